Context: an optimization exercise on an open-source flow, tuned for small area, a short achievable clock period and few clock cycles per item. The choices shown serve that exercise and are no tape-out recipe. At most, simulation tests tie the RTL to the original design; equivalence was not proved. The runs stand in the order in which they began. Some may have run side by side, so a run need not build on the results above it, and the first need not be the original design. Some runs may be left out. An edit can pass the tests and still lose a function that they never use. The RTL of runs 2 to 8 was laid out without a check of its function. Power and IR drop assume default switching activity.

`design/flow/config.mk`:
```
export PLATFORM = sky130hd
export DESIGN_NAME = json_key_value_extractor_core
export DESIGN_NICKNAME = json_key_value_extractor_core
export VERILOG_FILES = /design/flow/design.v
export SDC_FILE = /design/flow/constraint.sdc
export NUM_CORES = 4
export LEC_CHECK = 0
export CAP_MARGIN = 20
export CORE_MARGIN = 2
export CORE_UTILIZATION = 40
export SLEW_MARGIN = 20
```
`design/flow/constraint.sdc`:
```
create_clock -name core_clock -period 10.0 [get_ports {clock}]
set_input_delay 2.0000 -clock core_clock [delete_from_list [all_inputs] [get_ports {clock}]]
set_output_delay 2.0000 -clock core_clock [all_outputs]
set_load 0.01 [all_outputs]
```
`design/flow/design.v`:
```
package jkv_pkg;
   localparam int MAX_KEY_CHARS_DEF = 16;
   localparam int KEY_CHARS_FULL    = 16;
   localparam int KEY_BITS_W        = 8 * KEY_CHARS_FULL;
   localparam int KEY_IDX_W         = 4;
   localparam int KEY_LEN_W         = 5;
   localparam int EMIT_W            = 16;
   localparam int STR_CAP_W         = 16;
   localparam int ARR_CAP_W         = 11;
   localparam int MODE_W            = 2;
   localparam int CSR_IDX_W         = 3;
   localparam int CSR_DATA_W        = 64;
   localparam int QUEUE_DEPTH       = 4;
   localparam logic [CSR_IDX_W-1:0] CSR_KEY_FIRST  = 3'd0;
   localparam logic [CSR_IDX_W-1:0] CSR_KEY_SECOND = 3'd1;
   localparam logic [CSR_IDX_W-1:0] CSR_KEY_LENGTH = 3'd2;
   localparam logic [CSR_IDX_W-1:0] CSR_VALUE_MODE = 3'd3;
   localparam logic [CSR_IDX_W-1:0] CSR_STR_CAP    = 3'd4;
   localparam logic [CSR_IDX_W-1:0] CSR_ARR_CAP    = 3'd5;
   localparam logic [KEY_LEN_W-1:0] KEY_LENGTH_RST = 5'd1;
   localparam logic [MODE_W-1:0]    VALUE_MODE_RST = 2'd0;
   localparam logic [STR_CAP_W-1:0] STR_CAP_RST    = 16'd256;
   localparam logic [ARR_CAP_W-1:0] ARR_CAP_RST    = 11'd16;
   localparam logic [MODE_W-1:0] MODE_STRING = 2'd0;
   localparam logic [MODE_W-1:0] MODE_U32    = 2'd1;
   localparam logic [MODE_W-1:0] MODE_ARRAY  = 2'd2;
   localparam logic [1:0] KIND_CHAR  = 2'd0;
   localparam logic [1:0] KIND_ELEM  = 2'd1;
   localparam logic [1:0] KIND_FINAL = 2'd2;
   localparam logic [2:0] ST_OK        = 3'd0;
   localparam logic [2:0] ST_NOKEY     = 3'd1;
   localparam logic [2:0] ST_MALFORMED = 3'd2;
   localparam logic [2:0] ST_OVERFLOW  = 3'd3;
   localparam logic [2:0] ST_CAPACITY  = 3'd4;
   localparam logic [7:0] CH_QUOTE  = 8'h22;
   localparam logic [7:0] CH_COLON  = 8'h3A;
   localparam logic [7:0] CH_COMMA  = 8'h2C;
   localparam logic [7:0] CH_LBRACK = 8'h5B;
   localparam logic [7:0] CH_RBRACK = 8'h5D;
   localparam logic [7:0] CH_BSLASH = 8'h5C;
   localparam logic [7:0] CH_N      = 8'h6E;
   localparam logic [7:0] CH_T      = 8'h74;
   localparam logic [7:0] CH_R      = 8'h72;
   localparam logic [7:0] CH_LF     = 8'h0A;
   localparam logic [7:0] CH_TAB    = 8'h09;
   localparam logic [7:0] CH_CR     = 8'h0D;
   localparam logic [7:0] CH_SPACE  = 8'h20;
   localparam logic [7:0] CH_ZERO   = 8'h30;
   localparam logic [7:0] CH_NINE   = 8'h39;
   typedef struct packed {
      logic [1:0]  kind;
      logic [31:0] value;
      logic [2:0]  status;
      logic        run_end;
   } jkv_result_type;
   typedef struct packed {
      logic shift;
      logic restart;
      logic clear;
   } jkv_win_ctl_type;
   typedef struct packed {
      logic cont;
      logic fresh;
   } jkv_win_hit_type;
endpackage
import jkv_pkg::*;
module jkv_window #(
   parameter int MaxKeyChars = jkv_pkg::MAX_KEY_CHARS_DEF
) (
   input  logic                            clock,
   input  logic                            reset,
   input  jkv_pkg::jkv_win_ctl_type        win_ctl,
   input  logic [7:0]                      data_byte,
   input  logic [jkv_pkg::KEY_BITS_W-1:0]  key_bits,
   input  logic [jkv_pkg::KEY_LEN_W-1:0]   key_length,
   output jkv_pkg::jkv_win_hit_type        win_hit
);
   localparam int WinDepth = MaxKeyChars + 2;
   localparam int FillW    = $clog2(WinDepth + 1);
   logic [7:0]           win_ff [WinDepth];
   logic [7:0]           win_in [WinDepth];
   logic [FillW-1:0]     fill_ff;
   logic [FillW-1:0]     fill_in;
   logic [FillW-1:0]     fill_cont;
   logic [KEY_LEN_W-1:0] kc;
   logic [WinDepth-1:0]  pos_ok;
   logic                 match;
   logic                 hit_sel;
   assign kc = (key_length > KEY_LEN_W'(MaxKeyChars)) ? KEY_LEN_W'(MaxKeyChars) : key_length;
   always_comb begin
      logic [KEY_LEN_W-1:0] span;
      logic [KEY_LEN_W-1:0] idx;
      logic [7:0]           want;
      for (int j = 0; j < WinDepth - 1; j++) begin
         win_in[j] = win_ff[j+1];
      end
      win_in[WinDepth-1] = data_byte;
      for (int j = 0; j < WinDepth; j++) begin
         span = KEY_LEN_W'(WinDepth - 1 - j);
         idx  = kc - span;
         want = key_bits[8*idx[KEY_IDX_W-1:0] +: 8];
         if (span == '0 || span == kc + 1'b1) begin
            pos_ok[j] = (win_in[j] == CH_QUOTE);
         end else if (span <= kc) begin
            pos_ok[j] = (win_in[j] == want);
         end else begin
            pos_ok[j] = 1'b1;
         end
      end
   end
   assign match     = (kc != '0) && (&pos_ok);
   assign fill_cont = (fill_ff == FillW'(WinDepth)) ? fill_ff : fill_ff + 1'b1;
   assign win_hit.cont  = match && (int'(fill_cont) >= int'(kc) + 2);
   assign win_hit.fresh = match && (int'(kc) + 2 <= 1);
   assign hit_sel       = win_ctl.restart ? win_hit.fresh : win_hit.cont;
   always_comb begin
      fill_in = fill_ff;
      if (win_ctl.clear) begin
         fill_in = '0;
      end else if (win_ctl.shift) begin
         if (hit_sel) begin
            fill_in = '0;
         end else if (win_ctl.restart) begin
            fill_in = FillW'(1);
         end else begin
            fill_in = fill_cont;
         end
      end
   end
   always_ff @(posedge clock) begin
      if (reset) begin
         fill_ff <= '0;
      end else begin
         fill_ff <= fill_in;
      end
   end
   always_ff @(posedge clock) begin
      if (win_ctl.shift) begin
         for (int j = 0; j < WinDepth; j++) begin
            win_ff[j] <= win_in[j];
         end
      end
   end
endmodule
import jkv_pkg::*;
module jkv_rsp_queue (
   input  logic                    clock,
   input  logic                    reset,
   input  logic [1:0]              push_count,
   input  jkv_pkg::jkv_result_type push_res0,
   input  jkv_pkg::jkv_result_type push_res1,
   output logic                    room2,
   output logic                    rsp_valid,
   input  logic                    rsp_stall,
   output jkv_pkg::jkv_result_type head
);
   localparam int AddrW = $clog2(QUEUE_DEPTH);
   localparam int CntW  = $clog2(QUEUE_DEPTH + 1);
   logic [37:0]      mem_ff [QUEUE_DEPTH];
   logic [AddrW-1:0] wr_ff, wr_in;
   logic [AddrW-1:0] rd_ff, rd_in;
   logic [CntW-1:0]  cnt_ff, cnt_in;
   logic             pop;
   assign rsp_valid = (cnt_ff != '0);
   assign head      = mem_ff[rd_ff];
   assign pop       = rsp_valid && !rsp_stall;
   assign room2     = (int'(cnt_ff) <= QUEUE_DEPTH - 2);
   assign wr_in  = wr_ff + AddrW'(push_count);
   assign rd_in  = rd_ff + AddrW'(pop);
   assign cnt_in = cnt_ff + CntW'(push_count) - CntW'(pop);
   always_ff @(posedge clock) begin
      if (reset) begin
         wr_ff  <= '0;
         rd_ff  <= '0;
         cnt_ff <= '0;
      end else begin
         wr_ff  <= wr_in;
         rd_ff  <= rd_in;
         cnt_ff <= cnt_in;
      end
   end
   always_ff @(posedge clock) begin
      if (push_count != 2'd0) begin
         mem_ff[wr_ff] <= push_res0;
      end
      if (push_count == 2'd2) begin
         mem_ff[wr_ff + 1'b1] <= push_res1;
      end
   end
endmodule
import jkv_pkg::*;
module jkv_parse (
   input  logic                            clock,
   input  logic                            reset,
   input  logic                            step,
   input  logic [7:0]                      data_byte,
   input  logic                            last_byte,
   input  jkv_pkg::jkv_win_hit_type        win_hit,
   input  logic [jkv_pkg::MODE_W-1:0]      value_mode,
   input  logic [jkv_pkg::STR_CAP_W-1:0]   string_capacity,
   input  logic [jkv_pkg::ARR_CAP_W-1:0]   array_capacity,
   output jkv_pkg::jkv_win_ctl_type        win_ctl,
   output logic [1:0]                      push_count,
   output jkv_pkg::jkv_result_type         push_res0,
   output jkv_pkg::jkv_result_type         push_res1
);
   typedef enum logic [3:0] {
      PH_SEARCH,
      PH_AFTER_KEY,
      PH_AFTER_COLON,
      PH_STR,
      PH_U32,
      PH_ARR_OPEN,
      PH_ARR_NUM,
      PH_ARR_AFTER,
      PH_ARR_ELEM
   } phase_type;
   phase_type         phase_ff, phase_in;
   logic [31:0]       acc_ff, acc_in;
   logic              ovf_ff, ovf_in;
   logic              esc_ff, esc_in;
   logic [EMIT_W-1:0] cnt_ff, cnt_in;
   logic              fin_ff, fin_in;
   jkv_pkg::jkv_win_ctl_type   wctl;
   logic [1:0][37:0]  res;
   logic [1:0]        nres;
   function automatic logic is_ws(input logic [7:0] b);
      is_ws = b == CH_SPACE || b == CH_TAB || b == CH_LF || b == CH_CR;
   endfunction
   function automatic logic is_digit(input logic [7:0] b);
      is_digit = b >= CH_ZERO && b <= CH_NINE;
   endfunction
   function automatic logic [32:0] acc_step(input logic [31:0] a, input logic [7:0] b);
      logic [35:0] v;
      v = {4'd0, a} * 36'd10 + 36'(b - CH_ZERO);
      if (v[35:32] != '0) begin
         acc_step = {1'b1, 32'hFFFF_FFFF};
      end else begin
         acc_step = {1'b0, v[31:0]};
      end
   endfunction
   function automatic jkv_pkg::jkv_result_type mk_res(input logic [1:0] k, input logic [31:0] v,
                                                       input logic [2:0] s, input logic e);
      mk_res = {k, v, s, e};
   endfunction
   always_comb begin
      logic        done;
      logic        str_char;
      logic        run_after;
      logic [7:0]  ch;
      logic [32:0] st;
      phase_in  = phase_ff;
      acc_in    = acc_ff;
      ovf_in    = ovf_ff;
      esc_in    = esc_ff;
      cnt_in    = cnt_ff;
      fin_in    = fin_ff;
      wctl      = '0;
      res[0]    = '0;
      res[1]    = '0;
      nres      = '0;
      done      = 1'b0;
      str_char  = 1'b0;
      run_after = 1'b0;
      ch        = data_byte;
      st        = acc_step(acc_ff, data_byte);
      if (!fin_ff) begin
         case (phase_ff)
            PH_SEARCH: begin
               wctl.shift = 1'b1;
               if (win_hit.cont) begin
                  phase_in = PH_AFTER_KEY;
               end
            end
            PH_AFTER_KEY: begin
               if (!is_ws(data_byte)) begin
                  if (data_byte == CH_COLON) begin
                     phase_in = PH_AFTER_COLON;
                  end else begin
                     phase_in     = win_hit.fresh ? PH_AFTER_KEY : PH_SEARCH;
                     wctl.shift   = 1'b1;
                     wctl.restart = 1'b1;
                  end
               end
            end
            PH_AFTER_COLON: begin
               if (!is_ws(data_byte)) begin
                  cnt_in = '0;
                  esc_in = 1'b0;
                  if (value_mode == MODE_STRING && data_byte == CH_QUOTE) begin
                     phase_in = PH_STR;
                  end else if (value_mode == MODE_U32 && is_digit(data_byte)) begin
                     phase_in = PH_U32;
                     acc_in   = 32'(data_byte - CH_ZERO);
                     ovf_in   = 1'b0;
                  end else if (value_mode == MODE_ARRAY && data_byte == CH_LBRACK) begin
                     phase_in = PH_ARR_OPEN;
                  end else begin
                     done         = 1'b1;
                     res[nres[0]] = mk_res(KIND_FINAL, '0, ST_MALFORMED, 1'b1);
                     nres         = nres + 2'd1;
                  end
               end
            end
            PH_STR: begin
               if (esc_ff) begin
                  esc_in   = 1'b0;
                  str_char = 1'b1;
                  if (data_byte == CH_N) begin
                     ch = CH_LF;
                  end else if (data_byte == CH_T) begin
                     ch = CH_TAB;
                  end else if (data_byte == CH_R) begin
                     ch = CH_CR;
                  end
               end else if (data_byte == CH_BSLASH) begin
                  esc_in = 1'b1;
               end else if (data_byte == CH_QUOTE) begin
                  done         = 1'b1;
                  res[nres[0]] = mk_res(KIND_FINAL, 32'(cnt_ff), ST_OK, 1'b1);
                  nres         = nres + 2'd1;
               end else begin
                  str_char = 1'b1;
               end
            end
            PH_U32: begin
               if (is_digit(data_byte)) begin
                  acc_in = st[31:0];
                  ovf_in = ovf_ff | st[32];
               end else begin
                  done         = 1'b1;
                  res[nres[0]] = ovf_ff ? mk_res(KIND_FINAL, '0, ST_OVERFLOW, 1'b1)
                                        : mk_res(KIND_FINAL, acc_ff, ST_OK, 1'b1);
                  nres         = nres + 2'd1;
               end
            end
            PH_ARR_OPEN, PH_ARR_ELEM: begin
               if (!is_ws(data_byte)) begin
                  if (phase_ff == PH_ARR_OPEN && data_byte == CH_RBRACK) begin
                     done         = 1'b1;
                     res[nres[0]] = mk_res(KIND_FINAL, '0, ST_OK, 1'b1);
                     nres         = nres + 2'd1;
                  end else if (is_digit(data_byte)) begin
                     phase_in = PH_ARR_NUM;
                     acc_in   = 32'(data_byte - CH_ZERO);
                     ovf_in   = 1'b0;
                  end else begin
                     done         = 1'b1;
                     res[nres[0]] = mk_res(KIND_FINAL, '0, ST_MALFORMED, 1'b1);
                     nres         = nres + 2'd1;
                  end
               end
            end
            PH_ARR_NUM: begin
               if (is_digit(data_byte)) begin
                  acc_in = st[31:0];
                  ovf_in = ovf_ff | st[32];
               end else if (ovf_ff) begin
                  done         = 1'b1;
                  res[nres[0]] = mk_res(KIND_FINAL, '0, ST_OVERFLOW, 1'b1);
                  nres         = nres + 2'd1;
               end else if (cnt_ff >= EMIT_W'(array_capacity)) begin
                  done         = 1'b1;
                  res[nres[0]] = mk_res(KIND_FINAL, '0, ST_CAPACITY, 1'b1);
                  nres         = nres + 2'd1;
               end else begin
                  cnt_in       = cnt_ff + 1'b1;
                  phase_in     = PH_ARR_AFTER;
                  res[nres[0]] = mk_res(KIND_ELEM, acc_ff, ST_OK, 1'b0);
                  nres         = nres + 2'd1;
                  run_after    = 1'b1;
               end
            end
            PH_ARR_AFTER: begin
               run_after = 1'b1;
            end
            default: begin
               done         = 1'b1;
               res[nres[0]] = mk_res(KIND_FINAL, '0, ST_MALFORMED, 1'b1);
               nres         = nres + 2'd1;
            end
         endcase
         if (str_char) begin
            if ({1'b0, cnt_in} + 17'd1 >= {1'b0, string_capacity}) begin
               done         = 1'b1;
               res[nres[0]] = mk_res(KIND_FINAL, '0, ST_CAPACITY, 1'b1);
            end else begin
               cnt_in       = cnt_in + 1'b1;
               res[nres[0]] = mk_res(KIND_CHAR, 32'(ch), ST_OK, 1'b0);
            end
            nres = nres + 2'd1;
         end
         if (run_after && !is_ws(data_byte)) begin
            if (data_byte == CH_COMMA) begin
               phase_in = PH_ARR_ELEM;
            end else begin
               done = 1'b1;
               if (data_byte == CH_RBRACK) begin
                  res[nres[0]] = mk_res(KIND_FINAL, 32'(cnt_in), ST_OK, 1'b1);
               end else begin
                  res[nres[0]] = mk_res(KIND_FINAL, '0, ST_MALFORMED, 1'b1);
               end
               nres = nres + 2'd1;
            end
         end
         if (last_byte && !done) begin
            case (phase_in)
               PH_SEARCH, PH_AFTER_KEY, PH_AFTER_COLON: begin
                  res[nres[0]] = mk_res(KIND_FINAL, '0, ST_NOKEY, 1'b1);
               end
               PH_STR: begin
                  if (esc_in && {1'b0, cnt_in} + 17'd1 >= {1'b0, string_capacity}) begin
                     res[nres[0]] = mk_res(KIND_FINAL, '0, ST_CAPACITY, 1'b1);
                  end else begin
                     if (esc_in) begin
                        res[nres[0]] = mk_res(KIND_CHAR, 32'(CH_BSLASH), ST_OK, 1'b0);
                        nres         = nres + 2'd1;
                     end
                     res[nres[0]] = mk_res(KIND_FINAL, '0, ST_MALFORMED, 1'b1);
                  end
               end
               PH_U32: begin
                  res[nres[0]] = ovf_in ? mk_res(KIND_FINAL, '0, ST_OVERFLOW, 1'b1)
                                        : mk_res(KIND_FINAL, acc_in, ST_OK, 1'b1);
               end
               PH_ARR_NUM: begin
                  if (ovf_in) begin
                     res[nres[0]] = mk_res(KIND_FINAL, '0, ST_OVERFLOW, 1'b1);
                  end else if (cnt_in >= EMIT_W'(array_capacity)) begin
                     res[nres[0]] = mk_res(KIND_FINAL, '0, ST_CAPACITY, 1'b1);
                  end else begin
                     res[nres[0]] = mk_res(KIND_ELEM, acc_in, ST_OK, 1'b0);
                     nres         = nres + 2'd1;
                     res[nres[0]] = mk_res(KIND_FINAL, '0, ST_MALFORMED, 1'b1);
                  end
               end
               default: begin
                  res[nres[0]] = mk_res(KIND_FINAL, '0, ST_MALFORMED, 1'b1);
               end
            endcase
            nres = nres + 2'd1;
         end
      end
      if (last_byte) begin
         phase_in   = PH_SEARCH;
         acc_in     = '0;
         ovf_in     = 1'b0;
         esc_in     = 1'b0;
         cnt_in     = '0;
         fin_in     = 1'b0;
         wctl.clear = 1'b1;
      end else if (done) begin
         fin_in = 1'b1;
      end
   end
   assign win_ctl    = step ? wctl : '0;
   assign push_count = step ? nres : 2'd0;
   assign push_res0  = res[0];
   assign push_res1  = res[1];
   always_ff @(posedge clock) begin
      if (reset) begin
         phase_ff <= PH_SEARCH;
         acc_ff   <= '0;
         ovf_ff   <= 1'b0;
         esc_ff   <= 1'b0;
         cnt_ff   <= '0;
         fin_ff   <= 1'b0;
      end else if (step) begin
         phase_ff <= phase_in;
         acc_ff   <= acc_in;
         ovf_ff   <= ovf_in;
         esc_ff   <= esc_in;
         cnt_ff   <= cnt_in;
         fin_ff   <= fin_in;
      end
   end
endmodule
import jkv_pkg::*;
module json_key_value_extractor_core #(
   parameter int MaxKeyChars = jkv_pkg::MAX_KEY_CHARS_DEF
) (
   input  logic                            clock,
   input  logic                            reset,
   input  logic                            req_valid,
   output logic                            req_stall,
   input  logic [7:0]                      req_data_byte,
   input  logic                            req_last_byte,
   output logic                            rsp_valid,
   input  logic                            rsp_stall,
   output logic [1:0]                      rsp_item_kind,
   output logic [31:0]                     rsp_item_value,
   output logic [2:0]                      rsp_result_status,
   output logic                            rsp_end_of_run,
   input  logic                            csr_valid,
   output logic                            csr_ready,
   input  logic [jkv_pkg::CSR_IDX_W-1:0]   csr_index,
   input  logic [jkv_pkg::CSR_DATA_W-1:0]  csr_write_data
);
   logic [63:0]          key_first_ff;
   logic [63:0]          key_second_ff;
   logic [KEY_LEN_W-1:0] key_length_ff;
   logic [MODE_W-1:0]    value_mode_ff;
   logic [STR_CAP_W-1:0] str_cap_ff;
   logic [ARR_CAP_W-1:0] arr_cap_ff;
   logic                 in_valid_ff, in_valid_in;
   logic [7:0]           in_byte_ff;
   logic                 in_last_ff;
   logic                 room2;
   logic                 step;
   logic                 load;
   jkv_pkg::jkv_win_ctl_type      win_ctl;
   jkv_pkg::jkv_win_hit_type      win_hit;
   logic [1:0]           push_count;
   jkv_pkg::jkv_result_type       push_res0;
   jkv_pkg::jkv_result_type       push_res1;
   jkv_pkg::jkv_result_type       head;
   assign csr_ready = 1'b1;
   always_ff @(posedge clock) begin
      if (reset) begin
         key_first_ff  <= '0;
         key_second_ff <= '0;
         key_length_ff <= KEY_LENGTH_RST;
         value_mode_ff <= VALUE_MODE_RST;
         str_cap_ff    <= STR_CAP_RST;
         arr_cap_ff    <= ARR_CAP_RST;
      end else if (csr_valid && csr_ready) begin
         case (csr_index)
            CSR_KEY_FIRST:  key_first_ff  <= csr_write_data[63:0];
            CSR_KEY_SECOND: key_second_ff <= csr_write_data[63:0];
            CSR_KEY_LENGTH: key_length_ff <= csr_write_data[KEY_LEN_W-1:0];
            CSR_VALUE_MODE: value_mode_ff <= csr_write_data[MODE_W-1:0];
            CSR_STR_CAP:    str_cap_ff    <= csr_write_data[STR_CAP_W-1:0];
            CSR_ARR_CAP:    arr_cap_ff    <= csr_write_data[ARR_CAP_W-1:0];
            default: begin
            end
         endcase
      end
   end
   assign step      = in_valid_ff && room2;
   assign req_stall = in_valid_ff && !room2;
   assign load      = req_valid && !req_stall;
   always_comb begin
      in_valid_in = in_valid_ff;
      if (load) begin
         in_valid_in = 1'b1;
      end else if (step) begin
         in_valid_in = 1'b0;
      end
   end
   always_ff @(posedge clock) begin
      if (reset) begin
         in_valid_ff <= 1'b0;
      end else begin
         in_valid_ff <= in_valid_in;
      end
   end
   always_ff @(posedge clock) begin
      if (load) begin
         in_byte_ff <= req_data_byte;
         in_last_ff <= req_last_byte;
      end
   end
   jkv_window #(
      .MaxKeyChars (MaxKeyChars)
   ) u_window (
      .clock      (clock),
      .reset      (reset),
      .win_ctl    (win_ctl),
      .data_byte  (in_byte_ff),
      .key_bits   ({key_second_ff, key_first_ff}),
      .key_length (key_length_ff),
      .win_hit    (win_hit)
   );
   jkv_parse u_parse (
      .clock           (clock),
      .reset           (reset),
      .step            (step),
      .data_byte       (in_byte_ff),
      .last_byte       (in_last_ff),
      .win_hit         (win_hit),
      .value_mode      (value_mode_ff),
      .string_capacity (str_cap_ff),
      .array_capacity  (arr_cap_ff),
      .win_ctl         (win_ctl),
      .push_count      (push_count),
      .push_res0       (push_res0),
      .push_res1       (push_res1)
   );
   jkv_rsp_queue u_queue (
      .clock      (clock),
      .reset      (reset),
      .push_count (push_count),
      .push_res0  (push_res0),
      .push_res1  (push_res1),
      .room2      (room2),
      .rsp_valid  (rsp_valid),
      .rsp_stall  (rsp_stall),
      .head       (head)
   );
   assign rsp_item_kind     = head.kind;
   assign rsp_item_value    = head.value;
   assign rsp_result_status = head.status;
   assign rsp_end_of_run    = head.run_end;
endmodule
```
`design/flow/run.sh`:
```
#!/bin/bash
# synth_recipe.tcl (not shown) runs the flow's synth.tcl, then flattens the netlist and writes it again
# the make line also repeats each setting of config.mk as NAME=value (left out here)
make -C /OpenROAD-flow-scripts/flow DESIGN_CONFIG=/design/flow/config.mk WORK_HOME=/design/flow/orfs CLKGATE_MAP_FILE= SYNTH_SCRIPT=/design/flow/synth_recipe.tcl finish
```
==> results by group, run 1 <==
Outcome
  • Status: finished clean

Routing
  • WL per Instance: 26.5 um
  • First-pass DRT Iterations: 7
  • Vias post-DR: 37500
  • DRT iter0 DRCs: 4617
  • Vias/cell: 6.19
  • Detailed Route WL: 161 mm
  • DRC Markers: 0
  • Metal2 WL: 71.8 mm
  • Highest routed metal layer: met5
  • Post-route ant nets: 0
  • DRT met1 WL: 68.8 mm
  • Met3 WL post-DR: 12.3 mm

Logic synthesis
  • Cell taking the most area after synthesis: edfxtp_1
  • Top cells by area, synth: edfxtp_1 22%, dfxtp_1 11%, mux2i_1 9.0%, ha_1 5.8%, mux4_2 5.6%
  • Largest family of logic cells by synthesized area: compound AO/OA/AOI/OAI gates
  • Compound-Gate Fraction of Synth Area: 19.4%
  • Post-Syn Nets: 4817
  • Mapped Cells: 4545
  • Simple-Gate Fraction of Synth Area: 16.5%
  • Yosys top cell area share: 21.6%
  • Netlist cell types: 106
  • Mapped Area: 40800 um^2
  • Synth Flop Type: edfxtp_1
  • Mux cell area share after synthesis: 16.3%
  • Adder-cell share of the synthesized area: 5.91%
  • Sequential area share after synthesis: 32.8%
  • Post-synth EDFFs: 293
  • Synthesis-stage register bit count: 523
  • Ys Warns: 6
  • Syn avg cell area: 8.98 um^2
  • XOR/XNOR Fraction of Synth Area: 5.19%
  • FFs w/ async S/R, synth: 0%

Setup path
  • Nature of the critical path endpoint: flip-flop
  • Worst path max stage delay: 0.58 ns
  • RR Endpoint: u_queue.cnt_ff[2]
  • R2r worst-path depth: 45
  • CP Launch Type: flip-flop
  • Kind of cell adding the most delay to the critical path: simple AND/OR/NAND/NOR gates
  • Reg2Reg Setup Slack: 0.59 ns
  • Max FO, Critical Path: 6
  • Critical path class: reg2reg
  • WP data required: 10.54 ns
  • Worst Path Buf+Inv: 6
  • CP max stage cell: or4b_4
  • CP arrival: 9.95 ns
  • Reg-to-reg critical path startpoint: arr_cap_ff[10]

Placed design
  • Post-Place Cells: 5934
  • Placer Congestion: 0.990
  • Placed wire-length estimate: 123 mm
  • Pre-CTS setup slack: -0.0182 ns
  • Port Buffers: 120

Global route
  • Antenna violations before repair: 3
  • Vias in the first global route: 35300
  • Largest net degree at the start of global routing: 146
  • First-pass GRT wire length: 236 mm
  • Grt total ovfl: 0
  • Overall global routing resource usage: 30.0%

Pwr
  • Tot Pwr: 5.98 mW
  • Leak: 17.9 nW
  • P per Cell Area: 128 nW/um^2
  • VDD IR-drop max: 0.135 mV

Cells and area
  • Area growth syn-to-layout: 14.2%
  • Final Core Density: 46.0%
  • Cell Count, Final, Fillers Out: 6057
  • Share of layout cells above drive strength 1: 12.7%
  • Nets: 4910
  • FILL cells: 9701

Die
  • Die Width: 323 um
  • Row cnt: 117
  • Core area: 101000 um^2
  • Initial Util: 40.2%
  • Die H: 323 um
  • # IOs: 122
  • Die area: 105000 um^2

Worst hold path
  • Hold wc startpoint: arr_cap_ff[5]
  • Hold EP: arr_cap_ff[5]
  • Worst hold path class: reg2reg
  • WHS Path Cells: 2

Timing
  • Final period util: 94.1%
  • Worst-Margin Slew: 1.14 ns
  • Final setup vio count: 0
  • Worst setup margin: 0.594 ns
  • Slew Viols, Final: 0
  • Crit path time final: 9.41 ns
  • Worst slew margin: 23.7%
  • Final Hold Vio Count: 0
  • Skew final: 0.0582 ns
  • TNS Setup: 0 ns
  • Max Freq: 106 MHz

CTS
  • Cts bufs inserted: 59
  • Clock Latency Late Sink: 0.70 ns
  • Root Buffer: clkbuf_16
  • Worst-path clk slew: 0.06 ns
  • H-tree levels: 2
  • CTS tree: built
  • CTS Buffer Depth: 3
  • Hold buffers post-CTS: 0
  • Clk sinks: 523

Run
  • Max-cap viol count: 0
==> tightest hold or removal path: stages (launching register included) <==
cell	delay, ns
dfxtp_1	0.31
nand2_1	0.05
a21oi_1	0.05
==> what timing repair did <==
action,in CTS,in global routing
setup endpoints to repair,1,301
cloned,0,0
gates resized for setup,1,55
setup buffers,1,10
pin swaps,1,25
==> power by group <==
group / leakage, nW / internal [mW] / switching [mW] / total (mW)
registers: 4.48 / 2.41 / 0.122 / 2.53
logic: 12.4 / 0.497 / 0.722 / 1.22
clock network: 0.953 / 1.25 / 0.975 / 2.23
total: 17.9 / 4.16 / 1.82 / 5.98
==> kinds of logic (layout without fill, tap and decap cells) <==
logic type      count (synthesis)  count (layout)
compound gates               1194            1194
mux                           531             531
flops                         523             523
simple gates                 1453            1453
other cells                     1               2
buf+inv                       410             553
fa+ha+maj                     191             191
xor+xnor                      242             242
==> placed cells by master, fill, tap and decap left out, drive strengths merged, types with 35 or more instances in the layout <==
cell	netlist	final
a21o	49	49
buf	71	214
clkbuf	230	88
o21ai	189	189
nor3	72	72
and3	38	38
o22ai	61	61
dfxtp	230	230
a221oi	39	39
ha	188	188
edfxtp	293	293
o21a	41	41
inv	106	115
nor4b	35	35
mux2i	368	368
a22oi	114	114
nor2	366	366
clkdlybuf4s50	0	119
a21oi	376	376
mux2	62	62
xnor2	133	133
nand3	78	78
nor4	48	48
nand2b	44	44
mux4	101	101
xor2	109	109
nand2	596	596
nor2b	36	36
a211oi	54	54
==> flip-flops by register name, indices dropped and copies added, names as in the netlist, 2 cells and up <==
register	count
u_parse.cnt_ff	16
in_byte_ff	8
key_second_ff	64
u_parse.phase_ff	4
u_window.win_ff	136
u_window.fill_ff	5
key_first_ff	64
u_parse.acc_ff	32
key_length_ff	5
arr_cap_ff	11
u_queue.rd_ff	2
value_mode_ff	2
u_queue.mem_ff	148
str_cap_ff	16
u_queue.wr_ff	2
u_queue.cnt_ff	3
==> worst max path at each step <==
stage                               from  cells past startpoint                   end  slack [ns]
final                     arr_cap_ff[10]                     45     u_queue.cnt_ff[2]        0.59
after global routing      arr_cap_ff[10]                     49     u_queue.cnt_ff[2]       -0.03
after CTS                  arr_cap_ff[2]                     51     u_queue.cnt_ff[2]        0.01
after detailed placement   in_byte_ff[4]                     49     u_queue.cnt_ff[2]       -0.02
after global placement     in_byte_ff[4]                     49     u_queue.cnt_ff[2]        0.19
after floorplan            in_byte_ff[4]                     39  u_queue.mem_ff[1][0]       -0.10
==> cell usage after synthesis, types with 9 or more instances <==
master	n
nor3_1	71
nand3_1	78
nand2_1	596
a211o_1	9
dfxtp_1	230
nor4_1	47
a32oi_1	13
o211ai_1	28
a22oi_1	114
nor4b_1	34
mux2_2	60
edfxtp_1	293
ha_1	188
xor2_1	109
a21o_1	49
nor3b_1	17
a221oi_1	38
nor2b_1	36
or2_2	26
or3_1	17
clkbuf_1	229
o21bai_1	12
nand2b_1	44
buf_1	50
a22o_1	29
a31oi_1	25
o22ai_1	60
mux4_2	101
nor2_1	366
xnor2_1	133
o221ai_1	19
o2111ai_1	13
and2_1	26
buf_2	13
and3_1	38
a21oi_1	375
o32ai_1	11
mux2i_1	368
inv_1	105
o21a_1	40
a211oi_1	53
nand4_1	23
o21ai_0	179
o31ai_1	12
==> layer usage <==
metal | up-vias | track usage (%)
li1 | 17200 | -
met2 | 1651 | 47.1
met4 | 4 | 12.9
met5 | - | 0
met3 | 313 | 4.76
met1 | 18300 | 40.9
==> area by class of cell <==
| cell class | count | area, um^2 | share of cell area, % |
|---|---|---|---|
| Antenna cell | 1 | 2.50 | 0.00537 |
| Clock buffer | 88 | 1710 | 3.67 |
| Clock inverter | 23 | 251 | 0.539 |
| Inverter | 109 | 412 | 0.883 |
| Multi-Input combinational cell | 3612 | 26200 | 56.1 |
| Sequential cell | 523 | 13400 | 28.8 |
| Tap cell | 1368 | 1710 | 3.67 |
| Timing Repair Buffer | 333 | 2980 | 6.38 |
==> stage by stage <==
stage,cell area [um^2],hold WS (ns)
floorplan,40800,0.424
global placement,44400,0.444
detailed placement,44400,0.450
CTS,46400,0.460
global route,46600,0.481
finish,46600,0.459
Testbench counts, summed over its fixed seeds: cycles 202,262, bytes 201,750.
==> run 2, diff against run 1 <==
==> design/flow/design.v (replaced) <==
package jkv_pkg;
   localparam int MAX_KEY_CHARS_DEF = 16;
   localparam int KEY_CHARS_FULL    = 16;
   localparam int KEY_BITS_W        = 8 * KEY_CHARS_FULL;
   localparam int KEY_IDX_W         = 4;
   localparam int KEY_LEN_W         = 5;
   localparam int EMIT_W            = 16;
   localparam int STR_CAP_W         = 16;
   localparam int ARR_CAP_W         = 11;
   localparam int MODE_W            = 2;
   localparam int CSR_IDX_W         = 3;
   localparam int CSR_DATA_W        = 64;
   localparam int QUEUE_DEPTH       = 4;
   localparam logic [CSR_IDX_W-1:0] CSR_KEY_FIRST  = 3'd0;
   localparam logic [CSR_IDX_W-1:0] CSR_KEY_SECOND = 3'd1;
   localparam logic [CSR_IDX_W-1:0] CSR_KEY_LENGTH = 3'd2;
   localparam logic [CSR_IDX_W-1:0] CSR_VALUE_MODE = 3'd3;
   localparam logic [CSR_IDX_W-1:0] CSR_STR_CAP    = 3'd4;
   localparam logic [CSR_IDX_W-1:0] CSR_ARR_CAP    = 3'd5;
   localparam logic [KEY_LEN_W-1:0] KEY_LENGTH_RST = 5'd1;
   localparam logic [MODE_W-1:0]    VALUE_MODE_RST = 2'd0;
   localparam logic [STR_CAP_W-1:0] STR_CAP_RST    = 16'd256;
   localparam logic [ARR_CAP_W-1:0] ARR_CAP_RST    = 11'd16;
   localparam logic [MODE_W-1:0] MODE_STRING = 2'd0;
   localparam logic [MODE_W-1:0] MODE_U32    = 2'd1;
   localparam logic [MODE_W-1:0] MODE_ARRAY  = 2'd2;
   localparam logic [1:0] KIND_CHAR  = 2'd0;
   localparam logic [1:0] KIND_ELEM  = 2'd1;
   localparam logic [1:0] KIND_FINAL = 2'd2;
   localparam logic [2:0] ST_OK        = 3'd0;
   localparam logic [2:0] ST_NOKEY     = 3'd1;
   localparam logic [2:0] ST_MALFORMED = 3'd2;
   localparam logic [2:0] ST_OVERFLOW  = 3'd3;
   localparam logic [2:0] ST_CAPACITY  = 3'd4;
   localparam logic [7:0] CH_QUOTE  = 8'h22;
   localparam logic [7:0] CH_COLON  = 8'h3A;
   localparam logic [7:0] CH_COMMA  = 8'h2C;
   localparam logic [7:0] CH_LBRACK = 8'h5B;
   localparam logic [7:0] CH_RBRACK = 8'h5D;
   localparam logic [7:0] CH_BSLASH = 8'h5C;
   localparam logic [7:0] CH_N      = 8'h6E;
   localparam logic [7:0] CH_T      = 8'h74;
   localparam logic [7:0] CH_R      = 8'h72;
   localparam logic [7:0] CH_LF     = 8'h0A;
   localparam logic [7:0] CH_TAB    = 8'h09;
   localparam logic [7:0] CH_CR     = 8'h0D;
   localparam logic [7:0] CH_SPACE  = 8'h20;
   localparam logic [7:0] CH_ZERO   = 8'h30;
   localparam logic [7:0] CH_NINE   = 8'h39;
   typedef struct packed {
      logic [1:0]  kind;
      logic [31:0] value;
      logic [2:0]  status;
      logic        run_end;
   } jkv_result_type;
   typedef struct packed {
      logic shift;
      logic restart;
      logic clear;
   } jkv_win_ctl_type;
   typedef struct packed {
      logic cont;
      logic fresh;
   } jkv_win_hit_type;
endpackage
import jkv_pkg::*;
module json_key_value_extractor_core #(
   parameter int MaxKeyChars = jkv_pkg::MAX_KEY_CHARS_DEF
) (
   input  logic                            clock,
   input  logic                            reset,
   input  logic                            req_valid,
   output logic                            req_stall,
   input  logic [7:0]                      req_data_byte,
   input  logic                            req_last_byte,
   output logic                            rsp_valid,
   input  logic                            rsp_stall,
   output logic [1:0]                      rsp_item_kind,
   output logic [31:0]                     rsp_item_value,
   output logic [2:0]                      rsp_result_status,
   output logic                            rsp_end_of_run,
   input  logic                            csr_valid,
   output logic                            csr_ready,
   input  logic [jkv_pkg::CSR_IDX_W-1:0]   csr_index,
   input  logic [jkv_pkg::CSR_DATA_W-1:0]  csr_write_data
);
   localparam logic [3:0] P_SEARCH = 4'd0;
   localparam logic [3:0] P_AKEY   = 4'd1;
   localparam logic [3:0] P_ACOLON = 4'd2;
   localparam logic [3:0] P_STR    = 4'd3;
   localparam logic [3:0] P_U32    = 4'd4;
   localparam logic [3:0] P_AOPEN  = 4'd5;
   localparam logic [3:0] P_ANUM   = 4'd6;
   localparam logic [3:0] P_AAFTER = 4'd7;
   localparam logic [3:0] P_AELEM  = 4'd8;
   localparam logic [3:0] P_DONE   = 4'd9;
   localparam logic [2:0] A_HOLD  = 3'd0;
   localparam logic [2:0] A_ACCUM = 3'd1;
   localparam logic [2:0] A_START = 3'd2;
   localparam logic [2:0] A_CHAR  = 3'd3;
   localparam logic [2:0] A_CNT   = 3'd4;
   localparam logic [2:0] A_ZERO  = 3'd5;
   logic [127:0] key_ff;
   logic [4:0]   kc_ff;
   logic [1:0]   mode_ff;
   logic [15:0]  scap_ff;
   logic [10:0]  acap_ff;
   assign csr_ready = 1'b1;
   always_ff @(posedge clock) begin
      if (reset) begin
         key_ff  <= '0;
         kc_ff   <= 5'd1;
         mode_ff <= 2'd0;
         scap_ff <= 16'd256;
         acap_ff <= 11'd16;
      end else if (csr_valid) begin
         case (csr_index)
            3'd0: key_ff[63:0]   <= csr_write_data;
            3'd1: key_ff[127:64] <= csr_write_data;
            3'd2: kc_ff          <= csr_write_data[4] ? 5'd16 : csr_write_data[4:0];
            3'd3: mode_ff        <= csr_write_data[1:0];
            3'd4: scap_ff        <= csr_write_data[15:0];
            3'd5: acap_ff        <= csr_write_data[10:0];
            default: begin
            end
         endcase
      end
   end
   logic       h_v, s_v;
   logic [7:0] h_b, s_b;
   logic       h_l, s_l;
   logic       accept;
   logic       consume;
   assign req_stall = s_v;
   assign accept    = req_valid && !s_v;
   always_ff @(posedge clock) begin
      if (reset) begin
         h_v <= 1'b0;
         s_v <= 1'b0;
      end else begin
         h_v <= (h_v && !consume) || s_v || accept;
         s_v <= !consume && (s_v || (accept && h_v));
      end
   end
   always_ff @(posedge clock) begin
      if (!s_v) begin
         s_b <= req_data_byte;
         s_l <= req_last_byte;
      end
      if (consume || !h_v) begin
         h_b <= s_v ? s_b : req_data_byte;
         h_l <= s_v ? s_l : req_last_byte;
      end
   end
   logic [3:0]  ph_ff;
   logic [17:1] dv_ff;
   logic        esc_ff;
   logic [31:0] acc_ff;
   logic        ovf_ff;
   logic [15:0] cnt_ff;
   logic        full_ff;
   logic        pf_ff, pf_ok_ff;
   logic        out_v_ff;
   logic [1:0]  out_k_ff;
   logic [2:0]  out_s_ff;
   logic        adv;
   logic        step;
   logic        pf_go;
   assign adv     = !out_v_ff || !rsp_stall;
   assign step    = h_v && adv && !pf_ff;
   assign consume = step;
   assign pf_go   = pf_ff && adv;
   logic [7:0] c;
   logic       is_ws, is_dig, is_quote, is_colon, is_comma, is_lbrack, is_rbrack, is_bslash;
   logic [7:0] ch_dec;
   assign c         = h_b;
   assign is_ws     = (c == CH_SPACE) || (c == CH_TAB) || (c == CH_LF) || (c == CH_CR);
   assign is_dig    = (c >= CH_ZERO) && (c <= CH_NINE);
   assign is_quote  = (c == CH_QUOTE);
   assign is_colon  = (c == CH_COLON);
   assign is_comma  = (c == CH_COMMA);
   assign is_lbrack = (c == CH_LBRACK);
   assign is_rbrack = (c == CH_RBRACK);
   assign is_bslash = (c == CH_BSLASH);
   assign ch_dec    = !esc_ff ? c :
                      (c == CH_N) ? CH_LF :
                      (c == CH_T) ? CH_TAB :
                      (c == CH_R) ? CH_CR : c;
   logic [15:0] eqk;
   logic [17:1] dv_shift;
   logic        hit;
   always_comb begin
      for (int j = 0; j < 16; j++) begin
         eqk[j] = (c == key_ff[8*j +: 8]);
      end
      dv_shift[1] = is_quote;
      for (int i = 2; i <= 17; i++) begin
         dv_shift[i] = dv_ff[i-1] && eqk[i-2];
      end
   end
   assign hit = is_quote && (kc_ff != 5'd0) && dv_ff[kc_ff + 5'd1];
   logic [3:0]  dig;
   logic [31:0] acc_mul;
   logic        acc_ov;
   assign dig     = c[3:0];
   assign acc_mul = (acc_ff << 3) + (acc_ff << 1) + {28'd0, dig};
   assign acc_ov  = (acc_ff > 32'd429496729) || ((acc_ff == 32'd429496729) && (dig > 4'd5));
   logic [15:0] cnt_inc;
   logic        sfull_next, afull_next;
   assign cnt_inc    = cnt_ff + 16'd1;
   assign sfull_next = ({1'b0, cnt_ff} + 17'd2 == {1'b0, scap_ff});
   assign afull_next = (cnt_inc == {5'd0, acap_ff});
   logic [3:0]  ph_n;
   logic [17:1] dv_n;
   logic        esc_n;
   logic        ovf_n;
   logic [2:0]  asel;
   logic        cnt_clr, cnt_up;
   logic        full_n;
   logic        emit;
   logic [1:0]  e_k;
   logic [2:0]  e_s;
   logic        pf_set, pf_ok_n;
   logic        done;
   always_comb begin
      logic str_char;
      logic run_after;
      ph_n      = ph_ff;
      dv_n      = dv_ff;
      esc_n     = esc_ff;
      ovf_n     = ovf_ff;
      asel      = A_HOLD;
      cnt_clr   = 1'b0;
      cnt_up    = 1'b0;
      full_n    = full_ff;
      emit      = 1'b0;
      e_k       = KIND_FINAL;
      e_s       = ST_OK;
      pf_set    = 1'b0;
      pf_ok_n   = 1'b0;
      done      = 1'b0;
      str_char  = 1'b0;
      run_after = 1'b0;
      case (ph_ff)
         P_SEARCH: begin
            dv_n = dv_shift;
            if (hit) begin
               ph_n = P_AKEY;
               dv_n = '0;
            end
         end
         P_AKEY: begin
            if (!is_ws) begin
               if (is_colon) begin
                  ph_n = P_ACOLON;
               end else begin
                  ph_n = P_SEARCH;
                  dv_n = {16'd0, is_quote};
               end
            end
         end
         P_ACOLON: begin
            if (!is_ws) begin
               cnt_clr = 1'b1;
               esc_n   = 1'b0;
               ovf_n   = 1'b0;
               full_n  = (mode_ff == MODE_STRING) ? (scap_ff <= 16'd1) : (acap_ff == 11'd0);
               if (mode_ff == MODE_STRING && is_quote) begin
                  ph_n = P_STR;
               end else if (mode_ff == MODE_U32 && is_dig) begin
                  ph_n = P_U32;
                  asel = A_START;
               end else if (mode_ff == MODE_ARRAY && is_lbrack) begin
                  ph_n = P_AOPEN;
               end else begin
                  done = 1'b1;
                  emit = 1'b1;
                  e_s  = ST_MALFORMED;
                  asel = A_ZERO;
               end
            end
         end
         P_STR: begin
            if (esc_ff) begin
               esc_n    = 1'b0;
               str_char = 1'b1;
            end else if (is_bslash) begin
               esc_n = 1'b1;
            end else if (is_quote) begin
               done = 1'b1;
               emit = 1'b1;
               asel = A_CNT;
            end else begin
               str_char = 1'b1;
            end
         end
         P_U32: begin
            if (is_dig) begin
               asel  = A_ACCUM;
               ovf_n = ovf_ff | acc_ov;
            end else begin
               done = 1'b1;
               emit = 1'b1;
               if (ovf_ff) begin
                  e_s  = ST_OVERFLOW;
                  asel = A_ZERO;
               end
            end
         end
         P_AOPEN, P_AELEM: begin
            if (!is_ws) begin
               if (ph_ff == P_AOPEN && is_rbrack) begin
                  done = 1'b1;
                  emit = 1'b1;
                  asel = A_ZERO;
               end else if (is_dig) begin
                  ph_n  = P_ANUM;
                  asel  = A_START;
                  ovf_n = 1'b0;
               end else begin
                  done = 1'b1;
                  emit = 1'b1;
                  e_s  = ST_MALFORMED;
                  asel = A_ZERO;
               end
            end
         end
         P_ANUM: begin
            if (is_dig) begin
               asel  = A_ACCUM;
               ovf_n = ovf_ff | acc_ov;
            end else if (ovf_ff) begin
               done = 1'b1;
               emit = 1'b1;
               e_s  = ST_OVERFLOW;
               asel = A_ZERO;
            end else if (full_ff) begin
               done = 1'b1;
               emit = 1'b1;
               e_s  = ST_CAPACITY;
               asel = A_ZERO;
            end else begin
               emit      = 1'b1;
               e_k       = KIND_ELEM;
               cnt_up    = 1'b1;
               full_n    = afull_next;
               ph_n      = P_AAFTER;
               run_after = 1'b1;
            end
         end
         P_AAFTER: begin
            run_after = 1'b1;
         end
         default: begin
         end
      endcase
      if (str_char) begin
         emit = 1'b1;
         if (full_ff) begin
            done = 1'b1;
            e_s  = ST_CAPACITY;
            asel = A_ZERO;
         end else begin
            e_k    = KIND_CHAR;
            asel   = A_CHAR;
            cnt_up = 1'b1;
            full_n = sfull_next;
         end
      end
      if (run_after && !is_ws) begin
         if (is_comma) begin
            ph_n = P_AELEM;
         end else begin
            done = 1'b1;
            if (emit) begin
               pf_set  = 1'b1;
               pf_ok_n = is_rbrack;
            end else begin
               emit = 1'b1;
               if (is_rbrack) begin
                  asel = A_CNT;
               end else begin
                  e_s  = ST_MALFORMED;
                  asel = A_ZERO;
               end
            end
         end
      end
      if (h_l && ph_ff != P_DONE && !done) begin
         case (ph_n)
            P_SEARCH, P_AKEY, P_ACOLON: begin
               emit = 1'b1;
               e_k  = KIND_FINAL;
               e_s  = ST_NOKEY;
               asel = A_ZERO;
            end
            P_STR: begin
               if (esc_n && full_ff) begin
                  emit = 1'b1;
                  e_k  = KIND_FINAL;
                  e_s  = ST_CAPACITY;
                  asel = A_ZERO;
               end else if (esc_n) begin
                  emit   = 1'b1;
                  e_k    = KIND_CHAR;
                  asel   = A_CHAR;
                  pf_set = 1'b1;
               end else if (emit) begin
                  pf_set = 1'b1;
               end else begin
                  emit = 1'b1;
                  e_k  = KIND_FINAL;
                  e_s  = ST_MALFORMED;
                  asel = A_ZERO;
               end
            end
            P_U32: begin
               emit = 1'b1;
               e_k  = KIND_FINAL;
               if (ovf_n) begin
                  e_s  = ST_OVERFLOW;
                  asel = A_ZERO;
               end
            end
            P_ANUM: begin
               emit = 1'b1;
               if (ovf_n) begin
                  e_k  = KIND_FINAL;
                  e_s  = ST_OVERFLOW;
                  asel = A_ZERO;
               end else if (full_ff) begin
                  e_k  = KIND_FINAL;
                  e_s  = ST_CAPACITY;
                  asel = A_ZERO;
               end else begin
                  e_k    = KIND_ELEM;
                  pf_set = 1'b1;
               end
            end
            default: begin
               if (emit) begin
                  pf_set = 1'b1;
               end else begin
                  emit = 1'b1;
                  e_k  = KIND_FINAL;
                  e_s  = ST_MALFORMED;
                  asel = A_ZERO;
               end
            end
         endcase
      end
      if (h_l) begin
         ph_n  = P_SEARCH;
         dv_n  = '0;
         esc_n = 1'b0;
      end else if (done) begin
         ph_n = P_DONE;
      end
   end
   always_ff @(posedge clock) begin
      if (reset) begin
         ph_ff    <= P_SEARCH;
         dv_ff    <= '0;
         pf_ff    <= 1'b0;
         out_v_ff <= 1'b0;
      end else begin
         if (step) begin
            ph_ff <= ph_n;
            dv_ff <= dv_n;
            pf_ff <= pf_set;
         end else if (pf_go) begin
            pf_ff <= 1'b0;
         end
         if ((step && emit) || pf_go) begin
            out_v_ff <= 1'b1;
         end else if (!rsp_stall) begin
            out_v_ff <= 1'b0;
         end
      end
   end
   always_ff @(posedge clock) begin
      if (step) begin
         esc_ff   <= esc_n;
         ovf_ff   <= ovf_n;
         full_ff  <= full_n;
         pf_ok_ff <= pf_ok_n;
         if (cnt_clr) begin
            cnt_ff <= '0;
         end else if (cnt_up) begin
            cnt_ff <= cnt_inc;
         end
         if (emit) begin
            out_k_ff <= e_k;
            out_s_ff <= e_s;
         end
         case (asel)
            A_ACCUM: acc_ff <= acc_mul;
            A_START: acc_ff <= {28'd0, dig};
            A_CHAR:  acc_ff <= {24'd0, ch_dec};
            A_CNT:   acc_ff <= {16'd0, cnt_ff};
            A_ZERO:  acc_ff <= '0;
            default: begin
            end
         endcase
      end else if (pf_go) begin
         out_k_ff <= KIND_FINAL;
         out_s_ff <= pf_ok_ff ? ST_OK : ST_MALFORMED;
         acc_ff   <= pf_ok_ff ? {16'd0, cnt_ff} : 32'd0;
      end
   end
   assign rsp_valid         = out_v_ff;
   assign rsp_item_kind     = out_k_ff;
   assign rsp_result_status = out_s_ff;
   assign rsp_end_of_run    = out_k_ff[1];
   assign rsp_item_value    = acc_ff;
endmodule
==> run 2 against run 1 <==
Combinational power shrank 58%. Clock skew shrank 0.041 ns. Total power shrank 54%. Synthesized area shrank 62%. Maximum frequency grew 99%. Clock power shrank 53%. Register-to-register slack gained 4.7 ns. Non-clock buffer count shrank 194. Synthesized cell count shrank 59%. Final cell count shrank 59%. Largest cell class unchanged. Highest routed layer is now met4.
==> results by group, run 2 <==
Logic synthesis
  • FFs w/ async S/R, synth: 0% (unchanged)
  • Syn avg cell area: 8.23 um^2 (was 8.98 um^2)
  • Most numerous cell in the Yosys netlist: nand2_1 (unchanged)
  • Synthesis-stage register bit count: 262 (was 523)
  • Sequential area share after synthesis: 38.2% (was 32.8%)
  • Top cells by area, synth: dfxtp_1 25%, edfxtp_1 13%, nand2_1 9.6%, a21oi_1 7.4%, xor2_1 7.1% (was edfxtp_1 22%, dfxtp_1 11%, mux2i_1 9.0%, ha_1 5.8%, mux4_2 5.6%)
  • Yosys top cell area share: 25.3% (was 21.6%)
  • Synth cell count leaders: 395 x nand2_1, 229 x a21oi_1, 196 x dfxtp_1, 126 x xor2_1, 100 x nor2_1 (was 596 x nand2_1, 375 x a21oi_1, 368 x mux2i_1, 366 x nor2_1, 293 x edfxtp_1)
  • Netlist cell types: 85 (was 106)
  • Post-synth EDFFs: 66 (was 293)
  • Synth Flop Type: dfxtp_1 (was edfxtp_1)
  • Cell taking the most area after synthesis: dfxtp_1 (was edfxtp_1)
  • Post-Syn Nets: 2026 (was 4817)
  • Mapped Cells: 1881 (was 4545)
  • Mapped Area: 15500 um^2 (was 40800 um^2)
  • Ys Warns: 1 (was 6)

Global route
  • Largest net degree at the start of global routing: 104 (was 146)
  • Overall global routing resource usage: 21.7% (was 30.0%)
  • Antenna violations before repair: 0 (was 3)
  • Vias in the first global route: 13200 (was 35300)
  • Grt total ovfl: 0 (unchanged)
  • First-pass GRT wire length: 71.7 mm (was 236 mm)

Pwr
  • Net switching fraction of the power: 28.8% (was 30.4%)
  • Leak: 6.63 nW (was 17.9 nW)
  • VDD IR-drop max: 0.126 mV (was 0.135 mV)
  • Power share of the clock group: 38.7% (was 37.2%)
  • Tot Pwr: 2.73 mW (was 5.98 mW)
  • Pint: 1.94 mW (was 4.16 mW)
  • Reg power frac: 42.6% (was 42.4%)
  • Logic pwr share: 18.7% (was 20.4%)
  • P per Cell Area: 152 nW/um^2 (was 128 nW/um^2)
  • P_sw: 786 uW (was 1.82 mW)

Die
  • Die area: 40300 um^2 (was 105000 um^2)
  • Die Width: 201 um (was 323 um)
  • Initial Util: 40.2% (about the same)
  • Row cnt: 72 (was 117)
  • Die H: 201 um (was 323 um)
  • Core area: 38500 um^2 (was 101000 um^2)
  • # IOs: 122 (unchanged)

Cells and area
  • Max FFs per register: 128 (was 148)
  • Nets: 2083 (was 4910)
  • Most frequent cells in the layout: 393 x nand2_1, 229 x a21oi_1, 196 x dfxtp_1, 126 x xor2_1, 119 x clkdlybuf4s50_1 (was 593 x nand2_1, 370 x a21oi_1, 368 x mux2i_1, 357 x nor2_1, 293 x edfxtp_1)
  • FF+latch area: 5910 um^2 (was 13400 um^2)
  • Finished layout cell area: 17900 um^2 (was 46600 um^2)
  • Biggest regs: key_ff: 128 flops, acc_ff: 32 flops, dv_ff: 17 flops (was u_queue.mem_ff: 148 flops, u_window.win_ff: 136 flops)
  • FILL cells: 3815 (was 9701)
  • Cell Count, Final, Fillers Out: 2479 (was 6057)
  • Most common cell after layout, fill and taps aside: nand2_1 (unchanged)
  • Largest Register: key_ff (was u_queue.mem_ff)
  • Share of layout cells above drive strength 1: 5.41% (was 12.7%)
  • Antenna diodes: 0 (was 1)
  • Area growth syn-to-layout: 15.9% (was 14.2%)
  • Area of the multi-input gates: 9010 um^2 (was 26200 um^2)
  • Final Core Density: 46.7% (was 46.0%)

Setup path
  • CP Launch Type: flip-flop (unchanged)
  • Kind of cell adding the most delay to the critical path: compound AO/OA/AOI/OAI gates (was simple AND/OR/NAND/NOR gates)
  • CP Cell Sequence: inv_1, ha_1, nor4bb_1, o21bai_1, a221oi_1, a221oi_1, o311ai_1, a21o_1, a21oi_1, a21boi_1, or3_1, o221ai_1
  • Reg-to-reg critical path startpoint: kc_ff[0] (was arr_cap_ff[10])
  • Most frequent cell on the critical path: a221oi_1
  • CP arrival: 5.00 ns (was 9.95 ns)
  • WP data required: 10.27 ns (was 10.54 ns)
  • RR Endpoint: acc_ff[4] (was u_queue.cnt_ff[2])
  • Nature of the critical path endpoint: flip-flop (unchanged)
  • R2r worst-path depth: 12 (was 45)
  • CP max stage cell: or3_1 (was or4b_4)
  • Critical path class: reg2reg (unchanged)
  • Worst Path Buf+Inv: 1 (was 6)
  • Max FO, Critical Path: 17 (was 6)
  • Worst path max stage delay: 0.68 ns (was 0.58 ns)
  • Reg2Reg Setup Slack: 5.27 ns (was 0.59 ns)

CTS
  • Worst-path clk slew: 0.06 ns (about the same)
  • Root Buffer: clkbuf_16 (unchanged)
  • PostCTS Resize Cnt: 0 (was 1)
  • Clk sinks: 262 (was 523)
  • Setup bufs post-CTS: 0 (was 1)
  • Cts bufs inserted: 31 (was 59)
  • Clock Latency Late Sink: 0.57 ns (was 0.70 ns)
  • CTS tree: built (unchanged)
  • H-tree levels: 1 (was 2)
  • CTS Buffer Depth: 3 (unchanged)
  • Hold buffers post-CTS: 0 (unchanged)

Worst hold path
  • Worst hold path class: reg2reg (unchanged)
  • Hold wc startpoint: dv_ff[16] (was arr_cap_ff[5])
  • WHS Path Cells: 2 (unchanged)
  • Hold EP: dv_ff[16] (was arr_cap_ff[5])

Placed design
  • Port Buffers: 120 (unchanged)
  • Placer Congestion: 0.907 (was 0.990)
  • Placed wire-length estimate: 31.2 mm (was 123 mm)
  • Placed cell areas: 17000 um^2 (was 44400 um^2)
  • Post-Place Cells: 2422 (was 5934)
  • Pre-CTS setup slack: 5.29 ns (was -0.0182 ns)

Timing
  • Final setup vio count: 0 (unchanged)
  • Final period util: 47.3% (was 94.1%)
  • TNS Setup: 0 ns (unchanged)
  • Worst setup margin: 5.27 ns (was 0.594 ns)
  • Final Hold Vio Count: 0 (unchanged)
  • Max Freq: 211 MHz (was 106 MHz)
  • Skew final: 0.0176 ns (was 0.0582 ns)
  • Hold Slack: 0.457 ns (was 0.459 ns)
  • RSZ-0062 raised after global routing: false
  • Crit path time final: 4.73 ns (was 9.41 ns)
  • Worst slew margin: 27.3% (was 23.7%)
  • Worst-Margin Slew: 1.09 ns (was 1.14 ns)
  • Slew Viols, Final: 0 (unchanged)

Routing
  • WL per Instance: 18.0 um (was 26.5 um)
  • DRT iter0 DRCs: 814 (was 4617)
  • First-pass DRT Iterations: 6 (was 7)
  • DRC Markers: 0 (unchanged)
  • Vias/cell: 5.56 (was 6.19)
  • Detailed Route WL: 44.6 mm (was 161 mm)
  • Post-route ant nets: 0 (unchanged)
  • Vias post-DR: 13800 (was 37500)

Outcome
  • Status: finished clean (unchanged)

Run
  • Max-cap viol count: 0 (unchanged)
run 2: changes by cell type after synthesis, sizes merged, moves of 111 or more:
cell,before,now
edfxtp,293,66
nand2,596,396
a21oi,376,230
o21ai,189,41
mux2i,368,5
nor2,366,100
clkbuf,230,79
a22oi,114,3
ha,188,62
run 2: final cells by class:
class	count	area share, %
Clock buffer	44	4.76
Sequential cell	262	32.9
Timing Repair Buffer	139	7.47
Tap cell	518	3.61
Multi-Input combinational cell	1476	50.2
Inverter	28	0.586
Clock inverter	12	0.460
run 2: how the worst max path moves through the flow:
stage | startpoint | to | slack, ns | cells past startpoint
after detailed placement | kc_ff[0] | acc_ff[7] | 5.29 | 12
final | kc_ff[0] | acc_ff[4] | 5.27 | 12
after global routing | kc_ff[0] | acc_ff[4] | 4.97 | 12
after CTS | kc_ff[0] | acc_ff[7] | 5.27 | 12
after floorplan | kc_ff[1] | acc_ff[0] | 5.31 | 13
after global placement | rsp_stall | dv_ff[12] | 5.39 | 8
run 2: layer usage:
layer / global-route usage [%] / share of wire (%) / wire (um)
met5: 0 / 0 / 0
met4: 6.43 / 2.7 / 1190
met3: 3.08 / 4.0 / 1800
met2: 37.5 / 49 / 21700
met1: 28.1 / 45 / 19900
run 2: kinds of logic after synthesis:
group / synth area share, %
other cells: 0.0242
fa+ha+maj: 5.27
xor+xnor: 10.6
buf+inv: 3.83
flops: 38.2
simple gates: 23.4
compound gates: 17.3
mux: 1.41
run 2: power groups by stage:
stage                     clock network (mW)  logic [mW]  registers [mW]
final                                   1.05       0.511            1.16
after global routing                    1.12       0.567            1.17
after CTS                               1.08       0.512            1.16
after detailed placement                   0       0.508            1.18
after global placement                     0       0.503            1.18
after floorplan                            0       0.347            1.18
run 2: tightest hold or removal path: stages, from the launching register on:
cell and delay [ns]:
dfxtp_1 0.31, nand2_1 0.05, a21oi_1 0.05
==> run 3, diff against run 2 <==
--- a/design/flow/design.v
+++ b/design/flow/design.v
@@ -142,14 +142,21 @@
          s_v <= !consume && (s_v || (accept && h_v));
       end
    end
+   logic [7:0] h_in;
+   logic [7:0] h_cls_in, h_cls;
+   assign h_in = s_v ? s_b : req_data_byte;
+   assign h_cls_in = {h_in == CH_BSLASH, h_in == CH_RBRACK, h_in == CH_LBRACK, h_in == CH_COMMA,
+                      h_in == CH_COLON, h_in == CH_QUOTE, (h_in >= CH_ZERO) && (h_in <= CH_NINE),
+                      (h_in == CH_SPACE) || (h_in == CH_TAB) || (h_in == CH_LF) || (h_in == CH_CR)};
    always_ff @(posedge clock) begin
       if (!s_v) begin
          s_b <= req_data_byte;
          s_l <= req_last_byte;
       end
       if (consume || !h_v) begin
-         h_b <= s_v ? s_b : req_data_byte;
-         h_l <= s_v ? s_l : req_last_byte;
+         h_b   <= h_in;
+         h_l   <= s_v ? s_l : req_last_byte;
+         h_cls <= h_cls_in;
       end
    end
    logic [3:0]  ph_ff;
@@ -174,14 +181,7 @@
    logic       is_ws, is_dig, is_quote, is_colon, is_comma, is_lbrack, is_rbrack, is_bslash;
    logic [7:0] ch_dec;
    assign c         = h_b;
-   assign is_ws     = (c == CH_SPACE) || (c == CH_TAB) || (c == CH_LF) || (c == CH_CR);
-   assign is_dig    = (c >= CH_ZERO) && (c <= CH_NINE);
-   assign is_quote  = (c == CH_QUOTE);
-   assign is_colon  = (c == CH_COLON);
-   assign is_comma  = (c == CH_COMMA);
-   assign is_lbrack = (c == CH_LBRACK);
-   assign is_rbrack = (c == CH_RBRACK);
-   assign is_bslash = (c == CH_BSLASH);
+   assign {is_bslash, is_rbrack, is_lbrack, is_comma, is_colon, is_quote, is_dig, is_ws} = h_cls;
    assign ch_dec    = !esc_ff ? c :
                       (c == CH_N) ? CH_LF :
                       (c == CH_T) ? CH_TAB :
@@ -198,7 +198,10 @@
          dv_shift[i] = dv_ff[i-1] && eqk[i-2];
       end
    end
-   assign hit = is_quote && (kc_ff != 5'd0) && dv_ff[kc_ff + 5'd1];
+   logic        hitp_ff;
+   logic [16:0] dv_sel;
+   logic        hitp_n;
+   assign hit = is_quote && hitp_ff;
    logic [3:0]  dig;
    logic [31:0] acc_mul;
    logic        acc_ov;
@@ -457,16 +460,25 @@
          ph_n = P_DONE;
       end
    end
+   always_comb begin
+      dv_sel[0] = 1'b0;
+      for (int k = 1; k <= 16; k++) begin
+         dv_sel[k] = dv_n[k+1];
+      end
+   end
+   assign hitp_n = dv_sel[kc_ff];
    always_ff @(posedge clock) begin
       if (reset) begin
          ph_ff    <= P_SEARCH;
          dv_ff    <= '0;
+         hitp_ff  <= 1'b0;
          pf_ff    <= 1'b0;
          out_v_ff <= 1'b0;
       end else begin
          if (step) begin
             ph_ff <= ph_n;
             dv_ff <= dv_n;
+            hitp_ff <= hitp_n;
             pf_ff <= pf_set;
          end else if (pf_go) begin
             pf_ff <= 1'b0;
==> run 3 against run 2 <==
Highest routed layer unchanged. Sequential share of layout area is 0.96 points higher. Sequential power is 6% higher. Cell area is 1.4% higher. Worst setup slack better by 0.31 ns. Die area is 1.1% higher. Register-to-register slack better by 0.31 ns. Final cell count hardly changed. Synthesized area is 1.1% higher. Clock skew is 0.010 ns lower.
==> results by group, run 3 <==
Die
  • Die Width: 202 um (was 201 um)
  • # IOs: 122 (unchanged)
  • Die H: 202 um (was 201 um)
  • Die area: 40700 um^2 (was 40300 um^2)
  • Initial Util: 40.5% (was 40.2%)
  • Core area: 38600 um^2 (was 38500 um^2)
  • Row cnt: 72 (unchanged)

Setup path
  • CP arrival: 4.71 ns (was 5.00 ns)
  • WP data required: 10.28 ns (was 10.27 ns)
  • Max FO, Critical Path: 21 (was 17)
  • Critical path class: reg2reg (unchanged)
  • CP Launch Type: flip-flop (unchanged)
  • Nature of the critical path endpoint: flip-flop (unchanged)

Timing
  • TNS Setup: 0 ns (unchanged)
  • Final setup vio count: 0 (unchanged)
  • Final period util: 44.2% (was 47.3%)
  • Max Freq: 226 MHz (was 211 MHz)
  • Crit path time final: 4.42 ns (was 4.73 ns)
  • Worst-Margin Slew: 0.874 ns (was 1.09 ns)
  • Final Hold Vio Count: 0 (unchanged)
  • Slew Viols, Final: 0 (unchanged)
  • Worst slew margin: 41.8% (was 27.3%)
  • RSZ-0062 raised after global routing: false (unchanged)
  • Hold Slack: 0.464 ns (was 0.457 ns)
  • Skew final: 0.00750 ns (was 0.0176 ns)

Placed design
  • Placed cell areas: 17200 um^2 (was 17000 um^2)
  • Placer Congestion: 0.862 (was 0.907)
  • Port Buffers: 120 (unchanged)
  • Post-Place Cells: 2418 (was 2422)
  • Placed wire-length estimate: 30.0 mm (was 31.2 mm)

Routing
  • Vias/cell: 5.46 (was 5.56)
  • WL per Instance: 17.5 um (was 18.0 um)
  • First-pass DRT Iterations: 5 (was 6)
  • Detailed Route WL: 43.2 mm (was 44.6 mm)
  • DRC Markers: 0 (unchanged)
  • Vias post-DR: 13500 (was 13800)
  • DRT iter0 DRCs: 863 (was 814)
  • Post-route ant nets: 0 (unchanged)

Outcome
  • Status: finished clean (unchanged)

Logic synthesis
  • Cell taking the most area after synthesis: dfxtp_1 (unchanged)
  • Post-Syn Nets: 2018 (was 2026)
  • FFs w/ async S/R, synth: 0% (unchanged)
  • Synth Flop Type: dfxtp_1 (unchanged)
  • Ys Warns: 1 (unchanged)
  • Synthesis-stage register bit count: 271 (was 262)
  • Netlist cell types: 94 (was 85)
  • Sequential area share after synthesis: 39.4% (was 38.2%)
  • Synth cell count leaders: 408 x nand2_1, 232 x a21oi_1, 197 x dfxtp_1, 163 x xnor2_1, 126 x nor2_1 (was 395 x nand2_1, 229 x a21oi_1, 196 x dfxtp_1, 126 x xor2_1, 100 x nor2_1)
  • Mapped Area: 15700 um^2 (was 15500 um^2)
  • Most numerous cell in the Yosys netlist: nand2_1 (unchanged)
  • Mapped Cells: 1875 (was 1881)
  • Top cells by area, synth: dfxtp_1 25%, edfxtp_1 14%, nand2_1 9.8%, xnor2_1 9.1%, a21oi_1 7.4% (was dfxtp_1 25%, edfxtp_1 13%, nand2_1 9.6%, a21oi_1 7.4%, xor2_1 7.1%)
  • Syn avg cell area: 8.35 um^2 (was 8.23 um^2)
  • Post-synth EDFFs: 74 (was 66)
  • Yosys top cell area share: 25.2% (was 25.3%)

CTS
  • PostCTS Resize Cnt: 0 (unchanged)
  • Root Buffer: clkbuf_16 (unchanged)
  • H-tree levels: 1 (unchanged)
  • Worst-path clk slew: 0.06 ns (about the same)
  • Hold buffers post-CTS: 0 (unchanged)
  • Cts bufs inserted: 31 (unchanged)
  • CTS tree: built (unchanged)
  • Setup bufs post-CTS: 0 (unchanged)
  • Clk sinks: 271 (was 262)
  • CTS Buffer Depth: 3 (unchanged)
  • Clock Latency Late Sink: 0.57 ns (about the same)

Pwr
  • Tot Pwr: 2.96 mW (was 2.73 mW)
  • VDD IR-drop max: 0.140 mV (was 0.126 mV)
  • Leak: 6.17 nW (was 6.63 nW)
  • P per Cell Area: 163 nW/um^2 (was 152 nW/um^2)

Global route
  • Overall global routing resource usage: 20.9% (was 21.7%)
  • Vias in the first global route: 13000 (was 13200)
  • Largest net degree at the start of global routing: 112 (was 104)
  • Grt total ovfl: 0 (unchanged)
  • First-pass GRT wire length: 69.9 mm (was 71.7 mm)
  • Antenna violations before repair: 2 (was 0)

Cells and area
  • Share of layout cells above drive strength 1: 5.67% (was 5.41%)
  • Most frequent cells in the layout: 406 x nand2_1, 232 x a21oi_1, 197 x dfxtp_1, 163 x xnor2_1, 124 x nor2_1 (was 393 x nand2_1, 229 x a21oi_1, 196 x dfxtp_1, 126 x xor2_1, 119 x clkdlybuf4s50_1)
  • Nets: 2076 (was 2083)
  • Largest Register: key_ff (unchanged)
  • Max FFs per register: 128 (unchanged)
  • Biggest regs: key_ff: 128 flops, acc_ff: 32 flops, dv_ff: 17 flops (unchanged)
  • Area growth syn-to-layout: 16.3% (was 15.9%)
  • Finished layout cell area: 18200 um^2 (was 17900 um^2)
  • Cell Count, Final, Fillers Out: 2478 (was 2479)
  • Most common cell after layout, fill and taps aside: nand2_1 (unchanged)
  • FILL cells: 3803 (was 3815)

Worst hold path
  • Worst hold path class: reg2reg (unchanged)

Run
  • Max-cap viol count: 0 (unchanged)
==> run 3: final cells by class <==
type / instances / area, um^2 / area share (%)
sequential: 271 / 6170 / 33.9
tap: 518 / 648 / 3.56
inverter: 23 / 86.3 / 0.474
multi-input combinational: 1468 / 8930 / 49.0
timing repair buffer: 138 / 1340 / 7.35
clock inverter: 17 / 180 / 0.990
antenna: 2 / 5.00 / 0.0275
clock buffer: 41 / 855 / 4.69
==> run 3: routing by layer <==
| metal | GRT usage [%] | vias to the layer above | routed length [um] |
|---|---|---|---|
| met5 | 0 | - | 0 |
| met2 | 35.3 | 335 | 20600 |
| met4 | 4.73 | 0 | 850 |
| met3 | 2.87 | 66 | 2060 |
| li1 | - | 6688 | - |
| met1 | 28.3 | 6444 | 19800 |
==> run 3: path summary, 6_finish.rpt <==
path | start | endpoint | slack (ns) | cells after the start
worst max-delay path | h_b[3] | acc_ff[24] | 5.58 | 12
worst max register to register | h_b[3] | acc_ff[24] | 5.58 | 12
worst min-delay path | key_ff[40] | key_ff[40] | 0.46 | 2
worst min register to register | key_ff[40] | key_ff[40] | 0.46 | 2
==> run 3: kinds of logic (layout without fill, tap and decap cells) <==
kind of cell	count (synthesis)	in the layout	share of synthesized area, %
simple gates	764	764	22.5
compound gates	419	419	16.3
flops	271	271	39.4
xor+xnor	199	199	11.1
buf+inv	136	219	3.69
fa+ha+maj	62	62	5.05
mux	23	23	1.86
other cells	1	3	0.0240
==> run 3: report_power, final <==
group | internal [mW] | switching, mW
Sequential | 1.18 | 0.0497
Combinational | 0.256 | 0.337
Clock | 0.679 | 0.461
==> run 3: critical path, cell delays in order, from the launching register on <==
cell	delay, ns
edfxtp_1	0.32
buf_4	0.36
fa_1	0.52
fa_1	0.48
a21oi_1	0.14
o21ai_0	0.17
a2111oi_0	0.73
nor3_1	0.15
o31ai_1	0.36
nand2_1	0.20
and2_1	0.24
o41ai_1	0.37
nor4_2	0.09
==> run 3: stage by stage <==
| step | setup WS (ns) | utilization (%) |
|---|---|---|
| after floorplan | 6.23 | - |
| after CTS | 5.64 | 47.1 |
| final | 5.58 | 47.1 |
| after global routing | 5.16 | 47.1 |
| after detailed placement | 5.65 | 44.4 |
| after global placement | 5.68 | 44.4 |
==> run 4, diff against run 3 <==
--- a/design/flow/design.v
+++ b/design/flow/design.v
@@ -206,7 +206,9 @@
    logic [31:0] acc_mul;
    logic        acc_ov;
    assign dig     = c[3:0];
-   assign acc_mul = (acc_ff << 3) + (acc_ff << 1) + {28'd0, dig};
+   logic [31:0] acc_x5;
+   assign acc_x5  = acc_ff + {acc_ff[29:0], 2'b00} + {29'd0, dig[3:1]};
+   assign acc_mul = {acc_x5[30:0], dig[0]};
    assign acc_ov  = (acc_ff > 32'd429496729) || ((acc_ff == 32'd429496729) && (dig > 4'd5));
    logic [15:0] cnt_inc;
    logic        sfull_next, afull_next;
==> design/flow/flow/run.sh (new file) <==
#!/bin/bash
# Standard ORFS layout, with timing repair aimed at a shorter period than the clock's
# (the SDC is unchanged; only the resizer's setup margin is raised).
set -euo pipefail
MARGIN=$(cat flow/margin.txt)
bash standard.sh SETUP_SLACK_MARGIN=$MARGIN finish > standard_flow.log 2>&1
==> design/flow/flow/margin.txt (new file) <==
6.5
==> design/flow/standard.sh (new file) <==
#!/bin/bash
# synth_recipe.tcl (not shown) runs the flow's synth.tcl, then flattens the netlist and writes it again
# the make line also repeats each setting of config.mk as NAME=value (left out here)
make -C /OpenROAD-flow-scripts/flow DESIGN_CONFIG=/design/flow/config.mk WORK_HOME=/design/flow/orfs CLKGATE_MAP_FILE= SYNTH_SCRIPT=/design/flow/synth_recipe.tcl "${@:-finish}"
removed: design/flow/run.sh
==> run 4 against run 3 <==
Still clean. Global-route usage increased by 1.8 points. Core utilization grew 2.1 points. Sequential share of layout area down 1.3 points. Via count grew 1.8%. Clock power is essentially flat. Largest cell class unchanged. Largest power group unchanged. Highest routed layer unchanged.
==> results by group, run 4 <==
Outcome
  • Status: finished clean (unchanged)

CTS
  • Clock Latency Late Sink: 0.60 ns (was 0.57 ns)
  • Clk sinks: 271 (unchanged)
  • CTS tree: built (unchanged)
  • Root Buffer: clkbuf_16 (unchanged)
  • Worst-path clk slew: 0.06 ns (about the same)
  • Cts bufs inserted: 31 (unchanged)
  • CTS Buffer Depth: 3 (unchanged)
  • H-tree levels: 1 (unchanged)
  • Hold buffers post-CTS: 0 (unchanged)

Pwr
  • VDD IR-drop max: 0.0981 mV (was 0.140 mV)
  • Leak: 6.75 nW (was 6.17 nW)
  • P per Cell Area: 161 nW/um^2 (was 163 nW/um^2)

Placed design
  • Port Buffers: 120 (unchanged)
  • Placer Congestion: 0.886 (was 0.862)
  • Post-Place Cells: 2399 (was 2418)
  • Placed cell areas: 17000 um^2 (was 17200 um^2)
  • Pre-CTS setup slack: 5.12 ns (was 5.65 ns)
  • Placed wire-length estimate: 30.5 mm (was 30.0 mm)

Global route
  • Met2 global-route usage: 38.8% (was 35.3%)
  • Antenna violations before repair: 1 (was 2)
  • Largest net degree at the start of global routing: 96 (was 112)
  • Grt total ovfl: 0 (unchanged)
  • Met3 usage: 2.87% (about the same)
  • Most Crowded Layer GR: met2 (unchanged)
  • Overall global routing resource usage: 22.6% (was 20.9%)
  • Vias in the first global route: 13500 (was 13000)
  • First-pass GRT wire length: 74.2 mm (was 69.9 mm)
  • M1 GR Usage: 29.6% (was 28.3%)

Cells and area
  • Share of layout cells above drive strength 1: 11.3% (was 5.67%)
  • Area growth syn-to-layout: 22.0% (was 16.3%)
  • Finished layout cell area: 18900 um^2 (was 18200 um^2)
  • FF+latch area: 6180 um^2 (was 6170 um^2)
  • Nets: 2124 (was 2076)
  • Largest Register: key_ff (unchanged)
  • Most common cell after layout, fill and taps aside: nand2_1 (unchanged)
  • Most frequent cells in the layout: 383 x nand2_1, 217 x a21oi_1, 194 x dfxtp_1, 137 x xnor2_1, 106 x nor2_1 (was 406 x nand2_1, 232 x a21oi_1, 197 x dfxtp_1, 163 x xnor2_1, 124 x nor2_1)
  • Cell Count, Final, Fillers Out: 2523 (was 2478)
  • Max FFs per register: 128 (unchanged)
  • Biggest regs: key_ff: 128 flops, acc_ff: 32 flops, dv_ff: 17 flops (unchanged)
  • FILL cells: 3760 (was 3803)
  • Area of the multi-input gates: 9110 um^2 (was 8930 um^2)

Setup path
  • CP Launch Type: flip-flop (unchanged)
  • Critical path class: reg2reg (unchanged)
  • Reg2Reg Setup Slack: 6.36 ns (was 5.58 ns)
  • R2r worst-path depth: 12 (unchanged)
  • CP arrival: 3.98 ns (was 4.71 ns)
  • RR Endpoint: acc_ff[28] (was acc_ff[24])
  • Reg-to-reg critical path startpoint: acc_ff[0] (was h_b[3])
  • Nature of the critical path endpoint: flip-flop (unchanged)
  • Max FO, Critical Path: 5 (was 21)
  • WP data required: 10.33 ns (was 10.28 ns)

Routing
  • Detailed Route WL: 46.6 mm (was 43.2 mm)
  • DRT iter0 DRCs: 893 (was 863)
  • Vias/cell: 5.46 (about the same)
  • First-pass DRT Iterations: 5 (unchanged)
  • DRC Markers: 0 (unchanged)
  • Post-route ant nets: 0 (unchanged)
  • WL per Instance: 18.5 um (was 17.5 um)
  • Vias post-DR: 13800 (was 13500)

Timing
  • Worst-Margin Slew: 0.999 ns (was 0.874 ns)
  • Final period util: 36.4% (was 44.2%)
  • Final setup vio count: 0 (unchanged)
  • Max Freq: 274 MHz (was 226 MHz)
  • Worst setup margin: 6.36 ns (was 5.58 ns)
  • TNS Setup: 0 ns (unchanged)
  • Slew Viols, Final: 0 (unchanged)
  • Skew final: 0.0276 ns (was 0.00750 ns)
  • RSZ-0062 raised after global routing: true (was false)
  • Final Hold Vio Count: 0 (unchanged)
  • Crit path time final: 3.64 ns (was 4.42 ns)
  • Hold Slack: 0.450 ns (was 0.464 ns)
  • Worst slew margin: 33.4% (was 41.8%)

Die
  • # IOs: 122 (unchanged)
  • Die Width: 201 um (was 202 um)
  • Die H: 201 um (was 202 um)
  • Initial Util: 40.3% (was 40.5%)
  • Die area: 40400 um^2 (was 40700 um^2)
  • Core area: 38500 um^2 (was 38600 um^2)
  • Row cnt: 72 (unchanged)

Worst hold path
  • Worst hold path class: reg2reg (unchanged)
  • Hold wc startpoint: pf_ff (was key_ff[40])
  • Hold EP: pf_ff (was key_ff[40])
  • WHS Path Cells: 2 (unchanged)

Logic synthesis
  • Ys Warns: 1 (unchanged)
  • XOR/XNOR Fraction of Synth Area: 11.5% (was 11.1%)
  • Post-Syn Nets: 1999 (was 2018)
  • Synthesis-stage register bit count: 271 (unchanged)
  • Synth cell count leaders: 386 x nand2_1, 222 x a21oi_1, 197 x dfxtp_1, 138 x xnor2_1, 112 x nor2_1 (was 408 x nand2_1, 232 x a21oi_1, 197 x dfxtp_1, 163 x xnor2_1, 126 x nor2_1)
  • Netlist cell types: 89 (was 94)
  • Cell taking the most area after synthesis: dfxtp_1 (unchanged)
  • Adder-cell share of the synthesized area: 5.09% (was 5.05%)
  • Top cells by area, synth: dfxtp_1 25%, edfxtp_1 14%, nand2_1 9.3%, xnor2_1 7.8%, a21oi_1 7.2% (was dfxtp_1 25%, edfxtp_1 14%, nand2_1 9.8%, xnor2_1 9.1%, a21oi_1 7.4%)
  • Mux cell area share after synthesis: 1.66% (was 1.86%)
  • Most numerous cell in the Yosys netlist: nand2_1 (unchanged)
  • Simple-Gate Fraction of Synth Area: 22.2% (was 22.5%)
  • Syn avg cell area: 8.36 um^2 (was 8.35 um^2)
  • Compound-Gate Fraction of Synth Area: 16.0% (was 16.3%)
  • Post-synth EDFFs: 74 (unchanged)
  • Synth Flop Type: dfxtp_1 (unchanged)
  • Yosys top cell area share: 25.4% (was 25.2%)
  • Largest family of logic cells by synthesized area: simple AND/OR/NAND/NOR gates (unchanged)
  • FFs w/ async S/R, synth: 0% (unchanged)
  • Mapped Area: 15500 um^2 (was 15700 um^2)
  • Sequential area share after synthesis: 39.7% (was 39.4%)
  • Mapped Cells: 1856 (was 1875)

Run
  • Max-cap viol count: 0 (unchanged)
run 4: logic make-up (layout without fill, tap and decap cells):
family | Yosys count | after routing
other | 1 | 2
buffers and inverters | 132 | 279
xor gates and xnor gates | 204 | 204
and+or+nand+nor | 757 | 757
AOI/OAI and AO/OA | 409 | 410
muxes | 20 | 20
DFF | 271 | 271
adders and majority gates | 62 | 62
run 4: worst max-delay path by stage:
stage / start / to / slack (ns) / cells after the start
6_report: acc_ff[0] / acc_ff[28] / 6.36 / 12
5_1_grt: h_b[3] / acc_ff[28] / 6.28 / 13
3_3_place_gp: ph_ff[3] / acc_ff[29] / 5.15 / 10
2_1_floorplan: acc_ff[0] / acc_ff[24] / 6.51 / 12
4_1_cts: h_b[3] / acc_ff[24] / 6.34 / 13
3_5_place_dp: ph_ff[3] / acc_ff[29] / 5.12 / 10
run 4: layout make-up:
class                   instances  share of cell area (%)
repair buffers                204                    10.1
clock inverters                10                   0.390
well taps                     518                    3.42
diodes                          1                  0.0132
flip-flops and latches        271                    32.6
inverters                      19                   0.377
clock buffers                  46                    4.95
multi-input cells            1454                    48.1
run 4: stage by stage:
| stage | utilization [%] | power, mW |
|---|---|---|
| 2_1_floorplan | - | 1.64 |
| 3_3_place_gp | 44.3 | 1.83 |
| 3_5_place_dp | 44.3 | 1.84 |
| 4_1_cts | 48.5 | 3.02 |
| 5_1_grt | 49.2 | 3.18 |
| 6_report | 49.2 | 3.04 |
run 4: worst max-delay path: stages (launching register included):
cell and delay, ns:
edfxtp_1 0.50, fa_2 0.54, fa_2 0.44, a211oi_4 0.24, o21ai_2 0.10, a311oi_2 0.37, a211oi_2 0.15, buf_4 0.16
nor2_4 0.11, o2111ai_4 0.17, a31oi_1 0.25, xnor2_1 0.15, and3_1 0.21
run 4: per-layer routing:
metal | routed length, um | vias to the layer above | part of all wire, %
met5 | 0 | - | 0
met1 | 20800 | 6590 | 45
met4 | 1300 | 0 | 2.8
met3 | 2250 | 77 | 4.8
met2 | 22300 | 363 | 48
li1 | - | 6743 | -
run 4: what timing repair did:
item / 4_1_cts / 5_1_grt
gates resized for setup: 75 / 40
setup buffers: 49 / 15
pin swaps: 24 / 22
hold endpoints to repair: 0 / 0
gates cloned: 3 / 0
endpoints found under the setup margin: 106 / 93
run 4: power by group:
group          leakage [nW]  internal (mW)  total [mW]  switching, mW
Combinational          3.91          0.311       0.695          0.384
Clock                 0.509          0.649        1.13          0.478
Sequential             2.32           1.18        1.22         0.0405
==> run 5, diff against run 4 <==
==> design/flow/flow/run.sh (replaced) <==
#!/bin/bash
# Standard ORFS layout, with timing repair aimed at a shorter period than the clock's
# (the SDC is unchanged; only the resizer's setup margin is raised), and plain buffers
# on the ports.
set -euo pipefail
MARGIN=$(cat flow/margin.txt)
bash standard.sh SETUP_SLACK_MARGIN=$MARGIN "BUFFER_PORTS_ARGS=-buffer_cell sky130_fd_sc_hd__buf_1" finish > standard_flow.log 2>&1
--- a/design/flow/config.mk
+++ b/design/flow/config.mk
@@ -8,4 +8,6 @@
 export CAP_MARGIN = 20
 export CORE_MARGIN = 2
 export CORE_UTILIZATION = 40
+export CTS_BUF_LIST = sky130_fd_sc_hd__clkbuf_8
+export CTS_CLUSTER_SIZE = 20
 export SLEW_MARGIN = 20
==> run 5 against run 4 <==
Worst setup slack better by 0.097 ns. First-iteration DRC count down 8.2%. Via count down 0.94%. Combinational power down 12%. Hold slack worse by 0.00096 ns. Count of clock-buffer cells in the layout up 15. Core utilization down 2.6 points. Critical endpoint is now acc_ff[24]. Largest cell class unchanged.
==> results by group, run 5 <==
Timing
  • Hold Slack: 0.449 ns (was 0.450 ns)
  • RSZ-0062 raised after global routing: true (unchanged)
  • Max Freq: 282 MHz (was 274 MHz)
  • Worst-Margin Slew: 0.973 ns (was 0.999 ns)
  • Worst slew margin: 34.9% (was 33.4%)
  • Crit path time final: 3.55 ns (was 3.64 ns)
  • Final setup vio count: 0 (unchanged)
  • Final Hold Vio Count: 0 (unchanged)
  • TNS Setup: 0 ns (unchanged)
  • Skew final: 0.0243 ns (was 0.0276 ns)
  • Slew Viols, Final: 0 (unchanged)
  • Final period util: 35.5% (was 36.4%)

Pwr
  • VDD IR-drop max: 0.141 mV (was 0.0981 mV)
  • Leak: 6.19 nW (was 6.75 nW)
  • Reg power frac: 42.5% (was 40.1%)
  • Pint: 2.01 mW (was 2.14 mW)
  • P per Cell Area: 161 nW/um^2 (about the same)
  • P_sw: 887 uW (was 902 uW)
  • Tot Pwr: 2.90 mW (was 3.04 mW)
  • Logic pwr share: 21.2% (was 22.8%)
  • Net switching fraction of the power: 30.6% (was 29.7%)
  • Power share of the clock group: 36.3% (was 37.0%)

Global route
  • Largest net degree at the start of global routing: 117 (was 96)
  • Antenna violations before repair: 0 (was 1)
  • First-pass GRT wire length: 72.1 mm (was 74.2 mm)
  • Vias in the first global route: 13200 (was 13500)
  • Overall global routing resource usage: 22.3% (was 22.6%)
  • Grt total ovfl: 0 (unchanged)

Cells and area
  • FILL cells: 3868 (was 3760)
  • Cell Count, Final, Fillers Out: 2521 (was 2523)
  • Max FFs per register: 128 (unchanged)
  • Most frequent cells in the layout: 383 x nand2_1, 217 x a21oi_1, 193 x dfxtp_1, 138 x xnor2_1, 119 x buf_1 (was 383 x nand2_1, 217 x a21oi_1, 194 x dfxtp_1, 137 x xnor2_1, 106 x nor2_1)
  • Largest Register: key_ff (unchanged)
  • Nets: 2111 (was 2124)
  • Biggest regs: key_ff: 128 flops, acc_ff: 32 flops, dv_ff: 17 flops (unchanged)
  • Finished layout cell area: 18000 um^2 (was 18900 um^2)
  • Share of layout cells above drive strength 1: 10.7% (was 11.3%)
  • Most common cell after layout, fill and taps aside: nand2_1 (unchanged)
  • Antenna diodes: 0 (was 1)
  • Area growth syn-to-layout: 15.7% (was 22.0%)

Logic synthesis
  • Syn avg cell area: 8.36 um^2 (unchanged)
  • Netlist cell types: 89 (unchanged)
  • Most numerous cell in the Yosys netlist: nand2_1 (unchanged)
  • Synth Flop Type: dfxtp_1 (unchanged)
  • Mapped Cells: 1856 (unchanged)
  • Top cells by area, synth: dfxtp_1 25%, edfxtp_1 14%, nand2_1 9.3%, xnor2_1 7.8%, a21oi_1 7.2% (unchanged)
  • Sequential area share after synthesis: 39.7% (unchanged)
  • Synthesis-stage register bit count: 271 (unchanged)
  • Synth cell count leaders: 386 x nand2_1, 222 x a21oi_1, 197 x dfxtp_1, 138 x xnor2_1, 112 x nor2_1 (unchanged)
  • FFs w/ async S/R, synth: 0% (unchanged)
  • Post-synth EDFFs: 74 (unchanged)
  • Ys Warns: 1 (unchanged)
  • Mapped Area: 15500 um^2 (unchanged)
  • Cell taking the most area after synthesis: dfxtp_1 (unchanged)
  • Yosys top cell area share: 25.4% (unchanged)
  • Post-Syn Nets: 1999 (unchanged)

Die
  • Core area: 38500 um^2 (unchanged)
  • Initial Util: 40.3% (unchanged)
  • Row cnt: 72 (unchanged)
  • Die Width: 201 um (unchanged)
  • # IOs: 122 (unchanged)
  • Die H: 201 um (unchanged)
  • Die area: 40400 um^2 (unchanged)

Placed design
  • Post-Place Cells: 2398 (was 2399)
  • Placed wire-length estimate: 30.3 mm (was 30.5 mm)
  • Port Buffers: 120 (unchanged)
  • Placer Congestion: 0.884 (was 0.886)
  • Placed cell areas: 16300 um^2 (was 17000 um^2)

Setup path
  • Reg2Reg Setup Slack: 6.45 ns (was 6.36 ns)
  • CP Cell Sequence: buf_12, fa_2, fa_2, a211oi_4, o21ai_2, a311oi_2, a211oi_2, o31ai_2, a21oi_2, a21o_1, a41o_1, xnor2_1, nor2_1 (was fa_2, fa_2, a211oi_4, o21ai_2, a311oi_2, a211oi_2, buf_4, nor2_4, o2111ai_4, a31oi_1, xnor2_1, and3_1)
  • Most frequent cell on the critical path: fa_2 (unchanged)
  • CP max stage cell: fa_2 (unchanged)
  • Worst path max stage delay: 0.47 ns (was 0.54 ns)
  • CP arrival: 3.89 ns (was 3.98 ns)
  • Nature of the critical path endpoint: flip-flop (unchanged)
  • WP data required: 10.35 ns (was 10.33 ns)
  • Critical path class: reg2reg (unchanged)
  • CP Launch Type: flip-flop (unchanged)
  • Max FO, Critical Path: 2 (was 5)

Outcome
  • Status: finished clean (unchanged)

Routing
  • DRT met1 WL: 19.7 mm (was 20.8 mm)
  • Detailed Route WL: 45.9 mm (was 46.6 mm)
  • Metal2 WL: 21.8 mm (was 22.3 mm)
  • Vias post-DR: 13600 (was 13800)
  • DRC Markers: 0 (unchanged)
  • First-pass DRT Iterations: 5 (unchanged)
  • Vias/cell: 5.41 (was 5.46)
  • DRT iter0 DRCs: 820 (was 893)
  • WL per Instance: 18.2 um (was 18.5 um)
  • Highest routed metal layer: met4 (unchanged)
  • Met3 WL post-DR: 2.86 mm (was 2.25 mm)
  • Post-route ant nets: 0 (unchanged)

CTS
  • CTS Buffer Depth: 3 (unchanged)
  • CTS tree: built (unchanged)
  • Cts bufs inserted: 49 (was 31)
  • H-tree levels: 2 (was 1)
  • Clk sinks: 271 (unchanged)
  • Hold buffers post-CTS: 0 (unchanged)
  • Root Buffer: clkbuf_8 (was clkbuf_16)
  • Clock Latency Late Sink: 0.62 ns (was 0.60 ns)
  • Worst-path clk slew: 0.06 ns (about the same)

Run
  • Max-cap viol count: 0 (unchanged)

Worst hold path
  • Worst hold path class: reg2reg (unchanged)
run 5: metal layers:
metal / up-vias / track usage [%]
met5: - / 0
met4: 0 / 9.31
met3: 112 / 4.59
met2: 390 / 37.6
met1: 6418 / 27.7
li1: 6724 / -
run 5: path summary, 6_finish.rpt:
check / start / to / depth (start not counted)
setup / recovery: h_b[3] / acc_ff[24] / 13
hold / removal: pf_ff / pf_ff / 2
setup reg to reg: h_b[3] / acc_ff[24] / 13
hold reg to reg: pf_ff / pf_ff / 2
run 5: metrics by stage:
stage	utilization, %	setup WS (ns)
after global placement	42.3	4.82
after detailed placement	42.3	4.76
after global routing	46.7	6.30
final	46.7	6.45
after CTS	46.0	6.40
after floorplan	-	6.51
run 5: logic make-up after synthesis:
group | after synthesis | synth area share [%]
muxes | 20 | 1.66
adders and majority gates | 62 | 5.09
DFF | 271 | 39.7
AOI/OAI and AO/OA | 409 | 16.0
and+or+nand+nor | 757 | 22.2
xor gates and xnor gates | 204 | 11.5
buffers and inverters | 132 | 3.77
other | 1 | 0.0242
run 5: timing repair:
item	in CTS	in global routing
setup endpoints to repair	68	67
gates cloned	3	0
endpoints found under the hold margin	0	0
pin swaps	20	17
setup buffers	18	16
resized for setup	48	26
run 5: final cells by class:
type | count | area, um^2 | area share, %
Multi-Input combinational cell | 1454 | 9120 | 50.8
Sequential cell | 271 | 6180 | 34.4
Timing Repair Buffer | 173 | 960 | 5.34
Clock buffer | 61 | 840 | 4.68
Tap cell | 518 | 648 | 3.61
Clock inverter | 25 | 144 | 0.801
Inverter | 19 | 71.3 | 0.397
run 5: power groups by stage:
stage	clock, mW	combinational [mW]	sequential, mW
3_5_place_dp	0	0.539	1.26
6_report	1.05	0.614	1.23
3_3_place_gp	0	0.533	1.26
5_1_grt	1.13	0.679	1.24
2_1_floorplan	0	0.398	1.24
4_1_cts	1.08	0.592	1.23
run 5: worst max-delay path: cells and delay by family (launching register included):
kind	cells	cell delay, ns
DFF	1	0.43
and+or+nand+nor	1	0.06
buffers and inverters	1	0.16
AOI/OAI and AO/OA	8	1.62
xor gates and xnor gates	1	0.14
adders and majority gates	2	0.87
==> run 6, diff against run 5 <==
--- a/design/flow/config.mk
+++ b/design/flow/config.mk
@@ -8,6 +8,4 @@
 export CAP_MARGIN = 20
 export CORE_MARGIN = 2
 export CORE_UTILIZATION = 40
-export CTS_BUF_LIST = sky130_fd_sc_hd__clkbuf_8
-export CTS_CLUSTER_SIZE = 20
 export SLEW_MARGIN = 20
==> run 6 against run 5 <==
Largest cell class unchanged. Still clean on timing, DRC and antenna. Total power is 3.5% higher. Core utilization up 0.098 points. Critical endpoint unchanged. Clock skew is 0.00076 ns higher. Sequential power barely moved. Clock power up 9.5%. Register-to-register slack hardly changed.
==> results by group, run 6 <==
Outcome
  • Status: finished clean (unchanged)

Cells and area
  • Biggest regs: key_ff: 128 flops, acc_ff: 32 flops, dv_ff: 17 flops (unchanged)
  • Final Core Density: 46.8% (was 46.7%)
  • Cell Count, Final, Fillers Out: 2491 (was 2521)
  • Area growth syn-to-layout: 15.9% (was 15.7%)
  • Antenna diodes: 0 (unchanged)
  • Finished layout cell area: 18000 um^2 (about the same)
  • Max FFs per register: 128 (unchanged)
  • FILL cells: 3871 (was 3868)
  • Most common cell after layout, fill and taps aside: nand2_1 (unchanged)
  • Largest Register: key_ff (unchanged)
  • Nets: 2091 (was 2111)
  • Share of layout cells above drive strength 1: 9.53% (was 10.7%)
  • Most frequent cells in the layout: 383 x nand2_1, 218 x a21oi_1, 194 x dfxtp_1, 138 x xnor2_1, 119 x buf_1 (was 383 x nand2_1, 217 x a21oi_1, 193 x dfxtp_1, 138 x xnor2_1, 119 x buf_1)

Setup path
  • Most frequent cell on the critical path: fa_2 (unchanged)
  • Max FO, Critical Path: 2 (unchanged)
  • CP max stage cell: fa_2 (unchanged)
  • Worst Path Buf+Inv: 1 (unchanged)
  • RR Endpoint: acc_ff[24] (unchanged)
  • CP Cell Sequence: buf_12, fa_2, fa_2, a211oi_4, o21ai_2, a311oi_2, a211oi_2, o31ai_2, a21oi_2, a21o_1, a41o_1, xnor2_1, nor2_1 (unchanged)
  • Worst path max stage delay: 0.47 ns (about the same)
  • Critical path class: reg2reg (unchanged)
  • CP arrival: 3.87 ns (was 3.89 ns)
  • Reg-to-reg critical path startpoint: h_b[3] (unchanged)
  • Nature of the critical path endpoint: flip-flop (unchanged)
  • R2r worst-path depth: 13 (unchanged)
  • Kind of cell adding the most delay to the critical path: compound AO/OA/AOI/OAI gates (unchanged)
  • Reg2Reg Setup Slack: 6.45 ns (about the same)
  • WP data required: 10.31 ns (was 10.35 ns)
  • CP Launch Type: flip-flop (unchanged)

Placed design
  • Placed wire-length estimate: 30.3 mm (unchanged)
  • Pre-CTS setup slack: 4.76 ns (unchanged)
  • Port Buffers: 120 (unchanged)
  • Placed cell areas: 16300 um^2 (unchanged)
  • Post-Place Cells: 2398 (unchanged)
  • Placer Congestion: 0.884 (unchanged)

Worst hold path
  • Worst hold path class: reg2reg (unchanged)
  • WHS Path Cells: 2 (unchanged)
  • Hold wc startpoint: pf_ff (unchanged)
  • Hold EP: pf_ff (unchanged)

Timing
  • Hold Slack: 0.449 ns (about the same)
  • Skew final: 0.0251 ns (was 0.0243 ns)
  • Final setup vio count: 0 (unchanged)
  • Final period util: 35.5% (about the same)
  • Worst slew margin: 36.2% (was 34.9%)
  • Worst setup margin: 6.45 ns (about the same)
  • RSZ-0062 raised after global routing: true (unchanged)
  • Worst-Margin Slew: 0.954 ns (was 0.973 ns)
  • Crit path time final: 3.55 ns (about the same)
  • Max Freq: 281 MHz (was 282 MHz)
  • Slew Viols, Final: 0 (unchanged)
  • Final Hold Vio Count: 0 (unchanged)
  • TNS Setup: 0 ns (unchanged)

Logic synthesis
  • Top cells by area, synth: dfxtp_1 25%, edfxtp_1 14%, nand2_1 9.3%, xnor2_1 7.8%, a21oi_1 7.2% (unchanged)
  • Cell taking the most area after synthesis: dfxtp_1 (unchanged)
  • Mapped Area: 15500 um^2 (unchanged)
  • FFs w/ async S/R, synth: 0% (unchanged)
  • XOR/XNOR Fraction of Synth Area: 11.5% (unchanged)
  • Sequential area share after synthesis: 39.7% (unchanged)
  • Post-Syn Nets: 1999 (unchanged)
  • Mapped Cells: 1856 (unchanged)
  • Post-synth EDFFs: 74 (unchanged)
  • Yosys top cell area share: 25.4% (unchanged)
  • Adder-cell share of the synthesized area: 5.09% (unchanged)
  • Syn avg cell area: 8.36 um^2 (unchanged)
  • Synthesis-stage register bit count: 271 (unchanged)
  • Mux cell area share after synthesis: 1.66% (unchanged)
  • Largest family of logic cells by synthesized area: simple AND/OR/NAND/NOR gates (unchanged)
  • Netlist cell types: 89 (unchanged)
  • Simple-Gate Fraction of Synth Area: 22.2% (unchanged)
  • Synth Flop Type: dfxtp_1 (unchanged)
  • Most numerous cell in the Yosys netlist: nand2_1 (unchanged)
  • Synth cell count leaders: 386 x nand2_1, 222 x a21oi_1, 197 x dfxtp_1, 138 x xnor2_1, 112 x nor2_1 (unchanged)
  • Ys Warns: 1 (unchanged)
  • Compound-Gate Fraction of Synth Area: 16.0% (unchanged)

Pwr
  • VDD IR-drop max: 0.116 mV (was 0.141 mV)
  • Net switching fraction of the power: 29.6% (was 30.6%)
  • Tot Pwr: 3.00 mW (was 2.90 mW)
  • Power share of the clock group: 38.3% (was 36.3%)
  • P_sw: 886 uW (was 887 uW)
  • Reg power frac: 41.0% (was 42.5%)
  • Logic pwr share: 20.7% (was 21.2%)
  • P per Cell Area: 167 nW/um^2 (was 161 nW/um^2)
  • Leak: 6.12 nW (was 6.19 nW)
  • Pint: 2.11 mW (was 2.01 mW)

Die
  • Core area: 38500 um^2 (unchanged)
  • # IOs: 122 (unchanged)
  • Die area: 40400 um^2 (unchanged)
  • Die H: 201 um (unchanged)
  • Die Width: 201 um (unchanged)
  • Initial Util: 40.3% (unchanged)
  • Row cnt: 72 (unchanged)

CTS
  • Clock Latency Late Sink: 0.58 ns (was 0.62 ns)
  • Hold buffers post-CTS: 0 (unchanged)
  • CTS Buffer Depth: 3 (unchanged)
  • H-tree levels: 1 (was 2)
  • Root Buffer: clkbuf_16 (was clkbuf_8)
  • Worst-path clk slew: 0.06 ns (about the same)
  • CTS tree: built (unchanged)
  • Clk sinks: 271 (unchanged)
  • Cts bufs inserted: 31 (was 49)

Global route
  • Vias in the first global route: 13000 (was 13200)
  • Antenna violations before repair: 0 (unchanged)
  • Grt total ovfl: 0 (unchanged)
  • Overall global routing resource usage: 22.2% (was 22.3%)
  • First-pass GRT wire length: 72.1 mm (about the same)
  • Largest net degree at the start of global routing: 117 (unchanged)

Routing
  • Vias post-DR: 13600 (about the same)
  • DRC Markers: 0 (unchanged)
  • Post-route ant nets: 0 (unchanged)
  • DRT iter0 DRCs: 832 (was 820)
  • Detailed Route WL: 45.9 mm (about the same)
  • Vias/cell: 5.44 (was 5.41)
  • First-pass DRT Iterations: 5 (unchanged)
  • WL per Instance: 18.4 um (was 18.2 um)

Run
  • Max-cap viol count: 0 (unchanged)
==> run 6: cell counts after synthesis <==
No cell type changed its count.
==> run 6: tightest hold or removal path, cell delays in order, from the launching register on <==
cell and delay, ns:
dfxtp_1 0.31, nand2_1 0.05, a21oi_1 0.05
==> run 6: worst max-delay path by stage <==
| stage | startpoint | endpoint | cells after the start |
|---|---|---|---|
| final | h_b[3] | acc_ff[24] | 13 |
| after global routing | h_b[3] | acc_ff[24] | 13 |
| after CTS | h_b[3] | acc_ff[24] | 13 |
| after detailed placement | ph_ff[1] | acc_ff[29] | 10 |
| after global placement | ph_ff[1] | acc_ff[29] | 10 |
| after floorplan | acc_ff[0] | acc_ff[24] | 12 |
==> run 6: layout make-up <==
class                   instances  area [um^2]  area share (%)
flip-flops and latches        271         6180            34.3
repair buffers                171          982            5.46
clock inverters                11         93.8           0.521
well taps                     518          648            3.60
inverters                      19         71.3           0.396
clock buffers                  47          941            5.23
multi-input cells            1454         9080            50.5
==> run 6: power groups by stage <==
stage          Clock (mW)  Combinational [mW]  Sequential [mW]
2_1_floorplan           0               0.398             1.24
3_3_place_gp            0               0.533             1.26
3_5_place_dp            0               0.539             1.26
4_1_cts              1.17               0.602             1.23
5_1_grt              1.22               0.687             1.23
6_report             1.15               0.622             1.23
==> run 6: routing by layer <==
layer / GRT usage (%) / wire length [um] / vias to the layer above
met5: 0 / 0 / -
met1: 28.4 / 19900 / 6414
met3: 3.93 / 2720 / 91
met4: 7.57 / 1370 / 0
met2: 37.7 / 21900 / 368
li1: - / - / 6685
==> run 6: cells by family (layout without fill, tap and decap cells) <==
logic type               Yosys count  in the layout
adder cells (fa/ha/maj)           62             62
flip-flops                       271            271
AO/OA/AOI/OAI                    409            410
AND/OR/NAND/NOR                  757            757
XOR/XNOR                         204            204
other                              1              1
buffers and inverters            132            248
multiplexers                      20             20
==> run 6: timing repair <==
action / CTS / global route
setup buffers: 22 / 9
gates cloned: 4 / 0
pin swaps: 19 / 16
resized for setup: 44 / 24
setup endpoints to repair: 68 / 64
==> run 7, diff against run 6 <==
==> design/flow/flow/run.sh (replaced) <==
#!/bin/bash
# Standard ORFS layout, with timing repair aimed at a shorter period than the clock's
# (the SDC is unchanged; only the resizer's setup margin is raised), plain buffers on the
# ports, and no full-adder cell extraction in synthesis (registers are unchanged).
set -euo pipefail
MARGIN=$(cat flow/margin.txt)
bash standard.sh SETUP_SLACK_MARGIN=$MARGIN "BUFFER_PORTS_ARGS=-buffer_cell sky130_fd_sc_hd__buf_1" ADDER_MAP_FILE= finish > standard_flow.log 2>&1
==> design/flow/flow/margin.txt (replaced) <==
6.8
--- a/design/flow/config.mk
+++ b/design/flow/config.mk
@@ -8,4 +8,6 @@
 export CAP_MARGIN = 20
 export CORE_MARGIN = 2
 export CORE_UTILIZATION = 40
+export CTS_BUF_LIST = sky130_fd_sc_hd__clkbuf_8
+export CTS_CLUSTER_SIZE = 20
 export SLEW_MARGIN = 20
==> run 7 against run 6 <==
Critical endpoint is now rsp_item_value[14]. Count of clock-buffer cells in the layout is 6 higher. Clock power decreased by 16%. Via count rose by 29%. Synthesized cell count grew 23%. First-iteration DRC count grew 99%. Worst setup slack better by 0.29 ns. Sequential cell count stayed put. Final cell count grew 22%. Register-to-register slack improved by 0.37 ns. Wire length is 26% higher. Maximum frequency up 8.9%. Sequential power hardly changed.
==> results by group, run 7 <==
CTS
  • H-tree levels: 2 (was 1)
  • Clock Latency Late Sink: 0.57 ns (was 0.58 ns)
  • Clk sinks: 271 (unchanged)
  • Root Buffer: clkbuf_8 (was clkbuf_16)
  • CTS Buffer Depth: 3 (unchanged)
  • Worst-path clk slew: 0.06 ns (about the same)
  • Hold buffers post-CTS: 0 (unchanged)
  • CTS tree: built (unchanged)
  • Cts bufs inserted: 46 (was 31)

Cells and area
  • Max FFs per register: 128 (unchanged)
  • Area growth syn-to-layout: 18.8% (was 15.9%)
  • Cell Count, Final, Fillers Out: 3051 (was 2491)
  • Biggest regs: key_ff: 128 flops, acc_ff: 32 flops, dv_ff: 17 flops (unchanged)
  • FF+latch area: 6180 um^2 (about the same)
  • Nets: 2515 (was 2091)
  • Most common cell after layout, fill and taps aside: nand2_1 (unchanged)
  • Largest Register: key_ff (unchanged)
  • Antenna diodes: 0 (unchanged)
  • Share of layout cells above drive strength 1: 14.2% (was 9.53%)
  • Area of the multi-input gates: 10900 um^2 (was 9080 um^2)
  • FILL cells: 4334 (was 3871)
  • Most frequent cells in the layout: 434 x nand2_1, 263 x a21oi_1, 192 x dfxtp_1, 152 x nor2_1, 138 x buf_4 (was 383 x nand2_1, 218 x a21oi_1, 194 x dfxtp_1, 138 x xnor2_1, 119 x buf_1)

Die
  • # IOs: 122 (unchanged)
  • Initial Util: 40.7% (was 40.3%)
  • Row cnt: 76 (was 72)
  • Core area: 43200 um^2 (was 38500 um^2)
  • Die H: 214 um (was 201 um)
  • Die Width: 214 um (was 201 um)
  • Die area: 45600 um^2 (was 40400 um^2)

Routing
  • Detailed Route WL: 57.8 mm (was 45.9 mm)
  • Vias post-DR: 17500 (was 13600)
  • First-pass DRT Iterations: 6 (was 5)
  • DRT iter0 DRCs: 1653 (was 832)
  • WL per Instance: 18.9 um (was 18.4 um)
  • DRC Markers: 0 (unchanged)
  • Vias/cell: 5.72 (was 5.44)
  • Post-route ant nets: 0 (unchanged)

Timing
  • Crit path time final: 3.26 ns (was 3.55 ns)
  • Max Freq: 307 MHz (was 281 MHz)
  • Worst slew margin: 46.5% (was 36.2%)
  • Worst setup margin: 6.74 ns (was 6.45 ns)
  • RSZ-0062 raised after global routing: true (unchanged)
  • Skew final: 0.0235 ns (was 0.0251 ns)
  • Hold Slack: 0.465 ns (was 0.449 ns)
  • Final period util: 32.6% (was 35.5%)
  • TNS Setup: 0 ns (unchanged)
  • Slew Viols, Final: 0 (unchanged)
  • Final setup vio count: 0 (unchanged)
  • Final Hold Vio Count: 0 (unchanged)
  • Worst-Margin Slew: 0.799 ns (was 0.954 ns)

Global route
  • Largest net degree at the start of global routing: 81 (was 117)
  • Vias in the first global route: 16200 (was 13000)
  • Grt total ovfl: 0 (unchanged)
  • First-pass GRT wire length: 89.7 mm (was 72.1 mm)
  • Antenna violations before repair: 0 (unchanged)
  • Overall global routing resource usage: 24.5% (was 22.2%)

Setup path
  • Max FO, Critical Path: 2 (unchanged)
  • CP Launch Type: flip-flop (unchanged)
  • CP max stage cell: edfxtp_1 (was fa_2)
  • R2r worst-path depth: 10 (was 13)
  • Nature of the critical path endpoint: output port (was flip-flop)
  • CP Cell Sequence: buf_12, buf_6 (was buf_12, fa_2, fa_2, a211oi_4, o21ai_2, a311oi_2, a211oi_2, o31ai_2, a21oi_2, a21o_1, a41o_1, xnor2_1, nor2_1)
  • Reg2Reg Setup Slack: 6.82 ns (was 6.45 ns)
  • Critical path class: reg2out (was reg2reg)
  • CP arrival: 1.26 ns (was 3.87 ns)
  • Worst path max stage delay: 0.43 ns (was 0.47 ns)
  • WP data required: 8.00 ns (was 10.31 ns)

Pwr
  • VDD IR-drop max: 0.126 mV (was 0.116 mV)
  • Tot Pwr: 3.00 mW (about the same)
  • P per Cell Area: 144 nW/um^2 (was 167 nW/um^2)
  • Leak: 7.57 nW (was 6.12 nW)

Placed design
  • Post-Place Cells: 2822 (was 2398)
  • Pre-CTS setup slack: 5.47 ns (was 4.76 ns)
  • Port Buffers: 120 (unchanged)
  • Placer Congestion: 0.898 (was 0.884)
  • Placed wire-length estimate: 35.0 mm (was 30.3 mm)

Logic synthesis
  • Most numerous cell in the Yosys netlist: nand2_1 (unchanged)
  • Mapped Cells: 2281 (was 1856)
  • Netlist cell types: 97 (was 89)
  • Cell taking the most area after synthesis: dfxtp_1 (unchanged)
  • Mapped Area: 17600 um^2 (was 15500 um^2)
  • Synth Flop Type: dfxtp_1 (unchanged)
  • Top cells by area, synth: dfxtp_1 22%, edfxtp_1 13%, nand2_1 9.3%, a21oi_1 7.5%, xor2_1 6.5% (was dfxtp_1 25%, edfxtp_1 14%, nand2_1 9.3%, xnor2_1 7.8%, a21oi_1 7.2%)
  • Synthesis-stage register bit count: 271 (unchanged)
  • Ys Warns: 1 (unchanged)
  • Sequential area share after synthesis: 35.1% (was 39.7%)
  • Yosys top cell area share: 22.5% (was 25.4%)
  • FFs w/ async S/R, synth: 0% (unchanged)
  • Post-Syn Nets: 2362 (was 1999)
  • Syn avg cell area: 7.70 um^2 (was 8.36 um^2)
  • Synth cell count leaders: 437 x nand2_1, 264 x a21oi_1, 197 x dfxtp_1, 157 x nor2_1, 151 x clkbuf_1 (was 386 x nand2_1, 222 x a21oi_1, 197 x dfxtp_1, 138 x xnor2_1, 112 x nor2_1)
  • Post-synth EDFFs: 74 (unchanged)

Run
  • Max-cap viol count: 0 (unchanged)

Worst hold path
  • WHS Path Cells: 2 (unchanged)
  • Worst hold path class: reg2reg (unchanged)

Outcome
  • Status: finished clean (unchanged)
[run 7: logic make-up (layout without fill, tap and decap cells)]
logic type               after synthesis  in the layout  share of synthesized area [%]
buffers and inverters                233            415                           5.22
other                                  1              1                         0.0214
AND/OR/NAND/NOR                      904            906                           23.9
multiplexers                          29             29                           1.92
AO/OA/AOI/OAI                        593            594                           21.1
XOR/XNOR                             238            238                           12.0
adder cells (fa/ha/maj)               12             12                          0.684
flip-flops                           271            271                           35.1
[run 7: critical path: cells and delay by family, from the launching register on]
family / cells / cell delay [ns]
buf+inv: 2 / 0.27
flops: 1 / 0.43
[run 7: repair_timing]
action / in CTS / in global routing
gates cloned: 5 / 1
endpoints found under the setup margin: 184 / 99
setup buffers: 109 / 34
pin swaps: 14 / 18
gates resized for setup: 57 / 71
[run 7: report_power, final]
group	switching, mW	total, mW	internal (mW)
Sequential	0.0428	1.22	1.18
Combinational	0.491	0.813	0.322
Clock	0.455	0.965	0.510
[run 7: area by class of cell]
cell class / count / area share [%]
multi-input cells: 1780 / 52.2
flip-flops and latches: 271 / 29.6
repair buffers: 285 / 9.55
well taps: 585 / 3.51
clock buffers: 53 / 3.50
inverters: 50 / 0.899
clock inverters: 27 / 0.731
[run 7: metal layers]
metal  GRT usage (%)  vias to the layer above  routed length [um]
li1                -                     8335                   -
met1            31.8                     8430               24800
met2            42.9                      610               28400
met3            3.53                       86                3380
met4            5.58                        0                1290
met5               0                        -                   0
[run 7: worst paths after layout]
kind | from | endpoint
setup / recovery | acc_ff[14] | rsp_item_value[14]
hold / removal | key_ff[88] | key_ff[88]
setup reg to reg | ph_ff[3] | acc_ff[12]
hold reg to reg | key_ff[88] | key_ff[88]
[run 7: per-stage QoR]
step                cell area (um^2)  utilization, %
floorplan                      17600               -
global placement               18300            42.3
detailed placement             18300            42.3
CTS                            20300            47.0
global route                   20900            48.3
finish                         20900            48.3
==> run 8, diff against run 7 <==
--- a/design/flow/design.v
+++ b/design/flow/design.v
@@ -206,9 +206,34 @@
    logic [31:0] acc_mul;
    logic        acc_ov;
    assign dig     = c[3:0];
-   logic [31:0] acc_x5;
-   assign acc_x5  = acc_ff + {acc_ff[29:0], 2'b00} + {29'd0, dig[3:1]};
-   assign acc_mul = {acc_x5[30:0], dig[0]};
+   logic [3:0]  lo_sum;
+   logic        lo_c;
+   logic [27:0] hi_a, hi_b, hi_p, hi_gp, hi_pp, hi_s;
+   assign lo_sum  = {acc_ff[0], 2'b00} + {1'b0, acc_ff[2:0]} + {1'b0, dig[3:1]};
+   assign lo_c    = lo_sum[3];
+   assign hi_a    = acc_ff[28:1];
+   assign hi_b    = acc_ff[30:3];
+   assign hi_p    = hi_a ^ hi_b;
+   always_comb begin
+      logic [27:0] g, pp;
+      g  = hi_a & hi_b;
+      pp = hi_p;
+      for (int l = 0; l < 5; l++) begin
+         for (int i = 0; i < 28; i++) begin
+            if (((i >> l) & 1) == 1) begin
+               g[i]  = g[i] | (pp[i] & g[((i >> l) << l) - 1]);
+               pp[i] = pp[i] & pp[((i >> l) << l) - 1];
+            end
+         end
+      end
+      hi_gp = g;
+      hi_pp = pp;
+      hi_s[0] = hi_p[0] ^ lo_c;
+      for (int i = 1; i < 28; i++) begin
+         hi_s[i] = hi_p[i] ^ (hi_gp[i-1] | (hi_pp[i-1] & lo_c));
+      end
+   end
+   assign acc_mul = {hi_s, lo_sum[2:0], dig[0]};
    assign acc_ov  = (acc_ff > 32'd429496729) || ((acc_ff == 32'd429496729) && (dig > 4'd5));
    logic [15:0] cnt_inc;
    logic        sfull_next, afull_next;
==> run 8 against run 7 <==
Still clean on timing, DRC and antenna. Via count decreased by 13%. First-iteration DRC count decreased by 39%. Cell area decreased by 6.4%. Count of clock-buffer cells in the layout increased by 5. Sequential share of layout area increased by 2.0 points. Register-to-register slack got worse by 0.24 ns. Core utilization increased by 2.1 points. Critical endpoint is now acc_ff[5]. Synthesized cell count decreased by 15%. Sequential power about the same.
==> results by group, run 8 <==
Die
  • Row cnt: 72 (was 76)
  • Initial Util: 40.6% (was 40.7%)
  • Core area: 38700 um^2 (was 43200 um^2)
  • Die H: 202 um (was 214 um)
  • Die Width: 202 um (was 214 um)
  • # IOs: 122 (unchanged)
  • Die area: 40900 um^2 (was 45600 um^2)

CTS
  • Clock Latency Late Sink: 0.62 ns (was 0.57 ns)
  • Root Buffer: clkbuf_8 (unchanged)
  • CTS tree: built (unchanged)
  • Worst-path clk slew: 0.06 ns (about the same)
  • Hold buffers post-CTS: 0 (unchanged)
  • Clk sinks: 271 (unchanged)
  • Cts bufs inserted: 48 (was 46)
  • H-tree levels: 2 (unchanged)
  • CTS Buffer Depth: 3 (unchanged)

Global route
  • Met3 usage: 4.00% (was 3.53%)
  • Met2 global-route usage: 39.1% (was 42.9%)
  • M1 GR Usage: 30.6% (was 31.8%)
  • Largest net degree at the start of global routing: 104 (was 81)
  • Overall global routing resource usage: 23.5% (was 24.5%)
  • Most Crowded Layer GR: met2 (unchanged)
  • First-pass GRT wire length: 77.4 mm (was 89.7 mm)
  • Vias in the first global route: 14200 (was 16200)
  • Antenna violations before repair: 4 (was 0)
  • Grt total ovfl: 0 (unchanged)

Logic synthesis
  • Most numerous cell in the Yosys netlist: nand2_1 (unchanged)
  • XOR/XNOR Fraction of Synth Area: 12.0% (about the same)
  • Ys Warns: 1 (unchanged)
  • Top cells by area, synth: dfxtp_1 25%, edfxtp_1 14%, xnor2_1 9.5%, nand2_1 9.5%, a21oi_1 7.3% (was dfxtp_1 22%, edfxtp_1 13%, nand2_1 9.3%, a21oi_1 7.5%, xor2_1 6.5%)
  • Netlist cell types: 104 (was 97)
  • Mapped Area: 15700 um^2 (was 17600 um^2)
  • Synth Flop Type: dfxtp_1 (unchanged)
  • Synth cell count leaders: 396 x nand2_1, 229 x a21oi_1, 197 x dfxtp_1, 171 x xnor2_1, 117 x clkbuf_1 (was 437 x nand2_1, 264 x a21oi_1, 197 x dfxtp_1, 157 x nor2_1, 151 x clkbuf_1)
  • Post-Syn Nets: 2029 (was 2362)
  • Syn avg cell area: 8.07 um^2 (was 7.70 um^2)
  • Largest family of logic cells by synthesized area: simple AND/OR/NAND/NOR gates (unchanged)
  • Adder-cell share of the synthesized area: 0.573% (was 0.684%)
  • FFs w/ async S/R, synth: 0% (unchanged)
  • Mux cell area share after synthesis: 1.70% (was 1.92%)
  • Mapped Cells: 1948 (was 2281)
  • Compound-Gate Fraction of Synth Area: 19.0% (was 21.1%)
  • Synthesis-stage register bit count: 271 (unchanged)
  • Sequential area share after synthesis: 39.2% (was 35.1%)
  • Post-synth EDFFs: 74 (unchanged)
  • Simple-Gate Fraction of Synth Area: 23.1% (was 23.9%)
  • Yosys top cell area share: 25.1% (was 22.5%)
  • Cell taking the most area after synthesis: dfxtp_1 (unchanged)

Setup path
  • Worst Path Buf+Inv: 2 (unchanged)
  • CP max stage cell: or4_1 (was edfxtp_1)
  • CP Cell Sequence: buf_6, or2_4, or4_1, o41a_1, o211ai_1, o311ai_4, o22ai_4, buf_4, nor3_4, a22o_1, a221o_1 (was buf_12, buf_6)
  • Max FO, Critical Path: 6 (was 2)
  • Kind of cell adding the most delay to the critical path: compound AO/OA/AOI/OAI gates (was flip-flops)
  • Critical path class: reg2reg (was reg2out)
  • Nature of the critical path endpoint: flip-flop (was output port)
  • WP data required: 10.35 ns (was 8.00 ns)
  • Worst path max stage delay: 0.47 ns (was 0.43 ns)
  • CP Launch Type: flip-flop (unchanged)
  • CP arrival: 3.77 ns (was 1.26 ns)

Cells and area
  • Area growth syn-to-layout: 24.3% (was 18.8%)
  • Most common cell after layout, fill and taps aside: nand2_1 (unchanged)
  • Share of layout cells above drive strength 1: 17.8% (was 14.2%)
  • Cell Count, Final, Fillers Out: 2723 (was 3051)
  • Most frequent cells in the layout: 394 x nand2_1, 222 x a21oi_1, 192 x dfxtp_1, 171 x xnor2_1, 159 x buf_4 (was 434 x nand2_1, 263 x a21oi_1, 192 x dfxtp_1, 152 x nor2_1, 138 x buf_4)
  • Finished layout cell area: 19500 um^2 (was 20900 um^2)
  • Nets: 2247 (was 2515)
  • Largest Register: key_ff (unchanged)
  • Max FFs per register: 128 (unchanged)
  • Biggest regs: key_ff: 128 flops, acc_ff: 32 flops, dv_ff: 17 flops (unchanged)

Timing
  • Slew Viols, Final: 0 (unchanged)
  • Final period util: 34.2% (was 32.6%)
  • Worst-Margin Slew: 1.04 ns (was 0.799 ns)
  • Skew final: 0.0239 ns (was 0.0235 ns)
  • Hold Slack: 0.466 ns (was 0.465 ns)
  • Crit path time final: 3.42 ns (was 3.26 ns)
  • RSZ-0062 raised after global routing: true (unchanged)
  • TNS Setup: 0 ns (unchanged)
  • Final setup vio count: 0 (unchanged)
  • Max Freq: 292 MHz (was 307 MHz)
  • Worst slew margin: 30.4% (was 46.5%)
  • Final Hold Vio Count: 0 (unchanged)

Routing
  • DRC Markers: 0 (unchanged)
  • Post-route ant nets: 0 (unchanged)
  • First-pass DRT Iterations: 6 (unchanged)
  • Vias/cell: 5.57 (was 5.72)
  • Detailed Route WL: 49.8 mm (was 57.8 mm)
  • DRT iter0 DRCs: 1016 (was 1653)
  • Vias post-DR: 15200 (was 17500)
  • WL per Instance: 18.3 um (was 18.9 um)

Placed design
  • Placed wire-length estimate: 29.6 mm (was 35.0 mm)
  • Placer Congestion: 0.866 (was 0.898)
  • Port Buffers: 120 (unchanged)
  • Post-Place Cells: 2455 (was 2822)
  • Placed cell areas: 16400 um^2 (was 18300 um^2)

Worst hold path
  • Worst hold path class: reg2reg (unchanged)

Pwr
  • VDD IR-drop max: 0.101 mV (was 0.126 mV)
  • P per Cell Area: 147 nW/um^2 (was 144 nW/um^2)
  • Tot Pwr: 2.88 mW (was 3.00 mW)
  • Leak: 6.70 nW (was 7.57 nW)

Outcome
  • Status: finished clean (unchanged)

Run
  • Max-cap viol count: 0 (unchanged)
==> run 8: path summary, 6_finish.rpt <==
path                    from    endpoint  slack, ns  depth (start not counted)
setup reg to reg   acc_ff[5]   acc_ff[5]       6.58                         11
hold / removal    key_ff[20]  key_ff[20]       0.47                          2
hold reg to reg   key_ff[20]  key_ff[20]       0.47                          2
setup / recovery   acc_ff[5]   acc_ff[5]       6.58                         11
==> run 8: cell type report <==
class	count	area [um^2]
fill	3726	19200
multi-input combinational	1505	9430
sequential	271	6180
timing repair buffer	312	2140
clock buffer	58	798
tap	518	648
clock inverter	29	216
inverter	28	109
antenna	2	5.00
==> run 8: through the flow <==
| step | utilization [%] | setup slack [ns] |
|---|---|---|
| floorplan | - | 6.41 |
| global placement | 42.4 | 5.27 |
| detailed placement | 42.4 | 5.16 |
| CTS | 48.8 | 6.62 |
| global route | 50.4 | 6.51 |
| finish | 50.4 | 6.58 |
==> run 8: cells by family after synthesis <==
group           after synthesis
fa+ha+maj                     9
buf+inv                     177
simple gates                779
mux                          21
flops                       271
xor+xnor                    215
compound gates              475
other cells                   1
==> run 8: metal layers <==
layer	up-vias	part of all wire [%]
li1	7306	-
met1	7217	43
met2	513	48
met3	114	6.2
met4	4	3.1
met5	-	0.054
==> run 8: where the power goes <==
group / internal [mW] / switching (mW) / leakage [nW]
sequential: 1.17 / 0.0372 / 2.32
combinational: 0.248 / 0.325 / 3.81
clock: 0.605 / 0.489 / 0.571
total: 2.03 / 0.851 / 6.70
==> run 8: timing repair <==
action                                  in CTS  in global routing
gates cloned                                 5                  1
setup buffers                              129                 44
gates resized for setup                     85                 65
endpoints found under the setup margin     225                154
pin swaps                                   22                 23
==> run 8: worst min-delay path: cells and delay by family (launching register included) <==
family / cells / cell delay [ns]
flops: 1 / 0.32
simple gates: 1 / 0.05
compound gates: 1 / 0.05
==> run 9, diff against run 8 <==
==> design/flow/design.v (replaced) <==
package jkv_pkg;
   localparam int MAX_KEY_CHARS_DEF = 16;
   localparam int KEY_CHARS_FULL    = 16;
   localparam int KEY_BITS_W        = 8 * KEY_CHARS_FULL;
   localparam int KEY_IDX_W         = 4;
   localparam int KEY_LEN_W         = 5;
   localparam int EMIT_W            = 16;
   localparam int STR_CAP_W         = 16;
   localparam int ARR_CAP_W         = 11;
   localparam int MODE_W            = 2;
   localparam int CSR_IDX_W         = 3;
   localparam int CSR_DATA_W        = 64;
   localparam int QUEUE_DEPTH       = 4;
   localparam logic [CSR_IDX_W-1:0] CSR_KEY_FIRST  = 3'd0;
   localparam logic [CSR_IDX_W-1:0] CSR_KEY_SECOND = 3'd1;
   localparam logic [CSR_IDX_W-1:0] CSR_KEY_LENGTH = 3'd2;
   localparam logic [CSR_IDX_W-1:0] CSR_VALUE_MODE = 3'd3;
   localparam logic [CSR_IDX_W-1:0] CSR_STR_CAP    = 3'd4;
   localparam logic [CSR_IDX_W-1:0] CSR_ARR_CAP    = 3'd5;
   localparam logic [KEY_LEN_W-1:0] KEY_LENGTH_RST = 5'd1;
   localparam logic [MODE_W-1:0]    VALUE_MODE_RST = 2'd0;
   localparam logic [STR_CAP_W-1:0] STR_CAP_RST    = 16'd256;
   localparam logic [ARR_CAP_W-1:0] ARR_CAP_RST    = 11'd16;
   localparam logic [MODE_W-1:0] MODE_STRING = 2'd0;
   localparam logic [MODE_W-1:0] MODE_U32    = 2'd1;
   localparam logic [MODE_W-1:0] MODE_ARRAY  = 2'd2;
   localparam logic [1:0] KIND_CHAR  = 2'd0;
   localparam logic [1:0] KIND_ELEM  = 2'd1;
   localparam logic [1:0] KIND_FINAL = 2'd2;
   localparam logic [2:0] ST_OK        = 3'd0;
   localparam logic [2:0] ST_NOKEY     = 3'd1;
   localparam logic [2:0] ST_MALFORMED = 3'd2;
   localparam logic [2:0] ST_OVERFLOW  = 3'd3;
   localparam logic [2:0] ST_CAPACITY  = 3'd4;
   localparam logic [7:0] CH_QUOTE  = 8'h22;
   localparam logic [7:0] CH_COLON  = 8'h3A;
   localparam logic [7:0] CH_COMMA  = 8'h2C;
   localparam logic [7:0] CH_LBRACK = 8'h5B;
   localparam logic [7:0] CH_RBRACK = 8'h5D;
   localparam logic [7:0] CH_BSLASH = 8'h5C;
   localparam logic [7:0] CH_N      = 8'h6E;
   localparam logic [7:0] CH_T      = 8'h74;
   localparam logic [7:0] CH_R      = 8'h72;
   localparam logic [7:0] CH_LF     = 8'h0A;
   localparam logic [7:0] CH_TAB    = 8'h09;
   localparam logic [7:0] CH_CR     = 8'h0D;
   localparam logic [7:0] CH_SPACE  = 8'h20;
   localparam logic [7:0] CH_ZERO   = 8'h30;
   localparam logic [7:0] CH_NINE   = 8'h39;
   typedef struct packed {
      logic [1:0]  kind;
      logic [31:0] value;
      logic [2:0]  status;
      logic        run_end;
   } jkv_result_type;
   typedef struct packed {
      logic shift;
      logic restart;
      logic clear;
   } jkv_win_ctl_type;
   typedef struct packed {
      logic cont;
      logic fresh;
   } jkv_win_hit_type;
endpackage
import jkv_pkg::*;
module json_key_value_extractor_core #(
   parameter int MaxKeyChars = jkv_pkg::MAX_KEY_CHARS_DEF
) (
   input  logic                            clock,
   input  logic                            reset,
   input  logic                            req_valid,
   output logic                            req_stall,
   input  logic [7:0]                      req_data_byte,
   input  logic                            req_last_byte,
   output logic                            rsp_valid,
   input  logic                            rsp_stall,
   output logic [1:0]                      rsp_item_kind,
   output logic [31:0]                     rsp_item_value,
   output logic [2:0]                      rsp_result_status,
   output logic                            rsp_end_of_run,
   input  logic                            csr_valid,
   output logic                            csr_ready,
   input  logic [jkv_pkg::CSR_IDX_W-1:0]   csr_index,
   input  logic [jkv_pkg::CSR_DATA_W-1:0]  csr_write_data
);
   logic [127:0] key_ff;
   logic [4:0]   kc_ff;
   logic [1:0]   mode_ff;
   logic [15:0]  scap_ff;
   logic [10:0]  acap_ff;
   assign csr_ready = 1'b1;
   always_ff @(posedge clock) begin
      if (reset) begin
         key_ff  <= '0;
         kc_ff   <= 5'd1;
         mode_ff <= 2'd0;
         scap_ff <= 16'd256;
         acap_ff <= 11'd16;
      end else if (csr_valid) begin
         case (csr_index)
            3'd0: key_ff[63:0]   <= csr_write_data;
            3'd1: key_ff[127:64] <= csr_write_data;
            3'd2: kc_ff          <= csr_write_data[4] ? 5'd16 : csr_write_data[4:0];
            3'd3: mode_ff        <= csr_write_data[1:0];
            3'd4: scap_ff        <= csr_write_data[15:0];
            3'd5: acap_ff        <= csr_write_data[10:0];
            default: begin
            end
         endcase
      end
   end
   logic       h_v, s_v;
   logic [7:0] h_b, s_b;
   logic       h_l, s_l;
   logic       accept;
   logic       consume;
   logic [7:0] h_in;
   logic [7:0] h_cls_in, h_cls;
   assign req_stall = s_v;
   assign accept    = req_valid && !s_v;
   always_ff @(posedge clock) begin
      if (reset) begin
         h_v <= 1'b0;
         s_v <= 1'b0;
      end else begin
         h_v <= (h_v && !consume) || s_v || accept;
         s_v <= !consume && (s_v || (accept && h_v));
      end
   end
   assign h_in = s_v ? s_b : req_data_byte;
   assign h_cls_in = {h_in == CH_BSLASH, h_in == CH_RBRACK, h_in == CH_LBRACK, h_in == CH_COMMA,
                      h_in == CH_COLON, h_in == CH_QUOTE, (h_in >= CH_ZERO) && (h_in <= CH_NINE),
                      (h_in == CH_SPACE) || (h_in == CH_TAB) || (h_in == CH_LF) || (h_in == CH_CR)};
   always_ff @(posedge clock) begin
      if (!s_v) begin
         s_b <= req_data_byte;
         s_l <= req_last_byte;
      end
      if (consume || !h_v) begin
         h_b   <= h_in;
         h_l   <= s_v ? s_l : req_last_byte;
         h_cls <= h_cls_in;
      end
   end
   localparam int SE = 0;   
   localparam int AK = 1;   
   localparam int AC = 2;   
   localparam int ST = 3;   
   localparam int U3 = 4;   
   localparam int AO = 5;   
   localparam int AN = 6;   
   localparam int AA = 7;   
   localparam int AE = 8;   
   localparam int DN = 9;   
   logic [9:0]  ph_ff;
   logic [17:1] dv_ff;
   logic        hitp_ff;
   logic        esc_ff;
   logic [31:0] acc_ff;
   logic        ovf_ff;
   logic [15:0] cnt_ff;
   logic        full_ff;
   logic        pf_ff, pf_ok_ff;
   logic        out_v_ff;
   logic [1:0]  out_k_ff;
   logic [2:0]  out_s_ff;
   logic        adv;
   logic        step;
   logic        pf_go;
   assign adv     = !out_v_ff || !rsp_stall;
   assign step    = h_v && adv && !pf_ff;
   assign consume = step;
   assign pf_go   = pf_ff && adv;
   logic [7:0] c;
   logic       ws, dg, qt, cl, cm, lb, rb, bs;
   logic       L;
   logic [7:0] ch_dec;
   assign c  = h_b;
   assign L  = h_l;
   assign {bs, rb, lb, cm, cl, qt, dg, ws} = h_cls;
   assign ch_dec = !esc_ff ? c :
                   (c == CH_N) ? CH_LF :
                   (c == CH_T) ? CH_TAB :
                   (c == CH_R) ? CH_CR : c;
   logic [15:0] eqk;
   logic [17:1] dv_shift;
   always_comb begin
      for (int j = 0; j < 16; j++) begin
         eqk[j] = (c == key_ff[8*j +: 8]);
      end
      dv_shift[1] = qt;
      for (int i = 2; i <= 17; i++) begin
         dv_shift[i] = dv_ff[i-1] && eqk[i-2];
      end
   end
   logic [3:0]  dig;
   logic [31:0] acc_mul;
   logic [31:0] acc_x5;
   logic        acc_ov;
   assign dig     = c[3:0];
   assign acc_x5  = acc_ff + {acc_ff[29:0], 2'b00} + {29'd0, dig[3:1]};
   assign acc_mul = {acc_x5[30:0], dig[0]};
   assign acc_ov  = (acc_ff > 32'd429496729) || ((acc_ff == 32'd429496729) && (dig > 4'd5));
   logic [15:0] cnt_inc;
   logic        sfull_next, afull_next, full_init;
   assign cnt_inc    = cnt_ff + 16'd1;
   assign sfull_next = ({1'b0, cnt_ff} + 17'd2 == {1'b0, scap_ff});
   assign afull_next = (cnt_inc == {5'd0, acap_ff});
   assign full_init  = (mode_ff == MODE_STRING) ? (scap_ff <= 16'd1) : (acap_ff == 11'd0);
   logic mS, mU, mA;
   logic esc, ovf, full;
   logic hit, ak_cl, ak_rs, ac_go, ac_s, ac_u, ac_a, ac_bad;
   logic st_ch, st_es, st_end, u_dig, u_end, a_emp, a_st, a_bad;
   logic n_dig, n_ovf, n_cap, n_el, ra, ra_cm, ra_end;
   logic done;
   logic ovf_n;
   logic [9:0]  ph_n;
   logic [17:1] dv_n;
   logic        hitp_n;
   logic        esc_n, full_n;
   logic        cnt_clr, cnt_up;
   logic        emit, pf_set, pf_ok_n;
   logic        k_char, k_elem;
   logic        s_nokey, s_mal, s_ovf, s_cap;
   logic        a_accum, a_start, a_char, a_cnt, a_hold;
   logic [1:0]  e_k;
   logic [2:0]  e_s;
   assign mS   = (mode_ff == MODE_STRING);
   assign mU   = (mode_ff == MODE_U32);
   assign mA   = (mode_ff == MODE_ARRAY);
   assign esc  = esc_ff;
   assign ovf  = ovf_ff;
   assign full = full_ff;
   assign hit    = ph_ff[SE] & qt & hitp_ff;
   assign ak_cl  = ph_ff[AK] & cl;
   assign ak_rs  = ph_ff[AK] & ~ws & ~cl;
   assign ac_go  = ph_ff[AC] & ~ws;
   assign ac_s   = ph_ff[AC] & mS & qt;
   assign ac_u   = ph_ff[AC] & mU & dg;
   assign ac_a   = ph_ff[AC] & mA & lb;
   assign ac_bad = ac_go & ~(mS & qt) & ~(mU & dg) & ~(mA & lb);
   assign st_ch  = ph_ff[ST] & (esc | (~bs & ~qt));
   assign st_es  = ph_ff[ST] & ~esc & bs;
   assign st_end = ph_ff[ST] & ~esc & qt;
   assign u_dig  = ph_ff[U3] & dg;
   assign u_end  = ph_ff[U3] & ~dg;
   assign a_emp  = ph_ff[AO] & rb;
   assign a_st   = (ph_ff[AO] | ph_ff[AE]) & dg;
   assign a_bad  = (ph_ff[AO] | ph_ff[AE]) & ~ws & ~dg & ~(ph_ff[AO] & rb);
   assign n_dig  = ph_ff[AN] & dg;
   assign n_ovf  = ph_ff[AN] & ~dg & ovf;
   assign n_cap  = ph_ff[AN] & ~dg & ~ovf & full;
   assign n_el   = ph_ff[AN] & ~dg & ~ovf & ~full;
   assign ra     = n_el | ph_ff[AA];
   assign ra_cm  = ra & cm;
   assign ra_end = ra & ~ws & ~cm;
   assign done = ac_bad | st_end | (st_ch & full) | u_end | a_emp | a_bad | n_ovf | n_cap | ra_end;
   assign ovf_n = (u_dig | n_dig) & (ovf | acc_ov);
   always_comb begin
      ph_n     = '0;
      ph_n[SE] = L | (ph_ff[SE] & ~hit) | ak_rs;
      ph_n[AK] = ~L & (hit | (ph_ff[AK] & ws));
      ph_n[AC] = ~L & (ak_cl | (ph_ff[AC] & ws));
      ph_n[ST] = ~L & (ac_s | (ph_ff[ST] & ~st_end & ~(st_ch & full)));
      ph_n[U3] = ~L & (ac_u | u_dig);
      ph_n[AO] = ~L & (ac_a | (ph_ff[AO] & ws));
      ph_n[AN] = ~L & (a_st | n_dig);
      ph_n[AA] = ~L & ra & ws;
      ph_n[AE] = ~L & (ra_cm | (ph_ff[AE] & ws));
      ph_n[DN] = ~L & (ph_ff[DN] | done);
   end
   assign dv_n = (L | hit) ? '0 : ph_ff[SE] ? dv_shift : {16'd0, ak_rs & qt};
   logic [16:0] dv_sel;
   always_comb begin
      dv_sel[0] = 1'b0;
      for (int k = 1; k <= 16; k++) begin
         dv_sel[k] = dv_n[k+1];
      end
   end
   assign hitp_n = dv_sel[kc_ff];
   assign esc_n   = ~L & st_es;
   assign cnt_clr = ac_go;
   assign cnt_up  = (st_ch & ~full) | n_el;
   assign full_n  = ac_go ? full_init :
                    (st_ch & ~full) ? sfull_next :
                    n_el ? afull_next : full;
   assign emit    = ac_bad | st_end | st_ch | u_end | a_emp | a_bad | n_ovf | n_cap | n_el |
                    (ph_ff[AA] & ~ws & ~cm) | (L & ~ph_ff[DN]);
   assign pf_set  = (n_el & (L | (~ws & ~cm))) |
                    (L & ~full & (st_es | st_ch | ((a_st | n_dig) & ~ovf_n)));
   assign pf_ok_n = n_el & rb;
   assign k_char  = ~full & (st_ch | (L & st_es));
   assign k_elem  = n_el | (L & (a_st | n_dig) & ~ovf_n & ~full);
   assign s_nokey = L & (ph_ff[SE] | ph_ff[AK] | (ph_ff[AC] & ws));
   assign s_mal   = ac_bad | a_bad | (ph_ff[AA] & ~ws & ~cm & ~rb) |
                    (L & (ac_s | ac_a | ((ph_ff[AO] | ph_ff[AE]) & ws) | (ph_ff[AA] & (ws | cm))));
   assign s_ovf   = (u_end & ovf) | n_ovf | (L & ovf_n);
   assign s_cap   = (st_ch & full) | n_cap | (L & full & (st_es | ((a_st | n_dig) & ~ovf_n)));
   assign e_k = k_char ? KIND_CHAR : k_elem ? KIND_ELEM : KIND_FINAL;
   assign e_s = (k_char | k_elem) ? ST_OK :
                {s_cap, s_mal | s_ovf, s_nokey | s_ovf};
   assign a_accum = (u_dig | n_dig) & ~(L & (ovf_n | (n_dig & full)));
   assign a_start = ac_u | (a_st & ~(L & full));
   assign a_char  = k_char;
   assign a_cnt   = st_end | (ph_ff[AA] & rb);
   assign a_hold  = n_el | (u_end & ~ovf);
   always_ff @(posedge clock) begin
      if (reset) begin
         ph_ff    <= 10'd1;
         dv_ff    <= '0;
         hitp_ff  <= 1'b0;
         pf_ff    <= 1'b0;
         out_v_ff <= 1'b0;
      end else begin
         if (step) begin
            ph_ff   <= ph_n;
            dv_ff   <= dv_n;
            hitp_ff <= hitp_n;
            pf_ff   <= pf_set;
         end else if (pf_go) begin
            pf_ff <= 1'b0;
         end
         if ((step && emit) || pf_go) begin
            out_v_ff <= 1'b1;
         end else if (!rsp_stall) begin
            out_v_ff <= 1'b0;
         end
      end
   end
   always_ff @(posedge clock) begin
      if (step) begin
         esc_ff   <= esc_n;
         ovf_ff   <= ovf_n;
         full_ff  <= full_n;
         pf_ok_ff <= pf_ok_n;
         if (cnt_clr) begin
            cnt_ff <= '0;
         end else if (cnt_up) begin
            cnt_ff <= cnt_inc;
         end
         if (emit) begin
            out_k_ff <= e_k;
            out_s_ff <= e_s;
         end
         acc_ff <= ({32{a_accum}} & acc_mul) |
                   ({32{a_start}} & {28'd0, dig}) |
                   ({32{a_char}}  & {24'd0, ch_dec}) |
                   ({32{a_cnt}}   & {16'd0, cnt_ff}) |
                   ({32{a_hold}}  & acc_ff);
      end else if (pf_go) begin
         out_k_ff <= KIND_FINAL;
         out_s_ff <= pf_ok_ff ? ST_OK : ST_MALFORMED;
         acc_ff   <= pf_ok_ff ? {16'd0, cnt_ff} : 32'd0;
      end
   end
   assign rsp_valid         = out_v_ff;
   assign rsp_item_kind     = out_k_ff;
   assign rsp_result_status = out_s_ff;
   assign rsp_end_of_run    = out_k_ff[1];
   assign rsp_item_value    = acc_ff;
endmodule
==> design/flow/flow/run.sh (replaced) <==
#!/bin/bash
# Standard ORFS layout, with timing repair aimed at a shorter period than the clock's
# (the SDC is unchanged; only the resizer's setup margin is raised) and plain buffers on
# the ports.
set -euo pipefail
MARGIN=$(cat flow/margin.txt)
bash standard.sh SETUP_SLACK_MARGIN=$MARGIN "BUFFER_PORTS_ARGS=-buffer_cell sky130_fd_sc_hd__buf_1"  finish > standard_flow.log 2>&1
==> run 9 against run 8 <==
Worst setup slack got worse by 0.071 ns. Hold slack got worse by 0.0091 ns. Die area decreased by 2.9%. Global-route usage decreased by 1.4 points. Non-clock buffer count decreased by 99. Total power decreased by 5.0%. Via count decreased by 9.7%. Critical path depth increased by 1. Sequential cell count increased by 5. Cell area decreased by 6.8%. Maximum frequency decreased by 2.0%. Clock skew increased by 0.0056 ns. Critical path type unchanged. Largest power group unchanged.
==> results by group, run 9 <==
Cells and area
  • Final Core Density: 48.4% (was 50.4%)
  • Antenna diodes: 0 (was 2)
  • FILL cells: 3710 (was 3726)
  • Area of the multi-input gates: 8880 um^2 (was 9430 um^2)
  • Most common cell after layout, fill and taps aside: nand2_1 (unchanged)
  • Area growth syn-to-layout: 19.4% (was 24.3%)
  • Share of layout cells above drive strength 1: 12.9% (was 17.8%)
  • Max FFs per register: 128 (unchanged)
  • Biggest regs: key_ff: 128 flops, acc_ff: 32 flops (was key_ff: 128 flops, acc_ff: 32 flops, dv_ff: 17 flops)
  • Cell Count, Final, Fillers Out: 2527 (was 2723)
  • Most frequent cells in the layout: 420 x nand2_1, 223 x a21oi_1, 201 x dfxtp_1, 116 x xor2_1 (was 394 x nand2_1, 222 x a21oi_1, 192 x dfxtp_1, 171 x xnor2_1, 159 x buf_4)
  • Largest Register: key_ff (unchanged)
  • FF+latch area: 6270 um^2 (was 6180 um^2)
  • Finished layout cell area: 18200 um^2 (was 19500 um^2)
  • Nets: 2121 (was 2247)

CTS
  • Cts bufs inserted: 47 (was 48)
  • H-tree levels: 2 (unchanged)
  • Worst-path clk slew: 0.06 ns (about the same)
  • Root Buffer: clkbuf_8 (unchanged)
  • Clk sinks: 276 (was 271)
  • CTS Buffer Depth: 3 (unchanged)
  • CTS tree: built (unchanged)
  • Clock Latency Late Sink: 0.58 ns (was 0.62 ns)
  • Hold buffers post-CTS: 0 (unchanged)

Logic synthesis
  • Netlist cell types: 75 (was 104)
  • Synth cell count leaders: 425 x nand2_1, 230 x a21oi_1, 202 x dfxtp_1, 117 x xor2_1, 104 x nor2_1 (was 396 x nand2_1, 229 x a21oi_1, 197 x dfxtp_1, 171 x xnor2_1, 117 x clkbuf_1)
  • Sequential area share after synthesis: 41.1% (was 39.2%)
  • Cell taking the most area after synthesis: dfxtp_1 (unchanged)
  • Ys Warns: 1 (unchanged)
  • FFs w/ async S/R, synth: 0% (unchanged)
  • Synth Flop Type: dfxtp_1 (unchanged)
  • Post-synth EDFFs: 74 (unchanged)
  • Top cells by area, synth: dfxtp_1 27%, edfxtp_1 15%, nand2_1 10%, a21oi_1 7.6%, xor2_1 6.7% (was dfxtp_1 25%, edfxtp_1 14%, xnor2_1 9.5%, nand2_1 9.5%, a21oi_1 7.3%)
  • Synthesis-stage register bit count: 276 (was 271)
  • Yosys top cell area share: 26.5% (was 25.1%)
  • Most numerous cell in the Yosys netlist: nand2_1 (unchanged)
  • Mapped Cells: 1825 (was 1948)
  • Syn avg cell area: 8.35 um^2 (was 8.07 um^2)
  • Mapped Area: 15200 um^2 (was 15700 um^2)
  • Post-Syn Nets: 1968 (was 2029)

Die
  • Die area: 39700 um^2 (was 40900 um^2)
  • Core area: 37600 um^2 (was 38700 um^2)
  • Die Width: 199 um (was 202 um)
  • Die H: 199 um (was 202 um)
  • Initial Util: 40.6% (about the same)
  • Row cnt: 71 (was 72)
  • # IOs: 122 (unchanged)

Pwr
  • Leak: 6.77 nW (was 6.70 nW)
  • VDD IR-drop max: 0.110 mV (was 0.101 mV)
  • P per Cell Area: 150 nW/um^2 (was 147 nW/um^2)

Timing
  • Worst slew margin: 38.4% (was 30.4%)
  • Worst-Margin Slew: 0.921 ns (was 1.04 ns)
  • TNS Setup: 0 ns (unchanged)
  • RSZ-0062 raised after global routing: true (unchanged)
  • Final Hold Vio Count: 0 (unchanged)
  • Slew Viols, Final: 0 (unchanged)
  • Final setup vio count: 0 (unchanged)
  • Final period util: 35.0% (was 34.2%)
  • Max Freq: 286 MHz (was 292 MHz)
  • Skew final: 0.0295 ns (was 0.0239 ns)
  • Crit path time final: 3.50 ns (was 3.42 ns)

Setup path
  • Reg2Reg Setup Slack: 6.50 ns (was 6.58 ns)
  • WP data required: 10.33 ns (was 10.35 ns)
  • Worst path max stage delay: 0.52 ns (was 0.47 ns)
  • RR Endpoint: acc_ff[28] (was acc_ff[5])
  • Reg-to-reg critical path startpoint: h_b[3] (was acc_ff[5])
  • CP Cell Sequence: buf_12, fa_1, inv_1, fa_2, nor2b_4, o2111ai_2, a311o_1, a211oi_2, o21a_1, o21ai_1, a21o_1, a32o_1 (was buf_6, or2_4, or4_1, o41a_1, o211ai_1, o311ai_4, o22ai_4, buf_4, nor3_4, a22o_1, a221o_1)
  • CP max stage cell: fa_1 (was or4_1)
  • CP arrival: 3.83 ns (was 3.77 ns)
  • Nature of the critical path endpoint: flip-flop (unchanged)
  • Critical path class: reg2reg (unchanged)
  • CP Launch Type: flip-flop (unchanged)
  • R2r worst-path depth: 12 (was 11)
  • Max FO, Critical Path: 3 (was 6)

Routing
  • Vias/cell: 5.41 (was 5.57)
  • Post-route ant nets: 0 (unchanged)
  • DRT iter0 DRCs: 902 (was 1016)
  • Vias post-DR: 13700 (was 15200)
  • Detailed Route WL: 44.8 mm (was 49.8 mm)
  • DRC Markers: 0 (unchanged)
  • WL per Instance: 17.7 um (was 18.3 um)
  • First-pass DRT Iterations: 8 (was 6)

Worst hold path
  • Worst hold path class: reg2reg (unchanged)
  • WHS Path Cells: 2 (unchanged)
  • Hold wc startpoint: ph_ff[8] (was key_ff[20])
  • Hold EP: ph_ff[8] (was key_ff[20])

Placed design
  • Placed cell areas: 16100 um^2 (was 16400 um^2)
  • Port Buffers: 120 (unchanged)
  • Placed wire-length estimate: 28.4 mm (was 29.6 mm)
  • Placer Congestion: 0.878 (was 0.866)
  • Post-Place Cells: 2364 (was 2455)

Global route
  • Overall global routing resource usage: 22.1% (was 23.5%)
  • Vias in the first global route: 13200 (was 14200)
  • Antenna violations before repair: 0 (was 4)
  • Largest net degree at the start of global routing: 101 (was 104)
  • Grt total ovfl: 0 (unchanged)
  • First-pass GRT wire length: 69.9 mm (was 77.4 mm)

Outcome
  • Status: finished clean (unchanged)

Run
  • Max-cap viol count: 0 (unchanged)
## run 9: per-layer routing
layer | global-route usage (%) | vias to the layer above | wire [um]
li1 | - | 6685 | -
met1 | 27.9 | 6526 | 19300
met2 | 38.7 | 368 | 22100
met3 | 2.63 | 99 | 2070
met4 | 7.93 | 0 | 1360
met5 | 0 | - | 0
## run 9: worst max-delay path: cells and delay by family (launching register included)
| family | cells | cell delay (ns) |
|---|---|---|
| compound gates | 7 | 1.55 |
| fa+ha+maj | 2 | 0.89 |
| buf+inv | 2 | 0.23 |
| simple gates | 1 | 0.14 |
| flops | 1 | 0.45 |
## run 9: what timing repair did
| action | CTS | global route |
|---|---|---|
| pin swaps | 9 | 32 |
| endpoints found under the setup margin | 154 | 98 |
| cloned | 2 | 1 |
| gates resized for setup | 51 | 71 |
| hold endpoints to repair | 0 | 0 |
| setup buffers | 57 | 16 |
## run 9: power breakdown
| part | switching, mW | internal, mW | total (mW) |
|---|---|---|---|
| Clock | 0.468 | 0.550 | 1.02 |
| Sequential | 0.0311 | 1.18 | 1.21 |
| Combinational | 0.301 | 0.199 | 0.500 |
## run 9: metrics by stage
step | power [mW] | hold slack (ns) | setup slack, ns
2_1_floorplan | 1.52 | 0.427 | 6.70
3_3_place_gp | 1.64 | 0.439 | 5.13
3_5_place_dp | 1.64 | 0.447 | 5.55
4_1_cts | 2.70 | 0.458 | 6.49
5_1_grt | 2.85 | 0.470 | 6.37
6_report | 2.73 | 0.457 | 6.50
## run 9: area by class of cell
type | instances | area share, %
clock buffers | 61 | 4.61
clock inverters | 26 | 0.681
inverters | 27 | 0.598
multi-input cells | 1413 | 48.8
flip-flops and latches | 276 | 34.4
well taps | 511 | 3.51
repair buffers | 213 | 7.33
## run 9: worst max-delay path by stage
stage                     cells after the start        startpoint    endpoint  slack (ns)
after CTS                                    12            h_b[3]  acc_ff[28]        6.49
after detailed placement                      8         rsp_stall  acc_ff[12]        5.55
final                                        12            h_b[3]  acc_ff[28]        6.50
after global routing                         12            h_b[3]  acc_ff[28]        6.37
after global placement                        7         rsp_stall   acc_ff[0]        5.13
after floorplan                               4  req_data_byte[6]    h_cls[2]        6.70
## run 9: kinds of logic after synthesis
family / share of synthesized area, %
other: 0.0246
AND/OR/NAND/NOR: 21.5
buffers and inverters: 3.67
multiplexers: 1.64
XOR/XNOR: 11.5
adder cells (fa/ha/maj): 5.19
flip-flops: 41.1
AO/OA/AOI/OAI: 15.4
Testbench counts for the RTL of run 9, summed over its fixed seeds: cycles 202,844, bytes 201,750.
==> run 10, diff against run 9 <==
==> design/flow/flow/margin.txt (replaced) <==
6.5
==> run 10 against run 9 <==
Final cell count decreased by 2.3%. Sequential cell count unchanged. Die area unchanged. Total power decreased by 1.7%. Still clean on timing, DRC and antenna. Largest power group unchanged. Clock power about the same.
==> results by group, run 10 <==
Setup path
  • Nature of the critical path endpoint: flip-flop (unchanged)
  • RR Endpoint: acc_ff[28] (unchanged)
  • R2r worst-path depth: 11 (was 12)
  • Reg2Reg Setup Slack: 6.51 ns (was 6.50 ns)
  • Reg-to-reg critical path startpoint: acc_ff[0] (was h_b[3])
  • WP data required: 10.32 ns (was 10.33 ns)
  • Crit path from: acc_ff[0] (was h_b[3])
  • Max FO, Critical Path: 6 (was 3)
  • CP arrival: 3.81 ns (was 3.83 ns)
  • Critical path class: reg2reg (unchanged)
  • CP Launch Type: flip-flop (unchanged)

Placed design
  • Port Buffers: 120 (unchanged)
  • Placed cell areas: 16100 um^2 (about the same)
  • Pre-CTS setup slack: 5.59 ns (was 5.55 ns)
  • Post-Place Cells: 2365 (was 2364)
  • Placer Congestion: 0.885 (was 0.878)
  • Placed wire-length estimate: 28.7 mm (was 28.4 mm)

Timing
  • Final Hold Vio Count: 0 (unchanged)
  • Worst setup margin: 6.51 ns (was 6.50 ns)
  • Max Freq: 286 MHz (about the same)
  • Final period util: 34.9% (was 35.0%)
  • Hold Slack: 0.454 ns (was 0.457 ns)
  • Slew Viols, Final: 0 (unchanged)
  • Skew final: 0.0157 ns (was 0.0295 ns)
  • Worst-Margin Slew: 1.08 ns (was 0.921 ns)
  • RSZ-0062 raised after global routing: true (unchanged)
  • Worst slew margin: 27.7% (was 38.4%)
  • TNS Setup: 0 ns (unchanged)
  • Crit path time final: 3.49 ns (was 3.50 ns)
  • Final setup vio count: 0 (unchanged)

CTS
  • Worst-path clk slew: 0.06 ns (about the same)
  • Clock Latency Late Sink: 0.58 ns (about the same)
  • Root Buffer: clkbuf_8 (unchanged)
  • CTS Buffer Depth: 3 (unchanged)
  • Hold buffers post-CTS: 0 (unchanged)
  • H-tree levels: 2 (unchanged)
  • Clk sinks: 276 (unchanged)
  • Cts bufs inserted: 47 (unchanged)
  • CTS tree: built (unchanged)

Cells and area
  • Area of the multi-input gates: 8530 um^2 (was 8880 um^2)
  • Largest Register: key_ff (unchanged)
  • FILL cells: 3791 (was 3710)
  • Final Core Density: 46.2% (was 48.4%)
  • Max FFs per register: 128 (unchanged)
  • FF+latch area: 6270 um^2 (about the same)
  • Antenna diodes: 0 (unchanged)
  • Finished layout cell area: 17400 um^2 (was 18200 um^2)
  • Cell Count, Final, Fillers Out: 2470 (was 2527)
  • Most frequent cells in the layout: 423 x nand2_1, 228 x a21oi_1, 201 x dfxtp_1, 119 x buf_1, 117 x xor2_1 (was 420 x nand2_1, 223 x a21oi_1, 201 x dfxtp_1, 116 x xor2_1)
  • Biggest regs: key_ff: 128 flops, acc_ff: 32 flops (unchanged)
  • Area growth syn-to-layout: 13.9% (was 19.4%)
  • Nets: 2063 (was 2121)
  • Most common cell after layout, fill and taps aside: nand2_1 (unchanged)
  • Share of layout cells above drive strength 1: 7.50% (was 12.9%)

Global route
  • Grt total ovfl: 0 (unchanged)
  • Vias in the first global route: 12900 (was 13200)
  • First-pass GRT wire length: 69.2 mm (was 69.9 mm)
  • Largest net degree at the start of global routing: 106 (was 101)
  • Overall global routing resource usage: 21.9% (was 22.1%)
  • Antenna violations before repair: 1 (was 0)

Die
  • # IOs: 122 (unchanged)
  • Die Width: 199 um (unchanged)
  • Die area: 39700 um^2 (unchanged)
  • Row cnt: 71 (unchanged)
  • Initial Util: 40.6% (unchanged)
  • Die H: 199 um (unchanged)
  • Core area: 37600 um^2 (unchanged)

Routing
  • Vias post-DR: 13400 (was 13700)
  • WL per Instance: 17.7 um (about the same)
  • Post-route ant nets: 0 (unchanged)
  • DRT iter0 DRCs: 903 (was 902)
  • Vias/cell: 5.41 (about the same)
  • DRC Markers: 0 (unchanged)
  • Detailed Route WL: 43.7 mm (was 44.8 mm)
  • First-pass DRT Iterations: 5 (was 8)

Logic synthesis
  • Sequential area share after synthesis: 41.1% (unchanged)
  • FFs w/ async S/R, synth: 0% (unchanged)
  • Mapped Cells: 1825 (unchanged)
  • Post-Syn Nets: 1968 (unchanged)
  • Synth cell count leaders: 425 x nand2_1, 230 x a21oi_1, 202 x dfxtp_1, 117 x xor2_1, 104 x nor2_1 (unchanged)
  • Synthesis-stage register bit count: 276 (unchanged)
  • Yosys top cell area share: 26.5% (unchanged)
  • Post-synth EDFFs: 74 (unchanged)
  • Most numerous cell in the Yosys netlist: nand2_1 (unchanged)
  • Synth Flop Type: dfxtp_1 (unchanged)
  • Top cells by area, synth: dfxtp_1 27%, edfxtp_1 15%, nand2_1 10%, a21oi_1 7.6%, xor2_1 6.7% (unchanged)
  • Mapped Area: 15200 um^2 (unchanged)
  • Syn avg cell area: 8.35 um^2 (unchanged)
  • Ys Warns: 1 (unchanged)
  • Netlist cell types: 75 (unchanged)
  • Cell taking the most area after synthesis: dfxtp_1 (unchanged)

Worst hold path
  • WHS Path Cells: 2 (unchanged)
  • Hold wc startpoint: ph_ff[8] (unchanged)
  • Worst hold path class: reg2reg (unchanged)
  • Hold EP: ph_ff[8] (unchanged)

Pwr
  • Leak: 6.32 nW (was 6.77 nW)
  • P per Cell Area: 155 nW/um^2 (was 150 nW/um^2)
  • Tot Pwr: 2.69 mW (was 2.73 mW)
  • VDD IR-drop max: 0.0932 mV (was 0.110 mV)

Outcome
  • Status: finished clean (unchanged)

Run
  • Max-cap viol count: 0 (unchanged)
## run 10: cell counts after synthesis
Identical to the previous run, type by type.
## run 10: cell families after synthesis
kind of cell / count (synthesis) / share of synthesized area [%]
compound gates: 390 / 15.4
mux: 22 / 1.64
flops: 276 / 41.1
buf+inv: 136 / 3.67
xor+xnor: 200 / 11.5
fa+ha+maj: 62 / 5.19
other cells: 1 / 0.0246
simple gates: 738 / 21.5
## run 10: layout make-up
class,count,area share (%)
sequential,276,36.1
timing repair buffer,155,4.79
clock buffer,60,4.76
multi-input combinational,1413,49.2
tap,511,3.68
inverter,27,0.606
clock inverter,28,0.887
## run 10: timing repair
item,4_1_cts,5_1_grt
gates resized for setup,21,17
pin swaps,4,9
setup buffers,9,6
gates cloned,2,0
setup endpoints to repair,20,11
hold endpoints to repair,0,0
## run 10: per-layer routing
metal	wire length [um]	global-route usage (%)	up-vias
met5	9	0	-
met4	926	6.66	2
met3	2120	3.07	64
met2	21600	38.9	346
met1	19100	27.5	6374
li1	-	-	6577
## run 10: critical path, stage by stage, from the launching register on
cell,delay (ns)
edfxtp_1,0.50
fa_1,0.61
inv_2,0.05
fa_2,0.41
nor2b_4,0.14
o2111ai_2,0.12
a311o_1,0.40
a211oi_2,0.31
o21a_1,0.20
o21ai_1,0.09
a21o_1,0.19
a32o_1,0.24
## run 10: how the worst max path moves through the flow
stage	end
6_report	acc_ff[28]
5_1_grt	acc_ff[28]
4_1_cts	acc_ff[28]
3_5_place_dp	acc_ff[0]
3_3_place_gp	acc_ff[0]
2_1_floorplan	h_b[0]
## run 10: power breakdown
part           internal, mW  total [mW]  switching (mW)
Sequential             1.18        1.22          0.0393
Clock                 0.568        1.04           0.470
Combinational         0.162       0.426           0.263
Total                  1.91        2.69           0.773
==> run 11, diff against run 10 <==
--- a/design/flow/config.mk
+++ b/design/flow/config.mk
@@ -7,7 +7,7 @@
 export LEC_CHECK = 0
 export CAP_MARGIN = 20
 export CORE_MARGIN = 2
-export CORE_UTILIZATION = 40
+export CORE_UTILIZATION = 60
 export CTS_BUF_LIST = sky130_fd_sc_hd__clkbuf_8
 export CTS_CLUSTER_SIZE = 20
 export SLEW_MARGIN = 20
==> run 11 against run 10 <==
Global-route usage grew 9.5 points. Via count grew 0.41%. Maximum frequency shrank 0.82%. Critical path depth grew 1. Largest cell class unchanged.
==> results by group, run 11 <==
Setup path
  • Crit path from: h_b[3] (was acc_ff[0])
  • Nature of the critical path endpoint: flip-flop (unchanged)
  • Crit. path cell count: 12 (was 11)
  • Worst Path Buf+Inv: 2 (was 1)
  • R2r worst-path depth: 12 (was 11)
  • RR Endpoint: acc_ff[28] (unchanged)
  • Worst path max stage delay: 0.52 ns (was 0.61 ns)
  • CP Launch Type: flip-flop (unchanged)
  • Critical path class: reg2reg (unchanged)
  • CP Cell Sequence: buf_12, fa_1, inv_1, fa_2, nor2b_4, o2111ai_2, a311o_1, a211oi_2, o21a_1, o21ai_2, a21o_1, a32o_1 (was fa_1, inv_2, fa_2, nor2b_4, o2111ai_2, a311o_1, a211oi_2, o21a_1, o21ai_1, a21o_1, a32o_1)
  • Crit path to: acc_ff[28] (unchanged)
  • Reg-to-reg critical path startpoint: h_b[3] (was acc_ff[0])
  • CP max stage cell: fa_1 (unchanged)
  • Kind of cell adding the most delay to the critical path: compound AO/OA/AOI/OAI gates (unchanged)
  • Reg2Reg Setup Slack: 6.48 ns (was 6.51 ns)
  • CP arrival: 3.83 ns (was 3.81 ns)
  • Max FO, Critical Path: 3 (was 6)
  • WP data required: 10.31 ns (was 10.32 ns)

Pwr
  • Net switching fraction of the power: 28.5% (was 28.8%)
  • Leak: 6.27 nW (was 6.32 nW)
  • P per Cell Area: 157 nW/um^2 (was 155 nW/um^2)
  • Pint: 1.91 mW (about the same)
  • Tot Pwr: 2.68 mW (was 2.69 mW)
  • Power share of the clock group: 38.8% (was 38.6%)
  • P_sw: 765 uW (was 773 uW)
  • Logic pwr share: 15.5% (was 15.8%)
  • VDD IR-drop max: 0.132 mV (was 0.0932 mV)
  • Reg power frac: 45.7% (was 45.5%)

Routing
  • DRT iter0 DRCs: 1114 (was 903)
  • Vias post-DR: 13400 (about the same)
  • Post-route ant nets: 0 (unchanged)
  • DRC Markers: 0 (unchanged)
  • WL per Instance: 18.5 um (was 17.7 um)
  • First-pass DRT Iterations: 5 (unchanged)
  • Detailed Route WL: 42.2 mm (was 43.7 mm)
  • Vias/cell: 5.87 (was 5.41)

Logic synthesis
  • Mapped Area: 15200 um^2 (unchanged)
  • Post-synth EDFFs: 74 (unchanged)
  • Synthesis-stage register bit count: 276 (unchanged)
  • Top cells by area, synth: dfxtp_1 27%, edfxtp_1 15%, nand2_1 10%, a21oi_1 7.6%, xor2_1 6.7% (unchanged)
  • FFs w/ async S/R, synth: 0% (unchanged)
  • Post-Syn Nets: 1968 (unchanged)
  • Synth cell count leaders: 425 x nand2_1, 230 x a21oi_1, 202 x dfxtp_1, 117 x xor2_1, 104 x nor2_1 (unchanged)
  • Most numerous cell in the Yosys netlist: nand2_1 (unchanged)
  • Mapped Cells: 1825 (unchanged)
  • Syn avg cell area: 8.35 um^2 (unchanged)
  • Synth Flop Type: dfxtp_1 (unchanged)
  • Ys Warns: 1 (unchanged)
  • Yosys top cell area share: 26.5% (unchanged)
  • Sequential area share after synthesis: 41.1% (unchanged)
  • Cell taking the most area after synthesis: dfxtp_1 (unchanged)
  • Netlist cell types: 75 (unchanged)

Global route
  • Vias in the first global route: 12800 (was 12900)
  • Antenna violations before repair: 1 (unchanged)
  • Overall global routing resource usage: 31.4% (was 21.9%)
  • Largest net degree at the start of global routing: 117 (was 106)
  • First-pass GRT wire length: 66.8 mm (was 69.2 mm)
  • Grt total ovfl: 0 (unchanged)

Worst hold path
  • WHS Path Cells: 2 (unchanged)
  • Worst hold path class: reg2reg (unchanged)

Placed design
  • Placer Congestion: 0.877 (was 0.885)
  • Placed wire-length estimate: 27.6 mm (was 28.7 mm)
  • Port Buffers: 120 (unchanged)
  • Post-Place Cells: 2182 (was 2365)
  • Pre-CTS setup slack: 5.21 ns (was 5.59 ns)

Die
  • Initial Util: 60.9% (was 40.6%)
  • Die area: 26700 um^2 (was 39700 um^2)
  • # IOs: 122 (unchanged)
  • Die Width: 163 um (was 199 um)
  • Die H: 163 um (was 199 um)
  • Core area: 25000 um^2 (was 37600 um^2)
  • Row cnt: 58 (was 71)

CTS
  • H-tree levels: 2 (unchanged)
  • Clk sinks: 276 (unchanged)
  • CTS Buffer Depth: 3 (unchanged)
  • CTS tree: built (unchanged)
  • Root Buffer: clkbuf_8 (unchanged)
  • Worst-path clk slew: 0.06 ns (about the same)
  • Cts bufs inserted: 47 (unchanged)
  • Clock Latency Late Sink: 0.56 ns (was 0.58 ns)

Timing
  • Worst setup margin: 6.48 ns (was 6.51 ns)
  • Max Freq: 284 MHz (was 286 MHz)
  • Skew final: 0.0135 ns (was 0.0157 ns)
  • Worst slew margin: 26.1% (was 27.7%)
  • Final period util: 35.2% (was 34.9%)
  • TNS Setup: 0 ns (unchanged)
  • Worst-Margin Slew: 1.11 ns (was 1.08 ns)
  • Slew Viols, Final: 0 (unchanged)
  • Final Hold Vio Count: 0 (unchanged)
  • RSZ-0062 raised after global routing: true (unchanged)
  • Crit path time final: 3.52 ns (was 3.49 ns)
  • Final setup vio count: 0 (unchanged)
  • Hold Slack: 0.448 ns (was 0.454 ns)

Outcome
  • Status: finished clean (unchanged)

Cells and area
  • FILL cells: 2171 (was 3791)
  • FF+latch area: 6270 um^2 (unchanged)
  • Most frequent cells in the layout: 423 x nand2_1, 228 x a21oi_1, 201 x dfxtp_1, 119 x buf_1, 117 x xor2_1 (unchanged)
  • Cell Count, Final, Fillers Out: 2285 (was 2470)
  • Area growth syn-to-layout: 11.9% (was 13.9%)
  • Most common cell after layout, fill and taps aside: nand2_1 (unchanged)
  • Share of layout cells above drive strength 1: 7.32% (was 7.50%)
  • Biggest regs: key_ff: 128 flops, acc_ff: 32 flops (unchanged)
  • Largest Register: key_ff (unchanged)
  • Max FFs per register: 128 (unchanged)
  • Area of the multi-input gates: 8550 um^2 (was 8530 um^2)
  • Nets: 2061 (was 2063)

Run
  • Max-cap viol count: 0 (unchanged)
run 11: cell counts after synthesis:
Identical to the previous run, type by type.
run 11: power by group through the flow:
| stage | Clock [mW] | Sequential [mW] | Combinational, mW |
|---|---|---|---|
| after global routing | 1.11 | 1.23 | 0.456 |
| after detailed placement | 0 | 1.25 | 0.381 |
| final | 1.04 | 1.22 | 0.416 |
| after global placement | 0 | 1.25 | 0.379 |
| after floorplan | 0 | 1.24 | 0.281 |
| after CTS | 1.05 | 1.22 | 0.406 |
run 11: metal layers:
metal,track usage [%],vias to the layer above,wire length (um)
li1,-,6587,-
met1,40.3,6307,17900
met2,54.1,436,20700
met3,4.72,88,2370
met4,10.9,0,1270
met5,0.758,-,0
run 11: logic make-up (layout without fill, tap and decap cells):
logic type,count (synthesis),after routing,synth area share [%]
other,1,2,0.0246
adder cells (fa/ha/maj),62,62,5.19
buffers and inverters,136,265,3.67
flip-flops,276,276,41.1
AO/OA/AOI/OAI,390,390,15.4
AND/OR/NAND/NOR,738,738,21.5
multiplexers,22,22,1.64
XOR/XNOR,200,200,11.5
run 11: worst register-to-register path: cells and delay by family, from the launching register on:
family	cells	cell delay, ns
AND/OR/NAND/NOR	1	0.14
flip-flops	1	0.43
buffers and inverters	2	0.22
AO/OA/AOI/OAI	7	1.60
adder cells (fa/ha/maj)	2	0.89
run 11: area by class of cell:
cell class	count	share of cell area, %
flip-flops and latches	276	36.7
well taps	330	2.42
clock buffers	58	4.68
multi-input cells	1413	50.1
diodes	1	0.0147
inverters	27	0.616
clock inverters	27	0.990
repair buffers	152	4.36
repair inverters	1	0.0440
run 11: worst min path at each step:
stage / from / end / slack [ns]
2_1_floorplan: ph_ff[8] / ph_ff[8] / 0.43
3_3_place_gp: ph_ff[8] / ph_ff[8] / 0.44
3_5_place_dp: ph_ff[8] / ph_ff[8] / 0.44
4_1_cts: ph_ff[8] / ph_ff[8] / 0.45
5_1_grt: dv_ff[15] / dv_ff[15] / 0.47
6_report: ph_ff[8] / ph_ff[8] / 0.45
run 11: through the flow:
| step | area (um^2) | utilization [%] |
|---|---|---|
| after floorplan | 15300 | - |
| after global placement | 15800 | 63.1 |
| after detailed placement | 15800 | 63.1 |
| after CTS | 17000 | 67.8 |
| after global routing | 17100 | 68.1 |
| final | 17100 | 68.1 |
run 11: repair_timing:
| item | CTS | global route |
|---|---|---|
| endpoints found under the setup margin | 30 | 12 |
| pin swaps | 9 | 3 |
| setup buffers | 14 | 1 |
| gates resized for setup | 16 | 15 |
| cloned | 2 | 0 |
| hold endpoints to repair | 0 | 0 |
| hold buffers | 0 | 0 |
==> run 12, diff against run 11 <==
--- a/design/flow/config.mk
+++ b/design/flow/config.mk
@@ -7,7 +7,8 @@
 export LEC_CHECK = 0
 export CAP_MARGIN = 20
 export CORE_MARGIN = 2
-export CORE_UTILIZATION = 60
-export CTS_BUF_LIST = sky130_fd_sc_hd__clkbuf_8
-export CTS_CLUSTER_SIZE = 20
+export CORE_UTILIZATION = 40
+export CTS_BUF_LIST = sky130_fd_sc_hd__clkbuf_16
+export CTS_CLUSTER_DIAMETER = 150
+export CTS_CLUSTER_SIZE = 25
 export SLEW_MARGIN = 20
==> run 12 against run 11 <==
Synthesized cell count unchanged. Still clean on timing, DRC and antenna. Global-route usage shrank 10 points. Maximum frequency is 0.75% higher. Final cell count increased by 5.3%.
==> results by group, run 12 <==
Outcome
  • Status: finished clean (unchanged)

Worst hold path
  • Worst hold path class: reg2reg (unchanged)

Cells and area
  • Max FFs per register: 128 (unchanged)
  • Area growth syn-to-layout: 10.4% (was 11.9%)
  • FILL cells: 3818 (was 2171)
  • Biggest regs: key_ff: 128 flops, acc_ff: 32 flops (unchanged)
  • Final Core Density: 44.8% (was 68.1%)
  • Share of layout cells above drive strength 1: 5.27% (was 7.32%)
  • Antenna diodes: 0 (was 1)
  • Most common cell after layout, fill and taps aside: nand2_1 (unchanged)
  • Nets: 2033 (was 2061)
  • Most frequent cells in the layout: 423 x nand2_1, 228 x a21oi_1, 202 x dfxtp_1, 119 x buf_1, 117 x xor2_1 (was 423 x nand2_1, 228 x a21oi_1, 201 x dfxtp_1, 119 x buf_1, 117 x xor2_1)
  • Largest Register: key_ff (unchanged)

Global route
  • Overall global routing resource usage: 21.5% (was 31.4%)
  • Antenna violations before repair: 0 (was 1)
  • Vias in the first global route: 12600 (was 12800)
  • First-pass GRT wire length: 68.0 mm (was 66.8 mm)
  • Largest net degree at the start of global routing: 106 (was 117)
  • Grt total ovfl: 0 (unchanged)

Pwr
  • P_sw: 686 uW (was 765 uW)
  • VDD IR-drop max: 0.135 mV (was 0.132 mV)
  • Tot Pwr: 2.31 mW (was 2.68 mW)
  • Logic pwr share: 18.5% (was 15.5%)
  • Pint: 1.63 mW (was 1.91 mW)
  • Net switching fraction of the power: 29.6% (was 28.5%)
  • Leak: 5.98 nW (was 6.27 nW)
  • Power share of the clock group: 28.7% (was 38.8%)
  • P per Cell Area: 137 nW/um^2 (was 157 nW/um^2)
  • Reg power frac: 52.8% (was 45.7%)

Logic synthesis
  • Synthesis-stage register bit count: 276 (unchanged)
  • Cell taking the most area after synthesis: dfxtp_1 (unchanged)
  • Compound-Gate Fraction of Synth Area: 15.4% (unchanged)
  • Largest family of logic cells by synthesized area: simple AND/OR/NAND/NOR gates (unchanged)
  • Post-synth EDFFs: 74 (unchanged)
  • Most numerous cell in the Yosys netlist: nand2_1 (unchanged)
  • Yosys top cell area share: 26.5% (unchanged)
  • Mapped Cells: 1825 (unchanged)
  • Mapped Area: 15200 um^2 (unchanged)
  • Mux cell area share after synthesis: 1.64% (unchanged)
  • Synth Flop Type: dfxtp_1 (unchanged)
  • Adder-cell share of the synthesized area: 5.19% (unchanged)
  • FFs w/ async S/R, synth: 0% (unchanged)
  • Netlist cell types: 75 (unchanged)
  • Ys Warns: 1 (unchanged)
  • Simple-Gate Fraction of Synth Area: 21.5% (unchanged)
  • Synth cell count leaders: 425 x nand2_1, 230 x a21oi_1, 202 x dfxtp_1, 117 x xor2_1, 104 x nor2_1 (unchanged)
  • Top cells by area, synth: dfxtp_1 27%, edfxtp_1 15%, nand2_1 10%, a21oi_1 7.6%, xor2_1 6.7% (unchanged)
  • Syn avg cell area: 8.35 um^2 (unchanged)
  • Post-Syn Nets: 1968 (unchanged)
  • Sequential area share after synthesis: 41.1% (unchanged)
  • XOR/XNOR Fraction of Synth Area: 11.5% (unchanged)

CTS
  • H-tree levels: 1 (was 2)
  • Clk sinks: 276 (unchanged)
  • CTS Buffer Depth: 3 (unchanged)
  • Clock Latency Late Sink: 0.52 ns (was 0.56 ns)
  • Cts bufs inserted: 15 (was 47)
  • Hold buffers post-CTS: 0 (unchanged)
  • Root Buffer: clkbuf_16 (was clkbuf_8)
  • Worst-path clk slew: 0.10 ns (was 0.06 ns)
  • CTS tree: built (unchanged)

Routing
  • Vias post-DR: 13200 (was 13400)
  • DRC Markers: 0 (unchanged)
  • DRT iter0 DRCs: 886 (was 1114)
  • Detailed Route WL: 43.0 mm (was 42.2 mm)
  • Post-route ant nets: 0 (unchanged)
  • First-pass DRT Iterations: 6 (was 5)
  • WL per Instance: 17.9 um (was 18.5 um)
  • Vias/cell: 5.48 (was 5.87)

Setup path
  • Max FO, Critical Path: 3 (unchanged)
  • CP max stage cell: fa_1 (unchanged)
  • Worst path max stage delay: 0.53 ns (was 0.52 ns)
  • WP data required: 10.27 ns (was 10.31 ns)
  • Critical path class: reg2reg (unchanged)
  • CP Launch Type: flip-flop (unchanged)
  • Worst Path Buf+Inv: 2 (unchanged)
  • Nature of the critical path endpoint: flip-flop (unchanged)
  • CP Cell Sequence: buf_12, fa_1, inv_2, fa_2, nor2b_4, o2111ai_2, a311o_1, a211o_1, a21boi_2, o21a_1, o21ai_2, a32o_1 (was buf_12, fa_1, inv_1, fa_2, nor2b_4, o2111ai_2, a311o_1, a211oi_2, o21a_1, o21ai_2, a21o_1, a32o_1)
  • CP arrival: 3.77 ns (was 3.83 ns)
  • Kind of cell adding the most delay to the critical path: compound AO/OA/AOI/OAI gates (unchanged)

Timing
  • Skew final: 0.0304 ns (was 0.0135 ns)
  • Slew Viols, Final: 0 (unchanged)
  • Max Freq: 286 MHz (was 284 MHz)
  • TNS Setup: 0 ns (unchanged)
  • Final Hold Vio Count: 0 (unchanged)
  • Worst-Margin Slew: 1.08 ns (was 1.11 ns)
  • Crit path time final: 3.49 ns (was 3.52 ns)
  • Final setup vio count: 0 (unchanged)
  • RSZ-0062 raised after global routing: true (unchanged)
  • Worst slew margin: 28.1% (was 26.1%)
  • Worst setup margin: 6.51 ns (was 6.48 ns)
  • Final period util: 34.9% (was 35.2%)

Placed design
  • Placer Congestion: 0.885 (was 0.877)
  • Placed wire-length estimate: 28.7 mm (was 27.6 mm)
  • Port Buffers: 120 (unchanged)
  • Pre-CTS setup slack: 5.59 ns (was 5.21 ns)

Die
  • Row cnt: 71 (was 58)
  • Die area: 39700 um^2 (was 26700 um^2)
  • Die H: 199 um (was 163 um)
  • # IOs: 122 (unchanged)
  • Die Width: 199 um (was 163 um)
  • Initial Util: 40.6% (was 60.9%)
  • Core area: 37600 um^2 (was 25000 um^2)

Run
  • Max-cap viol count: 0 (unchanged)
[run 12: timing repair]
item                       4_1_cts  5_1_grt
setup buffers                    9        8
gates cloned                     2        0
gates resized for setup         22       16
setup endpoints to repair      123       12
pin swaps                        4       11
[run 12: logic make-up after synthesis]
logic type,count (synthesis)
simple gates,738
compound gates,390
flops,276
xor+xnor,200
buf+inv,136
fa+ha+maj,62
mux,22
other cells,1
[run 12: layout make-up]
cell class / instances / area (um^2) / area share (%)
flip-flops and latches: 276 / 6270 / 37.2
repair buffers: 157 / 850 / 5.05
multi-input cells: 1413 / 8540 / 50.7
clock inverters: 8 / 61.3 / 0.364
inverters: 27 / 105 / 0.624
well taps: 511 / 639 / 3.80
clock buffers: 15 / 375 / 2.23
[run 12: worst reg2reg max path: stages (launching register included)]
cell and delay (ns):
edfxtp_1 0.44, buf_12 0.16, fa_1 0.53, inv_2 0.05, fa_2 0.39, nor2b_4 0.14, o2111ai_2 0.15, a311o_1 0.40
a211o_1 0.37, a21boi_2 0.16, o21a_1 0.17, o21ai_2 0.06, a32o_1 0.24
[run 12: power by group through the flow]
stage,combinational (mW),clock [mW],sequential (mW)
floorplan,0.281,0,1.24
global placement,0.386,0,1.25
detailed placement,0.390,0,1.25
CTS,0.415,0.688,1.22
global route,0.472,0.718,1.23
finish,0.428,0.665,1.22
[run 12: stage by stage]
stage               instance area, um^2  hold slack, ns  std cells
floorplan                         15300           0.427       1825
global placement                  16000           0.436       2364
detailed placement                16100           0.444       2365
CTS                               16700           0.457       2399
global route                      16800           0.475       2407
finish                            16800           0.459       2407
[run 12: worst paths after layout]
kind	start	to	slack [ns]	cells after the start
hold / removal	ph_ff[8]	ph_ff[8]	0.46	2
setup / recovery	h_b[3]	acc_ff[20]	6.51	12
hold reg to reg	ph_ff[8]	ph_ff[8]	0.46	2
setup reg to reg	h_b[3]	acc_ff[20]	6.51	12
[run 12: routing by layer]
metal | up-vias | part of all wire [%] | track usage [%]
met4 | 0 | 2.2 | 5.44
met2 | 349 | 49 | 38.3
met1 | 6300 | 44 | 27.8
li1 | 6478 | - | -
met5 | - | 0 | 0
met3 | 55 | 4.6 | 2.08
==> run 13, diff against run 12 <==
--- a/design/flow/design.v
+++ b/design/flow/design.v
@@ -117,7 +117,9 @@
    logic       consume;
    logic [7:0] h_in;
    logic [7:0] h_cls_in, h_cls;
+   logic       h_ld;
    assign req_stall = s_v;
+   assign h_ld      = consume || !h_v;
    assign accept    = req_valid && !s_v;
    always_ff @(posedge clock) begin
       if (reset) begin
@@ -137,11 +139,9 @@
          s_b <= req_data_byte;
          s_l <= req_last_byte;
       end
-      if (consume || !h_v) begin
-         h_b   <= h_in;
-         h_l   <= s_v ? s_l : req_last_byte;
-         h_cls <= h_cls_in;
-      end
+      h_b   <= ({8{h_ld}} & h_in) | ({8{!h_ld}} & h_b);
+      h_l   <= (h_ld & (s_v ? s_l : req_last_byte)) | (!h_ld & h_l);
+      h_cls <= ({8{h_ld}} & h_cls_in) | ({8{!h_ld}} & h_cls);
    end
    localparam int SE = 0;   
    localparam int AK = 1;   
@@ -329,30 +329,34 @@
       end
    end
    always_ff @(posedge clock) begin
-      if (step) begin
-         esc_ff   <= esc_n;
-         ovf_ff   <= ovf_n;
-         full_ff  <= full_n;
-         pf_ok_ff <= pf_ok_n;
-         if (cnt_clr) begin
-            cnt_ff <= '0;
-         end else if (cnt_up) begin
-            cnt_ff <= cnt_inc;
-         end
-         if (emit) begin
-            out_k_ff <= e_k;
-            out_s_ff <= e_s;
-         end
-         acc_ff <= ({32{a_accum}} & acc_mul) |
-                   ({32{a_start}} & {28'd0, dig}) |
-                   ({32{a_char}}  & {24'd0, ch_dec}) |
-                   ({32{a_cnt}}   & {16'd0, cnt_ff}) |
-                   ({32{a_hold}}  & acc_ff);
-      end else if (pf_go) begin
-         out_k_ff <= KIND_FINAL;
-         out_s_ff <= pf_ok_ff ? ST_OK : ST_MALFORMED;
-         acc_ff   <= pf_ok_ff ? {16'd0, cnt_ff} : 32'd0;
-      end
+      esc_ff   <= (step & esc_n) | (!step & esc_ff);
+      ovf_ff   <= (step & ovf_n) | (!step & ovf_ff);
+      full_ff  <= (step & full_n) | (!step & full_ff);
+      pf_ok_ff <= (step & pf_ok_n) | (!step & pf_ok_ff);
+   end
+   logic        keep;
+   logic        ld_out;
+   logic [1:0]  out_k_n;
+   logic [2:0]  out_s_n;
+   logic [15:0] cnt_n;
+   logic [31:0] acc_n;
+   assign keep   = !step && !pf_go;
+   assign ld_out = step && emit;
+   assign out_k_n = ({2{ld_out}} & e_k) | {pf_go, 1'b0} | ({2{!ld_out && !pf_go}} & out_k_ff);
+   assign out_s_n = ({3{ld_out}} & e_s) | {1'b0, pf_go & !pf_ok_ff, 1'b0} |
+                    ({3{!ld_out && !pf_go}} & out_s_ff);
+   assign cnt_n   = ({16{step && cnt_up}} & cnt_inc) |
+                    ({16{!(step && (cnt_up || cnt_clr))}} & cnt_ff);
+   assign acc_n   = ({32{step && a_accum}} & acc_mul) |
+                    ({32{step && a_start}} & {28'd0, dig}) |
+                    ({32{step && a_char}}  & {24'd0, ch_dec}) |
+                    ({32{(step && a_cnt) || (pf_go && pf_ok_ff)}} & {16'd0, cnt_ff}) |
+                    ({32{(step && a_hold) || keep}} & acc_ff);
+   always_ff @(posedge clock) begin
+      out_k_ff <= out_k_n;
+      out_s_ff <= out_s_n;
+      cnt_ff   <= cnt_n;
+      acc_ff   <= acc_n;
    end
    assign rsp_valid         = out_v_ff;
    assign rsp_item_kind     = out_k_ff;
==> run 13 against run 12 <==
First-iteration DRC count down 4.9%. Critical path depth decreased by 1. Worst setup slack got worse by 0.044 ns. Clock power increased by 0.6%. Via count is 0.55% lower. Wire length down 0.83%. Count of clock-buffer cells in the layout unchanged. Global-route usage up 0.28 points. Synthesized area fell by 3.1%. Combinational power is 44% lower. Sequential cell count unchanged. Largest cell class unchanged. Highest routed layer is now met5.
==> results by group, run 13 <==
Outcome
  • Status: finished clean (unchanged)

Routing
  • First-pass DRT Iterations: 5 (was 6)
  • Vias/cell: 5.52 (was 5.48)
  • DRC Markers: 0 (unchanged)
  • WL per Instance: 18.0 um (was 17.9 um)
  • Detailed Route WL: 42.7 mm (was 43.0 mm)
  • Vias post-DR: 13100 (was 13200)
  • Post-route ant nets: 0 (unchanged)
  • DRT iter0 DRCs: 843 (was 886)

Die
  • Die H: 196 um (was 199 um)
  • Core area: 36500 um^2 (was 37600 um^2)
  • Initial Util: 40.4% (was 40.6%)
  • Die area: 38500 um^2 (was 39700 um^2)
  • Die Width: 196 um (was 199 um)
  • # IOs: 122 (unchanged)
  • Row cnt: 70 (was 71)

Pwr
  • Power share of the clock group: 32.3% (was 28.7%)
  • Reg power frac: 56.1% (was 52.8%)
  • VDD IR-drop max: 0.143 mV (was 0.135 mV)
  • Logic pwr share: 11.6% (was 18.5%)
  • Net switching fraction of the power: 27.3% (was 29.6%)
  • Leak: 5.94 nW (was 5.98 nW)
  • P_sw: 566 uW (was 686 uW)
  • P per Cell Area: 128 nW/um^2 (was 137 nW/um^2)
  • Pint: 1.51 mW (was 1.63 mW)

Cells and area
  • Biggest regs: key_ff: 128 flops, acc_ff: 32 flops (unchanged)
  • Max FFs per register: 128 (unchanged)
  • FILL cells: 3711 (was 3818)
  • Area growth syn-to-layout: 9.95% (was 10.4%)
  • Nets: 2044 (was 2033)
  • Largest Register: key_ff (unchanged)
  • Share of layout cells above drive strength 1: 5.04% (was 5.27%)
  • Most frequent cells in the layout: 432 x nand2_1, 254 x dfxtp_1, 221 x a21oi_1, 119 x xnor2_1, 119 x buf_1 (was 423 x nand2_1, 228 x a21oi_1, 202 x dfxtp_1, 119 x buf_1, 117 x xor2_1)
  • Finished layout cell area: 16200 um^2 (was 16800 um^2)
  • Most common cell after layout, fill and taps aside: nand2_1 (unchanged)
  • Final Core Density: 44.5% (was 44.8%)

Setup path
  • Max FO, Critical Path: 3 (unchanged)
  • CP Launch Type: flip-flop (unchanged)
  • Critical path class: reg2reg (unchanged)
  • Nature of the critical path endpoint: flip-flop (unchanged)
  • WP data required: 10.41 ns (was 10.27 ns)
  • CP arrival: 3.95 ns (was 3.77 ns)

Global route
  • Grt total ovfl: 0 (unchanged)
  • Overall global routing resource usage: 21.8% (was 21.5%)
  • First-pass GRT wire length: 67.8 mm (was 68.0 mm)
  • Largest net degree at the start of global routing: 107 (was 106)
  • Antenna violations before repair: 3 (was 0)
  • Vias in the first global route: 12500 (was 12600)

Timing
  • TNS Setup: 0 ns (unchanged)
  • Slew Viols, Final: 0 (unchanged)
  • Worst-Margin Slew: 1.12 ns (was 1.08 ns)
  • RSZ-0062 raised after global routing: true (unchanged)
  • Final setup vio count: 0 (unchanged)
  • Hold Slack: 0.457 ns (was 0.459 ns)
  • Final period util: 35.4% (was 34.9%)
  • Crit path time final: 3.54 ns (was 3.49 ns)
  • Worst slew margin: 25.1% (was 28.1%)
  • Max Freq: 283 MHz (was 286 MHz)
  • Skew final: 0.0243 ns (was 0.0304 ns)
  • Final Hold Vio Count: 0 (unchanged)

Logic synthesis
  • Yosys top cell area share: 34.6% (was 26.5%)
  • Mapped Cells: 1840 (was 1825)
  • Netlist cell types: 82 (was 75)
  • Synth Flop Type: dfxtp_1 (unchanged)
  • Top cells by area, synth: dfxtp_1 35%, nand2_1 11%, a21oi_1 7.6%, xnor2_1 7.1%, ha_1 5.1% (was dfxtp_1 27%, edfxtp_1 15%, nand2_1 10%, a21oi_1 7.6%, xor2_1 6.7%)
  • Cell taking the most area after synthesis: dfxtp_1 (unchanged)
  • Sequential area share after synthesis: 38.8% (was 41.1%)
  • Ys Warns: 1 (unchanged)
  • FFs w/ async S/R, synth: 0% (unchanged)
  • Synthesis-stage register bit count: 276 (unchanged)
  • Mapped Area: 14800 um^2 (was 15200 um^2)
  • Synth cell count leaders: 434 x nand2_1, 255 x dfxtp_1, 224 x a21oi_1, 119 x xnor2_1, 86 x clkbuf_1 (was 425 x nand2_1, 230 x a21oi_1, 202 x dfxtp_1, 117 x xor2_1, 104 x nor2_1)
  • Post-synth EDFFs: 21 (was 74)
  • Syn avg cell area: 8.03 um^2 (was 8.35 um^2)
  • Post-Syn Nets: 1983 (was 1968)
  • Most numerous cell in the Yosys netlist: nand2_1 (unchanged)

Placed design
  • Placed wire-length estimate: 28.7 mm (about the same)
  • Placed cell areas: 15500 um^2 (was 16100 um^2)
  • Port Buffers: 120 (unchanged)
  • Placer Congestion: 0.864 (was 0.885)

CTS
  • CTS tree: built (unchanged)
  • H-tree levels: 1 (unchanged)
  • Cts bufs inserted: 15 (unchanged)
  • CTS Buffer Depth: 3 (unchanged)
  • Worst-path clk slew: 0.10 ns (about the same)
  • Clk sinks: 276 (unchanged)
  • Clock Latency Late Sink: 0.50 ns (was 0.52 ns)
  • Root Buffer: clkbuf_16 (unchanged)

Run
  • Max-cap viol count: 0 (unchanged)

Worst hold path
  • Worst hold path class: reg2reg (unchanged)
[run 13: what timing repair did]
action | CTS | global route
setup buffers | 8 | 4
resized for setup | 15 | 17
setup endpoints to repair | 113 | 130
cloned | 2 | 1
hold buffers | 0 | 0
pin swaps | 7 | 14
[run 13: through the flow]
step                cells  worst slack (ns)  power (mW)
finish               2375              6.46        2.07
global placement     2336              5.54        1.41
detailed placement   2337              5.50        1.42
global route         2374              6.39        2.17
floorplan            1840              6.51        1.34
CTS                  2368              6.50        2.09
[run 13: logic make-up after synthesis]
family	share of synthesized area, %
AO/OA/AOI/OAI	17.0
AND/OR/NAND/NOR	22.1
flip-flops	38.8
multiplexers	1.36
adder cells (fa/ha/maj)	5.35
other	0.0254
buffers and inverters	3.93
XOR/XNOR	11.4
[run 13: final timing paths]
path | from | endpoint | slack (ns) | cells after the start
min reg2reg | dv_ff[15] | dv_ff[15] | 0.46 | 2
min | dv_ff[15] | dv_ff[15] | 0.46 | 2
max | flip-flop | acc_ff[31] | 6.46 | 11
max reg2reg | flip-flop | acc_ff[31] | 6.46 | 11
[run 13: layout make-up]
cell class	instances	area, um^2	area share [%]
Antenna cell	2	5.00	0.0308
Clock buffer	15	375	2.31
Clock inverter	6	53.8	0.331
Inverter	35	139	0.855
Multi-Input combinational cell	1419	8570	52.8
Sequential cell	276	5740	35.3
Tap cell	468	586	3.61
Timing Repair Buffer	152	758	4.67
Timing Repair inverter	2	12.5	0.0770
[run 13: worst max-delay path: stages, from the launching register on]
cell	delay [ns]
edfxtp_1	0.45
buf_12	0.16
fa_2	0.55
ha_4	0.20
a211o_1	0.35
a2111oi_4	0.39
nand4b_1	0.24
a21oi_2	0.11
o2111ai_2	0.27
a21oi_2	0.10
or3_1	0.36
a32o_1	0.25
[run 13: layer usage]
metal | routed length, um | vias to the layer above | global-route usage, % | share of wire, %
met1 | 19500 | 6285 | 29.2 | 46
met4 | 863 | 2 | 4.88 | 2.0
li1 | - | 6484 | - | -
met5 | 13 | - | 0 | 0.030
met2 | 20100 | 282 | 36.9 | 47
met3 | 2220 | 57 | 3.28 | 5.2
[run 13: power by group through the flow]
stage               registers, mW  logic (mW)  clock network, mW
floorplan                    1.18       0.157                  0
global placement             1.19       0.226                  0
detailed placement           1.19       0.228                  0
CTS                          1.16       0.241              0.688
global route                 1.17       0.265              0.732
finish                       1.16       0.241              0.669
Testbench counts for the RTL of run 13, summed over its fixed seeds: cycles 202,844, bytes 201,750.
==> run 14, diff against run 13 <==
==> design/flow/flow/margin.txt (replaced) <==
6.3
==> run 14 against run 13 <==
Cell area is 0.68% lower. Hold slack worse by 0.0035 ns. Combinational power hardly changed. Critical path depth stayed put. Register-to-register slack worse by 0.03 ns. Count of clock-buffer cells in the layout stayed put. Non-clock buffer count is 7 lower. Total power hardly changed. Sequential cell count stayed put. Synthesized area stayed put. Largest power group unchanged. Highest routed layer unchanged.
==> results by group, run 14 <==
Routing
  • First-pass DRT Iterations: 8 (was 5)
  • Vias/cell: 5.50 (was 5.52)
  • Vias post-DR: 13000 (was 13100)
  • WL per Instance: 17.8 um (was 18.0 um)
  • DRC Markers: 0 (unchanged)
  • Post-route ant nets: 0 (unchanged)
  • Detailed Route WL: 42.2 mm (was 42.7 mm)
  • DRT iter0 DRCs: 993 (was 843)

Pwr
  • VDD IR-drop max: 0.165 mV (was 0.143 mV)
  • P per Cell Area: 128 nW/um^2 (about the same)
  • Leak: 5.91 nW (was 5.94 nW)
  • Tot Pwr: 2.07 mW (about the same)

Setup path
  • CP max stage cell: fa_1 (was fa_2)
  • Reg2Reg Setup Slack: 6.43 ns (was 6.46 ns)
  • CP Cell Sequence: buf_12, fa_1, ha_1, a211o_1, a2111oi_4, nand4b_1, a21oi_2, o2111ai_2, a21oi_2, or3_1, a32o_1 (was buf_12, fa_2, ha_4, a211o_1, a2111oi_4, nand4b_1, a21oi_2, o2111ai_2, a21oi_2, or3_1, a32o_1)
  • Worst path max stage delay: 0.50 ns (was 0.55 ns)
  • RR Endpoint: acc_ff[31] (unchanged)
  • CP Launch Type: flip-flop (unchanged)
  • R2r worst-path depth: 11 (unchanged)
  • WP data required: 10.41 ns (about the same)
  • Nature of the critical path endpoint: flip-flop (unchanged)
  • CP arrival: 3.98 ns (was 3.95 ns)
  • Most frequent cell on the critical path: a21oi_2 (unchanged)
  • Max FO, Critical Path: 3 (unchanged)
  • Critical path class: reg2reg (unchanged)

Placed design
  • Placer Congestion: 0.864 (about the same)
  • Post-Place Cells: 2336 (was 2337)
  • Pre-CTS setup slack: 5.46 ns (was 5.50 ns)
  • Port Buffers: 120 (unchanged)
  • Placed wire-length estimate: 28.5 mm (was 28.7 mm)

Cells and area
  • Most frequent cells in the layout: 432 x nand2_1, 255 x dfxtp_1, 222 x a21oi_1, 119 x xnor2_1, 119 x buf_1 (was 432 x nand2_1, 254 x dfxtp_1, 221 x a21oi_1, 119 x xnor2_1, 119 x buf_1)
  • Max FFs per register: 128 (unchanged)
  • Area growth syn-to-layout: 9.21% (was 9.95%)
  • Biggest regs: key_ff: 128 flops, acc_ff: 32 flops (unchanged)
  • Largest Register: key_ff (unchanged)
  • Cell Count, Final, Fillers Out: 2368 (was 2375)
  • Nets: 2036 (was 2044)
  • Share of layout cells above drive strength 1: 4.21% (was 5.04%)
  • Most common cell after layout, fill and taps aside: nand2_1 (unchanged)

Logic synthesis
  • Cell taking the most area after synthesis: dfxtp_1 (unchanged)
  • Yosys top cell area share: 34.6% (unchanged)
  • Synthesis-stage register bit count: 276 (unchanged)
  • Syn avg cell area: 8.03 um^2 (unchanged)
  • Post-synth EDFFs: 21 (unchanged)
  • Top cells by area, synth: dfxtp_1 35%, nand2_1 11%, a21oi_1 7.6%, xnor2_1 7.1%, ha_1 5.1% (unchanged)
  • Synth Flop Type: dfxtp_1 (unchanged)
  • Post-Syn Nets: 1983 (unchanged)
  • Sequential area share after synthesis: 38.8% (unchanged)
  • Most numerous cell in the Yosys netlist: nand2_1 (unchanged)
  • Synth cell count leaders: 434 x nand2_1, 255 x dfxtp_1, 224 x a21oi_1, 119 x xnor2_1, 86 x clkbuf_1 (unchanged)
  • Mapped Cells: 1840 (unchanged)
  • Netlist cell types: 82 (unchanged)
  • Ys Warns: 1 (unchanged)
  • Mapped Area: 14800 um^2 (unchanged)
  • FFs w/ async S/R, synth: 0% (unchanged)

Worst hold path
  • Hold EP: ph_ff[8] (was dv_ff[15])
  • Worst hold path class: reg2reg (unchanged)
  • WHS Path Cells: 2 (unchanged)
  • Hold wc startpoint: ph_ff[8] (was dv_ff[15])

Timing
  • Slew Viols, Final: 0 (unchanged)
  • Worst-Margin Slew: 1.09 ns (was 1.12 ns)
  • TNS Setup: 0 ns (unchanged)
  • Max Freq: 280 MHz (was 283 MHz)
  • Final period util: 35.7% (was 35.4%)
  • Worst setup margin: 6.43 ns (was 6.46 ns)
  • Final Hold Vio Count: 0 (unchanged)
  • Crit path time final: 3.57 ns (was 3.54 ns)
  • Worst slew margin: 26.8% (was 25.1%)
  • Skew final: 0.0285 ns (was 0.0243 ns)
  • Final setup vio count: 0 (unchanged)
  • RSZ-0062 raised after global routing: false (was true)

Global route
  • Antenna violations before repair: 2 (was 3)
  • Vias in the first global route: 12700 (was 12500)
  • Overall global routing resource usage: 21.8% (about the same)
  • First-pass GRT wire length: 68.2 mm (was 67.8 mm)
  • Grt total ovfl: 0 (unchanged)
  • Largest net degree at the start of global routing: 105 (was 107)

Die
  • Row cnt: 70 (unchanged)
  • Die H: 196 um (unchanged)
  • Die area: 38500 um^2 (unchanged)
  • Initial Util: 40.4% (unchanged)
  • # IOs: 122 (unchanged)
  • Core area: 36500 um^2 (unchanged)
  • Die Width: 196 um (unchanged)

Run
  • Max-cap viol count: 0 (unchanged)

CTS
  • Hold buffers post-CTS: 0 (unchanged)
  • Clock Latency Late Sink: 0.51 ns (was 0.50 ns)
  • H-tree levels: 1 (unchanged)
  • CTS Buffer Depth: 3 (unchanged)
  • CTS tree: built (unchanged)
  • Worst-path clk slew: 0.10 ns (about the same)
  • Root Buffer: clkbuf_16 (unchanged)
  • Clk sinks: 276 (unchanged)
  • Cts bufs inserted: 15 (unchanged)

Outcome
  • Status: finished clean (unchanged)
==> run 14: cell counts after synthesis <==
Identical to the previous run, type by type.
==> run 14: kinds of logic (layout without fill, tap and decap cells) <==
family,count (synthesis),after routing,share of synthesized area [%]
AOI/OAI and AO/OA,414,414,17.0
xor gates and xnor gates,192,192,11.4
adders and majority gates,62,62,5.35
buffers and inverters,145,204,3.93
DFF,276,276,38.8
muxes,18,18,1.36
other,1,2,0.0254
and+or+nand+nor,732,732,22.1
==> run 14: repair_timing <==
item	in CTS	in global routing
gates cloned	2	0
endpoints found under the hold margin	0	0
pin swaps	2	5
resized for setup	8	9
endpoints found under the setup margin	27	60
setup buffers	3	3
==> run 14: final cells by class <==
| type | instances | area, um^2 |
|---|---|---|
| clock inverters | 8 | 61.3 |
| multi-input cells | 1419 | 8540 |
| inverters | 35 | 135 |
| diodes | 1 | 2.50 |
| fillers | 3686 | 20400 |
| well taps | 468 | 586 |
| repair buffers | 145 | 694 |
| repair inverters | 1 | 5.00 |
| flip-flops and latches | 276 | 5740 |
| clock buffers | 15 | 375 |
==> run 14: power breakdown <==
| group | internal, mW | leakage (nW) | switching (mW) |
|---|---|---|---|
| Combinational | 0.0829 | 3.39 | 0.155 |
| Sequential | 1.14 | 2.28 | 0.0224 |
| Clock | 0.283 | 0.233 | 0.388 |
| Total | 1.51 | 5.91 | 0.566 |
==> run 14: metal layers <==
metal  wire (um)  global-route usage, %  vias up
met4        1010                   5.78        2
met2       19800                   37.4      317
met3        2160                   2.20       56
li1            -                      -     6478
met1       19200                   29.4     6160
met5          13                      0        -
==> run 14: worst max-delay path: cells and delay by family, from the launching register on <==
family / cells / cell delay, ns
DFF: 1 / 0.44
AOI/OAI and AO/OA: 6 / 1.45
buffers and inverters: 1 / 0.16
adders and majority gates: 2 / 0.83
and+or+nand+nor: 2 / 0.60
==> run 14: per-stage QoR <==
stage          hold slack, ns  instance area [um^2]  util, %
3_3_place_gp            0.436                 15500     42.5
2_1_floorplan           0.427                 14800        -
5_1_grt                 0.476                 16100     44.2
6_report                0.454                 16100     44.2
3_5_place_dp            0.441                 15500     42.5
4_1_cts                 0.455                 16100     44.0
==> run 14: worst max path at each step <==
stage | endpoint | cells after the start
2_1_floorplan | flip-flop | 6
3_5_place_dp | acc_ff[30] | 10
5_1_grt | acc_ff[31] | 11
4_1_cts | cnt_ff[5] | 8
3_3_place_gp | acc_ff[30] | 10
6_report | acc_ff[31] | 11
==> run 15, diff against run 14 <==
--- a/design/flow/design.v
+++ b/design/flow/design.v
@@ -162,16 +162,19 @@
    logic [15:0] cnt_ff;
    logic        full_ff;
    logic        pf_ff, pf_ok_ff;
+   logic        pn_u_ff, pn_a_ff;
    logic        out_v_ff;
    logic [1:0]  out_k_ff;
    logic [2:0]  out_s_ff;
    logic        adv;
    logic        step;
-   logic        pf_go;
+   logic        pend;
+   logic        pend_go;
    assign adv     = !out_v_ff || !rsp_stall;
-   assign step    = h_v && adv && !pf_ff;
+   assign pend    = pf_ff || pn_u_ff || pn_a_ff;
+   assign step    = h_v && adv && !pend;
    assign consume = step;
-   assign pf_go   = pf_ff && adv;
+   assign pend_go = pend && adv;
    logic [7:0] c;
    logic       ws, dg, qt, cl, cm, lb, rb, bs;
    logic       L;
@@ -196,10 +199,10 @@
    end
    logic [3:0]  dig;
    logic [31:0] acc_mul;
-   logic [31:0] acc_x5;
+   logic [34:0] acc_x5;
    logic        acc_ov;
    assign dig     = c[3:0];
-   assign acc_x5  = acc_ff + {acc_ff[29:0], 2'b00} + {29'd0, dig[3:1]};
+   assign acc_x5  = {3'd0, acc_ff + {acc_ff[29:0], 2'b00} + {29'd0, dig[3:1]}};
    assign acc_mul = {acc_x5[30:0], dig[0]};
    assign acc_ov  = (acc_ff > 32'd429496729) || ((acc_ff == 32'd429496729) && (dig > 4'd5));
    logic [15:0] cnt_inc;
@@ -221,6 +224,7 @@
    logic        esc_n, full_n;
    logic        cnt_clr, cnt_up;
    logic        emit, pf_set, pf_ok_n;
+   logic        ldig, pn_u_set, pn_a_set;
    logic        k_char, k_elem;
    logic        s_nokey, s_mal, s_ovf, s_cap;
    logic        a_accum, a_start, a_char, a_cnt, a_hold;
@@ -285,23 +289,25 @@
    assign full_n  = ac_go ? full_init :
                     (st_ch & ~full) ? sfull_next :
                     n_el ? afull_next : full;
+   assign ldig     = ac_u | u_dig | a_st | n_dig;
+   assign pn_u_set = L & (ac_u | u_dig);
+   assign pn_a_set = L & (a_st | n_dig);
    assign emit    = ac_bad | st_end | st_ch | u_end | a_emp | a_bad | n_ovf | n_cap | n_el |
-                    (ph_ff[AA] & ~ws & ~cm) | (L & ~ph_ff[DN]);
-   assign pf_set  = (n_el & (L | (~ws & ~cm))) |
-                    (L & ~full & (st_es | st_ch | ((a_st | n_dig) & ~ovf_n)));
+                    (ph_ff[AA] & ~ws & ~cm) | (L & ~ph_ff[DN] & ~ldig);
+   assign pf_set  = (n_el & (L | (~ws & ~cm))) | (L & ~full & (st_es | st_ch));
    assign pf_ok_n = n_el & rb;
    assign k_char  = ~full & (st_ch | (L & st_es));
-   assign k_elem  = n_el | (L & (a_st | n_dig) & ~ovf_n & ~full);
+   assign k_elem  = n_el;
    assign s_nokey = L & (ph_ff[SE] | ph_ff[AK] | (ph_ff[AC] & ws));
    assign s_mal   = ac_bad | a_bad | (ph_ff[AA] & ~ws & ~cm & ~rb) |
                     (L & (ac_s | ac_a | ((ph_ff[AO] | ph_ff[AE]) & ws) | (ph_ff[AA] & (ws | cm))));
-   assign s_ovf   = (u_end & ovf) | n_ovf | (L & ovf_n);
-   assign s_cap   = (st_ch & full) | n_cap | (L & full & (st_es | ((a_st | n_dig) & ~ovf_n)));
+   assign s_ovf   = (u_end & ovf) | n_ovf;
+   assign s_cap   = (st_ch & full) | n_cap | (L & full & st_es);
    assign e_k = k_char ? KIND_CHAR : k_elem ? KIND_ELEM : KIND_FINAL;
    assign e_s = (k_char | k_elem) ? ST_OK :
                 {s_cap, s_mal | s_ovf, s_nokey | s_ovf};
-   assign a_accum = (u_dig | n_dig) & ~(L & (ovf_n | (n_dig & full)));
-   assign a_start = ac_u | (a_st & ~(L & full));
+   assign a_accum = u_dig | n_dig;
+   assign a_start = ac_u | a_st;
    assign a_char  = k_char;
    assign a_cnt   = st_end | (ph_ff[AA] & rb);
    assign a_hold  = n_el | (u_end & ~ovf);
@@ -311,6 +317,8 @@
          dv_ff    <= '0;
          hitp_ff  <= 1'b0;
          pf_ff    <= 1'b0;
+         pn_u_ff  <= 1'b0;
+         pn_a_ff  <= 1'b0;
          out_v_ff <= 1'b0;
       end else begin
          if (step) begin
@@ -318,10 +326,14 @@
             dv_ff   <= dv_n;
             hitp_ff <= hitp_n;
             pf_ff   <= pf_set;
-         end else if (pf_go) begin
-            pf_ff <= 1'b0;
+            pn_u_ff <= pn_u_set;
+            pn_a_ff <= pn_a_set;
+         end else if (pend_go) begin
+            pf_ff   <= pa_el;
+            pn_u_ff <= 1'b0;
+            pn_a_ff <= 1'b0;
          end
-         if ((step && emit) || pf_go) begin
+         if ((step && emit) || pend_go) begin
             out_v_ff <= 1'b1;
          end else if (!rsp_stall) begin
             out_v_ff <= 1'b0;
@@ -332,26 +344,34 @@
       esc_ff   <= (step & esc_n) | (!step & esc_ff);
       ovf_ff   <= (step & ovf_n) | (!step & ovf_ff);
       full_ff  <= (step & full_n) | (!step & full_ff);
-      pf_ok_ff <= (step & pf_ok_n) | (!step & pf_ok_ff);
+      pf_ok_ff <= (step & pf_ok_n) | (!step & !pa_el & pf_ok_ff);
    end
    logic        keep;
+   logic        pu, pa, pff, pa_el;
    logic        ld_out;
    logic [1:0]  out_k_n;
    logic [2:0]  out_s_n;
    logic [15:0] cnt_n;
    logic [31:0] acc_n;
-   assign keep   = !step && !pf_go;
+   assign keep   = !step && !pend_go;
    assign ld_out = step && emit;
-   assign out_k_n = ({2{ld_out}} & e_k) | {pf_go, 1'b0} | ({2{!ld_out && !pf_go}} & out_k_ff);
-   assign out_s_n = ({3{ld_out}} & e_s) | {1'b0, pf_go & !pf_ok_ff, 1'b0} |
-                    ({3{!ld_out && !pf_go}} & out_s_ff);
+   assign pu    = pend_go && pn_u_ff;
+   assign pa    = pend_go && pn_a_ff;
+   assign pff   = pend_go && pf_ff;
+   assign pa_el = pa && !ovf_ff && !full_ff;
+   assign out_k_n = ({2{ld_out}} & e_k) | {pu | pff | (pa & !pa_el), pa_el} |
+                    ({2{keep}} & out_k_ff);
+   assign out_s_n = ({3{ld_out}} & e_s) |
+                    {pa & !ovf_ff & full_ff, ((pu | pa) & ovf_ff) | (pff & !pf_ok_ff),
+                     (pu | pa) & ovf_ff} |
+                    ({3{keep}} & out_s_ff);
    assign cnt_n   = ({16{step && cnt_up}} & cnt_inc) |
                     ({16{!(step && (cnt_up || cnt_clr))}} & cnt_ff);
    assign acc_n   = ({32{step && a_accum}} & acc_mul) |
                     ({32{step && a_start}} & {28'd0, dig}) |
                     ({32{step && a_char}}  & {24'd0, ch_dec}) |
-                    ({32{(step && a_cnt) || (pf_go && pf_ok_ff)}} & {16'd0, cnt_ff}) |
-                    ({32{(step && a_hold) || keep}} & acc_ff);
+                    ({32{(step && a_cnt) || (pff && pf_ok_ff)}} & {16'd0, cnt_ff}) |
+                    ({32{(step && a_hold) || keep || (pu && !ovf_ff) || pa_el}} & acc_ff);
    always_ff @(posedge clock) begin
       out_k_ff <= out_k_n;
       out_s_ff <= out_s_n;
==> design/flow/flow/margin.txt (replaced) <==
6.5
==> run 15 against run 14 <==
Still clean. Synthesized cell count increased by 1.9%. Sequential share of layout area rose by 0.087 points. Sequential power barely moved. Wire length down 3.3%. First-iteration DRC count is 12% lower. Total power decreased by 2.8%.
==> results by group, run 15 <==
Outcome
  • Status: finished clean (unchanged)

Worst hold path
  • Worst hold path class: reg2reg (unchanged)
  • WHS Path Cells: 2 (unchanged)
  • Hold wc startpoint: dv_ff[12] (was ph_ff[8])
  • Hold EP: dv_ff[12] (was ph_ff[8])

CTS
  • Clk sinks: 278 (was 276)
  • Hold buffers post-CTS: 0 (unchanged)
  • Worst-path clk slew: 0.10 ns (about the same)
  • Root Buffer: clkbuf_16 (unchanged)
  • CTS tree: built (unchanged)
  • Clock Latency Late Sink: 0.51 ns (about the same)
  • Cts bufs inserted: 15 (unchanged)
  • Setup bufs post-CTS: 0 (was 3)
  • CTS Buffer Depth: 3 (unchanged)
  • H-tree levels: 1 (unchanged)

Timing
  • Max Freq: 294 MHz (was 280 MHz)
  • Crit path time final: 3.41 ns (was 3.57 ns)
  • TNS Setup: 0 ns (unchanged)
  • Worst setup margin: 6.59 ns (was 6.43 ns)
  • Worst slew margin: 29.2% (was 26.8%)
  • Worst-Margin Slew: 1.06 ns (was 1.09 ns)
  • Final period util: 34.1% (was 35.7%)
  • Skew final: 0.0208 ns (was 0.0285 ns)
  • Final Hold Vio Count: 0 (unchanged)
  • RSZ-0062 raised after global routing: true (was false)
  • Slew Viols, Final: 0 (unchanged)
  • Final setup vio count: 0 (unchanged)

Global route
  • M1 GR Usage: 27.1% (was 29.4%)
  • Overall global routing resource usage: 20.6% (was 21.8%)
  • Most Crowded Layer GR: met2 (unchanged)
  • First-pass GRT wire length: 65.6 mm (was 68.2 mm)
  • Met3 usage: 2.00% (was 2.20%)
  • Met2 global-route usage: 36.0% (was 37.4%)
  • Grt total ovfl: 0 (unchanged)
  • Largest net degree at the start of global routing: 104 (was 105)
  • Vias in the first global route: 12300 (was 12700)
  • Antenna violations before repair: 2 (unchanged)

Die
  • # IOs: 122 (unchanged)
  • Core area: 36700 um^2 (was 36500 um^2)
  • Die Width: 197 um (was 196 um)
  • Die H: 197 um (was 196 um)
  • Row cnt: 70 (unchanged)
  • Initial Util: 40.7% (was 40.4%)
  • Die area: 38900 um^2 (was 38500 um^2)

Logic synthesis
  • Ys Warns: 1 (unchanged)
  • FFs w/ async S/R, synth: 0% (unchanged)
  • Yosys top cell area share: 34.5% (was 34.6%)
  • Syn avg cell area: 7.97 um^2 (was 8.03 um^2)
  • Mapped Cells: 1875 (was 1840)
  • Mapped Area: 15000 um^2 (was 14800 um^2)
  • Top cells by area, synth: dfxtp_1 35%, nand2_1 10%, a21oi_1 7.6%, xor2_1 7.0%, ha_1 5.0% (was dfxtp_1 35%, nand2_1 11%, a21oi_1 7.6%, xnor2_1 7.1%, ha_1 5.1%)
  • Cell taking the most area after synthesis: dfxtp_1 (unchanged)
  • Most numerous cell in the Yosys netlist: nand2_1 (unchanged)
  • Netlist cell types: 76 (was 82)
  • Post-synth EDFFs: 20 (was 21)
  • Post-Syn Nets: 2018 (was 1983)
  • Synthesis-stage register bit count: 278 (was 276)
  • Synth cell count leaders: 418 x nand2_1, 258 x dfxtp_1, 227 x a21oi_1, 120 x xor2_1, 98 x nor2_1 (was 434 x nand2_1, 255 x dfxtp_1, 224 x a21oi_1, 119 x xnor2_1, 86 x clkbuf_1)
  • Synth Flop Type: dfxtp_1 (unchanged)
  • Sequential area share after synthesis: 38.6% (was 38.8%)

Setup path
  • Worst Path Buf+Inv: 2 (was 1)
  • Nature of the critical path endpoint: flip-flop (unchanged)
  • Max FO, Critical Path: 103 (was 3)
  • Critical path class: in2reg (was reg2reg)
  • WP data required: 10.36 ns (was 10.41 ns)
  • Reg2Reg Setup Slack: 6.63 ns (was 6.43 ns)
  • CP arrival: 3.77 ns (was 3.98 ns)
  • RR Endpoint: acc_ff[17] (was acc_ff[31])
  • CP Cell Sequence: clkbuf_4, buf_6, nor3_1 (was buf_12, fa_1, ha_1, a211o_1, a2111oi_4, nand4b_1, a21oi_2, o2111ai_2, a21oi_2, or3_1, a32o_1)
  • CP Launch Type: primary input (was flip-flop)
  • Kind of cell adding the most delay to the critical path: buffers and inverters (was compound AO/OA/AOI/OAI gates)
  • Worst path max stage delay: 0.81 ns (was 0.50 ns)
  • R2r worst-path depth: 11 (unchanged)
  • CP max stage cell: clkbuf_4 (was fa_1)

Cells and area
  • Share of layout cells above drive strength 1: 3.49% (was 4.21%)
  • Most common cell after layout, fill and taps aside: nand2_1 (unchanged)
  • Biggest regs: key_ff: 128 flops, acc_ff: 32 flops (unchanged)
  • Area growth syn-to-layout: 8.19% (was 9.21%)
  • Nets: 2058 (was 2036)
  • Max FFs per register: 128 (unchanged)
  • Largest Register: key_ff (unchanged)
  • Most frequent cells in the layout: 417 x nand2_1, 258 x dfxtp_1, 226 x a21oi_1, 120 x xor2_1, 119 x buf_1 (was 432 x nand2_1, 255 x dfxtp_1, 222 x a21oi_1, 119 x xnor2_1, 119 x buf_1)

Run
  • Max-cap viol count: 0 (unchanged)

Routing
  • DRT iter0 DRCs: 876 (was 993)
  • WL per Instance: 17.1 um (was 17.8 um)
  • DRC Markers: 0 (unchanged)
  • Vias/cell: 5.50 (about the same)
  • Post-route ant nets: 0 (unchanged)
  • Vias post-DR: 13100 (was 13000)
  • First-pass DRT Iterations: 5 (was 8)
  • Detailed Route WL: 40.8 mm (was 42.2 mm)

Pwr
  • Tot Pwr: 2.02 mW (was 2.07 mW)
  • P per Cell Area: 125 nW/um^2 (was 128 nW/um^2)
  • VDD IR-drop max: 0.148 mV (was 0.165 mV)
  • Leak: 6.03 nW (was 5.91 nW)

Placed design
  • Placer Congestion: 0.874 (was 0.864)
  • Placed wire-length estimate: 27.7 mm (was 28.5 mm)
  • Pre-CTS setup slack: 5.44 ns (was 5.46 ns)
  • Port Buffers: 120 (unchanged)
run 15: cell types whose count changed after synthesis, moves of 9 or more:
| cell | change |
|---|---|
| o21ai_0 | +21 |
| xor2_1 | +47 |
| xnor2_1 | -45 |
| nand2_1 | -16 |
| nor2_1 | +13 |
| nand4_1 | -18 |
| and3_1 | +9 |
run 15: logic make-up (layout without fill, tap and decap cells):
family	Yosys count	after routing	share of synthesized area, %
buf+inv	148	190	4.04
mux	17	17	1.27
flops	278	278	38.6
xor+xnor	194	194	11.4
simple gates	730	730	21.8
fa+ha+maj	62	62	5.29
other cells	1	3	0.0251
compound gates	445	446	17.7
run 15: metal layers:
| metal | wire length [um] | vias to the layer above |
|---|---|---|
| li1 | - | 6574 |
| met3 | 1860 | 48 |
| met2 | 19600 | 310 |
| met1 | 18300 | 6200 |
| met5 | 0 | - |
| met4 | 964 | 0 |
run 15: worst max path at each step:
stage / slack (ns) / cells after the start / endpoint / startpoint
final: 6.59 / 3 / s_v / reset
after global routing: 6.49 / 12 / acc_ff[16] / flip-flop
after CTS: 6.50 / 12 / acc_ff[16] / flip-flop
after detailed placement: 5.44 / 10 / cnt_ff[6] / rsp_stall
after global placement: 5.50 / 9 / flip-flop / rsp_stall
after floorplan: 6.46 / 3 / flip-flop / rsp_stall
run 15: where the power goes:
group | switching (mW) | internal [mW] | total, mW
Sequential | 0.0173 | 1.14 | 1.16
Clock | 0.384 | 0.281 | 0.665
Combinational | 0.128 | 0.0630 | 0.191
run 15: timing repair:
action | CTS | global route
gates cloned | 1 | 0
resized for setup | 11 | 11
pin swaps | 0 | 2
endpoints found under the setup margin | 156 | 31
run 15: cell type report:
cell class                 count  area (um^2)
fill                        3790        20500
multi-input combinational   1450         8660
sequential                   278         5770
timing repair buffer         137          597
tap                          468          586
clock buffer                  15          375
inverter                      33          136
clock inverter                 5         50.0
antenna                        2         5.00
run 15: worst reg2reg max path, cell delays in order (launching register included):
cell and delay (ns):
edfxtp_1 0.39, buf_6 0.22, fa_1 0.55, ha_1 0.35, a211oi_2 0.25, o21a_1 0.18
a22oi_2 0.15, a31o_2 0.32, a2111o_1 0.41, a31oi_1 0.22, xor2_1 0.17, o21ai_1 0.07
run 15: through the flow:
stage / hold WS (ns) / area, um^2 / util [%] / std cells
2_1_floorplan: 0.427 / 15000 / - / 1875
3_3_place_gp: 0.438 / 15700 / 42.7 / 2365
3_5_place_dp: 0.444 / 15700 / 42.7 / 2365
4_1_cts: 0.458 / 16100 / 44.0 / 2386
5_1_grt: 0.485 / 16200 / 44.1 / 2386
6_report: 0.457 / 16200 / 44.1 / 2388
Testbench counts for the RTL of run 15, summed over its fixed seeds: cycles 202,844, bytes 201,750.
==> run 16, diff against run 15 <==
==> design/flow/design.v: back to that of run 13 <==
--- a/design/flow/config.mk
+++ b/design/flow/config.mk
@@ -5,10 +5,11 @@
 export SDC_FILE = /design/flow/constraint.sdc
 export NUM_CORES = 4
 export LEC_CHECK = 0
-export CAP_MARGIN = 20
+export CAP_MARGIN = 10
 export CORE_MARGIN = 2
 export CORE_UTILIZATION = 40
 export CTS_BUF_LIST = sky130_fd_sc_hd__clkbuf_16
 export CTS_CLUSTER_DIAMETER = 150
 export CTS_CLUSTER_SIZE = 25
-export SLEW_MARGIN = 20
+export SLEW_MARGIN = 10
+export TNS_END_PERCENT = 5
==> run 16 against run 15 <==
Sequential cell count decreased by 2. Core utilization increased by 0.25 points. First-iteration DRC count increased by 1.5%. Total power increased by 2.9%. Worst setup slack got worse by 0.14 ns. Synthesized area decreased by 1.2%. Count of clock-buffer cells in the layout unchanged. Critical path type unchanged. Critical endpoint is now cnt_ff[7]. Largest power group unchanged. Highest routed layer is now met5.
==> results by group, run 16 <==
Global route
  • First-pass GRT wire length: 67.5 mm (was 65.6 mm)
  • Overall global routing resource usage: 21.6% (was 20.6%)
  • Largest net degree at the start of global routing: 107 (was 104)
  • Vias in the first global route: 12400 (was 12300)
  • Antenna violations before repair: 3 (was 2)
  • Grt total ovfl: 0 (unchanged)

Routing
  • DRT iter0 DRCs: 889 (was 876)
  • Vias post-DR: 13100 (about the same)
  • Vias/cell: 5.54 (was 5.50)
  • First-pass DRT Iterations: 6 (was 5)
  • Detailed Route WL: 42.7 mm (was 40.8 mm)
  • Post-route ant nets: 0 (unchanged)
  • DRC Markers: 0 (unchanged)
  • WL per Instance: 18.0 um (was 17.1 um)

Setup path
  • WP data required: 10.39 ns (was 10.36 ns)
  • Most frequent cell on the critical path: o21ai_0
  • RR Endpoint: acc_ff[31] (was acc_ff[17])
  • R2r worst-path depth: 11 (unchanged)
  • Max FO, Critical Path: 39 (was 103)
  • Worst path max stage delay: 0.69 ns (was 0.81 ns)
  • CP max stage cell: nor3_2 (was clkbuf_4)
  • CP Launch Type: primary input (unchanged)
  • Crit path from: rsp_stall (was reset)
  • CP arrival: 3.93 ns (was 3.77 ns)
  • CP Cell Sequence: buf_1, nand2_1, nand3b_1, buf_6, nor3_2, nor2_2, o21ai_0, o21ai_0 (was clkbuf_4, buf_6, nor3_1)
  • Critical path class: in2reg (unchanged)
  • Nature of the critical path endpoint: flip-flop (unchanged)
  • Reg2Reg Setup Slack: 6.48 ns (was 6.63 ns)

Pwr
  • Leak: 5.91 nW (was 6.03 nW)
  • VDD IR-drop max: 0.145 mV (was 0.148 mV)
  • P per Cell Area: 128 nW/um^2 (was 125 nW/um^2)

CTS
  • Cts bufs inserted: 15 (unchanged)
  • Hold buffers post-CTS: 0 (unchanged)
  • CTS tree: built (unchanged)
  • Clk sinks: 276 (was 278)
  • Root Buffer: clkbuf_16 (unchanged)
  • Clock Latency Late Sink: 0.51 ns (about the same)
  • Worst-path clk slew: 0.10 ns (about the same)
  • H-tree levels: 1 (unchanged)
  • CTS Buffer Depth: 3 (unchanged)

Cells and area
  • Nets: 2040 (was 2058)
  • Most common cell after layout, fill and taps aside: nand2_1 (unchanged)
  • Area growth syn-to-layout: 9.61% (was 8.19%)
  • Max FFs per register: 128 (unchanged)
  • Biggest regs: key_ff: 128 flops, acc_ff: 32 flops (unchanged)
  • Most frequent cells in the layout: 432 x nand2_1, 254 x dfxtp_1, 222 x a21oi_1, 119 x xnor2_1, 119 x buf_1 (was 417 x nand2_1, 258 x dfxtp_1, 226 x a21oi_1, 120 x xor2_1, 119 x buf_1)
  • Largest Register: key_ff (unchanged)
  • Share of layout cells above drive strength 1: 4.73% (was 3.49%)

Logic synthesis
  • Post-Syn Nets: 1983 (was 2018)
  • Cell taking the most area after synthesis: dfxtp_1 (unchanged)
  • Top cells by area, synth: dfxtp_1 35%, nand2_1 11%, a21oi_1 7.6%, xnor2_1 7.1%, ha_1 5.1% (was dfxtp_1 35%, nand2_1 10%, a21oi_1 7.6%, xor2_1 7.0%, ha_1 5.0%)
  • Synth cell count leaders: 434 x nand2_1, 255 x dfxtp_1, 224 x a21oi_1, 119 x xnor2_1, 86 x clkbuf_1 (was 418 x nand2_1, 258 x dfxtp_1, 227 x a21oi_1, 120 x xor2_1, 98 x nor2_1)
  • Netlist cell types: 82 (was 76)
  • Syn avg cell area: 8.03 um^2 (was 7.97 um^2)
  • Post-synth EDFFs: 21 (was 20)
  • FFs w/ async S/R, synth: 0% (unchanged)
  • Synthesis-stage register bit count: 276 (was 278)
  • Most numerous cell in the Yosys netlist: nand2_1 (unchanged)
  • Yosys top cell area share: 34.6% (was 34.5%)
  • Mapped Area: 14800 um^2 (was 15000 um^2)
  • Ys Warns: 1 (unchanged)
  • Mapped Cells: 1840 (was 1875)
  • Sequential area share after synthesis: 38.8% (was 38.6%)
  • Synth Flop Type: dfxtp_1 (unchanged)

Worst hold path
  • Hold EP: dv_ff[15] (was dv_ff[12])
  • WHS Path Cells: 2 (unchanged)
  • Hold wc startpoint: dv_ff[15] (was dv_ff[12])
  • Worst hold path class: reg2reg (unchanged)

Timing
  • TNS Setup: 0 ns (unchanged)
  • Final period util: 35.4% (was 34.1%)
  • Max Freq: 282 MHz (was 294 MHz)
  • Final Hold Vio Count: 0 (unchanged)
  • Slew Viols, Final: 0 (unchanged)
  • Final setup vio count: 0 (unchanged)
  • Crit path time final: 3.54 ns (was 3.41 ns)
  • Worst slew margin: 19.7% (was 29.2%)
  • Skew final: 0.0217 ns (was 0.0208 ns)
  • Worst-Margin Slew: 1.20 ns (was 1.06 ns)
  • RSZ-0062 raised after global routing: true (unchanged)
  • Worst setup margin: 6.46 ns (was 6.59 ns)

Run
  • Max-cap viol count: 0 (unchanged)

Outcome
  • Status: finished clean (unchanged)

Die
  • Die H: 196 um (was 197 um)
  • # IOs: 122 (unchanged)
  • Row cnt: 70 (unchanged)
  • Initial Util: 40.4% (was 40.7%)
  • Die area: 38500 um^2 (was 38900 um^2)
  • Core area: 36500 um^2 (was 36700 um^2)
  • Die Width: 196 um (was 197 um)

Placed design
  • Port Buffers: 120 (unchanged)
  • Placed wire-length estimate: 28.6 mm (was 27.7 mm)
  • Pre-CTS setup slack: 5.47 ns (was 5.44 ns)
  • Placer Congestion: 0.864 (was 0.874)
-- run 16: area by class of cell --
type	count	area [um^2]
well taps	468	586
clock inverters	6	53.8
repair inverters	2	10.0
diodes	2	5.00
multi-input cells	1419	8560
repair buffers	148	723
inverters	35	139
flip-flops and latches	276	5740
fillers	3721	20300
clock buffers	15	375
-- run 16: logic make-up (layout without fill, tap and decap cells) --
kind of cell    Yosys count  count (layout)  share of synthesized area (%)
other cells               1               3                         0.0254
flops                   276             276                           38.8
compound gates          414             414                           17.0
mux                      18              18                           1.36
fa+ha+maj                62              62                           5.35
buf+inv                 145             206                           3.93
xor+xnor                192             192                           11.4
simple gates            732             732                           22.1
-- run 16: timing repair --
action	4_1_cts	5_1_grt
gates resized for setup	11	16
gates cloned	2	1
setup endpoints to repair	115	195
setup buffers	5	4
pin swaps	4	9
-- run 16: how the worst max path moves through the flow --
stage                       to  cells past startpoint  slack, ns
floorplan            acc_ff[3]                      7       6.51
global placement    acc_ff[30]                     10       5.54
detailed placement  acc_ff[30]                     10       5.47
CTS                 acc_ff[31]                     11       6.32
global route         cnt_ff[7]                      8       6.34
finish               cnt_ff[7]                      8       6.46
-- run 16: power by group --
part	leakage [nW]	switching [mW]	internal, mW
sequential	2.28	0.0228	1.14
combinational	3.41	0.155	0.0838
clock	0.222	0.389	0.282
total	5.91	0.567	1.51
-- run 16: critical path, delay by kind of cell --
family	cells	cell delay (ns)
buffers and inverters	2	0.32
AO/OA/AOI/OAI	2	0.36
AND/OR/NAND/NOR	4	1.23
-- run 16: metrics by stage --
step	power, mW	std cells	util, %	hold WS, ns	cell area, um^2
floorplan	1.34	1840	-	0.427	14800
global placement	1.41	2336	42.5	0.436	15500
detailed placement	1.42	2336	42.5	0.447	15500
CTS	2.09	2364	44.0	0.463	16100
global route	2.16	2370	44.3	0.485	16200
finish	2.07	2371	44.3	0.459	16200
-- run 16: routing by layer --
layer	part of all wire, %	global-route usage [%]	up-vias	wire length, um
met5	0.030	0	-	13
met1	46	29.4	6275	19700
met2	47	36.6	304	20100
met3	4.7	2.61	62	2030
met4	2.2	5.39	2	923
li1	-	-	6481	-
Testbench counts for the RTL of run 16, summed over its fixed seeds: cycles 202,844, bytes 201,750.
==> run 17, diff against run 16 <==
==> design/flow/design.v: back to that of run 15 <==
==> design/flow/flow/margin.txt (replaced) <==
7.1
--- a/design/flow/config.mk
+++ b/design/flow/config.mk
@@ -5,11 +5,10 @@
 export SDC_FILE = /design/flow/constraint.sdc
 export NUM_CORES = 4
 export LEC_CHECK = 0
-export CAP_MARGIN = 10
+export CAP_MARGIN = 20
 export CORE_MARGIN = 2
 export CORE_UTILIZATION = 40
 export CTS_BUF_LIST = sky130_fd_sc_hd__clkbuf_16
 export CTS_CLUSTER_DIAMETER = 150
 export CTS_CLUSTER_SIZE = 25
-export SLEW_MARGIN = 10
-export TNS_END_PERCENT = 5
+export SLEW_MARGIN = 20
==> run 17 against run 16 <==
Sequential share of layout area shrank 2.9 points. Die area grew 1.2%. Critical path depth grew 3. Synthesized cell count grew 1.9%. Core utilization grew 5.1 points. Combinational power grew 5%. Still clean. Sequential cell count grew 2. Sequential power is essentially flat. Clock power shrank 2%. Hold slack lost 0.0049 ns. Via count grew 5.7%.
==> results by group, run 17 <==
Logic synthesis
  • Mapped Area: 15000 um^2 (was 14800 um^2)
  • Synthesis-stage register bit count: 278 (was 276)
  • Mapped Cells: 1875 (was 1840)
  • Most numerous cell in the Yosys netlist: nand2_1 (unchanged)
  • Syn avg cell area: 7.97 um^2 (was 8.03 um^2)
  • Yosys top cell area share: 34.5% (was 34.6%)
  • FFs w/ async S/R, synth: 0% (unchanged)
  • Synth Flop Type: dfxtp_1 (unchanged)
  • Sequential area share after synthesis: 38.6% (was 38.8%)
  • Synth cell count leaders: 418 x nand2_1, 258 x dfxtp_1, 227 x a21oi_1, 120 x xor2_1, 98 x nor2_1 (was 434 x nand2_1, 255 x dfxtp_1, 224 x a21oi_1, 119 x xnor2_1, 86 x clkbuf_1)
  • Top cells by area, synth: dfxtp_1 35%, nand2_1 10%, a21oi_1 7.6%, xor2_1 7.0%, ha_1 5.0% (was dfxtp_1 35%, nand2_1 11%, a21oi_1 7.6%, xnor2_1 7.1%, ha_1 5.1%)
  • Netlist cell types: 76 (was 82)
  • Ys Warns: 1 (unchanged)
  • Cell taking the most area after synthesis: dfxtp_1 (unchanged)
  • Post-Syn Nets: 2018 (was 1983)
  • Post-synth EDFFs: 20 (was 21)

Timing
  • Worst-Margin Slew: 0.889 ns (was 1.20 ns)
  • Final Hold Vio Count: 0 (unchanged)
  • Worst setup margin: 6.94 ns (was 6.46 ns)
  • Slew Viols, Final: 0 (unchanged)
  • Max Freq: 326 MHz (was 282 MHz)
  • TNS Setup: 0 ns (unchanged)
  • RSZ-0062 raised after global routing: true (unchanged)
  • Crit path time final: 3.06 ns (was 3.54 ns)
  • Skew final: 0.0255 ns (was 0.0217 ns)
  • Hold Slack: 0.454 ns (was 0.459 ns)
  • Final setup vio count: 0 (unchanged)
  • Worst slew margin: 40.1% (was 19.7%)
  • Final period util: 30.6% (was 35.4%)

Setup path
  • Critical path class: reg2reg (was in2reg)
  • Nature of the critical path endpoint: flip-flop (unchanged)
  • Reg2Reg Setup Slack: 6.94 ns (was 6.48 ns)
  • Max FO, Critical Path: 5 (was 39)
  • CP Launch Type: flip-flop (was primary input)
  • WP data required: 10.40 ns (was 10.39 ns)
  • CP arrival: 3.47 ns (was 3.93 ns)

Global route
  • Overall global routing resource usage: 22.4% (was 21.6%)
  • First-pass GRT wire length: 70.1 mm (was 67.5 mm)
  • Vias in the first global route: 13000 (was 12400)
  • Grt total ovfl: 0 (unchanged)
  • Antenna violations before repair: 2 (was 3)
  • Largest net degree at the start of global routing: 89 (was 107)

Die
  • # IOs: 122 (unchanged)
  • Die area: 38900 um^2 (was 38500 um^2)
  • Die H: 197 um (was 196 um)
  • Initial Util: 40.7% (was 40.4%)
  • Die Width: 197 um (was 196 um)
  • Core area: 36700 um^2 (was 36500 um^2)
  • Row cnt: 70 (unchanged)

Run
  • Max-cap viol count: 0 (unchanged)

Placed design
  • Post-Place Cells: 2365 (was 2336)
  • Pre-CTS setup slack: 5.78 ns (was 5.47 ns)
  • Placer Congestion: 0.885 (was 0.864)
  • Placed wire-length estimate: 28.4 mm (was 28.6 mm)
  • Port Buffers: 120 (unchanged)

CTS
  • CTS tree: built (unchanged)
  • Clock Latency Late Sink: 0.50 ns (was 0.51 ns)
  • CTS Buffer Depth: 3 (unchanged)
  • Clk sinks: 278 (was 276)
  • H-tree levels: 1 (unchanged)
  • Cts bufs inserted: 15 (unchanged)
  • Root Buffer: clkbuf_16 (unchanged)
  • Worst-path clk slew: 0.11 ns (was 0.10 ns)
  • Hold buffers post-CTS: 0 (unchanged)

Pwr
  • VDD IR-drop max: 0.0939 mV (was 0.145 mV)
  • Tot Pwr: 2.06 mW (was 2.07 mW)
  • Leak: 6.95 nW (was 5.91 nW)
  • P per Cell Area: 114 nW/um^2 (was 128 nW/um^2)

Cells and area
  • Most frequent cells in the layout: 413 x nand2_1, 221 x a21oi_1, 216 x dfxtp_1, 119 x xor2_1, 88 x nor2_1 (was 432 x nand2_1, 254 x dfxtp_1, 222 x a21oi_1, 119 x xnor2_1, 119 x buf_1)
  • Max FFs per register: 128 (unchanged)
  • Cell Count, Final, Fillers Out: 2482 (was 2371)
  • Largest Register: key_ff (unchanged)
  • FILL cells: 3547 (was 3721)
  • Area growth syn-to-layout: 21.3% (was 9.61%)
  • Most common cell after layout, fill and taps aside: nand2_1 (unchanged)
  • Share of layout cells above drive strength 1: 15.9% (was 4.73%)
  • Nets: 2153 (was 2040)
  • Biggest regs: key_ff: 128 flops, acc_ff: 32 flops (unchanged)

Routing
  • First-pass DRT Iterations: 5 (was 6)
  • Vias/cell: 5.59 (was 5.54)
  • DRT iter0 DRCs: 1010 (was 889)
  • WL per Instance: 18.5 um (was 18.0 um)
  • Vias post-DR: 13900 (was 13100)
  • Post-route ant nets: 0 (unchanged)
  • DRC Markers: 0 (unchanged)
  • Detailed Route WL: 45.9 mm (was 42.7 mm)

Outcome
  • Status: finished clean (unchanged)

Worst hold path
  • Worst hold path class: reg2reg (unchanged)
## run 17: critical path, cell delays in order, from the launching register on
cell      delay [ns]
edfxtp_1        0.44
buf_12          0.15
fa_2            0.56
ha_4            0.21
a211oi_2        0.19
o21a_1          0.20
a22oi_2         0.13
a31o_2          0.27
a2111o_1        0.38
a31oi_2         0.20
xor2_1          0.16
o21ai_1         0.07
## run 17: routing by layer
layer	GRT usage (%)	wire length, um	vias to the layer above
li1	-	-	6786
met1	30.2	20400	6619
met2	38.0	22200	405
met3	2.32	2370	66
met4	6.21	924	0
met5	0	0	-
## run 17: cells by family (layout without fill, tap and decap cells)
kind of cell | count (synthesis) | after routing | synth area share [%]
buffers and inverters | 148 | 279 | 4.04
other | 1 | 3 | 0.0251
AO/OA/AOI/OAI | 445 | 446 | 17.7
flip-flops | 278 | 278 | 38.6
XOR/XNOR | 194 | 194 | 11.4
adder cells (fa/ha/maj) | 62 | 62 | 5.29
AND/OR/NAND/NOR | 730 | 735 | 21.8
multiplexers | 17 | 17 | 1.27
## run 17: path summary, 6_finish.rpt
kind,cells after the start,from,end
worst max-delay path,11,flip-flop,acc_ff[17]
worst min-delay path,2,ph_ff[8],ph_ff[8]
worst max register to register,11,flip-flop,acc_ff[17]
worst min register to register,2,ph_ff[8],ph_ff[8]
## run 17: what timing repair did
action,in CTS,in global routing
setup buffers,61,20
pin swaps,30,40
resized for setup,233,87
hold endpoints to repair,0,0
gates cloned,11,4
endpoints found under the setup margin,278,257
## run 17: layout make-up
cell class	count	area (um^2)	share of cell area, %
Timing Repair inverter	1	8.76	0.0483
Inverter	33	150	0.828
Multi-Input combinational cell	1455	9170	50.5
Antenna cell	2	5.00	0.0276
Clock inverter	4	35.0	0.193
Tap cell	468	586	3.23
Timing Repair Buffer	226	1920	10.6
Sequential cell	278	5890	32.5
Clock buffer	15	375	2.07
## run 17: metrics by stage
stage	area, um^2	util [%]
global route	18100	49.4
finish	18100	49.4
global placement	15800	42.9
detailed placement	15800	42.9
floorplan	15200	-
CTS	17500	47.8
## run 17: where the power goes
part | leakage, nW | total (mW) | internal (mW) | switching, mW
Sequential | 2.34 | 1.15 | 1.13 | 0.0174
Clock | 0.208 | 0.659 | 0.279 | 0.380
Combinational | 4.40 | 0.250 | 0.0963 | 0.153
Testbench counts for the RTL of run 17, summed over its fixed seeds: cycles 202,844, bytes 201,750.
==> run 18, diff against run 17 <==
==> design/flow/flow/margin.txt (replaced) <==
6.8
==> run 18 against run 17 <==
Final cell count fell by 3.1%. Global-route usage is 1.1 points lower. Critical path depth shrank 4. Still clean. Combinational power decreased by 16%. Largest cell class unchanged. Hold slack got worse by 0.0018 ns. Synthesized area unchanged.
==> results by group, run 18 <==
Placed design
  • Placed wire-length estimate: 28.3 mm (was 28.4 mm)
  • Port Buffers: 120 (unchanged)
  • Placer Congestion: 0.881 (was 0.885)

Setup path
  • R2r worst-path depth: 13 (was 11)
  • Worst Path Buf+Inv: 1 (unchanged)
  • WP data required: 10.45 ns (was 10.40 ns)
  • Worst path max stage delay: 0.50 ns (was 0.56 ns)
  • Kind of cell adding the most delay to the critical path: simple AND/OR/NAND/NOR gates (was compound AO/OA/AOI/OAI gates)
  • Nature of the critical path endpoint: flip-flop (unchanged)
  • Max FO, Critical Path: 28 (was 5)
  • CP max stage cell: or4b_1 (was fa_2)
  • CP arrival: 3.67 ns (was 3.47 ns)
  • CP Cell Sequence: buf_1, and2_4, nor2_4, nand2_8, or2_4, or4b_1, nand3_1 (was buf_12, fa_2, ha_4, a211oi_2, o21a_1, a22oi_2, a31o_2, a2111o_1, a31oi_2, xor2_1, o21ai_1)
  • Critical path class: in2reg (was reg2reg)
  • CP Launch Type: primary input (was flip-flop)
  • Crit. path cell count: 7 (was 11)

Global route
  • First-pass GRT wire length: 67.5 mm (was 70.1 mm)
  • Vias in the first global route: 12800 (was 13000)
  • Largest net degree at the start of global routing: 107 (was 89)
  • Overall global routing resource usage: 21.2% (was 22.4%)
  • Antenna violations before repair: 1 (was 2)
  • Grt total ovfl: 0 (unchanged)

CTS
  • Clk sinks: 278 (unchanged)
  • CTS Buffer Depth: 3 (unchanged)
  • H-tree levels: 1 (unchanged)
  • CTS tree: built (unchanged)
  • Clock Latency Late Sink: 0.51 ns (was 0.50 ns)
  • Root Buffer: clkbuf_16 (unchanged)
  • Hold buffers post-CTS: 0 (unchanged)
  • Cts bufs inserted: 15 (unchanged)
  • Worst-path clk slew: 0.11 ns (about the same)

Cells and area
  • Share of layout cells above drive strength 1: 6.35% (was 15.9%)
  • FILL cells: 3739 (was 3547)
  • Area growth syn-to-layout: 10.8% (was 21.3%)
  • Most frequent cells in the layout: 415 x nand2_1, 237 x dfxtp_1, 226 x a21oi_1, 120 x xor2_1, 119 x buf_1 (was 413 x nand2_1, 221 x a21oi_1, 216 x dfxtp_1, 119 x xor2_1, 88 x nor2_1)
  • Nets: 2076 (was 2153)
  • Biggest regs: key_ff: 128 flops, acc_ff: 32 flops (unchanged)
  • Most common cell after layout, fill and taps aside: nand2_1 (unchanged)
  • Max FFs per register: 128 (unchanged)
  • Largest Register: key_ff (unchanged)

Die
  • Initial Util: 40.7% (unchanged)
  • Die area: 38900 um^2 (unchanged)
  • Die Width: 197 um (unchanged)
  • Row cnt: 70 (unchanged)
  • Die H: 197 um (unchanged)
  • Core area: 36700 um^2 (unchanged)
  • # IOs: 122 (unchanged)

Timing
  • Final setup vio count: 0 (unchanged)
  • Crit path time final: 3.22 ns (was 3.06 ns)
  • RSZ-0062 raised after global routing: true (unchanged)
  • Final period util: 32.2% (was 30.6%)
  • Slew Viols, Final: 0 (unchanged)
  • Skew final: 0.0207 ns (was 0.0255 ns)
  • Worst-Margin Slew: 0.895 ns (was 0.889 ns)
  • TNS Setup: 0 ns (unchanged)
  • Worst slew margin: 40.3% (was 40.1%)
  • Final Hold Vio Count: 0 (unchanged)
  • Max Freq: 311 MHz (was 326 MHz)

Logic synthesis
  • Netlist cell types: 76 (unchanged)
  • Synth cell count leaders: 418 x nand2_1, 258 x dfxtp_1, 227 x a21oi_1, 120 x xor2_1, 98 x nor2_1 (unchanged)
  • XOR/XNOR Fraction of Synth Area: 11.4% (unchanged)
  • Ys Warns: 1 (unchanged)
  • Sequential area share after synthesis: 38.6% (unchanged)
  • Top cells by area, synth: dfxtp_1 35%, nand2_1 10%, a21oi_1 7.6%, xor2_1 7.0%, ha_1 5.0% (unchanged)
  • Synthesis-stage register bit count: 278 (unchanged)
  • Yosys top cell area share: 34.5% (unchanged)
  • Compound-Gate Fraction of Synth Area: 17.7% (unchanged)
  • Largest family of logic cells by synthesized area: simple AND/OR/NAND/NOR gates (unchanged)
  • Most numerous cell in the Yosys netlist: nand2_1 (unchanged)
  • Adder-cell share of the synthesized area: 5.29% (unchanged)
  • Post-Syn Nets: 2018 (unchanged)
  • Mapped Cells: 1875 (unchanged)
  • Synth Flop Type: dfxtp_1 (unchanged)
  • Cell taking the most area after synthesis: dfxtp_1 (unchanged)
  • FFs w/ async S/R, synth: 0% (unchanged)
  • Post-synth EDFFs: 20 (unchanged)
  • Syn avg cell area: 7.97 um^2 (unchanged)
  • Mux cell area share after synthesis: 1.27% (unchanged)
  • Mapped Area: 15000 um^2 (unchanged)
  • Simple-Gate Fraction of Synth Area: 21.8% (unchanged)

Routing
  • Detailed Route WL: 43.1 mm (was 45.9 mm)
  • DRC Markers: 0 (unchanged)
  • DRT iter0 DRCs: 825 (was 1010)
  • First-pass DRT Iterations: 6 (was 5)
  • Vias post-DR: 13400 (was 13900)
  • Vias/cell: 5.58 (was 5.59)
  • WL per Instance: 17.9 um (was 18.5 um)
  • Post-route ant nets: 0 (unchanged)

Pwr
  • Leak: 6.16 nW (was 6.95 nW)
  • Tot Pwr: 2.03 mW (was 2.06 mW)
  • VDD IR-drop max: 0.127 mV (was 0.0939 mV)
  • P per Cell Area: 123 nW/um^2 (was 114 nW/um^2)

Run
  • Max-cap viol count: 0 (unchanged)

Worst hold path
  • WHS Path Cells: 2 (unchanged)
  • Worst hold path class: reg2reg (unchanged)

Outcome
  • Status: finished clean (unchanged)
run 18: final timing paths:
path | from | end | slack, ns
worst min register to register | dv_ff[12] | dv_ff[12] | 0.45
worst max register to register | flip-flop | acc_ff[16] | 6.91
worst min-delay path | dv_ff[12] | dv_ff[12] | 0.45
worst max-delay path | rsp_stall | acc_ff[16] | 6.78
run 18: final cells by class:
| cell class | count | area (um^2) | share of cell area [%] |
|---|---|---|---|
| clock buffer | 15 | 375 | 2.27 |
| timing repair buffer | 150 | 773 | 4.67 |
| tap | 468 | 586 | 3.54 |
| multi-input combinational | 1454 | 8820 | 53.3 |
| antenna | 1 | 2.50 | 0.0151 |
| sequential | 278 | 5790 | 35.0 |
| timing repair inverter | 1 | 11.3 | 0.0680 |
| clock inverter | 5 | 43.8 | 0.264 |
| inverter | 33 | 150 | 0.907 |
run 18: through the flow:
step | instance area [um^2] | util [%] | cells | setup WS (ns) | hold slack [ns]
2_1_floorplan | 15100 | - | 1875 | 6.64 | 0.427
3_3_place_gp | 15700 | 42.8 | 2363 | 5.60 | 0.439
3_5_place_dp | 15700 | 42.8 | 2363 | 5.59 | 0.441
4_1_cts | 16300 | 44.5 | 2389 | 6.67 | 0.456
5_1_grt | 16600 | 45.1 | 2404 | 6.70 | 0.479
6_report | 16600 | 45.1 | 2405 | 6.78 | 0.453
run 18: routing by layer:
layer  GRT usage (%)  up-vias  share of wire, %
met4            4.85        0               1.7
li1                -     6625                 -
met3            1.95       44               4.3
met5               0        -                 0
met2            37.7      302                49
met1            27.9     6452                46
run 18: timing repair:
action,in CTS,in global routing
resized for setup,34,33
endpoints found under the setup margin,180,173
pin swaps,6,18
setup buffers,4,9
cloned,2,6
run 18: worst reg2reg max path, delay by kind of cell (launching register included):
kind / cells / cell delay, ns
and+or+nand+nor: 3 / 0.74
adders and majority gates: 3 / 0.83
buffers and inverters: 2 / 0.39
DFF: 1 / 0.35
AOI/OAI and AO/OA: 5 / 0.72
run 18: power breakdown:
part	total, mW	switching (mW)	internal, mW	leakage, nW
combinational	0.210	0.137	0.0734	3.63
clock	0.664	0.383	0.281	0.213
sequential	1.16	0.0190	1.14	2.32
total	2.03	0.539	1.50	6.16
run 18: kinds of logic after synthesis:
| group | Yosys count |
|---|---|
| AOI/OAI and AO/OA | 445 |
| xor gates and xnor gates | 194 |
| adders and majority gates | 62 |
| buffers and inverters | 148 |
| DFF | 278 |
| muxes | 17 |
| other | 1 |
| and+or+nand+nor | 730 |
==> run 19, diff against run 18 <==
==> design/flow/flow/margin.txt (replaced) <==
6.95
==> run 19 against run 18 <==
Sequential power about the same. Sequential share of layout area decreased by 1.1 points. Sequential cell count unchanged. Critical endpoint is now acc_ff[17].
==> results by group, run 19 <==
Outcome
  • Status: finished clean (unchanged)

Routing
  • Detailed Route WL: 44.6 mm (was 43.1 mm)
  • WL per Instance: 18.1 um (was 17.9 um)
  • First-pass DRT Iterations: 5 (was 6)
  • Post-route ant nets: 0 (unchanged)
  • Vias/cell: 5.55 (was 5.58)
  • DRT iter0 DRCs: 967 (was 825)
  • Vias post-DR: 13700 (was 13400)
  • DRC Markers: 0 (unchanged)

Timing
  • RSZ-0062 raised after global routing: true (unchanged)
  • Skew final: 0.0254 ns (was 0.0207 ns)
  • Worst slew margin: 39.0% (was 40.3%)
  • Final Hold Vio Count: 0 (unchanged)
  • Final period util: 30.8% (was 32.2%)
  • Final setup vio count: 0 (unchanged)
  • TNS Setup: 0 ns (unchanged)
  • Max Freq: 324 MHz (was 311 MHz)
  • Worst setup margin: 6.92 ns (was 6.78 ns)
  • Slew Viols, Final: 0 (unchanged)
  • Crit path time final: 3.08 ns (was 3.22 ns)
  • Worst-Margin Slew: 0.915 ns (was 0.895 ns)

Logic synthesis
  • Post-synth EDFFs: 20 (unchanged)
  • Top cells by area, synth: dfxtp_1 35%, nand2_1 10%, a21oi_1 7.6%, xor2_1 7.0%, ha_1 5.0% (unchanged)
  • Cell taking the most area after synthesis: dfxtp_1 (unchanged)
  • Synthesis-stage register bit count: 278 (unchanged)
  • Synth Flop Type: dfxtp_1 (unchanged)
  • FFs w/ async S/R, synth: 0% (unchanged)
  • Most numerous cell in the Yosys netlist: nand2_1 (unchanged)
  • Synth cell count leaders: 418 x nand2_1, 258 x dfxtp_1, 227 x a21oi_1, 120 x xor2_1, 98 x nor2_1 (unchanged)
  • Mapped Area: 15000 um^2 (unchanged)
  • Sequential area share after synthesis: 38.6% (unchanged)
  • Yosys top cell area share: 34.5% (unchanged)
  • Syn avg cell area: 7.97 um^2 (unchanged)
  • Post-Syn Nets: 2018 (unchanged)
  • Ys Warns: 1 (unchanged)
  • Mapped Cells: 1875 (unchanged)
  • Netlist cell types: 76 (unchanged)

Setup path
  • WP data required: 10.40 ns (was 10.45 ns)
  • Reg2Reg Setup Slack: 6.92 ns (was 6.91 ns)
  • CP arrival: 3.48 ns (was 3.67 ns)
  • Max FO, Critical Path: 4 (was 28)
  • Nature of the critical path endpoint: flip-flop (unchanged)
  • CP max stage cell: fa_2 (was or4b_1)
  • RR Endpoint: acc_ff[17] (was acc_ff[16])
  • Kind of cell adding the most delay to the critical path: compound AO/OA/AOI/OAI gates (was simple AND/OR/NAND/NOR gates)
  • Worst path max stage delay: 0.56 ns (was 0.50 ns)
  • R2r worst-path depth: 11 (was 13)
  • Worst Path Buf+Inv: 1 (unchanged)
  • CP Cell Sequence: buf_12, fa_2, ha_4, a211oi_2, o21a_1, a22oi_2, a31o_2, a2111o_1, a31oi_2, xor2_1, o21ai_1 (was buf_1, and2_4, nor2_4, nand2_8, or2_4, or4b_1, nand3_1)
  • CP Launch Type: flip-flop (was primary input)
  • Critical path class: reg2reg (was in2reg)

Die
  • Initial Util: 40.7% (unchanged)
  • Die area: 38900 um^2 (unchanged)
  • Die Width: 197 um (unchanged)
  • Core area: 36700 um^2 (unchanged)
  • Row cnt: 70 (unchanged)
  • Die H: 197 um (unchanged)
  • # IOs: 122 (unchanged)

Global route
  • Met2 global-route usage: 38.8% (was 37.7%)
  • Vias in the first global route: 13100 (was 12800)
  • Largest net degree at the start of global routing: 80 (was 107)
  • Most Crowded Layer GR: met2 (unchanged)
  • Antenna violations before repair: 1 (unchanged)
  • M1 GR Usage: 29.2% (was 27.9%)
  • Overall global routing resource usage: 22.2% (was 21.2%)
  • Met3 usage: 2.54% (was 1.95%)
  • First-pass GRT wire length: 70.0 mm (was 67.5 mm)
  • Grt total ovfl: 0 (unchanged)

CTS
  • Hold buffers post-CTS: 0 (unchanged)
  • Clock Latency Late Sink: 0.53 ns (was 0.51 ns)
  • Worst-path clk slew: 0.11 ns (about the same)
  • Root Buffer: clkbuf_16 (unchanged)
  • H-tree levels: 1 (unchanged)
  • Clk sinks: 278 (unchanged)
  • CTS Buffer Depth: 3 (unchanged)
  • CTS tree: built (unchanged)
  • Cts bufs inserted: 15 (unchanged)

Placed design
  • Pre-CTS setup slack: 5.51 ns (was 5.59 ns)
  • Port Buffers: 120 (unchanged)
  • Placer Congestion: 0.911 (was 0.881)
  • Placed wire-length estimate: 28.2 mm (was 28.3 mm)

Cells and area
  • Area of the multi-input gates: 9010 um^2 (was 8820 um^2)
  • Area growth syn-to-layout: 16.1% (was 10.8%)
  • Share of layout cells above drive strength 1: 13.4% (was 6.35%)
  • FF+latch area: 5880 um^2 (was 5790 um^2)
  • Most frequent cells in the layout: 415 x nand2_1, 221 x a21oi_1, 219 x dfxtp_1, 119 x xor2_1, 92 x nor2_1 (was 415 x nand2_1, 237 x dfxtp_1, 226 x a21oi_1, 120 x xor2_1, 119 x buf_1)
  • Largest Register: key_ff (unchanged)
  • Max FFs per register: 128 (unchanged)
  • FILL cells: 3627 (was 3739)
  • Final Core Density: 47.3% (was 45.1%)
  • Nets: 2130 (was 2076)
  • Biggest regs: key_ff: 128 flops, acc_ff: 32 flops (unchanged)
  • Most common cell after layout, fill and taps aside: nand2_1 (unchanged)

Pwr
  • Power share of the clock group: 32.9% (was 32.6%)
  • Reg power frac: 56.3% (was 57.0%)
  • Net switching fraction of the power: 27.0% (was 26.5%)
  • P per Cell Area: 118 nW/um^2 (was 123 nW/um^2)
  • VDD IR-drop max: 0.0945 mV (was 0.127 mV)
  • Tot Pwr: 2.05 mW (was 2.03 mW)
  • P_sw: 553 uW (was 539 uW)
  • Leak: 6.69 nW (was 6.16 nW)
  • Logic pwr share: 10.8% (was 10.3%)
  • Pint: 1.50 mW (about the same)

Worst hold path
  • Hold wc startpoint: dv_ff[12] (unchanged)
  • WHS Path Cells: 2 (unchanged)
  • Hold EP: dv_ff[12] (unchanged)
  • Worst hold path class: reg2reg (unchanged)

Run
  • Max-cap viol count: 0 (unchanged)
run 19: cell counts after synthesis:
No cell type changed its count.
run 19: power by group through the flow:
stage	Sequential (mW)	Combinational, mW	Clock, mW
2_1_floorplan	1.18	0.136	0
3_3_place_gp	1.18	0.191	0
3_5_place_dp	1.19	0.193	0
4_1_cts	1.15	0.211	0.689
5_1_grt	1.16	0.240	0.729
6_report	1.15	0.221	0.675
run 19: kinds of logic after synthesis:
group	synth area share, %
xor gates and xnor gates	11.4
and+or+nand+nor	21.8
other	0.0251
AOI/OAI and AO/OA	17.7
buffers and inverters	4.04
muxes	1.27
adders and majority gates	5.29
DFF	38.6
run 19: worst max path at each step:
stage,depth (start not counted),startpoint,slack (ns),to
floorplan,8,rsp_stall,6.64,acc_ff[16]
global placement,8,rsp_stall,5.56,acc_ff[16]
detailed placement,8,rsp_stall,5.51,acc_ff[16]
CTS,11,flip-flop,6.86,acc_ff[31]
global route,12,flip-flop,6.82,acc_ff[25]
finish,11,flip-flop,6.92,acc_ff[17]
run 19: worst reg2reg max path, cell delays in order, from the launching register on:
cell,delay (ns)
edfxtp_1,0.45
buf_12,0.16
fa_2,0.56
ha_4,0.21
a211oi_2,0.18
o21a_1,0.18
a22oi_2,0.12
a31o_2,0.28
a2111o_1,0.39
a31oi_2,0.21
xor2_1,0.16
o21ai_1,0.07
run 19: what timing repair did:
item                       4_1_cts  5_1_grt
gates resized for setup        138       62
setup buffers                   35       30
cloned                           8        2
setup endpoints to repair      218      202
pin swaps                       29       24
run 19: layer usage:
layer	routed length [um]	share of wire, %	up-vias
li1	-	-	6731
met4	1020	2.3	0
met1	20100	45	6497
met3	1900	4.3	75
met2	21600	48	361
met5	0	0	-
run 19: layout make-up:
cell class | count | area share [%]
Clock inverter | 7 | 0.281
Antenna cell | 1 | 0.0144
Timing Repair Buffer | 202 | 7.52
Sequential cell | 278 | 33.9
Inverter | 33 | 0.807
Multi-Input combinational cell | 1456 | 51.9
Timing Repair inverter | 1 | 0.0505
Tap cell | 468 | 3.37
Clock buffer | 15 | 2.16
run 19: through the flow:
step | hold slack, ns | area (um^2) | cells
finish | 0.457 | 17400 | 2461
global route | 0.488 | 17400 | 2460
CTS | 0.461 | 16900 | 2428
detailed placement | 0.447 | 15800 | 2363
global placement | 0.439 | 15800 | 2363
floorplan | 0.427 | 15200 | 1875
==> run 20, diff against run 19 <==
--- a/design/flow/design.v
+++ b/design/flow/design.v
@@ -172,7 +172,7 @@
    logic        pend_go;
    assign adv     = !out_v_ff || !rsp_stall;
    assign pend    = pf_ff || pn_u_ff || pn_a_ff;
-   assign step    = h_v && adv && !pend;
+   assign step    = h_v && adv && (!pend || (pf_ff && ph_ff[DN]));
    assign consume = step;
    assign pend_go = pend && adv;
    logic [7:0] c;
==> design/flow/flow/margin.txt (replaced) <==
6.8
--- a/design/flow/config.mk
+++ b/design/flow/config.mk
@@ -5,6 +5,7 @@
 export SDC_FILE = /design/flow/constraint.sdc
 export NUM_CORES = 4
 export LEC_CHECK = 0
+export ABC_AREA = 1
 export CAP_MARGIN = 20
 export CORE_MARGIN = 2
 export CORE_UTILIZATION = 40
==> run 20 against run 19 <==
Largest power group unchanged. Sequential cell count unchanged. Maximum frequency is 2.3% lower. First-iteration DRC count rose by 27%. Global-route usage is 1.3 points higher. Sequential share of layout area barely moved. Total power increased by 12%. Hold slack improved by 0.010 ns.
==> results by group, run 20 <==
Timing
  • Crit path time final: 3.16 ns (was 3.08 ns)
  • Worst slew margin: 31.8% (was 39.0%)
  • Worst setup margin: 6.84 ns (was 6.92 ns)
  • TNS Setup: 0 ns (unchanged)
  • Skew final: 0.0238 ns (was 0.0254 ns)
  • Final Hold Vio Count: 0 (unchanged)
  • RSZ-0062 raised after global routing: true (unchanged)
  • Final period util: 31.6% (was 30.8%)
  • Final setup vio count: 0 (unchanged)
  • Slew Viols, Final: 0 (unchanged)
  • Hold Slack: 0.467 ns (was 0.457 ns)
  • Max Freq: 317 MHz (was 324 MHz)
  • Worst-Margin Slew: 1.02 ns (was 0.915 ns)

Placed design
  • Placed wire-length estimate: 34.3 mm (was 28.2 mm)
  • Post-Place Cells: 2830 (was 2363)
  • Port Buffers: 120 (unchanged)
  • Placer Congestion: 0.894 (was 0.911)
  • Placed cell areas: 16400 um^2 (was 15800 um^2)
  • Pre-CTS setup slack: 5.16 ns (was 5.51 ns)

Setup path
  • Nature of the critical path endpoint: output port (was flip-flop)
  • Critical path class: reg2out (was reg2reg)
  • R2r worst-path depth: 13 (was 11)
  • RR Endpoint: acc_ff[23] (was acc_ff[17])
  • Worst Path Buf+Inv: 1 (unchanged)
  • CP max stage cell: dfxtp_2 (was fa_2)
  • CP arrival: 1.16 ns (was 3.48 ns)
  • WP data required: 8.00 ns (was 10.40 ns)
  • CP Cell Sequence: buf_1 (was buf_12, fa_2, ha_4, a211oi_2, o21a_1, a22oi_2, a31o_2, a2111o_1, a31oi_2, xor2_1, o21ai_1)
  • CP Launch Type: flip-flop (unchanged)
  • Reg2Reg Setup Slack: 7.01 ns (was 6.92 ns)
  • Max FO, Critical Path: 6 (was 4)
  • Crit path from: acc_ff[0]
  • Worst path max stage delay: 0.42 ns (was 0.56 ns)
  • Kind of cell adding the most delay to the critical path: flip-flops (was compound AO/OA/AOI/OAI gates)

Global route
  • Antenna violations before repair: 1 (unchanged)
  • Overall global routing resource usage: 23.5% (was 22.2%)
  • First-pass GRT wire length: 77.9 mm (was 70.0 mm)
  • Vias in the first global route: 14400 (was 13100)
  • Largest net degree at the start of global routing: 105 (was 80)
  • Grt total ovfl: 0 (unchanged)

Cells and area
  • Max FFs per register: 128 (unchanged)
  • Cell Count, Final, Fillers Out: 2866 (was 2461)
  • FILL cells: 4167 (was 3627)
  • Biggest regs: key_ff: 128 flops, acc_ff: 32 flops (unchanged)
  • Most frequent cells in the layout: 443 x nand2_1, 334 x nor2_1, 255 x o21ai_0, 244 x dfxtp_1, 228 x inv_1 (was 415 x nand2_1, 221 x a21oi_1, 219 x dfxtp_1, 119 x xor2_1, 92 x nor2_1)
  • Largest Register: key_ff (unchanged)
  • Antenna diodes: 0 (was 1)
  • Finished layout cell area: 17100 um^2 (was 17400 um^2)
  • Final Core Density: 44.4% (was 47.3%)
  • Nets: 2487 (was 2130)
  • Most common cell after layout, fill and taps aside: nand2_1 (unchanged)
  • Area growth syn-to-layout: 9.70% (was 16.1%)
  • Share of layout cells above drive strength 1: 4.81% (was 13.4%)

Die
  • Die Width: 201 um (was 197 um)
  • Initial Util: 40.4% (was 40.7%)
  • Die area: 40600 um^2 (was 38900 um^2)
  • Core area: 38600 um^2 (was 36700 um^2)
  • Row cnt: 72 (was 70)
  • Die H: 201 um (was 197 um)
  • # IOs: 122 (unchanged)

Logic synthesis
  • Top cells by area, synth: dfxtp_1 33%, nand2_1 11%, o21ai_0 8.3%, nor2_1 8.1%, inv_1 5.5% (was dfxtp_1 35%, nand2_1 10%, a21oi_1 7.6%, xor2_1 7.0%, ha_1 5.0%)
  • Sequential area share after synthesis: 37.0% (was 38.6%)
  • Mapped Area: 15600 um^2 (was 15000 um^2)
  • FFs w/ async S/R, synth: 0% (unchanged)
  • Syn avg cell area: 6.86 um^2 (was 7.97 um^2)
  • Cell taking the most area after synthesis: dfxtp_1 (unchanged)
  • Post-synth EDFFs: 20 (unchanged)
  • Post-Syn Nets: 2415 (was 2018)
  • Ys Warns: 1 (unchanged)
  • Most numerous cell in the Yosys netlist: nand2_1 (unchanged)
  • Netlist cell types: 57 (was 76)
  • Yosys top cell area share: 33.1% (was 34.5%)
  • Synth Flop Type: dfxtp_1 (unchanged)
  • Synth cell count leaders: 446 x nand2_1, 338 x nor2_1, 258 x dfxtp_1, 257 x o21ai_0, 228 x inv_1 (was 418 x nand2_1, 258 x dfxtp_1, 227 x a21oi_1, 120 x xor2_1, 98 x nor2_1)
  • Synthesis-stage register bit count: 278 (unchanged)
  • Mapped Cells: 2272 (was 1875)

Pwr
  • P_sw: 718 uW (was 553 uW)
  • Logic pwr share: 17.5% (was 10.8%)
  • Pint: 1.58 mW (was 1.50 mW)
  • Net switching fraction of the power: 31.3% (was 27.0%)
  • Power share of the clock group: 29.6% (was 32.9%)
  • Reg power frac: 52.9% (was 56.3%)
  • VDD IR-drop max: 0.115 mV (was 0.0945 mV)
  • Tot Pwr: 2.30 mW (was 2.05 mW)
  • P per Cell Area: 134 nW/um^2 (was 118 nW/um^2)
  • Leak: 7.24 nW (was 6.69 nW)

Worst hold path
  • Hold EP: dv_ff[2] (was dv_ff[12])
  • Worst hold path class: reg2reg (unchanged)
  • WHS Path Cells: 2 (unchanged)
  • Hold wc startpoint: dv_ff[2] (was dv_ff[12])

CTS
  • CTS tree: built (unchanged)
  • Clock Latency Late Sink: 0.51 ns (was 0.53 ns)
  • Hold buffers post-CTS: 0 (unchanged)
  • CTS Buffer Depth: 3 (unchanged)
  • Cts bufs inserted: 15 (unchanged)
  • H-tree levels: 1 (unchanged)
  • Clk sinks: 278 (unchanged)
  • Root Buffer: clkbuf_16 (unchanged)
  • Worst-path clk slew: 0.12 ns (was 0.11 ns)

Routing
  • Detailed Route WL: 48.7 mm (was 44.6 mm)
  • Vias post-DR: 15200 (was 13700)
  • DRT iter0 DRCs: 1225 (was 967)
  • Post-route ant nets: 0 (unchanged)
  • WL per Instance: 17.0 um (was 18.1 um)
  • DRC Markers: 0 (unchanged)
  • Vias/cell: 5.31 (was 5.55)
  • First-pass DRT Iterations: 6 (was 5)

Run
  • Max-cap viol count: 0 (unchanged)

Outcome
  • Status: finished clean (unchanged)
-- run 20: timing repair --
item / in CTS / in global routing
setup endpoints to repair: 246 / 149
pin swaps: 2 / 1
cloned: 2 / 1
gates resized for setup: 29 / 25
setup buffers: 10 / 2
-- run 20: worst max-delay path by stage --
stage / cells after the start / slack (ns) / endpoint
CTS: 1 / 6.81 / rsp_item_value[6]
floorplan: 9 / 6.78 / acc_ff[1]
detailed placement: 9 / 5.16 / cnt_ff[4]
global placement: 4 / 5.25 / ph_ff[3]
finish: 1 / 6.84 / rsp_item_value[0]
global route: 10 / 6.78 / key_ff[84]
-- run 20: cells by family after synthesis --
family                     count (synthesis)  synth area share (%)
buffers and inverters                    332                  8.56
DFF                                      278                  37.0
xor gates and xnor gates                  78                  4.38
and+or+nand+nor                         1008                  26.9
other                                      1                0.0241
adders and majority gates                 62                  5.07
AOI/OAI and AO/OA                        512                  18.0
muxes                                      1                0.0642
-- run 20: area by class of cell --
class,instances,area (um^2),share of cell area [%]
clock buffer,15,375,2.20
clock inverter,6,53.8,0.315
inverter,236,920,5.38
multi-input combinational,1662,8560,50.0
sequential,278,5790,33.8
tap,518,648,3.79
timing repair buffer,148,744,4.35
timing repair inverter,3,17.5,0.102
-- run 20: per-layer routing --
metal  vias to the layer above  global-route usage [%]  wire length (um)
met1                      7079                    34.4             23700
met4                         0                    4.36               795
li1                       7625                       -                 -
met2                       457                    37.9             21400
met3                        55                    2.15              2880
met5                         -                       0                 0
-- run 20: power groups by stage --
stage | sequential (mW) | combinational [mW] | clock [mW]
4_1_cts | 1.21 | 0.400 | 0.699
5_1_grt | 1.22 | 0.446 | 0.732
3_3_place_gp | 1.24 | 0.382 | 0
2_1_floorplan | 1.23 | 0.272 | 0
6_report | 1.21 | 0.402 | 0.679
3_5_place_dp | 1.24 | 0.387 | 0
-- run 20: worst register-to-register path: stages (launching register included) --
cell and delay, ns:
edfxtp_1 0.39, buf_6 0.22, fa_1 0.45, ha_1 0.37, nand3_1 0.11, nand2_1 0.13, a21oi_2 0.11, o21ai_0 0.48
nand2_1 0.11, nand2_1 0.13, nand2_1 0.07, nand2_1 0.11, nor2_1 0.05, o21ai_0 0.19
Testbench counts for the RTL of run 20, summed over its fixed seeds: cycles 202,262, bytes 201,750.
==> run 21, diff against run 20 <==
--- a/design/flow/config.mk
+++ b/design/flow/config.mk
@@ -5,7 +5,6 @@
 export SDC_FILE = /design/flow/constraint.sdc
 export NUM_CORES = 4
 export LEC_CHECK = 0
-export ABC_AREA = 1
 export CAP_MARGIN = 20
 export CORE_MARGIN = 2
 export CORE_UTILIZATION = 40
==> run 21 against run 20 <==
Synthesized cell count down 17%. Sequential share of layout area up 0.85 points. Final cell count down 15%. Register-to-register slack worse by 0.13 ns. Maximum frequency about the same. Largest cell class unchanged. Highest routed layer unchanged.
==> results by group, run 21 <==
Outcome
  • Status: finished clean (unchanged)

Logic synthesis
  • Yosys top cell area share: 34.6% (was 33.1%)
  • Most numerous cell in the Yosys netlist: nand2_1 (unchanged)
  • Netlist cell types: 76 (was 57)
  • Post-Syn Nets: 2025 (was 2415)
  • Syn avg cell area: 7.93 um^2 (was 6.86 um^2)
  • Simple-Gate Fraction of Synth Area: 21.7% (was 26.9%)
  • Ys Warns: 1 (unchanged)
  • FFs w/ async S/R, synth: 0% (unchanged)
  • Top cells by area, synth: dfxtp_1 35%, nand2_1 11%, a21oi_1 8.0%, xor2_1 6.1%, xnor2_1 5.2% (was dfxtp_1 33%, nand2_1 11%, o21ai_0 8.3%, nor2_1 8.1%, inv_1 5.5%)
  • Synthesis-stage register bit count: 278 (unchanged)
  • Post-synth EDFFs: 20 (unchanged)
  • Mapped Cells: 1882 (was 2272)
  • Sequential area share after synthesis: 38.6% (was 37.0%)
  • Synth Flop Type: dfxtp_1 (unchanged)
  • Synth cell count leaders: 429 x nand2_1, 258 x dfxtp_1, 239 x a21oi_1, 110 x nor2_1, 104 x xor2_1 (was 446 x nand2_1, 338 x nor2_1, 258 x dfxtp_1, 257 x o21ai_0, 228 x inv_1)
  • Compound-Gate Fraction of Synth Area: 17.8% (was 18.0%)
  • Adder-cell share of the synthesized area: 5.30% (was 5.07%)
  • Mux cell area share after synthesis: 1.13% (was 0.0642%)
  • Cell taking the most area after synthesis: dfxtp_1 (unchanged)
  • Largest family of logic cells by synthesized area: simple AND/OR/NAND/NOR gates (unchanged)
  • XOR/XNOR Fraction of Synth Area: 11.3% (was 4.38%)
  • Mapped Area: 14900 um^2 (was 15600 um^2)

Cells and area
  • Share of layout cells above drive strength 1: 7.20% (was 4.81%)
  • Most common cell after layout, fill and taps aside: nand2_1 (unchanged)
  • Max FFs per register: 128 (unchanged)
  • Biggest regs: key_ff: 128 flops, acc_ff: 32 flops (unchanged)
  • Area growth syn-to-layout: 11.9% (was 9.70%)
  • Most frequent cells in the layout: 425 x nand2_1, 242 x dfxtp_1, 237 x a21oi_1, 119 x buf_1, 107 x nor2_1 (was 443 x nand2_1, 334 x nor2_1, 255 x o21ai_0, 244 x dfxtp_1, 228 x inv_1)
  • FILL cells: 3648 (was 4167)
  • Nets: 2096 (was 2487)
  • Antenna diodes: 0 (unchanged)
  • Largest Register: key_ff (unchanged)

CTS
  • Root Buffer: clkbuf_16 (unchanged)
  • Clk sinks: 278 (unchanged)
  • Clock Latency Late Sink: 0.51 ns (about the same)
  • Cts bufs inserted: 15 (unchanged)
  • Hold buffers post-CTS: 0 (unchanged)
  • CTS Buffer Depth: 3 (unchanged)
  • CTS tree: built (unchanged)
  • Worst-path clk slew: 0.11 ns (was 0.12 ns)
  • H-tree levels: 1 (unchanged)

Global route
  • Vias in the first global route: 12100 (was 14400)
  • Met3 usage: 1.90% (was 2.15%)
  • Largest net degree at the start of global routing: 74 (was 105)
  • Overall global routing resource usage: 21.2% (was 23.5%)
  • First-pass GRT wire length: 66.7 mm (was 77.9 mm)
  • Antenna violations before repair: 0 (was 1)
  • M1 GR Usage: 29.9% (was 34.4%)
  • Grt total ovfl: 0 (unchanged)
  • Most Crowded Layer GR: met2 (unchanged)
  • Met2 global-route usage: 35.5% (was 37.9%)

Setup path
  • CP max stage cell: dfxtp_2 (unchanged)
  • CP Launch Type: flip-flop (unchanged)
  • Kind of cell adding the most delay to the critical path: flip-flops (unchanged)
  • Max FO, Critical Path: 6 (unchanged)
  • Worst path max stage delay: 0.43 ns (was 0.42 ns)
  • Nature of the critical path endpoint: output port (unchanged)
  • CP arrival: 1.15 ns (was 1.16 ns)
  • Critical path class: reg2out (unchanged)
  • Reg-to-reg critical path startpoint: acc_ff[2]
  • CP Cell Sequence: buf_1 (unchanged)
  • Crit path from: acc_ff[2] (was acc_ff[0])
  • WP data required: 8.00 ns (about the same)
  • Worst Path Buf+Inv: 1 (unchanged)

Pwr
  • Leak: 6.10 nW (was 7.24 nW)
  • P per Cell Area: 122 nW/um^2 (was 134 nW/um^2)
  • VDD IR-drop max: 0.0910 mV (was 0.115 mV)

Timing
  • Max Freq: 317 MHz (about the same)
  • Worst-Margin Slew: 0.900 ns (was 1.02 ns)
  • RSZ-0062 raised after global routing: true (unchanged)
  • Final setup vio count: 0 (unchanged)
  • Final Hold Vio Count: 0 (unchanged)
  • Worst slew margin: 40.0% (was 31.8%)
  • Skew final: 0.0244 ns (was 0.0238 ns)
  • TNS Setup: 0 ns (unchanged)
  • Slew Viols, Final: 0 (unchanged)
  • Final period util: 31.5% (was 31.6%)
  • Hold Slack: 0.459 ns (was 0.467 ns)
  • Crit path time final: 3.15 ns (was 3.16 ns)

Routing
  • Vias post-DR: 13400 (was 15200)
  • Post-route ant nets: 0 (unchanged)
  • WL per Instance: 17.5 um (was 17.0 um)
  • DRT iter0 DRCs: 964 (was 1225)
  • Vias/cell: 5.51 (was 5.31)
  • Detailed Route WL: 42.5 mm (was 48.7 mm)
  • First-pass DRT Iterations: 5 (was 6)
  • DRC Markers: 0 (unchanged)

Run
  • Max-cap viol count: 0 (unchanged)

Die
  • Row cnt: 70 (was 72)
  • Die Width: 197 um (was 201 um)
  • Die area: 38900 um^2 (was 40600 um^2)
  • Core area: 36700 um^2 (was 38600 um^2)
  • # IOs: 122 (unchanged)
  • Die H: 197 um (was 201 um)
  • Initial Util: 40.7% (was 40.4%)

Placed design
  • Placed wire-length estimate: 28.7 mm (was 34.3 mm)
  • Port Buffers: 120 (unchanged)
  • Placer Congestion: 0.878 (was 0.894)

Worst hold path
  • Hold wc startpoint: dv_ff[15] (was dv_ff[2])
  • Worst hold path class: reg2reg (unchanged)
==> run 21: cell types whose count changed after synthesis, sizes merged, moves of 67 or more <==
| cell | before | now |
|---|---|---|
| nor2 | 344 | 110 |
| inv | 231 | 25 |
| o21ai | 269 | 87 |
| a21oi | 155 | 242 |
| nand3 | 117 | 38 |
| xor2 | 37 | 104 |
==> run 21: logic make-up after synthesis <==
logic type / after synthesis
flip-flops: 278
buffers and inverters: 140
multiplexers: 15
AO/OA/AOI/OAI: 453
AND/OR/NAND/NOR: 740
other: 1
XOR/XNOR: 193
adder cells (fa/ha/maj): 62
==> run 21: path summary, 6_finish.rpt <==
check / cells after the start / slack [ns] / endpoint
hold / removal: 2 / 0.46 / dv_ff[15]
setup / recovery: 1 / 6.85 / rsp_item_value[2]
setup reg to reg: 12 / 6.88 / acc_ff[31]
hold reg to reg: 2 / 0.46 / dv_ff[15]
==> run 21: where the power goes <==
group,internal [mW],switching [mW],total (mW)
logic,0.0728,0.136,0.209
clock network,0.282,0.387,0.669
registers,1.14,0.0183,1.16
==> run 21: final cells by class <==
cell class | instances | area (um^2) | area share (%)
Inverter | 26 | 101 | 0.607
Clock inverter | 7 | 57.6 | 0.345
Clock buffer | 15 | 375 | 2.25
Timing Repair Buffer | 166 | 932 | 5.58
Multi-Input combinational cell | 1466 | 8850 | 53.0
Tap cell | 468 | 586 | 3.51
Sequential cell | 278 | 5790 | 34.7
==> run 21: repair_timing <==
| item | CTS | global route |
|---|---|---|
| resized for setup | 38 | 40 |
| hold endpoints to repair | 0 | 0 |
| cloned | 2 | 3 |
| setup buffers | 11 | 15 |
| pin swaps | 15 | 25 |
| endpoints found under the setup margin | 159 | 139 |
==> run 21: through the flow <==
step,instance area [um^2],total power [mW],cells,setup slack (ns),util [%]
floorplan,15000,1.31,1882,6.54,-
global placement,15600,1.38,2373,5.68,42.6
detailed placement,15700,1.38,2373,5.64,42.6
CTS,16400,2.05,2408,6.80,44.6
global route,16700,2.12,2426,6.65,45.5
finish,16700,2.04,2426,6.85,45.5
==> run 21: per-layer routing <==
layer  vias to the layer above  wire length [um]  part of all wire [%]
li1                       6663                 -                     -
met1                      6400             20100                    47
met2                       266             20100                    47
met3                        42              1510                   3.6
met4                         0               779                   1.8
met5                         -                 0                     0
==> run 22, diff against run 21 <==
==> design/flow/flow/margin.txt (replaced) <==
6.9
==> run 22 against run 21 <==
Wire length decreased by 0.37%. Cell area increased by 1.7%. Synthesized cell count unchanged. First-iteration DRC count decreased by 12%. Final cell count increased by 0.21%. Count of clock-buffer cells in the layout unchanged. Register-to-register slack got worse by 0.06 ns. Hold slack improved by 0.0066 ns. Total power about the same. Clock skew increased by 0.0021 ns. Sequential share of layout area decreased by 0.15 points.
==> results by group, run 22 <==
Cells and area
  • Area growth syn-to-layout: 13.8% (was 11.9%)
  • Largest Register: key_ff (unchanged)
  • Cell Count, Final, Fillers Out: 2431 (was 2426)
  • Biggest regs: key_ff: 128 flops, acc_ff: 32 flops (unchanged)
  • Share of layout cells above drive strength 1: 10.0% (was 7.20%)
  • FF+latch area: 5860 um^2 (was 5790 um^2)
  • Nets: 2102 (was 2096)
  • Final Core Density: 46.3% (was 45.5%)
  • FILL cells: 3641 (was 3648)
  • Max FFs per register: 128 (unchanged)
  • Antenna diodes: 0 (unchanged)
  • Most frequent cells in the layout: 424 x nand2_1, 235 x a21oi_1, 225 x dfxtp_1, 104 x xor2_1, 101 x nor2_1 (was 425 x nand2_1, 242 x dfxtp_1, 237 x a21oi_1, 119 x buf_1, 107 x nor2_1)
  • Area of the multi-input gates: 8890 um^2 (was 8850 um^2)
  • Most common cell after layout, fill and taps aside: nand2_1 (unchanged)

CTS
  • Worst-path clk slew: 0.11 ns (about the same)
  • CTS tree: built (unchanged)
  • H-tree levels: 1 (unchanged)
  • Hold buffers post-CTS: 0 (unchanged)
  • Clk sinks: 278 (unchanged)
  • CTS Buffer Depth: 3 (unchanged)
  • Clock Latency Late Sink: 0.51 ns (about the same)
  • Root Buffer: clkbuf_16 (unchanged)
  • Cts bufs inserted: 15 (unchanged)

Placed design
  • Placer Congestion: 0.886 (was 0.878)
  • Pre-CTS setup slack: 5.02 ns (was 5.64 ns)
  • Placed wire-length estimate: 28.0 mm (was 28.7 mm)
  • Port Buffers: 120 (unchanged)
  • Post-Place Cells: 2372 (was 2373)

Die
  • # IOs: 122 (unchanged)
  • Initial Util: 40.7% (unchanged)
  • Die H: 197 um (unchanged)
  • Die area: 38900 um^2 (unchanged)
  • Die Width: 197 um (unchanged)
  • Row cnt: 70 (unchanged)
  • Core area: 36700 um^2 (unchanged)

Logic synthesis
  • Mapped Cells: 1882 (unchanged)
  • Most numerous cell in the Yosys netlist: nand2_1 (unchanged)
  • Synth cell count leaders: 429 x nand2_1, 258 x dfxtp_1, 239 x a21oi_1, 110 x nor2_1, 104 x xor2_1 (unchanged)
  • Cell taking the most area after synthesis: dfxtp_1 (unchanged)
  • Yosys top cell area share: 34.6% (unchanged)
  • Synth Flop Type: dfxtp_1 (unchanged)
  • Syn avg cell area: 7.93 um^2 (unchanged)
  • Sequential area share after synthesis: 38.6% (unchanged)
  • Post-Syn Nets: 2025 (unchanged)
  • Ys Warns: 1 (unchanged)
  • Netlist cell types: 76 (unchanged)
  • Mapped Area: 14900 um^2 (unchanged)
  • Post-synth EDFFs: 20 (unchanged)
  • Synthesis-stage register bit count: 278 (unchanged)
  • FFs w/ async S/R, synth: 0% (unchanged)
  • Top cells by area, synth: dfxtp_1 35%, nand2_1 11%, a21oi_1 8.0%, xor2_1 6.1%, xnor2_1 5.2% (unchanged)

Pwr
  • Power share of the clock group: 32.7% (was 32.8%)
  • Net switching fraction of the power: 26.5% (was 26.6%)
  • Reg power frac: 56.7% (was 56.9%)
  • Pint: 1.50 mW (about the same)
  • P_sw: 539 uW (was 541 uW)
  • VDD IR-drop max: 0.154 mV (was 0.0910 mV)
  • Leak: 6.27 nW (was 6.10 nW)
  • P per Cell Area: 120 nW/um^2 (was 122 nW/um^2)
  • Logic pwr share: 10.6% (was 10.3%)

Setup path
  • Critical path class: reg2reg (was reg2out)
  • Nature of the critical path endpoint: flip-flop (was output port)
  • CP max stage cell: fa_1 (was dfxtp_2)
  • Reg2Reg Setup Slack: 6.82 ns (was 6.88 ns)
  • Worst Path Buf+Inv: 2 (was 1)
  • Most frequent cell on the critical path: a21oi_2
  • CP Cell Sequence: buf_12, fa_1, ha_4, a211oi_2, o21bai_1, a21oi_2, o31a_1, buf_6, o311ai_4, a21oi_2, o41ai_2, xnor2_1, o21ai_1 (was buf_1)
  • Kind of cell adding the most delay to the critical path: compound AO/OA/AOI/OAI gates (was flip-flops)
  • CP arrival: 3.57 ns (was 1.15 ns)
  • CP Launch Type: flip-flop (unchanged)
  • WP data required: 10.40 ns (was 8.00 ns)
  • Max FO, Critical Path: 2 (was 6)
  • Worst path max stage delay: 0.50 ns (was 0.43 ns)

Routing
  • WL per Instance: 17.4 um (was 17.5 um)
  • Vias post-DR: 13300 (was 13400)
  • Detailed Route WL: 42.4 mm (was 42.5 mm)
  • Vias/cell: 5.48 (was 5.51)
  • First-pass DRT Iterations: 7 (was 5)
  • Post-route ant nets: 0 (unchanged)
  • DRC Markers: 0 (unchanged)
  • DRT iter0 DRCs: 851 (was 964)

Global route
  • Largest net degree at the start of global routing: 107 (was 74)
  • Overall global routing resource usage: 21.3% (was 21.2%)
  • Vias in the first global route: 12600 (was 12100)
  • Grt total ovfl: 0 (unchanged)
  • Antenna violations before repair: 0 (unchanged)
  • First-pass GRT wire length: 67.5 mm (was 66.7 mm)

Timing
  • Skew final: 0.0265 ns (was 0.0244 ns)
  • Worst-Margin Slew: 0.887 ns (was 0.900 ns)
  • TNS Setup: 0 ns (unchanged)
  • Final period util: 31.8% (was 31.5%)
  • Worst setup margin: 6.82 ns (was 6.85 ns)
  • Crit path time final: 3.18 ns (was 3.15 ns)
  • Worst slew margin: 40.9% (was 40.0%)
  • Max Freq: 315 MHz (was 317 MHz)
  • Hold Slack: 0.466 ns (was 0.459 ns)
  • Final setup vio count: 0 (unchanged)
  • RSZ-0062 raised after global routing: true (unchanged)
  • Slew Viols, Final: 0 (unchanged)
  • Final Hold Vio Count: 0 (unchanged)

Run
  • Max-cap viol count: 0 (unchanged)

Worst hold path
  • Worst hold path class: reg2reg (unchanged)
  • Hold wc startpoint: dv_ff[15] (unchanged)

Outcome
  • Status: finished clean (unchanged)
run 22: cell counts after synthesis:
Identical to the previous run, type by type.
run 22: final timing paths:
kind           endpoint  cells past startpoint
min           dv_ff[15]                      2
min reg2reg   dv_ff[15]                      2
max          acc_ff[31]                     13
max reg2reg  acc_ff[31]                     13
run 22: cell type report:
class / instances / area share (%)
timing repair buffer: 174 / 6.46
sequential: 278 / 34.5
clock buffer: 15 / 2.21
tap: 468 / 3.45
clock inverter: 6 / 0.317
inverter: 26 / 0.649
multi-input combinational: 1464 / 52.4
run 22: kinds of logic after synthesis:
kind of cell	after synthesis	share of synthesized area [%]
AND/OR/NAND/NOR	740	21.7
AO/OA/AOI/OAI	453	17.8
flip-flops	278	38.6
XOR/XNOR	193	11.3
buffers and inverters	140	4.05
adder cells (fa/ha/maj)	62	5.30
multiplexers	15	1.13
other	1	0.0251
run 22: metrics by stage:
| stage | cell area [um^2] | power (mW) |
|---|---|---|
| after floorplan | 15000 | 1.31 |
| after global placement | 15700 | 1.37 |
| after detailed placement | 15700 | 1.38 |
| after CTS | 16500 | 2.05 |
| after global routing | 17000 | 2.11 |
| final | 17000 | 2.04 |
run 22: what timing repair did:
item	4_1_cts	5_1_grt
pin swaps	23	30
resized for setup	96	68
cloned	1	3
setup endpoints to repair	211	134
setup buffers	17	17
run 22: power by group through the flow:
| stage | clock network [mW] | registers, mW | logic [mW] |
|---|---|---|---|
| 2_1_floorplan | 0 | 1.18 | 0.133 |
| 3_3_place_gp | 0 | 1.18 | 0.189 |
| 3_5_place_dp | 0 | 1.19 | 0.191 |
| 4_1_cts | 0.687 | 1.16 | 0.202 |
| 5_1_grt | 0.719 | 1.16 | 0.236 |
| 6_report | 0.666 | 1.15 | 0.215 |
run 22: metal layers:
metal / track usage (%) / share of wire [%] / routed length (um)
met1: 29.3 / 47 / 19900
met2: 35.9 / 47 / 19900
met3: 1.98 / 3.9 / 1640
met4: 5.18 / 2.1 / 899
met5: 0 / 0 / 0
run 22: worst register-to-register path, stage by stage (launching register included):
cell and delay (ns):
edfxtp_1 0.45, buf_12 0.16, fa_1 0.50, ha_4 0.30
a211oi_2 0.06, o21bai_1 0.16, a21oi_2 0.09, o31a_1 0.28
buf_6 0.13, o311ai_4 0.23, a21oi_2 0.13, o41ai_2 0.33
xnor2_1 0.16, o21ai_1 0.07
==> run 23, diff against run 22 <==
==> design/flow/flow/margin.txt (replaced) <==
6.8
--- a/design/flow/config.mk
+++ b/design/flow/config.mk
@@ -7,8 +7,9 @@
 export LEC_CHECK = 0
 export CAP_MARGIN = 20
 export CORE_MARGIN = 2
-export CORE_UTILIZATION = 40
+export CORE_UTILIZATION = 50
 export CTS_BUF_LIST = sky130_fd_sc_hd__clkbuf_16
 export CTS_CLUSTER_DIAMETER = 150
 export CTS_CLUSTER_SIZE = 25
+export PLACE_DENSITY = 0.7
 export SLEW_MARGIN = 20
==> run 23 against run 22 <==
Still clean. Wire length shrank 7.4%. Hold slack lost 0.0071 ns. Maximum frequency is essentially flat. Total power shrank 0.48%. Global-route usage grew 3.5 points. Final cell count shrank 3.9%. Clock power is essentially flat. Critical path depth is the same. Sequential power is essentially flat. Cell area shrank 3.1%. First-iteration DRC count grew 15%. Largest cell class unchanged. Largest power group unchanged. Highest routed layer unchanged.
==> results by group, run 23 <==
Die
  • Row cnt: 63 (was 70)
  • # IOs: 122 (unchanged)
  • Die H: 177 um (was 197 um)
  • Die area: 31200 um^2 (was 38900 um^2)
  • Core area: 29500 um^2 (was 36700 um^2)
  • Die Width: 177 um (was 197 um)
  • Initial Util: 50.6% (was 40.7%)

Timing
  • Worst slew margin: 40.2% (was 40.9%)
  • Slew Viols, Final: 0 (unchanged)
  • Final setup vio count: 0 (unchanged)
  • Max Freq: 315 MHz (about the same)
  • Crit path time final: 3.18 ns (about the same)
  • Skew final: 0.0223 ns (was 0.0265 ns)
  • Final period util: 31.8% (about the same)
  • RSZ-0062 raised after global routing: true (unchanged)
  • Final Hold Vio Count: 0 (unchanged)
  • TNS Setup: 0 ns (unchanged)
  • Worst-Margin Slew: 0.897 ns (was 0.887 ns)

Setup path
  • RR Endpoint: acc_ff[31] (unchanged)
  • Reg2Reg Setup Slack: 6.82 ns (about the same)
  • Nature of the critical path endpoint: flip-flop (unchanged)
  • Worst Path Buf+Inv: 2 (unchanged)
  • Kind of cell adding the most delay to the critical path: compound AO/OA/AOI/OAI gates (unchanged)
  • Crit path to: acc_ff[31] (unchanged)
  • Worst path max stage delay: 0.49 ns (was 0.50 ns)
  • Critical path class: reg2reg (unchanged)
  • CP max stage cell: fa_1 (unchanged)
  • R2r worst-path depth: 13 (unchanged)
  • CP Launch Type: flip-flop (unchanged)
  • Most frequent cell on the critical path: a21oi_2 (unchanged)
  • Crit. path cell count: 13 (unchanged)
  • CP arrival: 3.58 ns (was 3.57 ns)
  • CP Cell Sequence: buf_12, fa_1, ha_4, a211oi_2, o21bai_1, a21oi_2, o31a_1, buf_4, o311ai_4, a21oi_2, o41ai_2, xnor2_1, o21ai_1 (was buf_12, fa_1, ha_4, a211oi_2, o21bai_1, a21oi_2, o31a_1, buf_6, o311ai_4, a21oi_2, o41ai_2, xnor2_1, o21ai_1)
  • WP data required: 10.40 ns (about the same)
  • Max FO, Critical Path: 2 (unchanged)

Logic synthesis
  • Syn avg cell area: 7.93 um^2 (unchanged)
  • Netlist cell types: 76 (unchanged)
  • Sequential area share after synthesis: 38.6% (unchanged)
  • Top cells by area, synth: dfxtp_1 35%, nand2_1 11%, a21oi_1 8.0%, xor2_1 6.1%, xnor2_1 5.2% (unchanged)
  • Yosys top cell area share: 34.6% (unchanged)
  • FFs w/ async S/R, synth: 0% (unchanged)
  • Most numerous cell in the Yosys netlist: nand2_1 (unchanged)
  • Mapped Cells: 1882 (unchanged)
  • Ys Warns: 1 (unchanged)
  • Mapped Area: 14900 um^2 (unchanged)
  • Post-Syn Nets: 2025 (unchanged)
  • Post-synth EDFFs: 20 (unchanged)
  • Synth cell count leaders: 429 x nand2_1, 258 x dfxtp_1, 239 x a21oi_1, 110 x nor2_1, 104 x xor2_1 (unchanged)
  • Synthesis-stage register bit count: 278 (unchanged)
  • Cell taking the most area after synthesis: dfxtp_1 (unchanged)
  • Synth Flop Type: dfxtp_1 (unchanged)

Routing
  • DRC Markers: 0 (unchanged)
  • Vias post-DR: 13400 (was 13300)
  • Post-route ant nets: 0 (unchanged)
  • Detailed Route WL: 39.2 mm (was 42.4 mm)
  • WL per Instance: 16.8 um (was 17.4 um)
  • First-pass DRT Iterations: 5 (was 7)
  • Vias/cell: 5.75 (was 5.48)
  • DRT iter0 DRCs: 978 (was 851)

Cells and area
  • Antenna diodes: 0 (unchanged)
  • Area of the multi-input gates: 8760 um^2 (was 8890 um^2)
  • Nets: 2086 (was 2102)
  • Largest Register: key_ff (unchanged)
  • FILL cells: 2776 (was 3641)
  • Final Core Density: 55.8% (was 46.3%)
  • Most common cell after layout, fill and taps aside: nand2_1 (unchanged)
  • Max FFs per register: 128 (unchanged)
  • FF+latch area: 5790 um^2 (was 5860 um^2)
  • Share of layout cells above drive strength 1: 6.52% (was 10.0%)
  • Biggest regs: key_ff: 128 flops, acc_ff: 32 flops (unchanged)
  • Most frequent cells in the layout: 426 x nand2_1, 244 x dfxtp_1, 237 x a21oi_1, 119 x buf_1, 104 x xor2_1 (was 424 x nand2_1, 235 x a21oi_1, 225 x dfxtp_1, 104 x xor2_1, 101 x nor2_1)
  • Area growth syn-to-layout: 10.2% (was 13.8%)

CTS
  • Clock Latency Late Sink: 0.50 ns (was 0.51 ns)
  • CTS Buffer Depth: 3 (unchanged)
  • Cts bufs inserted: 15 (unchanged)
  • Worst-path clk slew: 0.11 ns (about the same)
  • CTS tree: built (unchanged)
  • Hold buffers post-CTS: 0 (unchanged)
  • Clk sinks: 278 (unchanged)
  • Root Buffer: clkbuf_16 (unchanged)
  • H-tree levels: 1 (unchanged)

Run
  • Max-cap viol count: 0 (unchanged)

Outcome
  • Status: finished clean (unchanged)

Placed design
  • Placer Congestion: 0.894 (was 0.886)
  • Port Buffers: 120 (unchanged)
  • Placed wire-length estimate: 26.3 mm (was 28.0 mm)

Global route
  • Largest net degree at the start of global routing: 103 (was 107)
  • Overall global routing resource usage: 24.8% (was 21.3%)
  • Antenna violations before repair: 0 (unchanged)
  • Vias in the first global route: 12500 (was 12600)
  • Grt total ovfl: 0 (unchanged)
  • First-pass GRT wire length: 63.9 mm (was 67.5 mm)

Pwr
  • P per Cell Area: 123 nW/um^2 (was 120 nW/um^2)
  • Tot Pwr: 2.03 mW (was 2.04 mW)
  • VDD IR-drop max: 0.140 mV (was 0.154 mV)
  • Leak: 6.06 nW (was 6.27 nW)

Worst hold path
  • Worst hold path class: reg2reg (unchanged)
==> run 23: layer usage <==
metal | up-vias | global-route usage (%) | wire (um)
met3 | 54 | 2.60 | 2050
met1 | 6356 | 34.2 | 17900
met5 | - | 0 | 0
li1 | 6627 | - | -
met2 | 400 | 41.7 | 18600
met4 | 0 | 5.79 | 766
==> run 23: worst min path at each step <==
stage / start / slack [ns] / cells after the start / endpoint
6_report: dv_ff[15] / 0.46 / 2 / dv_ff[15]
5_1_grt: key_ff[0] / 0.49 / 2 / key_ff[0]
4_1_cts: dv_ff[15] / 0.46 / 2 / dv_ff[15]
3_5_place_dp: dv_ff[15] / 0.45 / 2 / dv_ff[15]
3_3_place_gp: dv_ff[2] / 0.44 / 2 / dv_ff[2]
2_1_floorplan: dv_ff[10] / 0.43 / 2 / dv_ff[10]
==> run 23: report_power, final <==
part	total [mW]	leakage [nW]	internal, mW	switching (mW)
Clock	0.663	0.222	0.282	0.382
Sequential	1.16	2.32	1.14	0.0183
Combinational	0.203	3.52	0.0730	0.130
Total	2.03	6.06	1.50	0.530
==> run 23: area by class of cell <==
class / instances / share of cell area, %
Multi-Input combinational cell: 1464 / 53.3
Inverter: 26 / 0.624
Clock buffer: 15 / 2.28
Timing Repair Buffer: 158 / 5.36
Clock inverter: 6 / 0.327
Sequential cell: 278 / 35.2
Tap cell: 390 / 2.97
==> run 23: worst register-to-register path: cells and delay by family, from the launching register on <==
family	cells	cell delay (ns)
AO/OA/AOI/OAI	8	1.37
flip-flops	1	0.44
XOR/XNOR	1	0.17
buffers and inverters	2	0.31
adder cells (fa/ha/maj)	2	0.80
==> run 23: cell families after synthesis <==
group                    after synthesis  synth area share, %
flip-flops                           278                 38.6
adder cells (fa/ha/maj)               62                 5.30
multiplexers                          15                 1.13
other                                  1               0.0251
XOR/XNOR                             193                 11.3
AND/OR/NAND/NOR                      740                 21.7
buffers and inverters                140                 4.05
AO/OA/AOI/OAI                        453                 17.8
==> run 23: stage by stage <==
step | worst slack, ns | instances | area (um^2) | hold slack (ns)
after floorplan | 6.54 | 1882 | 15000 | 0.432
after global placement | 5.19 | 2294 | 15500 | 0.442
after detailed placement | 5.11 | 2295 | 15600 | 0.447
after CTS | 6.80 | 2330 | 16300 | 0.461
after global routing | 6.66 | 2337 | 16400 | 0.488
final | 6.82 | 2337 | 16400 | 0.459
==> run 23: repair_timing <==
action	in CTS	in global routing
setup buffers	13	6
resized for setup	37	30
endpoints found under the setup margin	180	85
gates cloned	1	1
pin swaps	16	15
==> run 24, diff against run 23 <==
--- a/design/flow/config.mk
+++ b/design/flow/config.mk
@@ -7,9 +7,8 @@
 export LEC_CHECK = 0
 export CAP_MARGIN = 20
 export CORE_MARGIN = 2
-export CORE_UTILIZATION = 50
+export CORE_UTILIZATION = 40
 export CTS_BUF_LIST = sky130_fd_sc_hd__clkbuf_16
-export CTS_CLUSTER_DIAMETER = 150
-export CTS_CLUSTER_SIZE = 25
-export PLACE_DENSITY = 0.7
+export CTS_CLUSTER_DIAMETER = 100
+export CTS_CLUSTER_SIZE = 20
 export SLEW_MARGIN = 20
==> run 24 against run 23 <==
Clock skew grew 0.0017 ns. Die area increased by 24%. Global-route usage down 3.5 points. Hold slack got worse by 0.0012 ns. Synthesized cell count stayed put. Register-to-register slack gained 0.05 ns. Highest routed layer unchanged.
==> results by group, run 24 <==
Outcome
  • Status: finished clean (unchanged)

Worst hold path
  • Worst hold path class: reg2reg (unchanged)
  • WHS Path Cells: 2 (unchanged)
  • Hold wc startpoint: dv_ff[15] (unchanged)
  • Hold EP: dv_ff[15] (unchanged)

Logic synthesis
  • Syn avg cell area: 7.93 um^2 (unchanged)
  • Synth cell count leaders: 429 x nand2_1, 258 x dfxtp_1, 239 x a21oi_1, 110 x nor2_1, 104 x xor2_1 (unchanged)
  • Post-synth EDFFs: 20 (unchanged)
  • Netlist cell types: 76 (unchanged)
  • FFs w/ async S/R, synth: 0% (unchanged)
  • Mapped Cells: 1882 (unchanged)
  • Post-Syn Nets: 2025 (unchanged)
  • Ys Warns: 1 (unchanged)
  • Synthesis-stage register bit count: 278 (unchanged)
  • Most numerous cell in the Yosys netlist: nand2_1 (unchanged)
  • Synth Flop Type: dfxtp_1 (unchanged)
  • Yosys top cell area share: 34.6% (unchanged)
  • Top cells by area, synth: dfxtp_1 35%, nand2_1 11%, a21oi_1 8.0%, xor2_1 6.1%, xnor2_1 5.2% (unchanged)
  • Cell taking the most area after synthesis: dfxtp_1 (unchanged)
  • Mapped Area: 14900 um^2 (unchanged)
  • Sequential area share after synthesis: 38.6% (unchanged)

Setup path
  • CP Cell Sequence: buf_1 (was buf_12, fa_1, ha_4, a211oi_2, o21bai_1, a21oi_2, o31a_1, buf_4, o311ai_4, a21oi_2, o41ai_2, xnor2_1, o21ai_1)
  • Nature of the critical path endpoint: output port (was flip-flop)
  • R2r worst-path depth: 12 (was 13)
  • CP arrival: 1.16 ns (was 3.58 ns)
  • RR Endpoint: acc_ff[31] (unchanged)
  • WP data required: 8.00 ns (was 10.40 ns)
  • Reg2Reg Setup Slack: 6.87 ns (was 6.82 ns)
  • CP max stage cell: dfxtp_2 (was fa_1)
  • Critical path class: reg2out (was reg2reg)
  • Kind of cell adding the most delay to the critical path: flip-flops (was compound AO/OA/AOI/OAI gates)
  • Worst Path Buf+Inv: 1 (was 2)
  • Worst path max stage delay: 0.43 ns (was 0.49 ns)
  • CP Launch Type: flip-flop (unchanged)
  • Max FO, Critical Path: 6 (was 2)

CTS
  • Cts bufs inserted: 18 (was 15)
  • Worst-path clk slew: 0.09 ns (was 0.11 ns)
  • Clk sinks: 278 (unchanged)
  • Clock Latency Late Sink: 0.53 ns (was 0.50 ns)
  • Root Buffer: clkbuf_16 (unchanged)
  • CTS tree: built (unchanged)
  • H-tree levels: 1 (unchanged)
  • CTS Buffer Depth: 3 (unchanged)

Cells and area
  • Cell Count, Final, Fillers Out: 2425 (was 2337)
  • Largest Register: key_ff (unchanged)
  • Max FFs per register: 128 (unchanged)
  • Most frequent cells in the layout: 425 x nand2_1, 240 x dfxtp_1, 237 x a21oi_1, 119 x buf_1, 107 x nor2_1 (was 426 x nand2_1, 244 x dfxtp_1, 237 x a21oi_1, 119 x buf_1, 104 x xor2_1)
  • Biggest regs: key_ff: 128 flops, acc_ff: 32 flops (unchanged)
  • FILL cells: 3644 (was 2776)
  • Nets: 2093 (was 2086)
  • Share of layout cells above drive strength 1: 7.20% (was 6.52%)
  • Most common cell after layout, fill and taps aside: nand2_1 (unchanged)
  • Antenna diodes: 0 (unchanged)
  • Area growth syn-to-layout: 12.1% (was 10.2%)

Timing
  • Final period util: 31.6% (was 31.8%)
  • Final Hold Vio Count: 0 (unchanged)
  • Skew final: 0.0240 ns (was 0.0223 ns)
  • Worst setup margin: 6.84 ns (was 6.82 ns)
  • Max Freq: 316 MHz (was 315 MHz)
  • Slew Viols, Final: 0 (unchanged)
  • Worst-Margin Slew: 0.897 ns (about the same)
  • Crit path time final: 3.16 ns (was 3.18 ns)
  • RSZ-0062 raised after global routing: true (unchanged)
  • Worst slew margin: 40.2% (about the same)
  • Hold Slack: 0.457 ns (was 0.459 ns)
  • TNS Setup: 0 ns (unchanged)
  • Final setup vio count: 0 (unchanged)

Placed design
  • Pre-CTS setup slack: 5.64 ns (was 5.11 ns)
  • Placer Congestion: 0.878 (was 0.894)
  • Post-Place Cells: 2373 (was 2295)
  • Port Buffers: 120 (unchanged)
  • Placed wire-length estimate: 28.7 mm (was 26.3 mm)

Routing
  • DRC Markers: 0 (unchanged)
  • Detailed Route WL: 42.6 mm (was 39.2 mm)
  • Vias/cell: 5.53 (was 5.75)
  • Vias post-DR: 13400 (about the same)
  • First-pass DRT Iterations: 5 (unchanged)
  • Post-route ant nets: 0 (unchanged)
  • DRT iter0 DRCs: 890 (was 978)
  • WL per Instance: 17.6 um (was 16.8 um)

Pwr
  • Reg power frac: 55.1% (was 57.2%)
  • Tot Pwr: 2.10 mW (was 2.03 mW)
  • P_sw: 557 uW (was 530 uW)
  • Power share of the clock group: 35.0% (was 32.7%)
  • Leak: 6.11 nW (was 6.06 nW)
  • P per Cell Area: 126 nW/um^2 (was 123 nW/um^2)
  • VDD IR-drop max: 0.0884 mV (was 0.140 mV)
  • Logic pwr share: 9.9% (was 10.0%)
  • Net switching fraction of the power: 26.5% (was 26.1%)
  • Pint: 1.55 mW (was 1.50 mW)

Die
  • Initial Util: 40.7% (was 50.6%)
  • Row cnt: 70 (was 63)
  • Core area: 36700 um^2 (was 29500 um^2)
  • Die area: 38900 um^2 (was 31200 um^2)
  • Die H: 197 um (was 177 um)
  • Die Width: 197 um (was 177 um)
  • # IOs: 122 (unchanged)

Global route
  • First-pass GRT wire length: 67.0 mm (was 63.9 mm)
  • Largest net degree at the start of global routing: 74 (was 103)
  • Grt total ovfl: 0 (unchanged)
  • Antenna violations before repair: 0 (unchanged)
  • Vias in the first global route: 12200 (was 12500)
  • Overall global routing resource usage: 21.3% (was 24.8%)

Run
  • Max-cap viol count: 0 (unchanged)
run 24: cell count changes in the layout (fill, tap and decap cells not counted), moves of 3 or more:
cell,change
nor2_1,+5
dfxtp_2,+3
dfxtp_1,-4
nor2_2,-5
clkbuf_16,+5
run 24: kinds of logic (layout without fill, tap and decap cells):
group | Yosys count | after routing | share of synthesized area [%]
flip-flops | 278 | 278 | 38.6
adder cells (fa/ha/maj) | 62 | 62 | 5.30
other | 1 | 1 | 0.0251
buffers and inverters | 140 | 213 | 4.05
AO/OA/AOI/OAI | 453 | 455 | 17.8
AND/OR/NAND/NOR | 740 | 740 | 21.7
multiplexers | 15 | 15 | 1.13
XOR/XNOR | 193 | 193 | 11.3
run 24: worst max-delay path by stage:
stage / startpoint / to / slack (ns) / cells past startpoint
2_1_floorplan: rsp_stall / cnt_ff[3] / 6.54 / 11
3_3_place_gp: rsp_stall / flip-flop / 5.68 / 9
3_5_place_dp: rsp_stall / cnt_ff[8] / 5.64 / 10
4_1_cts: cnt_ff[0] / flip-flop / 6.81 / 9
5_1_grt: cnt_ff[0] / flip-flop / 6.67 / 9
6_report: acc_ff[2] / rsp_item_value[2] / 6.84 / 1
run 24: area by class of cell:
| type | count | area [um^2] | share of cell area, % |
|---|---|---|---|
| tap | 468 | 586 | 3.50 |
| clock buffer | 18 | 450 | 2.69 |
| inverter | 26 | 101 | 0.606 |
| clock inverter | 9 | 63.8 | 0.381 |
| multi-input combinational | 1466 | 8850 | 52.9 |
| sequential | 278 | 5790 | 34.6 |
| timing repair buffer | 160 | 883 | 5.28 |
run 24: power groups by stage:
stage / registers (mW) / clock network (mW) / logic (mW)
CTS: 1.16 / 0.757 / 0.198
detailed placement: 1.19 / 0 / 0.192
floorplan: 1.18 / 0 / 0.132
global route: 1.16 / 0.800 / 0.226
global placement: 1.19 / 0 / 0.190
finish: 1.16 / 0.737 / 0.207
run 24: through the flow:
stage / instance area [um^2] / util, %
2_1_floorplan: 15000 / -
3_3_place_gp: 15600 / 42.6
3_5_place_dp: 15700 / 42.6
4_1_cts: 16400 / 44.8
5_1_grt: 16700 / 45.6
6_report: 16700 / 45.6
run 24: repair_timing:
action,4_1_cts,5_1_grt
pin swaps,15,23
endpoints found under the setup margin,160,131
cloned,2,3
gates resized for setup,39,38
hold endpoints to repair,0,0
setup buffers,11,9
hold buffers,0,0
run 24: worst register-to-register path, stage by stage, from the launching register on:
cell and delay [ns]:
edfxtp_1 0.45, fa_1 0.51, ha_4 0.30, a211oi_2 0.06, o21bai_1 0.19, a21oi_2 0.10, o31a_1 0.33, buf_4 0.16
o311ai_4 0.23, a21oi_2 0.13, o41ai_2 0.34, xnor2_1 0.17, o21ai_1 0.07
run 24: metal layers:
layer	vias to the layer above	global-route usage, %	share of wire (%)
li1	6658	-	-
met1	6381	30.1	47
met2	327	35.0	47
met3	52	2.15	4.4
met4	0	4.68	2.0
met5	-	0	0

-- re-timing with driven ports --
In the flow no input, the clock included, has a driving cell. The finished layouts below were timed again as built, in two steps. Step 1 (the two cells are an assumption about what drives the block):
set clk [get_ports {clock}]
set_driving_cell -lib_cell sky130_fd_sc_hd__clkbuf_16 $clk
set_driving_cell -lib_cell sky130_fd_sc_hd__buf_2 [delete_from_list [all_inputs] $clk]
Step 2 times the ports against the registers' clock, not the clock port: input delays grow and output delays shrink by t, the midpoint of the rising clock arrivals with the driver on. Slacks: ideal / step 1 / step 2; pairs: ideal / step 1.
| run | shift t [ns] | slack for setup (ns) | hold WS [ns] | worst setup path at the end |
|---|---|---|---|---|
| run 1 | 0.744 | 0.594 / 0.594 / 0.594 | 0.459 / 0.459 / 0.459 | register to register |
| run 2 | 0.620 | 5.272 / 5.272 / 5.272 | 0.457 / 0.457 / 0.457 | register to register |
| run 3 | 0.613 | 5.577 / 5.577 / 5.577 | 0.464 / 0.464 / 0.464 | register to register |
| run 4 | 0.637 | 6.357 / 6.357 / 5.929 | 0.450 / 0.450 / 0.450 | input to register |
| run 5 | 0.658 | 6.454 / 6.454 / 6.131 | 0.449 / 0.449 / 0.449 | input to register |
| run 6 | 0.619 | 6.447 / 6.447 / 6.083 | 0.449 / 0.449 / 0.449 | input to register |
| run 7 | 0.606 | 6.738 / 6.693 / 6.237 | 0.465 / 0.465 / 0.465 | input to register |
| run 8 | 0.655 | 6.576 / 6.576 / 6.212 | 0.466 / 0.466 / 0.466 | input to register |
| run 9 | 0.615 | 6.504 / 6.504 / 6.277 | 0.457 / 0.457 / 0.457 | input to register |
| run 10 | 0.617 | 6.509 / 6.509 / 6.095 | 0.454 / 0.454 / 0.454 | input to register |
| run 11 | 0.600 | 6.480 / 6.480 / 6.061 | 0.448 / 0.448 / 0.448 | input to register |
| run 12 | 0.553 | 6.506 / 6.506 / 6.131 | 0.459 / 0.459 / 0.459 | input to register |
| run 13 | 0.547 | 6.462 / 6.462 / 6.109 | 0.457 / 0.457 / 0.457 | input to register |
| run 14 | 0.550 | 6.428 / 6.428 / 6.006 | 0.454 / 0.454 / 0.454 | input to register |
| run 15 | 0.551 | 6.595 / 6.552 / 6.070 | 0.457 / 0.457 / 0.457 | input to register |
| run 16 | 0.548 | 6.457 / 6.477 / 5.928 | 0.459 / 0.459 / 0.459 | input to register |
| run 17 | 0.543 | 6.937 / 6.937 / 6.477 | 0.454 / 0.454 / 0.454 | input to register |
| run 18 | 0.550 | 6.781 / 6.754 / 6.265 | 0.453 / 0.453 / 0.453 | input to register |
| run 19 | 0.560 | 6.917 / 6.888 / 6.435 | 0.457 / 0.457 / 0.457 | input to register |
| run 20 | 0.561 | 6.844 / 6.791 / 6.356 | 0.467 / 0.467 / 0.467 | input to register |
| run 21 | 0.550 | 6.845 / 6.793 / 6.386 | 0.459 / 0.459 / 0.459 | input to register |
| run 22 | 0.551 | 6.824 / 6.824 / 6.448 | 0.466 / 0.466 / 0.466 | input to register |
| run 23 | 0.540 | 6.822 / 6.806 / 6.353 | 0.459 / 0.459 / 0.459 | input to register |
| run 24 | 0.569 | 6.835 / 6.784 / 6.368 | 0.457 / 0.457 / 0.457 | input to register |
After both steps setup and hold are still met in every run listed. The setup slack of run 16, which loses most, moves by +0.020 ns with the drivers and by -0.529 ns with both steps.
